This design comes from an exercise in tuning for small area, a short achievable clock period and few clock cycles per item on the open sky130 flow, not from production work.
Where RTL was checked, it was by simulation tests only, not by an equivalence proof against the original.
Runs are listed by start time; runs that overlapped did not see each other's results, and the first one shown may already differ from the original design.
The series may have gaps, and a smaller design here may also do less where the tests do not look.
No functional check of the RTL was part of runs 2 and 3.
Power and IR drop assume default switching activity.

[config.mk]
export PLATFORM = sky130hd
export DESIGN_NAME = foveated_shading_rate_classifier_top
export DESIGN_NICKNAME = foveated_shading_rate_classifier_top
export VERILOG_FILES = /design/flow/design.v
export SDC_FILE = /design/flow/constraint.sdc
export NUM_CORES = 4
export LEC_CHECK = 0
export CAP_MARGIN = 20
export CORE_MARGIN = 2
export CORE_UTILIZATION = 40
export SLEW_MARGIN = 20
[constraint.sdc]
create_clock -name core_clock -period 7.5 [get_ports {clk}]
set_input_delay 1.5000 -clock core_clock [delete_from_list [all_inputs] [get_ports {clk}]]
set_output_delay 1.5000 -clock core_clock [all_outputs]
set_load 0.01 [all_outputs]
[design.v]
package fsrc_pkg;
  localparam int TILE_W   = 12;
  localparam int CTR_W    = 16;
  localparam int MAG_W    = 16;
  localparam int INV_W    = 32;
  localparam int PROD_W   = MAG_W + INV_W;
  localparam int E_W      = 19;
  localparam int SQP_W    = 2 * E_W;
  localparam int SQ_W     = 21;
  localparam int THR_W    = 17;
  localparam int CLS_W    = 2;
  localparam int CFG_IDX_W = 3;
  localparam int CFG_DATA_W = 32;
  localparam logic [PROD_W-1:0] E_RND   = PROD_W'(2048);
  localparam logic [E_W-1:0]    E_CAP   = E_W'(1 << 18);
  localparam logic [SQP_W-1:0]  SQ_RND  = SQP_W'(32768);
  localparam logic [THR_W-1:0]  SUM_MAX = THR_W'(131071);
  localparam logic [THR_W-1:0]  ONE_Q16 = THR_W'(65536);
  localparam logic [TILE_W-1:0] RST_HALF_WIDTH = TILE_W'(1024);
  localparam logic [INV_W-1:0]  RST_INV_SCALE  = INV_W'(16777216);
  localparam logic [THR_W-1:0]  RST_INNER_SQ   = THR_W'(16384);
  localparam logic [THR_W-1:0]  RST_MID_SQ     = THR_W'(36864);
  typedef enum logic [CFG_IDX_W-1:0] {
    CFG_HALF_WIDTH   = 3'd0,
    CFG_LEFT_CENTER  = 3'd1,
    CFG_RIGHT_CENTER = 3'd2,
    CFG_INV_SCALE_X  = 3'd3,
    CFG_INV_SCALE_Y  = 3'd4,
    CFG_INNER_SQ     = 3'd5,
    CFG_MID_SQ       = 3'd6
  } cfg_reg_t;
  typedef enum logic [CLS_W-1:0] {
    RATE_FULL   = 2'd0,
    RATE_1X2    = 2'd1,
    RATE_2X2    = 2'd2,
    RATE_4X4    = 2'd3
  } rate_t;
  typedef struct packed {
    logic mul;
    logic rnd;
    logic sqr;
  } fsrc_en_t;
endpackage
module fsrc_axis (
  input  logic                           clk,
  input  fsrc_pkg::fsrc_en_t             en,
  input  logic [fsrc_pkg::MAG_W-1:0]     mag,
  input  logic [fsrc_pkg::INV_W-1:0]     inv,
  output logic [fsrc_pkg::SQ_W-1:0]      sq
);
  logic [fsrc_pkg::PROD_W-1:0] prod_r, prod_nxt;
  logic [fsrc_pkg::E_W-1:0]    e_r, e_nxt;
  logic [fsrc_pkg::SQ_W-1:0]   sq_r, sq_nxt;
  logic [fsrc_pkg::PROD_W-1:0] rnd_sum;
  logic [fsrc_pkg::PROD_W-13:0] e_full;
  logic [fsrc_pkg::SQP_W-1:0]  sq_full;
  always_comb begin
    prod_nxt = fsrc_pkg::PROD_W'(mag) * fsrc_pkg::PROD_W'(inv);
    rnd_sum  = prod_r + fsrc_pkg::E_RND;
    e_full   = rnd_sum[fsrc_pkg::PROD_W-1:12];
    if (e_full > (fsrc_pkg::PROD_W-12)'(fsrc_pkg::E_CAP)) begin
      e_nxt = fsrc_pkg::E_CAP;
    end else begin
      e_nxt = e_full[fsrc_pkg::E_W-1:0];
    end
    sq_full = fsrc_pkg::SQP_W'(e_r) * fsrc_pkg::SQP_W'(e_r) + fsrc_pkg::SQ_RND;
    sq_nxt  = sq_full[fsrc_pkg::SQ_W+15:16];
  end
  always_ff @(posedge clk) begin
    if (en.mul) begin
      prod_r <= prod_nxt;
    end
    if (en.rnd) begin
      e_r <= e_nxt;
    end
    if (en.sqr) begin
      sq_r <= sq_nxt;
    end
  end
  assign sq = sq_r;
endmodule
module foveated_shading_rate_classifier_top #(
  parameter int COORD_BITS = 12
) (
  input  logic                                 clk,
  input  logic                                 rst_n,
  input  logic                                 in_tvalid,
  output logic                                 in_tready,
  input  logic [23:0]                          in_tdata,    
  output logic                                 out_tvalid,
  input  logic                                 out_tready,
  output logic [7:0]                           out_tdata,   
  input  logic                                 cfg_we,
  input  logic [fsrc_pkg::CFG_IDX_W-1:0]       cfg_index,
  input  logic [fsrc_pkg::CFG_DATA_W-1:0]      cfg_wdata
);
  localparam int TW = fsrc_pkg::TILE_W;
  localparam int NST = 6;
  localparam logic [TW-1:0] TILE_MASK =
    (COORD_BITS >= TW) ? {TW{1'b1}} : TW'((1 << COORD_BITS) - 1);
  logic [TW-1:0]                   half_width_r;
  logic [fsrc_pkg::INV_W-1:0]      left_center_r, right_center_r;
  logic [fsrc_pkg::INV_W-1:0]      inv_scale_x_r, inv_scale_y_r;
  logic [fsrc_pkg::THR_W-1:0]      inner_sq_r, mid_sq_r;
  always_ff @(posedge clk) begin
    if (!rst_n) begin
      half_width_r   <= fsrc_pkg::RST_HALF_WIDTH;
      left_center_r  <= '0;
      right_center_r <= '0;
      inv_scale_x_r  <= fsrc_pkg::RST_INV_SCALE;
      inv_scale_y_r  <= fsrc_pkg::RST_INV_SCALE;
      inner_sq_r     <= fsrc_pkg::RST_INNER_SQ;
      mid_sq_r       <= fsrc_pkg::RST_MID_SQ;
    end else if (cfg_we) begin
      case (cfg_index)
        fsrc_pkg::CFG_HALF_WIDTH:   half_width_r   <= cfg_wdata[TW-1:0];
        fsrc_pkg::CFG_LEFT_CENTER:  left_center_r  <= cfg_wdata;
        fsrc_pkg::CFG_RIGHT_CENTER: right_center_r <= cfg_wdata;
        fsrc_pkg::CFG_INV_SCALE_X:  inv_scale_x_r  <= cfg_wdata;
        fsrc_pkg::CFG_INV_SCALE_Y:  inv_scale_y_r  <= cfg_wdata;
        fsrc_pkg::CFG_INNER_SQ:     inner_sq_r     <= cfg_wdata[fsrc_pkg::THR_W-1:0];
        fsrc_pkg::CFG_MID_SQ:       mid_sq_r       <= cfg_wdata[fsrc_pkg::THR_W-1:0];
        default: ;
      endcase
    end
  end
  logic [NST:1] v_r, v_nxt;
  logic [NST:1] en;
  always_comb begin
    en[NST] = !v_r[NST] || out_tready;
    for (int k = NST - 1; k >= 1; k--) begin
      en[k] = !v_r[k] || en[k+1];
    end
    v_nxt = v_r;
    if (en[1]) begin
      v_nxt[1] = in_tvalid;
    end
    for (int k = 2; k <= NST; k++) begin
      if (en[k]) begin
        v_nxt[k] = v_r[k-1];
      end
    end
  end
  always_ff @(posedge clk) begin
    if (!rst_n) begin
      v_r <= '0;
    end else begin
      v_r <= v_nxt;
    end
  end
  assign in_tready = en[1];
  logic [TW-1:0]                tx, ty;
  logic [fsrc_pkg::INV_W-1:0]   centre;
  logic signed [fsrc_pkg::CTR_W:0] dx, dy;
  logic [fsrc_pkg::CTR_W:0]     ax, ay;
  logic [fsrc_pkg::MAG_W-1:0]   magx_r, magx_nxt, magy_r, magy_nxt;
  always_comb begin
    tx     = in_tdata[TW-1:0] & TILE_MASK;
    ty     = in_tdata[2*TW-1:TW] & TILE_MASK;
    centre = (tx < half_width_r) ? left_center_r : right_center_r;
    dx     = $signed({1'b0, tx, 4'b0000}) - $signed({1'b0, centre[15:0]});
    dy     = $signed({1'b0, ty, 4'b0000}) - $signed({1'b0, centre[31:16]});
    ax     = dx[fsrc_pkg::CTR_W] ? (~dx + (fsrc_pkg::CTR_W+1)'(1)) : dx;
    ay     = dy[fsrc_pkg::CTR_W] ? (~dy + (fsrc_pkg::CTR_W+1)'(1)) : dy;
    magx_nxt = ax[fsrc_pkg::MAG_W-1:0];
    magy_nxt = ay[fsrc_pkg::MAG_W-1:0];
  end
  always_ff @(posedge clk) begin
    if (en[1]) begin
      magx_r <= magx_nxt;
      magy_r <= magy_nxt;
    end
  end
  fsrc_pkg::fsrc_en_t         axis_en;
  logic [fsrc_pkg::SQ_W-1:0]  sqx, sqy;
  assign axis_en.mul = en[2];
  assign axis_en.rnd = en[3];
  assign axis_en.sqr = en[4];
  fsrc_axis u_axis_x (
    .clk (clk),
    .en  (axis_en),
    .mag (magx_r),
    .inv (inv_scale_x_r),
    .sq  (sqx)
  );
  fsrc_axis u_axis_y (
    .clk (clk),
    .en  (axis_en),
    .mag (magy_r),
    .inv (inv_scale_y_r),
    .sq  (sqy)
  );
  logic [fsrc_pkg::SQ_W+2:0]  raw_s, raw_a, raw_b;
  logic [fsrc_pkg::THR_W-1:0] sum_r, sum_nxt, a_r, a_nxt, b_r, b_nxt;
  function automatic logic [fsrc_pkg::THR_W-1:0] sat17(input logic [fsrc_pkg::SQ_W+2:0] v);
    sat17 = (v > (fsrc_pkg::SQ_W+3)'(fsrc_pkg::SUM_MAX)) ? fsrc_pkg::SUM_MAX
                                                        : v[fsrc_pkg::THR_W-1:0];
  endfunction
  always_comb begin
    raw_s   = (fsrc_pkg::SQ_W+3)'(sqx) + (fsrc_pkg::SQ_W+3)'(sqy);
    raw_a   = (fsrc_pkg::SQ_W+3)'(sqx) + (fsrc_pkg::SQ_W+3)'({sqy, 2'b00});
    raw_b   = (fsrc_pkg::SQ_W+3)'({sqx, 2'b00}) + (fsrc_pkg::SQ_W+3)'(sqy);
    sum_nxt = sat17(raw_s);
    a_nxt   = sat17(raw_a);
    b_nxt   = sat17(raw_b);
  end
  always_ff @(posedge clk) begin
    if (en[5]) begin
      sum_r <= sum_nxt;
      a_r   <= a_nxt;
      b_r   <= b_nxt;
    end
  end
  fsrc_pkg::rate_t cls_r, cls_nxt;
  always_comb begin
    if (sum_r <= inner_sq_r) begin
      cls_nxt = (a_r > inner_sq_r && b_r > inner_sq_r) ? fsrc_pkg::RATE_1X2
                                                       : fsrc_pkg::RATE_FULL;
    end else if (sum_r <= mid_sq_r) begin
      cls_nxt = fsrc_pkg::RATE_1X2;
    end else if (sum_r <= fsrc_pkg::ONE_Q16) begin
      cls_nxt = fsrc_pkg::RATE_2X2;
    end else begin
      cls_nxt = fsrc_pkg::RATE_4X4;
    end
  end
  always_ff @(posedge clk) begin
    if (en[6]) begin
      cls_r <= cls_nxt;
    end
  end
  assign out_tvalid = v_r[NST];
  assign out_tdata  = {6'b000000, cls_r};
endmodule
[run.sh]
#!/bin/bash
# synth_recipe.tcl (not shown) runs the flow's synth.tcl, then flattens the netlist and writes it again
# the make line also repeats each setting of config.mk as NAME=value (left out here)
make -C /OpenROAD-flow-scripts/flow DESIGN_CONFIG=/design/flow/config.mk WORK_HOME=/design/flow/orfs CLKGATE_MAP_FILE= SYNTH_SCRIPT=/design/flow/synth_recipe.tcl finish
==> results of run 1 <==
final timing paths:
| path | endpoint | startpoint | slack [ps] |
|---|---|---|---|
| setup / recovery | u_axis_y.prod_r[43] | magy_r[7] | 320 |
| hold / removal | v_r[4] | v_r[3] | 460 |
| setup reg to reg | u_axis_y.prod_r[43] | magy_r[7] | 320 |
| hold reg to reg | v_r[4] | v_r[3] | 460 |
power groups by stage:
stage	clock, mW	combinational (mW)	sequential [mW]
after floorplan	0	1.99	2.89
after global placement	0	2.82	3.04
after detailed placement	0	2.88	3.06
after CTS	2.77	2.89	3.01
after global routing	2.85	3.29	3.03
final	2.69	2.96	3.00
area by class of cell:
class                      instances  area (um2)
antenna                            1       2.502
clock buffer                      67        1441
clock inverter                    27       354.1
fill                           17540      103200
inverter                        1623        6092
multi-input combinational       5616       55300
sequential                       419       10780
tap                             2385        2984
timing repair buffer             282        2332
per-layer routing:
layer	part of all wire (%)	vias up	global-route usage, %
li1	-	24550	-
met1	45	26460	28.88
met2	46	1443	34.15
met3	6.0	272	3.020
met4	2.9	10	5.652
met5	0.034	-	0
cell families (layout without fill, tap and decap cells):
group / after synthesis / in the layout / synth area share (%)
compound gates: 765 / 765 / 7.062
xor+xnor: 249 / 249 / 2.976
fa+ha+maj: 2031 / 2031 / 48.33
buf+inv: 1927 / 1999 / 9.928
flops: 419 / 419 / 14.71
mux: 48 / 48 / 0.6710
other cells: 1 / 7 / 0.005117
simple gates: 2517 / 2517 / 16.32
repair_timing:
| item | CTS | global route |
|---|---|---|
| gates resized for setup | 0 | 9 |
| endpoints found under the setup margin | 0 | 17 |
| setup buffers | 0 | 12 |
state kept, by name (all words and copies together), names as in the netlist, 19 cells and up:
| name | cells |
|---|---|
| u_axis_x.sq_r | 21 |
| left_center_r | 32 |
| right_center_r | 32 |
| u_axis_y.prod_r | 37 |
| u_axis_y.e_r | 19 |
| inv_scale_y_r | 32 |
| u_axis_x.prod_r | 37 |
| u_axis_x.e_r | 19 |
| inv_scale_x_r | 32 |
| u_axis_y.sq_r | 21 |
per-stage QoR:
step | worst slack [ps] | std cells | power, mW
after floorplan | 702.9 | 7962 | 4.888
after global placement | 229.8 | 10310 | 5.859
after detailed placement | 160.4 | 10310 | 5.931
after CTS | 128.9 | 10410 | 8.664
after global routing | -15.56 | 10420 | 9.176
final | 320.8 | 10420 | 8.650
cell usage in the layout (no fill, tap or decap), types with 16 or more instances in the layout:
cell                n
inv_1            1622
fa_1             1333
nand2_1          1241
ha_1              698
and2_1            579
nor2_1            246
edfxtp_1          239
buf_4             212
a21oi_1           182
dfxtp_1           178
a21boi_0          172
xnor2_1           162
o21ai_0            91
nand3_1            89
xor2_1             87
a21o_1             82
clkdlybuf4s50_1    66
nand2b_1           62
nor3_1             60
nor2b_1            58
clkbuf_16          54
o21a_1             49
nand4_1            47
and3_1             45
mux2i_1            39
a211oi_1           21
o211ai_1           21
a31oi_1            20
o21bai_1           19
or2_2              16
==> summary.md, run 1 <==
| Metric | Value |
|---|---|
| Outcome | no timing/DRC/antenna violations |
| Core area | 182500 um2 |
| WP depth | 25 |
| Cells after synthesis | 7957 |
| Slew Limit Fails | 0 |
| Worst Hold Depth | 1 |
| Setup Skew | 30.14 ps |
| Leak pwr | 38.71 nW |
| Total buffers and inverters traversed by the critical path | 7 |
| Initial antenna violation count | 10 |
| Die area | 186600 um2 |
| CTS buffer count | 52 |
| Drt drc | 0 |
| Yosys warns | 2 |
| P&R area growth vs syn | 8.199% |
| Top delay family on crit path | adder cells |
| Int Pwr | 5.383 mW |
| Final Hold Slack | 460.7 ps |
| Wire per inst | 18.36 um |
| Clk buf depth | 3 |
| Drt first pass iters | 7 |
| Pwr per Cell Area | 109.1 nW/um2 |
| TritonCTS Sinks | 419 |
| Vias in the first global route | 56.07k |
| DR vias/cell | 5.061 |
| CP required | 7880 ps |
| Setup TNS | 0 ps |
| Asr flop ratio synth | 0% |
| Clock transition at path regs | 60 ps |
| EDFF count, synth | 239 |
| HP Class | register to register |
| Largest net degree at the start of global routing | 97 |
| Fin. Hold Viols | 0 |
| Clock share of power | 31.1% |
| IO Port Bufs | 67 |
| Final setup vio count | 0 |
| Yosys cell types | 88 |
| CTS tree | built |
| Mapped cell area | 73280 um2 |
| Logic pwr share | 34.2% |
| Share of the synthesized area in the top cell type | 36.41% |
| Final instance area | 79290 um2 |
| Critical path class | register to register |
| Most used cell, CP | fa_1 |
| Post-CTS Hold Buffers | 0 |
| Final nets | 10.09k |
| Crit path launch type | register |
| Cell taking the most area after synthesis | fa_1 |
| Worst slew margin | 30.95% |
| Initial Util | 40.16% |
| Clk Latency, worst-skew pair | 670 ps |
| Slowest CP cell | edfxtp_1 |
| Fmax | 0.1393 GHz |
| Iter 0 DRT Violations | 3398 |
| Register-to-Register Path Depth | 25 |
| GRT Util Overall | 20.87% |
| Mapped Avg Cell Area | 9.210 um2 |
| Routed Antenna Nets | 0 |
| Layout Utilization | 43.45% |
| Clock root cell | clkbuf_16 |
| Cell Area, Placed | 77350 um2 |
| Slowest stage delay, CP | 790 ps |
| Max H-tree Level | 2 |
| Most instantiated cells after synthesis | inv_1, fa_1, nand2_1 |
| Global-route wire length before repair | 307200 um |
| # IOs | 74 |
| Grt ovf | 0 |
| Share of cells above drive strength 1 | 4.581% |
| Post-synth top flop | edfxtp_1 |
| Final Critical Period | 7179 ps |
| Switching Power | 3.267 mW |
| Crit path DAT | 7560 ps |
| Part of the cycle the worst path needs | 95.72% |
| Worst-Margin Slew | 1033 ps |
| DIE WIDTH | 432.0 um |
| Seq/Total Area, Yosys | 14.71% |
| Sequential power share | 34.7% |
| Peak supply drop | 184.5 uV |
| Overall die height | 432.0 um |
| CP endpoint kind | register |
| Final WL | 191300 um |
| Switch share | 37.77% |
| Detailed placement HPWL | 156500 um |
| Max-Cap Viols | 0 |
| Via count | 52.73k |
| Flops & latches, synth | 419 |
| Placer congestion estimate | 0.9062 |
| Largest driver fanout on the critical path | 10 |
| Ranking of synthesized cells by area | fa_1, ha_1, edfxtp_1 |
| Most common cell in the netlist | inv_1 |
| Row count | 157 |
Testbench counts, summed over its fixed seeds: cycles 16,432, items 16,384.
==> inputs of run 2 (changes only) <==
==> design.v (replaced) <==
package fsrc_pkg;
  localparam int TILE_W     = 12;
  localparam int CFG_IDX_W  = 3;
  localparam int CFG_DATA_W = 32;
  localparam logic [11:0] RST_HALF_WIDTH = 12'd1024;
  localparam logic [31:0] RST_INV_SCALE  = 32'd16777216;
  localparam logic [16:0] RST_INNER_SQ   = 17'd16384;
  localparam logic [16:0] RST_MID_SQ     = 17'd36864;
  localparam logic [CFG_IDX_W-1:0] CFG_HALF_WIDTH   = 3'd0;
  localparam logic [CFG_IDX_W-1:0] CFG_LEFT_CENTER  = 3'd1;
  localparam logic [CFG_IDX_W-1:0] CFG_RIGHT_CENTER = 3'd2;
  localparam logic [CFG_IDX_W-1:0] CFG_INV_SCALE_X  = 3'd3;
  localparam logic [CFG_IDX_W-1:0] CFG_INV_SCALE_Y  = 3'd4;
  localparam logic [CFG_IDX_W-1:0] CFG_INNER_SQ     = 3'd5;
  localparam logic [CFG_IDX_W-1:0] CFG_MID_SQ       = 3'd6;
endpackage
module fsrc_axis (
  input  logic        clk,
  input  logic [11:0] t,
  input  logic [15:0] c,
  input  logic [28:0] inv,
  input  logic        inv_hi,
  output logic [16:0] sq,
  output logic        ov
);
  logic [15:0] gg, pp, cy, dd;
  logic co;
  logic pg1;
  logic pp2;
  logic pg3;
  logic pp4;
  logic pg5;
  logic pp6;
  logic pg7;
  logic pp8;
  logic pg9;
  logic pp10;
  logic pg11;
  logic pp12;
  logic pg13;
  logic pp14;
  logic pg15;
  logic pp16;
  logic pg17;
  logic pp18;
  logic pg19;
  logic pp20;
  logic pg21;
  logic pp22;
  logic pg23;
  logic pp24;
  logic pg25;
  logic pp26;
  logic pg27;
  logic pp28;
  logic pg29;
  logic pp30;
  logic pg31;
  logic pp32;
  logic pg33;
  logic pp34;
  logic pg35;
  logic pp36;
  logic pg37;
  logic pp38;
  logic pg39;
  logic pp40;
  logic pg41;
  logic pp42;
  logic pg43;
  logic pp44;
  logic pg45;
  logic pp46;
  logic pg47;
  logic pp48;
  logic pg49;
  logic pp50;
  logic pg51;
  logic pp52;
  logic pg53;
  logic pp54;
  logic pg55;
  logic pp56;
  logic pg57;
  logic pp58;
  logic pg59;
  logic pp60;
  logic pg61;
  logic pp62;
  logic pg63;
  logic pp64;
  logic [15:0] m;
  logic [30:0] inv3_r;
  logic [15:0] hi_or;
  logic big_r;
  logic [7:0] d1, d2, d3;
  logic q65;
  logic q66;
  logic q67;
  logic q68;
  logic q69;
  logic q70;
  logic q71;
  logic q72;
  logic q73;
  logic q74;
  logic q75;
  logic q76;
  logic q77;
  logic q78;
  logic q79;
  logic q80;
  logic q81;
  logic q82;
  logic q83;
  logic q84;
  logic q85;
  logic q86;
  logic q87;
  logic q88;
  logic q89;
  logic q90;
  logic q91;
  logic q92;
  logic q93;
  logic q94;
  logic q95;
  logic q96;
  logic q97;
  logic q98;
  logic q99;
  logic q100;
  logic q101;
  logic q102;
  logic q103;
  logic q104;
  logic q105;
  logic q106;
  logic q107;
  logic q108;
  logic q109;
  logic q110;
  logic q111;
  logic q112;
  logic q113;
  logic q114;
  logic q115;
  logic q116;
  logic q117;
  logic q118;
  logic q119;
  logic q120;
  logic q121;
  logic q122;
  logic q123;
  logic q124;
  logic q125;
  logic q126;
  logic q127;
  logic q128;
  logic q129;
  logic q130;
  logic q131;
  logic q132;
  logic q133;
  logic q134;
  logic q135;
  logic q136;
  logic q137;
  logic q138;
  logic q139;
  logic q140;
  logic q141;
  logic q142;
  logic q143;
  logic q144;
  logic q145;
  logic q146;
  logic q147;
  logic q148;
  logic q149;
  logic q150;
  logic q151;
  logic q152;
  logic q153;
  logic q154;
  logic q155;
  logic q156;
  logic q157;
  logic q158;
  logic q159;
  logic q160;
  logic q161;
  logic q162;
  logic q163;
  logic q164;
  logic q165;
  logic q166;
  logic q167;
  logic q168;
  logic q169;
  logic q170;
  logic q171;
  logic q172;
  logic q173;
  logic q174;
  logic q175;
  logic q176;
  logic q177;
  logic q178;
  logic q179;
  logic q180;
  logic q181;
  logic q182;
  logic q183;
  logic q184;
  logic q185;
  logic q186;
  logic q187;
  logic q188;
  logic q189;
  logic q190;
  logic q191;
  logic q192;
  logic q193;
  logic q194;
  logic q195;
  logic q196;
  logic q197;
  logic q198;
  logic q199;
  logic q200;
  logic q201;
  logic q202;
  logic q203;
  logic q204;
  logic q205;
  logic q206;
  logic q207;
  logic q208;
  logic q209;
  logic q210;
  logic q211;
  logic q212;
  logic q213;
  logic q214;
  logic q215;
  logic q216;
  logic q217;
  logic q218;
  logic q219;
  logic q220;
  logic q221;
  logic q222;
  logic q223;
  logic q224;
  logic q225;
  logic q226;
  logic q227;
  logic q228;
  logic q229;
  logic q230;
  logic q231;
  logic q232;
  logic q233;
  logic q234;
  logic q235;
  logic q236;
  logic q237;
  logic q238;
  logic q239;
  logic q240;
  logic q241;
  logic q242;
  logic q243;
  logic q244;
  logic q245;
  logic q246;
  logic q247;
  logic q248;
  logic s249;
  logic c250;
  logic s251;
  logic c252;
  logic s253;
  logic c254;
  logic s255;
  logic c256;
  logic s257;
  logic c258;
  logic s259;
  logic c260;
  logic s261;
  logic c262;
  logic s263;
  logic c264;
  logic s265;
  logic c266;
  logic s267;
  logic c268;
  logic s269;
  logic c270;
  logic s271;
  logic c272;
  logic s273;
  logic c274;
  logic s275;
  logic c276;
  logic s277;
  logic c278;
  logic s279;
  logic c280;
  logic s281;
  logic c282;
  logic s283;
  logic c284;
  logic s285;
  logic c286;
  logic s287;
  logic c288;
  logic s289;
  logic c290;
  logic s291;
  logic c292;
  logic s293;
  logic c294;
  logic s295;
  logic c296;
  logic s297;
  logic c298;
  logic s299;
  logic c300;
  logic s301;
  logic c302;
  logic s303;
  logic c304;
  logic s305;
  logic c306;
  logic s307;
  logic c308;
  logic s309;
  logic c310;
  logic s311;
  logic c312;
  logic s313;
  logic c314;
  logic s315;
  logic c316;
  logic s317;
  logic c318;
  logic s319;
  logic c320;
  logic s321;
  logic c322;
  logic s323;
  logic c324;
  logic s325;
  logic c326;
  logic s327;
  logic c328;
  logic s329;
  logic c330;
  logic s331;
  logic c332;
  logic s333;
  logic c334;
  logic s335;
  logic c336;
  logic s337;
  logic c338;
  logic s339;
  logic c340;
  logic s341;
  logic c342;
  logic s343;
  logic c344;
  logic s345;
  logic c346;
  logic s347;
  logic c348;
  logic s349;
  logic c350;
  logic s351;
  logic c352;
  logic s353;
  logic c354;
  logic s355;
  logic c356;
  logic s357;
  logic c358;
  logic s359;
  logic c360;
  logic s361;
  logic c362;
  logic s363;
  logic c364;
  logic s365;
  logic c366;
  logic s367;
  logic c368;
  logic s369;
  logic c370;
  logic s371;
  logic c372;
  logic s373;
  logic c374;
  logic s375;
  logic c376;
  logic s377;
  logic c378;
  logic s379;
  logic c380;
  logic s381;
  logic c382;
  logic s383;
  logic c384;
  logic s385;
  logic c386;
  logic s387;
  logic c388;
  logic s389;
  logic c390;
  logic s391;
  logic c392;
  logic s393;
  logic c394;
  logic s395;
  logic c396;
  logic s397;
  logic c398;
  logic s399;
  logic c400;
  logic s401;
  logic c402;
  logic s403;
  logic c404;
  logic s405;
  logic c406;
  logic s407;
  logic c408;
  logic s409;
  logic c410;
  logic s411;
  logic c412;
  logic s413;
  logic c414;
  logic s415;
  logic c416;
  logic s417;
  logic c418;
  logic s419;
  logic c420;
  logic s421;
  logic c422;
  logic s423;
  logic c424;
  logic s425;
  logic c426;
  logic s427;
  logic c428;
  logic s429;
  logic c430;
  logic s431;
  logic c432;
  logic s433;
  logic c434;
  logic s435;
  logic c436;
  logic s437;
  logic c438;
  logic s439;
  logic c440;
  logic s441;
  logic c442;
  logic s443;
  logic c444;
  logic s445;
  logic c446;
  logic s447;
  logic c448;
  logic s449;
  logic c450;
  logic s451;
  logic c452;
  logic s453;
  logic c454;
  logic s455;
  logic c456;
  logic s457;
  logic c458;
  logic s459;
  logic c460;
  logic s461;
  logic c462;
  logic s463;
  logic c464;
  logic s465;
  logic c466;
  logic s467;
  logic c468;
  logic s469;
  logic c470;
  logic s471;
  logic c472;
  logic s473;
  logic c474;
  logic s475;
  logic c476;
  logic s477;
  logic c478;
  logic s479;
  logic c480;
  logic s481;
  logic c482;
  logic s483;
  logic c484;
  logic s485;
  logic c486;
  logic s487;
  logic c488;
  logic s489;
  logic c490;
  logic s491;
  logic c492;
  logic s493;
  logic c494;
  logic s495;
  logic c496;
  logic s497;
  logic c498;
  logic s499;
  logic c500;
  logic s501;
  logic c502;
  logic s503;
  logic c504;
  logic s505;
  logic c506;
  logic mr507;
  logic mr508;
  logic mr509;
  logic mr510;
  logic mr511;
  logic mr512;
  logic mr513;
  logic mr514;
  logic mr515;
  logic mr516;
  logic mr517;
  logic mr518;
  logic mr519;
  logic mr520;
  logic mr521;
  logic mr522;
  logic mr523;
  logic mr524;
  logic mr525;
  logic mr526;
  logic mr527;
  logic mr528;
  logic mr529;
  logic mr530;
  logic mr531;
  logic mr532;
  logic mr533;
  logic mr534;
  logic mr535;
  logic mr536;
  logic mr537;
  logic mr538;
  logic mr539;
  logic mr540;
  logic mr541;
  logic mr542;
  logic mr543;
  logic mr544;
  logic mr545;
  logic mr546;
  logic mr547;
  logic mr548;
  logic mr549;
  logic mr550;
  logic mr551;
  logic mr552;
  logic mr553;
  logic mr554;
  logic mr555;
  logic mr556;
  logic mr557;
  logic mr558;
  logic mr559;
  logic mr560;
  logic mr561;
  logic mr562;
  logic mr563;
  logic mr564;
  logic mr565;
  logic mr566;
  logic mr567;
  logic mr568;
  logic [29:0] va, vb, v;
  logic [16:0] e;
  logic eo;
  logic eo2;
  logic s569;
  logic c570;
  logic s571;
  logic c572;
  logic s573;
  logic c574;
  logic s575;
  logic c576;
  logic s577;
  logic c578;
  logic s579;
  logic c580;
  logic s581;
  logic c582;
  logic s583;
  logic c584;
  logic s585;
  logic c586;
  logic s587;
  logic c588;
  logic s589;
  logic c590;
  logic s591;
  logic c592;
  logic s593;
  logic c594;
  logic s595;
  logic c596;
  logic s597;
  logic c598;
  logic s599;
  logic c600;
  logic s601;
  logic c602;
  logic s603;
  logic c604;
  logic s605;
  logic c606;
  logic s607;
  logic c608;
  logic s609;
  logic c610;
  logic s611;
  logic c612;
  logic s613;
  logic c614;
  logic s615;
  logic c616;
  logic s617;
  logic c618;
  logic s619;
  logic c620;
  logic s621;
  logic c622;
  logic s623;
  logic c624;
  logic s625;
  logic c626;
  logic s627;
  logic c628;
  logic s629;
  logic c630;
  logic s631;
  logic c632;
  logic s633;
  logic c634;
  logic s635;
  logic c636;
  logic s637;
  logic c638;
  logic s639;
  logic c640;
  logic s641;
  logic c642;
  logic s643;
  logic c644;
  logic s645;
  logic c646;
  logic s647;
  logic c648;
  logic s649;
  logic c650;
  logic s651;
  logic c652;
  logic s653;
  logic c654;
  logic s655;
  logic c656;
  logic s657;
  logic c658;
  logic s659;
  logic c660;
  logic s661;
  logic c662;
  logic s663;
  logic c664;
  logic s665;
  logic c666;
  logic s667;
  logic c668;
  logic s669;
  logic c670;
  logic s671;
  logic c672;
  logic s673;
  logic c674;
  logic s675;
  logic c676;
  logic s677;
  logic c678;
  logic s679;
  logic c680;
  logic s681;
  logic c682;
  logic s683;
  logic c684;
  logic s685;
  logic c686;
  logic s687;
  logic c688;
  logic s689;
  logic c690;
  logic s691;
  logic c692;
  logic s693;
  logic c694;
  logic s695;
  logic c696;
  logic s697;
  logic c698;
  logic s699;
  logic c700;
  logic s701;
  logic c702;
  logic s703;
  logic c704;
  logic s705;
  logic c706;
  logic s707;
  logic c708;
  logic s709;
  logic c710;
  logic s711;
  logic c712;
  logic s713;
  logic c714;
  logic s715;
  logic c716;
  logic s717;
  logic c718;
  logic s719;
  logic c720;
  logic s721;
  logic c722;
  logic s723;
  logic c724;
  logic s725;
  logic c726;
  logic s727;
  logic c728;
  logic s729;
  logic c730;
  logic s731;
  logic c732;
  logic s733;
  logic c734;
  logic s735;
  logic c736;
  logic s737;
  logic c738;
  logic s739;
  logic c740;
  logic s741;
  logic c742;
  logic s743;
  logic c744;
  logic s745;
  logic c746;
  logic s747;
  logic c748;
  logic s749;
  logic c750;
  logic s751;
  logic c752;
  logic s753;
  logic c754;
  logic s755;
  logic c756;
  logic s757;
  logic c758;
  logic s759;
  logic c760;
  logic s761;
  logic c762;
  logic s763;
  logic c764;
  logic s765;
  logic c766;
  logic s767;
  logic c768;
  logic s769;
  logic c770;
  logic s771;
  logic c772;
  logic s773;
  logic c774;
  logic s775;
  logic c776;
  logic s777;
  logic c778;
  logic sr779;
  logic sr780;
  logic sr781;
  logic sr782;
  logic sr783;
  logic sr784;
  logic sr785;
  logic sr786;
  logic sr787;
  logic sr788;
  logic sr789;
  logic sr790;
  logic sr791;
  logic sr792;
  logic sr793;
  logic sr794;
  logic sr795;
  logic sr796;
  logic sr797;
  logic sr798;
  logic sr799;
  logic sr800;
  logic sr801;
  logic sr802;
  logic sr803;
  logic sr804;
  logic sr805;
  logic sr806;
  logic sr807;
  logic sr808;
  logic sr809;
  logic sr810;
  logic sr811;
  logic sr812;
  logic sr813;
  logic sr814;
  logic sr815;
  logic sr816;
  logic sr817;
  logic sr818;
  logic sr819;
  logic sr820;
  logic sr821;
  logic sr822;
  logic sr823;
  logic sr824;
  logic sr825;
  logic sr826;
  logic sr827;
  logic sr828;
  logic sr829;
  logic sr830;
  logic sr831;
  logic sr832;
  logic sr833;
  logic sr834;
  logic sr835;
  logic sr836;
  logic sr837;
  logic sr838;
  logic sr839;
  logic sr840;
  logic [33:0] qa, qb, q;
  logic [16:0] sq_r;
  logic ov_r;
  assign gg[0] = 1'b0 & ~c[0];
  assign pp[0] = 1'b0 ^ ~c[0];
  assign gg[1] = 1'b0 & ~c[1];
  assign pp[1] = 1'b0 ^ ~c[1];
  assign gg[2] = 1'b0 & ~c[2];
  assign pp[2] = 1'b0 ^ ~c[2];
  assign gg[3] = 1'b0 & ~c[3];
  assign pp[3] = 1'b0 ^ ~c[3];
  assign gg[4] = t[0] & ~c[4];
  assign pp[4] = t[0] ^ ~c[4];
  assign gg[5] = t[1] & ~c[5];
  assign pp[5] = t[1] ^ ~c[5];
  assign gg[6] = t[2] & ~c[6];
  assign pp[6] = t[2] ^ ~c[6];
  assign gg[7] = t[3] & ~c[7];
  assign pp[7] = t[3] ^ ~c[7];
  assign gg[8] = t[4] & ~c[8];
  assign pp[8] = t[4] ^ ~c[8];
  assign gg[9] = t[5] & ~c[9];
  assign pp[9] = t[5] ^ ~c[9];
  assign gg[10] = t[6] & ~c[10];
  assign pp[10] = t[6] ^ ~c[10];
  assign gg[11] = t[7] & ~c[11];
  assign pp[11] = t[7] ^ ~c[11];
  assign gg[12] = t[8] & ~c[12];
  assign pp[12] = t[8] ^ ~c[12];
  assign gg[13] = t[9] & ~c[13];
  assign pp[13] = t[9] ^ ~c[13];
  assign gg[14] = t[10] & ~c[14];
  assign pp[14] = t[10] ^ ~c[14];
  assign gg[15] = t[11] & ~c[15];
  assign pp[15] = t[11] ^ ~c[15];
  assign pg1 = gg[1] | (pp[1] & gg[0]);
  assign pp2 = pp[1] & pp[0];
  assign pg3 = gg[3] | (pp[3] & gg[2]);
  assign pp4 = pp[3] & pp[2];
  assign pg5 = gg[5] | (pp[5] & gg[4]);
  assign pp6 = pp[5] & pp[4];
  assign pg7 = gg[7] | (pp[7] & gg[6]);
  assign pp8 = pp[7] & pp[6];
  assign pg9 = gg[9] | (pp[9] & gg[8]);
  assign pp10 = pp[9] & pp[8];
  assign pg11 = gg[11] | (pp[11] & gg[10]);
  assign pp12 = pp[11] & pp[10];
  assign pg13 = gg[13] | (pp[13] & gg[12]);
  assign pp14 = pp[13] & pp[12];
  assign pg15 = gg[15] | (pp[15] & gg[14]);
  assign pp16 = pp[15] & pp[14];
  assign pg17 = gg[2] | (pp[2] & pg1);
  assign pp18 = pp[2] & pp2;
  assign pg19 = pg3 | (pp4 & pg1);
  assign pp20 = pp4 & pp2;
  assign pg21 = gg[6] | (pp[6] & pg5);
  assign pp22 = pp[6] & pp6;
  assign pg23 = pg7 | (pp8 & pg5);
  assign pp24 = pp8 & pp6;
  assign pg25 = gg[10] | (pp[10] & pg9);
  assign pp26 = pp[10] & pp10;
  assign pg27 = pg11 | (pp12 & pg9);
  assign pp28 = pp12 & pp10;
  assign pg29 = gg[14] | (pp[14] & pg13);
  assign pp30 = pp[14] & pp14;
  assign pg31 = pg15 | (pp16 & pg13);
  assign pp32 = pp16 & pp14;
  assign pg33 = gg[4] | (pp[4] & pg19);
  assign pp34 = pp[4] & pp20;
  assign pg35 = pg5 | (pp6 & pg19);
  assign pp36 = pp6 & pp20;
  assign pg37 = pg21 | (pp22 & pg19);
  assign pp38 = pp22 & pp20;
  assign pg39 = pg23 | (pp24 & pg19);
  assign pp40 = pp24 & pp20;
  assign pg41 = gg[12] | (pp[12] & pg27);
  assign pp42 = pp[12] & pp28;
  assign pg43 = pg13 | (pp14 & pg27);
  assign pp44 = pp14 & pp28;
  assign pg45 = pg29 | (pp30 & pg27);
  assign pp46 = pp30 & pp28;
  assign pg47 = pg31 | (pp32 & pg27);
  assign pp48 = pp32 & pp28;
  assign pg49 = gg[8] | (pp[8] & pg39);
  assign pp50 = pp[8] & pp40;
  assign pg51 = pg9 | (pp10 & pg39);
  assign pp52 = pp10 & pp40;
  assign pg53 = pg25 | (pp26 & pg39);
  assign pp54 = pp26 & pp40;
  assign pg55 = pg27 | (pp28 & pg39);
  assign pp56 = pp28 & pp40;
  assign pg57 = pg41 | (pp42 & pg39);
  assign pp58 = pp42 & pp40;
  assign pg59 = pg43 | (pp44 & pg39);
  assign pp60 = pp44 & pp40;
  assign pg61 = pg45 | (pp46 & pg39);
  assign pp62 = pp46 & pp40;
  assign pg63 = pg47 | (pp48 & pg39);
  assign pp64 = pp48 & pp40;
  assign co = pg63;
  assign cy[0] = pg63;
  assign cy[1] = gg[0] | (pp[0] & pg63);
  assign cy[2] = pg1 | (pp2 & pg63);
  assign cy[3] = pg17 | (pp18 & pg63);
  assign cy[4] = pg19 | (pp20 & pg63);
  assign cy[5] = pg33 | (pp34 & pg63);
  assign cy[6] = pg35 | (pp36 & pg63);
  assign cy[7] = pg37 | (pp38 & pg63);
  assign cy[8] = pg39 | (pp40 & pg63);
  assign cy[9] = pg49 | (pp50 & pg63);
  assign cy[10] = pg51 | (pp52 & pg63);
  assign cy[11] = pg53 | (pp54 & pg63);
  assign cy[12] = pg55 | (pp56 & pg63);
  assign cy[13] = pg57 | (pp58 & pg63);
  assign cy[14] = pg59 | (pp60 & pg63);
  assign cy[15] = pg61 | (pp62 & pg63);
  assign dd = pp ^ cy ^ {16{~co}};
  assign hi_or[0] = inv_hi;
  assign hi_or[1] = hi_or[0] | inv[28];
  assign hi_or[2] = hi_or[1] | inv[27];
  assign hi_or[3] = hi_or[2] | inv[26];
  assign hi_or[4] = hi_or[3] | inv[25];
  assign hi_or[5] = hi_or[4] | inv[24];
  assign hi_or[6] = hi_or[5] | inv[23];
  assign hi_or[7] = hi_or[6] | inv[22];
  assign hi_or[8] = hi_or[7] | inv[21];
  assign hi_or[9] = hi_or[8] | inv[20];
  assign hi_or[10] = hi_or[9] | inv[19];
  assign hi_or[11] = hi_or[10] | inv[18];
  assign hi_or[12] = hi_or[11] | inv[17];
  assign hi_or[13] = hi_or[12] | inv[16];
  assign hi_or[14] = hi_or[13] | inv[15];
  assign hi_or[15] = hi_or[14] | inv[14];
  assign d1[0] = m[0] & ~m[1];
  assign d2[0] = ~m[0] & m[1];
  assign d3[0] = m[0] & m[1];
  assign d1[1] = m[2] & ~m[3];
  assign d2[1] = ~m[2] & m[3];
  assign d3[1] = m[2] & m[3];
  assign d1[2] = m[4] & ~m[5];
  assign d2[2] = ~m[4] & m[5];
  assign d3[2] = m[4] & m[5];
  assign d1[3] = m[6] & ~m[7];
  assign d2[3] = ~m[6] & m[7];
  assign d3[3] = m[6] & m[7];
  assign d1[4] = m[8] & ~m[9];
  assign d2[4] = ~m[8] & m[9];
  assign d3[4] = m[8] & m[9];
  assign d1[5] = m[10] & ~m[11];
  assign d2[5] = ~m[10] & m[11];
  assign d3[5] = m[10] & m[11];
  assign d1[6] = m[12] & ~m[13];
  assign d2[6] = ~m[12] & m[13];
  assign d3[6] = m[12] & m[13];
  assign d1[7] = m[14] & ~m[15];
  assign d2[7] = ~m[14] & m[15];
  assign d3[7] = m[14] & m[15];
  assign q65 = (d1[0] & inv[0]) | (d3[0] & inv3_r[0]);
  assign q66 = (d1[0] & inv[1]) | (d2[0] & inv[0]) | (d3[0] & inv3_r[1]);
  assign q67 = (d1[0] & inv[2]) | (d2[0] & inv[1]) | (d3[0] & inv3_r[2]);
  assign q68 = (d1[0] & inv[3]) | (d2[0] & inv[2]) | (d3[0] & inv3_r[3]);
  assign q69 = (d1[0] & inv[4]) | (d2[0] & inv[3]) | (d3[0] & inv3_r[4]);
  assign q70 = (d1[0] & inv[5]) | (d2[0] & inv[4]) | (d3[0] & inv3_r[5]);
  assign q71 = (d1[0] & inv[6]) | (d2[0] & inv[5]) | (d3[0] & inv3_r[6]);
  assign q72 = (d1[0] & inv[7]) | (d2[0] & inv[6]) | (d3[0] & inv3_r[7]);
  assign q73 = (d1[0] & inv[8]) | (d2[0] & inv[7]) | (d3[0] & inv3_r[8]);
  assign q74 = (d1[0] & inv[9]) | (d2[0] & inv[8]) | (d3[0] & inv3_r[9]);
  assign q75 = (d1[0] & inv[10]) | (d2[0] & inv[9]) | (d3[0] & inv3_r[10]);
  assign q76 = (d1[0] & inv[11]) | (d2[0] & inv[10]) | (d3[0] & inv3_r[11]);
  assign q77 = (d1[0] & inv[12]) | (d2[0] & inv[11]) | (d3[0] & inv3_r[12]);
  assign q78 = (d1[0] & inv[13]) | (d2[0] & inv[12]) | (d3[0] & inv3_r[13]);
  assign q79 = (d1[0] & inv[14]) | (d2[0] & inv[13]) | (d3[0] & inv3_r[14]);
  assign q80 = (d1[0] & inv[15]) | (d2[0] & inv[14]) | (d3[0] & inv3_r[15]);
  assign q81 = (d1[0] & inv[16]) | (d2[0] & inv[15]) | (d3[0] & inv3_r[16]);
  assign q82 = (d1[0] & inv[17]) | (d2[0] & inv[16]) | (d3[0] & inv3_r[17]);
  assign q83 = (d1[0] & inv[18]) | (d2[0] & inv[17]) | (d3[0] & inv3_r[18]);
  assign q84 = (d1[0] & inv[19]) | (d2[0] & inv[18]) | (d3[0] & inv3_r[19]);
  assign q85 = (d1[0] & inv[20]) | (d2[0] & inv[19]) | (d3[0] & inv3_r[20]);
  assign q86 = (d1[0] & inv[21]) | (d2[0] & inv[20]) | (d3[0] & inv3_r[21]);
  assign q87 = (d1[0] & inv[22]) | (d2[0] & inv[21]) | (d3[0] & inv3_r[22]);
  assign q88 = (d1[0] & inv[23]) | (d2[0] & inv[22]) | (d3[0] & inv3_r[23]);
  assign q89 = (d1[0] & inv[24]) | (d2[0] & inv[23]) | (d3[0] & inv3_r[24]);
  assign q90 = (d1[0] & inv[25]) | (d2[0] & inv[24]) | (d3[0] & inv3_r[25]);
  assign q91 = (d1[0] & inv[26]) | (d2[0] & inv[25]) | (d3[0] & inv3_r[26]);
  assign q92 = (d1[0] & inv[27]) | (d2[0] & inv[26]) | (d3[0] & inv3_r[27]);
  assign q93 = (d1[0] & inv[28]) | (d2[0] & inv[27]) | (d3[0] & inv3_r[28]);
  assign q94 = (d2[0] & inv[28]) | (d3[0] & inv3_r[29]);
  assign q95 = (d1[1] & inv[0]) | (d3[1] & inv3_r[0]);
  assign q96 = (d1[1] & inv[1]) | (d2[1] & inv[0]) | (d3[1] & inv3_r[1]);
  assign q97 = (d1[1] & inv[2]) | (d2[1] & inv[1]) | (d3[1] & inv3_r[2]);
  assign q98 = (d1[1] & inv[3]) | (d2[1] & inv[2]) | (d3[1] & inv3_r[3]);
  assign q99 = (d1[1] & inv[4]) | (d2[1] & inv[3]) | (d3[1] & inv3_r[4]);
  assign q100 = (d1[1] & inv[5]) | (d2[1] & inv[4]) | (d3[1] & inv3_r[5]);
  assign q101 = (d1[1] & inv[6]) | (d2[1] & inv[5]) | (d3[1] & inv3_r[6]);
  assign q102 = (d1[1] & inv[7]) | (d2[1] & inv[6]) | (d3[1] & inv3_r[7]);
  assign q103 = (d1[1] & inv[8]) | (d2[1] & inv[7]) | (d3[1] & inv3_r[8]);
  assign q104 = (d1[1] & inv[9]) | (d2[1] & inv[8]) | (d3[1] & inv3_r[9]);
  assign q105 = (d1[1] & inv[10]) | (d2[1] & inv[9]) | (d3[1] & inv3_r[10]);
  assign q106 = (d1[1] & inv[11]) | (d2[1] & inv[10]) | (d3[1] & inv3_r[11]);
  assign q107 = (d1[1] & inv[12]) | (d2[1] & inv[11]) | (d3[1] & inv3_r[12]);
  assign q108 = (d1[1] & inv[13]) | (d2[1] & inv[12]) | (d3[1] & inv3_r[13]);
  assign q109 = (d1[1] & inv[14]) | (d2[1] & inv[13]) | (d3[1] & inv3_r[14]);
  assign q110 = (d1[1] & inv[15]) | (d2[1] & inv[14]) | (d3[1] & inv3_r[15]);
  assign q111 = (d1[1] & inv[16]) | (d2[1] & inv[15]) | (d3[1] & inv3_r[16]);
  assign q112 = (d1[1] & inv[17]) | (d2[1] & inv[16]) | (d3[1] & inv3_r[17]);
  assign q113 = (d1[1] & inv[18]) | (d2[1] & inv[17]) | (d3[1] & inv3_r[18]);
  assign q114 = (d1[1] & inv[19]) | (d2[1] & inv[18]) | (d3[1] & inv3_r[19]);
  assign q115 = (d1[1] & inv[20]) | (d2[1] & inv[19]) | (d3[1] & inv3_r[20]);
  assign q116 = (d1[1] & inv[21]) | (d2[1] & inv[20]) | (d3[1] & inv3_r[21]);
  assign q117 = (d1[1] & inv[22]) | (d2[1] & inv[21]) | (d3[1] & inv3_r[22]);
  assign q118 = (d1[1] & inv[23]) | (d2[1] & inv[22]) | (d3[1] & inv3_r[23]);
  assign q119 = (d1[1] & inv[24]) | (d2[1] & inv[23]) | (d3[1] & inv3_r[24]);
  assign q120 = (d1[1] & inv[25]) | (d2[1] & inv[24]) | (d3[1] & inv3_r[25]);
  assign q121 = (d1[1] & inv[26]) | (d2[1] & inv[25]) | (d3[1] & inv3_r[26]);
  assign q122 = (d1[1] & inv[27]) | (d2[1] & inv[26]) | (d3[1] & inv3_r[27]);
  assign q123 = (d1[2] & inv[0]) | (d3[2] & inv3_r[0]);
  assign q124 = (d1[2] & inv[1]) | (d2[2] & inv[0]) | (d3[2] & inv3_r[1]);
  assign q125 = (d1[2] & inv[2]) | (d2[2] & inv[1]) | (d3[2] & inv3_r[2]);
  assign q126 = (d1[2] & inv[3]) | (d2[2] & inv[2]) | (d3[2] & inv3_r[3]);
  assign q127 = (d1[2] & inv[4]) | (d2[2] & inv[3]) | (d3[2] & inv3_r[4]);
  assign q128 = (d1[2] & inv[5]) | (d2[2] & inv[4]) | (d3[2] & inv3_r[5]);
  assign q129 = (d1[2] & inv[6]) | (d2[2] & inv[5]) | (d3[2] & inv3_r[6]);
  assign q130 = (d1[2] & inv[7]) | (d2[2] & inv[6]) | (d3[2] & inv3_r[7]);
  assign q131 = (d1[2] & inv[8]) | (d2[2] & inv[7]) | (d3[2] & inv3_r[8]);
  assign q132 = (d1[2] & inv[9]) | (d2[2] & inv[8]) | (d3[2] & inv3_r[9]);
  assign q133 = (d1[2] & inv[10]) | (d2[2] & inv[9]) | (d3[2] & inv3_r[10]);
  assign q134 = (d1[2] & inv[11]) | (d2[2] & inv[10]) | (d3[2] & inv3_r[11]);
  assign q135 = (d1[2] & inv[12]) | (d2[2] & inv[11]) | (d3[2] & inv3_r[12]);
  assign q136 = (d1[2] & inv[13]) | (d2[2] & inv[12]) | (d3[2] & inv3_r[13]);
  assign q137 = (d1[2] & inv[14]) | (d2[2] & inv[13]) | (d3[2] & inv3_r[14]);
  assign q138 = (d1[2] & inv[15]) | (d2[2] & inv[14]) | (d3[2] & inv3_r[15]);
  assign q139 = (d1[2] & inv[16]) | (d2[2] & inv[15]) | (d3[2] & inv3_r[16]);
  assign q140 = (d1[2] & inv[17]) | (d2[2] & inv[16]) | (d3[2] & inv3_r[17]);
  assign q141 = (d1[2] & inv[18]) | (d2[2] & inv[17]) | (d3[2] & inv3_r[18]);
  assign q142 = (d1[2] & inv[19]) | (d2[2] & inv[18]) | (d3[2] & inv3_r[19]);
  assign q143 = (d1[2] & inv[20]) | (d2[2] & inv[19]) | (d3[2] & inv3_r[20]);
  assign q144 = (d1[2] & inv[21]) | (d2[2] & inv[20]) | (d3[2] & inv3_r[21]);
  assign q145 = (d1[2] & inv[22]) | (d2[2] & inv[21]) | (d3[2] & inv3_r[22]);
  assign q146 = (d1[2] & inv[23]) | (d2[2] & inv[22]) | (d3[2] & inv3_r[23]);
  assign q147 = (d1[2] & inv[24]) | (d2[2] & inv[23]) | (d3[2] & inv3_r[24]);
  assign q148 = (d1[2] & inv[25]) | (d2[2] & inv[24]) | (d3[2] & inv3_r[25]);
  assign q149 = (d1[3] & inv[0]) | (d3[3] & inv3_r[0]);
  assign q150 = (d1[3] & inv[1]) | (d2[3] & inv[0]) | (d3[3] & inv3_r[1]);
  assign q151 = (d1[3] & inv[2]) | (d2[3] & inv[1]) | (d3[3] & inv3_r[2]);
  assign q152 = (d1[3] & inv[3]) | (d2[3] & inv[2]) | (d3[3] & inv3_r[3]);
  assign q153 = (d1[3] & inv[4]) | (d2[3] & inv[3]) | (d3[3] & inv3_r[4]);
  assign q154 = (d1[3] & inv[5]) | (d2[3] & inv[4]) | (d3[3] & inv3_r[5]);
  assign q155 = (d1[3] & inv[6]) | (d2[3] & inv[5]) | (d3[3] & inv3_r[6]);
  assign q156 = (d1[3] & inv[7]) | (d2[3] & inv[6]) | (d3[3] & inv3_r[7]);
  assign q157 = (d1[3] & inv[8]) | (d2[3] & inv[7]) | (d3[3] & inv3_r[8]);
  assign q158 = (d1[3] & inv[9]) | (d2[3] & inv[8]) | (d3[3] & inv3_r[9]);
  assign q159 = (d1[3] & inv[10]) | (d2[3] & inv[9]) | (d3[3] & inv3_r[10]);
  assign q160 = (d1[3] & inv[11]) | (d2[3] & inv[10]) | (d3[3] & inv3_r[11]);
  assign q161 = (d1[3] & inv[12]) | (d2[3] & inv[11]) | (d3[3] & inv3_r[12]);
  assign q162 = (d1[3] & inv[13]) | (d2[3] & inv[12]) | (d3[3] & inv3_r[13]);
  assign q163 = (d1[3] & inv[14]) | (d2[3] & inv[13]) | (d3[3] & inv3_r[14]);
  assign q164 = (d1[3] & inv[15]) | (d2[3] & inv[14]) | (d3[3] & inv3_r[15]);
  assign q165 = (d1[3] & inv[16]) | (d2[3] & inv[15]) | (d3[3] & inv3_r[16]);
  assign q166 = (d1[3] & inv[17]) | (d2[3] & inv[16]) | (d3[3] & inv3_r[17]);
  assign q167 = (d1[3] & inv[18]) | (d2[3] & inv[17]) | (d3[3] & inv3_r[18]);
  assign q168 = (d1[3] & inv[19]) | (d2[3] & inv[18]) | (d3[3] & inv3_r[19]);
  assign q169 = (d1[3] & inv[20]) | (d2[3] & inv[19]) | (d3[3] & inv3_r[20]);
  assign q170 = (d1[3] & inv[21]) | (d2[3] & inv[20]) | (d3[3] & inv3_r[21]);
  assign q171 = (d1[3] & inv[22]) | (d2[3] & inv[21]) | (d3[3] & inv3_r[22]);
  assign q172 = (d1[3] & inv[23]) | (d2[3] & inv[22]) | (d3[3] & inv3_r[23]);
  assign q173 = (d1[4] & inv[0]) | (d3[4] & inv3_r[0]);
  assign q174 = (d1[4] & inv[1]) | (d2[4] & inv[0]) | (d3[4] & inv3_r[1]);
  assign q175 = (d1[4] & inv[2]) | (d2[4] & inv[1]) | (d3[4] & inv3_r[2]);
  assign q176 = (d1[4] & inv[3]) | (d2[4] & inv[2]) | (d3[4] & inv3_r[3]);
  assign q177 = (d1[4] & inv[4]) | (d2[4] & inv[3]) | (d3[4] & inv3_r[4]);
  assign q178 = (d1[4] & inv[5]) | (d2[4] & inv[4]) | (d3[4] & inv3_r[5]);
  assign q179 = (d1[4] & inv[6]) | (d2[4] & inv[5]) | (d3[4] & inv3_r[6]);
  assign q180 = (d1[4] & inv[7]) | (d2[4] & inv[6]) | (d3[4] & inv3_r[7]);
  assign q181 = (d1[4] & inv[8]) | (d2[4] & inv[7]) | (d3[4] & inv3_r[8]);
  assign q182 = (d1[4] & inv[9]) | (d2[4] & inv[8]) | (d3[4] & inv3_r[9]);
  assign q183 = (d1[4] & inv[10]) | (d2[4] & inv[9]) | (d3[4] & inv3_r[10]);
  assign q184 = (d1[4] & inv[11]) | (d2[4] & inv[10]) | (d3[4] & inv3_r[11]);
  assign q185 = (d1[4] & inv[12]) | (d2[4] & inv[11]) | (d3[4] & inv3_r[12]);
  assign q186 = (d1[4] & inv[13]) | (d2[4] & inv[12]) | (d3[4] & inv3_r[13]);
  assign q187 = (d1[4] & inv[14]) | (d2[4] & inv[13]) | (d3[4] & inv3_r[14]);
  assign q188 = (d1[4] & inv[15]) | (d2[4] & inv[14]) | (d3[4] & inv3_r[15]);
  assign q189 = (d1[4] & inv[16]) | (d2[4] & inv[15]) | (d3[4] & inv3_r[16]);
  assign q190 = (d1[4] & inv[17]) | (d2[4] & inv[16]) | (d3[4] & inv3_r[17]);
  assign q191 = (d1[4] & inv[18]) | (d2[4] & inv[17]) | (d3[4] & inv3_r[18]);
  assign q192 = (d1[4] & inv[19]) | (d2[4] & inv[18]) | (d3[4] & inv3_r[19]);
  assign q193 = (d1[4] & inv[20]) | (d2[4] & inv[19]) | (d3[4] & inv3_r[20]);
  assign q194 = (d1[4] & inv[21]) | (d2[4] & inv[20]) | (d3[4] & inv3_r[21]);
  assign q195 = (d1[5] & inv[0]) | (d3[5] & inv3_r[0]);
  assign q196 = (d1[5] & inv[1]) | (d2[5] & inv[0]) | (d3[5] & inv3_r[1]);
  assign q197 = (d1[5] & inv[2]) | (d2[5] & inv[1]) | (d3[5] & inv3_r[2]);
  assign q198 = (d1[5] & inv[3]) | (d2[5] & inv[2]) | (d3[5] & inv3_r[3]);
  assign q199 = (d1[5] & inv[4]) | (d2[5] & inv[3]) | (d3[5] & inv3_r[4]);
  assign q200 = (d1[5] & inv[5]) | (d2[5] & inv[4]) | (d3[5] & inv3_r[5]);
  assign q201 = (d1[5] & inv[6]) | (d2[5] & inv[5]) | (d3[5] & inv3_r[6]);
  assign q202 = (d1[5] & inv[7]) | (d2[5] & inv[6]) | (d3[5] & inv3_r[7]);
  assign q203 = (d1[5] & inv[8]) | (d2[5] & inv[7]) | (d3[5] & inv3_r[8]);
  assign q204 = (d1[5] & inv[9]) | (d2[5] & inv[8]) | (d3[5] & inv3_r[9]);
  assign q205 = (d1[5] & inv[10]) | (d2[5] & inv[9]) | (d3[5] & inv3_r[10]);
  assign q206 = (d1[5] & inv[11]) | (d2[5] & inv[10]) | (d3[5] & inv3_r[11]);
  assign q207 = (d1[5] & inv[12]) | (d2[5] & inv[11]) | (d3[5] & inv3_r[12]);
  assign q208 = (d1[5] & inv[13]) | (d2[5] & inv[12]) | (d3[5] & inv3_r[13]);
  assign q209 = (d1[5] & inv[14]) | (d2[5] & inv[13]) | (d3[5] & inv3_r[14]);
  assign q210 = (d1[5] & inv[15]) | (d2[5] & inv[14]) | (d3[5] & inv3_r[15]);
  assign q211 = (d1[5] & inv[16]) | (d2[5] & inv[15]) | (d3[5] & inv3_r[16]);
  assign q212 = (d1[5] & inv[17]) | (d2[5] & inv[16]) | (d3[5] & inv3_r[17]);
  assign q213 = (d1[5] & inv[18]) | (d2[5] & inv[17]) | (d3[5] & inv3_r[18]);
  assign q214 = (d1[5] & inv[19]) | (d2[5] & inv[18]) | (d3[5] & inv3_r[19]);
  assign q215 = (d1[6] & inv[0]) | (d3[6] & inv3_r[0]);
  assign q216 = (d1[6] & inv[1]) | (d2[6] & inv[0]) | (d3[6] & inv3_r[1]);
  assign q217 = (d1[6] & inv[2]) | (d2[6] & inv[1]) | (d3[6] & inv3_r[2]);
  assign q218 = (d1[6] & inv[3]) | (d2[6] & inv[2]) | (d3[6] & inv3_r[3]);
  assign q219 = (d1[6] & inv[4]) | (d2[6] & inv[3]) | (d3[6] & inv3_r[4]);
  assign q220 = (d1[6] & inv[5]) | (d2[6] & inv[4]) | (d3[6] & inv3_r[5]);
  assign q221 = (d1[6] & inv[6]) | (d2[6] & inv[5]) | (d3[6] & inv3_r[6]);
  assign q222 = (d1[6] & inv[7]) | (d2[6] & inv[6]) | (d3[6] & inv3_r[7]);
  assign q223 = (d1[6] & inv[8]) | (d2[6] & inv[7]) | (d3[6] & inv3_r[8]);
  assign q224 = (d1[6] & inv[9]) | (d2[6] & inv[8]) | (d3[6] & inv3_r[9]);
  assign q225 = (d1[6] & inv[10]) | (d2[6] & inv[9]) | (d3[6] & inv3_r[10]);
  assign q226 = (d1[6] & inv[11]) | (d2[6] & inv[10]) | (d3[6] & inv3_r[11]);
  assign q227 = (d1[6] & inv[12]) | (d2[6] & inv[11]) | (d3[6] & inv3_r[12]);
  assign q228 = (d1[6] & inv[13]) | (d2[6] & inv[12]) | (d3[6] & inv3_r[13]);
  assign q229 = (d1[6] & inv[14]) | (d2[6] & inv[13]) | (d3[6] & inv3_r[14]);
  assign q230 = (d1[6] & inv[15]) | (d2[6] & inv[14]) | (d3[6] & inv3_r[15]);
  assign q231 = (d1[6] & inv[16]) | (d2[6] & inv[15]) | (d3[6] & inv3_r[16]);
  assign q232 = (d1[6] & inv[17]) | (d2[6] & inv[16]) | (d3[6] & inv3_r[17]);
  assign q233 = (d1[7] & inv[0]) | (d3[7] & inv3_r[0]);
  assign q234 = (d1[7] & inv[1]) | (d2[7] & inv[0]) | (d3[7] & inv3_r[1]);
  assign q235 = (d1[7] & inv[2]) | (d2[7] & inv[1]) | (d3[7] & inv3_r[2]);
  assign q236 = (d1[7] & inv[3]) | (d2[7] & inv[2]) | (d3[7] & inv3_r[3]);
  assign q237 = (d1[7] & inv[4]) | (d2[7] & inv[3]) | (d3[7] & inv3_r[4]);
  assign q238 = (d1[7] & inv[5]) | (d2[7] & inv[4]) | (d3[7] & inv3_r[5]);
  assign q239 = (d1[7] & inv[6]) | (d2[7] & inv[5]) | (d3[7] & inv3_r[6]);
  assign q240 = (d1[7] & inv[7]) | (d2[7] & inv[6]) | (d3[7] & inv3_r[7]);
  assign q241 = (d1[7] & inv[8]) | (d2[7] & inv[7]) | (d3[7] & inv3_r[8]);
  assign q242 = (d1[7] & inv[9]) | (d2[7] & inv[8]) | (d3[7] & inv3_r[9]);
  assign q243 = (d1[7] & inv[10]) | (d2[7] & inv[9]) | (d3[7] & inv3_r[10]);
  assign q244 = (d1[7] & inv[11]) | (d2[7] & inv[10]) | (d3[7] & inv3_r[11]);
  assign q245 = (d1[7] & inv[12]) | (d2[7] & inv[11]) | (d3[7] & inv3_r[12]);
  assign q246 = (d1[7] & inv[13]) | (d2[7] & inv[12]) | (d3[7] & inv3_r[13]);
  assign q247 = (d1[7] & inv[14]) | (d2[7] & inv[13]) | (d3[7] & inv3_r[14]);
  assign q248 = (d1[7] & inv[15]) | (d2[7] & inv[14]) | (d3[7] & inv3_r[15]);
  assign s249 = q76 ^ q104;
  assign c250 = q76 & q104;
  assign s251 = q77 ^ q105 ^ q131;
  assign c252 = (q77 & q105) | (q131 & (q77 ^ q105));
  assign s253 = q78 ^ q106 ^ q132;
  assign c254 = (q78 & q106) | (q132 & (q78 ^ q106));
  assign s255 = q79 ^ q107 ^ q133;
  assign c256 = (q79 & q107) | (q133 & (q79 ^ q107));
  assign s257 = q157 ^ q179;
  assign c258 = q157 & q179;
  assign s259 = q80 ^ q108 ^ q134;
  assign c260 = (q80 & q108) | (q134 & (q80 ^ q108));
  assign s261 = q158 ^ q180 ^ q200;
  assign c262 = (q158 & q180) | (q200 & (q158 ^ q180));
  assign s263 = q81 ^ q109 ^ q135;
  assign c264 = (q81 & q109) | (q135 & (q81 ^ q109));
  assign s265 = q159 ^ q181 ^ q201;
  assign c266 = (q159 & q181) | (q201 & (q159 ^ q181));
  assign s267 = q82 ^ q110 ^ q136;
  assign c268 = (q82 & q110) | (q136 & (q82 ^ q110));
  assign s269 = q160 ^ q182 ^ q202;
  assign c270 = (q160 & q182) | (q202 & (q160 ^ q182));
  assign s271 = q83 ^ q111 ^ q137;
  assign c272 = (q83 & q111) | (q137 & (q83 ^ q111));
  assign s273 = q161 ^ q183 ^ q203;
  assign c274 = (q161 & q183) | (q203 & (q161 ^ q183));
  assign s275 = q84 ^ q112 ^ q138;
  assign c276 = (q84 & q112) | (q138 & (q84 ^ q112));
  assign s277 = q162 ^ q184 ^ q204;
  assign c278 = (q162 & q184) | (q204 & (q162 ^ q184));
  assign s279 = q85 ^ q113 ^ q139;
  assign c280 = (q85 & q113) | (q139 & (q85 ^ q113));
  assign s281 = q163 ^ q185 ^ q205;
  assign c282 = (q163 & q185) | (q205 & (q163 ^ q185));
  assign s283 = q86 ^ q114 ^ q140;
  assign c284 = (q86 & q114) | (q140 & (q86 ^ q114));
  assign s285 = q164 ^ q186 ^ q206;
  assign c286 = (q164 & q186) | (q206 & (q164 ^ q186));
  assign s287 = q87 ^ q115 ^ q141;
  assign c288 = (q87 & q115) | (q141 & (q87 ^ q115));
  assign s289 = q165 ^ q187 ^ q207;
  assign c290 = (q165 & q187) | (q207 & (q165 ^ q187));
  assign s291 = q88 ^ q116 ^ q142;
  assign c292 = (q88 & q116) | (q142 & (q88 ^ q116));
  assign s293 = q166 ^ q188 ^ q208;
  assign c294 = (q166 & q188) | (q208 & (q166 ^ q188));
  assign s295 = q89 ^ q117 ^ q143;
  assign c296 = (q89 & q117) | (q143 & (q89 ^ q117));
  assign s297 = q167 ^ q189 ^ q209;
  assign c298 = (q167 & q189) | (q209 & (q167 ^ q189));
  assign s299 = q90 ^ q118 ^ q144;
  assign c300 = (q90 & q118) | (q144 & (q90 ^ q118));
  assign s301 = q168 ^ q190 ^ q210;
  assign c302 = (q168 & q190) | (q210 & (q168 ^ q190));
  assign s303 = q91 ^ q119 ^ q145;
  assign c304 = (q91 & q119) | (q145 & (q91 ^ q119));
  assign s305 = q169 ^ q191 ^ q211;
  assign c306 = (q169 & q191) | (q211 & (q169 ^ q191));
  assign s307 = q92 ^ q120 ^ q146;
  assign c308 = (q92 & q120) | (q146 & (q92 ^ q120));
  assign s309 = q170 ^ q192 ^ q212;
  assign c310 = (q170 & q192) | (q212 & (q170 ^ q192));
  assign s311 = q93 ^ q121 ^ q147;
  assign c312 = (q93 & q121) | (q147 & (q93 ^ q121));
  assign s313 = q171 ^ q193 ^ q213;
  assign c314 = (q171 & q193) | (q213 & (q171 ^ q193));
  assign s315 = q94 ^ q122 ^ q148;
  assign c316 = (q94 & q122) | (q148 & (q94 ^ q122));
  assign s317 = q172 ^ q194 ^ q214;
  assign c318 = (q172 & q194) | (q214 & (q172 ^ q194));
  assign s319 = q73 ^ q101;
  assign c320 = q73 & q101;
  assign s321 = q74 ^ q102 ^ q128;
  assign c322 = (q74 & q102) | (q128 & (q74 ^ q102));
  assign s323 = q75 ^ q103 ^ q129;
  assign c324 = (q75 & q103) | (q129 & (q75 ^ q103));
  assign s325 = q153 ^ q175;
  assign c326 = q153 & q175;
  assign s327 = q130 ^ q154 ^ q176;
  assign c328 = (q130 & q154) | (q176 & (q130 ^ q154));
  assign s329 = q196 ^ 1'b1 ^ s249;
  assign c330 = (q196 & 1'b1) | (s249 & (q196 ^ 1'b1));
  assign s331 = q155 ^ q177 ^ q197;
  assign c332 = (q155 & q177) | (q197 & (q155 ^ q177));
  assign s333 = q215 ^ c250 ^ s251;
  assign c334 = (q215 & c250) | (s251 & (q215 ^ c250));
  assign s335 = q156 ^ q178 ^ q198;
  assign c336 = (q156 & q178) | (q198 & (q156 ^ q178));
  assign s337 = q216 ^ c252 ^ s253;
  assign c338 = (q216 & c252) | (s253 & (q216 ^ c252));
  assign s339 = q199 ^ q217 ^ q233;
  assign c340 = (q199 & q217) | (q233 & (q199 ^ q217));
  assign s341 = c254 ^ s255 ^ s257;
  assign c342 = (c254 & s255) | (s257 & (c254 ^ s255));
  assign s343 = q218 ^ q234 ^ c256;
  assign c344 = (q218 & q234) | (c256 & (q218 ^ q234));
  assign s345 = c258 ^ s259 ^ s261;
  assign c346 = (c258 & s259) | (s261 & (c258 ^ s259));
  assign s347 = q219 ^ q235 ^ c260;
  assign c348 = (q219 & q235) | (c260 & (q219 ^ q235));
  assign s349 = c262 ^ s263 ^ s265;
  assign c350 = (c262 & s263) | (s265 & (c262 ^ s263));
  assign s351 = q220 ^ q236 ^ c264;
  assign c352 = (q220 & q236) | (c264 & (q220 ^ q236));
  assign s353 = c266 ^ s267 ^ s269;
  assign c354 = (c266 & s267) | (s269 & (c266 ^ s267));
  assign s355 = q221 ^ q237 ^ c268;
  assign c356 = (q221 & q237) | (c268 & (q221 ^ q237));
  assign s357 = c270 ^ s271 ^ s273;
  assign c358 = (c270 & s271) | (s273 & (c270 ^ s271));
  assign s359 = q222 ^ q238 ^ c272;
  assign c360 = (q222 & q238) | (c272 & (q222 ^ q238));
  assign s361 = c274 ^ s275 ^ s277;
  assign c362 = (c274 & s275) | (s277 & (c274 ^ s275));
  assign s363 = q223 ^ q239 ^ c276;
  assign c364 = (q223 & q239) | (c276 & (q223 ^ q239));
  assign s365 = c278 ^ s279 ^ s281;
  assign c366 = (c278 & s279) | (s281 & (c278 ^ s279));
  assign s367 = q224 ^ q240 ^ c280;
  assign c368 = (q224 & q240) | (c280 & (q224 ^ q240));
  assign s369 = c282 ^ s283 ^ s285;
  assign c370 = (c282 & s283) | (s285 & (c282 ^ s283));
  assign s371 = q225 ^ q241 ^ c284;
  assign c372 = (q225 & q241) | (c284 & (q225 ^ q241));
  assign s373 = c286 ^ s287 ^ s289;
  assign c374 = (c286 & s287) | (s289 & (c286 ^ s287));
  assign s375 = q226 ^ q242 ^ c288;
  assign c376 = (q226 & q242) | (c288 & (q226 ^ q242));
  assign s377 = c290 ^ s291 ^ s293;
  assign c378 = (c290 & s291) | (s293 & (c290 ^ s291));
  assign s379 = q227 ^ q243 ^ c292;
  assign c380 = (q227 & q243) | (c292 & (q227 ^ q243));
  assign s381 = c294 ^ s295 ^ s297;
  assign c382 = (c294 & s295) | (s297 & (c294 ^ s295));
  assign s383 = q228 ^ q244 ^ c296;
  assign c384 = (q228 & q244) | (c296 & (q228 ^ q244));
  assign s385 = c298 ^ s299 ^ s301;
  assign c386 = (c298 & s299) | (s301 & (c298 ^ s299));
  assign s387 = q229 ^ q245 ^ c300;
  assign c388 = (q229 & q245) | (c300 & (q229 ^ q245));
  assign s389 = c302 ^ s303 ^ s305;
  assign c390 = (c302 & s303) | (s305 & (c302 ^ s303));
  assign s391 = q230 ^ q246 ^ c304;
  assign c392 = (q230 & q246) | (c304 & (q230 ^ q246));
  assign s393 = c306 ^ s307 ^ s309;
  assign c394 = (c306 & s307) | (s309 & (c306 ^ s307));
  assign s395 = q231 ^ q247 ^ c308;
  assign c396 = (q231 & q247) | (c308 & (q231 ^ q247));
  assign s397 = c310 ^ s311 ^ s313;
  assign c398 = (c310 & s311) | (s313 & (c310 ^ s311));
  assign s399 = q232 ^ q248 ^ c312;
  assign c400 = (q232 & q248) | (c312 & (q232 ^ q248));
  assign s401 = c314 ^ s315 ^ s317;
  assign c402 = (c314 & s315) | (s317 & (c314 ^ s315));
  assign s403 = q71 ^ q99;
  assign c404 = q71 & q99;
  assign s405 = q72 ^ q100 ^ q126;
  assign c406 = (q72 & q100) | (q126 & (q72 ^ q100));
  assign s407 = q127 ^ q151 ^ q173;
  assign c408 = (q127 & q151) | (q173 & (q127 ^ q151));
  assign s409 = q152 ^ q174 ^ c320;
  assign c410 = (q152 & q174) | (c320 & (q152 ^ q174));
  assign s411 = q195 ^ c322 ^ s323;
  assign c412 = (q195 & c322) | (s323 & (q195 ^ c322));
  assign s413 = c324 ^ c326 ^ s327;
  assign c414 = (c324 & c326) | (s327 & (c324 ^ c326));
  assign s415 = c328 ^ c330 ^ s331;
  assign c416 = (c328 & c330) | (s331 & (c328 ^ c330));
  assign s417 = c332 ^ c334 ^ s335;
  assign c418 = (c332 & c334) | (s335 & (c332 ^ c334));
  assign s419 = c336 ^ c338 ^ s339;
  assign c420 = (c336 & c338) | (s339 & (c336 ^ c338));
  assign s421 = c340 ^ c342 ^ s343;
  assign c422 = (c340 & c342) | (s343 & (c340 ^ c342));
  assign s423 = c344 ^ c346 ^ s347;
  assign c424 = (c344 & c346) | (s347 & (c344 ^ c346));
  assign s425 = c348 ^ c350 ^ s351;
  assign c426 = (c348 & c350) | (s351 & (c348 ^ c350));
  assign s427 = c352 ^ c354 ^ s355;
  assign c428 = (c352 & c354) | (s355 & (c352 ^ c354));
  assign s429 = c356 ^ c358 ^ s359;
  assign c430 = (c356 & c358) | (s359 & (c356 ^ c358));
  assign s431 = c360 ^ c362 ^ s363;
  assign c432 = (c360 & c362) | (s363 & (c360 ^ c362));
  assign s433 = c364 ^ c366 ^ s367;
  assign c434 = (c364 & c366) | (s367 & (c364 ^ c366));
  assign s435 = c368 ^ c370 ^ s371;
  assign c436 = (c368 & c370) | (s371 & (c368 ^ c370));
  assign s437 = c372 ^ c374 ^ s375;
  assign c438 = (c372 & c374) | (s375 & (c372 ^ c374));
  assign s439 = c376 ^ c378 ^ s379;
  assign c440 = (c376 & c378) | (s379 & (c376 ^ c378));
  assign s441 = c380 ^ c382 ^ s383;
  assign c442 = (c380 & c382) | (s383 & (c380 ^ c382));
  assign s443 = c384 ^ c386 ^ s387;
  assign c444 = (c384 & c386) | (s387 & (c384 ^ c386));
  assign s445 = c388 ^ c390 ^ s391;
  assign c446 = (c388 & c390) | (s391 & (c388 ^ c390));
  assign s447 = c392 ^ c394 ^ s395;
  assign c448 = (c392 & c394) | (s395 & (c392 ^ c394));
  assign s449 = c396 ^ c398 ^ s399;
  assign c450 = (c396 & c398) | (s399 & (c396 ^ c398));
  assign s451 = c316 ^ c318 ^ c400;
  assign c452 = (c316 & c318) | (c400 & (c316 ^ c318));
  assign s453 = q69 ^ q97;
  assign c454 = q69 & q97;
  assign s455 = q70 ^ q98 ^ q124;
  assign c456 = (q70 & q98) | (q124 & (q70 ^ q98));
  assign s457 = q125 ^ q149 ^ s403;
  assign c458 = (q125 & q149) | (s403 & (q125 ^ q149));
  assign s459 = q150 ^ c404 ^ s405;
  assign c460 = (q150 & c404) | (s405 & (q150 ^ c404));
  assign s461 = s319 ^ c406 ^ s407;
  assign c462 = (s319 & c406) | (s407 & (s319 ^ c406));
  assign s463 = s321 ^ c408 ^ s409;
  assign c464 = (s321 & c408) | (s409 & (s321 ^ c408));
  assign s465 = s325 ^ c410 ^ s411;
  assign c466 = (s325 & c410) | (s411 & (s325 ^ c410));
  assign s467 = s329 ^ c412 ^ s413;
  assign c468 = (s329 & c412) | (s413 & (s329 ^ c412));
  assign s469 = s333 ^ c414 ^ s415;
  assign c470 = (s333 & c414) | (s415 & (s333 ^ c414));
  assign s471 = s337 ^ c416 ^ s417;
  assign c472 = (s337 & c416) | (s417 & (s337 ^ c416));
  assign s473 = s341 ^ c418 ^ s419;
  assign c474 = (s341 & c418) | (s419 & (s341 ^ c418));
  assign s475 = s345 ^ c420 ^ s421;
  assign c476 = (s345 & c420) | (s421 & (s345 ^ c420));
  assign s477 = s349 ^ c422 ^ s423;
  assign c478 = (s349 & c422) | (s423 & (s349 ^ c422));
  assign s479 = s353 ^ c424 ^ s425;
  assign c480 = (s353 & c424) | (s425 & (s353 ^ c424));
  assign s481 = s357 ^ c426 ^ s427;
  assign c482 = (s357 & c426) | (s427 & (s357 ^ c426));
  assign s483 = s361 ^ c428 ^ s429;
  assign c484 = (s361 & c428) | (s429 & (s361 ^ c428));
  assign s485 = s365 ^ c430 ^ s431;
  assign c486 = (s365 & c430) | (s431 & (s365 ^ c430));
  assign s487 = s369 ^ c432 ^ s433;
  assign c488 = (s369 & c432) | (s433 & (s369 ^ c432));
  assign s489 = s373 ^ c434 ^ s435;
  assign c490 = (s373 & c434) | (s435 & (s373 ^ c434));
  assign s491 = s377 ^ c436 ^ s437;
  assign c492 = (s377 & c436) | (s437 & (s377 ^ c436));
  assign s493 = s381 ^ c438 ^ s439;
  assign c494 = (s381 & c438) | (s439 & (s381 ^ c438));
  assign s495 = s385 ^ c440 ^ s441;
  assign c496 = (s385 & c440) | (s441 & (s385 ^ c440));
  assign s497 = s389 ^ c442 ^ s443;
  assign c498 = (s389 & c442) | (s443 & (s389 ^ c442));
  assign s499 = s393 ^ c444 ^ s445;
  assign c500 = (s393 & c444) | (s445 & (s393 ^ c444));
  assign s501 = s397 ^ c446 ^ s447;
  assign c502 = (s397 & c446) | (s447 & (s397 ^ c446));
  assign s503 = s401 ^ c448 ^ s449;
  assign c504 = (s401 & c448) | (s449 & (s401 ^ c448));
  assign s505 = c402 ^ c450 ^ s451;
  assign c506 = (c402 & c450) | (s451 & (c402 ^ c450));
  assign va = {mr563, mr561, mr559, mr557, mr555, mr553, mr551, mr549, mr547, mr545, mr543, mr541, mr539, mr537, mr535, mr533, mr531, mr529, mr527, mr525, mr523, mr521, mr519, mr517, mr515, mr513, mr511, mr509, mr508, mr507};
  assign vb = {mr564, mr562, mr560, mr558, mr556, mr554, mr552, mr550, mr548, mr546, mr544, mr542, mr540, mr538, mr536, mr534, mr532, mr530, mr528, mr526, mr524, mr522, mr520, mr518, mr516, mr514, mr512, mr510, 1'b0, 1'b0};
  assign v = va + vb;
  assign s569 = (e[0] & e[11]) ^ (e[1] & e[10]);
  assign c570 = (e[0] & e[11]) & (e[1] & e[10]);
  assign s571 = (e[0] & e[12]) ^ (e[1] & e[11]);
  assign c572 = (e[0] & e[12]) & (e[1] & e[11]);
  assign s573 = (e[0] & e[13]) ^ (e[1] & e[12]) ^ (e[2] & e[11]);
  assign c574 = ((e[0] & e[13]) & (e[1] & e[12])) | ((e[2] & e[11]) & ((e[0] & e[13]) ^ (e[1] & e[12])));
  assign s575 = (e[3] & e[10]) ^ (e[4] & e[9]);
  assign c576 = (e[3] & e[10]) & (e[4] & e[9]);
  assign s577 = (e[0] & e[14]) ^ (e[1] & e[13]) ^ (e[2] & e[12]);
  assign c578 = ((e[0] & e[14]) & (e[1] & e[13])) | ((e[2] & e[12]) & ((e[0] & e[14]) ^ (e[1] & e[13])));
  assign s579 = (e[3] & e[11]) ^ (e[4] & e[10]) ^ (e[5] & e[9]);
  assign c580 = ((e[3] & e[11]) & (e[4] & e[10])) | ((e[5] & e[9]) & ((e[3] & e[11]) ^ (e[4] & e[10])));
  assign s581 = (e[0] & e[15]) ^ (e[1] & e[14]) ^ (e[2] & e[13]);
  assign c582 = ((e[0] & e[15]) & (e[1] & e[14])) | ((e[2] & e[13]) & ((e[0] & e[15]) ^ (e[1] & e[14])));
  assign s583 = (e[3] & e[12]) ^ (e[4] & e[11]) ^ (e[5] & e[10]);
  assign c584 = ((e[3] & e[12]) & (e[4] & e[11])) | ((e[5] & e[10]) & ((e[3] & e[12]) ^ (e[4] & e[11])));
  assign s585 = (e[6] & e[9]) ^ (e[7] & e[8]);
  assign c586 = (e[6] & e[9]) & (e[7] & e[8]);
  assign s587 = (e[0] & e[16]) ^ (e[1] & e[15]) ^ (e[2] & e[14]);
  assign c588 = ((e[0] & e[16]) & (e[1] & e[15])) | ((e[2] & e[14]) & ((e[0] & e[16]) ^ (e[1] & e[15])));
  assign s589 = (e[3] & e[13]) ^ (e[4] & e[12]) ^ (e[5] & e[11]);
  assign c590 = ((e[3] & e[13]) & (e[4] & e[12])) | ((e[5] & e[11]) & ((e[3] & e[13]) ^ (e[4] & e[12])));
  assign s591 = (e[6] & e[10]) ^ (e[7] & e[9]);
  assign c592 = (e[6] & e[10]) & (e[7] & e[9]);
  assign s593 = (e[1] & e[16]) ^ (e[2] & e[15]) ^ (e[3] & e[14]);
  assign c594 = ((e[1] & e[16]) & (e[2] & e[15])) | ((e[3] & e[14]) & ((e[1] & e[16]) ^ (e[2] & e[15])));
  assign s595 = (e[4] & e[13]) ^ (e[5] & e[12]) ^ (e[6] & e[11]);
  assign c596 = ((e[4] & e[13]) & (e[5] & e[12])) | ((e[6] & e[11]) & ((e[4] & e[13]) ^ (e[5] & e[12])));
  assign s597 = (e[7] & e[10]) ^ (e[8] & e[9]) ^ e[9];
  assign c598 = ((e[7] & e[10]) & (e[8] & e[9])) | (e[9] & ((e[7] & e[10]) ^ (e[8] & e[9])));
  assign s599 = (e[2] & e[16]) ^ (e[3] & e[15]) ^ (e[4] & e[14]);
  assign c600 = ((e[2] & e[16]) & (e[3] & e[15])) | ((e[4] & e[14]) & ((e[2] & e[16]) ^ (e[3] & e[15])));
  assign s601 = (e[5] & e[13]) ^ (e[6] & e[12]) ^ (e[7] & e[11]);
  assign c602 = ((e[5] & e[13]) & (e[6] & e[12])) | ((e[7] & e[11]) & ((e[5] & e[13]) ^ (e[6] & e[12])));
  assign s603 = (e[3] & e[16]) ^ (e[4] & e[15]) ^ (e[5] & e[14]);
  assign c604 = ((e[3] & e[16]) & (e[4] & e[15])) | ((e[5] & e[14]) & ((e[3] & e[16]) ^ (e[4] & e[15])));
  assign s605 = (e[6] & e[13]) ^ (e[7] & e[12]) ^ (e[8] & e[11]);
  assign c606 = ((e[6] & e[13]) & (e[7] & e[12])) | ((e[8] & e[11]) & ((e[6] & e[13]) ^ (e[7] & e[12])));
  assign s607 = (e[4] & e[16]) ^ (e[5] & e[15]) ^ (e[6] & e[14]);
  assign c608 = ((e[4] & e[16]) & (e[5] & e[15])) | ((e[6] & e[14]) & ((e[4] & e[16]) ^ (e[5] & e[15])));
  assign s609 = (e[5] & e[16]) ^ (e[6] & e[15]) ^ (e[7] & e[14]);
  assign c610 = ((e[5] & e[16]) & (e[6] & e[15])) | ((e[7] & e[14]) & ((e[5] & e[16]) ^ (e[6] & e[15])));
  assign s611 = (e[0] & e[7]) ^ (e[1] & e[6]);
  assign c612 = (e[0] & e[7]) & (e[1] & e[6]);
  assign s613 = (e[0] & e[8]) ^ (e[1] & e[7]);
  assign c614 = (e[0] & e[8]) & (e[1] & e[7]);
  assign s615 = (e[0] & e[9]) ^ (e[1] & e[8]) ^ (e[2] & e[7]);
  assign c616 = ((e[0] & e[9]) & (e[1] & e[8])) | ((e[2] & e[7]) & ((e[0] & e[9]) ^ (e[1] & e[8])));
  assign s617 = (e[3] & e[6]) ^ (e[4] & e[5]);
  assign c618 = (e[3] & e[6]) & (e[4] & e[5]);
  assign s619 = (e[0] & e[10]) ^ (e[1] & e[9]) ^ (e[2] & e[8]);
  assign c620 = ((e[0] & e[10]) & (e[1] & e[9])) | ((e[2] & e[8]) & ((e[0] & e[10]) ^ (e[1] & e[9])));
  assign s621 = (e[3] & e[7]) ^ (e[4] & e[6]);
  assign c622 = (e[3] & e[7]) & (e[4] & e[6]);
  assign s623 = (e[2] & e[9]) ^ (e[3] & e[8]) ^ (e[4] & e[7]);
  assign c624 = ((e[2] & e[9]) & (e[3] & e[8])) | ((e[4] & e[7]) & ((e[2] & e[9]) ^ (e[3] & e[8])));
  assign s625 = (e[5] & e[6]) ^ e[6] ^ s569;
  assign c626 = ((e[5] & e[6]) & e[6]) | (s569 & ((e[5] & e[6]) ^ e[6]));
  assign s627 = (e[2] & e[10]) ^ (e[3] & e[9]) ^ (e[4] & e[8]);
  assign c628 = ((e[2] & e[10]) & (e[3] & e[9])) | ((e[4] & e[8]) & ((e[2] & e[10]) ^ (e[3] & e[9])));
  assign s629 = (e[5] & e[7]) ^ c570 ^ s571;
  assign c630 = ((e[5] & e[7]) & c570) | (s571 & ((e[5] & e[7]) ^ c570));
  assign s631 = (e[5] & e[8]) ^ (e[6] & e[7]) ^ e[7];
  assign c632 = ((e[5] & e[8]) & (e[6] & e[7])) | (e[7] & ((e[5] & e[8]) ^ (e[6] & e[7])));
  assign s633 = c572 ^ s573 ^ s575;
  assign c634 = (c572 & s573) | (s575 & (c572 ^ s573));
  assign s635 = (e[6] & e[8]) ^ 1'b1 ^ c574;
  assign c636 = ((e[6] & e[8]) & 1'b1) | (c574 & ((e[6] & e[8]) ^ 1'b1));
  assign s637 = c576 ^ s577 ^ s579;
  assign c638 = (c576 & s577) | (s579 & (c576 ^ s577));
  assign s639 = e[8] ^ c578 ^ c580;
  assign c640 = (e[8] & c578) | (c580 & (e[8] ^ c578));
  assign s641 = s581 ^ s583 ^ s585;
  assign c642 = (s581 & s583) | (s585 & (s581 ^ s583));
  assign s643 = c582 ^ c584 ^ c586;
  assign c644 = (c582 & c584) | (c586 & (c582 ^ c584));
  assign s645 = s587 ^ s589 ^ s591;
  assign c646 = (s587 & s589) | (s591 & (s587 ^ s589));
  assign s647 = c588 ^ c590 ^ c592;
  assign c648 = (c588 & c590) | (c592 & (c588 ^ c590));
  assign s649 = s593 ^ s595 ^ s597;
  assign c650 = (s593 & s595) | (s597 & (s593 ^ s595));
  assign s651 = (e[8] & e[10]) ^ c594 ^ c596;
  assign c652 = ((e[8] & e[10]) & c594) | (c596 & ((e[8] & e[10]) ^ c594));
  assign s653 = c598 ^ s599 ^ s601;
  assign c654 = (c598 & s599) | (s601 & (c598 ^ s599));
  assign s655 = (e[9] & e[10]) ^ e[10] ^ c600;
  assign c656 = ((e[9] & e[10]) & e[10]) | (c600 & ((e[9] & e[10]) ^ e[10]));
  assign s657 = c602 ^ s603 ^ s605;
  assign c658 = (c602 & s603) | (s605 & (c602 ^ s603));
  assign s659 = (e[7] & e[13]) ^ (e[8] & e[12]) ^ (e[9] & e[11]);
  assign c660 = ((e[7] & e[13]) & (e[8] & e[12])) | ((e[9] & e[11]) & ((e[7] & e[13]) ^ (e[8] & e[12])));
  assign s661 = c604 ^ c606 ^ s607;
  assign c662 = (c604 & c606) | (s607 & (c604 ^ c606));
  assign s663 = (e[8] & e[13]) ^ (e[9] & e[12]) ^ (e[10] & e[11]);
  assign c664 = ((e[8] & e[13]) & (e[9] & e[12])) | ((e[10] & e[11]) & ((e[8] & e[13]) ^ (e[9] & e[12])));
  assign s665 = e[11] ^ c608 ^ s609;
  assign c666 = (e[11] & c608) | (s609 & (e[11] ^ c608));
  assign s667 = (e[6] & e[16]) ^ (e[7] & e[15]) ^ (e[8] & e[14]);
  assign c668 = ((e[6] & e[16]) & (e[7] & e[15])) | ((e[8] & e[14]) & ((e[6] & e[16]) ^ (e[7] & e[15])));
  assign s669 = (e[9] & e[13]) ^ (e[10] & e[12]) ^ c610;
  assign c670 = ((e[9] & e[13]) & (e[10] & e[12])) | (c610 & ((e[9] & e[13]) ^ (e[10] & e[12])));
  assign s671 = (e[7] & e[16]) ^ (e[8] & e[15]) ^ (e[9] & e[14]);
  assign c672 = ((e[7] & e[16]) & (e[8] & e[15])) | ((e[9] & e[14]) & ((e[7] & e[16]) ^ (e[8] & e[15])));
  assign s673 = (e[10] & e[13]) ^ (e[11] & e[12]) ^ e[12];
  assign c674 = ((e[10] & e[13]) & (e[11] & e[12])) | (e[12] & ((e[10] & e[13]) ^ (e[11] & e[12])));
  assign s675 = (e[8] & e[16]) ^ (e[9] & e[15]) ^ (e[10] & e[14]);
  assign c676 = ((e[8] & e[16]) & (e[9] & e[15])) | ((e[10] & e[14]) & ((e[8] & e[16]) ^ (e[9] & e[15])));
  assign s677 = (e[9] & e[16]) ^ (e[10] & e[15]) ^ (e[11] & e[14]);
  assign c678 = ((e[9] & e[16]) & (e[10] & e[15])) | ((e[11] & e[14]) & ((e[9] & e[16]) ^ (e[10] & e[15])));
  assign s679 = (e[0] & e[5]) ^ (e[1] & e[4]);
  assign c680 = (e[0] & e[5]) & (e[1] & e[4]);
  assign s681 = (e[0] & e[6]) ^ (e[1] & e[5]);
  assign c682 = (e[0] & e[6]) & (e[1] & e[5]);
  assign s683 = (e[2] & e[5]) ^ (e[3] & e[4]) ^ e[4];
  assign c684 = ((e[2] & e[5]) & (e[3] & e[4])) | (e[4] & ((e[2] & e[5]) ^ (e[3] & e[4])));
  assign s685 = (e[2] & e[6]) ^ (e[3] & e[5]) ^ c612;
  assign c686 = ((e[2] & e[6]) & (e[3] & e[5])) | (c612 & ((e[2] & e[6]) ^ (e[3] & e[5])));
  assign s687 = e[5] ^ c614 ^ s615;
  assign c688 = (e[5] & c614) | (s615 & (e[5] ^ c614));
  assign s689 = c616 ^ c618 ^ s619;
  assign c690 = (c616 & c618) | (s619 & (c616 ^ c618));
  assign s691 = c620 ^ c622 ^ s623;
  assign c692 = (c620 & c622) | (s623 & (c620 ^ c622));
  assign s693 = c624 ^ c626 ^ s627;
  assign c694 = (c624 & c626) | (s627 & (c624 ^ c626));
  assign s695 = c628 ^ c630 ^ s631;
  assign c696 = (c628 & c630) | (s631 & (c628 ^ c630));
  assign s697 = c632 ^ c634 ^ s635;
  assign c698 = (c632 & c634) | (s635 & (c632 ^ c634));
  assign s699 = c636 ^ c638 ^ s639;
  assign c700 = (c636 & c638) | (s639 & (c636 ^ c638));
  assign s701 = c640 ^ c642 ^ s643;
  assign c702 = (c640 & c642) | (s643 & (c640 ^ c642));
  assign s703 = c644 ^ c646 ^ s647;
  assign c704 = (c644 & c646) | (s647 & (c644 ^ c646));
  assign s705 = c648 ^ c650 ^ s651;
  assign c706 = (c648 & c650) | (s651 & (c648 ^ c650));
  assign s707 = c652 ^ c654 ^ s655;
  assign c708 = (c652 & c654) | (s655 & (c652 ^ c654));
  assign s709 = c656 ^ c658 ^ s659;
  assign c710 = (c656 & c658) | (s659 & (c656 ^ c658));
  assign s711 = c660 ^ c662 ^ s663;
  assign c712 = (c660 & c662) | (s663 & (c660 ^ c662));
  assign s713 = c664 ^ c666 ^ s667;
  assign c714 = (c664 & c666) | (s667 & (c664 ^ c666));
  assign s715 = c668 ^ c670 ^ s671;
  assign c716 = (c668 & c670) | (s671 & (c668 ^ c670));
  assign s717 = (e[11] & e[13]) ^ c672 ^ c674;
  assign c718 = ((e[11] & e[13]) & c672) | (c674 & ((e[11] & e[13]) ^ c672));
  assign s719 = (e[12] & e[13]) ^ e[13] ^ c676;
  assign c720 = ((e[12] & e[13]) & e[13]) | (c676 & ((e[12] & e[13]) ^ e[13]));
  assign s721 = (e[10] & e[16]) ^ (e[11] & e[15]) ^ (e[12] & e[14]);
  assign c722 = ((e[10] & e[16]) & (e[11] & e[15])) | ((e[12] & e[14]) & ((e[10] & e[16]) ^ (e[11] & e[15])));
  assign s723 = (e[11] & e[16]) ^ (e[12] & e[15]) ^ (e[13] & e[14]);
  assign c724 = ((e[11] & e[16]) & (e[12] & e[15])) | ((e[13] & e[14]) & ((e[11] & e[16]) ^ (e[12] & e[15])));
  assign s725 = (e[0] & e[3]) ^ (e[1] & e[2]);
  assign c726 = (e[0] & e[3]) & (e[1] & e[2]);
  assign s727 = (e[0] & e[4]) ^ (e[1] & e[3]);
  assign c728 = (e[0] & e[4]) & (e[1] & e[3]);
  assign s729 = (e[2] & e[3]) ^ e[3] ^ s679;
  assign c730 = ((e[2] & e[3]) & e[3]) | (s679 & ((e[2] & e[3]) ^ e[3]));
  assign s731 = (e[2] & e[4]) ^ c680 ^ s681;
  assign c732 = ((e[2] & e[4]) & c680) | (s681 & ((e[2] & e[4]) ^ c680));
  assign s733 = s611 ^ c682 ^ s683;
  assign c734 = (s611 & c682) | (s683 & (s611 ^ c682));
  assign s735 = s613 ^ c684 ^ s685;
  assign c736 = (s613 & c684) | (s685 & (s613 ^ c684));
  assign s737 = s617 ^ c686 ^ s687;
  assign c738 = (s617 & c686) | (s687 & (s617 ^ c686));
  assign s739 = s621 ^ c688 ^ s689;
  assign c740 = (s621 & c688) | (s689 & (s621 ^ c688));
  assign s741 = s625 ^ c690 ^ s691;
  assign c742 = (s625 & c690) | (s691 & (s625 ^ c690));
  assign s743 = s629 ^ c692 ^ s693;
  assign c744 = (s629 & c692) | (s693 & (s629 ^ c692));
  assign s745 = s633 ^ c694 ^ s695;
  assign c746 = (s633 & c694) | (s695 & (s633 ^ c694));
  assign s747 = s637 ^ c696 ^ s697;
  assign c748 = (s637 & c696) | (s697 & (s637 ^ c696));
  assign s749 = s641 ^ c698 ^ s699;
  assign c750 = (s641 & c698) | (s699 & (s641 ^ c698));
  assign s751 = s645 ^ c700 ^ s701;
  assign c752 = (s645 & c700) | (s701 & (s645 ^ c700));
  assign s753 = s649 ^ c702 ^ s703;
  assign c754 = (s649 & c702) | (s703 & (s649 ^ c702));
  assign s755 = s653 ^ c704 ^ s705;
  assign c756 = (s653 & c704) | (s705 & (s653 ^ c704));
  assign s757 = s657 ^ c706 ^ s707;
  assign c758 = (s657 & c706) | (s707 & (s657 ^ c706));
  assign s759 = s661 ^ c708 ^ s709;
  assign c760 = (s661 & c708) | (s709 & (s661 ^ c708));
  assign s761 = s665 ^ c710 ^ s711;
  assign c762 = (s665 & c710) | (s711 & (s665 ^ c710));
  assign s763 = s669 ^ c712 ^ s713;
  assign c764 = (s669 & c712) | (s713 & (s669 ^ c712));
  assign s765 = s673 ^ c714 ^ s715;
  assign c766 = (s673 & c714) | (s715 & (s673 ^ c714));
  assign s767 = s675 ^ c716 ^ s717;
  assign c768 = (s675 & c716) | (s717 & (s675 ^ c716));
  assign s769 = s677 ^ c718 ^ s719;
  assign c770 = (s677 & c718) | (s719 & (s677 ^ c718));
  assign s771 = c678 ^ c720 ^ s721;
  assign c772 = (c678 & c720) | (s721 & (c678 ^ c720));
  assign s773 = e[14] ^ c722 ^ s723;
  assign c774 = (e[14] & c722) | (s723 & (e[14] ^ c722));
  assign s775 = (e[12] & e[16]) ^ (e[13] & e[15]) ^ c724;
  assign c776 = ((e[12] & e[16]) & (e[13] & e[15])) | (c724 & ((e[12] & e[16]) ^ (e[13] & e[15])));
  assign s777 = (e[13] & e[16]) ^ (e[14] & e[15]) ^ e[15];
  assign c778 = ((e[13] & e[16]) & (e[14] & e[15])) | (e[15] & ((e[13] & e[16]) ^ (e[14] & e[15])));
  assign qa = {1'b0, sr839, sr837, sr835, sr833, sr831, sr829, sr827, sr825, sr823, sr821, sr819, sr817, sr815, sr813, sr811, sr809, sr807, sr805, sr803, sr801, sr799, sr797, sr795, sr793, sr791, sr789, sr787, sr785, sr783, sr782, sr780, 1'b0, sr779};
  assign qb = {1'b0, sr840, sr838, sr836, sr834, sr832, sr830, sr828, sr826, sr824, sr822, sr820, sr818, sr816, sr814, sr812, sr810, sr808, sr806, sr804, sr802, sr800, sr798, sr796, sr794, sr792, sr790, sr788, sr786, sr784, 1'b0, sr781, 1'b0, 1'b0};
  assign q = qa + qb;
  always_ff @(posedge clk) begin
    m <= dd;
    inv3_r <= {2'b00, inv} + {1'b0, inv, 1'b0};
    big_r <= |(m & hi_or);
    mr507 <= q65;
    mr508 <= q66;
    mr509 <= q67;
    mr510 <= q95;
    mr511 <= q68;
    mr512 <= q96;
    mr513 <= q123;
    mr514 <= s453;
    mr515 <= c454;
    mr516 <= s455;
    mr517 <= c456;
    mr518 <= s457;
    mr519 <= c458;
    mr520 <= s459;
    mr521 <= c460;
    mr522 <= s461;
    mr523 <= c462;
    mr524 <= s463;
    mr525 <= c464;
    mr526 <= s465;
    mr527 <= c466;
    mr528 <= s467;
    mr529 <= c468;
    mr530 <= s469;
    mr531 <= c470;
    mr532 <= s471;
    mr533 <= c472;
    mr534 <= s473;
    mr535 <= c474;
    mr536 <= s475;
    mr537 <= c476;
    mr538 <= s477;
    mr539 <= c478;
    mr540 <= s479;
    mr541 <= c480;
    mr542 <= s481;
    mr543 <= c482;
    mr544 <= s483;
    mr545 <= c484;
    mr546 <= s485;
    mr547 <= c486;
    mr548 <= s487;
    mr549 <= c488;
    mr550 <= s489;
    mr551 <= c490;
    mr552 <= s491;
    mr553 <= c492;
    mr554 <= s493;
    mr555 <= c494;
    mr556 <= s495;
    mr557 <= c496;
    mr558 <= s497;
    mr559 <= c498;
    mr560 <= s499;
    mr561 <= c500;
    mr562 <= s501;
    mr563 <= c502;
    mr564 <= s503;
    mr565 <= c504;
    mr566 <= s505;
    mr567 <= c452;
    mr568 <= c506;
    e <= v[28:12];
    eo <= big_r | v[29];
    eo2 <= eo;
    sr779 <= e[0];
    sr780 <= (e[0] & e[1]);
    sr781 <= e[1];
    sr782 <= (e[0] & e[2]);
    sr783 <= e[2];
    sr784 <= s725;
    sr785 <= c726;
    sr786 <= s727;
    sr787 <= c728;
    sr788 <= s729;
    sr789 <= c730;
    sr790 <= s731;
    sr791 <= c732;
    sr792 <= s733;
    sr793 <= c734;
    sr794 <= s735;
    sr795 <= c736;
    sr796 <= s737;
    sr797 <= c738;
    sr798 <= s739;
    sr799 <= c740;
    sr800 <= s741;
    sr801 <= c742;
    sr802 <= s743;
    sr803 <= c744;
    sr804 <= s745;
    sr805 <= c746;
    sr806 <= s747;
    sr807 <= c748;
    sr808 <= s749;
    sr809 <= c750;
    sr810 <= s751;
    sr811 <= c752;
    sr812 <= s753;
    sr813 <= c754;
    sr814 <= s755;
    sr815 <= c756;
    sr816 <= s757;
    sr817 <= c758;
    sr818 <= s759;
    sr819 <= c760;
    sr820 <= s761;
    sr821 <= c762;
    sr822 <= s763;
    sr823 <= c764;
    sr824 <= s765;
    sr825 <= c766;
    sr826 <= s767;
    sr827 <= c768;
    sr828 <= s769;
    sr829 <= c770;
    sr830 <= s771;
    sr831 <= c772;
    sr832 <= s773;
    sr833 <= c774;
    sr834 <= s775;
    sr835 <= c776;
    sr836 <= s777;
    sr837 <= (e[14] & e[16]);
    sr838 <= c778;
    sr839 <= (e[15] & e[16]);
    sr840 <= e[16];
    sq_r <= q[32:16];
    ov_r <= eo2 | q[33];
  end
  assign sq = sq_r;
  assign ov = ov_r;
endmodule
module foveated_shading_rate_classifier_top #(
  parameter int COORD_BITS = 12
) (
  input  logic                                 clk,
  input  logic                                 rst_n,
  input  logic                                 in_tvalid,
  output logic                                 in_tready,
  input  logic [23:0]                          in_tdata,    
  output logic                                 out_tvalid,
  input  logic                                 out_tready,
  output logic [7:0]                           out_tdata,   
  input  logic                                 cfg_we,
  input  logic [fsrc_pkg::CFG_IDX_W-1:0]       cfg_index,
  input  logic [fsrc_pkg::CFG_DATA_W-1:0]      cfg_wdata
);
  localparam int NST = 7;            
  localparam int CAP = NST + 2;      
  localparam int QD  = CAP - 1;      
  logic [11:0] half_width_r;
  logic [31:0] left_center_r, right_center_r;
  logic [28:0] inv_x_r, inv_y_r;
  logic        inv_x_hi_r, inv_y_hi_r;
  logic [16:0] inner_sq_r, mid_sq_r;
  always_ff @(posedge clk) begin
    if (!rst_n) begin
      half_width_r   <= fsrc_pkg::RST_HALF_WIDTH;
      left_center_r  <= '0;
      right_center_r <= '0;
      inv_x_r        <= fsrc_pkg::RST_INV_SCALE[28:0];
      inv_x_hi_r     <= |fsrc_pkg::RST_INV_SCALE[31:29];
      inv_y_r        <= fsrc_pkg::RST_INV_SCALE[28:0];
      inv_y_hi_r     <= |fsrc_pkg::RST_INV_SCALE[31:29];
      inner_sq_r     <= fsrc_pkg::RST_INNER_SQ;
      mid_sq_r       <= fsrc_pkg::RST_MID_SQ;
    end else if (cfg_we) begin
      case (cfg_index)
        fsrc_pkg::CFG_HALF_WIDTH:   half_width_r   <= cfg_wdata[11:0];
        fsrc_pkg::CFG_LEFT_CENTER:  left_center_r  <= cfg_wdata;
        fsrc_pkg::CFG_RIGHT_CENTER: right_center_r <= cfg_wdata;
        fsrc_pkg::CFG_INV_SCALE_X: begin
          inv_x_r    <= cfg_wdata[28:0];
          inv_x_hi_r <= |cfg_wdata[31:29];
        end
        fsrc_pkg::CFG_INV_SCALE_Y: begin
          inv_y_r    <= cfg_wdata[28:0];
          inv_y_hi_r <= |cfg_wdata[31:29];
        end
        fsrc_pkg::CFG_INNER_SQ:     inner_sq_r     <= cfg_wdata[16:0];
        fsrc_pkg::CFG_MID_SQ:       mid_sq_r       <= cfg_wdata[16:0];
        default: ;
      endcase
    end
  end
  logic [3:0]     cnt_r;             
  logic           rdy_r;
  logic [NST-1:0] v_r;
  logic           acc, dlv;
  logic [3:0]     cnt_nxt;
  assign in_tready = rdy_r;
  assign acc = in_tvalid & rdy_r;
  assign dlv = out_tvalid & out_tready;
  always_comb begin
    cnt_nxt = cnt_r;
    if (acc && !dlv) cnt_nxt = cnt_r + 4'd1;
    if (!acc && dlv) cnt_nxt = cnt_r - 4'd1;
  end
  always_ff @(posedge clk) begin
    if (!rst_n) begin
      cnt_r <= '0;
      rdy_r <= 1'b1;
      v_r   <= '0;
    end else begin
      cnt_r <= cnt_nxt;
      rdy_r <= (cnt_nxt < 4'(CAP));
      v_r   <= {v_r[NST-2:0], acc};
    end
  end
  logic [11:0] tx_r, ty_r;
  logic        left_r;
  always_ff @(posedge clk) begin
    tx_r   <= in_tdata[11:0];
    ty_r   <= in_tdata[23:12];
    left_r <= (in_tdata[11:0] < half_width_r);
  end
  logic [31:0] centre;
  assign centre = left_r ? left_center_r : right_center_r;
  logic [16:0] sqx, sqy;
  logic        ovx, ovy;
  fsrc_axis u_axis_x (
    .clk    (clk),
    .t      (tx_r),
    .c      (centre[15:0]),
    .inv    (inv_x_r),
    .inv_hi (inv_x_hi_r),
    .sq     (sqx),
    .ov     (ovx)
  );
  fsrc_axis u_axis_y (
    .clk    (clk),
    .t      (ty_r),
    .c      (centre[31:16]),
    .inv    (inv_y_r),
    .inv_hi (inv_y_hi_r),
    .sq     (sqy),
    .ov     (ovy)
  );
  function automatic logic gt3(input logic [20:0] x, input logic [20:0] y,
                               input logic [20:0] t);
    logic [20:0] nt, s, c;
    logic [21:0] r;
    nt  = ~t;
    s   = x ^ y ^ nt;
    c   = (x & y) | (nt & (x ^ y));
    r   = {1'b0, s} + {c, 1'b0};
    gt3 = r[21];
  endfunction
  logic        ok, in_all, mid_all;
  logic        le_inner, gt_a, gt_b, le_mid, le_one;
  logic [1:0]  cls_nxt, cls_r;
  always_comb begin
    ok       = !(ovx || ovy);
    in_all   = &inner_sq_r;
    mid_all  = &mid_sq_r;
    le_inner = in_all || (ok && !gt3({4'd0, sqx}, {4'd0, sqy}, {4'd0, inner_sq_r}));
    gt_a     = !in_all && (!ok || gt3({4'd0, sqx}, {2'd0, sqy, 2'b00}, {4'd0, inner_sq_r}));
    gt_b     = !in_all && (!ok || gt3({2'd0, sqx, 2'b00}, {4'd0, sqy}, {4'd0, inner_sq_r}));
    le_mid   = mid_all || (ok && !gt3({4'd0, sqx}, {4'd0, sqy}, {4'd0, mid_sq_r}));
    le_one   = ok && !gt3({4'd0, sqx}, {4'd0, sqy}, 21'd65536);
    if (le_inner)    cls_nxt = (gt_a && gt_b) ? 2'd1 : 2'd0;
    else if (le_mid) cls_nxt = 2'd1;
    else if (le_one) cls_nxt = 2'd2;
    else             cls_nxt = 2'd3;
  end
  always_ff @(posedge clk) begin
    cls_r <= cls_nxt;
  end
  logic [1:0]  q_mem [QD];
  logic [3:0]  q_head_r, q_tail_r;
  logic [3:0]  q_cnt_r;
  logic        ov_r;
  logic [1:0]  od_r;
  logic        take, from_q, push;
  assign take   = !ov_r || out_tready;
  assign from_q = take && (q_cnt_r != 4'd0);
  assign push   = v_r[NST-1] && !(take && (q_cnt_r == 4'd0));
  always_ff @(posedge clk) begin
    if (!rst_n) begin
      ov_r     <= 1'b0;
      q_head_r <= '0;
      q_tail_r <= '0;
      q_cnt_r  <= '0;
    end else begin
      if (take) begin
        if (from_q) begin
          ov_r <= 1'b1;
        end else begin
          ov_r <= v_r[NST-1];
        end
      end
      if (from_q) q_head_r <= (q_head_r == 4'(QD - 1)) ? 4'd0 : q_head_r + 4'd1;
      if (push)   q_tail_r <= (q_tail_r == 4'(QD - 1)) ? 4'd0 : q_tail_r + 4'd1;
      q_cnt_r <= q_cnt_r + {3'b000, push} - {3'b000, from_q};
    end
  end
  always_ff @(posedge clk) begin
    if (take) od_r <= from_q ? q_mem[q_head_r] : cls_r;
    if (push) q_mem[q_tail_r] <= cls_r;
  end
  assign out_tvalid = ov_r;
  assign out_tdata  = {6'b000000, od_r};
endmodule
--- a/config.mk
+++ b/config.mk
@@ -5,7 +5,9 @@
 export SDC_FILE = /design/flow/constraint.sdc
 export NUM_CORES = 4
 export LEC_CHECK = 0
+export ABC_CLOCK_PERIOD_IN_PS = 3000
 export CAP_MARGIN = 20
 export CORE_MARGIN = 2
 export CORE_UTILIZATION = 40
+export SETUP_SLACK_MARGIN = 4.5
 export SLEW_MARGIN = 20
==> summary.md, run 2 <==
| Metric | Value |
|---|---|
| Worst reg2reg setup slack | 4280 ps (+3960 ps) |
| P&R area growth vs syn | 19.46% |
| Drt drc | 0 (unchanged) |
| Vias in the first global route | 38.28k (-32%) |
| Clock root cell | clkbuf_16 |
| R2R Path End | u_axis_y.mr538 |
| Cell taking the most area after synthesis | dfxtp_1 |
| Cell Area, Placed | 51470 um2 (-33%) |
| Initial antenna violation count | 8 (-2) |
| Compound-Gate Fraction of Synth Area | 15.38% (+8.3 points) |
| Initial Util | 40.34% (+0.19 points) |
| CTS buffer count | 75 (+44%) |
| Pwr per Cell Area | 243.0 nW/um2 (+120%) |
| Hold EP | u_axis_x.eo2 |
| CTS tree | built |
| Max-Cap Viols | 0 (unchanged) |
| Xor/xnor share of the synthesized area | 3.166% (+0.19 points) |
| Final WL | 139400 um (-27%) |
| Largest net degree at the start of global routing | 106 (+9.3%) |
| Clk buf depth | 3 (unchanged) |
| Routed Antenna Nets | 0 (unchanged) |
| Slowest stage delay, CP | 520 ps (-270 ps) |
| Critical path class | register to register |
| Grt ovf | 0 (unchanged) |
| Cells after synthesis | 5105 (-36%) |
| Final setup vio count | 0 (unchanged) |
| DR vias/cell | 5.477 (+8.2%) |
| Yosys warns | 2 (unchanged) |
| Crit path DAT | 3800 ps (-3760 ps) |
| Final instance area | 58810 um2 (-26%) |
| CP Cell Sequence | buf_12 > buf_4 > buf_12 > mux2_4 > a22oi_2 > fa_2 > fa_2 > fa_1 > inv_2 > fa_2 |
| Worst reg2reg path startpoint | u_axis_y.m[2] |
| CP required | 8080 ps (+200 ps) |
| Worst Hold Depth | 0 (-1) |
| Post-synth top flop | dfxtp_1 |
| Crit path launch type | register |
| Share of cells above drive strength 1 | 23.88% (+19 points) |
| Most instantiated cells after synthesis | dfxtp_1, inv_1, nand2_1 |
| Biggest registers after layout | left_center_r (32), right_center_r (32) |
| Logic pwr share | 39.6% (+5.4 points) |
| Share of the synthesized area in the top cell type | 25.49% (-11 points) |
| Global-route wire length before repair | 219500 um (-29%) |
| Worst-Margin Slew | 981.4 ps (-51.16 ps) |
| Slowest CP cell | fa_2 |
| Largest driver fanout on the critical path | 8 (-2) |
| Worst slew margin | 34.57% (+3.6 points) |
| Drt first pass iters | 5 (-2) |
| Setup TNS | 0 ps (unchanged) |
| Placer congestion estimate | 0.8911 (-1.7%) |
| HP Class | register to register |
| Leak pwr | 25.20 nW (-35%) |
| Yosys cell types | 75 (-15%) |
| GRT Util Overall | 21.96% (+1.1 points) |
| Clock share of power | 26.3% (-4.8 points) |
| Fmax | 0.3106 GHz (+120%) |
| Overall die height | 354.8 um (-18%) |
| Clk Latency, worst-skew pair | 670 ps (about the same) |
| Adder-Cell Fraction of Synth Area | 28.11% (-20 points) |
| Sequential power share | 34.0% (-0.7 points) |
| Die area | 125900 um2 (-33%) |
| Core area | 122000 um2 (-33%) |
| Asr flop ratio synth | 0% (unchanged) |
| Register-to-Register Path Depth | 10 (-60%) |
| Peak supply drop | 176.0 uV (-4.6%) |
| Via count | 37.90k (-28%) |
| Outcome | no timing/DRC/antenna violations |
| Part of the cycle the worst path needs | 42.93% (-53 points) |
| Simple-Gate Fraction of Synth Area | 11.48% (-4.8 points) |
| Slew Limit Fails | 0 (unchanged) |
| EDFF count, synth | 18 (-92%) |
| Mapped Avg Cell Area | 9.644 um2 (+4.7%) |
| Final nets | 6123 (-39%) |
| Clock transition at path regs | 60 ps (about the same) |
| Detailed placement HPWL | 94250 um (-40%) |
| Row count | 128 (-18%) |
| Largest family of logic cells by synthesized area | adder cells |
| CP endpoint kind | register |
| Hold_sp | u_axis_x.eo |
| Most common cell in the netlist | dfxtp_1 |
| Top delay family on crit path | adder cells |
| Ranking of synthesized cells by area | dfxtp_1, fa_1, ha_1 |
| Int Pwr | 8.908 mW (+65%) |
| # IOs | 74 (unchanged) |
| Most frequent cells in the layout | dfxtp_1, nand2_1, inv_1 |
| Setup Skew | 42.49 ps (+12.34 ps) |
| Wire per inst | 20.15 um (+9.8%) |
| Seq/Total Area, Yosys | 26.59% (+12 points) |
| IO Port Bufs | 67 (unchanged) |
| Commonest non-fill, non-tap cell in the layout | dfxtp_1 |
| Mux cell area share after synthesis | 8.643% (+8.0 points) |
| TritonCTS Sinks | 645 (+54%) |
| Switch share | 37.66% (-0.11 points) |
| Switching Power | 5.381 mW (+65%) |
| DIE WIDTH | 354.8 um (-18%) |
| Final Critical Period | 3219 ps (-3960 ps) |
| Max H-tree Level | 3 (+1) |
| Total buffers and inverters traversed by the critical path | 4 (-3) |
| RSZ-0062 raised after global routing | yes |
| Dpl ws | 3346 ps (+3185 ps) |
| Fin. Hold Viols | 0 (unchanged) |
| Flops & latches, synth | 645 (+54%) |
| Iter 0 DRT Violations | 2653 (-22%) |
| Worst setup margin | 4281 ps (+3960 ps) |
| Mapped cell area | 49230 um2 (-33%) |
| Most used cell, CP | fa_2 |
## run 2: changes by cell type in the layout (fill, tap and decap cells not counted), moves of 83 or more
cell	change
dfxtp_1	+354
edfxtp_1	-221
a22oi_2	+113
fa_1	-984
inv_2	+83
nand2_1	-749
inv_1	-1159
fa_2	+118
a22oi_1	+177
and2_1	-316
mux2_2	+291
nor2_1	-131
ha_1	-351
## run 2: cell families (layout without fill, tap and decap cells)
kind of cell	Yosys count	count (layout)
AND/OR/NAND/NOR	1157	1159
AO/OA/AOI/OAI	1077	1077
buffers and inverters	842	1023
adder cells (fa/ha/maj)	826	826
flip-flops	645	645
multiplexers	379	379
XOR/XNOR	178	178
other	1	7
## run 2: through the flow
step | hold slack (ps) | power [mW] | utilization [%] | instances
final | 324.3 | 14.29 | 48.19 | 6919
after global routing | 330.2 | 15.38 | 48.19 | 6918
after CTS | 325.2 | 14.28 | 47.42 | 6870
after detailed placement | 312.1 | 9.766 | 42.18 | 6578
after global placement | 313.2 | 9.612 | 42.17 | 6578
after floorplan | 309.6 | 8.351 | - | 5110
## run 2: metal layers
metal,vias up,global-route usage [%],routed length (um),part of all wire (%)
met5,-,0,92,0.066
met4,14,8.788,5242,3.8
met3,350,4.503,10580,7.6
met2,1381,34.43,62480,45
met1,18510,29.61,61030,44
li1,17640,-,-,-
## run 2: what timing repair did
| action | 4_1_cts | 5_1_grt |
|---|---|---|
| hold buffers | 0 | 0 |
| pin swaps | 143 | 97 |
| gates resized for setup | 555 | 196 |
| gates cloned | 40 | 1 |
| setup endpoints to repair | 152 | 132 |
| setup buffers | 115 | 47 |
## run 2: worst max path at each step
stage / from / to / slack [ps] / cells after the start
global placement: left_r / u_axis_y.m[8] / 3420 / 10
CTS: u_axis_y.m[4] / u_axis_y.mr546 / 4300 / 13
global route: u_axis_y.m[2] / u_axis_y.mr564 / 4180 / 14
detailed placement: left_r / u_axis_y.m[8] / 3350 / 10
finish: u_axis_y.m[2] / u_axis_y.mr538 / 4280 / 10
floorplan: u_axis_x.m[4] / u_axis_x.mr532 / 4430 / 9
## run 2: worst reg2reg max path, stage by stage, from the launching register on
cell	delay, ps
dfxtp_4	350
buf_12	140
buf_4	150
buf_12	130
mux2_4	290
a22oi_2	150
fa_2	500
fa_2	360
fa_1	500
inv_2	50
fa_2	520
## run 2: layout make-up
| cell class | count | area, um2 |
|---|---|---|
| Fill cell | 11180 | 63220 |
| Multi-Input combinational cell | 3625 | 34570 |
| Sequential cell | 645 | 13280 |
| Timing Repair Buffer | 335 | 4297 |
| Clock buffer | 101 | 2116 |
| Inverter | 551 | 2087 |
| Tap cell | 1625 | 2033 |
| Clock inverter | 36 | 422.9 |
| Antenna cell | 1 | 2.502 |
## run 2: power groups by stage
stage               Combinational, mW  Clock [mW]  Sequential (mW)
finish                           5.66        3.76             4.86
global route                     6.43        3.99             4.97
CTS                              5.57        3.86             4.86
detailed placement               4.88           0             4.89
global placement                 4.73           0             4.88
floorplan                        3.93           0             4.42
==> inputs of run 3 (changes only) <==
--- a/config.mk
+++ b/config.mk
@@ -5,7 +5,6 @@
 export SDC_FILE = /design/flow/constraint.sdc
 export NUM_CORES = 4
 export LEC_CHECK = 0
-export ABC_CLOCK_PERIOD_IN_PS = 3000
 export CAP_MARGIN = 20
 export CORE_MARGIN = 2
 export CORE_UTILIZATION = 40
==> summary.md, run 3 <==
| Metric | Value |
|---|---|
| Slew Limit Fails | 0 (unchanged) |
| CTS buffer count | 75 (unchanged) |
| Setup TNS | 0 ps (unchanged) |
| Initial Util | 40.34% (unchanged) |
| Final nets | 6123 (unchanged) |
| Mapped cell area | 49230 um2 (unchanged) |
| Drt drc | 0 (unchanged) |
| HP Class | register to register |
| DIE WIDTH | 354.8 um (unchanged) |
| Yosys warns | 2 (unchanged) |
| Clk buf depth | 3 (unchanged) |
| Wire per inst | 20.15 um (unchanged) |
| Share of the synthesized area in the top cell type | 25.49% (unchanged) |
| Final setup vio count | 0 (unchanged) |
| Final Critical Period | 3219 ps (unchanged) |
| Part of the cycle the worst path needs | 42.93% (unchanged) |
| Most used cell, CP | fa_2 |
| Critical path class | register to register |
| Most instantiated cells after synthesis | dfxtp_1, inv_1, nand2_1 |
| Worst-Margin Slew | 981.4 ps (unchanged) |
| Pwr per Cell Area | 243.0 nW/um2 (unchanged) |
| Crit path DAT | 3800 ps (about the same) |
| Fin. Hold Viols | 0 (unchanged) |
| RSZ-0062 raised after global routing | yes |
| Post-CTS Hold Buffers | 0 (unchanged) |
| Vias in the first global route | 38.28k (unchanged) |
| Cells after synthesis | 5105 (unchanged) |
| Core area | 122000 um2 (unchanged) |
| IO Port Bufs | 67 (unchanged) |
| Cell Area, Placed | 51470 um2 (unchanged) |
| Global-route wire length before repair | 219500 um (unchanged) |
| Total buffers and inverters traversed by the critical path | 4 (unchanged) |
| Max H-tree Level | 3 (unchanged) |
| Overall die height | 354.8 um (unchanged) |
| Grt ovf | 0 (unchanged) |
| Post-synth top flop | dfxtp_1 |
| Drt first pass iters | 5 (unchanged) |
| DR vias/cell | 5.477 (unchanged) |
| Cell taking the most area after synthesis | dfxtp_1 |
| Largest driver fanout on the critical path | 8 (unchanged) |
| Clock root cell | clkbuf_16 |
| Iter 0 DRT Violations | 2653 (unchanged) |
| CTS tree | built |
| Share of cells above drive strength 1 | 23.88% (unchanged) |
| CP endpoint kind | register |
| Asr flop ratio synth | 0% (unchanged) |
| Peak supply drop | 176.0 uV (unchanged) |
| Clock transition at path regs | 60 ps (about the same) |
| Leak pwr | 25.20 nW (unchanged) |
| CP Cell Sequence | buf_12 > buf_4 > buf_12 > mux2_4 > a22oi_2 > fa_2 > fa_2 > fa_1 > inv_2 > fa_2 |
| CP required | 8080 ps (about the same) |
| Max-Cap Viols | 0 (unchanged) |
| Flops & latches, synth | 645 (unchanged) |
| Initial antenna violation count | 8 (unchanged) |
| Clk Latency, worst-skew pair | 670 ps (about the same) |
| Most common cell in the netlist | dfxtp_1 |
| Worst reg2reg setup slack | 4280 ps (about the same) |
| Mapped Avg Cell Area | 9.644 um2 (unchanged) |
| Biggest registers after layout | left_center_r (32), right_center_r (32) |
| Yosys cell types | 75 (unchanged) |
| Row count | 128 (unchanged) |
| Most frequent cells in the layout | dfxtp_1, nand2_1, inv_1 |
| Largest net degree at the start of global routing | 106 (unchanged) |
| Commonest non-fill, non-tap cell in the layout | dfxtp_1 |
| # IOs | 74 (unchanged) |
| Die area | 125900 um2 (unchanged) |
| EDFF count, synth | 18 (unchanged) |
| TritonCTS Sinks | 645 (unchanged) |
| Seq/Total Area, Yosys | 26.59% (unchanged) |
| Detailed placement HPWL | 94250 um (unchanged) |
| GRT Util Overall | 21.96% (unchanged) |
| Crit path launch type | register |
| Slowest stage delay, CP | 520 ps (about the same) |
| Via count | 37.90k (unchanged) |
| Final instance area | 58810 um2 (unchanged) |
| Placer congestion estimate | 0.8911 (unchanged) |
| Routed Antenna Nets | 0 (unchanged) |
| Worst slew margin | 34.57% (unchanged) |
| P&R area growth vs syn | 19.46% (unchanged) |
| Ranking of synthesized cells by area | dfxtp_1, fa_1, ha_1 |
| Fmax | 0.3106 GHz (unchanged) |
| Setup Skew | 42.49 ps (unchanged) |
| Final WL | 139400 um (unchanged) |
| Slowest CP cell | fa_2 |
| Top delay family on crit path | adder cells |
| Outcome | no timing/DRC/antenna violations |
==> run 3: cell counts after synthesis <==
Identical to the previous run, type by type.
==> run 3: final timing paths <==
path | startpoint | endpoint | cells after the start
min reg2reg | u_axis_x.eo | u_axis_x.eo2 | 0
max | u_axis_y.m[2] | u_axis_y.mr538 | 10
min | u_axis_x.eo | u_axis_x.eo2 | 0
max reg2reg | u_axis_y.m[2] | u_axis_y.mr538 | 10
==> run 3: area by class of cell <==
cell class                      instances  area, um2
Tap cell                             1625       2033
Timing Repair Buffer                  335       4297
Clock inverter                         36      422.9
Inverter                              551       2087
Clock buffer                          101       2116
Fill cell                           11180      63220
Multi-Input combinational cell       3625      34570
Antenna cell                            1      2.502
Sequential cell                       645      13280
==> run 3: what timing repair did <==
item	CTS	global route
setup buffers	115	47
cloned	40	1
resized for setup	555	196
hold endpoints to repair	0	0
pin swaps	143	97
setup endpoints to repair	152	132
==> run 3: metal layers <==
metal | vias up | part of all wire, % | global-route usage, %
li1 | 17640 | - | -
met1 | 18510 | 44 | 29.61
met2 | 1381 | 45 | 34.43
met3 | 350 | 7.6 | 4.503
met4 | 14 | 3.8 | 8.788
met5 | - | 0.066 | 0
==> run 3: cell families (layout without fill, tap and decap cells) <==
group           count (synthesis)  count (layout)  synth area share [%]
compound gates               1077            1077                 15.38
xor+xnor                      178             178                 3.166
fa+ha+maj                     826             826                 28.11
buf+inv                       842            1023                 6.618
flops                         645             645                 26.59
mux                           379             379                 8.643
other cells                     1               7              0.007617
simple gates                 1157            1159                 11.48
==> run 3: power breakdown <==
part           internal, mW  switching (mW)  leakage [nW]
Combinational          2.69            2.98          18.7
Clock                  2.18            1.58          1.22
Sequential             4.04           0.824          5.29
==> run 3: through the flow <==
stage	worst slack [ps]	util [%]	std cells	power, mW	hold slack [ps]
6_report	4281	48.19	6919	14.29	324.3
5_1_grt	4184	48.19	6918	15.38	330.2
4_1_cts	4303	47.42	6870	14.28	325.2
3_5_place_dp	3346	42.18	6578	9.766	312.1
3_3_place_gp	3423	42.17	6578	9.612	313.2
2_1_floorplan	4435	-	5110	8.351	309.6
==> inputs of run 4 (changes only) <==
--- a/design.v
+++ b/design.v
@@ -482,60 +482,60 @@
   logic c450;
   logic s451;
   logic c452;
-  logic s453;
-  logic c454;
-  logic s455;
-  logic c456;
-  logic s457;
-  logic c458;
-  logic s459;
-  logic c460;
-  logic s461;
-  logic c462;
-  logic s463;
-  logic c464;
-  logic s465;
-  logic c466;
-  logic s467;
-  logic c468;
-  logic s469;
-  logic c470;
-  logic s471;
-  logic c472;
-  logic s473;
-  logic c474;
-  logic s475;
-  logic c476;
-  logic s477;
-  logic c478;
-  logic s479;
-  logic c480;
-  logic s481;
-  logic c482;
-  logic s483;
-  logic c484;
-  logic s485;
-  logic c486;
-  logic s487;
-  logic c488;
-  logic s489;
-  logic c490;
-  logic s491;
-  logic c492;
-  logic s493;
-  logic c494;
-  logic s495;
-  logic c496;
-  logic s497;
-  logic c498;
-  logic s499;
-  logic c500;
-  logic s501;
-  logic c502;
-  logic s503;
-  logic c504;
-  logic s505;
-  logic c506;
+  logic mr453;
+  logic mr454;
+  logic mr455;
+  logic mr456;
+  logic mr457;
+  logic mr458;
+  logic mr459;
+  logic mr460;
+  logic mr461;
+  logic mr462;
+  logic mr463;
+  logic mr464;
+  logic mr465;
+  logic mr466;
+  logic mr467;
+  logic mr468;
+  logic mr469;
+  logic mr470;
+  logic mr471;
+  logic mr472;
+  logic mr473;
+  logic mr474;
+  logic mr475;
+  logic mr476;
+  logic mr477;
+  logic mr478;
+  logic mr479;
+  logic mr480;
+  logic mr481;
+  logic mr482;
+  logic mr483;
+  logic mr484;
+  logic mr485;
+  logic mr486;
+  logic mr487;
+  logic mr488;
+  logic mr489;
+  logic mr490;
+  logic mr491;
+  logic mr492;
+  logic mr493;
+  logic mr494;
+  logic mr495;
+  logic mr496;
+  logic mr497;
+  logic mr498;
+  logic mr499;
+  logic mr500;
+  logic mr501;
+  logic mr502;
+  logic mr503;
+  logic mr504;
+  logic mr505;
+  logic mr506;
   logic mr507;
   logic mr508;
   logic mr509;
@@ -570,38 +570,34 @@
   logic mr538;
   logic mr539;
   logic mr540;
-  logic mr541;
-  logic mr542;
-  logic mr543;
-  logic mr544;
-  logic mr545;
-  logic mr546;
-  logic mr547;
-  logic mr548;
-  logic mr549;
-  logic mr550;
-  logic mr551;
-  logic mr552;
-  logic mr553;
-  logic mr554;
-  logic mr555;
-  logic mr556;
-  logic mr557;
-  logic mr558;
-  logic mr559;
-  logic mr560;
-  logic mr561;
-  logic mr562;
-  logic mr563;
-  logic mr564;
-  logic mr565;
-  logic mr566;
-  logic mr567;
-  logic mr568;
-  logic [29:0] va, vb, v;
-  logic [16:0] e;
-  logic eo;
-  logic eo2;
+  logic s541;
+  logic c542;
+  logic s543;
+  logic c544;
+  logic s545;
+  logic c546;
+  logic s547;
+  logic c548;
+  logic s549;
+  logic c550;
+  logic s551;
+  logic c552;
+  logic s553;
+  logic c554;
+  logic s555;
+  logic c556;
+  logic s557;
+  logic c558;
+  logic s559;
+  logic c560;
+  logic s561;
+  logic c562;
+  logic s563;
+  logic c564;
+  logic s565;
+  logic c566;
+  logic s567;
+  logic c568;
   logic s569;
   logic c570;
   logic s571;
@@ -628,6 +624,10 @@
   logic c592;
   logic s593;
   logic c594;
+  logic [29:0] va, vb, v;
+  logic [16:0] e;
+  logic eo;
+  logic eo2;
   logic s595;
   logic c596;
   logic s597;
@@ -812,32 +812,32 @@
   logic c776;
   logic s777;
   logic c778;
-  logic sr779;
-  logic sr780;
-  logic sr781;
-  logic sr782;
-  logic sr783;
-  logic sr784;
-  logic sr785;
-  logic sr786;
-  logic sr787;
-  logic sr788;
-  logic sr789;
-  logic sr790;
-  logic sr791;
-  logic sr792;
-  logic sr793;
-  logic sr794;
-  logic sr795;
-  logic sr796;
-  logic sr797;
-  logic sr798;
-  logic sr799;
-  logic sr800;
-  logic sr801;
-  logic sr802;
-  logic sr803;
-  logic sr804;
+  logic s779;
+  logic c780;
+  logic s781;
+  logic c782;
+  logic s783;
+  logic c784;
+  logic s785;
+  logic c786;
+  logic s787;
+  logic c788;
+  logic s789;
+  logic c790;
+  logic s791;
+  logic c792;
+  logic s793;
+  logic c794;
+  logic s795;
+  logic c796;
+  logic s797;
+  logic c798;
+  logic s799;
+  logic c800;
+  logic s801;
+  logic c802;
+  logic s803;
+  logic c804;
   logic sr805;
   logic sr806;
   logic sr807;
@@ -874,6 +874,32 @@
   logic sr838;
   logic sr839;
   logic sr840;
+  logic sr841;
+  logic sr842;
+  logic sr843;
+  logic sr844;
+  logic sr845;
+  logic sr846;
+  logic sr847;
+  logic sr848;
+  logic sr849;
+  logic sr850;
+  logic sr851;
+  logic sr852;
+  logic sr853;
+  logic sr854;
+  logic sr855;
+  logic sr856;
+  logic sr857;
+  logic sr858;
+  logic sr859;
+  logic sr860;
+  logic sr861;
+  logic sr862;
+  logic sr863;
+  logic sr864;
+  logic sr865;
+  logic sr866;
   logic [33:0] qa, qb, q;
   logic [16:0] sq_r;
   logic ov_r;
@@ -1419,376 +1445,376 @@
   assign c450 = (c396 & c398) | (s399 & (c396 ^ c398));
   assign s451 = c316 ^ c318 ^ c400;
   assign c452 = (c316 & c318) | (c400 & (c316 ^ c318));
-  assign s453 = q69 ^ q97;
-  assign c454 = q69 & q97;
-  assign s455 = q70 ^ q98 ^ q124;
-  assign c456 = (q70 & q98) | (q124 & (q70 ^ q98));
-  assign s457 = q125 ^ q149 ^ s403;
-  assign c458 = (q125 & q149) | (s403 & (q125 ^ q149));
-  assign s459 = q150 ^ c404 ^ s405;
-  assign c460 = (q150 & c404) | (s405 & (q150 ^ c404));
-  assign s461 = s319 ^ c406 ^ s407;
-  assign c462 = (s319 & c406) | (s407 & (s319 ^ c406));
-  assign s463 = s321 ^ c408 ^ s409;
-  assign c464 = (s321 & c408) | (s409 & (s321 ^ c408));
-  assign s465 = s325 ^ c410 ^ s411;
-  assign c466 = (s325 & c410) | (s411 & (s325 ^ c410));
-  assign s467 = s329 ^ c412 ^ s413;
-  assign c468 = (s329 & c412) | (s413 & (s329 ^ c412));
-  assign s469 = s333 ^ c414 ^ s415;
-  assign c470 = (s333 & c414) | (s415 & (s333 ^ c414));
-  assign s471 = s337 ^ c416 ^ s417;
-  assign c472 = (s337 & c416) | (s417 & (s337 ^ c416));
-  assign s473 = s341 ^ c418 ^ s419;
-  assign c474 = (s341 & c418) | (s419 & (s341 ^ c418));
-  assign s475 = s345 ^ c420 ^ s421;
-  assign c476 = (s345 & c420) | (s421 & (s345 ^ c420));
-  assign s477 = s349 ^ c422 ^ s423;
-  assign c478 = (s349 & c422) | (s423 & (s349 ^ c422));
-  assign s479 = s353 ^ c424 ^ s425;
-  assign c480 = (s353 & c424) | (s425 & (s353 ^ c424));
-  assign s481 = s357 ^ c426 ^ s427;
-  assign c482 = (s357 & c426) | (s427 & (s357 ^ c426));
-  assign s483 = s361 ^ c428 ^ s429;
-  assign c484 = (s361 & c428) | (s429 & (s361 ^ c428));
-  assign s485 = s365 ^ c430 ^ s431;
-  assign c486 = (s365 & c430) | (s431 & (s365 ^ c430));
-  assign s487 = s369 ^ c432 ^ s433;
-  assign c488 = (s369 & c432) | (s433 & (s369 ^ c432));
-  assign s489 = s373 ^ c434 ^ s435;
-  assign c490 = (s373 & c434) | (s435 & (s373 ^ c434));
-  assign s491 = s377 ^ c436 ^ s437;
-  assign c492 = (s377 & c436) | (s437 & (s377 ^ c436));
-  assign s493 = s381 ^ c438 ^ s439;
-  assign c494 = (s381 & c438) | (s439 & (s381 ^ c438));
-  assign s495 = s385 ^ c440 ^ s441;
-  assign c496 = (s385 & c440) | (s441 & (s385 ^ c440));
-  assign s497 = s389 ^ c442 ^ s443;
-  assign c498 = (s389 & c442) | (s443 & (s389 ^ c442));
-  assign s499 = s393 ^ c444 ^ s445;
-  assign c500 = (s393 & c444) | (s445 & (s393 ^ c444));
-  assign s501 = s397 ^ c446 ^ s447;
-  assign c502 = (s397 & c446) | (s447 & (s397 ^ c446));
-  assign s503 = s401 ^ c448 ^ s449;
-  assign c504 = (s401 & c448) | (s449 & (s401 ^ c448));
-  assign s505 = c402 ^ c450 ^ s451;
-  assign c506 = (c402 & c450) | (s451 & (c402 ^ c450));
-  assign va = {mr563, mr561, mr559, mr557, mr555, mr553, mr551, mr549, mr547, mr545, mr543, mr541, mr539, mr537, mr535, mr533, mr531, mr529, mr527, mr525, mr523, mr521, mr519, mr517, mr515, mr513, mr511, mr509, mr508, mr507};
-  assign vb = {mr564, mr562, mr560, mr558, mr556, mr554, mr552, mr550, mr548, mr546, mr544, mr542, mr540, mr538, mr536, mr534, mr532, mr530, mr528, mr526, mr524, mr522, mr520, mr518, mr516, mr514, mr512, mr510, 1'b0, 1'b0};
+  assign s541 = mr459 ^ mr460;
+  assign c542 = mr459 & mr460;
+  assign s543 = mr462 ^ mr463 ^ mr464;
+  assign c544 = (mr462 & mr463) | (mr464 & (mr462 ^ mr463));
+  assign s545 = mr465 ^ mr466 ^ mr467;
+  assign c546 = (mr465 & mr466) | (mr467 & (mr465 ^ mr466));
+  assign s547 = mr468 ^ mr469 ^ mr470;
+  assign c548 = (mr468 & mr469) | (mr470 & (mr468 ^ mr469));
+  assign s549 = mr471 ^ mr472 ^ mr473;
+  assign c550 = (mr471 & mr472) | (mr473 & (mr471 ^ mr472));
+  assign s551 = mr474 ^ mr475 ^ mr476;
+  assign c552 = (mr474 & mr475) | (mr476 & (mr474 ^ mr475));
+  assign s553 = mr477 ^ mr478 ^ mr479;
+  assign c554 = (mr477 & mr478) | (mr479 & (mr477 ^ mr478));
+  assign s555 = mr480 ^ mr481 ^ mr482;
+  assign c556 = (mr480 & mr481) | (mr482 & (mr480 ^ mr481));
+  assign s557 = mr483 ^ mr484 ^ mr485;
+  assign c558 = (mr483 & mr484) | (mr485 & (mr483 ^ mr484));
+  assign s559 = mr486 ^ mr487 ^ mr488;
+  assign c560 = (mr486 & mr487) | (mr488 & (mr486 ^ mr487));
+  assign s561 = mr489 ^ mr490 ^ mr491;
+  assign c562 = (mr489 & mr490) | (mr491 & (mr489 ^ mr490));
+  assign s563 = mr492 ^ mr493 ^ mr494;
+  assign c564 = (mr492 & mr493) | (mr494 & (mr492 ^ mr493));
+  assign s565 = mr495 ^ mr496 ^ mr497;
+  assign c566 = (mr495 & mr496) | (mr497 & (mr495 ^ mr496));
+  assign s567 = mr498 ^ mr499 ^ mr500;
+  assign c568 = (mr498 & mr499) | (mr500 & (mr498 ^ mr499));
+  assign s569 = mr501 ^ mr502 ^ mr503;
+  assign c570 = (mr501 & mr502) | (mr503 & (mr501 ^ mr502));
+  assign s571 = mr504 ^ mr505 ^ mr506;
+  assign c572 = (mr504 & mr505) | (mr506 & (mr504 ^ mr505));
+  assign s573 = mr507 ^ mr508 ^ mr509;
+  assign c574 = (mr507 & mr508) | (mr509 & (mr507 ^ mr508));
+  assign s575 = mr510 ^ mr511 ^ mr512;
+  assign c576 = (mr510 & mr511) | (mr512 & (mr510 ^ mr511));
+  assign s577 = mr513 ^ mr514 ^ mr515;
+  assign c578 = (mr513 & mr514) | (mr515 & (mr513 ^ mr514));
+  assign s579 = mr516 ^ mr517 ^ mr518;
+  assign c580 = (mr516 & mr517) | (mr518 & (mr516 ^ mr517));
+  assign s581 = mr519 ^ mr520 ^ mr521;
+  assign c582 = (mr519 & mr520) | (mr521 & (mr519 ^ mr520));
+  assign s583 = mr522 ^ mr523 ^ mr524;
+  assign c584 = (mr522 & mr523) | (mr524 & (mr522 ^ mr523));
+  assign s585 = mr525 ^ mr526 ^ mr527;
+  assign c586 = (mr525 & mr526) | (mr527 & (mr525 ^ mr526));
+  assign s587 = mr528 ^ mr529 ^ mr530;
+  assign c588 = (mr528 & mr529) | (mr530 & (mr528 ^ mr529));
+  assign s589 = mr531 ^ mr532 ^ mr533;
+  assign c590 = (mr531 & mr532) | (mr533 & (mr531 ^ mr532));
+  assign s591 = mr534 ^ mr535 ^ mr536;
+  assign c592 = (mr534 & mr535) | (mr536 & (mr534 ^ mr535));
+  assign s593 = mr537 ^ mr538 ^ mr539;
+  assign c594 = (mr537 & mr538) | (mr539 & (mr537 ^ mr538));
+  assign va = {c590, c588, c586, c584, c582, c580, c578, c576, c574, c572, c570, c568, c566, c564, c562, c560, c558, c556, c554, c552, c550, c548, c546, c544, c542, mr461, mr457, mr455, mr454, mr453};
+  assign vb = {s591, s589, s587, s585, s583, s581, s579, s577, s575, s573, s571, s569, s567, s565, s563, s561, s559, s557, s555, s553, s551, s549, s547, s545, s543, s541, mr458, mr456, 1'b0, 1'b0};
   assign v = va + vb;
-  assign s569 = (e[0] & e[11]) ^ (e[1] & e[10]);
-  assign c570 = (e[0] & e[11]) & (e[1] & e[10]);
-  assign s571 = (e[0] & e[12]) ^ (e[1] & e[11]);
-  assign c572 = (e[0] & e[12]) & (e[1] & e[11]);
-  assign s573 = (e[0] & e[13]) ^ (e[1] & e[12]) ^ (e[2] & e[11]);
-  assign c574 = ((e[0] & e[13]) & (e[1] & e[12])) | ((e[2] & e[11]) & ((e[0] & e[13]) ^ (e[1] & e[12])));
-  assign s575 = (e[3] & e[10]) ^ (e[4] & e[9]);
-  assign c576 = (e[3] & e[10]) & (e[4] & e[9]);
-  assign s577 = (e[0] & e[14]) ^ (e[1] & e[13]) ^ (e[2] & e[12]);
-  assign c578 = ((e[0] & e[14]) & (e[1] & e[13])) | ((e[2] & e[12]) & ((e[0] & e[14]) ^ (e[1] & e[13])));
-  assign s579 = (e[3] & e[11]) ^ (e[4] & e[10]) ^ (e[5] & e[9]);
-  assign c580 = ((e[3] & e[11]) & (e[4] & e[10])) | ((e[5] & e[9]) & ((e[3] & e[11]) ^ (e[4] & e[10])));
-  assign s581 = (e[0] & e[15]) ^ (e[1] & e[14]) ^ (e[2] & e[13]);
-  assign c582 = ((e[0] & e[15]) & (e[1] & e[14])) | ((e[2] & e[13]) & ((e[0] & e[15]) ^ (e[1] & e[14])));
-  assign s583 = (e[3] & e[12]) ^ (e[4] & e[11]) ^ (e[5] & e[10]);
-  assign c584 = ((e[3] & e[12]) & (e[4] & e[11])) | ((e[5] & e[10]) & ((e[3] & e[12]) ^ (e[4] & e[11])));
-  assign s585 = (e[6] & e[9]) ^ (e[7] & e[8]);
-  assign c586 = (e[6] & e[9]) & (e[7] & e[8]);
-  assign s587 = (e[0] & e[16]) ^ (e[1] & e[15]) ^ (e[2] & e[14]);
-  assign c588 = ((e[0] & e[16]) & (e[1] & e[15])) | ((e[2] & e[14]) & ((e[0] & e[16]) ^ (e[1] & e[15])));
-  assign s589 = (e[3] & e[13]) ^ (e[4] & e[12]) ^ (e[5] & e[11]);
-  assign c590 = ((e[3] & e[13]) & (e[4] & e[12])) | ((e[5] & e[11]) & ((e[3] & e[13]) ^ (e[4] & e[12])));
-  assign s591 = (e[6] & e[10]) ^ (e[7] & e[9]);
-  assign c592 = (e[6] & e[10]) & (e[7] & e[9]);
-  assign s593 = (e[1] & e[16]) ^ (e[2] & e[15]) ^ (e[3] & e[14]);
-  assign c594 = ((e[1] & e[16]) & (e[2] & e[15])) | ((e[3] & e[14]) & ((e[1] & e[16]) ^ (e[2] & e[15])));
-  assign s595 = (e[4] & e[13]) ^ (e[5] & e[12]) ^ (e[6] & e[11]);
-  assign c596 = ((e[4] & e[13]) & (e[5] & e[12])) | ((e[6] & e[11]) & ((e[4] & e[13]) ^ (e[5] & e[12])));
-  assign s597 = (e[7] & e[10]) ^ (e[8] & e[9]) ^ e[9];
-  assign c598 = ((e[7] & e[10]) & (e[8] & e[9])) | (e[9] & ((e[7] & e[10]) ^ (e[8] & e[9])));
-  assign s599 = (e[2] & e[16]) ^ (e[3] & e[15]) ^ (e[4] & e[14]);
-  assign c600 = ((e[2] & e[16]) & (e[3] & e[15])) | ((e[4] & e[14]) & ((e[2] & e[16]) ^ (e[3] & e[15])));
-  assign s601 = (e[5] & e[13]) ^ (e[6] & e[12]) ^ (e[7] & e[11]);
-  assign c602 = ((e[5] & e[13]) & (e[6] & e[12])) | ((e[7] & e[11]) & ((e[5] & e[13]) ^ (e[6] & e[12])));
-  assign s603 = (e[3] & e[16]) ^ (e[4] & e[15]) ^ (e[5] & e[14]);
-  assign c604 = ((e[3] & e[16]) & (e[4] & e[15])) | ((e[5] & e[14]) & ((e[3] & e[16]) ^ (e[4] & e[15])));
-  assign s605 = (e[6] & e[13]) ^ (e[7] & e[12]) ^ (e[8] & e[11]);
-  assign c606 = ((e[6] & e[13]) & (e[7] & e[12])) | ((e[8] & e[11]) & ((e[6] & e[13]) ^ (e[7] & e[12])));
-  assign s607 = (e[4] & e[16]) ^ (e[5] & e[15]) ^ (e[6] & e[14]);
-  assign c608 = ((e[4] & e[16]) & (e[5] & e[15])) | ((e[6] & e[14]) & ((e[4] & e[16]) ^ (e[5] & e[15])));
-  assign s609 = (e[5] & e[16]) ^ (e[6] & e[15]) ^ (e[7] & e[14]);
-  assign c610 = ((e[5] & e[16]) & (e[6] & e[15])) | ((e[7] & e[14]) & ((e[5] & e[16]) ^ (e[6] & e[15])));
-  assign s611 = (e[0] & e[7]) ^ (e[1] & e[6]);
-  assign c612 = (e[0] & e[7]) & (e[1] & e[6]);
-  assign s613 = (e[0] & e[8]) ^ (e[1] & e[7]);
-  assign c614 = (e[0] & e[8]) & (e[1] & e[7]);
-  assign s615 = (e[0] & e[9]) ^ (e[1] & e[8]) ^ (e[2] & e[7]);
-  assign c616 = ((e[0] & e[9]) & (e[1] & e[8])) | ((e[2] & e[7]) & ((e[0] & e[9]) ^ (e[1] & e[8])));
-  assign s617 = (e[3] & e[6]) ^ (e[4] & e[5]);
-  assign c618 = (e[3] & e[6]) & (e[4] & e[5]);
-  assign s619 = (e[0] & e[10]) ^ (e[1] & e[9]) ^ (e[2] & e[8]);
-  assign c620 = ((e[0] & e[10]) & (e[1] & e[9])) | ((e[2] & e[8]) & ((e[0] & e[10]) ^ (e[1] & e[9])));
-  assign s621 = (e[3] & e[7]) ^ (e[4] & e[6]);
-  assign c622 = (e[3] & e[7]) & (e[4] & e[6]);
-  assign s623 = (e[2] & e[9]) ^ (e[3] & e[8]) ^ (e[4] & e[7]);
-  assign c624 = ((e[2] & e[9]) & (e[3] & e[8])) | ((e[4] & e[7]) & ((e[2] & e[9]) ^ (e[3] & e[8])));
-  assign s625 = (e[5] & e[6]) ^ e[6] ^ s569;
-  assign c626 = ((e[5] & e[6]) & e[6]) | (s569 & ((e[5] & e[6]) ^ e[6]));
-  assign s627 = (e[2] & e[10]) ^ (e[3] & e[9]) ^ (e[4] & e[8]);
-  assign c628 = ((e[2] & e[10]) & (e[3] & e[9])) | ((e[4] & e[8]) & ((e[2] & e[10]) ^ (e[3] & e[9])));
-  assign s629 = (e[5] & e[7]) ^ c570 ^ s571;
-  assign c630 = ((e[5] & e[7]) & c570) | (s571 & ((e[5] & e[7]) ^ c570));
-  assign s631 = (e[5] & e[8]) ^ (e[6] & e[7]) ^ e[7];
-  assign c632 = ((e[5] & e[8]) & (e[6] & e[7])) | (e[7] & ((e[5] & e[8]) ^ (e[6] & e[7])));
-  assign s633 = c572 ^ s573 ^ s575;
-  assign c634 = (c572 & s573) | (s575 & (c572 ^ s573));
-  assign s635 = (e[6] & e[8]) ^ 1'b1 ^ c574;
-  assign c636 = ((e[6] & e[8]) & 1'b1) | (c574 & ((e[6] & e[8]) ^ 1'b1));
-  assign s637 = c576 ^ s577 ^ s579;
-  assign c638 = (c576 & s577) | (s579 & (c576 ^ s577));
-  assign s639 = e[8] ^ c578 ^ c580;
-  assign c640 = (e[8] & c578) | (c580 & (e[8] ^ c578));
-  assign s641 = s581 ^ s583 ^ s585;
-  assign c642 = (s581 & s583) | (s585 & (s581 ^ s583));
-  assign s643 = c582 ^ c584 ^ c586;
-  assign c644 = (c582 & c584) | (c586 & (c582 ^ c584));
-  assign s645 = s587 ^ s589 ^ s591;
-  assign c646 = (s587 & s589) | (s591 & (s587 ^ s589));
-  assign s647 = c588 ^ c590 ^ c592;
-  assign c648 = (c588 & c590) | (c592 & (c588 ^ c590));
-  assign s649 = s593 ^ s595 ^ s597;
-  assign c650 = (s593 & s595) | (s597 & (s593 ^ s595));
-  assign s651 = (e[8] & e[10]) ^ c594 ^ c596;
-  assign c652 = ((e[8] & e[10]) & c594) | (c596 & ((e[8] & e[10]) ^ c594));
-  assign s653 = c598 ^ s599 ^ s601;
-  assign c654 = (c598 & s599) | (s601 & (c598 ^ s599));
-  assign s655 = (e[9] & e[10]) ^ e[10] ^ c600;
-  assign c656 = ((e[9] & e[10]) & e[10]) | (c600 & ((e[9] & e[10]) ^ e[10]));
-  assign s657 = c602 ^ s603 ^ s605;
-  assign c658 = (c602 & s603) | (s605 & (c602 ^ s603));
-  assign s659 = (e[7] & e[13]) ^ (e[8] & e[12]) ^ (e[9] & e[11]);
-  assign c660 = ((e[7] & e[13]) & (e[8] & e[12])) | ((e[9] & e[11]) & ((e[7] & e[13]) ^ (e[8] & e[12])));
-  assign s661 = c604 ^ c606 ^ s607;
-  assign c662 = (c604 & c606) | (s607 & (c604 ^ c606));
-  assign s663 = (e[8] & e[13]) ^ (e[9] & e[12]) ^ (e[10] & e[11]);
-  assign c664 = ((e[8] & e[13]) & (e[9] & e[12])) | ((e[10] & e[11]) & ((e[8] & e[13]) ^ (e[9] & e[12])));
-  assign s665 = e[11] ^ c608 ^ s609;
-  assign c666 = (e[11] & c608) | (s609 & (e[11] ^ c608));
-  assign s667 = (e[6] & e[16]) ^ (e[7] & e[15]) ^ (e[8] & e[14]);
-  assign c668 = ((e[6] & e[16]) & (e[7] & e[15])) | ((e[8] & e[14]) & ((e[6] & e[16]) ^ (e[7] & e[15])));
-  assign s669 = (e[9] & e[13]) ^ (e[10] & e[12]) ^ c610;
-  assign c670 = ((e[9] & e[13]) & (e[10] & e[12])) | (c610 & ((e[9] & e[13]) ^ (e[10] & e[12])));
-  assign s671 = (e[7] & e[16]) ^ (e[8] & e[15]) ^ (e[9] & e[14]);
-  assign c672 = ((e[7] & e[16]) & (e[8] & e[15])) | ((e[9] & e[14]) & ((e[7] & e[16]) ^ (e[8] & e[15])));
-  assign s673 = (e[10] & e[13]) ^ (e[11] & e[12]) ^ e[12];
-  assign c674 = ((e[10] & e[13]) & (e[11] & e[12])) | (e[12] & ((e[10] & e[13]) ^ (e[11] & e[12])));
-  assign s675 = (e[8] & e[16]) ^ (e[9] & e[15]) ^ (e[10] & e[14]);
-  assign c676 = ((e[8] & e[16]) & (e[9] & e[15])) | ((e[10] & e[14]) & ((e[8] & e[16]) ^ (e[9] & e[15])));
-  assign s677 = (e[9] & e[16]) ^ (e[10] & e[15]) ^ (e[11] & e[14]);
-  assign c678 = ((e[9] & e[16]) & (e[10] & e[15])) | ((e[11] & e[14]) & ((e[9] & e[16]) ^ (e[10] & e[15])));
-  assign s679 = (e[0] & e[5]) ^ (e[1] & e[4]);
-  assign c680 = (e[0] & e[5]) & (e[1] & e[4]);
-  assign s681 = (e[0] & e[6]) ^ (e[1] & e[5]);
-  assign c682 = (e[0] & e[6]) & (e[1] & e[5]);
-  assign s683 = (e[2] & e[5]) ^ (e[3] & e[4]) ^ e[4];
-  assign c684 = ((e[2] & e[5]) & (e[3] & e[4])) | (e[4] & ((e[2] & e[5]) ^ (e[3] & e[4])));
-  assign s685 = (e[2] & e[6]) ^ (e[3] & e[5]) ^ c612;
-  assign c686 = ((e[2] & e[6]) & (e[3] & e[5])) | (c612 & ((e[2] & e[6]) ^ (e[3] & e[5])));
-  assign s687 = e[5] ^ c614 ^ s615;
-  assign c688 = (e[5] & c614) | (s615 & (e[5] ^ c614));
-  assign s689 = c616 ^ c618 ^ s619;
-  assign c690 = (c616 & c618) | (s619 & (c616 ^ c618));
-  assign s691 = c620 ^ c622 ^ s623;
-  assign c692 = (c620 & c622) | (s623 & (c620 ^ c622));
-  assign s693 = c624 ^ c626 ^ s627;
-  assign c694 = (c624 & c626) | (s627 & (c624 ^ c626));
-  assign s695 = c628 ^ c630 ^ s631;
-  assign c696 = (c628 & c630) | (s631 & (c628 ^ c630));
-  assign s697 = c632 ^ c634 ^ s635;
-  assign c698 = (c632 & c634) | (s635 & (c632 ^ c634));
-  assign s699 = c636 ^ c638 ^ s639;
-  assign c700 = (c636 & c638) | (s639 & (c636 ^ c638));
-  assign s701 = c640 ^ c642 ^ s643;
-  assign c702 = (c640 & c642) | (s643 & (c640 ^ c642));
-  assign s703 = c644 ^ c646 ^ s647;
-  assign c704 = (c644 & c646) | (s647 & (c644 ^ c646));
-  assign s705 = c648 ^ c650 ^ s651;
-  assign c706 = (c648 & c650) | (s651 & (c648 ^ c650));
-  assign s707 = c652 ^ c654 ^ s655;
-  assign c708 = (c652 & c654) | (s655 & (c652 ^ c654));
-  assign s709 = c656 ^ c658 ^ s659;
-  assign c710 = (c656 & c658) | (s659 & (c656 ^ c658));
-  assign s711 = c660 ^ c662 ^ s663;
-  assign c712 = (c660 & c662) | (s663 & (c660 ^ c662));
-  assign s713 = c664 ^ c666 ^ s667;
-  assign c714 = (c664 & c666) | (s667 & (c664 ^ c666));
-  assign s715 = c668 ^ c670 ^ s671;
-  assign c716 = (c668 & c670) | (s671 & (c668 ^ c670));
-  assign s717 = (e[11] & e[13]) ^ c672 ^ c674;
-  assign c718 = ((e[11] & e[13]) & c672) | (c674 & ((e[11] & e[13]) ^ c672));
-  assign s719 = (e[12] & e[13]) ^ e[13] ^ c676;
-  assign c720 = ((e[12] & e[13]) & e[13]) | (c676 & ((e[12] & e[13]) ^ e[13]));
-  assign s721 = (e[10] & e[16]) ^ (e[11] & e[15]) ^ (e[12] & e[14]);
-  assign c722 = ((e[10] & e[16]) & (e[11] & e[15])) | ((e[12] & e[14]) & ((e[10] & e[16]) ^ (e[11] & e[15])));
-  assign s723 = (e[11] & e[16]) ^ (e[12] & e[15]) ^ (e[13] & e[14]);
-  assign c724 = ((e[11] & e[16]) & (e[12] & e[15])) | ((e[13] & e[14]) & ((e[11] & e[16]) ^ (e[12] & e[15])));
-  assign s725 = (e[0] & e[3]) ^ (e[1] & e[2]);
-  assign c726 = (e[0] & e[3]) & (e[1] & e[2]);
-  assign s727 = (e[0] & e[4]) ^ (e[1] & e[3]);
-  assign c728 = (e[0] & e[4]) & (e[1] & e[3]);
-  assign s729 = (e[2] & e[3]) ^ e[3] ^ s679;
-  assign c730 = ((e[2] & e[3]) & e[3]) | (s679 & ((e[2] & e[3]) ^ e[3]));
-  assign s731 = (e[2] & e[4]) ^ c680 ^ s681;
-  assign c732 = ((e[2] & e[4]) & c680) | (s681 & ((e[2] & e[4]) ^ c680));
-  assign s733 = s611 ^ c682 ^ s683;
-  assign c734 = (s611 & c682) | (s683 & (s611 ^ c682));
-  assign s735 = s613 ^ c684 ^ s685;
-  assign c736 = (s613 & c684) | (s685 & (s613 ^ c684));
-  assign s737 = s617 ^ c686 ^ s687;
-  assign c738 = (s617 & c686) | (s687 & (s617 ^ c686));
-  assign s739 = s621 ^ c688 ^ s689;
-  assign c740 = (s621 & c688) | (s689 & (s621 ^ c688));
-  assign s741 = s625 ^ c690 ^ s691;
-  assign c742 = (s625 & c690) | (s691 & (s625 ^ c690));
-  assign s743 = s629 ^ c692 ^ s693;
-  assign c744 = (s629 & c692) | (s693 & (s629 ^ c692));
-  assign s745 = s633 ^ c694 ^ s695;
-  assign c746 = (s633 & c694) | (s695 & (s633 ^ c694));
-  assign s747 = s637 ^ c696 ^ s697;
-  assign c748 = (s637 & c696) | (s697 & (s637 ^ c696));
-  assign s749 = s641 ^ c698 ^ s699;
-  assign c750 = (s641 & c698) | (s699 & (s641 ^ c698));
-  assign s751 = s645 ^ c700 ^ s701;
-  assign c752 = (s645 & c700) | (s701 & (s645 ^ c700));
-  assign s753 = s649 ^ c702 ^ s703;
-  assign c754 = (s649 & c702) | (s703 & (s649 ^ c702));
-  assign s755 = s653 ^ c704 ^ s705;
-  assign c756 = (s653 & c704) | (s705 & (s653 ^ c704));
-  assign s757 = s657 ^ c706 ^ s707;
-  assign c758 = (s657 & c706) | (s707 & (s657 ^ c706));
-  assign s759 = s661 ^ c708 ^ s709;
-  assign c760 = (s661 & c708) | (s709 & (s661 ^ c708));
-  assign s761 = s665 ^ c710 ^ s711;
-  assign c762 = (s665 & c710) | (s711 & (s665 ^ c710));
-  assign s763 = s669 ^ c712 ^ s713;
-  assign c764 = (s669 & c712) | (s713 & (s669 ^ c712));
-  assign s765 = s673 ^ c714 ^ s715;
-  assign c766 = (s673 & c714) | (s715 & (s673 ^ c714));
-  assign s767 = s675 ^ c716 ^ s717;
-  assign c768 = (s675 & c716) | (s717 & (s675 ^ c716));
-  assign s769 = s677 ^ c718 ^ s719;
-  assign c770 = (s677 & c718) | (s719 & (s677 ^ c718));
-  assign s771 = c678 ^ c720 ^ s721;
-  assign c772 = (c678 & c720) | (s721 & (c678 ^ c720));
-  assign s773 = e[14] ^ c722 ^ s723;
-  assign c774 = (e[14] & c722) | (s723 & (e[14] ^ c722));
-  assign s775 = (e[12] & e[16]) ^ (e[13] & e[15]) ^ c724;
-  assign c776 = ((e[12] & e[16]) & (e[13] & e[15])) | (c724 & ((e[12] & e[16]) ^ (e[13] & e[15])));
-  assign s777 = (e[13] & e[16]) ^ (e[14] & e[15]) ^ e[15];
-  assign c778 = ((e[13] & e[16]) & (e[14] & e[15])) | (e[15] & ((e[13] & e[16]) ^ (e[14] & e[15])));
-  assign qa = {1'b0, sr839, sr837, sr835, sr833, sr831, sr829, sr827, sr825, sr823, sr821, sr819, sr817, sr815, sr813, sr811, sr809, sr807, sr805, sr803, sr801, sr799, sr797, sr795, sr793, sr791, sr789, sr787, sr785, sr783, sr782, sr780, 1'b0, sr779};
-  assign qb = {1'b0, sr840, sr838, sr836, sr834, sr832, sr830, sr828, sr826, sr824, sr822, sr820, sr818, sr816, sr814, sr812, sr810, sr808, sr806, sr804, sr802, sr800, sr798, sr796, sr794, sr792, sr790, sr788, sr786, sr784, 1'b0, sr781, 1'b0, 1'b0};
+  assign s595 = (e[0] & e[11]) ^ (e[1] & e[10]);
+  assign c596 = (e[0] & e[11]) & (e[1] & e[10]);
+  assign s597 = (e[0] & e[12]) ^ (e[1] & e[11]);
+  assign c598 = (e[0] & e[12]) & (e[1] & e[11]);
+  assign s599 = (e[0] & e[13]) ^ (e[1] & e[12]) ^ (e[2] & e[11]);
+  assign c600 = ((e[0] & e[13]) & (e[1] & e[12])) | ((e[2] & e[11]) & ((e[0] & e[13]) ^ (e[1] & e[12])));
+  assign s601 = (e[3] & e[10]) ^ (e[4] & e[9]);
+  assign c602 = (e[3] & e[10]) & (e[4] & e[9]);
+  assign s603 = (e[0] & e[14]) ^ (e[1] & e[13]) ^ (e[2] & e[12]);
+  assign c604 = ((e[0] & e[14]) & (e[1] & e[13])) | ((e[2] & e[12]) & ((e[0] & e[14]) ^ (e[1] & e[13])));
+  assign s605 = (e[3] & e[11]) ^ (e[4] & e[10]) ^ (e[5] & e[9]);
+  assign c606 = ((e[3] & e[11]) & (e[4] & e[10])) | ((e[5] & e[9]) & ((e[3] & e[11]) ^ (e[4] & e[10])));
+  assign s607 = (e[0] & e[15]) ^ (e[1] & e[14]) ^ (e[2] & e[13]);
+  assign c608 = ((e[0] & e[15]) & (e[1] & e[14])) | ((e[2] & e[13]) & ((e[0] & e[15]) ^ (e[1] & e[14])));
+  assign s609 = (e[3] & e[12]) ^ (e[4] & e[11]) ^ (e[5] & e[10]);
+  assign c610 = ((e[3] & e[12]) & (e[4] & e[11])) | ((e[5] & e[10]) & ((e[3] & e[12]) ^ (e[4] & e[11])));
+  assign s611 = (e[6] & e[9]) ^ (e[7] & e[8]);
+  assign c612 = (e[6] & e[9]) & (e[7] & e[8]);
+  assign s613 = (e[0] & e[16]) ^ (e[1] & e[15]) ^ (e[2] & e[14]);
+  assign c614 = ((e[0] & e[16]) & (e[1] & e[15])) | ((e[2] & e[14]) & ((e[0] & e[16]) ^ (e[1] & e[15])));
+  assign s615 = (e[3] & e[13]) ^ (e[4] & e[12]) ^ (e[5] & e[11]);
+  assign c616 = ((e[3] & e[13]) & (e[4] & e[12])) | ((e[5] & e[11]) & ((e[3] & e[13]) ^ (e[4] & e[12])));
+  assign s617 = (e[6] & e[10]) ^ (e[7] & e[9]);
+  assign c618 = (e[6] & e[10]) & (e[7] & e[9]);
+  assign s619 = (e[1] & e[16]) ^ (e[2] & e[15]) ^ (e[3] & e[14]);
+  assign c620 = ((e[1] & e[16]) & (e[2] & e[15])) | ((e[3] & e[14]) & ((e[1] & e[16]) ^ (e[2] & e[15])));
+  assign s621 = (e[4] & e[13]) ^ (e[5] & e[12]) ^ (e[6] & e[11]);
+  assign c622 = ((e[4] & e[13]) & (e[5] & e[12])) | ((e[6] & e[11]) & ((e[4] & e[13]) ^ (e[5] & e[12])));
+  assign s623 = (e[7] & e[10]) ^ (e[8] & e[9]) ^ e[9];
+  assign c624 = ((e[7] & e[10]) & (e[8] & e[9])) | (e[9] & ((e[7] & e[10]) ^ (e[8] & e[9])));
+  assign s625 = (e[2] & e[16]) ^ (e[3] & e[15]) ^ (e[4] & e[14]);
+  assign c626 = ((e[2] & e[16]) & (e[3] & e[15])) | ((e[4] & e[14]) & ((e[2] & e[16]) ^ (e[3] & e[15])));
+  assign s627 = (e[5] & e[13]) ^ (e[6] & e[12]) ^ (e[7] & e[11]);
+  assign c628 = ((e[5] & e[13]) & (e[6] & e[12])) | ((e[7] & e[11]) & ((e[5] & e[13]) ^ (e[6] & e[12])));
+  assign s629 = (e[3] & e[16]) ^ (e[4] & e[15]) ^ (e[5] & e[14]);
+  assign c630 = ((e[3] & e[16]) & (e[4] & e[15])) | ((e[5] & e[14]) & ((e[3] & e[16]) ^ (e[4] & e[15])));
+  assign s631 = (e[6] & e[13]) ^ (e[7] & e[12]) ^ (e[8] & e[11]);
+  assign c632 = ((e[6] & e[13]) & (e[7] & e[12])) | ((e[8] & e[11]) & ((e[6] & e[13]) ^ (e[7] & e[12])));
+  assign s633 = (e[4] & e[16]) ^ (e[5] & e[15]) ^ (e[6] & e[14]);
+  assign c634 = ((e[4] & e[16]) & (e[5] & e[15])) | ((e[6] & e[14]) & ((e[4] & e[16]) ^ (e[5] & e[15])));
+  assign s635 = (e[5] & e[16]) ^ (e[6] & e[15]) ^ (e[7] & e[14]);
+  assign c636 = ((e[5] & e[16]) & (e[6] & e[15])) | ((e[7] & e[14]) & ((e[5] & e[16]) ^ (e[6] & e[15])));
+  assign s637 = (e[0] & e[7]) ^ (e[1] & e[6]);
+  assign c638 = (e[0] & e[7]) & (e[1] & e[6]);
+  assign s639 = (e[0] & e[8]) ^ (e[1] & e[7]);
+  assign c640 = (e[0] & e[8]) & (e[1] & e[7]);
+  assign s641 = (e[0] & e[9]) ^ (e[1] & e[8]) ^ (e[2] & e[7]);
+  assign c642 = ((e[0] & e[9]) & (e[1] & e[8])) | ((e[2] & e[7]) & ((e[0] & e[9]) ^ (e[1] & e[8])));
+  assign s643 = (e[3] & e[6]) ^ (e[4] & e[5]);
+  assign c644 = (e[3] & e[6]) & (e[4] & e[5]);
+  assign s645 = (e[0] & e[10]) ^ (e[1] & e[9]) ^ (e[2] & e[8]);
+  assign c646 = ((e[0] & e[10]) & (e[1] & e[9])) | ((e[2] & e[8]) & ((e[0] & e[10]) ^ (e[1] & e[9])));
+  assign s647 = (e[3] & e[7]) ^ (e[4] & e[6]);
+  assign c648 = (e[3] & e[7]) & (e[4] & e[6]);
+  assign s649 = (e[2] & e[9]) ^ (e[3] & e[8]) ^ (e[4] & e[7]);
+  assign c650 = ((e[2] & e[9]) & (e[3] & e[8])) | ((e[4] & e[7]) & ((e[2] & e[9]) ^ (e[3] & e[8])));
+  assign s651 = (e[5] & e[6]) ^ e[6] ^ s595;
+  assign c652 = ((e[5] & e[6]) & e[6]) | (s595 & ((e[5] & e[6]) ^ e[6]));
+  assign s653 = (e[2] & e[10]) ^ (e[3] & e[9]) ^ (e[4] & e[8]);
+  assign c654 = ((e[2] & e[10]) & (e[3] & e[9])) | ((e[4] & e[8]) & ((e[2] & e[10]) ^ (e[3] & e[9])));
+  assign s655 = (e[5] & e[7]) ^ c596 ^ s597;
+  assign c656 = ((e[5] & e[7]) & c596) | (s597 & ((e[5] & e[7]) ^ c596));
+  assign s657 = (e[5] & e[8]) ^ (e[6] & e[7]) ^ e[7];
+  assign c658 = ((e[5] & e[8]) & (e[6] & e[7])) | (e[7] & ((e[5] & e[8]) ^ (e[6] & e[7])));
+  assign s659 = c598 ^ s599 ^ s601;
+  assign c660 = (c598 & s599) | (s601 & (c598 ^ s599));
+  assign s661 = (e[6] & e[8]) ^ 1'b1 ^ c600;
+  assign c662 = ((e[6] & e[8]) & 1'b1) | (c600 & ((e[6] & e[8]) ^ 1'b1));
+  assign s663 = c602 ^ s603 ^ s605;
+  assign c664 = (c602 & s603) | (s605 & (c602 ^ s603));
+  assign s665 = e[8] ^ c604 ^ c606;
+  assign c666 = (e[8] & c604) | (c606 & (e[8] ^ c604));
+  assign s667 = s607 ^ s609 ^ s611;
+  assign c668 = (s607 & s609) | (s611 & (s607 ^ s609));
+  assign s669 = c608 ^ c610 ^ c612;
+  assign c670 = (c608 & c610) | (c612 & (c608 ^ c610));
+  assign s671 = s613 ^ s615 ^ s617;
+  assign c672 = (s613 & s615) | (s617 & (s613 ^ s615));
+  assign s673 = c614 ^ c616 ^ c618;
+  assign c674 = (c614 & c616) | (c618 & (c614 ^ c616));
+  assign s675 = s619 ^ s621 ^ s623;
+  assign c676 = (s619 & s621) | (s623 & (s619 ^ s621));
+  assign s677 = (e[8] & e[10]) ^ c620 ^ c622;
+  assign c678 = ((e[8] & e[10]) & c620) | (c622 & ((e[8] & e[10]) ^ c620));
+  assign s679 = c624 ^ s625 ^ s627;
+  assign c680 = (c624 & s625) | (s627 & (c624 ^ s625));
+  assign s681 = (e[9] & e[10]) ^ e[10] ^ c626;
+  assign c682 = ((e[9] & e[10]) & e[10]) | (c626 & ((e[9] & e[10]) ^ e[10]));
+  assign s683 = c628 ^ s629 ^ s631;
+  assign c684 = (c628 & s629) | (s631 & (c628 ^ s629));
+  assign s685 = (e[7] & e[13]) ^ (e[8] & e[12]) ^ (e[9] & e[11]);
+  assign c686 = ((e[7] & e[13]) & (e[8] & e[12])) | ((e[9] & e[11]) & ((e[7] & e[13]) ^ (e[8] & e[12])));
+  assign s687 = c630 ^ c632 ^ s633;
+  assign c688 = (c630 & c632) | (s633 & (c630 ^ c632));
+  assign s689 = (e[8] & e[13]) ^ (e[9] & e[12]) ^ (e[10] & e[11]);
+  assign c690 = ((e[8] & e[13]) & (e[9] & e[12])) | ((e[10] & e[11]) & ((e[8] & e[13]) ^ (e[9] & e[12])));
+  assign s691 = e[11] ^ c634 ^ s635;
+  assign c692 = (e[11] & c634) | (s635 & (e[11] ^ c634));
+  assign s693 = (e[6] & e[16]) ^ (e[7] & e[15]) ^ (e[8] & e[14]);
+  assign c694 = ((e[6] & e[16]) & (e[7] & e[15])) | ((e[8] & e[14]) & ((e[6] & e[16]) ^ (e[7] & e[15])));
+  assign s695 = (e[9] & e[13]) ^ (e[10] & e[12]) ^ c636;
+  assign c696 = ((e[9] & e[13]) & (e[10] & e[12])) | (c636 & ((e[9] & e[13]) ^ (e[10] & e[12])));
+  assign s697 = (e[7] & e[16]) ^ (e[8] & e[15]) ^ (e[9] & e[14]);
+  assign c698 = ((e[7] & e[16]) & (e[8] & e[15])) | ((e[9] & e[14]) & ((e[7] & e[16]) ^ (e[8] & e[15])));
+  assign s699 = (e[10] & e[13]) ^ (e[11] & e[12]) ^ e[12];
+  assign c700 = ((e[10] & e[13]) & (e[11] & e[12])) | (e[12] & ((e[10] & e[13]) ^ (e[11] & e[12])));
+  assign s701 = (e[8] & e[16]) ^ (e[9] & e[15]) ^ (e[10] & e[14]);
+  assign c702 = ((e[8] & e[16]) & (e[9] & e[15])) | ((e[10] & e[14]) & ((e[8] & e[16]) ^ (e[9] & e[15])));
+  assign s703 = (e[9] & e[16]) ^ (e[10] & e[15]) ^ (e[11] & e[14]);
+  assign c704 = ((e[9] & e[16]) & (e[10] & e[15])) | ((e[11] & e[14]) & ((e[9] & e[16]) ^ (e[10] & e[15])));
+  assign s705 = (e[0] & e[5]) ^ (e[1] & e[4]);
+  assign c706 = (e[0] & e[5]) & (e[1] & e[4]);
+  assign s707 = (e[0] & e[6]) ^ (e[1] & e[5]);
+  assign c708 = (e[0] & e[6]) & (e[1] & e[5]);
+  assign s709 = (e[2] & e[5]) ^ (e[3] & e[4]) ^ e[4];
+  assign c710 = ((e[2] & e[5]) & (e[3] & e[4])) | (e[4] & ((e[2] & e[5]) ^ (e[3] & e[4])));
+  assign s711 = (e[2] & e[6]) ^ (e[3] & e[5]) ^ c638;
+  assign c712 = ((e[2] & e[6]) & (e[3] & e[5])) | (c638 & ((e[2] & e[6]) ^ (e[3] & e[5])));
+  assign s713 = e[5] ^ c640 ^ s641;
+  assign c714 = (e[5] & c640) | (s641 & (e[5] ^ c640));
+  assign s715 = c642 ^ c644 ^ s645;
+  assign c716 = (c642 & c644) | (s645 & (c642 ^ c644));
+  assign s717 = c646 ^ c648 ^ s649;
+  assign c718 = (c646 & c648) | (s649 & (c646 ^ c648));
+  assign s719 = c650 ^ c652 ^ s653;
+  assign c720 = (c650 & c652) | (s653 & (c650 ^ c652));
+  assign s721 = c654 ^ c656 ^ s657;
+  assign c722 = (c654 & c656) | (s657 & (c654 ^ c656));
+  assign s723 = c658 ^ c660 ^ s661;
+  assign c724 = (c658 & c660) | (s661 & (c658 ^ c660));
+  assign s725 = c662 ^ c664 ^ s665;
+  assign c726 = (c662 & c664) | (s665 & (c662 ^ c664));
+  assign s727 = c666 ^ c668 ^ s669;
+  assign c728 = (c666 & c668) | (s669 & (c666 ^ c668));
+  assign s729 = c670 ^ c672 ^ s673;
+  assign c730 = (c670 & c672) | (s673 & (c670 ^ c672));
+  assign s731 = c674 ^ c676 ^ s677;
+  assign c732 = (c674 & c676) | (s677 & (c674 ^ c676));
+  assign s733 = c678 ^ c680 ^ s681;
+  assign c734 = (c678 & c680) | (s681 & (c678 ^ c680));
+  assign s735 = c682 ^ c684 ^ s685;
+  assign c736 = (c682 & c684) | (s685 & (c682 ^ c684));
+  assign s737 = c686 ^ c688 ^ s689;
+  assign c738 = (c686 & c688) | (s689 & (c686 ^ c688));
+  assign s739 = c690 ^ c692 ^ s693;
+  assign c740 = (c690 & c692) | (s693 & (c690 ^ c692));
+  assign s741 = c694 ^ c696 ^ s697;
+  assign c742 = (c694 & c696) | (s697 & (c694 ^ c696));
+  assign s743 = (e[11] & e[13]) ^ c698 ^ c700;
+  assign c744 = ((e[11] & e[13]) & c698) | (c700 & ((e[11] & e[13]) ^ c698));
+  assign s745 = (e[12] & e[13]) ^ e[13] ^ c702;
+  assign c746 = ((e[12] & e[13]) & e[13]) | (c702 & ((e[12] & e[13]) ^ e[13]));
+  assign s747 = (e[10] & e[16]) ^ (e[11] & e[15]) ^ (e[12] & e[14]);
+  assign c748 = ((e[10] & e[16]) & (e[11] & e[15])) | ((e[12] & e[14]) & ((e[10] & e[16]) ^ (e[11] & e[15])));
+  assign s749 = (e[11] & e[16]) ^ (e[12] & e[15]) ^ (e[13] & e[14]);
+  assign c750 = ((e[11] & e[16]) & (e[12] & e[15])) | ((e[13] & e[14]) & ((e[11] & e[16]) ^ (e[12] & e[15])));
+  assign s751 = (e[0] & e[3]) ^ (e[1] & e[2]);
+  assign c752 = (e[0] & e[3]) & (e[1] & e[2]);
+  assign s753 = (e[0] & e[4]) ^ (e[1] & e[3]);
+  assign c754 = (e[0] & e[4]) & (e[1] & e[3]);
+  assign s755 = (e[2] & e[3]) ^ e[3] ^ s705;
+  assign c756 = ((e[2] & e[3]) & e[3]) | (s705 & ((e[2] & e[3]) ^ e[3]));
+  assign s757 = (e[2] & e[4]) ^ c706 ^ s707;
+  assign c758 = ((e[2] & e[4]) & c706) | (s707 & ((e[2] & e[4]) ^ c706));
+  assign s759 = s637 ^ c708 ^ s709;
+  assign c760 = (s637 & c708) | (s709 & (s637 ^ c708));
+  assign s761 = s639 ^ c710 ^ s711;
+  assign c762 = (s639 & c710) | (s711 & (s639 ^ c710));
+  assign s763 = s643 ^ c712 ^ s713;
+  assign c764 = (s643 & c712) | (s713 & (s643 ^ c712));
+  assign s765 = s647 ^ c714 ^ s715;
+  assign c766 = (s647 & c714) | (s715 & (s647 ^ c714));
+  assign s767 = s651 ^ c716 ^ s717;
+  assign c768 = (s651 & c716) | (s717 & (s651 ^ c716));
+  assign s769 = s655 ^ c718 ^ s719;
+  assign c770 = (s655 & c718) | (s719 & (s655 ^ c718));
+  assign s771 = s659 ^ c720 ^ s721;
+  assign c772 = (s659 & c720) | (s721 & (s659 ^ c720));
+  assign s773 = s663 ^ c722 ^ s723;
+  assign c774 = (s663 & c722) | (s723 & (s663 ^ c722));
+  assign s775 = s667 ^ c724 ^ s725;
+  assign c776 = (s667 & c724) | (s725 & (s667 ^ c724));
+  assign s777 = s671 ^ c726 ^ s727;
+  assign c778 = (s671 & c726) | (s727 & (s671 ^ c726));
+  assign s779 = s675 ^ c728 ^ s729;
+  assign c780 = (s675 & c728) | (s729 & (s675 ^ c728));
+  assign s781 = s679 ^ c730 ^ s731;
+  assign c782 = (s679 & c730) | (s731 & (s679 ^ c730));
+  assign s783 = s683 ^ c732 ^ s733;
+  assign c784 = (s683 & c732) | (s733 & (s683 ^ c732));
+  assign s785 = s687 ^ c734 ^ s735;
+  assign c786 = (s687 & c734) | (s735 & (s687 ^ c734));
+  assign s787 = s691 ^ c736 ^ s737;
+  assign c788 = (s691 & c736) | (s737 & (s691 ^ c736));
+  assign s789 = s695 ^ c738 ^ s739;
+  assign c790 = (s695 & c738) | (s739 & (s695 ^ c738));
+  assign s791 = s699 ^ c740 ^ s741;
+  assign c792 = (s699 & c740) | (s741 & (s699 ^ c740));
+  assign s793 = s701 ^ c742 ^ s743;
+  assign c794 = (s701 & c742) | (s743 & (s701 ^ c742));
+  assign s795 = s703 ^ c744 ^ s745;
+  assign c796 = (s703 & c744) | (s745 & (s703 ^ c744));
+  assign s797 = c704 ^ c746 ^ s747;
+  assign c798 = (c704 & c746) | (s747 & (c704 ^ c746));
+  assign s799 = e[14] ^ c748 ^ s749;
+  assign c800 = (e[14] & c748) | (s749 & (e[14] ^ c748));
+  assign s801 = (e[12] & e[16]) ^ (e[13] & e[15]) ^ c750;
+  assign c802 = ((e[12] & e[16]) & (e[13] & e[15])) | (c750 & ((e[12] & e[16]) ^ (e[13] & e[15])));
+  assign s803 = (e[13] & e[16]) ^ (e[14] & e[15]) ^ e[15];
+  assign c804 = ((e[13] & e[16]) & (e[14] & e[15])) | (e[15] & ((e[13] & e[16]) ^ (e[14] & e[15])));
+  assign qa = {1'b0, sr865, sr863, sr861, sr859, sr857, sr855, sr853, sr851, sr849, sr847, sr845, sr843, sr841, sr839, sr837, sr835, sr833, sr831, sr829, sr827, sr825, sr823, sr821, sr819, sr817, sr815, sr813, sr811, sr809, sr808, sr806, 1'b0, sr805};
+  assign qb = {1'b0, sr866, sr864, sr862, sr860, sr858, sr856, sr854, sr852, sr850, sr848, sr846, sr844, sr842, sr840, sr838, sr836, sr834, sr832, sr830, sr828, sr826, sr824, sr822, sr820, sr818, sr816, sr814, sr812, sr810, 1'b0, sr807, 1'b0, 1'b0};
   assign q = qa + qb;
   always_ff @(posedge clk) begin
     m <= dd;
     inv3_r <= {2'b00, inv} + {1'b0, inv, 1'b0};
     big_r <= |(m & hi_or);
-    mr507 <= q65;
-    mr508 <= q66;
-    mr509 <= q67;
-    mr510 <= q95;
-    mr511 <= q68;
-    mr512 <= q96;
-    mr513 <= q123;
-    mr514 <= s453;
-    mr515 <= c454;
-    mr516 <= s455;
-    mr517 <= c456;
-    mr518 <= s457;
-    mr519 <= c458;
-    mr520 <= s459;
-    mr521 <= c460;
-    mr522 <= s461;
-    mr523 <= c462;
-    mr524 <= s463;
-    mr525 <= c464;
-    mr526 <= s465;
-    mr527 <= c466;
-    mr528 <= s467;
-    mr529 <= c468;
-    mr530 <= s469;
-    mr531 <= c470;
-    mr532 <= s471;
-    mr533 <= c472;
-    mr534 <= s473;
-    mr535 <= c474;
-    mr536 <= s475;
-    mr537 <= c476;
-    mr538 <= s477;
-    mr539 <= c478;
-    mr540 <= s479;
-    mr541 <= c480;
-    mr542 <= s481;
-    mr543 <= c482;
-    mr544 <= s483;
-    mr545 <= c484;
-    mr546 <= s485;
-    mr547 <= c486;
-    mr548 <= s487;
-    mr549 <= c488;
-    mr550 <= s489;
-    mr551 <= c490;
-    mr552 <= s491;
-    mr553 <= c492;
-    mr554 <= s493;
-    mr555 <= c494;
-    mr556 <= s495;
-    mr557 <= c496;
-    mr558 <= s497;
-    mr559 <= c498;
-    mr560 <= s499;
-    mr561 <= c500;
-    mr562 <= s501;
-    mr563 <= c502;
-    mr564 <= s503;
-    mr565 <= c504;
-    mr566 <= s505;
-    mr567 <= c452;
-    mr568 <= c506;
+    mr453 <= q65;
+    mr454 <= q66;
+    mr455 <= q67;
+    mr456 <= q95;
+    mr457 <= q68;
+    mr458 <= q96;
+    mr459 <= q69;
+    mr460 <= q97;
+    mr461 <= q123;
+    mr462 <= q70;
+    mr463 <= q98;
+    mr464 <= q124;
+    mr465 <= q125;
+    mr466 <= q149;
+    mr467 <= s403;
+    mr468 <= q150;
+    mr469 <= c404;
+    mr470 <= s405;
+    mr471 <= s319;
+    mr472 <= c406;
+    mr473 <= s407;
+    mr474 <= s321;
+    mr475 <= c408;
+    mr476 <= s409;
+    mr477 <= s325;
+    mr478 <= c410;
+    mr479 <= s411;
+    mr480 <= s329;
+    mr481 <= c412;
+    mr482 <= s413;
+    mr483 <= s333;
+    mr484 <= c414;
+    mr485 <= s415;
+    mr486 <= s337;
+    mr487 <= c416;
+    mr488 <= s417;
+    mr489 <= s341;
+    mr490 <= c418;
+    mr491 <= s419;
+    mr492 <= s345;
+    mr493 <= c420;
+    mr494 <= s421;
+    mr495 <= s349;
+    mr496 <= c422;
+    mr497 <= s423;
+    mr498 <= s353;
+    mr499 <= c424;
+    mr500 <= s425;
+    mr501 <= s357;
+    mr502 <= c426;
+    mr503 <= s427;
+    mr504 <= s361;
+    mr505 <= c428;
+    mr506 <= s429;
+    mr507 <= s365;
+    mr508 <= c430;
+    mr509 <= s431;
+    mr510 <= s369;
+    mr511 <= c432;
+    mr512 <= s433;
+    mr513 <= s373;
+    mr514 <= c434;
+    mr515 <= s435;
+    mr516 <= s377;
+    mr517 <= c436;
+    mr518 <= s437;
+    mr519 <= s381;
+    mr520 <= c438;
+    mr521 <= s439;
+    mr522 <= s385;
+    mr523 <= c440;
+    mr524 <= s441;
+    mr525 <= s389;
+    mr526 <= c442;
+    mr527 <= s443;
+    mr528 <= s393;
+    mr529 <= c444;
+    mr530 <= s445;
+    mr531 <= s397;
+    mr532 <= c446;
+    mr533 <= s447;
+    mr534 <= s401;
+    mr535 <= c448;
+    mr536 <= s449;
+    mr537 <= c402;
+    mr538 <= c450;
+    mr539 <= s451;
+    mr540 <= c452;
     e <= v[28:12];
     eo <= big_r | v[29];
     eo2 <= eo;
-    sr779 <= e[0];
-    sr780 <= (e[0] & e[1]);
-    sr781 <= e[1];
-    sr782 <= (e[0] & e[2]);
-    sr783 <= e[2];
-    sr784 <= s725;
-    sr785 <= c726;
-    sr786 <= s727;
-    sr787 <= c728;
-    sr788 <= s729;
-    sr789 <= c730;
-    sr790 <= s731;
-    sr791 <= c732;
-    sr792 <= s733;
-    sr793 <= c734;
-    sr794 <= s735;
-    sr795 <= c736;
-    sr796 <= s737;
-    sr797 <= c738;
-    sr798 <= s739;
-    sr799 <= c740;
-    sr800 <= s741;
-    sr801 <= c742;
-    sr802 <= s743;
-    sr803 <= c744;
-    sr804 <= s745;
-    sr805 <= c746;
-    sr806 <= s747;
-    sr807 <= c748;
-    sr808 <= s749;
-    sr809 <= c750;
+    sr805 <= e[0];
+    sr806 <= (e[0] & e[1]);
+    sr807 <= e[1];
+    sr808 <= (e[0] & e[2]);
+    sr809 <= e[2];
     sr810 <= s751;
     sr811 <= c752;
     sr812 <= s753;
@@ -1816,10 +1842,36 @@
     sr834 <= s775;
     sr835 <= c776;
     sr836 <= s777;
-    sr837 <= (e[14] & e[16]);
-    sr838 <= c778;
-    sr839 <= (e[15] & e[16]);
-    sr840 <= e[16];
+    sr837 <= c778;
+    sr838 <= s779;
+    sr839 <= c780;
+    sr840 <= s781;
+    sr841 <= c782;
+    sr842 <= s783;
+    sr843 <= c784;
+    sr844 <= s785;
+    sr845 <= c786;
+    sr846 <= s787;
+    sr847 <= c788;
+    sr848 <= s789;
+    sr849 <= c790;
+    sr850 <= s791;
+    sr851 <= c792;
+    sr852 <= s793;
+    sr853 <= c794;
+    sr854 <= s795;
+    sr855 <= c796;
+    sr856 <= s797;
+    sr857 <= c798;
+    sr858 <= s799;
+    sr859 <= c800;
+    sr860 <= s801;
+    sr861 <= c802;
+    sr862 <= s803;
+    sr863 <= (e[14] & e[16]);
+    sr864 <= c804;
+    sr865 <= (e[15] & e[16]);
+    sr866 <= e[16];
     sq_r <= q[32:16];
     ov_r <= eo2 | q[33];
   end
@@ -1880,11 +1932,11 @@
     end
   end
   logic [3:0]     cnt_r;             
-  logic           rdy_r;
+  logic           rdy_r, rdy_q;       
   logic [NST-1:0] v_r;
   logic           acc, dlv;
   logic [3:0]     cnt_nxt;
-  assign in_tready = rdy_r;
+  assign in_tready = rdy_q;
   assign acc = in_tvalid & rdy_r;
   assign dlv = out_tvalid & out_tready;
   always_comb begin
@@ -1896,10 +1948,12 @@
     if (!rst_n) begin
       cnt_r <= '0;
       rdy_r <= 1'b1;
+      rdy_q <= 1'b1;
       v_r   <= '0;
     end else begin
       cnt_r <= cnt_nxt;
       rdy_r <= (cnt_nxt < 4'(CAP));
+      rdy_q <= (cnt_nxt != 4'(CAP));   
       v_r   <= {v_r[NST-2:0], acc};
     end
   end
@@ -1965,7 +2019,7 @@
   logic [1:0]  q_mem [QD];
   logic [3:0]  q_head_r, q_tail_r;
   logic [3:0]  q_cnt_r;
-  logic        ov_r;
+  logic        ov_r, ov_q;          
   logic [1:0]  od_r;
   logic        take, from_q, push;
   assign take   = !ov_r || out_tready;
@@ -1974,10 +2028,12 @@
   always_ff @(posedge clk) begin
     if (!rst_n) begin
       ov_r     <= 1'b0;
+      ov_q     <= 1'b0;
       q_head_r <= '0;
       q_tail_r <= '0;
       q_cnt_r  <= '0;
     end else begin
+      if (take) ov_q <= from_q || v_r[NST-1];
       if (take) begin
         if (from_q) begin
           ov_r <= 1'b1;
@@ -1994,6 +2050,6 @@
     if (take) od_r <= from_q ? q_mem[q_head_r] : cls_r;
     if (push) q_mem[q_tail_r] <= cls_r;
   end
-  assign out_tvalid = ov_r;
+  assign out_tvalid = ov_q;
   assign out_tdata  = {6'b000000, od_r};
 endmodule
--- a/config.mk
+++ b/config.mk
@@ -8,5 +8,5 @@
 export CAP_MARGIN = 20
 export CORE_MARGIN = 2
 export CORE_UTILIZATION = 40
-export SETUP_SLACK_MARGIN = 4.5
+export SETUP_SLACK_MARGIN = 4.7
 export SLEW_MARGIN = 20
==> summary.md, run 4 <==
| Metric | Value |
|---|---|
| DR vias/cell | 5.484 (+0.13%) |
| Setup TNS | 0 ps (unchanged) |
| Mapped Avg Cell Area | 9.778 um2 (+1.4%) |
| Clock root cell | clkbuf_16 |
| Asr flop ratio synth | 0% (unchanged) |
| Fin. Hold Viols | 0 (unchanged) |
| Global-route wire length before repair | 217500 um (-0.93%) |
| Clk buf depth | 3 (unchanged) |
| Post-synth top flop | dfxtp_1 |
| Overall Power | 14.56 mW (+1.9%) |
| Final WL | 141400 um (+1.4%) |
| Cell taking the most area after synthesis | dfxtp_1 |
| Max-Cap Viols | 0 (unchanged) |
| IO Port Bufs | 67 (unchanged) |
| Vias in the first global route | 38.27k (-0.034%) |
| Worst reg2reg setup slack | 4430 ps (+150 ps) |
| CP required | 8050 ps (-30 ps) |
| Fmax | 0.3253 GHz (+4.7%) |
| Fillers | 11.38k (+1.8%) |
| Flops & latches, synth | 698 (+8.2%) |
| Leak pwr | 26.23 nW (+4.1%) |
| Pwr per Cell Area | 248.1 nW/um2 (+2.1%) |
| Drt drc | 0 (unchanged) |
| Grt ovf | 0 (unchanged) |
| R2R Path End | u_axis_x.eo |
| Via count | 37.96k (+0.17%) |
| Worst reg2reg path startpoint | u_axis_x.mr480 |
| Multi-input gate area | 33790 um2 (-2.3%) |
| Crit path launch type | register |
| Row count | 129 (+0.78%) |
| Yosys cell types | 79 (+5.3%) |
| Hold EP | u_axis_x.eo2 |
| Drt first pass iters | 6 (+1) |
| P&R area growth vs syn | 17.98% |
| Detailed placement HPWL | 94700 um (+0.48%) |
| TritonCTS Sinks | 698 (+8.2%) |
| Worst slew margin | 39.88% (+5.3 points) |
| Hold_sp | u_axis_x.eo |
| HP Class | register to register |
| Slew Limit Fails | 0 (unchanged) |
| CP endpoint kind | register |
| Seq/Total Area, Yosys | 28.45% (+1.9 points) |
| EDFF count, synth | 18 (unchanged) |
| Worst Hold Depth | 0 (unchanged) |
| Yosys warns | 2 (unchanged) |
| RSZ-0062 raised after global routing | yes |
| Commonest non-fill, non-tap cell in the layout | dfxtp_1 |
| Final Critical Period | 3074 ps (-145.3 ps) |
| Biggest registers after layout | left_center_r (32), right_center_r (32) |
| Largest net degree at the start of global routing | 100 (-5.7%) |
| Register-to-Register Path Depth | 13 (+3) |
| Share of the synthesized area in the top cell type | 27.37% (+1.9 points) |
| Initial antenna violation count | 2 (-6) |
| Mapped cell area | 49740 um2 (+1.0%) |
| Part of the cycle the worst path needs | 40.99% (-1.9 points) |
| Critical path class | register to register |
| Final nets | 6111 (-0.20%) |
| Crit path DAT | 3620 ps (-180 ps) |
| CTS buffer count | 82 (+9.3%) |
| Overall die height | 356.6 um (+0.51%) |
| Post-CTS Hold Buffers | 0 (unchanged) |
| Max H-tree Level | 3 (unchanged) |
| Iter 0 DRT Violations | 3276 (+23%) |
| Most instantiated cells after synthesis | dfxtp_1, inv_1, nand2_1 |
| Initial Util | 40.29% (-0.058 points) |
| Most frequent cells in the layout | dfxtp_1, inv_1, nand2_1 |
| Share of cells above drive strength 1 | 18.99% (-4.9 points) |
| DIE WIDTH | 356.6 um (+0.51%) |
| Core area | 123500 um2 (+1.2%) |
| Cells after synthesis | 5087 (-0.35%) |
| Final setup vio count | 0 (unchanged) |
| Worst-Margin Slew | 901.7 ps (-79.65 ps) |
| CTS tree | built |
| Routed Antenna Nets | 0 (unchanged) |
| Largest driver fanout on the critical path | 4 (-4) |
| Ranking of synthesized cells by area | dfxtp_1, fa_1, ha_1 |
| Placer congestion estimate | 0.8801 (-1.2%) |
| Clk Latency, worst-skew pair | 690 ps (+20 ps) |
| Final Hold Slack | 341.8 ps (+17.46 ps) |
| GRT Util Overall | 21.61% (-0.35 points) |
| Non-Filler Instances | 6922 (+0.043%) |
| Wire per inst | 20.43 um (+1.4%) |
| Post-placement cell count | 6585 (+0.11%) |
| Most common cell in the netlist | dfxtp_1 |
| Clock transition at path regs | 60 ps (about the same) |
| # IOs | 74 (unchanged) |
| Setup Skew | 41.63 ps (-0.8538 ps) |
| Die area | 127200 um2 (+1.0%) |
| Storage element area | 14390 um2 (+8.4%) |
| Outcome | no timing/DRC/antenna violations |
| Peak supply drop | 195.1 uV (+11%) |
## run 4: final cells by class
| cell class | instances | area share (%) |
|---|---|---|
| well taps | 1637 | 3.490 |
| diodes | 2 | 0.008528 |
| inverters | 539 | 3.499 |
| clock buffers | 114 | 3.978 |
| repair buffers | 327 | 6.298 |
| multi-input cells | 3573 | 57.57 |
| clock inverters | 32 | 0.6289 |
| flip-flops and latches | 698 | 24.53 |
## run 4: through the flow
step / setup WS [ps] / util, % / area [um2]
after floorplan: 4534 / - / 49980
after global placement: 3579 / 42.19 / 52090
after detailed placement: 3390 / 42.20 / 52100
after CTS: 4405 / 45.72 / 56450
after global routing: 4287 / 47.53 / 58680
final: 4426 / 47.53 / 58690
## run 4: worst max-delay path by stage
| stage | from | end | slack, ps | depth (start not counted) |
|---|---|---|---|---|
| 2_1_floorplan | out_tready | q_cnt_r[2] | 4530 | 12 |
| 3_3_place_gp | u_axis_x.m[8] | u_axis_x.mr512 | 3580 | 6 |
| 3_5_place_dp | u_axis_x.m[8] | u_axis_x.mr512 | 3390 | 6 |
| 4_1_cts | u_axis_x.mr482 | u_axis_x.eo | 4410 | 12 |
| 5_1_grt | u_axis_x.mr480 | u_axis_x.eo | 4290 | 13 |
| 6_report | u_axis_x.mr480 | u_axis_x.eo | 4430 | 13 |
## run 4: worst max-delay path, stage by stage, from the launching register on
cell and delay [ps]:
dfxtp_2 320, fa_1 580, ha_4 210, a21o_1 150, a21o_1 200, a2111oi_4 340
buf_4 180, a31oi_4 90, nor3_2 110, buf_4 150, a21oi_4 70, nand4_1 120
a21oi_1 70, or3b_1 340
## run 4: power breakdown
part | switching, mW | total, mW | leakage [nW] | internal (mW)
Clock | 1.65 | 4.01 | 1.32 | 2.36
Combinational | 3.01 | 5.51 | 19.1 | 2.50
Sequential | 0.705 | 5.04 | 5.77 | 4.34
## run 4: kinds of logic (layout without fill, tap and decap cells)
logic type / Yosys count / count (layout) / synth area share (%)
AO/OA/AOI/OAI: 1056 / 1056 / 14.95
AND/OR/NAND/NOR: 1145 / 1147 / 11.16
adder cells (fa/ha/maj): 826 / 826 / 27.82
flip-flops: 698 / 698 / 28.45
multiplexers: 374 / 374 / 8.439
XOR/XNOR: 164 / 164 / 2.888
buffers and inverters: 823 / 1012 / 6.278
other: 1 / 8 / 0.007539
## run 4: per-layer routing
metal / vias up / part of all wire, % / track usage [%]
li1: 17540 / - / -
met1: 18680 / 45 / 30.00
met2: 1408 / 44 / 33.57
met3: 340 / 7.6 / 4.010
met4: 0 / 3.7 / 7.730
met5: - / 0 / 0
## run 4: what timing repair did
action                     in CTS  in global routing
setup endpoints to repair     258                255
cloned                         13                 13
pin swaps                      34                106
setup buffers                  52                111
resized for setup             258                262
Testbench counts for the RTL of run 4, summed over its fixed seeds: cycles 16,448, items 16,384.
==> inputs of run 5 (changes only) <==
--- a/config.mk
+++ b/config.mk
@@ -8,5 +8,5 @@
 export CAP_MARGIN = 20
 export CORE_MARGIN = 2
 export CORE_UTILIZATION = 40
-export SETUP_SLACK_MARGIN = 4.7
+export SETUP_SLACK_MARGIN = 5
 export SLEW_MARGIN = 20
==> summary.md, run 5 <==
| Metric | Value |
|---|---|
| GRT Util Overall | 22.93% (+1.3 points) |
| Part of the cycle the worst path needs | 40.66% (-0.33 points) |
| Grt ovf | 0 (unchanged) |
| Vias in the first global route | 39.70k (+3.7%) |
| Clock transition at path regs | 60 ps (about the same) |
| Mapped Avg Cell Area | 9.778 um2 (unchanged) |
| Outcome | no timing/DRC/antenna violations |
| Final setup vio count | 0 (unchanged) |
| Final WL | 150000 um (+6.1%) |
| DIE WIDTH | 356.6 um (unchanged) |
| Cells after synthesis | 5087 (unchanged) |
| DR vias/cell | 5.498 (+0.26%) |
| Yosys warns | 2 (unchanged) |
| Seq/Total Area, Yosys | 28.45% (unchanged) |
| Routed Antenna Nets | 0 (unchanged) |
| Clk buf depth | 3 (unchanged) |
| Fin. Hold Viols | 0 (unchanged) |
| EDFF count, synth | 18 (unchanged) |
| Core area | 123500 um2 (unchanged) |
| Max-Cap Viols | 0 (unchanged) |
| Most frequent cells in the layout | dfxtp_1, nand2_1, inv_1 |
| Drt first pass iters | 5 (-1) |
| Drt drc | 0 (unchanged) |
| Cell taking the most area after synthesis | dfxtp_1 |
| Initial Util | 40.29% (unchanged) |
| Placer congestion estimate | 0.8677 (-1.4%) |
| Via count | 39.18k (+3.2%) |
| Final nets | 6314 (+3.3%) |
| Post-synth top flop | dfxtp_1 |
| Largest net degree at the start of global routing | 118 (+18%) |
| Final Critical Period | 3050 ps (-24.40 ps) |
| Share of cells above drive strength 1 | 31.75% (+13 points) |
| P&R area growth vs syn | 27.05% |
| Yosys cell types | 79 (unchanged) |
| CTS tree | built |
| RSZ-0062 raised after global routing | yes |
| Setup TNS | 0 ps (unchanged) |
| Row count | 129 (unchanged) |
| Fmax | 0.3279 GHz (+0.80%) |
| IO Port Bufs | 67 (unchanged) |
| Crit path launch type | register |
| Detailed placement HPWL | 93360 um (-1.4%) |
| Ranking of synthesized cells by area | dfxtp_1, fa_1, ha_1 |
| Final Hold Slack | 326.0 ps (-15.76 ps) |
| Mapped cell area | 49740 um2 (unchanged) |
| Pwr per Cell Area | 249.0 nW/um2 (+0.34%) |
| CP endpoint kind | register |
| Global-route wire length before repair | 229000 um (+5.3%) |
| Wire per inst | 21.05 um (+3.1%) |
| Most instantiated cells after synthesis | dfxtp_1, inv_1, nand2_1 |
| Clk Latency, worst-skew pair | 690 ps (about the same) |
| Worst-Margin Slew | 775.1 ps (-126.6 ps) |
| Post-CTS Hold Buffers | 0 (unchanged) |
| Leak pwr | 27.56 nW (+5.1%) |
| Worst setup margin | 4450 ps (+24.40 ps) |
| Worst slew margin | 47.78% (+7.9 points) |
| Iter 0 DRT Violations | 3215 (-1.9%) |
| Largest driver fanout on the critical path | 2 (-2) |
| # IOs | 74 (unchanged) |
| Peak supply drop | 182.8 uV (-6.3%) |
| Asr flop ratio synth | 0% (unchanged) |
| Share of the synthesized area in the top cell type | 27.37% (unchanged) |
| CP required | 8090 ps (+40 ps) |
| Initial antenna violation count | 1 (-1) |
| Most common cell in the netlist | dfxtp_1 |
| CTS buffer count | 82 (unchanged) |
| Clock root cell | clkbuf_16 |
| TritonCTS Sinks | 698 (unchanged) |
| Dpl ws | 3729 ps (+339.1 ps) |
| Max H-tree Level | 3 (unchanged) |
| Die area | 127200 um2 (unchanged) |
| Biggest registers after layout | left_center_r (32), right_center_r (32) |
| Crit path DAT | 3640 ps (+20 ps) |
| Slew Limit Fails | 0 (unchanged) |
| Antenna fix cells | 0 (-2) |
| Overall die height | 356.6 um (unchanged) |
| HP Class | register to register |
| Setup Skew | 34.04 ps (-7.596 ps) |
| Commonest non-fill, non-tap cell in the layout | dfxtp_1 |
| Flops & latches, synth | 698 (unchanged) |
| Critical path class | register to register |
## run 5: logic make-up after synthesis
logic type | count (synthesis) | synth area share, %
compound gates | 1056 | 14.95
buf+inv | 823 | 6.278
flops | 698 | 28.45
xor+xnor | 164 | 2.888
mux | 374 | 8.439
other cells | 1 | 0.007539
simple gates | 1145 | 11.16
fa+ha+maj | 826 | 27.82
## run 5: final cells by class
cell class	count	area, um2
Clock buffer	110	2350
Clock inverter	40	454.2
Multi-Input combinational cell	3574	35880
Timing Repair Buffer	529	5879
Fill cell	10860	60280
Inverter	539	2073
Tap cell	1637	2048
Sequential cell	698	14510
## run 5: per-stage QoR
stage / cell area (um2) / instances / total power, mW / utilization, %
2_1_floorplan: 51080 / 5092 / 8.744 / -
3_3_place_gp: 52570 / 6585 / 10.00 / 42.58
3_5_place_dp: 52580 / 6585 / 10.15 / 42.58
4_1_cts: 60790 / 7021 / 15.45 / 49.24
5_1_grt: 63200 / 7127 / 16.85 / 51.18
6_report: 63200 / 7127 / 15.73 / 51.18
## run 5: routing by layer
layer	share of wire, %	vias up	routed length [um]	global-route usage (%)
met2	45	1524	67560	36.35
li1	-	17940	-	-
met3	7.8	346	11710	4.343
met4	3.8	2	5701	8.515
met5	0.0087	-	13	0
met1	43	19370	65040	31.04
## run 5: final timing paths
kind	startpoint	endpoint	slack [ps]	cells after the start
setup reg to reg	u_axis_x.mr480	u_axis_x.e[10]	4450	12
hold / removal	u_axis_y.eo	u_axis_y.eo2	330	0
hold reg to reg	u_axis_y.eo	u_axis_y.eo2	330	0
setup / recovery	u_axis_x.mr480	u_axis_x.e[10]	4450	12
## run 5: worst max-delay path: stages (launching register included)
cell and delay, ps:
dfxtp_2 320, fa_1 570, ha_4 210, a21o_1 160, a21o_1 210, a2111oi_4 370, buf_4 190, a31oi_4 100
o31ai_4 300, a21boi_2 90, o21a_1 210, nor2_1 130, xnor2_1 120
## run 5: timing repair
action	4_1_cts	5_1_grt
setup buffers	258	100
pin swaps	271	232
gates cloned	28	6
setup endpoints to repair	421	416
resized for setup	758	362
## run 5: where the power goes
part	total, mW	switching [mW]	internal [mW]
Sequential	5.02	0.658	4.36
Combinational	6.58	3.48	3.10
Clock	4.13	1.68	2.46
==> run 6: too many edits to list; what changed since run 5 <==
design.v: 2055 -> 2989 lines; modules unchanged: 1
  fsrc_axis: edited, 1864 -> 2798 lines, shown in part
==> module fsrc_axis, changes in run 6, first 115 of 2104 lines <==
@@ -74,10 +74,10 @@
   logic pg63;
   logic pp64;
   logic [15:0] m;
+  logic [7:0] d1, d2, d3;
   logic [30:0] inv3_r;
   logic [15:0] hi_or;
   logic big_r;
-  logic [7:0] d1, d2, d3;
   logic q65;
   logic q66;
   logic q67;
@@ -609,211 +609,211 @@
   logic s593;
   logic c594;
   logic [29:0] va, vb, v;
+  logic g595;
+  logic p596;
+  logic g597;
+  logic p598;
+  logic g599;
+  logic p600;
+  logic g601;
+  logic p602;
+  logic g603;
+  logic p604;
+  logic g605;
+  logic p606;
+  logic g607;
+  logic p608;
+  logic g609;
+  logic p610;
+  logic g611;
+  logic p612;
+  logic g613;
+  logic p614;
+  logic g615;
+  logic p616;
+  logic g617;
+  logic p618;
+  logic g619;
+  logic p620;
+  logic g621;
+  logic p622;
+  logic g623;
+  logic p624;
+  logic g625;
+  logic p626;
+  logic g627;
+  logic p628;
+  logic g629;
+  logic p630;
+  logic g631;
+  logic p632;
+  logic g633;
+  logic p634;
+  logic g635;
+  logic p636;
+  logic g637;
+  logic p638;
+  logic g639;
+  logic p640;
+  logic g641;
+  logic p642;
+  logic g643;
+  logic p644;
+  logic g645;
+  logic p646;
+  logic g647;
+  logic p648;
+  logic g649;
+  logic p650;
+  logic g651;
+  logic p652;
+  logic g653;
+  logic p654;
+  logic G655;
+  logic P656;
+  logic G657;
+  logic P658;
+  logic G659;
+  logic P660;
+  logic G661;
+  logic P662;
+  logic G663;
+  logic P664;
+  logic G665;
+  logic P666;
+  logic G667;
+  logic P668;
+  logic G669;
+  logic P670;
+  logic G671;
+  logic P672;
+  logic G673;
+  logic P674;
+  logic G675;
+  logic P676;
+  logic G677;
+  logic P678;
+  logic G679;
+  logic P680;
+  logic G681;
+  logic P682;
+  logic G683;
+  logic P684;
+  logic G685;
+  logic P686;
+  logic G687;
+  logic P688;
+  logic G689;
+  logic P690;
+  logic G691;
+  logic P692;
+  logic G693;
--- a/config.mk
+++ b/config.mk
@@ -8,5 +8,5 @@
 export CAP_MARGIN = 20
 export CORE_MARGIN = 2
 export CORE_UTILIZATION = 40
-export SETUP_SLACK_MARGIN = 5
+export SETUP_SLACK_MARGIN = 4.7
 export SLEW_MARGIN = 20
==> summary.md, run 6 <==
| Metric | Value |
|---|---|
| Top delay family on crit path | adder cells |
| Worst slew margin | 38.84% (-8.9 points) |
| Clock root cell | clkbuf_16 |
| Worst Hold Depth | 0 (unchanged) |
| Row count | 129 (unchanged) |
| Hold_sp | u_axis_x.eo |
| IO Port Bufs | 67 (unchanged) |
| Share of cells above drive strength 1 | 21.88% (-9.9 points) |
| Clock transition at path regs | 60 ps (about the same) |
| Routed Antenna Nets | 0 (unchanged) |
| Biggest registers after layout | left_center_r (32), right_center_r (32) |
| Met1 Use GR | 29.63% (-1.4 points) |
| Most common cell in the netlist | dfxtp_1 |
| Gr busiest metal | met2 |
| HP Class | register to register |
| Worst reg2reg setup slack | 4320 ps (-130 ps) |
| Part of the cycle the worst path needs | 42.39% (+1.7 points) |
| EDFF count, synth | 18 (unchanged) |
| Register-to-Register Path Depth | 13 (+1) |
| Met2 Resource Use GR | 33.59% (-2.8 points) |
| Yosys warns | 2 (unchanged) |
| Most instantiated cells after synthesis | dfxtp_1, inv_1, fa_1 |
| Post-synth top flop | dfxtp_1 |
| CP Cell Sequence | fa_1 > ha_4 > and4_4 > a21o_1 > or3_1 > o221a_4 > nor2_4 > nor2b_1 > nor2_1 > nor2b_1 > nor2_1 > fa_1 > inv_1 |
| Yosys cell types | 91 (+15%) |
| Flops & latches, synth | 698 (unchanged) |
| Slowest CP cell | fa_1 |
| Final setup vio count | 0 (unchanged) |
| Ranking of synthesized cells by area | dfxtp_1, fa_1, ha_1 |
| Grt ovf | 0 (unchanged) |
| Slowest stage delay, CP | 600 ps (+30 ps) |
| Layout Utilization | 48.00% (-3.2 points) |
| Max H-tree Level | 3 (unchanged) |
| Seq/Total Area, Yosys | 28.42% (-0.037 points) |
| Worst reg2reg path startpoint | u_axis_x.mr480 |
| DR vias/cell | 5.430 (-1.2%) |
| CP required | 8090 ps (about the same) |
| Placer congestion estimate | 0.8617 (-0.69%) |
| TritonCTS Sinks | 698 (unchanged) |
| Hold EP | u_axis_x.eo2 |
| Crit path DAT | 3770 ps (+130 ps) |
| Outcome | no timing/DRC/antenna violations |
| Initial antenna violation count | 2 (+1) |
| Drt drc | 0 (unchanged) |
| Final Critical Period | 3179 ps (+129.7 ps) |
| Worst-Margin Slew | 917.3 ps (+142.2 ps) |
| R2R Path End | u_axis_x.e[4] |
| Detailed placement HPWL | 91850 um (-1.6%) |
| Overall Power | 14.45 mW (-8.2%) |
| Largest driver fanout on the critical path | 2 (unchanged) |
| CTS tree | built |
| RSZ-0062 raised after global routing | yes |
| Largest net degree at the start of global routing | 99 (-16%) |
| Mapped Avg Cell Area | 9.894 um2 (+1.2%) |
| Fmax | 0.3145 GHz (-4.1%) |
| Drt first pass iters | 8 (+3) |
| Cells after synthesis | 5034 (-1.0%) |
| Clk buf depth | 3 (unchanged) |
| Initial Util | 40.29% (about the same) |
| Global-route wire length before repair | 214400 um (-6.4%) |
| Iter 0 DRT Violations | 2675 (-17%) |
| Final nets | 6104 (-3.3%) |
| Commonest non-fill, non-tap cell in the layout | dfxtp_1 |
| Met3 usage | 3.209% (-1.1 points) |
| Fin. Hold Viols | 0 (unchanged) |
| Pwr per Cell Area | 243.4 nW/um2 (-2.2%) |
| Overall die height | 356.9 um (about the same) |
| Most frequent cells in the layout | dfxtp_1, inv_1, nand2_1 |
| Die area | 127400 um2 (+0.13%) |
| DIE WIDTH | 356.9 um (about the same) |
| GRT Util Overall | 21.20% (-1.7 points) |
| Wire per inst | 20.10 um (-4.5%) |
| CTS buffer count | 78 (-4.9%) |
| P&R area growth vs syn | 19.16% |
| Crit path launch type | register |
| Core area | 123600 um2 (+0.13%) |
| WP depth | 13 (+1) |
| Slew Limit Fails | 0 (unchanged) |
| Total buffers and inverters traversed by the critical path | 1 (unchanged) |
| Mapped cell area | 49810 um2 (+0.13%) |
| Share of the synthesized area in the top cell type | 27.33% (-0.036 points) |
| Cell taking the most area after synthesis | dfxtp_1 |
| Critical path class | register to register |
| Dpl ws | 3633 ps (-95.08 ps) |
| Via count | 37.51k (-4.3%) |
| Max-Cap Viols | 0 (unchanged) |
| Clk Latency, worst-skew pair | 660 ps (-30 ps) |
| Worst setup margin | 4321 ps (-129.7 ps) |
| Final WL | 138900 um (-7.4%) |
| Setup Skew | 27.14 ps (-6.895 ps) |
| # IOs | 74 (unchanged) |
| Leak pwr | 26.36 nW (-4.4%) |
| Asr flop ratio synth | 0% (unchanged) |
| CP endpoint kind | register |
| Peak supply drop | 177.7 uV (-2.8%) |
| Vias in the first global route | 37.87k (-4.6%) |
| Setup TNS | 0 ps (unchanged) |
-- run 6: changes by cell type in the layout (fill, tap and decap cells not counted), moves of 58 or more --
cell,before,now
a21boi_0,0,167
a21boi_1,167,2
a22oi_1,196,260
a22oi_2,73,7
and2_1,202,260
and2_4,62,4
buf_4,268,209
buf_6,91,29
fa_1,325,451
fa_2,142,22
inv_1,440,517
inv_2,89,7
-- run 6: repair_timing --
action | CTS | global route
pin swaps | 96 | 153
hold buffers | 0 | 0
gates resized for setup | 290 | 310
endpoints found under the setup margin | 267 | 276
setup buffers | 92 | 108
gates cloned | 15 | 9
-- run 6: final cells by class --
cell class,count,area [um2]
flip-flops and latches,698,14370
diodes,1,2.502
well taps,1637,2048
inverters,530,2023
multi-input cells,3529,34230
repair buffers,373,4018
clock buffers,99,2162
fillers,11600,64290
clock inverters,41,494.2
-- run 6: cells by family (layout without fill, tap and decap cells) --
group | count (synthesis) | after routing | synth area share (%)
mux | 376 | 376 | 8.468
buf+inv | 813 | 1043 | 6.333
xor+xnor | 172 | 172 | 3.025
fa+ha+maj | 830 | 830 | 27.98
flops | 698 | 698 | 28.42
compound gates | 1025 | 1025 | 14.71
other cells | 1 | 7 | 0.007529
simple gates | 1119 | 1120 | 11.07
-- run 6: how the worst max path moves through the flow --
stage | from | endpoint | slack, ps
after global routing | u_axis_x.mr480 | u_axis_x.e[15] | 4210
after CTS | u_axis_x.mr480 | u_axis_x.eo | 4330
after detailed placement | out_tready | q_cnt_r[2] | 3630
after floorplan | out_tready | q_cnt_r[2] | 4510
final | u_axis_x.mr480 | u_axis_x.e[4] | 4320
after global placement | out_tready | q_cnt_r[2] | 3680
-- run 6: layer usage --
metal | up-vias | share of wire (%)
met1 | 18550 | 45
li1 | 17370 | -
met5 | - | 0
met2 | 1315 | 45
met3 | 276 | 7.0
met4 | 0 | 3.2
-- run 6: per-stage QoR --
step	hold WS (ps)	area [um2]	std cells
2_1_floorplan	309.6	50080	5039
3_5_place_dp	315.1	52210	6543
5_1_grt	343.4	59350	6907
4_1_cts	330.4	56990	6790
3_3_place_gp	313.2	52210	6543
6_report	328.0	59350	6908
-- run 6: power by group --
| part | internal (mW) | leakage, nW | switching [mW] |
|---|---|---|---|
| Sequential | 4.33 | 5.76 | 0.772 |
| Clock | 2.31 | 1.29 | 1.64 |
| Combinational | 2.51 | 19.3 | 2.88 |
Testbench counts for the RTL of run 6, summed over its fixed seeds: cycles 16,448, items 16,384.
==> inputs of run 7 (changes only) <==
==> design.v: back to that of run 4 <==
--- a/config.mk
+++ b/config.mk
@@ -8,5 +8,7 @@
 export CAP_MARGIN = 20
 export CORE_MARGIN = 2
 export CORE_UTILIZATION = 40
+export CTS_CLUSTER_DIAMETER = 150
+export CTS_CLUSTER_SIZE = 30
 export SETUP_SLACK_MARGIN = 4.7
 export SLEW_MARGIN = 20
==> summary.md, run 7 <==
| Metric | Value |
|---|---|
| Outcome | no timing/DRC/antenna violations |
| Iter 0 DRT Violations | 2921 (+9.2%) |
| Core area | 123500 um2 (-0.13%) |
| Final WL | 139900 um (+0.75%) |
| Dpl ws | 3390 ps (-244.0 ps) |
| TritonCTS Sinks | 698 (unchanged) |
| Crit path launch type | register |
| Slew Limit Fails | 0 (unchanged) |
| Fin. Hold Viols | 0 (unchanged) |
| Mapped cell area | 49740 um2 (-0.13%) |
| Cells after synthesis | 5087 (+1.1%) |
| Clock root cell | clkbuf_16 |
| Asr flop ratio synth | 0% (unchanged) |
| Clk buf depth | 3 (unchanged) |
| Share of the synthesized area in the top cell type | 27.37% (+0.036 points) |
| Most frequent cells in the layout | dfxtp_1, inv_1, nand2_1 |
| Worst setup margin | 4344 ps (+22.84 ps) |
| Mapped Avg Cell Area | 9.778 um2 (-1.2%) |
| Worst slew margin | 39.45% (+0.61 points) |
| Share of cells above drive strength 1 | 17.59% (-4.3 points) |
| Global-route wire length before repair | 215000 um (+0.30%) |
| Clock transition at path regs | 120 ps (+60 ps) |
| Post-placement cell count | 6585 (+0.64%) |
| Detailed placement HPWL | 94700 um (+3.1%) |
| Fmax | 0.3168 GHz (+0.72%) |
| Yosys cell types | 79 (-13%) |
| Commonest non-fill, non-tap cell in the layout | dfxtp_1 |
| Post-CTS Hold Buffers | 0 (unchanged) |
| Hold_sp | u_axis_y.eo |
| Final Critical Period | 3157 ps (-22.84 ps) |
| Worst-Margin Slew | 908.3 ps (-9.083 ps) |
| Antenna fix cells | 0 (-1) |
| Max-Cap Viols | 0 (unchanged) |
| Leak pwr | 25.35 nW (-3.8%) |
| CP required | 8100 ps (about the same) |
| Grt ovf | 0 (unchanged) |
| Routed Antenna Nets | 0 (unchanged) |
| IO Port Bufs | 67 (unchanged) |
| Final setup vio count | 0 (unchanged) |
| # IOs | 74 (unchanged) |
| DIE WIDTH | 356.6 um (about the same) |
| Total buffers and inverters traversed by the critical path | 2 (+1) |
| Vias in the first global route | 37.58k (-0.75%) |
| Cell taking the most area after synthesis | dfxtp_1 |
| Non-Filler Instances | 6817 (-1.3%) |
| Ranking of synthesized cells by area | dfxtp_1, fa_1, ha_1 |
| Part of the cycle the worst path needs | 42.09% (-0.30 points) |
| Flops & latches, synth | 698 (unchanged) |
| Initial Util | 40.29% (about the same) |
| CP endpoint kind | register |
| Pwr per Cell Area | 224.3 nW/um2 (-7.8%) |
| EDFF count, synth | 18 (unchanged) |
| CTS buffer count | 30 (-62%) |
| Post-synth top flop | dfxtp_1 |
| Drt first pass iters | 6 (-2) |
| Most instantiated cells after synthesis | dfxtp_1, inv_1, nand2_1 |
| Largest net degree at the start of global routing | 100 (+1.0%) |
| Setup Skew | 47.31 ps (+20.17 ps) |
| Most common cell in the netlist | dfxtp_1 |
| Cell Area, Placed | 52100 um2 (-0.20%) |
| Slowest CP cell | fa_1 |
| Via count | 37.41k (-0.26%) |
| DR vias/cell | 5.488 (+1.1%) |
| Placer congestion estimate | 0.8801 (+2.1%) |
| Clk Latency, worst-skew pair | 700 ps (+40 ps) |
| Top delay family on crit path | compound AO/OA/AOI/OAI gates |
| Final nets | 6060 (-0.72%) |
| Wire per inst | 20.52 um (+2.1%) |
| Worst reg2reg path startpoint | u_axis_y.mr467 |
| Peak supply drop | 215.5 uV (+21%) |
| Biggest registers after layout | left_center_r (32), right_center_r (32) |
| Final instance area | 56910 um2 (-4.1%) |
| Setup TNS | 0 ps (unchanged) |
| Die area | 127200 um2 (-0.13%) |
| Largest driver fanout on the critical path | 3 (+1) |
| RSZ-0062 raised after global routing | yes |
| Crit path DAT | 3750 ps (-20 ps) |
| P&R area growth vs syn | 14.41% |
| Initial antenna violation count | 2 (unchanged) |
| Critical Path Source | u_axis_y.mr467 |
| Drt drc | 0 (unchanged) |
| Slowest stage delay, CP | 580 ps (-20 ps) |
| GRT Util Overall | 21.24% (+0.040 points) |
| HP Class | register to register |
| CTS tree | built |
| Row count | 129 (unchanged) |
| Critical path class | register to register |
| Yosys warns | 2 (unchanged) |
| Most used cell, CP | buf_4 |
| CP Cell Sequence | fa_1 > ha_4 > a21o_1 > a21o_4 > o2111ai_4 > a211oi_2 > buf_4 > o21a_1 > o211ai_1 > buf_4 > nand3b_1 > a21oi_2 > xnor2_2 |
| Overall die height | 356.6 um (about the same) |
| Max H-tree Level | 1 (-2) |
| Final Hold Slack | 350.2 ps (+22.18 ps) |
| Seq/Total Area, Yosys | 28.45% (+0.037 points) |
[run 7: cell types whose count changed after synthesis, moves of 28 or more]
cell,before,now
nor2_1,111,139
a21boi_0,171,0
o21ai_0,109,81
a21boi_1,2,171
o21ai_1,7,35
[run 7: final cells by class]
cell class / count / area (um2)
fill: 11560 / 66560
multi-input combinational: 3573 / 33720
sequential: 698 / 14400
timing repair buffer: 328 / 3676
inverter: 539 / 2053
tap: 1637 / 2048
clock buffer: 34 / 807.0
clock inverter: 8 / 205.2
[run 7: metal layers]
| layer | GRT usage, % | wire length [um] |
|---|---|---|
| met3 | 3.345 | 10800 |
| met2 | 33.54 | 62520 |
| met1 | 29.89 | 62430 |
| met4 | 6.363 | 4137 |
| met5 | 0 | 28 |
[run 7: cell families (layout without fill, tap and decap cells)]
logic type	count (synthesis)	count (layout)	share of synthesized area, %
flops	698	698	28.45
buf+inv	823	909	6.278
mux	374	374	8.439
fa+ha+maj	826	826	27.82
xor+xnor	164	164	2.888
simple gates	1145	1147	11.16
other cells	1	6	0.007539
compound gates	1056	1056	14.95
[run 7: worst paths after layout]
kind	to	slack (ps)	depth (start not counted)
max	u_axis_y.e[16]	4340	13
min	u_axis_y.eo2	350	0
max reg2reg	u_axis_y.e[16]	4340	13
min reg2reg	u_axis_y.eo2	350	0
[run 7: worst reg2reg max path: stages (launching register included)]
cell       delay, ps
dfxtp_2          340
fa_1             580
ha_4             220
a21o_1           190
a21o_4           240
o2111ai_4        230
a211oi_2         110
buf_4            150
o21a_1           220
o211ai_1         160
buf_4            160
nand3b_1         120
a21oi_2          220
xnor2_2          140
[run 7: what timing repair did]
item	CTS	global route
pin swaps	39	107
setup endpoints to repair	254	241
cloned	14	11
setup buffers	55	110
resized for setup	256	247
[run 7: where the power goes]
part	switching (mW)	internal (mW)	leakage, nW
clock	1.31	0.902	0.486
sequential	0.677	4.33	5.77
combinational	3.03	2.52	19.1
[run 7: per-stage QoR]
stage	total power [mW]	util, %
5_1_grt	13.85	46.09
2_1_floorplan	8.507	-
3_5_place_dp	10.04	42.20
6_report	12.77	46.09
3_3_place_gp	9.900	42.19
4_1_cts	12.55	44.33
Testbench counts for the RTL of run 7, summed over its fixed seeds: cycles 16,448, items 16,384.
==> inputs of run 8 (changes only) <==
--- a/design.v
+++ b/design.v
@@ -90,10 +90,10 @@
   logic pg63;
   logic pp64;
   logic [15:0] m;
-  logic [30:0] inv3_r;
+  logic [7:0] d1, d2, d3;
   logic [15:0] hi_or;
   logic big_r;
-  logic [7:0] d1, d2, d3;
+  logic [30:0] inv3_r;
   logic q65;
   logic q66;
   logic q67;
@@ -1017,22 +1017,6 @@
   assign cy[14] = pg59 | (pp60 & pg63);
   assign cy[15] = pg61 | (pp62 & pg63);
   assign dd = pp ^ cy ^ {16{~co}};
-  assign hi_or[0] = inv_hi;
-  assign hi_or[1] = hi_or[0] | inv[28];
-  assign hi_or[2] = hi_or[1] | inv[27];
-  assign hi_or[3] = hi_or[2] | inv[26];
-  assign hi_or[4] = hi_or[3] | inv[25];
-  assign hi_or[5] = hi_or[4] | inv[24];
-  assign hi_or[6] = hi_or[5] | inv[23];
-  assign hi_or[7] = hi_or[6] | inv[22];
-  assign hi_or[8] = hi_or[7] | inv[21];
-  assign hi_or[9] = hi_or[8] | inv[20];
-  assign hi_or[10] = hi_or[9] | inv[19];
-  assign hi_or[11] = hi_or[10] | inv[18];
-  assign hi_or[12] = hi_or[11] | inv[17];
-  assign hi_or[13] = hi_or[12] | inv[16];
-  assign hi_or[14] = hi_or[13] | inv[15];
-  assign hi_or[15] = hi_or[14] | inv[14];
   assign d1[0] = m[0] & ~m[1];
   assign d2[0] = ~m[0] & m[1];
   assign d3[0] = m[0] & m[1];
@@ -1057,6 +1041,22 @@
   assign d1[7] = m[14] & ~m[15];
   assign d2[7] = ~m[14] & m[15];
   assign d3[7] = m[14] & m[15];
+  assign hi_or[0] = inv_hi;
+  assign hi_or[1] = hi_or[0] | inv[28];
+  assign hi_or[2] = hi_or[1] | inv[27];
+  assign hi_or[3] = hi_or[2] | inv[26];
+  assign hi_or[4] = hi_or[3] | inv[25];
+  assign hi_or[5] = hi_or[4] | inv[24];
+  assign hi_or[6] = hi_or[5] | inv[23];
+  assign hi_or[7] = hi_or[6] | inv[22];
+  assign hi_or[8] = hi_or[7] | inv[21];
+  assign hi_or[9] = hi_or[8] | inv[20];
+  assign hi_or[10] = hi_or[9] | inv[19];
+  assign hi_or[11] = hi_or[10] | inv[18];
+  assign hi_or[12] = hi_or[11] | inv[17];
+  assign hi_or[13] = hi_or[12] | inv[16];
+  assign hi_or[14] = hi_or[13] | inv[15];
+  assign hi_or[15] = hi_or[14] | inv[14];
   assign q65 = (d1[0] & inv[0]) | (d3[0] & inv3_r[0]);
   assign q66 = (d1[0] & inv[1]) | (d2[0] & inv[0]) | (d3[0] & inv3_r[1]);
   assign q67 = (d1[0] & inv[2]) | (d2[0] & inv[1]) | (d3[0] & inv3_r[2]);
@@ -1717,8 +1717,8 @@
   assign q = qa + qb;
   always_ff @(posedge clk) begin
     m <= dd;
-    inv3_r <= {2'b00, inv} + {1'b0, inv, 1'b0};
     big_r <= |(m & hi_or);
+    inv3_r <= {2'b00, inv} + {1'b0, inv, 1'b0};
     mr453 <= q65;
     mr454 <= q66;
     mr455 <= q67;
@@ -1901,35 +1901,38 @@
   logic [28:0] inv_x_r, inv_y_r;
   logic        inv_x_hi_r, inv_y_hi_r;
   logic [16:0] inner_sq_r, mid_sq_r;
+  logic [31:0] wd0, wd1;             
+  logic [6:0]  ld;                   
+  assign wd0 = cfg_wdata & {32{rst_n}};
+  assign wd1 = cfg_wdata | {32{!rst_n}};
+  always_comb begin
+    for (int k = 0; k < 7; k++) begin
+      ld[k] = !rst_n || (cfg_we && (cfg_index == 3'(k)));
+    end
+  end
+  function automatic logic [31:0] ldv(input logic [31:0] dflt, input logic [31:0] w0,
+                                      input logic [31:0] w1);
+    ldv = (w1 & dflt) | (w0 & ~dflt);
+  endfunction
+  logic [31:0] d_hw, d_inv, d_inner, d_mid;
+  assign d_hw    = ldv(32'(fsrc_pkg::RST_HALF_WIDTH), wd0, wd1);
+  assign d_inv   = ldv(fsrc_pkg::RST_INV_SCALE, wd0, wd1);
+  assign d_inner = ldv(32'(fsrc_pkg::RST_INNER_SQ), wd0, wd1);
+  assign d_mid   = ldv(32'(fsrc_pkg::RST_MID_SQ), wd0, wd1);
   always_ff @(posedge clk) begin
-    if (!rst_n) begin
-      half_width_r   <= fsrc_pkg::RST_HALF_WIDTH;
-      left_center_r  <= '0;
-      right_center_r <= '0;
-      inv_x_r        <= fsrc_pkg::RST_INV_SCALE[28:0];
-      inv_x_hi_r     <= |fsrc_pkg::RST_INV_SCALE[31:29];
-      inv_y_r        <= fsrc_pkg::RST_INV_SCALE[28:0];
-      inv_y_hi_r     <= |fsrc_pkg::RST_INV_SCALE[31:29];
-      inner_sq_r     <= fsrc_pkg::RST_INNER_SQ;
-      mid_sq_r       <= fsrc_pkg::RST_MID_SQ;
-    end else if (cfg_we) begin
-      case (cfg_index)
-        fsrc_pkg::CFG_HALF_WIDTH:   half_width_r   <= cfg_wdata[11:0];
-        fsrc_pkg::CFG_LEFT_CENTER:  left_center_r  <= cfg_wdata;
-        fsrc_pkg::CFG_RIGHT_CENTER: right_center_r <= cfg_wdata;
-        fsrc_pkg::CFG_INV_SCALE_X: begin
-          inv_x_r    <= cfg_wdata[28:0];
-          inv_x_hi_r <= |cfg_wdata[31:29];
-        end
-        fsrc_pkg::CFG_INV_SCALE_Y: begin
-          inv_y_r    <= cfg_wdata[28:0];
-          inv_y_hi_r <= |cfg_wdata[31:29];
-        end
-        fsrc_pkg::CFG_INNER_SQ:     inner_sq_r     <= cfg_wdata[16:0];
-        fsrc_pkg::CFG_MID_SQ:       mid_sq_r       <= cfg_wdata[16:0];
-        default: ;
-      endcase
+    if (ld[fsrc_pkg::CFG_HALF_WIDTH])   half_width_r   <= d_hw[11:0];
+    if (ld[fsrc_pkg::CFG_LEFT_CENTER])  left_center_r  <= wd0;
+    if (ld[fsrc_pkg::CFG_RIGHT_CENTER]) right_center_r <= wd0;
+    if (ld[fsrc_pkg::CFG_INV_SCALE_X]) begin
+      inv_x_r    <= d_inv[28:0];
+      inv_x_hi_r <= |d_inv[31:29];
+    end
+    if (ld[fsrc_pkg::CFG_INV_SCALE_Y]) begin
+      inv_y_r    <= d_inv[28:0];
+      inv_y_hi_r <= |d_inv[31:29];
     end
+    if (ld[fsrc_pkg::CFG_INNER_SQ])     inner_sq_r     <= d_inner[16:0];
+    if (ld[fsrc_pkg::CFG_MID_SQ])       mid_sq_r       <= d_mid[16:0];
   end
   logic [3:0]     cnt_r;             
   logic           rdy_r, rdy_q;       
@@ -1986,15 +1989,15 @@
     .sq     (sqy),
     .ov     (ovy)
   );
-  function automatic logic gt3(input logic [20:0] x, input logic [20:0] y,
-                               input logic [20:0] t);
-    logic [20:0] nt, s, c;
-    logic [21:0] r;
+  function automatic logic gt3(input logic [17:0] x, input logic [17:0] y,
+                               input logic [17:0] t);
+    logic [17:0] nt, s, c;
+    logic [18:0] r;
     nt  = ~t;
     s   = x ^ y ^ nt;
     c   = (x & y) | (nt & (x ^ y));
     r   = {1'b0, s} + {c, 1'b0};
-    gt3 = r[21];
+    gt3 = r[18];
   endfunction
   logic        ok, in_all, mid_all;
   logic        le_inner, gt_a, gt_b, le_mid, le_one;
@@ -2003,11 +2006,13 @@
     ok       = !(ovx || ovy);
     in_all   = &inner_sq_r;
     mid_all  = &mid_sq_r;
-    le_inner = in_all || (ok && !gt3({4'd0, sqx}, {4'd0, sqy}, {4'd0, inner_sq_r}));
-    gt_a     = !in_all && (!ok || gt3({4'd0, sqx}, {2'd0, sqy, 2'b00}, {4'd0, inner_sq_r}));
-    gt_b     = !in_all && (!ok || gt3({2'd0, sqx, 2'b00}, {4'd0, sqy}, {4'd0, inner_sq_r}));
-    le_mid   = mid_all || (ok && !gt3({4'd0, sqx}, {4'd0, sqy}, {4'd0, mid_sq_r}));
-    le_one   = ok && !gt3({4'd0, sqx}, {4'd0, sqy}, 21'd65536);
+    le_inner = in_all || (ok && !gt3({1'b0, sqx}, {1'b0, sqy}, {1'b0, inner_sq_r}));
+    gt_a     = !in_all && (!ok || (|sqy[16:15]) ||
+                           gt3({1'b0, sqx}, {1'b0, sqy[14:0], 2'b00}, {1'b0, inner_sq_r}));
+    gt_b     = !in_all && (!ok || (|sqx[16:15]) ||
+                           gt3({1'b0, sqx[14:0], 2'b00}, {1'b0, sqy}, {1'b0, inner_sq_r}));
+    le_mid   = mid_all || (ok && !gt3({1'b0, sqx}, {1'b0, sqy}, {1'b0, mid_sq_r}));
+    le_one   = ok && !gt3({1'b0, sqx}, {1'b0, sqy}, 18'd65536);
     if (le_inner)    cls_nxt = (gt_a && gt_b) ? 2'd1 : 2'd0;
     else if (le_mid) cls_nxt = 2'd1;
     else if (le_one) cls_nxt = 2'd2;
--- a/config.mk
+++ b/config.mk
@@ -8,7 +8,5 @@
 export CAP_MARGIN = 20
 export CORE_MARGIN = 2
 export CORE_UTILIZATION = 40
-export CTS_CLUSTER_DIAMETER = 150
-export CTS_CLUSTER_SIZE = 30
 export SETUP_SLACK_MARGIN = 4.7
 export SLEW_MARGIN = 20
==> summary.md, run 8 <==
| Metric | Value |
|---|---|
| Outcome | no timing/DRC/antenna violations |
| RSZ-0062 raised after global routing | yes |
| Drt drc | 0 (unchanged) |
| Clk buf depth | 3 (unchanged) |
| CP required | 8050 ps (-50 ps) |
| Fin. Hold Viols | 0 (unchanged) |
| Commonest non-fill, non-tap cell in the layout | inv_1 |
| Grt ovf | 0 (unchanged) |
| Placer congestion estimate | 0.8587 (-2.4%) |
| Initial Util | 40.45% (+0.16 points) |
| Most frequent cells in the layout | inv_1, fa_1, dfxtp_1 |
| Vias in the first global route | 35.80k (-4.7%) |
| DR vias/cell | 5.438 (-0.91%) |
| EDFF count, synth | 188 (+170) |
| Crit path launch type | register |
| Mapped Avg Cell Area | 10.84 um2 (+11%) |
| # IOs | 74 (unchanged) |
| Critical path endpoint | u_axis_y.m[14] |
| Layout Utilization | 48.71% (+2.6 points) |
| Row count | 127 (-1.6%) |
| Most instantiated cells after synthesis | inv_1, dfxtp_1, fa_1 |
| Iter 0 DRT Violations | 2620 (-10%) |
| Cell taking the most area after synthesis | dfxtp_1 |
| Overall die height | 352.8 um (-1.1%) |
| Worst setup margin | 4474 ps (+130.3 ps) |
| Final nets | 5628 (-7.1%) |
| Biggest registers after layout | left_center_r (32), right_center_r (32) |
| Ranking of synthesized cells by area | dfxtp_1, fa_1, edfxtp_1 |
| Final Hold Slack | 330.9 ps (-19.29 ps) |
| Final Critical Period | 3026 ps (-130.3 ps) |
| Routed Antenna Nets | 0 (unchanged) |
| Register-to-Register Path Depth | 10 (-3) |
| Asr flop ratio synth | 0% (unchanged) |
| Yosys cell types | 77 (-2.5%) |
| Worst reg2reg setup slack | 4470 ps (+130 ps) |
| Yosys warns | 2 (unchanged) |
| Part of the cycle the worst path needs | 40.35% (-1.7 points) |
| Worst-Margin Slew | 674.0 ps (-234.2 ps) |
| Setup TNS | 0 ps (unchanged) |
| Share of cells above drive strength 1 | 22.63% (+5.0 points) |
| CTS tree | built |
| Drt first pass iters | 5 (-1) |
| Max H-tree Level | 3 (+2) |
| Die area | 124400 um2 (-2.2%) |
| HP Class | register to register |
| Storage element area | 16030 um2 (+11%) |
| Multi-input gate area | 31640 um2 (-6.2%) |
| Worst reg2reg path startpoint | left_r |
| Cells after synthesis | 4490 (-12%) |
| Largest driver fanout on the critical path | 20 (+17) |
| Fillers | 10.76k (-6.9%) |
| Via count | 34.91k (-6.7%) |
| P&R area growth vs syn | 20.43% |
| Largest net degree at the start of global routing | 38 (-62%) |
| Max-Cap Viols | 0 (unchanged) |
| Final setup vio count | 0 (unchanged) |
| Clock root cell | clkbuf_16 |
| Clock transition at path regs | 60 ps (-60 ps) |
| Most common cell in the netlist | inv_1 |
| GRT Util Overall | 20.80% (-0.45 points) |
| Mapped cell area | 48650 um2 (-2.2%) |
| Slowest stage delay, CP | 590 ps (about the same) |
| Seq/Total Area, Yosys | 32.59% (+4.1 points) |
| TritonCTS Sinks | 698 (unchanged) |
| Final WL | 133600 um (-4.5%) |
| Share of the synthesized area in the top cell type | 20.99% (-6.4 points) |
| Slew Limit Fails | 0 (unchanged) |
| Core area | 120300 um2 (-2.6%) |
| Worst slew margin | 54.90% (+15 points) |
| Wire per inst | 20.81 um (+1.4%) |
| Critical Path Source | left_r |
| Critical path class | register to register |
| CP Cell Sequence | buf_4 > bufbuf_16 > o32ai_2 > a31o_1 > a21oi_1 > nor2b_2 > a21oi_4 > o31ai_2 > a21oi_2 > xnor2_1 |
| DIE WIDTH | 352.8 um (-1.1%) |
| Antenna fix cells | 0 (unchanged) |
| Dpl ws | 3440 ps (+50.87 ps) |
| Fmax | 0.3304 GHz (+4.3%) |
| Setup Skew | 21.31 ps (-26.00 ps) |
| IO Port Bufs | 67 (unchanged) |
| Crit path DAT | 3570 ps (-180 ps) |
| Post-synth top flop | dfxtp_1 |
| Detailed placement HPWL | 89410 um (-5.6%) |
| Initial antenna violation count | 5 (+3) |
| CP endpoint kind | register |
| CTS buffer count | 81 (+170%) |
| Slowest CP cell | o32ai_2 |
| Flops & latches, synth | 698 (unchanged) |
| Clk Latency, worst-skew pair | 670 ps (-30 ps) |
| Global-route wire length before repair | 204200 um (-5.0%) |
| R2R Path End | u_axis_y.m[14] |
==> run 8: cell count changes in the layout (fill, tap and decap cells not counted), moves of 52 or more <==
cell / before / now
edfxtp_1: 18 / 188
clkbuf_16: 40 / 92
nand2_1: 482 / 128
a21boi_1: 168 / 8
buf_4: 167 / 226
dfxtp_1: 587 / 449
==> run 8: metrics by stage <==
stage	cell area, um2	instances
6_report	58590	6420
5_1_grt	58590	6420
4_1_cts	56350	6289
3_5_place_dp	51230	6011
3_3_place_gp	51230	6011
2_1_floorplan	49020	4495
==> run 8: layer usage <==
layer	global-route usage, %	up-vias	share of wire (%)
met2	33.56	1203	46
met1	27.88	17450	43
li1	-	15980	-
met5	0	-	0.028
met3	3.974	281	7.4
met4	7.325	6	3.1
==> run 8: cell families after synthesis <==
family                     Yosys count  share of synthesized area, %
DFF                                698                         32.59
adders and majority gates          822                         28.36
other                                1                      0.007708
muxes                              375                         8.646
AOI/OAI and AO/OA                  862                         12.41
and+or+nand+nor                    813                         9.060
buffers and inverters              746                         5.815
xor gates and xnor gates           173                         3.114
==> run 8: worst min-delay path by stage <==
| stage | start | to | slack [ps] | depth (start not counted) |
|---|---|---|---|---|
| 2_1_floorplan | u_axis_x.eo | u_axis_x.eo2 | 310 | 0 |
| 3_3_place_gp | u_axis_y.eo | u_axis_y.eo2 | 320 | 0 |
| 3_5_place_dp | u_axis_y.eo | u_axis_y.eo2 | 320 | 0 |
| 4_1_cts | u_axis_y.eo | u_axis_y.eo2 | 330 | 0 |
| 5_1_grt | u_axis_y.eo | u_axis_y.eo2 | 330 | 0 |
| 6_report | u_axis_y.eo | u_axis_y.eo2 | 330 | 0 |
==> run 8: layout make-up <==
class | instances | area share, %
clock inverters | 41 | 0.9567
multi-input cells | 3054 | 54.01
inverters | 515 | 3.344
flip-flops and latches | 698 | 27.36
repair buffers | 392 | 6.957
clock buffers | 108 | 3.931
well taps | 1612 | 3.442
==> run 8: what timing repair did <==
action / CTS / global route
pin swaps: 82 / 115
resized for setup: 254 / 228
cloned: 12 / 9
hold buffers: 0 / 0
hold endpoints to repair: 0 / 0
setup buffers: 117 / 122
setup endpoints to repair: 386 / 264
==> run 8: critical path, delay by kind of cell, from the launching register on <==
kind,cells,cell delay (ps)
buffers and inverters,2,430
and+or+nand+nor,1,260
AOI/OAI and AO/OA,6,1690
xor gates and xnor gates,1,150
DFF,1,370
Testbench counts for the RTL of run 8, summed over its fixed seeds: cycles 16,448, items 16,384.
Power of run 8 is not shown: the default activity estimate is doubtful for this run.
==> inputs of run 9 (changes only) <==
--- a/config.mk
+++ b/config.mk
@@ -5,8 +5,11 @@
 export SDC_FILE = /design/flow/constraint.sdc
 export NUM_CORES = 4
 export LEC_CHECK = 0
+export ABC_AREA = 1
 export CAP_MARGIN = 20
 export CORE_MARGIN = 2
 export CORE_UTILIZATION = 40
+export CTS_CLUSTER_DIAMETER = 100
+export CTS_CLUSTER_SIZE = 20
 export SETUP_SLACK_MARGIN = 4.7
 export SLEW_MARGIN = 20
==> summary.md, run 9 <==
| Metric | Value |
|---|---|
| Largest driver fanout on the critical path | 10 (-50%) |
| Most instantiated cells after synthesis | inv_1, nand2_1, a21oi_1 |
| Placer congestion estimate | 0.9623 (+12%) |
| Grt ovf | 0 (unchanged) |
| IO Port Bufs | 67 (unchanged) |
| Final WL | 155600 um (+16%) |
| DIE WIDTH | 357 um (+1.2%) |
| Commonest non-fill, non-tap cell in the layout | inv_1 |
| Post-CTS Hold Buffers | 0 (unchanged) |
| Yosys warns | 2 (unchanged) |
| Cell taking the most area after synthesis | dfxtp_1 |
| CP required | 8040 ps (about the same) |
| Max H-tree Level | 2 (-1) |
| Layout Utilization | 45.56% (-3.1 points) |
| Worst-Margin Slew | 907.7 ps (+233.7 ps) |
| Initial Util | 40.32% (-0.13 points) |
| Row count | 129 (+1.6%) |
| Detailed placement HPWL | 116200 um (+30%) |
| Met2 WL | 67410 um (+9.2%) |
| P&R area growth vs syn | 13.02% |
| R2R Path End | u_axis_y.mr536 |
| Die area | 127400 um2 (+2.4%) |
| Clock transition at path regs | 90 ps (+30 ps) |
| Hold EP | u_axis_x.eo2 |
| Most common cell in the netlist | inv_1 |
| Register-to-Register Path Depth | 13 (+3) |
| RSZ-0062 raised after global routing | yes |
| Final nets | 6827 (+21%) |
| Critical path class | register to register |
| Final setup vio count | 0 (unchanged) |
| Max-Cap Viols | 0 (unchanged) |
| M1 wire length | 67680 um (+17%) |
| Biggest registers after layout | left_center_r (32), right_center_r (32) |
| Routed Antenna Nets | 0 (unchanged) |
| Seq/Total Area, Yosys | 31.81% (-0.78 points) |
| Overall die height | 357 um (+1.2%) |
| Cell Area, Placed | 52190 um2 (+1.9%) |
| Clk Latency, worst-skew pair | 660 ps (about the same) |
| Crit path DAT | 3370 ps (-200 ps) |
| Vias in the first global route | 40.44k (+13%) |
| Flops & latches, synth | 698 (unchanged) |
| Storage element area | 16030 um2 (about the same) |
| Hold_sp | u_axis_x.eo |
| EDFF count, synth | 188 (unchanged) |
| Iter 0 DRT Violations | 4855 (+85%) |
| DR vias/cell | 5.450 (+0.21%) |
| Setup TNS | 0 ps (unchanged) |
| Worst reg2reg setup slack | 4670 ps (+200 ps) |
| Core area | 123600 um2 (+2.8%) |
| Yosys cell types | 53 (-31%) |
| Final Critical Period | 2828 ps (-198.1 ps) |
| Share of cells above drive strength 1 | 9.330% (-13 points) |
| # IOs | 74 (unchanged) |
| Worst setup margin | 4672 ps (+198.1 ps) |
| Part of the cycle the worst path needs | 37.71% (-2.6 points) |
| GRT Util Overall | 24.01% (+3.2 points) |
| Met3 WL | 14470 um (+46%) |
| CP endpoint kind | register |
| Worst reg2reg path startpoint | u_axis_y.m[3] |
| Share of the synthesized area in the top cell type | 20.48% (-0.50 points) |
| Mapped cell area | 49840 um2 (+2.5%) |
| Antenna fix cells | 0 (unchanged) |
| Clock root cell | clkbuf_16 |
| Initial antenna violation count | 5 (unchanged) |
| Fin. Hold Viols | 0 (unchanged) |
| CTS buffer count | 45 (-44%) |
| Ranking of synthesized cells by area | dfxtp_1, fa_1, edfxtp_1 |
| Drt drc | 0 (unchanged) |
| Setup Skew | 29.79 ps (+8.483 ps) |
| Clk buf depth | 3 (unchanged) |
| CTS tree | built |
| Cells after synthesis | 5792 (+29%) |
| Final instance area | 56330 um2 (-3.9%) |
| Crit path launch type | register |
| Fmax | 0.3536 GHz (+7.0%) |
| Outcome | no timing/DRC/antenna violations |
| Wire per inst | 20.46 um (-1.7%) |
| TritonCTS Sinks | 698 (unchanged) |
| Asr flop ratio synth | 0% (unchanged) |
| Worst slew margin | 39.49% (-15 points) |
| Slew Limit Fails | 0 (unchanged) |
| Via count | 41.46k (+19%) |
| Multi-input gate area | 29700 um2 (-6.1%) |
| HP Class | register to register |
| Global-route wire length before repair | 237300 um (+16%) |
| Dpl ws | 3673 ps (+232.6 ps) |
| Largest net degree at the start of global routing | 57 (+50%) |
| Drt first pass iters | 9 (+4) |
| Worst Hold Depth | 0 (unchanged) |
| Post-synth top flop | dfxtp_1 |
| DR top layer | met5 |
| Most frequent cells in the layout | inv_1, nand2_1, a21oi_1 |
| Mapped Avg Cell Area | 8.606 um2 (-21%) |
| Fillers | 12.03k (+12%) |
-- run 9: cell types whose count changed after synthesis, moves of 95 or more --
cell / change
a21oi_1: +386
o221ai_1: +99
mux2_2: -313
nand3_1: +95
and2_1: -292
o22ai_1: +264
inv_1: +645
a22oi_1: -269
nor2_1: +147
nand2_1: +830
-- run 9: cell families (layout without fill, tap and decap cells) --
logic type | count (synthesis) | count (layout) | synth area share (%)
XOR/XNOR | 165 | 165 | 2.899
other | 1 | 6 | 0.007523
AND/OR/NAND/NOR | 1514 | 1518 | 12.45
flip-flops | 698 | 698 | 31.81
adder cells (fa/ha/maj) | 822 | 822 | 27.68
buffers and inverters | 1375 | 1542 | 10.46
multiplexers | 30 | 30 | 0.6175
AO/OA/AOI/OAI | 1187 | 1189 | 14.07
-- run 9: worst max path at each step --
stage	startpoint	endpoint	slack, ps	cells after the start
floorplan	cfg_index[0]	right_center_r[0]	4520	3
detailed placement	in_tdata[1]	left_r	3670	10
global route	u_axis_y.m[3]	u_axis_y.mr536	4550	13
global placement	in_tdata[1]	left_r	3710	10
CTS	u_axis_y.m[0]	u_axis_y.mr536	4560	12
finish	u_axis_y.m[3]	u_axis_y.mr536	4670	13
-- run 9: area by class of cell --
| type | count | area share, % |
|---|---|---|
| Timing Repair Buffer | 282 | 4.482 |
| Clock buffer | 63 | 2.232 |
| Multi-Input combinational cell | 3730 | 52.72 |
| Inverter | 1180 | 8.078 |
| Sequential cell | 698 | 28.45 |
| Tap cell | 1637 | 3.636 |
| Timing Repair inverter | 4 | 0.04886 |
| Clock inverter | 13 | 0.3509 |
-- run 9: timing repair --
| item | in CTS | in global routing |
|---|---|---|
| hold endpoints to repair | 0 | 0 |
| setup buffers | 84 | 97 |
| gates cloned | 9 | 3 |
| gates resized for setup | 152 | 201 |
| setup endpoints to repair | 266 | 174 |
| pin swaps | 14 | 41 |
-- run 9: per-layer routing --
layer,track usage [%],vias to the layer above
met5,0,-
li1,-,19130
met2,36.55,1962
met1,33.71,19930
met3,5.173,432
met4,8.328,4
-- run 9: metrics by stage --
step                hold slack (ps)  std cells
floorplan                     309.6       5797
global placement              312.2       7336
detailed placement            314.3       7337
CTS                           336.3       7506
global route                  347.6       7607
finish                        333.0       7607
-- run 9: critical path: stages (launching register included) --
cell        delay (ps)
dfxtp_4            380
inv_1               80
nor2_4             190
clkinvlp_4         110
buf_4              200
o22ai_2            100
a21oi_1             80
fa_1               510
inv_1               50
fa_1               410
xnor2_1            190
xor2_1             180
xor2_1             170
inv_1               60
Power of run 9 is left out: the tool's default activity adds up to more than one toggle a clock period on the data nets, which glitch-free logic cannot reach.
==> inputs of run 10 (changes only) <==
--- a/config.mk
+++ b/config.mk
@@ -5,7 +5,6 @@
 export SDC_FILE = /design/flow/constraint.sdc
 export NUM_CORES = 4
 export LEC_CHECK = 0
-export ABC_AREA = 1
 export CAP_MARGIN = 20
 export CORE_MARGIN = 2
 export CORE_UTILIZATION = 40
==> summary.md, run 10 <==
| Metric | Value |
|---|---|
| Commonest non-fill, non-tap cell in the layout | inv_1 |
| Fillers | 10.96k (-8.9%) |
| Critical path class | register to register |
| Crit path launch type | register |
| Final setup vio count | 0 (unchanged) |
| RSZ-0062 raised after global routing | yes |
| EDFF count, synth | 188 (unchanged) |
| Detailed placement HPWL | 89410 um (-23%) |
| Non-Filler Instances | 6346 (-17%) |
| P&R area growth vs syn | 17.50% |
| Global-route wire length before repair | 202900 um (-14%) |
| HP Class | register to register |
| Most instantiated cells after synthesis | inv_1, dfxtp_1, fa_1 |
| Flops & latches, synth | 698 (unchanged) |
| Drt first pass iters | 5 (-4) |
| Most used cell, CP | o21a_1 |
| CP required | 8030 ps (about the same) |
| CP endpoint kind | register |
| Largest driver fanout on the critical path | 2 (-8) |
| Iter 0 DRT Violations | 2808 (-42%) |
| CP Cell Sequence | inv_2 > buf_4 > fa_1 > ha_1 > and4b_1 > o21a_1 > o21a_1 > o21a_1 > o211ai_1 > a21oi_1 > o21ai_1 > o21ai_1 > and3_4 |
| Yosys cell types | 77 (+45%) |
| Mapped cell area | 48650 um2 (-2.4%) |
| Biggest registers after layout | left_center_r (32), right_center_r (32) |
| Drt drc | 0 (unchanged) |
| Largest net degree at the start of global routing | 38 (-33%) |
| Crit path DAT | 3580 ps (+210 ps) |
| Clock transition at path regs | 80 ps (about the same) |
| Part of the cycle the worst path needs | 40.69% (+3.0 points) |
| Setup Skew | 43.59 ps (+13.80 ps) |
| Max-Cap Viols | 0 (unchanged) |
| Mapped Avg Cell Area | 10.84 um2 (+26%) |
| Max H-tree Level | 2 (unchanged) |
| Placer congestion estimate | 0.8587 (-11%) |
| DR vias/cell | 5.457 (+0.14%) |
| Routed Antenna Nets | 0 (unchanged) |
| Fmax | 0.3277 GHz (-7.3%) |
| Cell taking the most area after synthesis | dfxtp_1 |
| Setup TNS | 0 ps (unchanged) |
| Slew Limit Fails | 0 (unchanged) |
| Clk buf depth | 3 (unchanged) |
| Fin. Hold Viols | 0 (unchanged) |
| Row count | 127 (-1.6%) |
| Top delay family on crit path | compound AO/OA/AOI/OAI gates |
| Post-synth top flop | dfxtp_1 |
| Final WL | 132400 um (-15%) |
| Post-placement cell count | 6011 (-18%) |
| Worst-Margin Slew | 685.4 ps (-222.2 ps) |
| Post-CTS Hold Buffers | 0 (unchanged) |
| Wire per inst | 20.87 um (+2.0%) |
| Vias in the first global route | 35.28k (-13%) |
| Multi-input gate area | 31720 um2 (+6.8%) |
| TritonCTS Sinks | 698 (unchanged) |
| Ranking of synthesized cells by area | dfxtp_1, fa_1, edfxtp_1 |
| DIE WIDTH | 352.8 um (-1.2%) |
| Asr flop ratio synth | 0% (unchanged) |
| Most common cell in the netlist | inv_1 |
| Die area | 124400 um2 (-2.4%) |
| Share of the synthesized area in the top cell type | 20.99% (+0.50 points) |
| Initial antenna violation count | 6 (+1) |
| Grt ovf | 0 (unchanged) |
| # IOs | 74 (unchanged) |
| Core area | 120300 um2 (-2.7%) |
| Initial Util | 40.45% (+0.13 points) |
| Final Critical Period | 3052 ps (+223.7 ps) |
| Worst slew margin | 54.30% (+15 points) |
| Storage element area | 16030 um2 (about the same) |
| CTS tree | built |
| Share of cells above drive strength 1 | 21.53% (+12 points) |
| Yosys warns | 2 (unchanged) |
| Cells after synthesis | 4490 (-22%) |
| Slowest stage delay, CP | 490 ps (-20 ps) |
| Seq/Total Area, Yosys | 32.59% (+0.78 points) |
| Final nets | 5586 (-18%) |
| Most frequent cells in the layout | inv_1, fa_1, dfxtp_1 |
| Clock root cell | clkbuf_16 |
| IO Port Bufs | 67 (unchanged) |
| Outcome | no timing/DRC/antenna violations |
| Overall die height | 352.8 um (-1.2%) |
| Total buffers and inverters traversed by the critical path | 2 (-3) |
| GRT Util Overall | 20.54% (-3.5 points) |
| CTS buffer count | 44 (-2.2%) |
| Via count | 34.63k (-16%) |
| Clk Latency, worst-skew pair | 670 ps (about the same) |
| Slowest CP cell | edfxtp_1 |
==> run 10: final cells by class <==
| type | count | area share, % |
|---|---|---|
| Antenna cell | 2 | 0.008755 |
| Timing Repair Buffer | 387 | 7.140 |
| Clock buffer | 64 | 2.112 |
| Inverter | 515 | 3.432 |
| Tap cell | 1612 | 3.528 |
| Sequential cell | 698 | 28.04 |
| Multi-Input combinational cell | 3054 | 55.49 |
| Clock inverter | 14 | 0.2561 |
==> run 10: final timing paths <==
check             slack [ps]           from  cells past startpoint      endpoint
setup / recovery        4450  inner_sq_r[2]                     13      cls_r[0]
hold reg to reg          330    u_axis_y.eo                      0  u_axis_y.eo2
hold / removal           330    u_axis_y.eo                      0  u_axis_y.eo2
setup reg to reg        4450  inner_sq_r[2]                     13      cls_r[0]
==> run 10: metal layers <==
| layer | global-route usage [%] | wire length, um | vias up |
|---|---|---|---|
| met5 | 0 | 19 | - |
| met4 | 5.966 | 4363 | 4 |
| met3 | 3.152 | 9668 | 282 |
| met2 | 33.55 | 60840 | 1255 |
| met1 | 28.19 | 57520 | 17270 |
| li1 | - | - | 15820 |
==> run 10: cells by family (layout without fill, tap and decap cells) <==
logic type | after synthesis | count (layout) | synth area share [%]
compound gates | 862 | 865 | 12.41
buf+inv | 746 | 980 | 5.815
other cells | 1 | 8 | 0.007708
xor+xnor | 173 | 173 | 3.114
simple gates | 813 | 813 | 9.060
mux | 375 | 375 | 8.646
fa+ha+maj | 822 | 822 | 28.36
flops | 698 | 698 | 32.59
==> run 10: metrics by stage <==
step / setup WS (ps) / cell area, um2 / hold WS, ps / util [%]
finish: 4448 / 57160 / 333.2 / 47.52
global route: 4303 / 57160 / 339.9 / 47.52
CTS: 4443 / 54970 / 335.4 / 45.70
detailed placement: 3440 / 51230 / 315.1 / 42.59
global placement: 3492 / 51230 / 315.1 / 42.59
floorplan: 4401 / 49020 / 309.6 / -
==> run 10: timing repair <==
action | CTS | global route
setup buffers | 125 | 107
gates cloned | 13 | 10
hold endpoints to repair | 0 | 0
pin swaps | 89 | 105
setup endpoints to repair | 388 | 181
resized for setup | 260 | 231
==> run 10: worst register-to-register path: stages, from the launching register on <==
cell and delay, ps:
edfxtp_1 490, inv_2 80, buf_4 150, fa_1 430, ha_1 300, and4b_1 170, o21a_1 170, o21a_1 160
o21a_1 170, o211ai_1 170, a21oi_1 130, o21ai_1 190, o21ai_1 90, and3_4 210
Power of run 10 is not shown: the default activity estimate is doubtful for this run.
==> inputs of run 11 (changes only) <==
--- a/config.mk
+++ b/config.mk
@@ -5,9 +5,10 @@
 export SDC_FILE = /design/flow/constraint.sdc
 export NUM_CORES = 4
 export LEC_CHECK = 0
+export ABC_AREA = 1
 export CAP_MARGIN = 20
 export CORE_MARGIN = 2
-export CORE_UTILIZATION = 40
+export CORE_UTILIZATION = 48
 export CTS_CLUSTER_DIAMETER = 100
 export CTS_CLUSTER_SIZE = 20
 export SETUP_SLACK_MARGIN = 4.7
==> summary.md, run 11 <==
| Metric | Value |
|---|---|
| P&R area growth vs syn | 12.48% |
| Core area | 103200 um2 (-14%) |
| CP Cell Sequence | clkinv_1 > o22ai_1 > a21oi_1 > fa_1 > inv_1 > fa_1 |
| Most instantiated cells after synthesis | inv_1, nand2_1, a21oi_1 |
| Max-Cap Viols | 0 (unchanged) |
| Crit path DAT | 3370 ps (-210 ps) |
| # IOs | 74 (unchanged) |
| Via count | 41.71k (+20%) |
| Antenna fix cells | 0 (-2) |
| DR vias/cell | 5.666 (+3.8%) |
| Post-synth top flop | dfxtp_1 |
| Slew Limit Fails | 0 (unchanged) |
| Setup Skew | 49.96 ps (+6.365 ps) |
| Final instance area | 56070 um2 (-1.9%) |
| IO Port Bufs | 67 (unchanged) |
| TritonCTS Sinks | 698 (unchanged) |
| Fillers | 9459 (-14%) |
| Share of the synthesized area in the top cell type | 20.48% (-0.50 points) |
| Final Critical Period | 2835 ps (-216.7 ps) |
| Clock transition at path regs | 90 ps (about the same) |
| Wire per inst | 21.51 um (+3.1%) |
| Cells after synthesis | 5792 (+29%) |
| Drt first pass iters | 8 (+3) |
| Final WL | 158400 um (+20%) |
| Mapped Avg Cell Area | 8.606 um2 (-21%) |
| RSZ-0062 raised after global routing | yes |
| Hold_sp | u_axis_y.eo |
| Seq/Total Area, Yosys | 31.81% (-0.78 points) |
| Placer congestion estimate | 1.000 (+17%) |
| Worst Hold Depth | 0 (unchanged) |
| Initial antenna violation count | 4 (-2) |
| Final setup vio count | 0 (unchanged) |
| Register-to-Register Path Depth | 6 (-7) |
| Asr flop ratio synth | 0% (unchanged) |
| Row count | 118 (-7.1%) |
| Vias in the first global route | 40.29k (+14%) |
| Largest net degree at the start of global routing | 57 (+50%) |
| Commonest non-fill, non-tap cell in the layout | inv_1 |
| CP required | 8040 ps (about the same) |
| Mapped cell area | 49840 um2 (+2.5%) |
| Biggest registers after layout | left_center_r (32), right_center_r (32) |
| GRT Util Overall | 29.15% (+8.6 points) |
| Most frequent cells in the layout | inv_1, nand2_1, a21oi_1 |
| Clk Latency, worst-skew pair | 660 ps (about the same) |
| Clock root cell | clkbuf_16 |
| Initial Util | 48.30% (+7.9 points) |
| Max H-tree Level | 2 (unchanged) |
| Most used cell, CP | fa_1 |
| Cell taking the most area after synthesis | dfxtp_1 |
| Global-route wire length before repair | 239800 um (+18%) |
| Routed Antenna Nets | 0 (unchanged) |
| Slowest stage delay, CP | 730 ps (+240 ps) |
| Worst-Margin Slew | 1001 ps (+315.5 ps) |
| Cell Area, Placed | 51800 um2 (+1.1%) |
| EDFF count, synth | 188 (unchanged) |
| Fmax | 0.3527 GHz (+7.6%) |
| Ranking of synthesized cells by area | dfxtp_1, fa_1, edfxtp_1 |
| Most common cell in the netlist | inv_1 |
| R2R Path End | u_axis_x.mr497 |
| Setup TNS | 0 ps (unchanged) |
| Worst slew margin | 33.27% (-21 points) |
| Layout Utilization | 54.33% (+6.8 points) |
| CP endpoint kind | register |
| Flops & latches, synth | 698 (unchanged) |
| Yosys cell types | 53 (-31%) |
| Drt drc | 0 (unchanged) |
| Die area | 106400 um2 (-14%) |
| DIE WIDTH | 326.2 um (-7.5%) |
| Grt ovf | 0 (unchanged) |
| Slowest CP cell | edfxtp_1 |
| Clk buf depth | 3 (unchanged) |
| Overall die height | 326.2 um (-7.5%) |
| Yosys warns | 2 (unchanged) |
| Fin. Hold Viols | 0 (unchanged) |
| Critical path class | register to register |
| Part of the cycle the worst path needs | 37.80% (-2.9 points) |
| HP Class | register to register |
| CTS buffer count | 42 (-4.5%) |
| Crit path launch type | register |
| Top delay family on crit path | adder cells |
| Final nets | 6845 (+23%) |
| Outcome | no timing/DRC/antenna violations |
| Detailed placement HPWL | 116300 um (+30%) |
| Worst reg2reg path startpoint | inv_x_r[4] |
| Worst reg2reg setup slack | 4660 ps (+220 ps) |
| Hold EP | u_axis_y.eo2 |
| Iter 0 DRT Violations | 4233 (+51%) |
| Total buffers and inverters traversed by the critical path | 2 (unchanged) |
| CTS tree | built |
| Share of cells above drive strength 1 | 9.947% (-12 points) |
| Largest driver fanout on the critical path | 10 (+8) |
-- run 11: worst register-to-register path: cells and delay by family (launching register included) --
family | cells | cell delay [ps]
adder cells (fa/ha/maj) | 2 | 1020
AO/OA/AOI/OAI | 2 | 330
buffers and inverters | 2 | 620
flip-flops | 1 | 730
-- run 11: stage by stage --
step                hold slack (ps)  worst slack (ps)  cells
global placement              312.9              3730   7070
floorplan                     309.6              4524   5797
detailed placement            313.8              3699   7070
CTS                           333.4              4431   7236
global route                  345.8              4593   7362
finish                        331.1              4665   7362
-- run 11: kinds of logic after synthesis --
| group | after synthesis | share of synthesized area (%) |
|---|---|---|
| AOI/OAI and AO/OA | 1187 | 14.07 |
| xor gates and xnor gates | 165 | 2.899 |
| adders and majority gates | 822 | 27.68 |
| buffers and inverters | 1375 | 10.46 |
| DFF | 698 | 31.81 |
| muxes | 30 | 0.6175 |
| other | 1 | 0.007523 |
| and+or+nand+nor | 1514 | 12.45 |
-- run 11: area by class of cell --
type,count,area [um2],area share (%)
flip-flops and latches,698,16070,28.65
repair inverters,3,23.77,0.04240
well taps,1380,1727,3.080
clock buffers,60,1171,2.089
clock inverters,7,122.6,0.2187
inverters,1180,4549,8.114
repair buffers,302,2644,4.716
multi-input cells,3732,29760,53.09
-- run 11: worst max path at each step --
stage / start / endpoint / slack, ps / cells past startpoint
CTS: cfg_index[2] / inv_y_hi_r / 4430 / 3
global route: u_axis_y.m[1] / u_axis_y.mr536 / 4590 / 13
global placement: cfg_index[2] / inner_sq_r[8] / 3730 / 3
detailed placement: cfg_index[2] / inv_y_hi_r / 3700 / 3
finish: inv_x_r[4] / u_axis_x.mr497 / 4660 / 6
floorplan: cfg_index[0] / right_center_r[0] / 4520 / 3
-- run 11: per-layer routing --
layer  part of all wire, %  up-vias  track usage, %
li1                      -    19170               -
met1                    41    19920           39.68
met2                    44     2118           45.77
met3                   9.2      510           5.696
met4                   4.9        0           11.66
met5                     0        -               0
-- run 11: timing repair --
item / 4_1_cts / 5_1_grt
pin swaps: 15 / 26
gates resized for setup: 196 / 182
hold buffers: 0 / 0
setup endpoints to repair: 330 / 221
setup buffers: 91 / 120
endpoints found under the hold margin: 0 / 0
cloned: 8 / 6
Power of run 11 is not shown: the default activity estimate is doubtful for this run.
==> inputs of run 12 (changes only) <==
--- a/config.mk
+++ b/config.mk
@@ -6,10 +6,10 @@
 export NUM_CORES = 4
 export LEC_CHECK = 0
 export ABC_AREA = 1
-export CAP_MARGIN = 20
+export CAP_MARGIN = 10
 export CORE_MARGIN = 2
-export CORE_UTILIZATION = 48
-export CTS_CLUSTER_DIAMETER = 100
-export CTS_CLUSTER_SIZE = 20
+export CORE_UTILIZATION = 40
+export CTS_CLUSTER_DIAMETER = 120
+export CTS_CLUSTER_SIZE = 25
 export SETUP_SLACK_MARGIN = 4.7
-export SLEW_MARGIN = 20
+export SLEW_MARGIN = 10
==> summary.md, run 12 <==
| Metric | Value |
|---|---|
| Outcome | no timing/DRC/antenna violations |
| Max H-tree Level | 2 (unchanged) |
| Crit path launch type | register |
| Routed Antenna Nets | 0 (unchanged) |
| Share of the synthesized area in the top cell type | 20.48% (unchanged) |
| Final Critical Period | 2835 ps (-0.6300 ps) |
| # IOs | 74 (unchanged) |
| Biggest registers after layout | left_center_r (32), right_center_r (32) |
| Most common cell in the netlist | inv_1 |
| Clk Latency, worst-skew pair | 660 ps (about the same) |
| Crit path DAT | 3330 ps (-40 ps) |
| Core area | 123600 um2 (+20%) |
| Fmax | 0.3528 GHz (about the same) |
| CTS tree | built |
| Most instantiated cells after synthesis | inv_1, nand2_1, a21oi_1 |
| HP Class | register to register |
| Part of the cycle the worst path needs | 37.79% (about the same) |
| Flops & latches, synth | 698 (unchanged) |
| Largest net degree at the start of global routing | 57 (unchanged) |
| Cell taking the most area after synthesis | dfxtp_1 |
| Slew Limit Fails | 0 (unchanged) |
| Share of cells above drive strength 1 | 8.857% (-1.1 points) |
| Mapped Avg Cell Area | 8.606 um2 (unchanged) |
| Grt ovf | 0 (unchanged) |
| Final WL | 154800 um (-2.2%) |
| CTS buffer count | 36 (-14%) |
| RSZ-0062 raised after global routing | yes |
| Clk buf depth | 3 (unchanged) |
| Cells after synthesis | 5792 (unchanged) |
| Placer congestion estimate | 0.9623 (-3.8%) |
| Drt first pass iters | 8 (unchanged) |
| CP required | 8000 ps (-40 ps) |
| Final setup vio count | 0 (unchanged) |
| EDFF count, synth | 188 (unchanged) |
| DR vias/cell | 5.448 (-3.9%) |
| CP endpoint kind | register |
| Overall die height | 357 um (+9.4%) |
| Initial antenna violation count | 2 (-2) |
| Yosys warns | 2 (unchanged) |
| Wire per inst | 20.43 um (-5.0%) |
| Worst setup margin | 4666 ps (+0.6300 ps) |
| Fin. Hold Viols | 0 (unchanged) |
| Row count | 129 (+9.3%) |
| Asr flop ratio synth | 0% (unchanged) |
| Setup Skew | 51.33 ps (+1.372 ps) |
| Die area | 127400 um2 (+20%) |
| Clock transition at path regs | 100 ps (about the same) |
| Initial Util | 40.32% (-8.0 points) |
| Dpl ws | 3605 ps (-93.75 ps) |
| TritonCTS Sinks | 698 (unchanged) |
| DIE WIDTH | 357 um (+9.4%) |
| Most frequent cells in the layout | inv_1, nand2_1, a21oi_1 |
| Critical path class | register to register |
| Global-route wire length before repair | 236900 um (-1.2%) |
| P&R area growth vs syn | 11.89% |
| Final nets | 6801 (-0.64%) |
| Iter 0 DRT Violations | 4458 (+5.3%) |
| Commonest non-fill, non-tap cell in the layout | inv_1 |
| Post-synth top flop | dfxtp_1 |
| Yosys cell types | 53 (unchanged) |
| Setup TNS | 0 ps (unchanged) |
| Worst slew margin | 39.59% (+6.3 points) |
| Worst-Margin Slew | 906.2 ps (-94.73 ps) |
| IO Port Bufs | 67 (unchanged) |
| Ranking of synthesized cells by area | dfxtp_1, fa_1, edfxtp_1 |
| Max-Cap Viols | 0 (unchanged) |
| Drt drc | 0 (unchanged) |
| Mapped cell area | 49840 um2 (unchanged) |
| Detailed placement HPWL | 116000 um (-0.26%) |
| Post-CTS Hold Buffers | 0 (unchanged) |
| Seq/Total Area, Yosys | 31.81% (unchanged) |
| Largest driver fanout on the critical path | 12 (+2) |
| Via count | 41.28k (-1.0%) |
| Clock root cell | clkbuf_16 |
| GRT Util Overall | 23.95% (-5.2 points) |
| Vias in the first global route | 40.32k (+0.069%) |
[run 12: layout make-up]
class	instances	area [um2]
Timing Repair Buffer	266	2384
Tap cell	1637	2048
Multi-Input combinational cell	3731	29630
Sequential cell	698	16020
Antenna cell	1	2.502
Clock buffer	53	996.0
Timing Repair inverter	2	15.01
Clock inverter	9	116.4
Inverter	1180	4551
Fill cell	12120	67870
[run 12: through the flow]
stage          util, %  hold WS, ps  cells  instance area [um2]
6_report         45.11        336.7   7577                55770
5_1_grt          45.11        352.5   7576                55770
4_1_cts          44.04        339.4   7492                54450
3_5_place_dp     42.20        314.3   7336                52170
3_3_place_gp     42.20        312.2   7336                52170
2_1_floorplan        -        309.6   5797                50020
[run 12: logic make-up after synthesis]
family,after synthesis,synth area share (%)
AND/OR/NAND/NOR,1514,12.45
buffers and inverters,1375,10.46
AO/OA/AOI/OAI,1187,14.07
adder cells (fa/ha/maj),822,27.68
flip-flops,698,31.81
XOR/XNOR,165,2.899
multiplexers,30,0.6175
other,1,0.007523
[run 12: timing repair]
item,4_1_cts,5_1_grt
gates cloned,8,4
setup endpoints to repair,268,182
resized for setup,160,189
pin swaps,13,37
setup buffers,86,80
[run 12: final timing paths]
kind,start,endpoint,slack (ps),cells past startpoint
max,inv_x_r[14],u_axis_x.mr494,4670,8
min,u_axis_x.eo,u_axis_x.eo2,340,0
max reg2reg,inv_x_r[14],u_axis_x.mr494,4670,8
min reg2reg,u_axis_x.eo,u_axis_x.eo2,340,0
[run 12: metal layers]
| metal | part of all wire, % | up-vias | global-route usage, % |
|---|---|---|---|
| li1 | - | 19070 | - |
| met1 | 44 | 19810 | 33.50 |
| met2 | 43 | 1969 | 36.17 |
| met3 | 8.9 | 431 | 5.189 |
| met4 | 4.2 | 2 | 9.126 |
| met5 | 0.051 | - | 0.4444 |
[run 12: critical path, cell delays in order, from the launching register on]
cell        delay, ps
edfxtp_1          590
clkinvlp_4        140
buf_4             200
o22ai_1           130
a21oi_1           120
fa_1              560
inv_1              50
fa_1              420
fa_1              470
Power of run 12 is not shown: default switching activity piles up to over one toggle a cycle in this logic, so the estimate is an artifact.
==> inputs of run 13 (changes only) <==
--- a/config.mk
+++ b/config.mk
@@ -6,10 +6,11 @@
 export NUM_CORES = 4
 export LEC_CHECK = 0
 export ABC_AREA = 1
-export CAP_MARGIN = 10
+export CAP_MARGIN = 20
 export CORE_MARGIN = 2
 export CORE_UTILIZATION = 40
-export CTS_CLUSTER_DIAMETER = 120
-export CTS_CLUSTER_SIZE = 25
+export CTS_CLUSTER_DIAMETER = 100
+export CTS_CLUSTER_SIZE = 20
 export SETUP_SLACK_MARGIN = 4.7
-export SLEW_MARGIN = 10
+export SLEW_MARGIN = 20
+export TNS_END_PERCENT = 30
==> summary.md, run 13 <==
| Metric | Value |
|---|---|
| Biggest registers after layout | left_center_r (32), right_center_r (32) |
| Most used cell, CP | fa_1 |
| Total buffers and inverters traversed by the critical path | 3 (unchanged) |
| Critical Path Source | u_axis_y.m[0] |
| Clk Latency, worst-skew pair | 680 ps (+20 ps) |
| CTS tree | built |
| Crit path launch type | register |
| RSZ-0062 raised after global routing | yes |
| Largest net degree at the start of global routing | 55 (-3.5%) |
| Drt drc | 0 (unchanged) |
| DIE WIDTH | 357 um (unchanged) |
| CTS buffer count | 43 (+19%) |
| Worst reg2reg path startpoint | u_axis_y.m[0] |
| Final nets | 6758 (-0.63%) |
| Row count | 129 (unchanged) |
| Mapped Avg Cell Area | 8.606 um2 (unchanged) |
| Yosys warns | 2 (unchanged) |
| Drt first pass iters | 8 (unchanged) |
| Max H-tree Level | 2 (unchanged) |
| # IOs | 74 (unchanged) |
| Seq/Total Area, Yosys | 31.81% (unchanged) |
| Grt ovf | 0 (unchanged) |
| Slowest stage delay, CP | 520 ps (-70 ps) |
| Fillers | 12.17k (+0.47%) |
| Overall die height | 357 um (unchanged) |
| Outcome | no timing/DRC/antenna violations |
| Via count | 41.04k (-0.57%) |
| Mapped cell area | 49840 um2 (unchanged) |
| Largest driver fanout on the critical path | 5 (-7) |
| Crit path DAT | 3460 ps (+130 ps) |
| Ranking of synthesized cells by area | dfxtp_1, fa_1, edfxtp_1 |
| TritonCTS Sinks | 698 (unchanged) |
| Final Hold Slack | 340.2 ps (+3.468 ps) |
| Setup TNS | 0 ps (unchanged) |
| Global-route wire length before repair | 231700 um (-2.2%) |
| Cell Area, Placed | 52070 um2 (-0.20%) |
| Yosys cell types | 53 (unchanged) |
| DR vias/cell | 5.445 (about the same) |
| IO Port Bufs | 67 (unchanged) |
| Clock root cell | clkbuf_16 |
| CP endpoint kind | register |
| Hold_sp | u_axis_x.eo |
| Vias in the first global route | 39.90k (-1.0%) |
| Share of cells above drive strength 1 | 7.306% (-1.6 points) |
| Initial Util | 40.32% (unchanged) |
| Core area | 123600 um2 (unchanged) |
| Clock transition at path regs | 90 ps (about the same) |
| Slew Limit Fails | 0 (unchanged) |
| Most frequent cells in the layout | inv_1, nand2_1, a21oi_1 |
| GRT Util Overall | 23.31% (-0.64 points) |
| Share of the synthesized area in the top cell type | 20.48% (unchanged) |
| EDFF count, synth | 188 (unchanged) |
| Max-Cap Viols | 0 (unchanged) |
| Cells after synthesis | 5792 (unchanged) |
| Gr busiest metal | met2 |
| Flops & latches, synth | 698 (unchanged) |
| Non-Filler Instances | 7538 (-0.51%) |
| Met2 Resource Use GR | 36.07% (-0.097 points) |
| Slowest CP cell | fa_1 |
| Most instantiated cells after synthesis | inv_1, nand2_1, a21oi_1 |
| Wire per inst | 19.93 um (-2.5%) |
| CP required | 8070 ps (+70 ps) |
| Cell taking the most area after synthesis | dfxtp_1 |
| Iter 0 DRT Violations | 4839 (+8.5%) |
| Detailed placement HPWL | 113600 um (-2.1%) |
| Post-CTS Hold Buffers | 0 (unchanged) |
| Fin. Hold Viols | 0 (unchanged) |
| Final setup vio count | 0 (unchanged) |
| Asr flop ratio synth | 0% (unchanged) |
| Final instance area | 55280 um2 (-0.88%) |
| Placer congestion estimate | 0.9980 (+3.7%) |
| Met1 Use GR | 32.03% (-1.5 points) |
| Commonest non-fill, non-tap cell in the layout | inv_1 |
| Setup Skew | 57.07 ps (+5.744 ps) |
| Die area | 127400 um2 (unchanged) |
| Worst-Margin Slew | 1001 ps (+95.14 ps) |
| Final Critical Period | 2893 ps (+58.29 ps) |
| CP Cell Sequence | nor2_4 > clkinvlp_4 > clkbuf_16 > o22ai_1 > a21oi_1 > fa_1 > fa_1 > inv_1 > fa_1 |
| Critical path class | register to register |
| Top delay family on crit path | adder cells |
| Initial antenna violation count | 4 (+2) |
| Fmax | 0.3457 GHz (-2.0%) |
| Post-placement cell count | 7331 (-0.068%) |
| Post-synth top flop | dfxtp_1 |
| Routed Antenna Nets | 0 (unchanged) |
| Worst slew margin | 33.25% (-6.3 points) |
| P&R area growth vs syn | 10.90% |
| Part of the cycle the worst path needs | 38.57% (+0.78 points) |
| Clk buf depth | 3 (unchanged) |
| Final WL | 150200 um (-3.0%) |
| HP Class | register to register |
| Met3 usage | 5.143% (-0.046 points) |
| Most common cell in the netlist | inv_1 |
run 13: cell counts after synthesis:
Identical to the previous run, type by type.
run 13: area by class of cell:
cell class	count	area, um2	area share, %
flip-flops and latches	698	16020	28.97
well taps	1637	2048	3.705
clock buffers	62	1147	2.076
repair inverters	5	38.79	0.07017
multi-input cells	3726	29360	53.11
clock inverters	10	108.9	0.1969
inverters	1180	4508	8.155
diodes	2	5.005	0.009054
repair buffers	218	2049	3.708
run 13: cells by family (layout without fill, tap and decap cells):
logic type,count (synthesis),after routing,share of synthesized area [%]
mux,30,30,0.6175
compound gates,1187,1187,14.07
simple gates,1514,1516,12.45
xor+xnor,165,165,2.899
fa+ha+maj,822,822,27.68
other cells,1,8,0.007523
flops,698,698,31.81
buf+inv,1375,1475,10.46
run 13: path summary, 6_finish.rpt:
check	to	slack, ps	cells after the start
setup reg to reg	u_axis_y.mr497	4610	9
setup / recovery	u_axis_y.mr497	4610	9
hold reg to reg	u_axis_x.eo2	340	0
hold / removal	u_axis_x.eo2	340	0
run 13: repair_timing:
| item | 4_1_cts | 5_1_grt |
|---|---|---|
| endpoints found under the hold margin | 0 | 0 |
| gates cloned | 7 | 4 |
| pin swaps | 16 | 21 |
| setup buffers | 67 | 53 |
| endpoints found under the setup margin | 236 | 175 |
| gates resized for setup | 130 | 157 |
run 13: per-layer routing:
metal / up-vias / part of all wire (%)
met2: 2042 / 44
met1: 19560 / 43
met3: 475 / 9.3
li1: 18960 / -
met4: 2 / 4.2
met5: - / 0.13
run 13: stage by stage:
stage / worst slack (ps) / utilization [%]
global placement: 3416 / 42.11
detailed placement: 3614 / 42.12
floorplan: 4506 / -
finish: 4607 / 44.71
CTS: 4435 / 43.91
global route: 4547 / 44.71
Power of run 13 is left out for the same reason.
==> inputs of run 14 (changes only) <==
--- a/design.v
+++ b/design.v
@@ -482,11 +482,11 @@
   logic c450;
   logic s451;
   logic c452;
-  logic mr453;
-  logic mr454;
-  logic mr455;
-  logic mr456;
-  logic mr457;
+  logic s453;
+  logic c454;
+  logic s455;
+  logic c456;
+  logic [6:0] lc457;
   logic mr458;
   logic mr459;
   logic mr460;
@@ -564,12 +564,12 @@
   logic mr532;
   logic mr533;
   logic mr534;
-  logic mr535;
-  logic mr536;
-  logic mr537;
-  logic mr538;
-  logic mr539;
-  logic mr540;
+  logic s535;
+  logic c536;
+  logic s537;
+  logic c538;
+  logic s539;
+  logic c540;
   logic s541;
   logic c542;
   logic s543;
@@ -614,6 +614,10 @@
   logic c582;
   logic s583;
   logic c584;
+  logic [29:0] va, vb, v;
+  logic [16:0] e;
+  logic eo;
+  logic eo2;
   logic s585;
   logic c586;
   logic s587;
@@ -624,10 +628,6 @@
   logic c592;
   logic s593;
   logic c594;
-  logic [29:0] va, vb, v;
-  logic [16:0] e;
-  logic eo;
-  logic eo2;
   logic s595;
   logic c596;
   logic s597;
@@ -674,170 +674,170 @@
   logic c638;
   logic s639;
   logic c640;
-  logic s641;
-  logic c642;
-  logic s643;
-  logic c644;
-  logic s645;
-  logic c646;
-  logic s647;
-  logic c648;
-  logic s649;
-  logic c650;
-  logic s651;
-  logic c652;
-  logic s653;
-  logic c654;
-  logic s655;
-  logic c656;
-  logic s657;
-  logic c658;
-  logic s659;
-  logic c660;
-  logic s661;
-  logic c662;
-  logic s663;
-  logic c664;
-  logic s665;
-  logic c666;
-  logic s667;
-  logic c668;
-  logic s669;
-  logic c670;
-  logic s671;
-  logic c672;
-  logic s673;
-  logic c674;
-  logic s675;
-  logic c676;
-  logic s677;
-  logic c678;
-  logic s679;
-  logic c680;
-  logic s681;
-  logic c682;
-  logic s683;
-  logic c684;
-  logic s685;
-  logic c686;
-  logic s687;
-  logic c688;
-  logic s689;
-  logic c690;
-  logic s691;
-  logic c692;
-  logic s693;
-  logic c694;
-  logic s695;
-  logic c696;
-  logic s697;
-  logic c698;
-  logic s699;
-  logic c700;
-  logic s701;
-  logic c702;
-  logic s703;
-  logic c704;
-  logic s705;
-  logic c706;
-  logic s707;
-  logic c708;
-  logic s709;
-  logic c710;
-  logic s711;
-  logic c712;
-  logic s713;
-  logic c714;
-  logic s715;
-  logic c716;
-  logic s717;
-  logic c718;
-  logic s719;
-  logic c720;
-  logic s721;
-  logic c722;
-  logic s723;
-  logic c724;
-  logic s725;
-  logic c726;
-  logic s727;
-  logic c728;
-  logic s729;
-  logic c730;
-  logic s731;
-  logic c732;
-  logic s733;
-  logic c734;
-  logic s735;
-  logic c736;
-  logic s737;
-  logic c738;
-  logic s739;
-  logic c740;
-  logic s741;
-  logic c742;
-  logic s743;
-  logic c744;
-  logic s745;
-  logic c746;
-  logic s747;
-  logic c748;
-  logic s749;
-  logic c750;
-  logic s751;
-  logic c752;
-  logic s753;
-  logic c754;
-  logic s755;
-  logic c756;
-  logic s757;
-  logic c758;
-  logic s759;
-  logic c760;
-  logic s761;
-  logic c762;
-  logic s763;
-  logic c764;
-  logic s765;
-  logic c766;
-  logic s767;
-  logic c768;
-  logic s769;
-  logic c770;
-  logic s771;
-  logic c772;
-  logic s773;
-  logic c774;
-  logic s775;
-  logic c776;
-  logic s777;
-  logic c778;
-  logic s779;
-  logic c780;
-  logic s781;
-  logic c782;
-  logic s783;
-  logic c784;
-  logic s785;
-  logic c786;
-  logic s787;
-  logic c788;
-  logic s789;
-  logic c790;
-  logic s791;
-  logic c792;
-  logic s793;
-  logic c794;
-  logic s795;
-  logic c796;
-  logic s797;
-  logic c798;
-  logic s799;
-  logic c800;
-  logic s801;
-  logic c802;
-  logic s803;
-  logic c804;
+  logic [8:0] lc641;
+  logic s642;
+  logic c643;
+  logic s644;
+  logic c645;
+  logic s646;
+  logic c647;
+  logic s648;
+  logic c649;
+  logic s650;
+  logic c651;
+  logic s652;
+  logic c653;
+  logic s654;
+  logic c655;
+  logic s656;
+  logic c657;
+  logic s658;
+  logic c659;
+  logic s660;
+  logic c661;
+  logic s662;
+  logic c663;
+  logic s664;
+  logic c665;
+  logic s666;
+  logic c667;
+  logic s668;
+  logic c669;
+  logic s670;
+  logic c671;
+  logic s672;
+  logic c673;
+  logic s674;
+  logic c675;
+  logic s676;
+  logic c677;
+  logic s678;
+  logic c679;
+  logic s680;
+  logic c681;
+  logic s682;
+  logic c683;
+  logic s684;
+  logic c685;
+  logic s686;
+  logic c687;
+  logic s688;
+  logic c689;
+  logic s690;
+  logic c691;
+  logic s692;
+  logic c693;
+  logic s694;
+  logic c695;
+  logic s696;
+  logic c697;
+  logic s698;
+  logic c699;
+  logic s700;
+  logic c701;
+  logic s702;
+  logic c703;
+  logic s704;
+  logic c705;
+  logic s706;
+  logic c707;
+  logic s708;
+  logic c709;
+  logic s710;
+  logic c711;
+  logic s712;
+  logic c713;
+  logic s714;
+  logic c715;
+  logic s716;
+  logic c717;
+  logic s718;
+  logic c719;
+  logic s720;
+  logic c721;
+  logic s722;
+  logic c723;
+  logic s724;
+  logic c725;
+  logic s726;
+  logic c727;
+  logic s728;
+  logic c729;
+  logic s730;
+  logic c731;
+  logic s732;
+  logic c733;
+  logic s734;
+  logic c735;
+  logic s736;
+  logic c737;
+  logic s738;
+  logic c739;
+  logic s740;
+  logic c741;
+  logic s742;
+  logic c743;
+  logic s744;
+  logic c745;
+  logic s746;
+  logic c747;
+  logic s748;
+  logic c749;
+  logic s750;
+  logic c751;
+  logic s752;
+  logic c753;
+  logic s754;
+  logic c755;
+  logic s756;
+  logic c757;
+  logic s758;
+  logic c759;
+  logic s760;
+  logic c761;
+  logic s762;
+  logic c763;
+  logic s764;
+  logic c765;
+  logic s766;
+  logic c767;
+  logic s768;
+  logic c769;
+  logic s770;
+  logic c771;
+  logic s772;
+  logic c773;
+  logic s774;
+  logic c775;
+  logic s776;
+  logic c777;
+  logic s778;
+  logic c779;
+  logic s780;
+  logic c781;
+  logic s782;
+  logic c783;
+  logic s784;
+  logic c785;
+  logic s786;
+  logic c787;
+  logic s788;
+  logic c789;
+  logic s790;
+  logic c791;
+  logic s792;
+  logic c793;
+  logic s794;
+  logic c795;
+  logic s796;
+  logic c797;
+  logic sr798;
+  logic sr799;
+  logic sr800;
+  logic sr801;
+  logic sr802;
+  logic sr803;
+  logic sr804;
   logic sr805;
   logic sr806;
   logic sr807;
@@ -882,24 +882,6 @@
   logic sr846;
   logic sr847;
   logic sr848;
-  logic sr849;
-  logic sr850;
-  logic sr851;
-  logic sr852;
-  logic sr853;
-  logic sr854;
-  logic sr855;
-  logic sr856;
-  logic sr857;
-  logic sr858;
-  logic sr859;
-  logic sr860;
-  logic sr861;
-  logic sr862;
-  logic sr863;
-  logic sr864;
-  logic sr865;
-  logic sr866;
   logic [33:0] qa, qb, q;
   logic [16:0] sq_r;
   logic ov_r;
@@ -1395,483 +1377,467 @@
   assign c400 = (q232 & q248) | (c312 & (q232 ^ q248));
   assign s401 = c314 ^ s315 ^ s317;
   assign c402 = (c314 & s315) | (s317 & (c314 ^ s315));
-  assign s403 = q71 ^ q99;
-  assign c404 = q71 & q99;
-  assign s405 = q72 ^ q100 ^ q126;
-  assign c406 = (q72 & q100) | (q126 & (q72 ^ q100));
-  assign s407 = q127 ^ q151 ^ q173;
-  assign c408 = (q127 & q151) | (q173 & (q127 ^ q151));
-  assign s409 = q152 ^ q174 ^ c320;
-  assign c410 = (q152 & q174) | (c320 & (q152 ^ q174));
-  assign s411 = q195 ^ c322 ^ s323;
-  assign c412 = (q195 & c322) | (s323 & (q195 ^ c322));
-  assign s413 = c324 ^ c326 ^ s327;
-  assign c414 = (c324 & c326) | (s327 & (c324 ^ c326));
-  assign s415 = c328 ^ c330 ^ s331;
-  assign c416 = (c328 & c330) | (s331 & (c328 ^ c330));
-  assign s417 = c332 ^ c334 ^ s335;
-  assign c418 = (c332 & c334) | (s335 & (c332 ^ c334));
-  assign s419 = c336 ^ c338 ^ s339;
-  assign c420 = (c336 & c338) | (s339 & (c336 ^ c338));
-  assign s421 = c340 ^ c342 ^ s343;
-  assign c422 = (c340 & c342) | (s343 & (c340 ^ c342));
-  assign s423 = c344 ^ c346 ^ s347;
-  assign c424 = (c344 & c346) | (s347 & (c344 ^ c346));
-  assign s425 = c348 ^ c350 ^ s351;
-  assign c426 = (c348 & c350) | (s351 & (c348 ^ c350));
-  assign s427 = c352 ^ c354 ^ s355;
-  assign c428 = (c352 & c354) | (s355 & (c352 ^ c354));
-  assign s429 = c356 ^ c358 ^ s359;
-  assign c430 = (c356 & c358) | (s359 & (c356 ^ c358));
-  assign s431 = c360 ^ c362 ^ s363;
-  assign c432 = (c360 & c362) | (s363 & (c360 ^ c362));
-  assign s433 = c364 ^ c366 ^ s367;
-  assign c434 = (c364 & c366) | (s367 & (c364 ^ c366));
-  assign s435 = c368 ^ c370 ^ s371;
-  assign c436 = (c368 & c370) | (s371 & (c368 ^ c370));
-  assign s437 = c372 ^ c374 ^ s375;
-  assign c438 = (c372 & c374) | (s375 & (c372 ^ c374));
-  assign s439 = c376 ^ c378 ^ s379;
-  assign c440 = (c376 & c378) | (s379 & (c376 ^ c378));
-  assign s441 = c380 ^ c382 ^ s383;
-  assign c442 = (c380 & c382) | (s383 & (c380 ^ c382));
-  assign s443 = c384 ^ c386 ^ s387;
-  assign c444 = (c384 & c386) | (s387 & (c384 ^ c386));
-  assign s445 = c388 ^ c390 ^ s391;
-  assign c446 = (c388 & c390) | (s391 & (c388 ^ c390));
-  assign s447 = c392 ^ c394 ^ s395;
-  assign c448 = (c392 & c394) | (s395 & (c392 ^ c394));
-  assign s449 = c396 ^ c398 ^ s399;
-  assign c450 = (c396 & c398) | (s399 & (c396 ^ c398));
-  assign s451 = c316 ^ c318 ^ c400;
-  assign c452 = (c316 & c318) | (c400 & (c316 ^ c318));
-  assign s541 = mr459 ^ mr460;
-  assign c542 = mr459 & mr460;
-  assign s543 = mr462 ^ mr463 ^ mr464;
-  assign c544 = (mr462 & mr463) | (mr464 & (mr462 ^ mr463));
-  assign s545 = mr465 ^ mr466 ^ mr467;
-  assign c546 = (mr465 & mr466) | (mr467 & (mr465 ^ mr466));
-  assign s547 = mr468 ^ mr469 ^ mr470;
-  assign c548 = (mr468 & mr469) | (mr470 & (mr468 ^ mr469));
-  assign s549 = mr471 ^ mr472 ^ mr473;
-  assign c550 = (mr471 & mr472) | (mr473 & (mr471 ^ mr472));
-  assign s551 = mr474 ^ mr475 ^ mr476;
-  assign c552 = (mr474 & mr475) | (mr476 & (mr474 ^ mr475));
-  assign s553 = mr477 ^ mr478 ^ mr479;
-  assign c554 = (mr477 & mr478) | (mr479 & (mr477 ^ mr478));
-  assign s555 = mr480 ^ mr481 ^ mr482;
-  assign c556 = (mr480 & mr481) | (mr482 & (mr480 ^ mr481));
-  assign s557 = mr483 ^ mr484 ^ mr485;
-  assign c558 = (mr483 & mr484) | (mr485 & (mr483 ^ mr484));
-  assign s559 = mr486 ^ mr487 ^ mr488;
-  assign c560 = (mr486 & mr487) | (mr488 & (mr486 ^ mr487));
-  assign s561 = mr489 ^ mr490 ^ mr491;
-  assign c562 = (mr489 & mr490) | (mr491 & (mr489 ^ mr490));
-  assign s563 = mr492 ^ mr493 ^ mr494;
-  assign c564 = (mr492 & mr493) | (mr494 & (mr492 ^ mr493));
-  assign s565 = mr495 ^ mr496 ^ mr497;
-  assign c566 = (mr495 & mr496) | (mr497 & (mr495 ^ mr496));
-  assign s567 = mr498 ^ mr499 ^ mr500;
-  assign c568 = (mr498 & mr499) | (mr500 & (mr498 ^ mr499));
-  assign s569 = mr501 ^ mr502 ^ mr503;
-  assign c570 = (mr501 & mr502) | (mr503 & (mr501 ^ mr502));
-  assign s571 = mr504 ^ mr505 ^ mr506;
-  assign c572 = (mr504 & mr505) | (mr506 & (mr504 ^ mr505));
-  assign s573 = mr507 ^ mr508 ^ mr509;
-  assign c574 = (mr507 & mr508) | (mr509 & (mr507 ^ mr508));
-  assign s575 = mr510 ^ mr511 ^ mr512;
-  assign c576 = (mr510 & mr511) | (mr512 & (mr510 ^ mr511));
-  assign s577 = mr513 ^ mr514 ^ mr515;
-  assign c578 = (mr513 & mr514) | (mr515 & (mr513 ^ mr514));
-  assign s579 = mr516 ^ mr517 ^ mr518;
-  assign c580 = (mr516 & mr517) | (mr518 & (mr516 ^ mr517));
-  assign s581 = mr519 ^ mr520 ^ mr521;
-  assign c582 = (mr519 & mr520) | (mr521 & (mr519 ^ mr520));
-  assign s583 = mr522 ^ mr523 ^ mr524;
-  assign c584 = (mr522 & mr523) | (mr524 & (mr522 ^ mr523));
-  assign s585 = mr525 ^ mr526 ^ mr527;
-  assign c586 = (mr525 & mr526) | (mr527 & (mr525 ^ mr526));
-  assign s587 = mr528 ^ mr529 ^ mr530;
-  assign c588 = (mr528 & mr529) | (mr530 & (mr528 ^ mr529));
-  assign s589 = mr531 ^ mr532 ^ mr533;
-  assign c590 = (mr531 & mr532) | (mr533 & (mr531 ^ mr532));
-  assign s591 = mr534 ^ mr535 ^ mr536;
-  assign c592 = (mr534 & mr535) | (mr536 & (mr534 ^ mr535));
-  assign s593 = mr537 ^ mr538 ^ mr539;
-  assign c594 = (mr537 & mr538) | (mr539 & (mr537 ^ mr538));
-  assign va = {c590, c588, c586, c584, c582, c580, c578, c576, c574, c572, c570, c568, c566, c564, c562, c560, c558, c556, c554, c552, c550, c548, c546, c544, c542, mr461, mr457, mr455, mr454, mr453};
-  assign vb = {s591, s589, s587, s585, s583, s581, s579, s577, s575, s573, s571, s569, s567, s565, s563, s561, s559, s557, s555, s553, s551, s549, s547, s545, s543, s541, mr458, mr456, 1'b0, 1'b0};
-  assign v = va + vb;
-  assign s595 = (e[0] & e[11]) ^ (e[1] & e[10]);
-  assign c596 = (e[0] & e[11]) & (e[1] & e[10]);
-  assign s597 = (e[0] & e[12]) ^ (e[1] & e[11]);
-  assign c598 = (e[0] & e[12]) & (e[1] & e[11]);
-  assign s599 = (e[0] & e[13]) ^ (e[1] & e[12]) ^ (e[2] & e[11]);
-  assign c600 = ((e[0] & e[13]) & (e[1] & e[12])) | ((e[2] & e[11]) & ((e[0] & e[13]) ^ (e[1] & e[12])));
-  assign s601 = (e[3] & e[10]) ^ (e[4] & e[9]);
-  assign c602 = (e[3] & e[10]) & (e[4] & e[9]);
-  assign s603 = (e[0] & e[14]) ^ (e[1] & e[13]) ^ (e[2] & e[12]);
-  assign c604 = ((e[0] & e[14]) & (e[1] & e[13])) | ((e[2] & e[12]) & ((e[0] & e[14]) ^ (e[1] & e[13])));
-  assign s605 = (e[3] & e[11]) ^ (e[4] & e[10]) ^ (e[5] & e[9]);
-  assign c606 = ((e[3] & e[11]) & (e[4] & e[10])) | ((e[5] & e[9]) & ((e[3] & e[11]) ^ (e[4] & e[10])));
-  assign s607 = (e[0] & e[15]) ^ (e[1] & e[14]) ^ (e[2] & e[13]);
-  assign c608 = ((e[0] & e[15]) & (e[1] & e[14])) | ((e[2] & e[13]) & ((e[0] & e[15]) ^ (e[1] & e[14])));
-  assign s609 = (e[3] & e[12]) ^ (e[4] & e[11]) ^ (e[5] & e[10]);
-  assign c610 = ((e[3] & e[12]) & (e[4] & e[11])) | ((e[5] & e[10]) & ((e[3] & e[12]) ^ (e[4] & e[11])));
-  assign s611 = (e[6] & e[9]) ^ (e[7] & e[8]);
-  assign c612 = (e[6] & e[9]) & (e[7] & e[8]);
-  assign s613 = (e[0] & e[16]) ^ (e[1] & e[15]) ^ (e[2] & e[14]);
-  assign c614 = ((e[0] & e[16]) & (e[1] & e[15])) | ((e[2] & e[14]) & ((e[0] & e[16]) ^ (e[1] & e[15])));
-  assign s615 = (e[3] & e[13]) ^ (e[4] & e[12]) ^ (e[5] & e[11]);
-  assign c616 = ((e[3] & e[13]) & (e[4] & e[12])) | ((e[5] & e[11]) & ((e[3] & e[13]) ^ (e[4] & e[12])));
-  assign s617 = (e[6] & e[10]) ^ (e[7] & e[9]);
-  assign c618 = (e[6] & e[10]) & (e[7] & e[9]);
-  assign s619 = (e[1] & e[16]) ^ (e[2] & e[15]) ^ (e[3] & e[14]);
-  assign c620 = ((e[1] & e[16]) & (e[2] & e[15])) | ((e[3] & e[14]) & ((e[1] & e[16]) ^ (e[2] & e[15])));
-  assign s621 = (e[4] & e[13]) ^ (e[5] & e[12]) ^ (e[6] & e[11]);
-  assign c622 = ((e[4] & e[13]) & (e[5] & e[12])) | ((e[6] & e[11]) & ((e[4] & e[13]) ^ (e[5] & e[12])));
-  assign s623 = (e[7] & e[10]) ^ (e[8] & e[9]) ^ e[9];
-  assign c624 = ((e[7] & e[10]) & (e[8] & e[9])) | (e[9] & ((e[7] & e[10]) ^ (e[8] & e[9])));
-  assign s625 = (e[2] & e[16]) ^ (e[3] & e[15]) ^ (e[4] & e[14]);
-  assign c626 = ((e[2] & e[16]) & (e[3] & e[15])) | ((e[4] & e[14]) & ((e[2] & e[16]) ^ (e[3] & e[15])));
-  assign s627 = (e[5] & e[13]) ^ (e[6] & e[12]) ^ (e[7] & e[11]);
-  assign c628 = ((e[5] & e[13]) & (e[6] & e[12])) | ((e[7] & e[11]) & ((e[5] & e[13]) ^ (e[6] & e[12])));
-  assign s629 = (e[3] & e[16]) ^ (e[4] & e[15]) ^ (e[5] & e[14]);
-  assign c630 = ((e[3] & e[16]) & (e[4] & e[15])) | ((e[5] & e[14]) & ((e[3] & e[16]) ^ (e[4] & e[15])));
-  assign s631 = (e[6] & e[13]) ^ (e[7] & e[12]) ^ (e[8] & e[11]);
-  assign c632 = ((e[6] & e[13]) & (e[7] & e[12])) | ((e[8] & e[11]) & ((e[6] & e[13]) ^ (e[7] & e[12])));
-  assign s633 = (e[4] & e[16]) ^ (e[5] & e[15]) ^ (e[6] & e[14]);
-  assign c634 = ((e[4] & e[16]) & (e[5] & e[15])) | ((e[6] & e[14]) & ((e[4] & e[16]) ^ (e[5] & e[15])));
-  assign s635 = (e[5] & e[16]) ^ (e[6] & e[15]) ^ (e[7] & e[14]);
-  assign c636 = ((e[5] & e[16]) & (e[6] & e[15])) | ((e[7] & e[14]) & ((e[5] & e[16]) ^ (e[6] & e[15])));
-  assign s637 = (e[0] & e[7]) ^ (e[1] & e[6]);
-  assign c638 = (e[0] & e[7]) & (e[1] & e[6]);
-  assign s639 = (e[0] & e[8]) ^ (e[1] & e[7]);
-  assign c640 = (e[0] & e[8]) & (e[1] & e[7]);
-  assign s641 = (e[0] & e[9]) ^ (e[1] & e[8]) ^ (e[2] & e[7]);
-  assign c642 = ((e[0] & e[9]) & (e[1] & e[8])) | ((e[2] & e[7]) & ((e[0] & e[9]) ^ (e[1] & e[8])));
-  assign s643 = (e[3] & e[6]) ^ (e[4] & e[5]);
-  assign c644 = (e[3] & e[6]) & (e[4] & e[5]);
-  assign s645 = (e[0] & e[10]) ^ (e[1] & e[9]) ^ (e[2] & e[8]);
-  assign c646 = ((e[0] & e[10]) & (e[1] & e[9])) | ((e[2] & e[8]) & ((e[0] & e[10]) ^ (e[1] & e[9])));
-  assign s647 = (e[3] & e[7]) ^ (e[4] & e[6]);
-  assign c648 = (e[3] & e[7]) & (e[4] & e[6]);
-  assign s649 = (e[2] & e[9]) ^ (e[3] & e[8]) ^ (e[4] & e[7]);
-  assign c650 = ((e[2] & e[9]) & (e[3] & e[8])) | ((e[4] & e[7]) & ((e[2] & e[9]) ^ (e[3] & e[8])));
-  assign s651 = (e[5] & e[6]) ^ e[6] ^ s595;
-  assign c652 = ((e[5] & e[6]) & e[6]) | (s595 & ((e[5] & e[6]) ^ e[6]));
-  assign s653 = (e[2] & e[10]) ^ (e[3] & e[9]) ^ (e[4] & e[8]);
-  assign c654 = ((e[2] & e[10]) & (e[3] & e[9])) | ((e[4] & e[8]) & ((e[2] & e[10]) ^ (e[3] & e[9])));
-  assign s655 = (e[5] & e[7]) ^ c596 ^ s597;
-  assign c656 = ((e[5] & e[7]) & c596) | (s597 & ((e[5] & e[7]) ^ c596));
-  assign s657 = (e[5] & e[8]) ^ (e[6] & e[7]) ^ e[7];
-  assign c658 = ((e[5] & e[8]) & (e[6] & e[7])) | (e[7] & ((e[5] & e[8]) ^ (e[6] & e[7])));
-  assign s659 = c598 ^ s599 ^ s601;
-  assign c660 = (c598 & s599) | (s601 & (c598 ^ s599));
-  assign s661 = (e[6] & e[8]) ^ 1'b1 ^ c600;
-  assign c662 = ((e[6] & e[8]) & 1'b1) | (c600 & ((e[6] & e[8]) ^ 1'b1));
-  assign s663 = c602 ^ s603 ^ s605;
-  assign c664 = (c602 & s603) | (s605 & (c602 ^ s603));
-  assign s665 = e[8] ^ c604 ^ c606;
-  assign c666 = (e[8] & c604) | (c606 & (e[8] ^ c604));
-  assign s667 = s607 ^ s609 ^ s611;
-  assign c668 = (s607 & s609) | (s611 & (s607 ^ s609));
-  assign s669 = c608 ^ c610 ^ c612;
-  assign c670 = (c608 & c610) | (c612 & (c608 ^ c610));
-  assign s671 = s613 ^ s615 ^ s617;
-  assign c672 = (s613 & s615) | (s617 & (s613 ^ s615));
-  assign s673 = c614 ^ c616 ^ c618;
-  assign c674 = (c614 & c616) | (c618 & (c614 ^ c616));
-  assign s675 = s619 ^ s621 ^ s623;
-  assign c676 = (s619 & s621) | (s623 & (s619 ^ s621));
-  assign s677 = (e[8] & e[10]) ^ c620 ^ c622;
-  assign c678 = ((e[8] & e[10]) & c620) | (c622 & ((e[8] & e[10]) ^ c620));
-  assign s679 = c624 ^ s625 ^ s627;
-  assign c680 = (c624 & s625) | (s627 & (c624 ^ s625));
-  assign s681 = (e[9] & e[10]) ^ e[10] ^ c626;
-  assign c682 = ((e[9] & e[10]) & e[10]) | (c626 & ((e[9] & e[10]) ^ e[10]));
-  assign s683 = c628 ^ s629 ^ s631;
-  assign c684 = (c628 & s629) | (s631 & (c628 ^ s629));
-  assign s685 = (e[7] & e[13]) ^ (e[8] & e[12]) ^ (e[9] & e[11]);
-  assign c686 = ((e[7] & e[13]) & (e[8] & e[12])) | ((e[9] & e[11]) & ((e[7] & e[13]) ^ (e[8] & e[12])));
-  assign s687 = c630 ^ c632 ^ s633;
-  assign c688 = (c630 & c632) | (s633 & (c630 ^ c632));
-  assign s689 = (e[8] & e[13]) ^ (e[9] & e[12]) ^ (e[10] & e[11]);
-  assign c690 = ((e[8] & e[13]) & (e[9] & e[12])) | ((e[10] & e[11]) & ((e[8] & e[13]) ^ (e[9] & e[12])));
-  assign s691 = e[11] ^ c634 ^ s635;
-  assign c692 = (e[11] & c634) | (s635 & (e[11] ^ c634));
-  assign s693 = (e[6] & e[16]) ^ (e[7] & e[15]) ^ (e[8] & e[14]);
-  assign c694 = ((e[6] & e[16]) & (e[7] & e[15])) | ((e[8] & e[14]) & ((e[6] & e[16]) ^ (e[7] & e[15])));
-  assign s695 = (e[9] & e[13]) ^ (e[10] & e[12]) ^ c636;
-  assign c696 = ((e[9] & e[13]) & (e[10] & e[12])) | (c636 & ((e[9] & e[13]) ^ (e[10] & e[12])));
-  assign s697 = (e[7] & e[16]) ^ (e[8] & e[15]) ^ (e[9] & e[14]);
-  assign c698 = ((e[7] & e[16]) & (e[8] & e[15])) | ((e[9] & e[14]) & ((e[7] & e[16]) ^ (e[8] & e[15])));
-  assign s699 = (e[10] & e[13]) ^ (e[11] & e[12]) ^ e[12];
-  assign c700 = ((e[10] & e[13]) & (e[11] & e[12])) | (e[12] & ((e[10] & e[13]) ^ (e[11] & e[12])));
-  assign s701 = (e[8] & e[16]) ^ (e[9] & e[15]) ^ (e[10] & e[14]);
-  assign c702 = ((e[8] & e[16]) & (e[9] & e[15])) | ((e[10] & e[14]) & ((e[8] & e[16]) ^ (e[9] & e[15])));
-  assign s703 = (e[9] & e[16]) ^ (e[10] & e[15]) ^ (e[11] & e[14]);
-  assign c704 = ((e[9] & e[16]) & (e[10] & e[15])) | ((e[11] & e[14]) & ((e[9] & e[16]) ^ (e[10] & e[15])));
-  assign s705 = (e[0] & e[5]) ^ (e[1] & e[4]);
-  assign c706 = (e[0] & e[5]) & (e[1] & e[4]);
-  assign s707 = (e[0] & e[6]) ^ (e[1] & e[5]);
-  assign c708 = (e[0] & e[6]) & (e[1] & e[5]);
-  assign s709 = (e[2] & e[5]) ^ (e[3] & e[4]) ^ e[4];
-  assign c710 = ((e[2] & e[5]) & (e[3] & e[4])) | (e[4] & ((e[2] & e[5]) ^ (e[3] & e[4])));
-  assign s711 = (e[2] & e[6]) ^ (e[3] & e[5]) ^ c638;
-  assign c712 = ((e[2] & e[6]) & (e[3] & e[5])) | (c638 & ((e[2] & e[6]) ^ (e[3] & e[5])));
-  assign s713 = e[5] ^ c640 ^ s641;
-  assign c714 = (e[5] & c640) | (s641 & (e[5] ^ c640));
-  assign s715 = c642 ^ c644 ^ s645;
-  assign c716 = (c642 & c644) | (s645 & (c642 ^ c644));
-  assign s717 = c646 ^ c648 ^ s649;
-  assign c718 = (c646 & c648) | (s649 & (c646 ^ c648));
-  assign s719 = c650 ^ c652 ^ s653;
-  assign c720 = (c650 & c652) | (s653 & (c650 ^ c652));
-  assign s721 = c654 ^ c656 ^ s657;
-  assign c722 = (c654 & c656) | (s657 & (c654 ^ c656));
-  assign s723 = c658 ^ c660 ^ s661;
-  assign c724 = (c658 & c660) | (s661 & (c658 ^ c660));
-  assign s725 = c662 ^ c664 ^ s665;
-  assign c726 = (c662 & c664) | (s665 & (c662 ^ c664));
-  assign s727 = c666 ^ c668 ^ s669;
-  assign c728 = (c666 & c668) | (s669 & (c666 ^ c668));
-  assign s729 = c670 ^ c672 ^ s673;
-  assign c730 = (c670 & c672) | (s673 & (c670 ^ c672));
-  assign s731 = c674 ^ c676 ^ s677;
-  assign c732 = (c674 & c676) | (s677 & (c674 ^ c676));
-  assign s733 = c678 ^ c680 ^ s681;
-  assign c734 = (c678 & c680) | (s681 & (c678 ^ c680));
-  assign s735 = c682 ^ c684 ^ s685;
-  assign c736 = (c682 & c684) | (s685 & (c682 ^ c684));
-  assign s737 = c686 ^ c688 ^ s689;
-  assign c738 = (c686 & c688) | (s689 & (c686 ^ c688));
-  assign s739 = c690 ^ c692 ^ s693;
-  assign c740 = (c690 & c692) | (s693 & (c690 ^ c692));
-  assign s741 = c694 ^ c696 ^ s697;
-  assign c742 = (c694 & c696) | (s697 & (c694 ^ c696));
-  assign s743 = (e[11] & e[13]) ^ c698 ^ c700;
-  assign c744 = ((e[11] & e[13]) & c698) | (c700 & ((e[11] & e[13]) ^ c698));
-  assign s745 = (e[12] & e[13]) ^ e[13] ^ c702;
-  assign c746 = ((e[12] & e[13]) & e[13]) | (c702 & ((e[12] & e[13]) ^ e[13]));
-  assign s747 = (e[10] & e[16]) ^ (e[11] & e[15]) ^ (e[12] & e[14]);
-  assign c748 = ((e[10] & e[16]) & (e[11] & e[15])) | ((e[12] & e[14]) & ((e[10] & e[16]) ^ (e[11] & e[15])));
-  assign s749 = (e[11] & e[16]) ^ (e[12] & e[15]) ^ (e[13] & e[14]);
-  assign c750 = ((e[11] & e[16]) & (e[12] & e[15])) | ((e[13] & e[14]) & ((e[11] & e[16]) ^ (e[12] & e[15])));
-  assign s751 = (e[0] & e[3]) ^ (e[1] & e[2]);
-  assign c752 = (e[0] & e[3]) & (e[1] & e[2]);
-  assign s753 = (e[0] & e[4]) ^ (e[1] & e[3]);
-  assign c754 = (e[0] & e[4]) & (e[1] & e[3]);
-  assign s755 = (e[2] & e[3]) ^ e[3] ^ s705;
-  assign c756 = ((e[2] & e[3]) & e[3]) | (s705 & ((e[2] & e[3]) ^ e[3]));
-  assign s757 = (e[2] & e[4]) ^ c706 ^ s707;
-  assign c758 = ((e[2] & e[4]) & c706) | (s707 & ((e[2] & e[4]) ^ c706));
-  assign s759 = s637 ^ c708 ^ s709;
-  assign c760 = (s637 & c708) | (s709 & (s637 ^ c708));
-  assign s761 = s639 ^ c710 ^ s711;
-  assign c762 = (s639 & c710) | (s711 & (s639 ^ c710));
-  assign s763 = s643 ^ c712 ^ s713;
-  assign c764 = (s643 & c712) | (s713 & (s643 ^ c712));
-  assign s765 = s647 ^ c714 ^ s715;
-  assign c766 = (s647 & c714) | (s715 & (s647 ^ c714));
-  assign s767 = s651 ^ c716 ^ s717;
-  assign c768 = (s651 & c716) | (s717 & (s651 ^ c716));
-  assign s769 = s655 ^ c718 ^ s719;
-  assign c770 = (s655 & c718) | (s719 & (s655 ^ c718));
-  assign s771 = s659 ^ c720 ^ s721;
-  assign c772 = (s659 & c720) | (s721 & (s659 ^ c720));
-  assign s773 = s663 ^ c722 ^ s723;
-  assign c774 = (s663 & c722) | (s723 & (s663 ^ c722));
-  assign s775 = s667 ^ c724 ^ s725;
-  assign c776 = (s667 & c724) | (s725 & (s667 ^ c724));
-  assign s777 = s671 ^ c726 ^ s727;
-  assign c778 = (s671 & c726) | (s727 & (s671 ^ c726));
-  assign s779 = s675 ^ c728 ^ s729;
-  assign c780 = (s675 & c728) | (s729 & (s675 ^ c728));
-  assign s781 = s679 ^ c730 ^ s731;
-  assign c782 = (s679 & c730) | (s731 & (s679 ^ c730));
-  assign s783 = s683 ^ c732 ^ s733;
-  assign c784 = (s683 & c732) | (s733 & (s683 ^ c732));
-  assign s785 = s687 ^ c734 ^ s735;
-  assign c786 = (s687 & c734) | (s735 & (s687 ^ c734));
-  assign s787 = s691 ^ c736 ^ s737;
-  assign c788 = (s691 & c736) | (s737 & (s691 ^ c736));
-  assign s789 = s695 ^ c738 ^ s739;
-  assign c790 = (s695 & c738) | (s739 & (s695 ^ c738));
-  assign s791 = s699 ^ c740 ^ s741;
-  assign c792 = (s699 & c740) | (s741 & (s699 ^ c740));
-  assign s793 = s701 ^ c742 ^ s743;
-  assign c794 = (s701 & c742) | (s743 & (s701 ^ c742));
-  assign s795 = s703 ^ c744 ^ s745;
-  assign c796 = (s703 & c744) | (s745 & (s703 ^ c744));
-  assign s797 = c704 ^ c746 ^ s747;
-  assign c798 = (c704 & c746) | (s747 & (c704 ^ c746));
-  assign s799 = e[14] ^ c748 ^ s749;
-  assign c800 = (e[14] & c748) | (s749 & (e[14] ^ c748));
-  assign s801 = (e[12] & e[16]) ^ (e[13] & e[15]) ^ c750;
-  assign c802 = ((e[12] & e[16]) & (e[13] & e[15])) | (c750 & ((e[12] & e[16]) ^ (e[13] & e[15])));
-  assign s803 = (e[13] & e[16]) ^ (e[14] & e[15]) ^ e[15];
-  assign c804 = ((e[13] & e[16]) & (e[14] & e[15])) | (e[15] & ((e[13] & e[16]) ^ (e[14] & e[15])));
-  assign qa = {1'b0, sr865, sr863, sr861, sr859, sr857, sr855, sr853, sr851, sr849, sr847, sr845, sr843, sr841, sr839, sr837, sr835, sr833, sr831, sr829, sr827, sr825, sr823, sr821, sr819, sr817, sr815, sr813, sr811, sr809, sr808, sr806, 1'b0, sr805};
-  assign qb = {1'b0, sr866, sr864, sr862, sr860, sr858, sr856, sr854, sr852, sr850, sr848, sr846, sr844, sr842, sr840, sr838, sr836, sr834, sr832, sr830, sr828, sr826, sr824, sr822, sr820, sr818, sr816, sr814, sr812, sr810, 1'b0, sr807, 1'b0, 1'b0};
-  assign q = qa + qb;
+  assign s403 = q69 ^ q97;
+  assign c404 = q69 & q97;
+  assign s405 = q70 ^ q98 ^ q124;
+  assign c406 = (q70 & q98) | (q124 & (q70 ^ q98));
+  assign s407 = q71 ^ q99 ^ q125;
+  assign c408 = (q71 & q99) | (q125 & (q71 ^ q99));
+  assign s409 = q72 ^ q100 ^ q126;
+  assign c410 = (q72 & q100) | (q126 & (q72 ^ q100));
+  assign s411 = q127 ^ q151 ^ q173;
+  assign c412 = (q127 & q151) | (q173 & (q127 ^ q151));
+  assign s413 = q152 ^ q174 ^ c320;
+  assign c414 = (q152 & q174) | (c320 & (q152 ^ q174));
+  assign s415 = q195 ^ c322 ^ s323;
+  assign c416 = (q195 & c322) | (s323 & (q195 ^ c322));
+  assign s417 = c324 ^ c326 ^ s327;
+  assign c418 = (c324 & c326) | (s327 & (c324 ^ c326));
+  assign s419 = c328 ^ c330 ^ s331;
+  assign c420 = (c328 & c330) | (s331 & (c328 ^ c330));
+  assign s421 = c332 ^ c334 ^ s335;
+  assign c422 = (c332 & c334) | (s335 & (c332 ^ c334));
+  assign s423 = c336 ^ c338 ^ s339;
+  assign c424 = (c336 & c338) | (s339 & (c336 ^ c338));
+  assign s425 = c340 ^ c342 ^ s343;
+  assign c426 = (c340 & c342) | (s343 & (c340 ^ c342));
+  assign s427 = c344 ^ c346 ^ s347;
+  assign c428 = (c344 & c346) | (s347 & (c344 ^ c346));
+  assign s429 = c348 ^ c350 ^ s351;
+  assign c430 = (c348 & c350) | (s351 & (c348 ^ c350));
+  assign s431 = c352 ^ c354 ^ s355;
+  assign c432 = (c352 & c354) | (s355 & (c352 ^ c354));
+  assign s433 = c356 ^ c358 ^ s359;
+  assign c434 = (c356 & c358) | (s359 & (c356 ^ c358));
+  assign s435 = c360 ^ c362 ^ s363;
+  assign c436 = (c360 & c362) | (s363 & (c360 ^ c362));
+  assign s437 = c364 ^ c366 ^ s367;
+  assign c438 = (c364 & c366) | (s367 & (c364 ^ c366));
+  assign s439 = c368 ^ c370 ^ s371;
+  assign c440 = (c368 & c370) | (s371 & (c368 ^ c370));
+  assign s441 = c372 ^ c374 ^ s375;
+  assign c442 = (c372 & c374) | (s375 & (c372 ^ c374));
+  assign s443 = c376 ^ c378 ^ s379;
+  assign c444 = (c376 & c378) | (s379 & (c376 ^ c378));
+  assign s445 = c380 ^ c382 ^ s383;
+  assign c446 = (c380 & c382) | (s383 & (c380 ^ c382));
+  assign s447 = c384 ^ c386 ^ s387;
+  assign c448 = (c384 & c386) | (s387 & (c384 ^ c386));
+  assign s449 = c388 ^ c390 ^ s391;
+  assign c450 = (c388 & c390) | (s391 & (c388 ^ c390));
+  assign s451 = c392 ^ c394 ^ s395;
+  assign c452 = (c392 & c394) | (s395 & (c392 ^ c394));
+  assign s453 = c396 ^ c398 ^ s399;
+  assign c454 = (c396 & c398) | (s399 & (c396 ^ c398));
+  assign s455 = c316 ^ c318 ^ c400;
+  assign c456 = (c316 & c318) | (c400 & (c316 ^ c318));
+  assign lc457 = {1'b0, c404, q123, q68, q67, q66, q65} + {1'b0, s405, s403, q96, q95, 1'b0, 1'b0};
+  assign s535 = mr458 ^ mr459;
+  assign c536 = mr458 & mr459;
+  assign s537 = mr461 ^ mr462 ^ mr463;
+  assign c538 = (mr461 & mr462) | (mr463 & (mr461 ^ mr462));
+  assign s539 = mr464 ^ mr465 ^ mr466;
+  assign c540 = (mr464 & mr465) | (mr466 & (mr464 ^ mr465));
+  assign s541 = mr467 ^ mr468 ^ mr469;
+  assign c542 = (mr467 & mr468) | (mr469 & (mr467 ^ mr468));
+  assign s543 = mr470 ^ mr471 ^ mr472;
+  assign c544 = (mr470 & mr471) | (mr472 & (mr470 ^ mr471));
+  assign s545 = mr473 ^ mr474 ^ mr475;
+  assign c546 = (mr473 & mr474) | (mr475 & (mr473 ^ mr474));
+  assign s547 = mr476 ^ mr477 ^ mr478;
+  assign c548 = (mr476 & mr477) | (mr478 & (mr476 ^ mr477));
+  assign s549 = mr479 ^ mr480 ^ mr481;
+  assign c550 = (mr479 & mr480) | (mr481 & (mr479 ^ mr480));
+  assign s551 = mr482 ^ mr483 ^ mr484;
+  assign c552 = (mr482 & mr483) | (mr484 & (mr482 ^ mr483));
+  assign s553 = mr485 ^ mr486 ^ mr487;
+  assign c554 = (mr485 & mr486) | (mr487 & (mr485 ^ mr486));
+  assign s555 = mr488 ^ mr489 ^ mr490;
+  assign c556 = (mr488 & mr489) | (mr490 & (mr488 ^ mr489));
+  assign s557 = mr491 ^ mr492 ^ mr493;
+  assign c558 = (mr491 & mr492) | (mr493 & (mr491 ^ mr492));
+  assign s559 = mr494 ^ mr495 ^ mr496;
+  assign c560 = (mr494 & mr495) | (mr496 & (mr494 ^ mr495));
+  assign s561 = mr497 ^ mr498 ^ mr499;
+  assign c562 = (mr497 & mr498) | (mr499 & (mr497 ^ mr498));
+  assign s563 = mr500 ^ mr501 ^ mr502;
+  assign c564 = (mr500 & mr501) | (mr502 & (mr500 ^ mr501));
+  assign s565 = mr503 ^ mr504 ^ mr505;
+  assign c566 = (mr503 & mr504) | (mr505 & (mr503 ^ mr504));
+  assign s567 = mr506 ^ mr507 ^ mr508;
+  assign c568 = (mr506 & mr507) | (mr508 & (mr506 ^ mr507));
+  assign s569 = mr509 ^ mr510 ^ mr511;
+  assign c570 = (mr509 & mr510) | (mr511 & (mr509 ^ mr510));
+  assign s571 = mr512 ^ mr513 ^ mr514;
+  assign c572 = (mr512 & mr513) | (mr514 & (mr512 ^ mr513));
+  assign s573 = mr515 ^ mr516 ^ mr517;
+  assign c574 = (mr515 & mr516) | (mr517 & (mr515 ^ mr516));
+  assign s575 = mr518 ^ mr519 ^ mr520;
+  assign c576 = (mr518 & mr519) | (mr520 & (mr518 ^ mr519));
+  assign s577 = mr521 ^ mr522 ^ mr523;
+  assign c578 = (mr521 & mr522) | (mr523 & (mr521 ^ mr522));
+  assign s579 = mr524 ^ mr525 ^ mr526;
+  assign c580 = (mr524 & mr525) | (mr526 & (mr524 ^ mr525));
+  assign s581 = mr527 ^ mr528 ^ mr529;
+  assign c582 = (mr527 & mr528) | (mr529 & (mr527 ^ mr528));
+  assign s583 = mr530 ^ mr531 ^ mr532;
+  assign c584 = (mr530 & mr531) | (mr532 & (mr530 ^ mr531));
+  assign va = {c580, c578, c576, c574, c572, c570, c568, c566, c564, c562, c560, c558, c556, c554, c552, c550, c548, c546, c544, c542, c540, c538, c536, mr460, 1'b0, 1'b0, 1'b0, 1'b0, 1'b0, 1'b0};
+  assign vb = {s581, s579, s577, s575, s573, s571, s569, s567, s565, s563, s561, s559, s557, s555, s553, s551, s549, s547, s545, s543, s541, s539, s537, s535, 1'b0, 1'b0, 1'b0, 1'b0, 1'b0, 1'b0};
+  assign v[5:0] = '0;
+  assign v[29:6] = va[29:6] + vb[29:6] + {23'd0, mr534};
+  assign s585 = (e[0] & e[3]) ^ (e[1] & e[2]);
+  assign c586 = (e[0] & e[3]) & (e[1] & e[2]);
+  assign s587 = (e[0] & e[4]) ^ (e[1] & e[3]);
+  assign c588 = (e[0] & e[4]) & (e[1] & e[3]);
+  assign s589 = (e[0] & e[5]) ^ (e[1] & e[4]) ^ (e[2] & e[3]);
+  assign c590 = ((e[0] & e[5]) & (e[1] & e[4])) | ((e[2] & e[3]) & ((e[0] & e[5]) ^ (e[1] & e[4])));
+  assign s591 = e[3] ^ c588;
+  assign c592 = e[3] & c588;
+  assign s593 = (e[0] & e[6]) ^ (e[1] & e[5]) ^ (e[2] & e[4]);
+  assign c594 = ((e[0] & e[6]) & (e[1] & e[5])) | ((e[2] & e[4]) & ((e[0] & e[6]) ^ (e[1] & e[5])));
+  assign s595 = c590 ^ c592;
+  assign c596 = c590 & c592;
+  assign s597 = (e[0] & e[7]) ^ (e[1] & e[6]);
+  assign c598 = (e[0] & e[7]) & (e[1] & e[6]);
+  assign s599 = (e[0] & e[11]) ^ (e[1] & e[10]);
+  assign c600 = (e[0] & e[11]) & (e[1] & e[10]);
+  assign s601 = (e[0] & e[12]) ^ (e[1] & e[11]);
+  assign c602 = (e[0] & e[12]) & (e[1] & e[11]);
+  assign s603 = (e[0] & e[13]) ^ (e[1] & e[12]) ^ (e[2] & e[11]);
+  assign c604 = ((e[0] & e[13]) & (e[1] & e[12])) | ((e[2] & e[11]) & ((e[0] & e[13]) ^ (e[1] & e[12])));
+  assign s605 = (e[3] & e[10]) ^ (e[4] & e[9]);
+  assign c606 = (e[3] & e[10]) & (e[4] & e[9]);
+  assign s607 = (e[0] & e[14]) ^ (e[1] & e[13]) ^ (e[2] & e[12]);
+  assign c608 = ((e[0] & e[14]) & (e[1] & e[13])) | ((e[2] & e[12]) & ((e[0] & e[14]) ^ (e[1] & e[13])));
+  assign s609 = (e[3] & e[11]) ^ (e[4] & e[10]) ^ (e[5] & e[9]);
+  assign c610 = ((e[3] & e[11]) & (e[4] & e[10])) | ((e[5] & e[9]) & ((e[3] & e[11]) ^ (e[4] & e[10])));
+  assign s611 = (e[0] & e[15]) ^ (e[1] & e[14]) ^ (e[2] & e[13]);
+  assign c612 = ((e[0] & e[15]) & (e[1] & e[14])) | ((e[2] & e[13]) & ((e[0] & e[15]) ^ (e[1] & e[14])));
+  assign s613 = (e[3] & e[12]) ^ (e[4] & e[11]) ^ (e[5] & e[10]);
+  assign c614 = ((e[3] & e[12]) & (e[4] & e[11])) | ((e[5] & e[10]) & ((e[3] & e[12]) ^ (e[4] & e[11])));
+  assign s615 = (e[6] & e[9]) ^ (e[7] & e[8]);
+  assign c616 = (e[6] & e[9]) & (e[7] & e[8]);
+  assign s617 = (e[0] & e[16]) ^ (e[1] & e[15]) ^ (e[2] & e[14]);
+  assign c618 = ((e[0] & e[16]) & (e[1] & e[15])) | ((e[2] & e[14]) & ((e[0] & e[16]) ^ (e[1] & e[15])));
+  assign s619 = (e[3] & e[13]) ^ (e[4] & e[12]) ^ (e[5] & e[11]);
+  assign c620 = ((e[3] & e[13]) & (e[4] & e[12])) | ((e[5] & e[11]) & ((e[3] & e[13]) ^ (e[4] & e[12])));
+  assign s621 = (e[6] & e[10]) ^ (e[7] & e[9]);
+  assign c622 = (e[6] & e[10]) & (e[7] & e[9]);
+  assign s623 = (e[1] & e[16]) ^ (e[2] & e[15]) ^ (e[3] & e[14]);
+  assign c624 = ((e[1] & e[16]) & (e[2] & e[15])) | ((e[3] & e[14]) & ((e[1] & e[16]) ^ (e[2] & e[15])));
+  assign s625 = (e[4] & e[13]) ^ (e[5] & e[12]) ^ (e[6] & e[11]);
+  assign c626 = ((e[4] & e[13]) & (e[5] & e[12])) | ((e[6] & e[11]) & ((e[4] & e[13]) ^ (e[5] & e[12])));
+  assign s627 = (e[7] & e[10]) ^ (e[8] & e[9]) ^ e[9];
+  assign c628 = ((e[7] & e[10]) & (e[8] & e[9])) | (e[9] & ((e[7] & e[10]) ^ (e[8] & e[9])));
+  assign s629 = (e[2] & e[16]) ^ (e[3] & e[15]) ^ (e[4] & e[14]);
+  assign c630 = ((e[2] & e[16]) & (e[3] & e[15])) | ((e[4] & e[14]) & ((e[2] & e[16]) ^ (e[3] & e[15])));
+  assign s631 = (e[5] & e[13]) ^ (e[6] & e[12]) ^ (e[7] & e[11]);
+  assign c632 = ((e[5] & e[13]) & (e[6] & e[12])) | ((e[7] & e[11]) & ((e[5] & e[13]) ^ (e[6] & e[12])));
+  assign s633 = (e[3] & e[16]) ^ (e[4] & e[15]) ^ (e[5] & e[14]);
+  assign c634 = ((e[3] & e[16]) & (e[4] & e[15])) | ((e[5] & e[14]) & ((e[3] & e[16]) ^ (e[4] & e[15])));
+  assign s635 = (e[6] & e[13]) ^ (e[7] & e[12]) ^ (e[8] & e[11]);
+  assign c636 = ((e[6] & e[13]) & (e[7] & e[12])) | ((e[8] & e[11]) & ((e[6] & e[13]) ^ (e[7] & e[12])));
+  assign s637 = (e[4] & e[16]) ^ (e[5] & e[15]) ^ (e[6] & e[14]);
+  assign c638 = ((e[4] & e[16]) & (e[5] & e[15])) | ((e[6] & e[14]) & ((e[4] & e[16]) ^ (e[5] & e[15])));
+  assign s639 = (e[5] & e[16]) ^ (e[6] & e[15]) ^ (e[7] & e[14]);
+  assign c640 = ((e[5] & e[16]) & (e[6] & e[15])) | ((e[7] & e[14]) & ((e[5] & e[16]) ^ (e[6] & e[15])));
+  assign lc641 = {1'b0, s593, s589, c586, e[2], (e[0] & e[2]), (e[0] & e[1]), 1'b0, e[0]} + {1'b0, s595, s591, s587, s585, 1'b0, e[1], 1'b0, 1'b0};
+  assign s642 = (e[2] & e[5]) ^ (e[3] & e[4]) ^ e[4];
+  assign c643 = ((e[2] & e[5]) & (e[3] & e[4])) | (e[4] & ((e[2] & e[5]) ^ (e[3] & e[4])));
+  assign s644 = (e[0] & e[8]) ^ (e[1] & e[7]) ^ (e[2] & e[6]);
+  assign c645 = ((e[0] & e[8]) & (e[1] & e[7])) | ((e[2] & e[6]) & ((e[0] & e[8]) ^ (e[1] & e[7])));
+  assign s646 = (e[0] & e[9]) ^ (e[1] & e[8]) ^ (e[2] & e[7]);
+  assign c647 = ((e[0] & e[9]) & (e[1] & e[8])) | ((e[2] & e[7]) & ((e[0] & e[9]) ^ (e[1] & e[8])));
+  assign s648 = (e[3] & e[6]) ^ (e[4] & e[5]);
+  assign c649 = (e[3] & e[6]) & (e[4] & e[5]);
+  assign s650 = (e[0] & e[10]) ^ (e[1] & e[9]) ^ (e[2] & e[8]);
+  assign c651 = ((e[0] & e[10]) & (e[1] & e[9])) | ((e[2] & e[8]) & ((e[0] & e[10]) ^ (e[1] & e[9])));
+  assign s652 = (e[3] & e[7]) ^ (e[4] & e[6]);
+  assign c653 = (e[3] & e[7]) & (e[4] & e[6]);
+  assign s654 = (e[2] & e[9]) ^ (e[3] & e[8]) ^ (e[4] & e[7]);
+  assign c655 = ((e[2] & e[9]) & (e[3] & e[8])) | ((e[4] & e[7]) & ((e[2] & e[9]) ^ (e[3] & e[8])));
+  assign s656 = (e[5] & e[6]) ^ e[6] ^ s599;
+  assign c657 = ((e[5] & e[6]) & e[6]) | (s599 & ((e[5] & e[6]) ^ e[6]));
+  assign s658 = (e[2] & e[10]) ^ (e[3] & e[9]) ^ (e[4] & e[8]);
+  assign c659 = ((e[2] & e[10]) & (e[3] & e[9])) | ((e[4] & e[8]) & ((e[2] & e[10]) ^ (e[3] & e[9])));
+  assign s660 = (e[5] & e[7]) ^ c600 ^ s601;
+  assign c661 = ((e[5] & e[7]) & c600) | (s601 & ((e[5] & e[7]) ^ c600));
+  assign s662 = (e[5] & e[8]) ^ (e[6] & e[7]) ^ e[7];
+  assign c663 = ((e[5] & e[8]) & (e[6] & e[7])) | (e[7] & ((e[5] & e[8]) ^ (e[6] & e[7])));
+  assign s664 = c602 ^ s603 ^ s605;
+  assign c665 = (c602 & s603) | (s605 & (c602 ^ s603));
+  assign s666 = (e[6] & e[8]) ^ 1'b1 ^ c604;
+  assign c667 = ((e[6] & e[8]) & 1'b1) | (c604 & ((e[6] & e[8]) ^ 1'b1));
+  assign s668 = c606 ^ s607 ^ s609;
+  assign c669 = (c606 & s607) | (s609 & (c606 ^ s607));
+  assign s670 = e[8] ^ c608 ^ c610;
+  assign c671 = (e[8] & c608) | (c610 & (e[8] ^ c608));
+  assign s672 = s611 ^ s613 ^ s615;
+  assign c673 = (s611 & s613) | (s615 & (s611 ^ s613));
+  assign s674 = c612 ^ c614 ^ c616;
+  assign c675 = (c612 & c614) | (c616 & (c612 ^ c614));
+  assign s676 = s617 ^ s619 ^ s621;
+  assign c677 = (s617 & s619) | (s621 & (s617 ^ s619));
+  assign s678 = c618 ^ c620 ^ c622;
+  assign c679 = (c618 & c620) | (c622 & (c618 ^ c620));
+  assign s680 = s623 ^ s625 ^ s627;
+  assign c681 = (s623 & s625) | (s627 & (s623 ^ s625));
+  assign s682 = (e[8] & e[10]) ^ c624 ^ c626;
+  assign c683 = ((e[8] & e[10]) & c624) | (c626 & ((e[8] & e[10]) ^ c624));
+  assign s684 = c628 ^ s629 ^ s631;
+  assign c685 = (c628 & s629) | (s631 & (c628 ^ s629));
+  assign s686 = (e[9] & e[10]) ^ e[10] ^ c630;
+  assign c687 = ((e[9] & e[10]) & e[10]) | (c630 & ((e[9] & e[10]) ^ e[10]));
+  assign s688 = c632 ^ s633 ^ s635;
+  assign c689 = (c632 & s633) | (s635 & (c632 ^ s633));
+  assign s690 = (e[7] & e[13]) ^ (e[8] & e[12]) ^ (e[9] & e[11]);
+  assign c691 = ((e[7] & e[13]) & (e[8] & e[12])) | ((e[9] & e[11]) & ((e[7] & e[13]) ^ (e[8] & e[12])));
+  assign s692 = c634 ^ c636 ^ s637;
+  assign c693 = (c634 & c636) | (s637 & (c634 ^ c636));
+  assign s694 = (e[8] & e[13]) ^ (e[9] & e[12]) ^ (e[10] & e[11]);
+  assign c695 = ((e[8] & e[13]) & (e[9] & e[12])) | ((e[10] & e[11]) & ((e[8] & e[13]) ^ (e[9] & e[12])));
+  assign s696 = e[11] ^ c638 ^ s639;
+  assign c697 = (e[11] & c638) | (s639 & (e[11] ^ c638));
+  assign s698 = (e[6] & e[16]) ^ (e[7] & e[15]) ^ (e[8] & e[14]);
+  assign c699 = ((e[6] & e[16]) & (e[7] & e[15])) | ((e[8] & e[14]) & ((e[6] & e[16]) ^ (e[7] & e[15])));
+  assign s700 = (e[9] & e[13]) ^ (e[10] & e[12]) ^ c640;
+  assign c701 = ((e[9] & e[13]) & (e[10] & e[12])) | (c640 & ((e[9] & e[13]) ^ (e[10] & e[12])));
+  assign s702 = (e[7] & e[16]) ^ (e[8] & e[15]) ^ (e[9] & e[14]);
+  assign c703 = ((e[7] & e[16]) & (e[8] & e[15])) | ((e[9] & e[14]) & ((e[7] & e[16]) ^ (e[8] & e[15])));
+  assign s704 = (e[10] & e[13]) ^ (e[11] & e[12]) ^ e[12];
+  assign c705 = ((e[10] & e[13]) & (e[11] & e[12])) | (e[12] & ((e[10] & e[13]) ^ (e[11] & e[12])));
+  assign s706 = (e[8] & e[16]) ^ (e[9] & e[15]) ^ (e[10] & e[14]);
+  assign c707 = ((e[8] & e[16]) & (e[9] & e[15])) | ((e[10] & e[14]) & ((e[8] & e[16]) ^ (e[9] & e[15])));
+  assign s708 = (e[9] & e[16]) ^ (e[10] & e[15]) ^ (e[11] & e[14]);
+  assign c709 = ((e[9] & e[16]) & (e[10] & e[15])) | ((e[11] & e[14]) & ((e[9] & e[16]) ^ (e[10] & e[15])));
+  assign s710 = c594 ^ c596;
+  assign c711 = c594 & c596;
+  assign s712 = (e[3] & e[5]) ^ c598 ^ c643;
+  assign c713 = ((e[3] & e[5]) & c598) | (c643 & ((e[3] & e[5]) ^ c598));
+  assign s714 = e[5] ^ c645 ^ s646;
+  assign c715 = (e[5] & c645) | (s646 & (e[5] ^ c645));
+  assign s716 = c647 ^ c649 ^ s650;
+  assign c717 = (c647 & c649) | (s650 & (c647 ^ c649));
+  assign s718 = c651 ^ c653 ^ s654;
+  assign c719 = (c651 & c653) | (s654 & (c651 ^ c653));
+  assign s720 = c655 ^ c657 ^ s658;
+  assign c721 = (c655 & c657) | (s658 & (c655 ^ c657));
+  assign s722 = c659 ^ c661 ^ s662;
+  assign c723 = (c659 & c661) | (s662 & (c659 ^ c661));
+  assign s724 = c663 ^ c665 ^ s666;
+  assign c725 = (c663 & c665) | (s666 & (c663 ^ c665));
+  assign s726 = c667 ^ c669 ^ s670;
+  assign c727 = (c667 & c669) | (s670 & (c667 ^ c669));
+  assign s728 = c671 ^ c673 ^ s674;
+  assign c729 = (c671 & c673) | (s674 & (c671 ^ c673));
+  assign s730 = c675 ^ c677 ^ s678;
+  assign c731 = (c675 & c677) | (s678 & (c675 ^ c677));
+  assign s732 = c679 ^ c681 ^ s682;
+  assign c733 = (c679 & c681) | (s682 & (c679 ^ c681));
+  assign s734 = c683 ^ c685 ^ s686;
+  assign c735 = (c683 & c685) | (s686 & (c683 ^ c685));
+  assign s736 = c687 ^ c689 ^ s690;
+  assign c737 = (c687 & c689) | (s690 & (c687 ^ c689));
+  assign s738 = c691 ^ c693 ^ s694;
+  assign c739 = (c691 & c693) | (s694 & (c691 ^ c693));
+  assign s740 = c695 ^ c697 ^ s698;
+  assign c741 = (c695 & c697) | (s698 & (c695 ^ c697));
+  assign s742 = c699 ^ c701 ^ s702;
+  assign c743 = (c699 & c701) | (s702 & (c699 ^ c701));
+  assign s744 = (e[11] & e[13]) ^ c703 ^ c705;
+  assign c745 = ((e[11] & e[13]) & c703) | (c705 & ((e[11] & e[13]) ^ c703));
+  assign s746 = (e[12] & e[13]) ^ e[13] ^ c707;
+  assign c747 = ((e[12] & e[13]) & e[13]) | (c707 & ((e[12] & e[13]) ^ e[13]));
+  assign s748 = (e[10] & e[16]) ^ (e[11] & e[15]) ^ (e[12] & e[14]);
+  assign c749 = ((e[10] & e[16]) & (e[11] & e[15])) | ((e[12] & e[14]) & ((e[10] & e[16]) ^ (e[11] & e[15])));
+  assign s750 = (e[11] & e[16]) ^ (e[12] & e[15]) ^ (e[13] & e[14]);
+  assign c751 = ((e[11] & e[16]) & (e[12] & e[15])) | ((e[13] & e[14]) & ((e[11] & e[16]) ^ (e[12] & e[15])));
+  assign s752 = s597 ^ s642;
+  assign c753 = s597 & s642;
+  assign s754 = s644 ^ c711 ^ s712;
+  assign c755 = (s644 & c711) | (s712 & (s644 ^ c711));
+  assign s756 = s648 ^ c713 ^ s714;
+  assign c757 = (s648 & c713) | (s714 & (s648 ^ c713));
+  assign s758 = s652 ^ c715 ^ s716;
+  assign c759 = (s652 & c715) | (s716 & (s652 ^ c715));
+  assign s760 = s656 ^ c717 ^ s718;
+  assign c761 = (s656 & c717) | (s718 & (s656 ^ c717));
+  assign s762 = s660 ^ c719 ^ s720;
+  assign c763 = (s660 & c719) | (s720 & (s660 ^ c719));
+  assign s764 = s664 ^ c721 ^ s722;
+  assign c765 = (s664 & c721) | (s722 & (s664 ^ c721));
+  assign s766 = s668 ^ c723 ^ s724;
+  assign c767 = (s668 & c723) | (s724 & (s668 ^ c723));
+  assign s768 = s672 ^ c725 ^ s726;
+  assign c769 = (s672 & c725) | (s726 & (s672 ^ c725));
+  assign s770 = s676 ^ c727 ^ s728;
+  assign c771 = (s676 & c727) | (s728 & (s676 ^ c727));
+  assign s772 = s680 ^ c729 ^ s730;
+  assign c773 = (s680 & c729) | (s730 & (s680 ^ c729));
+  assign s774 = s684 ^ c731 ^ s732;
+  assign c775 = (s684 & c731) | (s732 & (s684 ^ c731));
+  assign s776 = s688 ^ c733 ^ s734;
+  assign c777 = (s688 & c733) | (s734 & (s688 ^ c733));
+  assign s778 = s692 ^ c735 ^ s736;
+  assign c779 = (s692 & c735) | (s736 & (s692 ^ c735));
+  assign s780 = s696 ^ c737 ^ s738;
+  assign c781 = (s696 & c737) | (s738 & (s696 ^ c737));
+  assign s782 = s700 ^ c739 ^ s740;
+  assign c783 = (s700 & c739) | (s740 & (s700 ^ c739));
+  assign s784 = s704 ^ c741 ^ s742;
+  assign c785 = (s704 & c741) | (s742 & (s704 ^ c741));
+  assign s786 = s706 ^ c743 ^ s744;
+  assign c787 = (s706 & c743) | (s744 & (s706 ^ c743));
+  assign s788 = s708 ^ c745 ^ s746;
+  assign c789 = (s708 & c745) | (s746 & (s708 ^ c745));
+  assign s790 = c709 ^ c747 ^ s748;
+  assign c791 = (c709 & c747) | (s748 & (c709 ^ c747));
+  assign s792 = e[14] ^ c749 ^ s750;
+  assign c793 = (e[14] & c749) | (s750 & (e[14] ^ c749));
+  assign s794 = (e[12] & e[16]) ^ (e[13] & e[15]) ^ c751;
+  assign c795 = ((e[12] & e[16]) & (e[13] & e[15])) | (c751 & ((e[12] & e[16]) ^ (e[13] & e[15])));
+  assign s796 = (e[13] & e[16]) ^ (e[14] & e[15]) ^ e[15];
+  assign c797 = ((e[13] & e[16]) & (e[14] & e[15])) | (e[15] & ((e[13] & e[16]) ^ (e[14] & e[15])));
+  assign qa = {1'b0, sr846, sr844, sr842, sr840, sr838, sr836, sr834, sr832, sr830, sr828, sr826, sr824, sr822, sr820, sr818, sr816, sr814, sr812, sr810, sr808, sr806, sr804, sr802, sr800, sr798, 1'b0, 1'b0, 1'b0, 1'b0, 1'b0, 1'b0, 1'b0, 1'b0};
+  assign qb = {1'b0, sr847, sr845, sr843, sr841, sr839, sr837, sr835, sr833, sr831, sr829, sr827, sr825, sr823, sr821, sr819, sr817, sr815, sr813, sr811, sr809, sr807, sr805, sr803, sr801, sr799, 1'b0, 1'b0, 1'b0, 1'b0, 1'b0, 1'b0, 1'b0, 1'b0};
+  assign q[7:0] = '0;
+  assign q[33:8] = qa[33:8] + qb[33:8] + {25'd0, sr848};
   always_ff @(posedge clk) begin
     m <= dd;
     big_r <= |(m & hi_or);
     inv3_r <= {2'b00, inv} + {1'b0, inv, 1'b0};
-    mr453 <= q65;
-    mr454 <= q66;
-    mr455 <= q67;
-    mr456 <= q95;
-    mr457 <= q68;
-    mr458 <= q96;
-    mr459 <= q69;
-    mr460 <= q97;
-    mr461 <= q123;
-    mr462 <= q70;
-    mr463 <= q98;
-    mr464 <= q124;
-    mr465 <= q125;
-    mr466 <= q149;
-    mr467 <= s403;
-    mr468 <= q150;
-    mr469 <= c404;
-    mr470 <= s405;
-    mr471 <= s319;
-    mr472 <= c406;
-    mr473 <= s407;
-    mr474 <= s321;
-    mr475 <= c408;
-    mr476 <= s409;
-    mr477 <= s325;
-    mr478 <= c410;
-    mr479 <= s411;
-    mr480 <= s329;
-    mr481 <= c412;
-    mr482 <= s413;
-    mr483 <= s333;
-    mr484 <= c414;
-    mr485 <= s415;
-    mr486 <= s337;
-    mr487 <= c416;
-    mr488 <= s417;
-    mr489 <= s341;
-    mr490 <= c418;
-    mr491 <= s419;
-    mr492 <= s345;
-    mr493 <= c420;
-    mr494 <= s421;
-    mr495 <= s349;
-    mr496 <= c422;
-    mr497 <= s423;
-    mr498 <= s353;
-    mr499 <= c424;
-    mr500 <= s425;
-    mr501 <= s357;
-    mr502 <= c426;
-    mr503 <= s427;
-    mr504 <= s361;
-    mr505 <= c428;
-    mr506 <= s429;
-    mr507 <= s365;
-    mr508 <= c430;
-    mr509 <= s431;
-    mr510 <= s369;
-    mr511 <= c432;
-    mr512 <= s433;
-    mr513 <= s373;
-    mr514 <= c434;
-    mr515 <= s435;
-    mr516 <= s377;
-    mr517 <= c436;
-    mr518 <= s437;
-    mr519 <= s381;
-    mr520 <= c438;
-    mr521 <= s439;
-    mr522 <= s385;
-    mr523 <= c440;
-    mr524 <= s441;
-    mr525 <= s389;
-    mr526 <= c442;
-    mr527 <= s443;
-    mr528 <= s393;
-    mr529 <= c444;
-    mr530 <= s445;
-    mr531 <= s397;
-    mr532 <= c446;
-    mr533 <= s447;
-    mr534 <= s401;
-    mr535 <= c448;
-    mr536 <= s449;
-    mr537 <= c402;
-    mr538 <= c450;
-    mr539 <= s451;
-    mr540 <= c452;
+    mr458 <= q149;
+    mr459 <= c406;
+    mr460 <= s407;
+    mr461 <= q150;
+    mr462 <= c408;
+    mr463 <= s409;
+    mr464 <= s319;
+    mr465 <= c410;
+    mr466 <= s411;
+    mr467 <= s321;
+    mr468 <= c412;
+    mr469 <= s413;
+    mr470 <= s325;
+    mr471 <= c414;
+    mr472 <= s415;
+    mr473 <= s329;
+    mr474 <= c416;
+    mr475 <= s417;
+    mr476 <= s333;
+    mr477 <= c418;
+    mr478 <= s419;
+    mr479 <= s337;
+    mr480 <= c420;
+    mr481 <= s421;
+    mr482 <= s341;
+    mr483 <= c422;
+    mr484 <= s423;
+    mr485 <= s345;
+    mr486 <= c424;
+    mr487 <= s425;
+    mr488 <= s349;
+    mr489 <= c426;
+    mr490 <= s427;
+    mr491 <= s353;
+    mr492 <= c428;
+    mr493 <= s429;
+    mr494 <= s357;
+    mr495 <= c430;
+    mr496 <= s431;
+    mr497 <= s361;
+    mr498 <= c432;
+    mr499 <= s433;
+    mr500 <= s365;
+    mr501 <= c434;
+    mr502 <= s435;
+    mr503 <= s369;
+    mr504 <= c436;
+    mr505 <= s437;
+    mr506 <= s373;
+    mr507 <= c438;
+    mr508 <= s439;
+    mr509 <= s377;
+    mr510 <= c440;
+    mr511 <= s441;
+    mr512 <= s381;
+    mr513 <= c442;
+    mr514 <= s443;
+    mr515 <= s385;
+    mr516 <= c444;
+    mr517 <= s445;
+    mr518 <= s389;
+    mr519 <= c446;
+    mr520 <= s447;
+    mr521 <= s393;
+    mr522 <= c448;
+    mr523 <= s449;
+    mr524 <= s397;
+    mr525 <= c450;
+    mr526 <= s451;
+    mr527 <= s401;
+    mr528 <= c452;
+    mr529 <= s453;
+    mr530 <= c402;
+    mr531 <= c454;
+    mr532 <= s455;
+    mr533 <= c456;
+    mr534 <= lc457[6];
     e <= v[28:12];
     eo <= big_r | v[29];
     eo2 <= eo;
-    sr805 <= e[0];
-    sr806 <= (e[0] & e[1]);
-    sr807 <= e[1];
-    sr808 <= (e[0] & e[2]);
-    sr809 <= e[2];
-    sr810 <= s751;
-    sr811 <= c752;
-    sr812 <= s753;
-    sr813 <= c754;
-    sr814 <= s755;
-    sr815 <= c756;
-    sr816 <= s757;
-    sr817 <= c758;
-    sr818 <= s759;
-    sr819 <= c760;
-    sr820 <= s761;
-    sr821 <= c762;
-    sr822 <= s763;
-    sr823 <= c764;
-    sr824 <= s765;
-    sr825 <= c766;
-    sr826 <= s767;
-    sr827 <= c768;
-    sr828 <= s769;
-    sr829 <= c770;
-    sr830 <= s771;
-    sr831 <= c772;
-    sr832 <= s773;
-    sr833 <= c774;
-    sr834 <= s775;
-    sr835 <= c776;
-    sr836 <= s777;
-    sr837 <= c778;
-    sr838 <= s779;
-    sr839 <= c780;
-    sr840 <= s781;
-    sr841 <= c782;
-    sr842 <= s783;
-    sr843 <= c784;
-    sr844 <= s785;
-    sr845 <= c786;
-    sr846 <= s787;
-    sr847 <= c788;
-    sr848 <= s789;
-    sr849 <= c790;
-    sr850 <= s791;
-    sr851 <= c792;
-    sr852 <= s793;
-    sr853 <= c794;
-    sr854 <= s795;
-    sr855 <= c796;
-    sr856 <= s797;
-    sr857 <= c798;
-    sr858 <= s799;
-    sr859 <= c800;
-    sr860 <= s801;
-    sr861 <= c802;
-    sr862 <= s803;
-    sr863 <= (e[14] & e[16]);
-    sr864 <= c804;
-    sr865 <= (e[15] & e[16]);
-    sr866 <= e[16];
+    sr798 <= s710;
+    sr799 <= s752;
+    sr800 <= c753;
+    sr801 <= s754;
+    sr802 <= c755;
+    sr803 <= s756;
+    sr804 <= c757;
+    sr805 <= s758;
+    sr806 <= c759;
+    sr807 <= s760;
+    sr808 <= c761;
+    sr809 <= s762;
+    sr810 <= c763;
+    sr811 <= s764;
+    sr812 <= c765;
+    sr813 <= s766;
+    sr814 <= c767;
+    sr815 <= s768;
+    sr816 <= c769;
+    sr817 <= s770;
+    sr818 <= c771;
+    sr819 <= s772;
+    sr820 <= c773;
+    sr821 <= s774;
+    sr822 <= c775;
+    sr823 <= s776;
+    sr824 <= c777;
+    sr825 <= s778;
+    sr826 <= c779;
+    sr827 <= s780;
+    sr828 <= c781;
+    sr829 <= s782;
+    sr830 <= c783;
+    sr831 <= s784;
+    sr832 <= c785;
+    sr833 <= s786;
+    sr834 <= c787;
+    sr835 <= s788;
+    sr836 <= c789;
+    sr837 <= s790;
+    sr838 <= c791;
+    sr839 <= s792;
+    sr840 <= c793;
+    sr841 <= s794;
+    sr842 <= c795;
+    sr843 <= s796;
+    sr844 <= (e[14] & e[16]);
+    sr845 <= c797;
+    sr846 <= (e[15] & e[16]);
+    sr847 <= e[16];
+    sr848 <= lc641[8];
     sq_r <= q[32:16];
     ov_r <= eo2 | q[33];
   end
--- a/config.mk
+++ b/config.mk
@@ -13,4 +13,3 @@
 export CTS_CLUSTER_SIZE = 20
 export SETUP_SLACK_MARGIN = 4.7
 export SLEW_MARGIN = 20
-export TNS_END_PERCENT = 30
==> summary.md, run 14 <==
| Metric | Value |
|---|---|
| Slew Limit Fails | 0 (unchanged) |
| Share of cells above drive strength 1 | 8.701% (+1.4 points) |
| Final WL | 143300 um (-4.6%) |
| Wire per inst | 19.50 um (-2.2%) |
| # IOs | 74 (unchanged) |
| Flops & latches, synth | 660 (-5.4%) |
| Worst setup margin | 4624 ps (+16.93 ps) |
| Max-Cap Viols | 0 (unchanged) |
| Drt first pass iters | 8 (unchanged) |
| Max H-tree Level | 2 (unchanged) |
| Setup Skew | 56.00 ps (-1.071 ps) |
| RSZ-0062 raised after global routing | yes |
| Cell taking the most area after synthesis | dfxtp_1 |
| Worst-Margin Slew | 845.7 ps (-155.6 ps) |
| Biggest registers after layout | left_center_r (32), right_center_r (32) |
| Asr flop ratio synth | 0% (unchanged) |
| Yosys warns | 2 (unchanged) |
| CTS buffer count | 43 (unchanged) |
| Cells after synthesis | 5599 (-3.3%) |
| Overall die height | 351.6 um (-1.5%) |
| Fin. Hold Viols | 0 (unchanged) |
| Total buffers and inverters traversed by the critical path | 5 (+2) |
| Crit path DAT | 3380 ps (-80 ps) |
| Most instantiated cells after synthesis | inv_1, nand2_1, a21oi_1 |
| Final Hold Slack | 334.6 ps (-5.602 ps) |
| Crit path launch type | register |
| Row count | 127 (-1.6%) |
| Top delay family on crit path | adder cells |
| Clock root cell | clkbuf_16 |
| Seq/Total Area, Yosys | 31.23% (-0.58 points) |
| Most frequent cells in the layout | inv_1, nand2_1, a21oi_1 |
| Routed Antenna Nets | 0 (unchanged) |
| DR vias/cell | 5.366 (-1.4%) |
| Slowest stage delay, CP | 630 ps (+110 ps) |
| P&R area growth vs syn | 11.84% |
| Most common cell in the netlist | inv_1 |
| Drt drc | 0 (unchanged) |
| Iter 0 DRT Violations | 3907 (-19%) |
| Critical path class | register to register |
| Via count | 39.43k (-3.9%) |
| Clock transition at path regs | 80 ps (about the same) |
| Vias in the first global route | 38.79k (-2.8%) |
| Clk Latency, worst-skew pair | 650 ps (-30 ps) |
| IO Port Bufs | 67 (unchanged) |
| Share of the synthesized area in the top cell type | 19.55% (-0.94 points) |
| DIE WIDTH | 351.6 um (-1.5%) |
| Dpl ws | 3709 ps (+95.05 ps) |
| Largest driver fanout on the critical path | 7 (+2) |
| EDFF count, synth | 188 (unchanged) |
| CP Cell Sequence | inv_1 > nor2_2 > buf_6 > clkinvlp_4 > buf_4 > o22ai_2 > a21oi_2 > fa_2 > inv_2 > fa_2 > fa_1 |
| Part of the cycle the worst path needs | 38.34% (-0.23 points) |
| Core area | 120000 um2 (-3.0%) |
| TritonCTS Sinks | 660 (-5.4%) |
| Initial Util | 40.29% (about the same) |
| HP Class | register to register |
| CTS tree | built |
| Clk buf depth | 3 (unchanged) |
| Most used cell, CP | fa_2 |
| Setup TNS | 0 ps (unchanged) |
| Outcome | no timing/DRC/antenna violations |
| Die area | 123600 um2 (-3.0%) |
| Mapped cell area | 48340 um2 (-3.0%) |
| Detailed placement HPWL | 105700 um (-6.9%) |
| Worst slew margin | 43.62% (+10 points) |
| Final setup vio count | 0 (unchanged) |
| Global-route wire length before repair | 219900 um (-5.1%) |
| Final Critical Period | 2876 ps (-16.93 ps) |
| Fillers | 11.68k (-4.0%) |
| Final nets | 6591 (-2.5%) |
| Initial antenna violation count | 7 (+3) |
| Grt ovf | 0 (unchanged) |
| Mapped Avg Cell Area | 8.633 um2 (+0.32%) |
| GRT Util Overall | 22.81% (-0.50 points) |
| Slowest CP cell | fa_2 |
| Yosys cell types | 52 (-1.9%) |
| Commonest non-fill, non-tap cell in the layout | inv_1 |
| Post-synth top flop | dfxtp_1 |
| CP required | 8000 ps (-70 ps) |
| Placer congestion estimate | 0.9550 (-4.3%) |
| Fmax | 0.3477 GHz (+0.59%) |
| CP endpoint kind | register |
| Largest net degree at the start of global routing | 55 (unchanged) |
| Ranking of synthesized cells by area | dfxtp_1, fa_1, edfxtp_1 |
==> run 14: cell count changes after synthesis, moves of 9 or more <==
cell      previous run  this run
a21o_1              33        22
dfxtp_1            510       472
inv_1             1159      1119
nand2_1            964       912
nand4_1             57        48
nor3_1              48        39
o21ai_1              4        16
o21bai_1            35        23
o221ai_1            99        85
o22ai_1            268       279
xnor2_1             51        63
xor2_1             114       102
==> run 14: timing repair <==
action	CTS	global route
setup endpoints to repair	182	118
cloned	7	6
pin swaps	14	30
gates resized for setup	155	182
hold buffers	0	0
setup buffers	78	59
==> run 14: cells by family after synthesis <==
logic type               Yosys count  share of synthesized area [%]
AO/OA/AOI/OAI                   1159                          14.02
multiplexers                      30                         0.6368
buffers and inverters           1333                          10.45
XOR/XNOR                         165                          2.990
other                              1                       0.007758
AND/OR/NAND/NOR                 1427                          12.04
adder cells (fa/ha/maj)          824                          28.63
flip-flops                       660                          31.23
==> run 14: cell type report <==
class / count / area, um2 / area share (%)
Inverter: 1143 / 4379 / 8.101
Timing Repair Buffer: 237 / 2046 / 3.784
Clock buffer: 64 / 1196 / 2.213
Multi-Input combinational cell: 3616 / 28980 / 53.60
Tap cell: 1612 / 2017 / 3.731
Sequential cell: 660 / 15290 / 28.28
Timing Repair inverter: 2 / 15.01 / 0.02777
Clock inverter: 13 / 140.1 / 0.2592
Antenna cell: 1 / 2.502 / 0.004629
==> run 14: per-stage QoR <==
| stage | std cells | util (%) | instance area [um2] |
|---|---|---|---|
| after global placement | 7120 | 42.18 | 50610 |
| after CTS | 7282 | 44.15 | 52970 |
| after global routing | 7347 | 45.06 | 54060 |
| after detailed placement | 7120 | 42.18 | 50610 |
| after floorplan | 5604 | - | 48520 |
| final | 7348 | 45.06 | 54060 |
==> run 14: routing by layer <==
layer,global-route usage [%],vias up,wire length [um]
met2,35.88,1854,63010
met5,0,-,27
met1,30.83,18730,60380
met4,8.617,4,6363
li1,-,18410,-
met3,4.821,435,13470
==> run 14: path summary, 6_finish.rpt <==
path                               startpoint              to  slack (ps)  cells past startpoint
worst max register to register  u_axis_x.m[3]  u_axis_x.mr517        4620                     11
worst min register to register    u_axis_x.eo    u_axis_x.eo2         330                      0
worst max-delay path            u_axis_x.m[3]  u_axis_x.mr517        4620                     11
worst min-delay path              u_axis_x.eo    u_axis_x.eo2         330                      0
==> run 14: worst reg2reg max path, cell delays in order, from the launching register on <==
cell and delay [ps]:
dfxtp_4 360, inv_1 50, nor2_2 110, buf_6 160, clkinvlp_4 210, buf_4 200
o22ai_2 120, a21oi_2 60, fa_2 630, inv_2 50, fa_2 340, fa_1 450
Testbench counts for the RTL of run 14, summed over its fixed seeds: cycles 16,448, items 16,384.
Power of run 14 is not shown: the default activity estimate is doubtful for this run.
==> inputs of run 15 (changes only) <==
--- a/config.mk
+++ b/config.mk
@@ -6,10 +6,10 @@
 export NUM_CORES = 4
 export LEC_CHECK = 0
 export ABC_AREA = 1
-export CAP_MARGIN = 20
+export CAP_MARGIN = 10
 export CORE_MARGIN = 2
 export CORE_UTILIZATION = 40
-export CTS_CLUSTER_DIAMETER = 100
-export CTS_CLUSTER_SIZE = 20
+export CTS_CLUSTER_DIAMETER = 120
+export CTS_CLUSTER_SIZE = 25
 export SETUP_SLACK_MARGIN = 4.7
-export SLEW_MARGIN = 20
+export SLEW_MARGIN = 10
==> summary.md, run 15 <==
| Metric | Value |
|---|---|
| Outcome | no timing/DRC/antenna violations |
| Cells after synthesis | 5599 (unchanged) |
| Most used cell, CP | fa_2 |
| GRT Util Overall | 22.82% (about the same) |
| IO Port Bufs | 67 (unchanged) |
| Part of the cycle the worst path needs | 38.37% (about the same) |
| CTS tree | built |
| Mux cell area share after synthesis | 0.6367% (unchanged) |
| Commonest non-fill, non-tap cell in the layout | inv_1 |
| Max-Cap Viols | 0 (unchanged) |
| Clock root cell | clkbuf_16 |
| Global-route wire length before repair | 219700 um (-0.10%) |
| Adder-Cell Fraction of Synth Area | 28.63% (unchanged) |
| Xor/xnor share of the synthesized area | 2.990% (unchanged) |
| Worst reg2reg path startpoint | u_axis_x.m[3] |
| Detailed placement HPWL | 105700 um (unchanged) |
| Worst reg2reg setup slack | 4620 ps (about the same) |
| CP Cell Sequence | inv_2 > nor2_2 > buf_6 > clkinvlp_4 > buf_6 > o22ai_2 > a21oi_2 > fa_2 > inv_1 > fa_2 > fa_2 |
| Crit path DAT | 3480 ps (+100 ps) |
| Most instantiated cells after synthesis | inv_1, nand2_1, a21oi_1 |
| Setup Skew | 58.94 ps (+2.940 ps) |
| EDFF count, synth | 188 (unchanged) |
| Flops & latches, synth | 660 (unchanged) |
| Via count | 39.32k (-0.28%) |
| Vias in the first global route | 38.59k (-0.51%) |
| CP endpoint kind | register |
| Slew Limit Fails | 0 (unchanged) |
| Top delay family on crit path | adder cells |
| Critical Path Source | u_axis_x.m[3] |
| Share of the synthesized area in the top cell type | 19.55% (unchanged) |
| Critical path endpoint | u_axis_x.mr508 |
| CP required | 8100 ps (+100 ps) |
| Crit path launch type | register |
| CTS buffer count | 37 (-14%) |
| Routed Antenna Nets | 0 (unchanged) |
| Row count | 127 (unchanged) |
| Slowest CP cell | fa_2 |
| # IOs | 74 (unchanged) |
| Critical path class | register to register |
| Final setup vio count | 0 (unchanged) |
| Worst slew margin | 42.33% (-1.3 points) |
| Slowest stage delay, CP | 610 ps (-20 ps) |
| Asr flop ratio synth | 0% (unchanged) |
| Overall die height | 351.6 um (unchanged) |
| Drt first pass iters | 6 (-2) |
| Mapped cell area | 48340 um2 (unchanged) |
| Wire per inst | 19.47 um (-0.12%) |
| Fmax | 0.3475 GHz (about the same) |
| Iter 0 DRT Violations | 4038 (+3.4%) |
| HP Class | register to register |
| Most frequent cells in the layout | inv_1, nand2_1, a21oi_1 |
| Placer congestion estimate | 0.9550 (unchanged) |
| Ranking of synthesized cells by area | dfxtp_1, fa_1, edfxtp_1 |
| Largest net degree at the start of global routing | 55 (unchanged) |
| Largest family of logic cells by synthesized area | adder cells |
| P&R area growth vs syn | 11.74% (about the same) |
| Worst-Margin Slew | 863.0 ps (+17.29 ps) |
| Most common cell in the netlist | inv_1 |
| Initial antenna violation count | 7 (unchanged) |
| Antenna fix cells | 0 (-1) |
| R2R Path End | u_axis_x.mr508 |
| DR vias/cell | 5.356 (-0.19%) |
| Final nets | 6592 (+0.015%) |
| Core area | 120000 um2 (unchanged) |
| Share of cells above drive strength 1 | 8.639% (-0.062 points) |
| Cell taking the most area after synthesis | dfxtp_1 |
| Largest driver fanout on the critical path | 7 (unchanged) |
| DIE WIDTH | 351.6 um (unchanged) |
| Register-to-Register Path Depth | 11 (unchanged) |
| Initial Util | 40.29% (unchanged) |
| Seq/Total Area, Yosys | 31.23% (unchanged) |
| Fin. Hold Viols | 0 (unchanged) |
| Max H-tree Level | 2 (unchanged) |
| Simple-Gate Fraction of Synth Area | 12.04% (unchanged) |
| Setup TNS | 0 ps (unchanged) |
| Mapped Avg Cell Area | 8.633 um2 (unchanged) |
| Clk Latency, worst-skew pair | 660 ps (about the same) |
| Grt ovf | 0 (unchanged) |
| Post-synth top flop | dfxtp_1 |
| Compound-Gate Fraction of Synth Area | 14.02% (unchanged) |
| Die area | 123600 um2 (unchanged) |
| RSZ-0062 raised after global routing | yes |
| Total buffers and inverters traversed by the critical path | 5 (unchanged) |
| Biggest registers after layout | left_center_r (32), right_center_r (32) |
| Yosys cell types | 52 (unchanged) |
| Final Critical Period | 2878 ps (+1.780 ps) |
| Drt drc | 0 (unchanged) |
| Post-CTS Hold Buffers | 0 (unchanged) |
| Clock transition at path regs | 90 ps (about the same) |
| Clk buf depth | 3 (unchanged) |
| Yosys warns | 2 (unchanged) |
| Final WL | 143000 um (-0.20%) |
| WP depth | 11 (unchanged) |
| TritonCTS Sinks | 660 (unchanged) |
==> run 15: changes by cell type in the layout (fill, tap and decap cells not counted), sizes merged <==
cell	before	now
diode	1	0
clkinvlp	17	16
clkdlybuf4s15	2	1
buf	170	175
clkbuf	66	58
==> run 15: worst reg2reg max path: cells and delay by family (launching register included) <==
kind	cells	cell delay, ps
compound gates	2	180
fa+ha+maj	3	1480
buf+inv	5	670
flops	1	390
simple gates	1	100
==> run 15: worst min path at each step <==
stage	endpoint	depth (start not counted)	slack, ps	start
after floorplan	u_axis_x.eo2	0	310	u_axis_x.eo
after global placement	u_axis_x.eo2	0	310	u_axis_x.eo
after detailed placement	u_axis_x.eo2	0	320	u_axis_x.eo
after CTS	u_axis_x.eo2	0	340	u_axis_x.eo
after global routing	u_axis_x.eo2	0	360	u_axis_x.eo
final	u_axis_x.eo2	0	340	u_axis_x.eo
==> run 15: cell type report <==
| type | count | area, um2 |
|---|---|---|
| clock buffer | 53 | 1017 |
| clock inverter | 12 | 205.2 |
| fill | 11700 | 65960 |
| inverter | 1143 | 4379 |
| multi-input combinational | 3616 | 28970 |
| sequential | 660 | 15290 |
| tap | 1612 | 2017 |
| timing repair buffer | 244 | 2123 |
| timing repair inverter | 2 | 15.01 |
==> run 15: stage by stage <==
stage	cells	worst slack [ps]	cell area (um2)	hold slack (ps)	utilization [%]
2_1_floorplan	5604	4524	48520	309.6	-
3_3_place_gp	7120	3703	50610	312.0	42.18
3_5_place_dp	7120	3709	50610	318.1	42.18
4_1_cts	7262	4602	52790	340.8	44.00
5_1_grt	7342	4573	54010	359.3	45.02
6_report	7342	4622	54010	338.1	45.02
==> run 15: what timing repair did <==
action | 4_1_cts | 5_1_grt
gates resized for setup | 153 | 184
cloned | 7 | 7
endpoints found under the setup margin | 181 | 123
setup buffers | 70 | 73
pin swaps | 14 | 31
==> run 15: cell families (layout without fill, tap and decap cells) <==
kind of cell    after synthesis  in the layout
compound gates             1159           1159
xor+xnor                    165            165
fa+ha+maj                   824            824
buf+inv                    1333           1454
flops                       660            660
mux                          30             30
other cells                   1              6
simple gates               1427           1432
==> run 15: metal layers <==
| metal | GRT usage [%] | routed length (um) |
|---|---|---|
| met1 | 30.93 | 60740 |
| met2 | 36.01 | 63220 |
| met3 | 4.430 | 12790 |
| met4 | 8.791 | 6195 |
| met5 | 0 | 26 |
Power of run 15 is not shown: the default activity estimate is doubtful for this run.
==> inputs of run 16 (changes only) <==
--- a/config.mk
+++ b/config.mk
@@ -11,5 +11,5 @@
 export CORE_UTILIZATION = 40
 export CTS_CLUSTER_DIAMETER = 120
 export CTS_CLUSTER_SIZE = 25
-export SETUP_SLACK_MARGIN = 4.7
+export SETUP_SLACK_MARGIN = 4.6
 export SLEW_MARGIN = 10
==> summary.md, run 16 <==
| Metric | Value |
|---|---|
| Outcome | no timing/DRC/antenna violations |
| Placer congestion estimate | 0.9646 (+1.0%) |
| Slew Limit Fails | 0 (unchanged) |
| DIE WIDTH | 351.6 um (unchanged) |
| Final nets | 6539 (-0.80%) |
| Row count | 127 (unchanged) |
| CP required | 7980 ps (-120 ps) |
| # IOs | 74 (unchanged) |
| Share of the synthesized area in the top cell type | 19.55% (unchanged) |
| Clock transition at path regs | 100 ps (about the same) |
| Largest net degree at the start of global routing | 55 (unchanged) |
| Fin. Hold Viols | 0 (unchanged) |
| Slowest CP cell | edfxtp_1 |
| Yosys warns | 2 (unchanged) |
| CTS buffer count | 36 (-2.7%) |
| DR vias/cell | 5.380 (+0.45%) |
| TritonCTS Sinks | 660 (unchanged) |
| Largest driver fanout on the critical path | 10 (+3) |
| Total buffers and inverters traversed by the critical path | 2 (-3) |
| Final Critical Period | 2882 ps (+4.070 ps) |
| Worst slew margin | 36.92% (-5.4 points) |
| Flops & latches, synth | 660 (unchanged) |
| Worst Hold Depth | 0 (unchanged) |
| CP endpoint kind | register |
| Max-Cap Viols | 0 (unchanged) |
| Asr flop ratio synth | 0% (unchanged) |
| Post-synth top flop | dfxtp_1 |
| RSZ-0062 raised after global routing | yes |
| Fmax | 0.3470 GHz (-0.14%) |
| Met2 WL | 62980 um (-0.39%) |
| R2R Path End | u_axis_x.mr490 |
| Critical path class | register to register |
| Most frequent cells in the layout | inv_1, nand2_1, a21oi_1 |
| Final setup vio count | 0 (unchanged) |
| CP Cell Sequence | clkinvlp_4 > o22ai_1 > a21oi_1 > fa_1 > inv_1 > fa_1 |
| Commonest non-fill, non-tap cell in the layout | inv_1 |
| Top delay family on crit path | adder cells |
| Clk buf depth | 3 (unchanged) |
| Die area | 123600 um2 (unchanged) |
| Grt ovf | 0 (unchanged) |
| Detailed placement HPWL | 105900 um (+0.19%) |
| Ranking of synthesized cells by area | dfxtp_1, fa_1, edfxtp_1 |
| Clock root cell | clkbuf_16 |
| Drt first pass iters | 13 (+7) |
| Setup Skew | 64.16 ps (+5.216 ps) |
| Post-CTS Hold Buffers | 0 (unchanged) |
| Share of cells above drive strength 1 | 6.359% (-2.3 points) |
| Yosys cell types | 52 (unchanged) |
| Met3 WL | 13520 um (+5.7%) |
| HP Class | register to register |
| EDFF count, synth | 188 (unchanged) |
| Final WL | 141700 um (-0.90%) |
| DR top layer | met5 |
| Part of the cycle the worst path needs | 38.42% (+0.054 points) |
| Mapped Avg Cell Area | 8.633 um2 (unchanged) |
| Crit path DAT | 3370 ps (-110 ps) |
| Hold_sp | u_axis_y.eo |
| CTS tree | built |
| Via count | 39.22k (-0.26%) |
| Initial Util | 40.29% (unchanged) |
| Vias in the first global route | 39.48k (+2.3%) |
| Fillers | 11.75k (+0.38%) |
| Worst reg2reg path startpoint | inv_x_r[4] |
| Clk Latency, worst-skew pair | 650 ps (about the same) |
| Cell taking the most area after synthesis | dfxtp_1 |
| Crit path launch type | register |
| GRT Util Overall | 22.72% (-0.098 points) |
| IO Port Bufs | 67 (unchanged) |
| Cells after synthesis | 5599 (unchanged) |
| Core area | 120000 um2 (unchanged) |
| Mapped cell area | 48340 um2 (unchanged) |
| Setup TNS | 0 ps (unchanged) |
| Worst-Margin Slew | 942.6 ps (+79.58 ps) |
| Most instantiated cells after synthesis | inv_1, nand2_1, a21oi_1 |
| Hold EP | u_axis_y.eo2 |
| Biggest registers after layout | left_center_r (32), right_center_r (32) |
| M1 wire length | 59170 um (-2.6%) |
| Iter 0 DRT Violations | 3876 (-4.0%) |
| Seq/Total Area, Yosys | 31.23% (unchanged) |
| Storage element area | 15200 um2 (-0.56%) |
| P&R area growth vs syn | 9.836% |
| Drt drc | 0 (unchanged) |
| Register-to-Register Path Depth | 6 (-5) |
| Most common cell in the netlist | inv_1 |
| Global-route wire length before repair | 219900 um (+0.11%) |
| Most used cell, CP | fa_1 |
| Overall die height | 351.6 um (unchanged) |
| Wire per inst | 19.43 um (-0.20%) |
| Max H-tree Level | 2 (unchanged) |
| Slowest stage delay, CP | 860 ps (+250 ps) |
| Initial antenna violation count | 14 (+7) |
| Worst reg2reg setup slack | 4620 ps (about the same) |
| Multi-input gate area | 28630 um2 (-1.2%) |
| Routed Antenna Nets | 0 (unchanged) |
-- run 16: cell counts after synthesis --
Identical to the previous run, type by type.
-- run 16: kinds of logic after synthesis --
| kind of cell | after synthesis | synth area share (%) |
|---|---|---|
| simple gates | 1427 | 12.04 |
| buf+inv | 1333 | 10.45 |
| compound gates | 1159 | 14.02 |
| fa+ha+maj | 824 | 28.63 |
| flops | 660 | 31.23 |
| xor+xnor | 165 | 2.990 |
| mux | 30 | 0.6368 |
| other cells | 1 | 0.007758 |
-- run 16: worst max path at each step --
stage | from | endpoint | slack [ps] | cells past startpoint
finish | inv_x_r[4] | u_axis_x.mr490 | 4620 | 6
global route | u_axis_x.m[2] | u_axis_x.mr523 | 4550 | 10
CTS | u_axis_y.m[10] | u_axis_y.mr490 | 4600 | 8
detailed placement | in_tdata[5] | left_r | 3800 | 9
global placement | in_tdata[5] | left_r | 3860 | 9
floorplan | rst_n | inner_sq_r[0] | 4510 | 3
-- run 16: area by class of cell --
type,instances,share of cell area (%)
clock buffer,51,1.845
inverter,1143,8.194
multi-input combinational,3613,53.92
sequential,660,28.63
antenna,1,0.004713
timing repair inverter,3,0.03771
clock inverter,13,0.2993
tap,1612,3.799
timing repair buffer,194,3.269
-- run 16: metrics by stage --
| step | std cells | setup WS, ps | utilization [%] | instance area (um2) | hold WS (ps) |
|---|---|---|---|---|---|
| 2_1_floorplan | 5604 | 4508 | - | 48450 | 309.6 |
| 3_3_place_gp | 7124 | 3859 | 42.19 | 50610 | 313.6 |
| 3_5_place_dp | 7124 | 3801 | 42.19 | 50610 | 312.1 |
| 4_1_cts | 7231 | 4600 | 43.56 | 52260 | 346.5 |
| 5_1_grt | 7289 | 4547 | 44.25 | 53090 | 349.2 |
| 6_report | 7290 | 4618 | 44.26 | 53090 | 339.2 |
-- run 16: worst register-to-register path: stages, from the launching register on --
cell        delay, ps
edfxtp_1          860
clkinvlp_4        490
o22ai_1           210
a21oi_1           100
fa_1              610
inv_1              60
fa_1              430
-- run 16: routing by layer --
layer  track usage (%)  up-vias
li1                  -    18280
met1             30.09    18600
met2             36.43     1867
met3             5.053      470
met4             8.242       10
met5                 0        -
-- run 16: timing repair --
item / in CTS / in global routing
endpoints found under the setup margin: 153 / 106
cloned: 3 / 7
resized for setup: 92 / 101
setup buffers: 40 / 51
pin swaps: 6 / 17
Power of run 16 is not shown: the default activity estimate is doubtful for this run.
==> inputs of run 17 (changes only) <==
--- a/config.mk
+++ b/config.mk
@@ -11,5 +11,5 @@
 export CORE_UTILIZATION = 40
 export CTS_CLUSTER_DIAMETER = 120
 export CTS_CLUSTER_SIZE = 25
-export SETUP_SLACK_MARGIN = 4.6
+export SETUP_SLACK_MARGIN = 4.5
 export SLEW_MARGIN = 10
==> summary.md, run 17 <==
| Metric | Value |
|---|---|
| Outcome | no timing/DRC/antenna violations |
| Simple-Gate Fraction of Synth Area | 12.04% (unchanged) |
| Crit path DAT | 3440 ps (+70 ps) |
| Routed Antenna Nets | 0 (unchanged) |
| Largest driver fanout on the critical path | 6 (-4) |
| CTS buffer count | 34 (-5.6%) |
| Commonest non-fill, non-tap cell in the layout | inv_1 |
| Slew Limit Fails | 0 (unchanged) |
| Clk Latency, worst-skew pair | 630 ps (-20 ps) |
| Fin. Hold Viols | 0 (unchanged) |
| Seq/Total Area, Yosys | 31.23% (unchanged) |
| Crit path launch type | register |
| Final instance area | 52800 um2 (-0.56%) |
| TritonCTS Sinks | 660 (unchanged) |
| Global-route wire length before repair | 211800 um (-3.7%) |
| Final Critical Period | 2972 ps (+90.44 ps) |
| Final nets | 6537 (-0.031%) |
| P&R area growth vs syn | 9.220% |
| # IOs | 74 (unchanged) |
| Drt drc | 0 (unchanged) |
| Clock transition at path regs | 100 ps (about the same) |
| Drt first pass iters | 6 (-7) |
| Iter 0 DRT Violations | 3510 (-9.4%) |
| Post-CTS Hold Buffers | 0 (unchanged) |
| Final WL | 137400 um (-3.0%) |
| Placer congestion estimate | 0.9710 (+0.66%) |
| CTS tree | built |
| Adder-Cell Fraction of Synth Area | 28.63% (unchanged) |
| Cell taking the most area after synthesis | dfxtp_1 |
| Cell Area, Placed | 50520 um2 (-0.18%) |
| Share of the synthesized area in the top cell type | 19.55% (unchanged) |
| Cells after synthesis | 5599 (unchanged) |
| GRT Util Overall | 21.75% (-0.97 points) |
| Worst-Margin Slew | 1165 ps (+222.4 ps) |
| Fmax | 0.3365 GHz (-3.0%) |
| CP endpoint kind | register |
| RSZ-0062 raised after global routing | yes |
| Overall die height | 351.6 um (unchanged) |
| Vias in the first global route | 38.12k (-3.4%) |
| Most instantiated cells after synthesis | inv_1, nand2_1, a21oi_1 |
| Mapped Avg Cell Area | 8.633 um2 (unchanged) |
| Xor/xnor share of the synthesized area | 2.990% (unchanged) |
| Die area | 123600 um2 (unchanged) |
| EDFF count, synth | 188 (unchanged) |
| Grt ovf | 0 (unchanged) |
| Setup TNS | 0 ps (unchanged) |
| Initial antenna violation count | 9 (-5) |
| Yosys warns | 2 (unchanged) |
| Worst slew margin | 21.81% (-15 points) |
| Yosys cell types | 52 (unchanged) |
| Mapped cell area | 48340 um2 (unchanged) |
| Final setup vio count | 0 (unchanged) |
| Part of the cycle the worst path needs | 39.63% (+1.2 points) |
| Compound-Gate Fraction of Synth Area | 14.02% (unchanged) |
| Most frequent cells in the layout | inv_1, nand2_1, a21oi_1 |
| Critical path class | register to register |
| Core area | 120000 um2 (unchanged) |
| DIE WIDTH | 351.6 um (unchanged) |
| CP required | 7970 ps (about the same) |
| Via count | 38.88k (-0.88%) |
| Flops & latches, synth | 660 (unchanged) |
| Share of cells above drive strength 1 | 5.749% (-0.61 points) |
| HP Class | register to register |
| Mux cell area share after synthesis | 0.6367% (unchanged) |
| Biggest registers after layout | left_center_r (32), right_center_r (32) |
| Clock root cell | clkbuf_16 |
| Setup Skew | 56.74 ps (-7.420 ps) |
| DR vias/cell | 5.336 (-0.81%) |
| Max H-tree Level | 2 (unchanged) |
| Ranking of synthesized cells by area | dfxtp_1, fa_1, edfxtp_1 |
| Max-Cap Viols | 0 (unchanged) |
| Post-synth top flop | dfxtp_1 |
| Initial Util | 40.29% (unchanged) |
| Most common cell in the netlist | inv_1 |
| Asr flop ratio synth | 0% (unchanged) |
| Detailed placement HPWL | 103600 um (-2.2%) |
| Row count | 127 (unchanged) |
| Largest net degree at the start of global routing | 55 (unchanged) |
| Largest family of logic cells by synthesized area | adder cells |
| Clk buf depth | 3 (unchanged) |
| IO Port Bufs | 67 (unchanged) |
| Wire per inst | 18.86 um (-3.0%) |
## run 17: cell types whose count changed in the layout (fill, tap and decap cells not counted), sizes merged, moves of 2 or more
cell	delta
clkinv	-2
nand3	-2
inv	-6
buf	+4
clkbuf	-2
## run 17: logic make-up after synthesis
| logic type | count (synthesis) |
|---|---|
| AND/OR/NAND/NOR | 1427 |
| buffers and inverters | 1333 |
| AO/OA/AOI/OAI | 1159 |
| adder cells (fa/ha/maj) | 824 |
| flip-flops | 660 |
| XOR/XNOR | 165 |
| multiplexers | 30 |
| other | 1 |
## run 17: per-stage QoR
stage	util (%)	worst slack (ps)	std cells	hold WS (ps)
2_1_floorplan	-	3969	5604	309.6
3_3_place_gp	42.11	3703	7120	311.1
4_1_cts	43.20	4448	7196	334.8
3_5_place_dp	42.11	3712	7120	312.1
6_report	44.01	4528	7285	334.6
5_1_grt	44.00	4454	7283	355.8
## run 17: worst paths after layout
kind,from,to,slack (ps),depth (start not counted)
worst min-delay path,u_axis_y.eo,u_axis_y.eo2,330,0
worst max-delay path,u_axis_x.m[3],u_axis_x.mr517,4530,10
worst min register to register,u_axis_y.eo,u_axis_y.eo2,330,0
worst max register to register,u_axis_x.m[3],u_axis_x.mr517,4530,10
## run 17: area by class of cell
type,instances,area [um2]
clock inverters,7,78.83
repair buffers,196,1699
multi-input cells,3612,28480
flip-flops and latches,660,15160
well taps,1612,2017
inverters,1143,4353
clock buffers,51,988.4
repair inverters,2,15.01
fillers,11770,67180
diodes,2,5.005
## run 17: worst max-delay path, cell delays in order (launching register included)
cell and delay [ps]:
dfxtp_4 390, inv_1 70, nor2_4 120, buf_6 160, clkinvlp_4 230, o22ai_1 170, a21oi_1 80, fa_1 620
inv_1 80, fa_1 420, fa_1 460
## run 17: layer usage
metal | global-route usage, % | vias to the layer above | routed length, um
met3 | 5.100 | 390 | 12360
met4 | 7.343 | 18 | 5351
met1 | 29.18 | 18510 | 58820
li1 | - | 18270 | -
met5 | 0 | - | 120
met2 | 34.50 | 1689 | 60720
## run 17: timing repair
| action | 4_1_cts | 5_1_grt |
|---|---|---|
| setup buffers | 17 | 80 |
| endpoints found under the setup margin | 119 | 113 |
| resized for setup | 50 | 99 |
| cloned | 1 | 7 |
| pin swaps | 1 | 13 |
Power of run 17 is not shown: the default activity estimate is doubtful for this run.

[separate check: timing with driven ports]
The flow's constraints put no driver on any port. The routed layouts listed below were extracted and timed again, unchanged, in two steps. Step 1 sets driving cells, clkbuf_16 on the clock port and buf_2 on the other inputs (assumed; they add their load-dependent delay and slew). Step 2 moves the port delays by t, midway between the first and last clock arrival at a register: inputs arrive t later, outputs are due t later. That takes back most of the time a late clock gives input paths. Slacks: ideal / step 1 / step 2; pairs: ideal / step 1.
run | shift t [ns] | setup slack, ns | worst setup path at the end | slew at the worst register clock pin (ns)
run 1 | 0.732 | 0.321 / 0.321 / 0.321 | register to register | 0.08 / 0.08
run 2 | 0.722 | 4.281 / 4.281 / 3.894 | input to register | 0.07 / 0.07
run 3 | 0.722 | 4.281 / 4.281 / 3.894 | input to register | 0.07 / 0.07
run 4 | 0.732 | 4.426 / 4.426 / 3.896 | input to register | 0.07 / 0.07
run 5 | 0.739 | 4.450 / 4.450 / 4.314 | input to register | 0.07 / 0.07
run 6 | 0.721 | 4.321 / 4.321 / 4.093 | input to register | 0.06 / 0.06
run 7 | 0.744 | 4.344 / 4.344 / 3.998 | input to register | 0.13 / 0.13
run 8 | 0.732 | 4.474 / 4.474 / 3.964 | input to register | 0.06 / 0.06
run 9 | 0.715 | 4.672 / 4.672 / 4.052 | input to register | 0.09 / 0.09
run 10 | 0.720 | 4.448 / 4.448 / 3.988 | input to register | 0.10 / 0.10
run 11 | 0.707 | 4.665 / 4.665 / 4.043 | input to register | 0.10 / 0.10
run 12 | 0.711 | 4.666 / 4.665 / 4.051 | input to register | 0.10 / 0.10
run 13 | 0.727 | 4.607 / 4.580 / 4.019 | input to register | 0.09 / 0.09
run 14 | 0.697 | 4.624 / 4.624 / 4.114 | input to register | 0.09 / 0.09
run 15 | 0.707 | 4.622 / 4.622 / 4.108 | input to register | 0.11 / 0.11
run 16 | 0.685 | 4.618 / 4.618 / 4.006 | input to register | 0.11 / 0.11
run 17 | 0.665 | 4.528 / 4.528 / 4.021 | input to register | 0.11 / 0.11
After both steps every run listed still meets setup and hold. For run 11, which loses most, drivers alone change the setup slack by 0.000 ns; drivers and shift together by -0.622 ns.
